This is an optimization exercise on Yosys and OpenROAD, whose aim is small area, not a production implementation. At most, simulation tests tie the RTL to the original design; equivalence was not proved. The runs stand in the order in which they began. Some may have run side by side, so a run need not build on the results above it, and the first need not be the original design. Some runs may be left out. An edit can pass the tests and still lose a function that they never use. No functional check of the RTL was part of runs 13, 14, 16, 20 and 23 to 28. No activity file was given, so power comes from the tool's default toggle rates.

### flow/design.v
`default_nettype none
module infix_expression_evaluator #(
	parameter int STACK_DEPTH = 16,
	parameter int VALUE_WIDTH = 32
) (
	input  wire logic        clk,
	input  wire logic        arst_n,
	input  wire logic        start,
	output logic             busy,
	input  wire logic [7:0]  symbol,
	input  wire logic        last,
	output logic             done,
	output logic [31:0]      value,
	output logic [1:0]       status
);
	localparam int N = 15;    
	localparam logic [2:0] P_ADD = 3'b000, P_SUB = 3'b001, P_MUL = 3'b100, P_DIV = 3'b101,
	                       P_OPEN = 3'b010, P_CLOSE = 3'b011, P_FIN = 3'b110, P_NOP = 3'b111;
	localparam logic [1:0] E_OK = 2'd0, E_BAD = 2'd1, E_DIVZ = 2'd2, E_STACK = 2'd3;
	localparam logic [3:0] S_IDLE = 4'd0, S_OPR = 4'd1, S_PRE = 4'd2, S_EMIT = 4'd3,
	                       S_LD = 4'd4, S_ZR = 4'd5, S_A1 = 4'd6, S_MV = 4'd7,
	                       S_A2 = 4'd8, S_ZC = 4'd9, S_SH = 4'd10, S_TR = 4'd11,
	                       S_NG1 = 4'd12, S_NG2 = 4'd13, S_POP = 4'd14;
	logic [3:0]  state;
	logic [3:0]  ph;             
	logic [4:0]  cnt_d, cnt_o;   
	logic [1:0]  err;
	logic [2:0]  pend, top_o;
	logic        lastq, f, neg;
	logic [5:0]  k;
	logic [31:0] X, Y, R;
	logic [N*32-1:0] ring;
	logic [N*3-1:0]  oring;
	wire [31:0] tap  = ring[N*32-1 -: 32];
	wire [2:0]  otap = oring[N*3-1 -: 3];
	wire is_dig = (symbol >= 8'd48) && (symbol <= 8'd57);
	logic       is_op;
	logic [2:0] sym_code;
	always_comb begin
		is_op = 1'b1;
		sym_code = P_ADD;
		case (symbol)
			8'd43: sym_code = P_ADD;
			8'd45: sym_code = P_SUB;
			8'd42: sym_code = P_MUL;
			8'd47: sym_code = P_DIV;
			8'd40: sym_code = P_OPEN;
			8'd41: sym_code = P_CLOSE;
			default: is_op = 1'b0;
		endcase
	end
	wire [3:0] cd1 = 4'(cnt_d - 5'd1);
	wire [3:0] cd2 = 4'(cnt_d - 5'd2);
	wire [3:0] co1 = 4'(cnt_o - 5'd1);
	wire [3:0] co2 = 4'(cnt_o - 5'd2);
	wire d_empty = (cnt_d == 5'd0);
	wire d_full  = (cnt_d == 5'd16);
	wire o_empty = (cnt_o == 5'd0);
	wire o_full  = (cnt_o == 5'd16);
	wire dig_wait = is_dig && (err == E_OK) && !d_empty && !d_full && (ph != cd1);
	assign busy = (state != S_IDLE) || dig_wait;
	wire acc = start && !busy;
	wire op_mul = (top_o == P_MUL);
	wire op_div = (top_o == P_DIV);
	wire op_sub = (top_o == P_SUB);
	logic        inv;
	wire  [32:0] T  = {1'b0, R} + ({X[31], X} ^ {33{inv}}) + 33'(inv);
	wire         nb = !T[32];
	always_comb begin
		case (state)
			S_A1:  inv = op_div & X[31];
			S_A2:  inv = op_sub;
			S_NG2: inv = neg;
			default: inv = op_div & !X[31];
		endcase
	end
	logic [3:0] state_n;
	logic [4:0] cnt_d_n, cnt_o_n;
	logic [1:0] err_n;
	logic [2:0] pend_n, top_o_n;
	logic       lastq_n;
	logic       wr_d, wr_o;
	logic       red, push, pop, fin_now, cdone;
	logic       x_tap, x_y, y_r, y_sh, r_zero, r_dig, r_sum, r_sh;
	always_comb begin
		state_n = state;
		cnt_d_n = cnt_d;
		cnt_o_n = cnt_o;
		err_n   = err;
		pend_n  = pend;
		top_o_n = top_o;
		lastq_n = lastq;
		wr_d = 1'b0; wr_o = 1'b0;
		x_tap = 1'b0; x_y = 1'b0; y_r = 1'b0; y_sh = 1'b0;
		r_zero = 1'b0; r_dig = 1'b0; r_sum = 1'b0; r_sh = 1'b0;
		done = 1'b0;
		red = 1'b0; push = 1'b0; pop = 1'b0; fin_now = 1'b0; cdone = 1'b0;
		case (state)
			S_IDLE: if (acc) begin
				if (err != E_OK) begin
					if (last) state_n = S_PRE;
				end else if (is_dig) begin
					if (d_full) begin
						err_n = E_STACK;
						if (last) state_n = S_PRE;
					end else begin
						wr_d = !d_empty;
						r_dig = 1'b1;
						cnt_d_n = cnt_d + 5'd1;
						if (last) begin
							pend_n = P_FIN;
							lastq_n = 1'b1;
							state_n = S_OPR;
						end
					end
				end else if (is_op) begin
					pend_n = sym_code;
					lastq_n = last;
					state_n = S_OPR;
				end else begin
					err_n = E_BAD;
					if (last) state_n = S_PRE;
				end
			end
			S_OPR: begin
				red = 1'b0; push = 1'b0; pop = 1'b0; fin_now = 1'b0; cdone = 1'b0;
				case (pend)
					P_ADD, P_SUB: if (!o_empty && top_o != P_OPEN) red = 1'b1; else push = 1'b1;
					P_MUL, P_DIV: if (!o_empty && top_o[2]) red = 1'b1; else push = 1'b1;
					P_OPEN: push = 1'b1;
					P_CLOSE: begin
						if (o_empty) err_n = E_STACK;
						else if (top_o != P_OPEN) red = 1'b1;
						else begin pop = 1'b1; pend_n = P_NOP; end
					end
					P_NOP: cdone = 1'b1;
					default: begin  
						if (o_empty) fin_now = 1'b1;
						else if (top_o != P_OPEN) red = 1'b1;
						else pop = 1'b1;
					end
				endcase
				if (o_empty && pend == P_CLOSE) begin
					state_n = lastq ? S_PRE : S_IDLE;
				end else if (fin_now) begin
					if (d_empty) err_n = E_STACK;
					state_n = S_PRE;
				end else if (pop) begin
					state_n = S_POP;
				end else if (red) begin
					if (cnt_d < 5'd2) begin
						err_n = E_STACK;
						state_n = lastq ? S_PRE : S_IDLE;
					end else state_n = S_LD;
				end else if (push) begin
					if (o_full) begin
						err_n = E_STACK;
						state_n = lastq ? S_PRE : S_IDLE;
					end else if (o_empty || ph == co1) begin
						wr_o = !o_empty;
						top_o_n = pend;
						cnt_o_n = cnt_o + 5'd1;
						cdone = 1'b1;
					end
				end
				if (cdone) begin
					if (lastq) pend_n = P_FIN;
					else state_n = S_IDLE;
				end
			end
			S_POP: begin
				if (cnt_o < 5'd2 || ph == co2) begin
					top_o_n = otap;
					cnt_o_n = cnt_o - 5'd1;
					state_n = S_OPR;
				end
			end
			S_LD: begin
				if (ph == cd2) begin
					x_tap = 1'b1;
					y_r = 1'b1;
					cnt_d_n = cnt_d - 5'd1;
					state_n = S_ZR;
				end
			end
			S_ZR: begin
				r_zero = 1'b1;
				state_n = op_mul ? S_SH : S_A1;
			end
			S_A1: begin
				r_sum = 1'b1;
				state_n = S_MV;
			end
			S_MV: begin
				x_y = 1'b1;
				y_r = 1'b1;
				if (op_div) begin
					r_zero = 1'b1;
					state_n = S_ZC;
				end else state_n = S_A2;
			end
			S_A2: begin
				r_sum = 1'b1;
				state_n = S_POP;
			end
			S_ZC: begin
				if (nb) begin
					err_n = E_DIVZ;
					state_n = lastq ? S_PRE : S_IDLE;
				end else state_n = S_SH;
			end
			S_SH: begin
				r_sh = 1'b1;
				y_sh = 1'b1;
				state_n = (k == 6'd32) ? S_NG1 : S_TR;
			end
			S_TR: begin
				r_sum = op_mul ? f : nb;
				state_n = (op_mul && k == 6'd31) ? S_POP : S_SH;
			end
			S_NG1: begin
				x_y = 1'b1;
				r_zero = 1'b1;
				state_n = S_NG2;
			end
			S_NG2: begin
				r_sum = 1'b1;
				state_n = S_POP;
			end
			S_PRE: begin
				r_zero = (err != E_OK);
				state_n = S_EMIT;
			end
			S_EMIT: begin
				done = 1'b1;
				cnt_d_n = 5'd0;
				cnt_o_n = 5'd0;
				err_n = E_OK;
				state_n = S_IDLE;
			end
			default: state_n = S_IDLE;
		endcase
	end
	always_ff @(posedge clk or negedge arst_n) begin
		if (!arst_n) begin
			state <= S_IDLE;
			ph    <= 4'd0;
			cnt_d <= 5'd0;
			cnt_o <= 5'd0;
			err   <= E_OK;
		end else begin
			state <= state_n;
			ph    <= (ph == 4'(N-1)) ? 4'd0 : ph + 4'd1;
			cnt_d <= cnt_d_n;
			cnt_o <= cnt_o_n;
			err   <= err_n;
		end
	end
	always_ff @(posedge clk) begin
		pend  <= pend_n;
		top_o <= top_o_n;
		lastq <= lastq_n;
		if (state == S_SH) f <= Y[31];
		else if (state == S_TR) f <= nb;
		if (state == S_A1) neg <= X[31] ^ Y[31];
		if (state == S_ZC) k <= 6'd0;
		else if (state == S_ZR) k <= 6'd0;
		else if (state == S_TR) k <= k + 6'd1;
		if (x_tap) X <= tap;
		else if (x_y) X <= Y;
		if (y_r) Y <= R;
		else if (y_sh) Y <= {Y[30:0], f};
		if (r_sum) R <= T[31:0];
		else if (r_sh) R <= {R[30:0], op_div & Y[31]};
		else if (r_dig) R <= {28'd0, symbol[3:0]};
		else if (r_zero) R <= 32'd0;
		ring  <= {ring[(N-1)*32-1:0], wr_d ? R : tap};
		oring <= {oring[(N-1)*3-1:0], wr_o ? top_o : otap};
	end
	assign value  = R;
	assign status = err;
endmodule
`default_nettype wire
### flow/run.sh
#!/bin/bash
# synth_recipe.tcl (not shown) runs the flow's synth.tcl, then flattens the netlist and writes it again
# the make line also repeats each setting of config.mk as NAME=value (left out here)
make -C /OpenROAD-flow-scripts/flow DESIGN_CONFIG=/design/flow/config.mk WORK_HOME=/design/flow/orfs CLKGATE_MAP_FILE= SYNTH_SCRIPT=/design/flow/synth_recipe.tcl finish
### flow/config.mk
export PLATFORM = sky130hd
export DESIGN_NAME = infix_expression_evaluator
export DESIGN_NICKNAME = infix_expression_evaluator
export VERILOG_FILES = /design/flow/design.v
export SDC_FILE = /design/flow/constraint.sdc
export NUM_CORES = 4
export LEC_CHECK = 0
export CAP_MARGIN = 20
export CORE_MARGIN = 2
export CORE_UTILIZATION = 40
export SLEW_MARGIN = 20
### flow/constraint.sdc
create_clock -name core_clock -period 9.0 [get_ports {clk}]
set_input_delay 1.8000 -clock core_clock [delete_from_list [all_inputs] [get_ports {clk}]]
set_output_delay 1.8000 -clock core_clock [all_outputs]
set_load 0.01 [all_outputs]
==> run notes, run 1 <==
Setup repair after global routing left no endpoint under its margin. The wire-length estimate of the detail-placed layout is 23560 µm. The finished layout holds 2229 standard cells, fillers aside. After routing, the total negative slack on setup checks comes to 0 ns. The launch point of the critical path is state[2]. Ranked by total cell area, the synthesized netlist is headed by sky130_fd_sc_hd__dfxtp_1 (53%), sky130_fd_sc_hd__edfxtp_1 (16%), sky130_fd_sc_hd__mux2_2 (5.6%). The global routing usage summed across all routing layers was 14.49%. Class of the most critical hold timing path: reg2reg.

The required arrival time at the worst endpoint was 9.23 ns; the area of the die was 51720 µm². The logs give 0 for the initial antenna violation count and 0.03718 ns for the worst clock skew on the final layout. Wire length of the first global-routing pass: 58760 µm. The largest stage delay on the critical path was 0.82 ns; the total overflow reported by the global router was 0.

At the end of routability-driven placement, the weighted congestion stood at 0.8636. The core region is 49150 µm². In this run the most critical hold path is launched from ring[29]. The top cell type by area accounts for 53.24% of the synthesized area. The mean routed wirelength per cell is 16.40 µm.

The run gives 0 as the number of pins exceeding their max-slew limit in the final report. The leading register cell type out of synthesis is sky130_fd_sc_hd__dfxtp_1. The run gives 1443 as the number of instances in the synthesized netlist. For the worst-case setup slack after placement, the log shows 2.576 ns. Fraction of final layout cells with drive strength greater than 1: 15.14%. In the post-route analysis, the smallest setup slack over all paths is 2.563 ns. The most frequently used cell type in the post-synthesis netlist was sky130_fd_sc_hd__dfxtp_1. Across all register-to-register paths, the minimum setup slack is 2.56 ns.

The number of buffers inserted to repair setup after CTS was 0; the quantity of gates resized following cts was 0. After floorplanning, the core was divided into 81 placement rows. The clock input transition at the sequential cells of the worst setup and hold paths came out at 0.06 ns. Counting I/O delays and the setup requirement, the final critical path takes 6.437 ns. The floorplan step set the die width to 227.4 µm. For the cts-stage hold buffer count, the log shows 0. The worst setup path is launched from a flip-flop. For the pin with the worst max-slew slack, the measured transition is 0.9924 ns. The later pin in the worst-skew pair is clocked with a latency of 0.61 ns.

Across the VDD grid, the largest voltage drop is 229.0 µV. Vertical die dimension: 227.4 µm. The pin count of the biggest net entering global routing came out at 34.

The final route contains 10730 vias. For this run, the detailed router's first-pass iteration total came to 5. Summing every instance area after synthesis gives 19970 µm². In the global route stage, met1 resource usage came out at 20.24%. The worst register-to-register path ends at R[24]. In this run, distinct cell masters in the synthesized netlist total 75. The tools report the proportion of synthesized chip area in sequential cells as 71.53%. The final antenna-violating net count came out at 0.

The synthesized design contains 105 enable-type register cells. The run gives 40.62% as the starting density of the core. For met2 alone, demand over resource in global routing was 22.58%. The critical path's slowest cell was sky130_fd_sc_hd__o211ai_4.

The run finished with no timing, DRC or antenna violations. Number of max-capacitance violations reported: 0. Broken down by cell family, the worst path's largest delay share belongs to compound AO/OA/AOI/OAI gates. The number of cells traversed by the worst register-to-register path came out at 18.

The startpoint identified for the worst register-to-register timing path is state[2]. The tools report the count of endpoints failing hold in the final timing report as 0. Using the TritonRoute via totals, the vias-per-cell ratio works out to 4.812. In the final design database the tool counted 1573 nets. The average cell area after synthesis was 13.84 µm². Of the available clock period, the critical path in the final layout requires 71.52%. The number of buffers and inverters on the critical path was 2. For the arrival time of the worst setup path, the log shows 6.67 ns. For this run, global-route usage on met3 was measured as 2.620%.

The tools report the buffer cell driving the clock tree root as sky130_fd_sc_hd__clkbuf_16. The kind of capture point of the worst setup path is a flip-flop. After detailed routing, the number of remaining DRC violations is 0.

The logs give 8.450 mW for the total power consumption of the routed design and 1 for the number of warnings issued by yosys. The analysis attributes to cell leakage a power of 9.142 nW. Counting instances, the worst hold path has a depth of 0. Derived from the worst setup path, the maximum achievable clock frequency is 0.1554 GHz. In this run the tool buffered the top-level ports with 47 buffer cells.

The number of nets in the synthesized netlist is 1500. Total placed cells including tap cells: 2117. Relative to the synthesized area, the layout overhead comes to 16.35%. The number of clock buffers added by TritonCTS is 60. The logs give 4310 for the number of fill cells in the layout and 10720 for the via count of the first global-routing pass. The critical path is of the reg2reg type. Traced cell by cell, the critical path runs through nand2b_1 -> a21oi_1 -> a211o_1 -> nand2_1 -> o21ai_4 -> buf_4 -> xor2_1 -> ha_1 -> nand3_1 -> a21oi_2 -> o221ai_2 -> o31a_4 -> o211ai_4 -> a41oi_2 -> xnor2_2 -> o211ai_4 -> or3_1 -> buf_4. The number of synthesized register bits came out at 656. The depth of the CTS H-tree is 2.

The share of flip-flops with an asynchronous set or reset after synthesis was 3.049%. The remaining max-slew budget at the tightest pin was 33.53%. TritonCTS built the clock tree. The DRC marker count from the first detailed-route iteration was 749; the antenna diode count was 0. The capture endpoint of the worst hold path was ring[61]. By count the netlist is led by sky130_fd_sc_hd__dfxtp_1 (531), sky130_fd_sc_hd__edfxtp_1 (105), sky130_fd_sc_hd__mux2_2 (100), sky130_fd_sc_hd__nand2_1 (79), sky130_fd_sc_hd__a21oi_1 (65). No sink is reached through more buffers than the 3 on the longest clock path. The ratio of total power to cell area is 363.7 nW/µm², and the number of failing setup endpoints in the final timing report is 0.

The number of sinks driven by the clock tree came out at 656. In this run the most used layer during global routing was met2. The detailed-route wire length is 36550 µm, and the top fanout value on the critical path is 33. The I/O pin count came out at 48. The leading area contributor after synthesis is sky130_fd_sc_hd__dfxtp_1.
registers in the layout (all words and copies together), names as in the netlist:
name / cells
oring: 45
X: 32
state: 4
R: 32
ring: 480
k: 6
neg: 1
cnt_d: 5
cnt_o: 5
top_o: 3
err: 2
ph: 4
Y: 32
pend: 3
f: 1
lastq: 1
final cells by class:
| class | instances | area [µm²] | share of cell area, % |
|---|---|---|---|
| Clock inverter | 31 | 337.8 | 1.454 |
| Sequential cell | 656 | 14280 | 61.48 |
| Multi-Input combinational cell | 721 | 5409 | 23.28 |
| Inverter | 22 | 82.58 | 0.3554 |
| Clock buffer | 80 | 1743 | 7.502 |
| Timing Repair Buffer | 55 | 545.5 | 2.348 |
| Tap cell | 664 | 830.8 | 3.576 |
routing by layer:
metal / up-vias / routed length (µm)
li1: 5229 / -
met1: 5238 / 17810
met2: 207 / 16310
met3: 53 / 1498
met4: 0 / 925
met5: - / 0
worst max-delay path by stage:
stage	end	slack [ns]	depth (start not counted)
detailed placement	R[10]	2.58	18
CTS	R[24]	2.53	18
global route	R[24]	2.13	18
global placement	R[8]	2.72	18
floorplan	R[0]	4.00	19
finish	R[24]	2.56	18
logic make-up (layout without fill, tap and decap cells):
| family | Yosys count | count (layout) | synth area share (%) |
|---|---|---|---|
| flops | 656 | 656 | 71.53 |
| compound gates | 250 | 250 | 8.779 |
| simple gates | 237 | 237 | 5.727 |
| fa+ha+maj | 45 | 45 | 2.857 |
| mux | 103 | 103 | 5.790 |
| xor+xnor | 86 | 86 | 3.847 |
| buf+inv | 66 | 188 | 1.466 |
metrics by stage:
step                util (%)  hold WS [ns]  instance area (µm²)
global placement       42.99        0.3098                21130
detailed placement     42.99        0.3121                21130
floorplan                  -        0.3096                19970
finish                 47.26        0.2957                23230
CTS                    47.22        0.2914                23210
global route           47.26        0.2969                23230
report_power, final:
group / switching, mW / internal (mW) / total, mW
logic: 1.31 / 0.966 / 2.28
clock network: 1.07 / 1.51 / 2.59
registers: 0.295 / 3.29 / 3.59
placed cells by master, fill, tap and decap left out, drive strengths merged, types with 5 or more instances in the layout:
cell type,instances
nor2b,10
clkbuf,80
nor3,12
nor2,60
o21bai,6
ha,44
o31ai,11
buf,9
o211ai,7
edfxtp,105
a31oi,9
o21ai,47
a22oi,7
mux2,100
inv,27
a21boi,5
nand4,10
dfrtp,20
bufinv,5
nand3,23
a21oi,68
nand2b,13
a22o,27
dfxtp,531
nor3b,5
o21a,6
clkdlybuf4s50,46
o22ai,6
xor2,59
clkinv,21
xnor2,27
nand2,79
a21o,16
and3,6
==> run 2: changes to the inputs <==
--- a/flow/config.mk
+++ b/flow/config.mk
@@ -5,7 +5,9 @@
 export SDC_FILE = /design/flow/constraint.sdc
 export NUM_CORES = 4
 export LEC_CHECK = 0
+export ABC_AREA = 1
 export CAP_MARGIN = 20
 export CORE_MARGIN = 2
 export CORE_UTILIZATION = 40
+export CTS_BUF_LIST = sky130_fd_sc_hd__clkbuf_4
 export SLEW_MARGIN = 20
==> run 2 against run 1 <==
Compared with the run above: utilization shrank 0.35 points; still clean on timing, DRC and antenna; via count grew 16%; cell area grew 0.68%; critical path type is now in2out; setup slack gained 0.92 ns; area after synthesis grew 0.67%.
==> run notes, run 2 <==
The run gives 52060 µm² (+0.66%) as the area of the die. The critical path goes through clkdlybuf4s50_1 -> inv_1 -> nor2_1 -> nand2_1 -> nor2_1 -> inv_1 -> or2_1 -> nor3_1 -> o21ai_1 -> nand2_1 -> clkdlybuf4s50_1. The tools report the via count of the first global-routing pass as 12990 (+21%). The tools report the number of sinks driven by the clock tree as 656 (unchanged). The tools report the reg-to-reg startpoint as state[2].

The ratio of routed vias to standard cells is 4.480 (-6.9%). The port buffer count came out at 47 (unchanged). The class of the most critical hold timing path was reg2reg. The final period demand of the worst path came out at 5.521 ns (-0.9158 ns). For the clock network fraction of design power, the log shows 28.2% (-2.4 points). Total clock buffers created by CTS: 158 (+160%). The top cell types in the final layout, fill and taps aside, are sky130_fd_sc_hd__dfxtp_1 (531), sky130_fd_sc_hd__nand2_1 (379), sky130_fd_sc_hd__clkbuf_4 (222), sky130_fd_sc_hd__inv_1 (146), sky130_fd_sc_hd__o21ai_0 (121).

Leading register cell type out of synthesis: sky130_fd_sc_hd__dfxtp_1. The number of flip-flops under the largest register name was 480 (unchanged); the average cell area after synthesis was 11.11 µm² (-20%). The number of synthesized register bits was 656 (unchanged). The top fanout value on the critical path was 5 (-85%); the upper clock frequency limit was 0.1811 GHz (+17%). Mean routed wirelength per cell: 14.79 µm (-9.8%). The remaining max-slew budget at the tightest pin was 30.51% (-3.0 points); the I/O pin count was 48 (unchanged). The library cell used most frequently in the layout, excluding fill and tap cells, is sky130_fd_sc_hd__dfxtp_1. The number of search-and-repair iterations in the first detailed-routing pass is 4 (-1), and the total overflow reported by the global router is 0 (unchanged). The worst clock skew on the final layout is 0.05913 ns (+0.02194 ns), and the placed wire-length estimate after detailed placement is 27020 µm (+15%). For the starting density of the core, the log shows 40.31% (-0.31 points). The logs give 9.932 nW (+8.6%) for the leakage component of the power and 2 (+2) for the initial antenna violation count. The tools report the design internal power as 5.501 mW (-4.7%).

The number of instances in the synthesized netlist came out at 1809 (+25%). The tree is rooted in a sky130_fd_sc_hd__clkbuf_4. Horizontal die dimension: 228.2 µm (+0.33%). The largest registers in the layout are ring: 480 flops, oring: 45 flops. The logs give 0 (unchanged) for the count of endpoints failing hold in the final timing report and 16.35% (+1.9 points) for the global routing usage summed across all routing layers.

The power spent charging and discharging nets is 2.955 mW (+10%). The ratio of total power to cell area was 361.5 nW/µm² (-0.61%). The sum of negative setup slack was 0 ns (unchanged); the remaining design rule violation count was 0 (unchanged). The total power consumption of the routed design came out at 8.456 mW (about the same).

Yosys attributes the largest share of cell area to sky130_fd_sc_hd__dfxtp_1 (53%), sky130_fd_sc_hd__edfxtp_1 (16%), sky130_fd_sc_hd__nand2_1 (7.1%). The run gives 0 (unchanged) as the number of pins exceeding their max-slew limit in the final report. The largest individual stage delay along the critical path comes from the cell sky130_fd_sc_hd__clkdlybuf4s50_1. Number of distinct library cell variants in the gate-level netlist after synthesis: 50 (-33%). The run gives 67 (+97%) as the pin count of the biggest net entering global routing. The clock input transition at the sequential cells of the worst setup and hold paths is 0.06 ns (about the same). Post-synthesis instance area: 20100 µm² (+0.67%).

For the worst setup slack for register-to-register paths, the log shows 4.26 ns (+1.70 ns). The proportion of synthesized chip area in sequential cells is 71.06% (-0.48 points). By count the netlist is led by sky130_fd_sc_hd__dfxtp_1 (531), sky130_fd_sc_hd__nand2_1 (379), sky130_fd_sc_hd__inv_1 (146), sky130_fd_sc_hd__o21ai_0 (121), sky130_fd_sc_hd__nor2_1 (111). The share of flip-flops with an asynchronous set or reset after synthesis is 3.049% (unchanged).

The slew at the pin with the worst max-slew slack works out to 1.039 ns (+0.04624 ns). The worst setup path category is in2out. The number of max-capacitance violations reported came out at 0 (unchanged). Kind of capture point of the worst setup path: a primary output.

The area of all sequential standard cells is 14280 µm² (unchanged). The run gives 0 (unchanged) as the cts-stage hold buffer count. The required arrival time at the worst endpoint is 7.20 ns (-2.03 ns), and the fraction of power spent switching nets is 34.95% (+3.3 points). Register with the most flip-flops: ring. The arrival time of the worst setup path came out at 3.72 ns (-2.95 ns). The share of power burned in registers was 42.2% (-0.3 points); the placeable core region was 49860 µm² (+1.4%). The number of fill cells in the layout is 4734 (+9.8%), and the logic gate share of total power is 29.7% (+2.8 points). The maximum buffer depth of the clock tree is 3 (unchanged), and the number of buffers and inverters on the critical path is 4 (+2).

The area fraction of the dominant cell type after synthesis is 52.88% (-0.35 points), and the number of warnings issued by yosys is 1 (unchanged). The wire length of the first global-routing pass is 67120 µm (+14%). The critical path starts at symbol[5].

For the quantity of gates resized following cts, the log shows 0 (unchanged). The smallest setup slack after layout was 3.479 ns (+0.9158 ns). The worst-case setup slack after placement is 3.455 ns (+0.8793 ns), and the clock latency of the later-clocked register in the worst-skew pair is 0.94 ns (+0.33 ns).

The fraction of final layout cells with drive strength greater than 1 works out to 13.13% (-2.0 points). The DRC marker count from the first detailed-route iteration is 730 (-2.5%). The area taken by multi-input logic gates came out at 5125 µm² (-5.3%). The run finished with no timing, DRC or antenna violations. The launch instance of the worst min-delay path was ring[407]. The largest stage delay on the critical path was 0.54 ns (-0.28 ns); the detailed-route wire length was 41210 µm (+13%). Among all cell types in the netlist, the one instantiated most often is sky130_fd_sc_hd__dfxtp_1. The largest total area in the synthesized netlist belongs to sky130_fd_sc_hd__dfxtp_1.

The signed area change from the synthesized netlist to the final layout works out to 16.36% (about the same). TritonCTS built the clock tree. The tools report the number of buffers inserted to repair setup after CTS as 0 (unchanged). The number of placement rows was 82 (+1.2%); the count of flip-flops with a built-in enable after synthesis was 105 (unchanged). The number of nets in the final layout was 2050 (+30%); the vertical die dimension was 228.2 µm (+0.33%). The tools report the placer congestion estimate as 0.8963 (+3.8%).

The logs give 12480 (+16%) for the detailed-route via count and 162.2 µV (-29%) for the largest vdd supply drop. The post-route fraction of the period consumed by the critical path came out at 61.34% (-10 points). Kind of cell adding the most delay to the critical path: buffers and inverters. Setup repair after global routing left no endpoint under its margin.

The tools report the category of the worst setup path launch point as an input pin. The depth of the CTS H-tree is 4 (+2), and the final antenna-violating net count is 0 (unchanged). The logs give 1866 (+24%) for the net count after synthesis and 0 (unchanged) for the number of failing setup endpoints in the final timing report.
run 2: changes by cell type in the layout (fill, tap and decap cells not counted), sizes merged, moves of 54 or more:
cell / delta
clkbuf: +142
inv: +127
nor2: +54
o21ai: +90
mux2: -100
nand2: +304
run 2: cells by family after synthesis:
family          count (synthesis)  share of synthesized area (%)
simple gates                  608                          12.55
xor+xnor                       77                          3.355
fa+ha+maj                      45                          2.838
buf+inv                       181                          3.573
flops                         656                          71.06
compound gates                242                          6.623
run 2: path summary, 6_finish.rpt:
check | end | depth (start not counted)
setup / recovery | busy | 11
hold / removal | ring[439] | 0
setup reg to reg | R[23] | 22
hold reg to reg | ring[439] | 0
max in group asynchronous | cnt_o[2] | 1
min in group asynchronous | state[2] | 1
run 2: per-stage QoR:
stage | util, % | instances | cell area [µm²] | hold slack, ns
finish | 46.91 | 2786 | 23390 | 0.2870
global route | 46.91 | 2786 | 23390 | 0.2893
CTS | 46.90 | 2781 | 23380 | 0.2780
detailed placement | 42.80 | 2505 | 21340 | 0.3121
global placement | 42.80 | 2505 | 21340 | 0.3105
floorplan | - | 1809 | 20100 | 0.3096
run 2: layout make-up:
class                           count  area share, %
Multi-Input combinational cell    972          21.91
Tap cell                          672          3.595
Antenna cell                        5        0.05349
Clock inverter                     54          1.599
Sequential cell                   656          61.06
Clock buffer                      222          7.125
Inverter                          150          2.407
Timing Repair Buffer               55          2.247
run 2: power by group through the flow:
stage               Combinational [mW]  Clock [mW]  Sequential [mW]
finish                            2.51        2.38             3.57
global route                      2.85        2.65             3.60
CTS                               2.53        2.49             3.57
detailed placement                2.51           0             3.63
global placement                  2.52           0             3.63
floorplan                         1.71           0             3.59
run 2: routing by layer:
| layer | track usage (%) | vias to the layer above | wire length, µm |
|---|---|---|---|
| li1 | - | 6339 | - |
| met1 | 21.33 | 5821 | 19770 |
| met2 | 25.25 | 254 | 18740 |
| met3 | 4.963 | 68 | 1795 |
| met4 | 6.924 | 0 | 897 |
| met5 | 0 | - | 0 |
==> run 3: changes to the inputs <==
==> flow/design.v (replaced) <==
`default_nettype none
module infix_expression_evaluator #(
	parameter int STACK_DEPTH = 16,
	parameter int VALUE_WIDTH = 32
) (
	input  wire logic        clk,
	input  wire logic        arst_n,
	input  wire logic        start,
	output logic             busy,
	input  wire logic [7:0]  symbol,
	input  wire logic        last,
	output logic             done,
	output logic [31:0]      value,
	output logic [1:0]       status
);
	localparam int N = 14;    
	localparam logic [2:0] P_ADD = 3'b000, P_SUB = 3'b001, P_MUL = 3'b100, P_DIV = 3'b101,
	                       P_OPEN = 3'b010, P_CLOSE = 3'b011, P_FIN = 3'b110, P_NOP = 3'b111;
	localparam logic [1:0] E_OK = 2'd0, E_BAD = 2'd1, E_DIVZ = 2'd2, E_STACK = 2'd3;
	localparam logic [3:0] S_IDLE = 4'd0, S_OPR = 4'd1, S_PRE = 4'd2, S_EMIT = 4'd3,
	                       S_M1 = 4'd4, S_A1 = 4'd5, S_M2 = 4'd6, S_ZC = 4'd7,
	                       S_IT = 4'd8, S_M3 = 4'd9, S_A2 = 4'd10, S_RF = 4'd11,
	                       S_POP = 4'd12;
	logic [3:0]  state;
	logic [3:0]  ph;             
	logic [4:0]  cnt_d, cnt_o;   
	logic [1:0]  err;
	logic [2:0]  pend, top_o, sec_o;
	logic        lastq, neg;
	logic [4:0]  k;
	logic [31:0] X, Y;
	logic [32:0] R;
	logic [N*32-1:0] ring;
	logic [N*3-1:0]  oring;
	wire [31:0] tap  = ring[N*32-1 -: 32];
	wire [2:0]  otap = oring[N*3-1 -: 3];
	wire is_dig = (symbol >= 8'd48) && (symbol <= 8'd57);
	logic       is_op;
	logic [2:0] sym_code;
	always_comb begin
		is_op = 1'b1;
		sym_code = P_ADD;
		case (symbol)
			8'd43: sym_code = P_ADD;
			8'd45: sym_code = P_SUB;
			8'd42: sym_code = P_MUL;
			8'd47: sym_code = P_DIV;
			8'd40: sym_code = P_OPEN;
			8'd41: sym_code = P_CLOSE;
			default: is_op = 1'b0;
		endcase
	end
	wire [3:0] cd2 = 4'(cnt_d - 5'd2);
	wire [3:0] co2 = 4'(cnt_o - 5'd2);
	wire [3:0] co3 = 4'(cnt_o - 5'd3);
	wire d_empty = (cnt_d == 5'd0);
	wire d_lt2   = (cnt_d < 5'd2);
	wire d_full  = (cnt_d == 5'd16);
	wire o_empty = (cnt_o == 5'd0);
	wire o_lt2   = (cnt_o < 5'd2);
	wire o_lt3   = (cnt_o < 5'd3);
	wire o_full  = (cnt_o == 5'd16);
	wire dig_wait = is_dig && (err == E_OK) && !d_lt2 && !d_full && (ph != cd2);
	assign busy = (state != S_IDLE) || dig_wait;
	wire acc = start && !busy;
	wire op_mul = (top_o == P_MUL);
	wire op_div = (top_o == P_DIV);
	wire op_sub = (top_o == P_SUB);
	wire klast  = (k == 5'd31);
	logic        c, m, inv, cin;
	wire  [32:0] B  = ({X[31], X} & {33{m}}) ^ {33{inv}};
	wire  [32:0] T  = {R[31:0], c} + B + 33'(cin);
	always_comb begin
		c = 1'b0; m = 1'b1; inv = 1'b0; cin = 1'b0;
		case (state)
			S_A1: begin inv = X[31]; cin = X[31]; end
			S_ZC: begin inv = !X[31]; cin = !X[31]; end
			S_A2: begin inv = neg; cin = neg; end
			default: begin  
				if (op_mul) begin
					m = Y[31];
				end else if (op_div) begin
					c = Y[31];
					inv = !(R[32] ^ X[31]);
					cin = inv;
				end else begin
					c = Y[31] ^ op_sub;
					m = klast;
					cin = op_sub & klast;
				end
			end
		endcase
	end
	logic [3:0] state_n;
	logic [4:0] cnt_d_n, cnt_o_n;
	logic [1:0] err_n;
	logic [2:0] pend_n;
	logic       lastq_n;
	logic       wr_d, opush, opop;
	logic       red, push, pop, fin_now, cdone;
	logic       x_y, y_r, y_sh, y_tap, r_zero, r_dig, r_sum;
	always_comb begin
		state_n = state;
		cnt_d_n = cnt_d;
		cnt_o_n = cnt_o;
		err_n   = err;
		pend_n  = pend;
		lastq_n = lastq;
		wr_d = 1'b0; opush = 1'b0; opop = 1'b0;
		x_y = 1'b0; y_r = 1'b0; y_sh = 1'b0; y_tap = 1'b0;
		r_zero = 1'b0; r_dig = 1'b0; r_sum = 1'b0;
		done = 1'b0;
		red = 1'b0; push = 1'b0; pop = 1'b0; fin_now = 1'b0; cdone = 1'b0;
		case (state)
			S_IDLE: if (acc) begin
				if (err != E_OK) begin
					if (last) state_n = S_PRE;
				end else if (is_dig) begin
					if (d_full) begin
						err_n = E_STACK;
						if (last) state_n = S_PRE;
					end else begin
						wr_d = !d_lt2;
						y_r = 1'b1;
						r_dig = 1'b1;
						cnt_d_n = cnt_d + 5'd1;
						if (last) begin
							pend_n = P_FIN;
							lastq_n = 1'b1;
							state_n = S_OPR;
						end
					end
				end else if (is_op) begin
					pend_n = sym_code;
					lastq_n = last;
					state_n = S_OPR;
				end else begin
					err_n = E_BAD;
					if (last) state_n = S_PRE;
				end
			end
			S_OPR: begin
				case (pend)
					P_ADD, P_SUB: if (!o_empty && top_o != P_OPEN) red = 1'b1; else push = 1'b1;
					P_MUL, P_DIV: if (!o_empty && top_o[2]) red = 1'b1; else push = 1'b1;
					P_OPEN: push = 1'b1;
					P_CLOSE: begin
						if (o_empty) err_n = E_STACK;
						else if (top_o != P_OPEN) red = 1'b1;
						else begin pop = 1'b1; pend_n = P_NOP; end
					end
					P_NOP: cdone = 1'b1;
					default: begin  
						if (o_empty) fin_now = 1'b1;
						else if (top_o != P_OPEN) red = 1'b1;
						else pop = 1'b1;
					end
				endcase
				if (o_empty && pend == P_CLOSE) begin
					state_n = lastq ? S_PRE : S_IDLE;
				end else if (fin_now) begin
					if (d_empty) err_n = E_STACK;
					state_n = S_PRE;
				end else if (pop) begin
					state_n = S_POP;
				end else if (red) begin
					if (d_lt2) begin
						err_n = E_STACK;
						state_n = lastq ? S_PRE : S_IDLE;
					end else state_n = S_M1;
				end else if (push) begin
					if (o_full) begin
						err_n = E_STACK;
						state_n = lastq ? S_PRE : S_IDLE;
					end else if (o_lt2 || ph == co2) begin
						opush = 1'b1;
						cnt_o_n = cnt_o + 5'd1;
						cdone = 1'b1;
					end
				end
				if (cdone) begin
					if (lastq) pend_n = P_FIN;
					else state_n = S_IDLE;
				end
			end
			S_POP: begin
				if (o_lt3 || ph == co3) begin
					opop = 1'b1;
					cnt_o_n = cnt_o - 5'd1;
					state_n = S_OPR;
				end
			end
			S_M1: begin
				x_y = 1'b1;
				y_r = 1'b1;
				r_zero = 1'b1;
				cnt_d_n = cnt_d - 5'd1;
				state_n = op_div ? S_A1 : S_IT;
			end
			S_A1: begin
				r_sum = 1'b1;
				state_n = S_M2;
			end
			S_M2: begin
				x_y = 1'b1;
				y_r = 1'b1;
				r_zero = 1'b1;
				state_n = S_ZC;
			end
			S_ZC: begin
				if (!T[32]) begin
					err_n = E_DIVZ;
					state_n = lastq ? S_PRE : S_IDLE;
				end else state_n = S_IT;
			end
			S_IT: begin
				r_sum = 1'b1;
				y_sh = 1'b1;
				if (klast) state_n = op_div ? S_M3 : S_RF;
			end
			S_M3: begin
				x_y = 1'b1;
				r_zero = 1'b1;
				state_n = S_A2;
			end
			S_A2: begin
				r_sum = 1'b1;
				state_n = S_RF;
			end
			S_RF: begin
				if (d_lt2 || ph == cd2) begin
					y_tap = 1'b1;
					state_n = S_POP;
				end
			end
			S_PRE: begin
				r_zero = (err != E_OK);
				state_n = S_EMIT;
			end
			S_EMIT: begin
				done = 1'b1;
				cnt_d_n = 5'd0;
				cnt_o_n = 5'd0;
				err_n = E_OK;
				state_n = S_IDLE;
			end
			default: state_n = S_IDLE;
		endcase
	end
	always_ff @(posedge clk or negedge arst_n) begin
		if (!arst_n) begin
			state <= S_IDLE;
			ph    <= 4'd0;
			cnt_d <= 5'd0;
			cnt_o <= 5'd0;
			err   <= E_OK;
		end else begin
			state <= state_n;
			ph    <= (ph == 4'(N-1)) ? 4'd0 : ph + 4'd1;
			cnt_d <= cnt_d_n;
			cnt_o <= cnt_o_n;
			err   <= err_n;
		end
	end
	always_ff @(posedge clk) begin
		pend  <= pend_n;
		lastq <= lastq_n;
		if (state == S_M1) neg <= Y[31] ^ R[31];
		if (state == S_IT) k <= k + 5'd1;
		else k <= 5'd0;
		if (opush) begin
			top_o <= pend;
			sec_o <= top_o;
		end else if (opop) begin
			top_o <= sec_o;
			sec_o <= otap;
		end
		if (x_y) X <= Y;
		if (y_r) Y <= R[31:0];
		else if (y_tap) Y <= tap;
		else if (y_sh) Y <= {Y[30:0], !T[32]};
		if (r_sum) R <= T;
		else if (r_dig) R <= {29'd0, symbol[3:0]};
		else if (r_zero) R <= 33'd0;
		ring  <= {ring[(N-1)*32-1:0], wr_d ? Y : tap};
		oring <= {oring[(N-1)*3-1:0], (opush && !o_lt2) ? sec_o : otap};
	end
	assign value  = R[31:0];
	assign status = err;
endmodule
`default_nettype wire
--- a/flow/config.mk
+++ b/flow/config.mk
@@ -5,9 +5,7 @@
 export SDC_FILE = /design/flow/constraint.sdc
 export NUM_CORES = 4
 export LEC_CHECK = 0
-export ABC_AREA = 1
 export CAP_MARGIN = 20
 export CORE_MARGIN = 2
 export CORE_UTILIZATION = 40
-export CTS_BUF_LIST = sky130_fd_sc_hd__clkbuf_4
 export SLEW_MARGIN = 20
==> run 3 against run 2 <==
Compared with the run above: die area fell by 3.6%; worst hold slack better by 0.032 ns; flip-flop and latch count fell by 33; first-iteration DRC count down 2.9%; clock skew shrank 0.042 ns; critical path depth down 5; sequential share of layout area is 0.30 points higher; routed wire length fell by 15%; maximum frequency shrank 3.4%; total power decreased by 3.3%; area after synthesis decreased by 3.7%; register-to-register slack lost 0.85 ns; critical path type unchanged; largest power group unchanged.
==> run notes, run 3 <==
The run finished with no timing, DRC or antenna violations. The arrival time of the worst setup path came out at 3.92 ns (+0.20 ns). Synthesized-area fraction occupied by xor and xnor cells: 3.792% (+0.44 points). The average cell area after synthesis was 13.24 µm² (+19%); the number of instances in the synthesized netlist was 1463 (-19%). The clock input transition at the sequential cells of the worst setup and hold paths is 0.06 ns (about the same). The number of buffers inserted to repair setup after CTS came out at 0 (unchanged). The worst setup path is launched from an input pin. The compound-cell area share of the yosys netlist was 8.302% (+1.7 points); the worst clock skew on the final layout was 0.01747 ns (-0.04165 ns). The kind of cell with the highest combined delay along the critical path is buffers and inverters.

Among the stages of the critical path, the cell type that occurs most often is sky130_fd_sc_hd__clkdlybuf4s50_1. The post-synthesis instance area came out at 19370 µm² (-3.7%). The tools report the leakage component of the power as 8.812 nW (-11%). The count of flip-flops with a built-in enable after synthesis was 108 (+2.9%); the via count of the first global-routing pass was 10570 (-19%). The number of buffers and inverters on the critical path was 2 (-2); the number of placement rows was 80 (-2.4%).

Quantity of gates resized following cts: 0 (unchanged). Total clock buffers created by CTS: 58 (-63%). Area taken by multi-input logic gates: 5191 µm² (+1.3%). Area of the die: 50190 µm² (-3.6%).

Class of the most critical hold timing path: reg2reg. For the met2 layer wire length in the routed design, the log shows 15370 µm (-18%). The slew at the pin with the worst max-slew slack came out at 1.037 ns (-0.001702 ns). The tools report the placer congestion estimate as 0.8337 (-7.0%).

The antenna diode count is 0 (-5), and the number of max-capacitance violations reported is 0 (unchanged). The share of flip-flops with an asynchronous set or reset after synthesis is 3.210% (+0.16 points). The cts-stage hold buffer count was 0 (unchanged); the utilization of the core after routing was 46.60% (-0.31 points). The vertical die dimension works out to 224.0 µm (-1.8%). Leading cell type in the layout, fill and taps excluded: sky130_fd_sc_hd__dfxtp_1. The horizontal die dimension was 224.0 µm (-1.8%).

The synthesized design spends more area on one cell type than any other, namely sky130_fd_sc_hd__dfxtp_1. Ratio of routed vias to standard cells: 4.774 (+6.6%). The post-route fraction of the period consumed by the critical path works out to 63.51% (+2.2 points). Most frequently used cell type in the post-synthesis netlist: sky130_fd_sc_hd__dfxtp_1. The number of pins exceeding their max-slew limit in the final report is 0 (unchanged). The net count after synthesis was 1523 (-18%). The logs give 34820 µm (-15%) for the detailed-route wire length and 0 (unchanged) for the count of endpoints failing hold in the final timing report. The mean routed wirelength per cell works out to 16.16 µm (+9.2%). The tools report the global routing usage summed across all routing layers as 14.22% (-2.1 points).

The logs give 40.56% (+0.25 points) for the starting density of the core and 3.284 ns (-0.1951 ns) for the smallest setup slack after layout. The number of search-and-repair iterations in the first detailed-routing pass came out at 5 (+1). The multiplexer area fraction after synthesis was 4.206% (+4.2 points); the sum of negative setup slack was 0 ns (unchanged). The number of fill cells in the layout is 4240 (-10%). Fraction of final layout cells with drive strength greater than 1: 8.701% (-4.4 points). Traced cell by cell, the critical path runs through clkdlybuf4s50_1 -> nor3b_1 -> and3_1 -> nand3_1 -> o21ai_0 -> clkdlybuf4s50_1.

The number of nets in the final layout is 1557 (-24%). Area fraction of the dominant cell type after synthesis: 51.17% (-1.7 points). The total overflow reported by the global router is 0 (unchanged).

Basic-gate share of the synthesized area counting and, or, nand and nor cells: 6.945% (-5.6 points). The critical path's slowest cell was sky130_fd_sc_hd__clkdlybuf4s50_1. Remaining design rule violation count: 0 (unchanged). STA classifies the critical path endpoint as a primary output. The most used flip-flop cell after synthesis is sky130_fd_sc_hd__dfxtp_1. Ratio of total power to cell area: 367.6 nW/µm² (+1.7%). The synthesized-area fraction occupied by adder cells is 3.256% (+0.42 points). The largest vdd supply drop is 193.1 µV (+19%).

The top fanout value on the critical path came out at 5 (unchanged). For the detailed-route via count, the log shows 10290 (-18%). For the maximum buffer depth of the clock tree, the log shows 3 (unchanged).

Clock latency of the later-clocked register in the worst-skew pair: 0.60 ns (-0.34 ns). Pin count of the biggest net entering global routing: 64 (-4.5%). The run gives 1 (-1) as the initial antenna violation count.

The largest registers in the layout are ring: 448 flops, oring: 42 flops, R: 33 flops. Setup repair after global routing left no endpoint under its margin. The number of sinks driven by the clock tree was 623 (-5.0%); the largest stage delay on the critical path was 0.59 ns (+0.05 ns).

The cell sitting at the root of the clock tree is a sky130_fd_sc_hd__clkbuf_16. The required arrival time at the worst endpoint is 7.20 ns (about the same). Final period demand of the worst path: 5.716 ns (+0.1951 ns). The register with the most flip-flops was ring. TritonCTS built the clock tree. The number of warnings issued by yosys was 1 (unchanged); the I/O pin count was 48 (unchanged). The remaining max-slew budget at the tightest pin was 30.63% (+0.11 points). The signed area change from the synthesized netlist to the final layout came out at 14.88%. For the number of distinct library cell variants in the gate-level netlist after synthesis, the log shows 88 (+76%). Placed wire-length estimate after detailed placement: 22810 µm (-16%). In the synthesized netlist, the cells that appear most often are sky130_fd_sc_hd__dfxtp_1 (495), sky130_fd_sc_hd__edfxtp_1 (108), sky130_fd_sc_hd__nor2_1 (98), sky130_fd_sc_hd__a21oi_1 (86), sky130_fd_sc_hd__nand2_1 (79).

The run gives 0.1750 GHz (-3.4%) as the upper clock frequency limit. Number of failing setup endpoints in the final timing report: 0 (unchanged). Placeable core region: 47750 µm² (-4.2%). For the DRC marker count from the first detailed-route iteration, the log shows 709 (-2.9%). The run gives 13650 µm² (-4.4%) as the area of all sequential standard cells. The run gives 0 (unchanged) as the final antenna-violating net count.

The dominant combinational cell family by area after synthesis is compound AO/OA/AOI/OAI gates. In the layout the commonest cells are sky130_fd_sc_hd__dfxtp_1 (495), sky130_fd_sc_hd__edfxtp_1 (108), sky130_fd_sc_hd__nor2_1 (97), sky130_fd_sc_hd__a21oi_1 (86), sky130_fd_sc_hd__nand2_1 (78). For the wire length on met1, the log shows 17300 µm (-12%). The worst setup path is of the in2out kind. Signal routing reaches up to met4. The tools report the routed wire length on met3 as 1254 µm (-30%). The worst-case setup slack after placement is 3.238 ns (-0.2171 ns), and the number of synthesized register bits is 623 (-5.0%). The number of flip-flops under the largest register name works out to 448 (-6.7%). The run gives 70.50% (-0.56 points) as the proportion of synthesized chip area in sequential cells.

By area the synthesized netlist is led by sky130_fd_sc_hd__dfxtp_1 (51%), sky130_fd_sc_hd__edfxtp_1 (17%), sky130_fd_sc_hd__ha_1 (2.8%). The wire length of the first global-routing pass is 56750 µm (-15%), and the port buffer count is 47 (unchanged). The run gives 2 (-2) as the depth of the CTS H-tree.
## run 3: cell types whose count changed in the layout (fill, tap and decap cells not counted), moves of 13 or more
cell / previous run / this run
sky130_fd_sc_hd__o21ai_0: 121 / 37
sky130_fd_sc_hd__mux2_1: 0 / 35
sky130_fd_sc_hd__clkbuf_4: 222 / 0
sky130_fd_sc_hd__nor2_1: 110 / 97
sky130_fd_sc_hd__a21oi_1: 61 / 86
sky130_fd_sc_hd__dfxtp_1: 531 / 495
sky130_fd_sc_hd__nand2_1: 379 / 78
sky130_fd_sc_hd__inv_1: 146 / 28
sky130_fd_sc_hd__a21o_1: 4 / 26
sky130_fd_sc_hd__clkinv_1: 30 / 0
sky130_fd_sc_hd__mux2i_1: 0 / 33
sky130_fd_sc_hd__nand3_1: 54 / 15
sky130_fd_sc_hd__clkbuf_16: 0 / 62
sky130_fd_sc_hd__xnor2_1: 11 / 27
## run 3: path summary, 6_finish.rpt
check | from | slack (ns) | end | cells after the start
worst max-delay path | symbol[5] | 3.28 | busy | 6
worst min-delay path | oring[1] | 0.32 | oring[4] | 0
worst max register to register | state[0] | 3.41 | R[32] | 16
worst min register to register | oring[1] | 0.32 | oring[4] | 0
max in group asynchronous | arst_n | 6.63 | state[0] | 1
min in group asynchronous | arst_n | 1.75 | cnt_o[2] | 1
## run 3: worst register-to-register path: cells and delay by family (launching register included)
family | cells | cell delay [ns]
simple gates | 5 | 1.64
compound gates | 6 | 1.57
flops | 1 | 0.71
fa+ha+maj | 2 | 0.70
xor+xnor | 2 | 0.65
buf+inv | 1 | 0.08
## run 3: power breakdown
part / internal, mW / switching, mW / total (mW)
logic: 0.906 / 1.30 / 2.20
registers: 3.22 / 0.263 / 3.48
clock network: 1.47 / 1.03 / 2.49
## run 3: metal layers
layer / GRT usage [%] / vias to the layer above
met1: 19.95 / 4971
met4: 5.333 / 0
met2: 21.94 / 157
met5: 0 / -
met3: 2.584 / 61
li1: - / 5100
## run 3: cell families after synthesis
kind of cell | after synthesis
AO/OA/AOI/OAI | 244
XOR/XNOR | 83
adder cells (fa/ha/maj) | 48
buffers and inverters | 109
flip-flops | 623
multiplexers | 76
AND/OR/NAND/NOR | 280
## run 3: through the flow
step	cell area [µm²]	cells	hold WS (ns)	power [mW]
floorplan	19370	1463	0.3096	5.135
global placement	20250	2052	0.3100	5.751
detailed placement	20250	2052	0.3121	5.756
CTS	22250	2155	0.3215	8.281
global route	22250	2155	0.3249	8.650
finish	22250	2155	0.3192	8.179
## run 3: cell type report
| class | instances | area share, % |
|---|---|---|
| Sequential cell | 623 | 61.37 |
| Multi-Input combinational cell | 731 | 23.33 |
| Clock buffer | 84 | 7.794 |
| Tap cell | 615 | 3.459 |
| Timing Repair Buffer | 55 | 2.384 |
| Clock inverter | 19 | 1.192 |
| Inverter | 28 | 0.4724 |
==> run 4: changes to the inputs <==
--- a/flow/config.mk
+++ b/flow/config.mk
@@ -8,4 +8,6 @@
 export CAP_MARGIN = 20
 export CORE_MARGIN = 2
 export CORE_UTILIZATION = 40
+export CTS_CLUSTER_DIAMETER = 45
+export CTS_CLUSTER_SIZE = 40
 export SLEW_MARGIN = 20
==> run 4 against run 3 <==
Compared with the run above: still clean on timing, DRC and antenna; first-iteration DRC count decreased by 5.6%; clock power decreased by 4%; area after synthesis unchanged; global-route usage about the same; sequential power about the same; die area unchanged; register-to-register slack about the same; worst hold slack improved by 0.0020 ns.
==> run notes, run 4 <==
The run finished with no timing, DRC or antenna violations. The logs give 64 (unchanged) for the pin count of the biggest net entering global routing and 243.8 µV (+26%) for the largest vdd supply drop. Fraction of final layout cells with drive strength greater than 1: 8.585% (-0.12 points).

The run gives 14.19% (-0.026 points) as the global routing usage summed across all routing layers. The number of search-and-repair iterations in the first detailed-routing pass was 4 (-1). The number of sinks driven by the clock tree is 623 (unchanged), and the net count after synthesis is 1523 (unchanged). Cts-stage hold buffer count: 0 (unchanged). The clock input transition at the sequential cells of the worst setup and hold paths came out at 0.08 ns (+0.02 ns).

TritonCTS built the clock tree. Leaving out fill and tap cells, the most frequent cell in the layout is sky130_fd_sc_hd__dfxtp_1. The cell family contributing the most delay on the critical path is buffers and inverters.

The final antenna-violating net count is 0 (unchanged), and the detailed-route wire length is 34600 µm (-0.64%). Ranked by instance count, the synthesized netlist is headed by sky130_fd_sc_hd__dfxtp_1 (495), sky130_fd_sc_hd__edfxtp_1 (108), sky130_fd_sc_hd__nor2_1 (98), sky130_fd_sc_hd__a21oi_1 (86), sky130_fd_sc_hd__nand2_1 (79). The power spent charging and discharging nets is 2.720 mW (+5.2%), and the detailed-route via count is 10200 (-0.83%).

The area of the die came out at 50190 µm² (unchanged). For this design, the slowest cell found on the critical path is sky130_fd_sc_hd__clkdlybuf4s50_1. The startpoint identified for the worst register-to-register timing path is state[0].

The number of warnings issued by yosys was 1 (unchanged); the remaining design rule violation count was 0 (unchanged). The largest total area in the synthesized netlist belongs to sky130_fd_sc_hd__dfxtp_1. Share of flip-flops with an asynchronous set or reset after synthesis: 3.210% (unchanged). Among all flip-flop cells after synthesis, the most frequent one is sky130_fd_sc_hd__dfxtp_1.

The run gives 0.02589 ns (+0.008416 ns) as the worst clock skew on the final layout. Port buffer count: 47 (unchanged). The area after detailed placement came out at 20250 µm² (unchanged). In this run the critical register-to-register path is captured at R[32].

The tools report the logic gate share of total power as 27.4% (+0.5 points). The capture endpoint of the worst hold path was ring[80]. The tools report the kind of capture point of the worst setup path as a primary output. The number of nets in the final layout came out at 1547 (-0.64%).

The mean routed wirelength per cell was 16.16 µm (about the same); the placeable core region was 47750 µm² (unchanged). The run gives 19370 µm² (unchanged) as the post-synthesis instance area. The global-route layer with the greatest usage was met2. The tools report the launch instance of the worst min-delay path as ring[48]. The average cell area after synthesis was 13.24 µm² (unchanged); the cell area after layout was 22110 µm² (-0.65%). Proportion of synthesized chip area in sequential cells: 70.50% (unchanged). Fraction of power spent switching nets: 33.74% (+2.1 points). The clock network fraction of design power was 29.5% (-1.0 points).

The sum of negative setup slack is 0 ns (unchanged). The buffer cell driving the clock tree root was sky130_fd_sc_hd__clkbuf_16. The vertical die dimension came out at 224.0 µm (unchanged). In the final layout, the registers with the most flip-flops are ring: 448 flops, oring: 42 flops, R: 33 flops. Counting flops per register, the top entry is ring. The via count of the first global-routing pass came out at 10430 (-1.3%). The worst hold path belongs to the class reg2reg.

The tools report the maximum buffer depth of the clock tree as 3 (unchanged). The area taken by multi-input logic gates was 5191 µm² (unchanged); the depth of the CTS H-tree was 2 (unchanged). The area fraction of the dominant cell type after synthesis is 51.17% (unchanged). Worst-case setup slack after placement: 3.238 ns (unchanged). The number of failing setup endpoints in the final timing report is 0 (unchanged), and the number of flip-flops under the largest register name is 448 (unchanged). From synthesis to final layout, the design area changed by 14.14%.

The count of endpoints failing hold in the final timing report came out at 0 (unchanged). The number of synthesized register bits was 623 (unchanged). The number of logic stages on the critical path including buffering was 6 (unchanged); the starting density of the core was 40.56% (unchanged). The most prevalent standard cell on the critical path was sky130_fd_sc_hd__clkdlybuf4s50_1.

Leakage component of the power: 8.738 nW (-0.84%). The top fanout value on the critical path works out to 5 (unchanged). The logs give 48 (-17%) for the total clock buffers created by CTS and 0.60 ns (about the same) for the clock latency of the later-clocked register in the worst-skew pair.

DRC marker count from the first detailed-route iteration: 669 (-5.6%). The run gives 0 (unchanged) as the number of max-capacitance violations reported. The run gives 0.3211 ns (+0.001960 ns) as the smallest hold slack.

In the post-synthesis netlist, the cell with the most instances is sky130_fd_sc_hd__dfxtp_1. The remaining max-slew budget at the tightest pin is 30.99% (+0.36 points). The largest stage delay on the critical path was 0.59 ns (about the same). The upper clock frequency limit is 0.1749 GHz (about the same), and the instance count along the most critical hold path is 0 (unchanged).

The area of all sequential standard cells was 13650 µm² (unchanged). The initial antenna violation count was 1 (unchanged). The run gives 4240 (unchanged) as the number of fill cells in the layout. Horizontal die dimension: 224.0 µm (unchanged). The wire length of the first global-routing pass is 56540 µm (-0.38%). The tools report the category of the worst setup path launch point as an input pin. The post-route fraction of the period consumed by the critical path was 63.51% (about the same); the ratio of routed vias to standard cells was 4.766 (-0.18%). The smallest setup slack after layout is 3.284 ns (-0.0001900 ns), and the number of cells traversed by the worst register-to-register path is 16 (unchanged).

The logs give 88 (unchanged) for the number of distinct library cell variants in the gate-level netlist after synthesis and 3.41 ns (about the same) for the worst setup slack for register-to-register paths. The antenna diode count is 0 (unchanged), and the number of pins exceeding their max-slew limit in the final report is 0 (unchanged). Number of buffers inserted to repair setup after CTS: 0 (unchanged). The number of instances in the synthesized netlist was 1463 (unchanged); the quantity of gates resized following cts was 0 (unchanged). The logs give 0 (unchanged) for the total overflow reported by the global router and 21.83% (-0.11 points) for the met2 layer usage reported by global route. The tools report the required arrival time at the worst endpoint as 7.20 ns (about the same). The number of buffers and inverters on the critical path came out at 2 (unchanged).

The placed wire-length estimate after detailed placement was 22810 µm (unchanged). Tracing the worst setup path back leads to its startpoint at symbol[5]. Arrival time of the worst setup path: 3.92 ns (about the same). Yosys attributes the largest share of cell area to sky130_fd_sc_hd__dfxtp_1 (51%), sky130_fd_sc_hd__edfxtp_1 (17%), sky130_fd_sc_hd__ha_1 (2.8%). The number of placement rows was 80 (unchanged).

The ratio of total power to cell area was 364.7 nW/µm² (-0.80%); the count of flip-flops with a built-in enable after synthesis was 108 (unchanged). The I/O pin count was 48 (unchanged). Walking the worst path, the cells encountered are clkdlybuf4s50_1 -> nor3b_1 -> and3_1 -> nand3_1 -> o21ai_0 -> clkdlybuf4s50_1. The placer congestion estimate came out at 0.8337 (unchanged). The top cell types in the final layout, fill and taps aside, are sky130_fd_sc_hd__dfxtp_1 (495), sky130_fd_sc_hd__edfxtp_1 (108), sky130_fd_sc_hd__nor2_1 (97), sky130_fd_sc_hd__a21oi_1 (86), sky130_fd_sc_hd__nand2_1 (78). The slew at the pin with the worst max-slew slack is 1.031 ns (-0.005444 ns). The worst setup path category is in2out. Setup repair after global routing left no endpoint under its margin. The logs give 5.342 mW (-4.5%) for the design internal power and 43.2% (+0.6 points) for the share of power burned in registers. The final period demand of the worst path came out at 5.716 ns (+0.0001900 ns).

Fraction of met1 tracks used by global routing: 20.03% (+0.082 points). The met3 track demand over resource in global routing was 2.427% (-0.16 points).
==> run 4: layer usage <==
layer / up-vias / routed length, µm
li1: 5099 / -
met1: 4902 / 17230
met2: 152 / 15270
met3: 51 / 1227
met4: 0 / 872
met5: - / 0
==> run 4: layout make-up <==
cell class,count,area share (%)
well taps,615,3.481
flip-flops and latches,623,61.76
inverters,28,0.4755
clock buffers,55,5.926
repair buffers,55,2.400
clock inverters,34,2.468
multi-input cells,731,23.48
==> run 4: logic make-up after synthesis <==
family	Yosys count	share of synthesized area [%]
buf+inv	109	3.004
compound gates	244	8.302
flops	623	70.50
fa+ha+maj	48	3.256
simple gates	280	6.945
xor+xnor	83	3.792
mux	76	4.206
==> run 4: worst max path at each step <==
stage               slack (ns)  endpoint
finish                    3.28      busy
global route              2.85     R[32]
CTS                       3.24      busy
detailed placement        3.24      busy
global placement          3.33      busy
floorplan                 3.70      R[0]
==> run 4: power groups by stage <==
| stage | Combinational, mW | Sequential [mW] | Clock, mW |
|---|---|---|---|
| final | 2.21 | 3.48 | 2.38 |
| after global routing | 2.45 | 3.53 | 2.56 |
| after global placement | 2.20 | 3.56 | 0 |
| after CTS | 2.22 | 3.50 | 2.45 |
| after floorplan | 1.73 | 3.41 | 0 |
| after detailed placement | 2.20 | 3.56 | 0 |
==> run 4: per-stage QoR <==
step,util [%],std cells,power (mW)
final,46.30,2141,8.062
after global routing,46.30,2141,8.536
after CTS,46.30,2141,8.158
after detailed placement,42.41,2052,5.756
after global placement,42.41,2052,5.751
after floorplan,-,1463,5.135
==> run 5: changes to the inputs <==
--- a/flow/config.mk
+++ b/flow/config.mk
@@ -5,9 +5,10 @@
 export SDC_FILE = /design/flow/constraint.sdc
 export NUM_CORES = 4
 export LEC_CHECK = 0
+export ABC_AREA = 1
 export CAP_MARGIN = 20
 export CORE_MARGIN = 2
 export CORE_UTILIZATION = 40
-export CTS_CLUSTER_DIAMETER = 45
-export CTS_CLUSTER_SIZE = 40
+export CTS_CLUSTER_DIAMETER = 60
+export CTS_CLUSTER_SIZE = 30
 export SLEW_MARGIN = 20
==> run 5 against run 4 <==
Compared with the run above: sequential power grew 1%; via count grew 13%; utilization shrank 1.2 points; flip-flop and latch count is the same; first-iteration DRC count grew 5.2%; sequential share of layout area grew 0.43 points; register-to-register slack gained 0.80 ns; non-clock buffer count shrank 2; routed wire length grew 9.0%; critical endpoint is now Y[26].
==> run notes, run 5 <==
The run finished with no timing, DRC or antenna violations. The placed wire-length estimate after detailed placement is 25660 µm (+12%). For the number of fill cells in the layout, the log shows 4527 (+6.8%). The DRC marker count from the first detailed-route iteration was 704 (+5.2%); the quantity of gates resized following cts was 0 (unchanged). The area fraction of the dominant cell type after synthesis works out to 50.64% (-0.52 points).

Number of search-and-repair iterations in the first detailed-routing pass: 5 (+1). The number of instances in the synthesized netlist is 1773 (+21%), and the placeable core region is 48650 µm² (+1.9%). The leakage component of the power was 9.127 nW (+4.5%).

The instance count along the most critical hold path came out at 0 (unchanged). The I/O pin count was 48 (unchanged); the fraction of power spent switching nets was 37.36% (+3.6 points). The average cell area after synthesis is 11.04 µm² (-17%). The number of buffers inserted to repair setup after CTS was 0 (unchanged). Number of failing setup endpoints in the final timing report: 0 (unchanged). The number of nets in the final layout was 1863 (+20%). The utilization of the core after routing is 45.13% (-1.2 points). The multiplexer area fraction after synthesis was 0% (-4.2 points); the worst-case setup slack after placement was 2.688 ns (-0.5508 ns).

The power spent charging and discharging nets is 3.040 mW (+12%). The clock input transition at the sequential cells of the worst setup and hold paths is 0.10 ns (+0.02 ns). Count of flip-flops with a built-in enable after synthesis: 108 (unchanged). The fraction of final layout cells with drive strength greater than 1 came out at 5.625% (-3.0 points).

The worst setup path category was in2reg. The area of all sequential standard cells came out at 13650 µm² (unchanged). Synthesized-area fraction occupied by adder cells: 3.223% (-0.033 points).

The synthesized-area fraction occupied by xor and xnor cells was 2.193% (-1.6 points). The run gives 24.4% (-5.1 points) as the clock network fraction of design power. The number of flip-flops under the largest register name was 448 (unchanged). By area the synthesized netlist is led by sky130_fd_sc_hd__dfxtp_1 (51%), sky130_fd_sc_hd__edfxtp_1 (17%), sky130_fd_sc_hd__nand2_1 (6.8%). The leading register cell type out of synthesis was sky130_fd_sc_hd__dfxtp_1. The run gives 3.347 ns (+0.06329 ns) as the smallest setup slack after layout. Counting instances in the post-synthesis netlist gives the leading cell types as sky130_fd_sc_hd__dfxtp_1 (495), sky130_fd_sc_hd__nand2_1 (355), sky130_fd_sc_hd__inv_1 (152), sky130_fd_sc_hd__nor2_1 (115), sky130_fd_sc_hd__edfxtp_1 (108).

The number of distinct library cell variants in the gate-level netlist after synthesis is 46 (-48%), and the count of endpoints failing hold in the final timing report is 0 (unchanged). Kind of capture point of the worst setup path: a flip-flop. The pin count of the biggest net entering global routing came out at 64 (unchanged). The largest registers in the layout are ring: 448 flops, oring: 42 flops, R: 33 flops. The number of synthesized register bits works out to 623 (unchanged). Net count after synthesis: 1833 (+20%). The ratio of total power to cell area is 370.7 nW/µm² (+1.6%). The most frequently used cell type in the post-synthesis netlist is sky130_fd_sc_hd__dfxtp_1.

The ratio of routed vias to standard cells works out to 4.680 (-1.8%). The fraction of met1 tracks used by global routing is 20.89% (+0.86 points), and the remaining design rule violation count is 0 (unchanged). The clock latency of the later-clocked register in the worst-skew pair was 0.60 ns (about the same). The signed area change from the synthesized netlist to the final layout was 12.19%. The number of pins exceeding their max-slew limit in the final report was 0 (unchanged). The share of flip-flops with an asynchronous set or reset after synthesis was 3.210% (unchanged); the worst setup slack for register-to-register paths was 4.21 ns (+0.80 ns). Initial antenna violation count: 0 (-1). The remaining max-slew budget at the tightest pin is 33.25% (+2.3 points), and the total clock buffers created by CTS is 37 (-23%). The detailed-route wire length was 37710 µm (+9.0%). Largest vdd supply drop: 158.7 µV (-35%). In this run the worst hold path is classified as reg2reg. Area of the die: 50700 µm² (+1.0%).

The compound-cell area share of the yosys netlist was 7.226% (-1.1 points); the final period demand of the worst path was 5.653 ns (-0.06329 ns). The run gives 11480 (+13%) as the detailed-route via count. The met3 track demand over resource in global routing came out at 2.947% (+0.52 points). Ranked by flip-flop count, first place goes to ring. Proportion of synthesized chip area in sequential cells: 69.77% (-0.72 points).

The number of warnings issued by yosys was 1 (unchanged); the total overflow reported by the global router was 0 (unchanged). The tools report the design internal power as 5.097 mW (-4.6%). Setup repair after global routing left no endpoint under its margin.

The buffer cell driving the clock tree root was sky130_fd_sc_hd__clkbuf_16. The tools report the depth of the CTS H-tree as 2 (unchanged). The horizontal die dimension is 225.2 µm (+0.51%), and the share of power burned in registers is 43.3% (about the same).

The run gives 3 (unchanged) as the maximum buffer depth of the clock tree. The worst setup path is launched from an input pin. The worst clock skew on the final layout was 0.03313 ns (+0.007240 ns); the top fanout value on the critical path was 33 (+28). The dominant combinational cell family by area after synthesis is simple AND/OR/NAND/NOR gates. For the via count of the first global-routing pass, the log shows 11310 (+8.4%).

The basic-gate share of the synthesized area counting and, or, nand and nor cells is 12.44% (+5.5 points), and the post-synthesis instance area is 19570 µm² (+1.0%). The slew at the pin with the worst max-slew slack is 1.000 ns (-0.03141 ns). The number of placement rows was 81 (+1.3%); the logic gate share of total power was 32.3% (+4.9 points).

The number of max-capacitance violations reported came out at 0 (unchanged). The port buffer count is 47 (unchanged). The logs give 5.67 ns (+1.75 ns) for the arrival time of the worst setup path and 8.137 mW (+0.93%) for the total power consumption of the routed design. The number of cells traversed by the worst register-to-register path works out to 27 (+11).

The tools report the sum of negative setup slack as 0 ns (unchanged). The starting density of the core came out at 40.22% (-0.34 points). The run gives 9.02 ns (+1.82 ns) as the required arrival time at the worst endpoint.

The mean routed wirelength per cell came out at 15.37 µm (-4.9%). Met2 layer usage reported by global route: 23.93% (+2.1 points). The vertical die dimension was 225.2 µm (+0.51%); the number of sinks driven by the clock tree was 623 (unchanged). The post-route fraction of the period consumed by the critical path works out to 62.81% (-0.70 points).

The run gives 15.21% (+1.0 points) as the global routing usage summed across all routing layers. TritonCTS built the clock tree. Antenna diode count: 0 (unchanged). Leading cell type in the layout, fill and taps excluded: sky130_fd_sc_hd__dfxtp_1. The layer flagged by global routing as most heavily used is met2. The logs give 0.9253 (+11%) for the placer congestion estimate and 0 (unchanged) for the cts-stage hold buffer count. The library cells used most frequently in the layout, excluding fill and tap cells, are sky130_fd_sc_hd__dfxtp_1 (495), sky130_fd_sc_hd__nand2_1 (355), sky130_fd_sc_hd__inv_1 (152), sky130_fd_sc_hd__nor2_1 (115), sky130_fd_sc_hd__edfxtp_1 (108). The wire length of the first global-routing pass is 60520 µm (+7.0%), and the area taken by multi-input logic gates is 4935 µm² (-4.9%).

The run gives 0 (unchanged) as the final antenna-violating net count. sky130_fd_sc_hd__dfxtp_1 takes more of the synthesized area than any other cell. The upper clock frequency limit is 0.1769 GHz (+1.1%).
[run 5: cell types whose count changed in the layout (fill, tap and decap cells not counted), moves of 33 or more]
cell and delta:
sky130_fd_sc_hd__nand2_1 +277, sky130_fd_sc_hd__inv_1 +124, sky130_fd_sc_hd__o21ai_0 +33, sky130_fd_sc_hd__nand3_1 +48, sky130_fd_sc_hd__mux2_1 -35, sky130_fd_sc_hd__mux2i_1 -33
[run 5: path summary, 6_finish.rpt]
kind	end	from
max in group asynchronous	state[0]	arst_n
max reg2reg	Y[0]	k[0]
min reg2reg	oring[13]	oring[10]
max	Y[26]	symbol[6]
min	oring[13]	oring[10]
min in group asynchronous	cnt_o[2]	arst_n
[run 5: cell families after synthesis]
logic type | Yosys count
xor+xnor | 49
buf+inv | 221
compound gates | 245
flops | 623
simple gates | 587
fa+ha+maj | 48
[run 5: worst max-delay path, stage by stage]
cell and delay, ns:
sky130_fd_sc_hd__clkdlybuf4s50_1 0.52, sky130_fd_sc_hd__nor2_1 0.15, sky130_fd_sc_hd__nand3_1 0.09, sky130_fd_sc_hd__nor2_1 0.24, sky130_fd_sc_hd__nand4_1 0.12, sky130_fd_sc_hd__nor2_1 0.13, sky130_fd_sc_hd__nor2_1 0.07, sky130_fd_sc_hd__inv_2 0.07
sky130_fd_sc_hd__nor2_4 0.04, sky130_fd_sc_hd__nand2_2 0.17, sky130_fd_sc_hd__nand2_2 0.52, sky130_fd_sc_hd__inv_2 0.76, sky130_fd_sc_hd__nand3_2 0.94
[run 5: cell type report]
class,count,area share [%]
clock inverter,23,2.063
inverter,159,2.719
multi-input combinational,929,22.48
timing repair buffer,53,2.325
tap,622,3.545
clock buffer,44,4.674
sequential,623,62.19
[run 5: layer usage]
metal | part of all wire (%) | routed length (µm) | vias up
met5 | 0 | 0 | -
met4 | 2.5 | 950 | 0
met3 | 4.9 | 1829 | 56
met2 | 44 | 16740 | 210
met1 | 48 | 18190 | 5425
li1 | - | - | 5789
[run 5: through the flow]
step / std cells / area, µm² / hold slack (ns)
after detailed placement: 2386 / 20480 / 0.3121
final: 2453 / 21950 / 0.3081
after CTS: 2453 / 21960 / 0.3047
after global placement: 2386 / 20480 / 0.3100
after floorplan: 1773 / 19570 / 0.3096
after global routing: 2453 / 21950 / 0.3167
[run 5: power groups by stage]
| stage | sequential, mW | clock [mW] | combinational (mW) |
|---|---|---|---|
| 5_1_grt | 3.56 | 2.15 | 2.98 |
| 3_5_place_dp | 3.59 | 0 | 2.62 |
| 3_3_place_gp | 3.58 | 0 | 2.59 |
| 6_report | 3.52 | 1.98 | 2.63 |
| 2_1_floorplan | 3.48 | 0 | 1.91 |
| 4_1_cts | 3.53 | 2.04 | 2.64 |
==> run 6: changes to the inputs <==
==> flow/flow/run.sh (new file) <==
#!/bin/bash
# Layout flow: the standard flow (standard.sh, unchanged synthesis) with
# two settings passed through the environment:
#  - clock tree synthesis without dummy loads, with sink clusters of up to
#    30 flip-flops within 60 um;
#  - port buffers of the smallest buffer cell.
# The full output goes to standard.log in the work folder.
export CTS_ARGS="-sink_clustering_enable -repair_clock_nets -dont_use_dummy_load -sink_clustering_size 30 -sink_clustering_max_diameter 60"
export BUFFER_PORTS_ARGS="-buffer_cell sky130_fd_sc_hd__buf_1"
bash standard.sh > standard.log 2>&1
==> flow/standard.sh (new file) <==
#!/bin/bash
# synth_recipe.tcl (not shown) runs the flow's synth.tcl, then flattens the netlist and writes it again
# the make line also repeats each setting of config.mk as NAME=value (left out here)
make -C /OpenROAD-flow-scripts/flow DESIGN_CONFIG=/design/flow/config.mk WORK_HOME=/design/flow/orfs CLKGATE_MAP_FILE= SYNTH_SCRIPT=/design/flow/synth_recipe.tcl "${@:-finish}"
--- a/flow/config.mk
+++ b/flow/config.mk
@@ -5,10 +5,7 @@
 export SDC_FILE = /design/flow/constraint.sdc
 export NUM_CORES = 4
 export LEC_CHECK = 0
-export ABC_AREA = 1
 export CAP_MARGIN = 20
 export CORE_MARGIN = 2
 export CORE_UTILIZATION = 40
-export CTS_CLUSTER_DIAMETER = 60
-export CTS_CLUSTER_SIZE = 30
 export SLEW_MARGIN = 20
removed: flow/run.sh
==> run 6 against run 5 <==
Compared with the run above: critical endpoint is now state[3]; critical path type is now reg2reg; final cell count is 15% lower; combinational power fell by about 20%; largest cell class unchanged; utilization is 1.5 points lower.
==> run notes, run 6 <==
The number of instances in the synthesized netlist was 1463 (-17%); the largest vdd supply drop was 168.0 µV (+5.8%). Leading area contributor after synthesis: sky130_fd_sc_hd__dfxtp_1. The placeable core region was 47750 µm² (-1.9%); the worst clock skew on the final layout was 0.08903 ns (+0.05590 ns). The synthesized-area fraction occupied by adder cells came out at 3.256% (+0.033 points). Sorting the synthesized cells by area gives the leading types as sky130_fd_sc_hd__dfxtp_1 (51%), sky130_fd_sc_hd__edfxtp_1 (17%), sky130_fd_sc_hd__ha_1 (2.8%).

The fraction of final layout cells with drive strength greater than 1 is 5.363% (-0.26 points). The final antenna-violating net count is 0 (unchanged), and the total overflow reported by the global router is 0 (unchanged). The cts-stage hold buffer count came out at 0 (unchanged). The mean routed wirelength per cell was 16.29 µm (+5.9%). The tools report the number of failing setup endpoints in the final timing report as 0 (unchanged). After synthesis, the most frequently instantiated cells are sky130_fd_sc_hd__dfxtp_1 (495), sky130_fd_sc_hd__edfxtp_1 (108), sky130_fd_sc_hd__nor2_1 (98), sky130_fd_sc_hd__a21oi_1 (86), sky130_fd_sc_hd__nand2_1 (79).

Ranked by flip-flop count, first place goes to ring. The horizontal die dimension came out at 224.0 µm (-0.50%). The run gives 0 (unchanged) as the count of endpoints failing hold in the final timing report. The tools report the number of warnings issued by yosys as 1 (unchanged). The DRC marker count from the first detailed-route iteration is 719 (+2.1%), and the pin count of the biggest net entering global routing is 63 (-1.6%).

For the number of fill cells in the layout, the log shows 4359 (-3.7%). The tools report the proportion of synthesized chip area in sequential cells as 70.50% (+0.72 points). For the arrival time of the worst setup path, the log shows 5.91 ns (+0.24 ns).

In the final layout, the registers with the most flip-flops are ring: 448 flops, oring: 42 flops, R: 33 flops. The share of flip-flops with an asynchronous set or reset after synthesis is 3.210% (unchanged), and the antenna diode count is 0 (unchanged). The run gives 35 (-5.4%) as the total clock buffers created by CTS. The port buffer count works out to 47 (unchanged). The wire length of the first global-routing pass was 55460 µm (-8.4%); the clock input transition at the sequential cells of the worst setup and hold paths was 0.10 ns (about the same). The initial antenna violation count was 0 (unchanged).

The total power consumption of the routed design is 7.078 mW (-13%). In the layout the commonest cells are sky130_fd_sc_hd__dfxtp_1 (495), sky130_fd_sc_hd__edfxtp_1 (108), sky130_fd_sc_hd__nor2_1 (97), sky130_fd_sc_hd__a21oi_1 (86), sky130_fd_sc_hd__nand2_1 (78). The remaining design rule violation count is 0 (unchanged), and the vertical die dimension is 224.0 µm (-0.50%).

Number of flip-flops under the largest register name: 448 (unchanged). For the via count of the first global-routing pass, the log shows 10210 (-9.7%). The flow ran to the end and the layout has no timing, DRC or antenna violations. The largest stage delay on the critical path was 0.70 ns (-0.24 ns).

The tools report the required arrival time at the worst endpoint as 9.37 ns (+0.35 ns). The average cell area after synthesis is 13.24 µm² (+20%), and the number of placement rows is 80 (-1.2%). The sum of negative setup slack is 0 ns (unchanged), and the I/O pin count is 48 (unchanged). The kind of capture point of the worst setup path was a flip-flop.

The run gives 3.46 ns (-0.75 ns) as the worst setup slack for register-to-register paths. Counting stages on the worst path, the most repeated cell is sky130_fd_sc_hd__fa_1. The worst setup path category is reg2reg. The detailed-route via count was 10040 (-13%). TritonCTS built the clock tree. The signed area change from the synthesized netlist to the final layout was 7.597%; the number of max-capacitance violations reported was 0 (unchanged).

The tools report the number of distinct library cell variants in the gate-level netlist after synthesis as 88 (+91%). The tools report the number of search-and-repair iterations in the first detailed-routing pass as 5 (unchanged). The top fanout value on the critical path came out at 33 (unchanged).

The most frequently used cell type in the post-synthesis netlist was sky130_fd_sc_hd__dfxtp_1. The tools report the buffer cell driving the clock tree root as sky130_fd_sc_hd__clkbuf_16. Clock latency of the later-clocked register in the worst-skew pair: 0.57 ns (-0.03 ns).

Detailed-route wire length: 34010 µm (-9.8%). For this run, the leading register cell type out of synthesis is sky130_fd_sc_hd__dfxtp_1. The upper clock frequency limit was 0.1805 GHz (+2.0%).

Critical path's slowest cell: sky130_fd_sc_hd__dfrtp_1. Multiplexer area fraction after synthesis: 4.206% (+4.2 points). Area fraction of the dominant cell type after synthesis: 51.17% (+0.52 points). The path class of the tightest hold or removal check is reg2reg. The leakage component of the power is 8.150 nW (-11%), and the ratio of routed vias to standard cells is 4.807 (+2.7%). The slew at the pin with the worst max-slew slack works out to 1.014 ns (+0.01438 ns). The global routing usage summed across all routing layers is 13.91% (-1.3 points). By area, the combinational part of the netlist is dominated by compound AO/OA/AOI/OAI gates. For the post-synthesis instance area, the log shows 19370 µm² (-1.0%). Leading cell type in the layout, fill and taps excluded: sky130_fd_sc_hd__dfxtp_1.

The number of nets in the final layout came out at 1535 (-18%). The count of flip-flops with a built-in enable after synthesis is 108 (unchanged). Area of the die: 50190 µm² (-1.0%). Synthesized-area fraction occupied by xor and xnor cells: 3.792% (+1.6 points). Ratio of total power to cell area: 339.7 nW/µm² (-8.4%). The tools report the placed wire-length estimate after detailed placement as 22560 µm (-12%). Setup repair after global routing left no endpoint under its margin. Starting density of the core: 40.56% (+0.34 points). Basic-gate share of the synthesized area counting and, or, nand and nor cells: 6.945% (-5.5 points).

The run gives 2 (unchanged) as the depth of the CTS H-tree. The quantity of gates resized following cts is 0 (unchanged), and the final period demand of the worst path is 5.540 ns (-0.1127 ns). The placer congestion estimate came out at 0.8423 (-9.0%).

The maximum buffer depth of the clock tree came out at 3 (unchanged). The critical path goes through nor3b_1 -> a22oi_1 -> nand2_1 -> nand2_2 -> xor2_1 -> fa_1 -> inv_1 -> fa_1 -> nor2b_1 -> o31a_1 -> o211ai_1 -> a2111oi_2 -> o2111ai_1 -> a31oi_2 -> xnor2_2 -> a41o_1. The compound-cell area share of the yosys netlist came out at 8.302% (+1.1 points). The number of pins exceeding their max-slew limit in the final report was 0 (unchanged). Number of synthesized register bits: 623 (unchanged).

The net count after synthesis is 1523 (-17%), and the post-route fraction of the period consumed by the critical path is 61.56% (-1.3 points). Category of the worst setup path launch point: a flip-flop. The logs give 0 (unchanged) for the number of buffers inserted to repair setup after CTS and 32.37% (-0.88 points) for the remaining max-slew budget at the tightest pin.

Number of sinks driven by the clock tree: 623 (unchanged).
run 6: cell count changes in the layout (fill, tap and decap cells not counted), moves of 18 or more:
cell | before | now
sky130_fd_sc_hd__nand2_1 | 355 | 78
sky130_fd_sc_hd__inv_1 | 152 | 28
sky130_fd_sc_hd__nand3_1 | 63 | 15
sky130_fd_sc_hd__buf_1 | 0 | 47
sky130_fd_sc_hd__clkdlybuf4s50_1 | 46 | 0
sky130_fd_sc_hd__mux2_1 | 0 | 35
sky130_fd_sc_hd__mux2i_1 | 0 | 33
sky130_fd_sc_hd__o21ai_0 | 70 | 37
sky130_fd_sc_hd__o211ai_1 | 32 | 6
sky130_fd_sc_hd__a21o_1 | 3 | 26
sky130_fd_sc_hd__xnor2_1 | 5 | 27
sky130_fd_sc_hd__nor2_1 | 115 | 97
sky130_fd_sc_hd__o21ai_1 | 24 | 6
run 6: cell families after synthesis:
kind of cell / Yosys count
adder cells (fa/ha/maj): 48
XOR/XNOR: 83
multiplexers: 76
flip-flops: 623
AO/OA/AOI/OAI: 244
buffers and inverters: 109
AND/OR/NAND/NOR: 280
run 6: per-layer routing:
layer,GRT usage (%),vias to the layer above,part of all wire (%),wire (µm)
li1,-,5004,-,-
met1,19.59,4836,50,16930
met2,21.53,149,44,14880
met3,2.492,49,3.9,1320
met4,4.968,0,2.6,870
met5,0,-,0,0
run 6: cell type report:
cell class,count,area (µm²),area share (%)
flip-flops and latches,623,13650,65.52
multi-input cells,731,5191,24.91
clock buffers,35,875.8,4.203
well taps,615,769.5,3.693
repair buffers,56,244.0,1.171
inverters,28,105.1,0.5044
run 6: path summary, 6_finish.rpt:
kind / from / cells past startpoint / to
min in group asynchronous: arst_n / 2 / state[2]
max in group asynchronous: arst_n / 2 / state[3]
hold reg to reg: ring[213] / 0 / ring[245]
setup reg to reg: state[0] / 16 / state[3]
hold / removal: ring[213] / 0 / ring[245]
setup / recovery: state[0] / 16 / state[3]
run 6: power breakdown:
group | internal [mW] | switching [mW] | total (mW) | leakage (nW)
registers | 3.22 | 0.256 | 3.47 | 5.27
clock network | 0.694 | 0.805 | 1.50 | 0.431
logic | 0.809 | 1.30 | 2.11 | 2.45
total | 4.72 | 2.36 | 7.08 | 8.15
run 6: critical path: cells and delay by family (launching register included):
| family | cells | cell delay [ns] |
|---|---|---|
| compound gates | 7 | 1.87 |
| simple gates | 4 | 1.44 |
| flops | 1 | 0.70 |
| fa+ha+maj | 2 | 0.67 |
| xor+xnor | 2 | 0.62 |
| buf+inv | 1 | 0.07 |
run 6: stage by stage:
| step | util [%] | hold WS, ns | setup slack, ns | instances | area, µm² |
|---|---|---|---|---|---|
| finish | 43.65 | 0.2960 | 3.460 | 2088 | 20840 |
| global route | 43.65 | 0.2995 | 3.011 | 2088 | 20840 |
| CTS | 43.65 | 0.2983 | 3.386 | 2088 | 20840 |
| detailed placement | 41.81 | 0.3121 | 3.353 | 2053 | 19960 |
| global placement | 41.81 | 0.3096 | 3.529 | 2053 | 19960 |
| floorplan | - | 0.3096 | 3.702 | 1463 | 19370 |
==> run 7: changes to the inputs <==
==> flow/run.sh (new file) <==
#!/bin/bash
# synth_recipe.tcl (not shown) runs the flow's synth.tcl, then flattens the netlist and writes it again
# the make line also repeats each setting of config.mk as NAME=value (left out here)
make -C /OpenROAD-flow-scripts/flow DESIGN_CONFIG=/design/flow/config.mk WORK_HOME=/design/flow/orfs CLKGATE_MAP_FILE= SYNTH_SCRIPT=/design/flow/synth_recipe.tcl finish
--- a/flow/config.mk
+++ b/flow/config.mk
@@ -8,4 +8,6 @@
 export CAP_MARGIN = 20
 export CORE_MARGIN = 2
 export CORE_UTILIZATION = 40
+export CTS_CLUSTER_DIAMETER = 60
+export CTS_CLUSTER_SIZE = 30
 export SLEW_MARGIN = 20
removed: flow/flow/run.sh
removed: flow/standard.sh
==> run 7 against run 6 <==
Compared with the run above: sequential share of layout area shrank 2.5 points; non-clock buffer count shrank 1; utilization grew 1.7 points.
==> run notes, run 7 <==
The power spent charging and discharging nets is 2.612 mW (+11%). Most frequently used cell type in the post-synthesis netlist: sky130_fd_sc_hd__dfxtp_1. The arrival time of the worst setup path was 3.91 ns (-2.00 ns); the area fraction of the dominant cell type after synthesis was 51.17% (unchanged). The register with the most flip-flops was ring. The upper clock frequency limit is 0.1750 GHz (-3.0%), and the post-synthesis instance area is 19370 µm² (unchanged). The slew at the pin with the worst max-slew slack was 1.037 ns (+0.02278 ns); the number of sinks driven by the clock tree was 623 (unchanged).

The tools report the worst-case setup slack after placement as 3.238 ns (-0.1151 ns). For the cts-stage hold buffer count, the log shows 0 (unchanged). The total overflow reported by the global router was 0 (unchanged).

Leading area contributor after synthesis: sky130_fd_sc_hd__dfxtp_1. The ratio of routed vias to standard cells came out at 4.786 (-0.44%). The total placed cells including tap cells is 2052 (-0.049%). The global routing usage summed across all routing layers came out at 14.06% (+0.15 points).

The tools report the detailed-route wire length as 34600 µm (+1.8%). In the synthesized netlist, the cells that appear most often are sky130_fd_sc_hd__dfxtp_1 (495), sky130_fd_sc_hd__edfxtp_1 (108), sky130_fd_sc_hd__nor2_1 (98), sky130_fd_sc_hd__a21oi_1 (86), sky130_fd_sc_hd__nand2_1 (79). The port buffer count works out to 47 (unchanged). The run gives 1523 (unchanged) as the net count after synthesis. The count of flip-flops with a built-in enable after synthesis came out at 108 (unchanged). The via count of the first global-routing pass is 10270 (+0.55%), and the final period demand of the worst path is 5.714 ns (+0.1743 ns). Leading register cell type out of synthesis: sky130_fd_sc_hd__dfxtp_1. The total clock buffers created by CTS is 38 (+8.6%), and the worst clock skew on the final layout is 0.04136 ns (-0.04767 ns). For the share of power burned in registers, the log shows 45.4% (-3.7 points). The tools report the required arrival time at the worst endpoint as 7.20 ns (-2.17 ns). The vertical die dimension is 224.0 µm (unchanged). The tools report the leakage component of the power as 8.517 nW (+4.5%).

Setup repair after global routing left no endpoint under its margin. The tools report the pin count of the biggest net entering global routing as 64 (+1.6%). Remaining max-slew budget at the tightest pin: 30.61% (-1.8 points). The tools report the buffer cell driving the clock tree root as sky130_fd_sc_hd__clkbuf_16. The mean routed wirelength per cell was 16.32 µm (+0.22%). The largest stage delay on the critical path came out at 0.59 ns (-0.11 ns). The clock input transition at the sequential cells of the worst setup and hold paths came out at 0.10 ns (about the same).

Leaving out fill and tap cells, the most frequent cell in the layout is sky130_fd_sc_hd__dfxtp_1. The number of synthesized register bits is 623 (unchanged). The number of placement rows was 80 (unchanged). The tools report the number of instances in the synthesized netlist as 1463 (unchanged). By startpoint and endpoint, the worst setup path is classified as in2out. The total power consumption of the routed design came out at 7.669 mW (+8.4%). The tools report the antenna diode count as 0 (unchanged). The signal on the critical path passes through clkdlybuf4s50_1 -> nor3b_1 -> and3_1 -> nand3_1 -> o21ai_0 -> clkdlybuf4s50_1.

The number of search-and-repair iterations in the first detailed-routing pass was 5 (unchanged); the fraction of final layout cells with drive strength greater than 1 was 7.110% (+1.7 points). The run gives 3 (unchanged) as the maximum buffer depth of the clock tree. The largest vdd supply drop is 164.3 µV (-2.2%).

The average cell area after synthesis was 13.24 µm² (unchanged); the top fanout value on the critical path was 5 (-85%). The slowest stage of the critical path is the sky130_fd_sc_hd__clkdlybuf4s50_1 cell. The final instance count without filler cells is 2120 (+1.5%), and the placed wire-length estimate after detailed placement is 22810 µm (+1.1%). The run gives 50190 µm² (unchanged) as the area of the die. The fraction of power spent switching nets works out to 34.05% (+0.75 points). Relative to the synthesized area, the layout overhead comes to 11.84%. The clock latency of the later-clocked register in the worst-skew pair is 0.58 ns (about the same), and the detailed-route via count is 10150 (+1.1%). Leaving out fill and tap cells, the most frequent cells in the layout are sky130_fd_sc_hd__dfxtp_1 (495), sky130_fd_sc_hd__edfxtp_1 (108), sky130_fd_sc_hd__nor2_1 (97), sky130_fd_sc_hd__a21oi_1 (86), sky130_fd_sc_hd__nand2_1 (78). The placeable core region is 47750 µm² (unchanged).

Horizontal die dimension: 224.0 µm (unchanged). The number of failing setup endpoints in the final timing report was 0 (unchanged); the initial antenna violation count was 1 (+1). The area after detailed placement came out at 20250 µm² (+1.4%).

The count of endpoints failing hold in the final timing report was 0 (unchanged); the clock network fraction of design power was 25.9% (+4.7 points). The tools report the smallest setup slack after layout as 3.286 ns (-0.1743 ns). For the I/O pin count, the log shows 48 (unchanged). The number of buffers inserted to repair setup after CTS was 0 (unchanged); the quantity of gates resized following cts was 0 (unchanged). Category of the worst setup path launch point: an input pin.

The final antenna-violating net count was 0 (unchanged); the share of flip-flops with an asynchronous set or reset after synthesis was 3.210% (unchanged). By area the synthesized netlist is led by sky130_fd_sc_hd__dfxtp_1 (51%), sky130_fd_sc_hd__edfxtp_1 (17%), sky130_fd_sc_hd__ha_1 (2.8%). The run gives 70.50% (unchanged) as the proportion of synthesized chip area in sequential cells. The run gives 0 (unchanged) as the number of pins exceeding their max-slew limit in the final report. The run gives 0 ns (unchanged) as the sum of negative setup slack. The run gives 28.7% (-1.0 points) as the logic gate share of total power. The post-route fraction of the period consumed by the critical path was 63.49% (+1.9 points); the remaining design rule violation count was 0 (unchanged). By instance count, the cell type seen most on the critical path is sky130_fd_sc_hd__clkdlybuf4s50_1. The starting density of the core was 40.56% (unchanged).

Number of max-capacitance violations reported: 0 (unchanged). Ratio of total power to cell area: 354.1 nW/µm² (+4.2%). The logs give 5.058 mW (+7.1%) for the design internal power and 88 (unchanged) for the number of distinct library cell variants in the gate-level netlist after synthesis. The min-delay analysis places its worst path in the category reg2reg. The number of warnings issued by yosys came out at 1 (unchanged). STA classifies the critical path endpoint as a primary output. TritonCTS built the clock tree. The logs give 2 (unchanged) for the depth of the CTS H-tree and 45.37% (+1.7 points) for the utilization of the core after routing. The DRC marker count from the first detailed-route iteration is 669 (-7.0%), and the number of flip-flops under the largest register name is 448 (unchanged). For the wire length of the first global-routing pass, the log shows 55950 µm (+0.90%).

The tools report the cell area after layout as 21660 µm² (+3.9%). The smallest hold slack is 0.3117 ns (+0.01570 ns), and the number of nets in the final layout is 1537 (+0.13%). In the final layout, the registers with the most flip-flops are ring: 448 flops, oring: 42 flops, R: 33 flops. The flow ran to the end and the layout has no timing, DRC or antenna violations. The placer congestion estimate is 0.8337 (-1.0%).
==> run 7: cell count changes in the layout (fill, tap and decap cells not counted), moves of 2 or more <==
cell / change
sky130_fd_sc_hd__clkdlybuf4s50_1: +47
sky130_fd_sc_hd__inv_8: +2
sky130_fd_sc_hd__inv_16: +6
sky130_fd_sc_hd__clkinv_16: +2
sky130_fd_sc_hd__clkbuf_16: +4
sky130_fd_sc_hd__clkbuf_1: +3
sky130_fd_sc_hd__inv_12: +7
sky130_fd_sc_hd__buf_1: -47
sky130_fd_sc_hd__clkbuf_8: +2
==> run 7: critical path: cells and delay by family <==
family,cells,cell delay (ns)
buffers and inverters,2,1.03
and+or+nand+nor,3,0.75
AOI/OAI and AO/OA,1,0.33
==> run 7: layer usage <==
layer,GRT usage (%),vias up,share of wire [%]
li1,-,5053,-
met1,19.94,4878,50
met2,21.80,157,44
met3,2.256,59,3.5
met4,5.054,0,2.7
met5,0,-,0
==> run 7: kinds of logic after synthesis <==
logic type | synth area share [%]
flops | 70.50
simple gates | 6.945
compound gates | 8.302
buf+inv | 3.004
xor+xnor | 3.792
mux | 4.206
fa+ha+maj | 3.256
==> run 7: final timing paths <==
kind	start	to	slack, ns	cells after the start
max in group asynchronous	arst_n	cnt_o[3]	6.59	1
max	symbol[5]	busy	3.29	6
min	ring[61]	ring[93]	0.31	0
min reg2reg	ring[61]	ring[93]	0.31	0
min in group asynchronous	arst_n	state[3]	1.78	1
max reg2reg	state[0]	R[32]	3.45	16
==> run 7: cell type report <==
class / count / area, µm²
Clock buffer: 44 / 1015
Clock inverter: 24 / 396.6
Fill cell: 4286 / 26090
Inverter: 28 / 105.1
Multi-Input combinational cell: 731 / 5191
Sequential cell: 623 / 13650
Tap cell: 615 / 769.5
Timing Repair Buffer: 55 / 530.5
==> run 7: power by group through the flow <==
stage	logic, mW	clock network, mW	registers, mW
global route	2.45	2.15	3.53
detailed placement	2.20	0	3.56
finish	2.20	1.98	3.48
floorplan	1.73	0	3.41
CTS	2.22	2.05	3.50
global placement	2.20	0	3.56
==> run 8: changes to the inputs <==
==> flow/flow/run.sh (new file) <==
#!/bin/bash
# Layout flow: the standard flow (standard.sh, unchanged synthesis) with
# two settings passed through the environment:
#  - clock tree synthesis without dummy loads, with sink clusters of up to
#    30 flip-flops within 60 um;
#  - port buffers of the smallest buffer cell.
# The full output goes to standard.log in the work folder.
export CTS_ARGS="-sink_clustering_enable -repair_clock_nets -dont_use_dummy_load -sink_clustering_size 20 -sink_clustering_max_diameter 50 -buf_list sky130_fd_sc_hd__clkbuf_8"
export BUFFER_PORTS_ARGS="-buffer_cell sky130_fd_sc_hd__buf_1"
bash standard.sh > standard.log 2>&1
==> flow/standard.sh (new file) <==
#!/bin/bash
# synth_recipe.tcl (not shown) runs the flow's synth.tcl, then flattens the netlist and writes it again
# the make line also repeats each setting of config.mk as NAME=value (left out here)
make -C /OpenROAD-flow-scripts/flow DESIGN_CONFIG=/design/flow/config.mk WORK_HOME=/design/flow/orfs CLKGATE_MAP_FILE= SYNTH_SCRIPT=/design/flow/synth_recipe.tcl "${@:-finish}"
--- a/flow/config.mk
+++ b/flow/config.mk
@@ -8,6 +8,4 @@
 export CAP_MARGIN = 20
 export CORE_MARGIN = 2
 export CORE_UTILIZATION = 40
-export CTS_CLUSTER_DIAMETER = 60
-export CTS_CLUSTER_SIZE = 30
 export SLEW_MARGIN = 20
removed: flow/run.sh
==> run 8 against run 7 <==
Compared with the run above: cell area down 4.8%; via count is 0.42% lower; critical path depth rose by 10; register-to-register slack got worse by 0.05 ns; routed wire length fell by 1.1%; critical path type is now reg2reg; clock skew up 0.050 ns; highest routed layer unchanged; utilization is 2.2 points lower; largest power group unchanged; critical endpoint is now R[32]; flip-flop and latch count unchanged; die area unchanged; maximum frequency up 2.1%; largest cell class unchanged; synthesized cell count did not move.
==> run notes, run 8 <==
The flow ran to the end and the layout has no timing, DRC or antenna violations. Leaving out fill and tap cells, the most frequent cell in the layout is sky130_fd_sc_hd__dfxtp_1. In the synthesized netlist the dominant register cell turns out to be sky130_fd_sc_hd__dfxtp_1. The worst-case setup slack after placement was 3.353 ns (+0.1151 ns). The fraction of final layout cells with drive strength greater than 1 is 6.191% (-0.92 points). The final antenna-violating net count was 0 (unchanged); the maximum buffer depth of the clock tree was 3 (unchanged). The capture endpoint of the worst hold path is ring[402]. The number of flip-flops under the largest register name is 448 (unchanged).

The tools report the number of pins exceeding their max-slew limit in the final report as 0 (unchanged). The run gives 161.3 µV (-1.8%) as the largest vdd supply drop. The via count of the first global-routing pass is 10290 (+0.19%). The logs give 2 (unchanged) for the depth of the CTS H-tree and 0 (unchanged) for the number of failing setup endpoints in the final timing report.

TritonCTS built the clock tree. The worst setup path category was reg2reg. The proportion of synthesized chip area in sequential cells was 70.50% (unchanged); the fraction of power spent switching nets was 34.26% (+0.21 points).

For the number of sinks driven by the clock tree, the log shows 623 (unchanged). The final period demand of the worst path is 5.595 ns (-0.1193 ns), and the wire length of the first global-routing pass is 55730 µm (-0.39%). Among all stages on the critical path, the largest delay is contributed by sky130_fd_sc_hd__dfrtp_1. The run gives 0 (unchanged) as the antenna diode count. The share of flip-flops with an asynchronous set or reset after synthesis was 3.210% (unchanged). The share of power burned in registers was 50.8% (+5.4 points). The run gives 0.1787 GHz (+2.1%) as the upper clock frequency limit. The detailed-route wire length came out at 34230 µm (-1.1%). The tools report the count of endpoints failing hold in the final timing report as 0 (unchanged). The cts-stage hold buffer count was 0 (unchanged). The ratio of routed vias to standard cells is 4.809 (+0.48%). STA classifies the critical path startpoint as a flip-flop.

For the number of warnings issued by yosys, the log shows 1 (unchanged). The global routing usage summed across all routing layers was 13.97% (-0.094 points). The most frequently used cell type in the post-synthesis netlist is sky130_fd_sc_hd__dfxtp_1. The leakage component of the power was 8.064 nW (-5.3%); the clock latency of the later-clocked register in the worst-skew pair was 0.65 ns (+0.07 ns). The number of instances in the synthesized netlist is 1463 (unchanged).

Top fanout value on the critical path: 33 (+28). The mean routed wirelength per cell is 16.29 µm (-0.19%), and the placed wire-length estimate after detailed placement is 22560 µm (-1.1%). For the placer congestion estimate, the log shows 0.8423 (+1.0%). The ratio of total power to cell area is 332.2 nW/µm² (-6.2%). The number of distinct library cell variants in the gate-level netlist after synthesis was 88 (unchanged). The slew at the pin with the worst max-slew slack came out at 1.019 ns (-0.01834 ns). For the worst setup slack for register-to-register paths, the log shows 3.40 ns (-0.05 ns). Setup repair after global routing left no endpoint under its margin. In the layout the commonest cells are sky130_fd_sc_hd__dfxtp_1 (495), sky130_fd_sc_hd__edfxtp_1 (108), sky130_fd_sc_hd__nor2_1 (97), sky130_fd_sc_hd__a21oi_1 (86), sky130_fd_sc_hd__nand2_1 (78). The largest registers in the layout are ring: 448 flops, oring: 42 flops, R: 33 flops. Counting stages on the worst path, the most repeated cell is sky130_fd_sc_hd__fa_1.

The number of fill cells in the layout was 4387 (+2.4%). The number of cells traversed by the worst register-to-register path was 16 (unchanged); the number of synthesized register bits was 623 (unchanged). The class of the most critical hold timing path is reg2reg. The logs give 30.7% (+2.0 points) for the logic gate share of total power and 0 (-1) for the initial antenna violation count. The detailed-route via count came out at 10100 (-0.42%). The total clock buffers created by CTS is 48 (+26%). In this run the critical register-to-register path is captured at R[32]. The horizontal die dimension was 224.0 µm (unchanged).

The number of nets in the final layout was 1548 (+0.72%); the total overflow reported by the global router was 0 (unchanged). The logs give 80 (unchanged) for the number of placement rows and 3.405 ns (+0.1193 ns) for the smallest setup slack after layout. The placeable core region was 47750 µm² (unchanged). After synthesis, the most frequently instantiated cells are sky130_fd_sc_hd__dfxtp_1 (495), sky130_fd_sc_hd__edfxtp_1 (108), sky130_fd_sc_hd__nor2_1 (98), sky130_fd_sc_hd__a21oi_1 (86), sky130_fd_sc_hd__nand2_1 (79). The run gives 50190 µm² (unchanged) as the area of the die. The average cell area after synthesis is 13.24 µm² (unchanged), and the port buffer count is 47 (unchanged). The utilization of the core after routing came out at 43.19% (-2.2 points). The run gives 4.504 mW (-11%) as the design internal power. The leading area contributor after synthesis is sky130_fd_sc_hd__dfxtp_1.

The count of flip-flops with a built-in enable after synthesis is 108 (unchanged), and the post-route fraction of the period consumed by the critical path is 62.17% (-1.3 points). The run gives 0 (unchanged) as the number of max-capacitance violations reported. The arrival time of the worst setup path was 5.92 ns (+2.01 ns); the largest stage delay on the critical path was 0.70 ns (+0.11 ns). The logs give 63 (-1.6%) for the pin count of the biggest net entering global routing and 1523 (unchanged) for the net count after synthesis.

Ranked by total cell area, the synthesized netlist is headed by sky130_fd_sc_hd__dfxtp_1 (51%), sky130_fd_sc_hd__edfxtp_1 (17%), sky130_fd_sc_hd__ha_1 (2.8%). The sum of negative setup slack was 0 ns (unchanged); the smallest hold slack was 0.2659 ns (-0.04580 ns). The required arrival time at the worst endpoint is 9.32 ns (+2.12 ns), and the clock network fraction of design power is 18.5% (-7.4 points).

The vertical die dimension came out at 224.0 µm (unchanged). The worst setup path is captured at a flip-flop. Worst clock skew on the final layout: 0.09093 ns (+0.04957 ns). The DRC marker count from the first detailed-route iteration came out at 673 (+0.60%). The quantity of gates resized following cts is 0 (unchanged), and the instance count along the most critical hold path is 0 (unchanged). Reg-to-reg startpoint: state[0].

The area fraction of the dominant cell type after synthesis is 51.17% (unchanged). The run gives 48 (unchanged) as the I/O pin count. The remaining max-slew budget at the tightest pin came out at 32.08% (+1.5 points). The buffer cell driving the clock tree root is sky130_fd_sc_hd__clkbuf_8. The signal on the critical path passes through nor3b_1 -> a22oi_1 -> nand2_1 -> nand2_2 -> xor2_1 -> fa_1 -> inv_1 -> fa_1 -> nor2b_1 -> o31a_1 -> o211ai_1 -> a2111oi_2 -> o2111ai_1 -> a31oi_2 -> xnor2_2 -> and2_1. The clock input transition at the sequential cells of the worst setup and hold paths was 0.11 ns (about the same).

The number of search-and-repair iterations in the first detailed-routing pass came out at 5 (unchanged). The register with the most flip-flops in the final layout is ring. In this run the most critical hold path is launched from ring[370].

The logs give 0 (unchanged) for the number of buffers inserted to repair setup after CTS and 0 (unchanged) for the remaining design rule violation count. The area growth from synthesis to layout is 6.486%. The power spent charging and discharging nets is 2.348 mW (-10%). The logs give 19370 µm² (unchanged) for the post-synthesis instance area and 40.56% (unchanged) for the starting density of the core.
==> run 8: cell counts after synthesis <==
Identical to the previous run, type by type.
==> run 8: cell type report <==
cell class / instances / area, µm² / area share, %
inverter: 28 / 105.1 / 0.5096
timing repair buffer: 56 / 244.0 / 1.183
multi-input combinational: 731 / 5191 / 25.17
sequential: 623 / 13650 / 66.20
tap: 615 / 769.5 / 3.731
clock buffer: 48 / 660.6 / 3.203
==> run 8: kinds of logic after synthesis <==
group / synth area share (%)
DFF: 70.50
and+or+nand+nor: 6.945
AOI/OAI and AO/OA: 8.302
buffers and inverters: 3.004
xor gates and xnor gates: 3.792
muxes: 4.206
adders and majority gates: 3.256
==> run 8: layer usage <==
metal | track usage [%] | part of all wire, % | vias to the layer above
li1 | - | - | 5024
met1 | 19.59 | 50 | 4868
met2 | 21.41 | 43 | 158
met3 | 2.846 | 4.0 | 54
met4 | 5.075 | 2.5 | 0
met5 | 0 | 0 | -
==> run 8: worst max-delay path: cells and delay by family (launching register included) <==
family / cells / cell delay [ns]
AND/OR/NAND/NOR: 5 / 1.62
flip-flops: 1 / 0.70
AO/OA/AOI/OAI: 6 / 1.62
adder cells (fa/ha/maj): 2 / 0.67
XOR/XNOR: 2 / 0.63
buffers and inverters: 1 / 0.07
==> run 8: worst max path at each step <==
stage | from | end | depth (start not counted)
2_1_floorplan | symbol[7] | R[0] | 4
3_3_place_gp | state[0] | R[32] | 16
3_5_place_dp | state[0] | Y[0] | 16
4_1_cts | state[0] | R[32] | 16
5_1_grt | state[0] | R[32] | 16
6_report | state[0] | R[32] | 16
==> run 8: per-stage QoR <==
step / power, mW / std cells / instance area [µm²]
finish: 6.852 / 2101 / 20620
global route: 7.303 / 2101 / 20620
CTS: 6.935 / 2101 / 20620
detailed placement: 5.647 / 2053 / 19960
global placement: 5.646 / 2053 / 19960
floorplan: 5.135 / 1463 / 19370
==> run 8: power by group through the flow <==
stage | combinational, mW | clock [mW] | sequential, mW
global placement | 2.10 | 0 | 3.54
global route | 2.36 | 1.43 | 3.52
detailed placement | 2.10 | 0 | 3.54
CTS | 2.12 | 1.33 | 3.48
floorplan | 1.73 | 0 | 3.41
finish | 2.11 | 1.27 | 3.48
==> run 9: changes to the inputs <==
==> flow/flow/run.sh (replaced) <==
#!/bin/bash
# Layout flow: the standard flow (standard.sh, unchanged synthesis) with
# two settings passed through the environment:
#  - clock tree synthesis without dummy loads, with sink clusters of up to
#    30 flip-flops within 60 um;
#  - port buffers of the smallest buffer cell.
# The full output goes to standard.log in the work folder.
export CTS_ARGS="-sink_clustering_enable -repair_clock_nets -dont_use_dummy_load -sink_clustering_size 30 -sink_clustering_max_diameter 50 -buf_list sky130_fd_sc_hd__clkbuf_16"
export BUFFER_PORTS_ARGS="-buffer_cell sky130_fd_sc_hd__buf_1"
bash standard.sh > standard.log 2>&1
--- a/flow/config.mk
+++ b/flow/config.mk
@@ -7,5 +7,5 @@
 export LEC_CHECK = 0
 export CAP_MARGIN = 20
 export CORE_MARGIN = 2
-export CORE_UTILIZATION = 40
+export CORE_UTILIZATION = 65
 export SLEW_MARGIN = 20
==> run 9 against run 8 <==
Compared with the run above: critical path type unchanged; synthesized cell count unchanged; register-to-register slack improved by 0.30 ns; first-iteration DRC count decreased by 8.8%; utilization increased by 27 points; total power up 5.3%; still clean.
==> run notes, run 9 <==
The number of distinct library cell variants in the gate-level netlist after synthesis was 88 (unchanged); the clock latency of the later-clocked register in the worst-skew pair was 0.56 ns (-0.09 ns). In the synthesized netlist the dominant register cell turns out to be sky130_fd_sc_hd__dfxtp_1. The count of endpoints failing hold in the final timing report was 0 (unchanged). The total overflow reported by the global router is 0 (unchanged), and the starting density of the core is 65.69% (+25 points).

The tools report the total placed cells including tap cells as 1830 (-11%). Total clock buffers created by CTS: 41 (-15%). The worst setup path is captured at a flip-flop. The min-delay analysis places its worst path in the category reg2reg. The design internal power was 4.837 mW (+7.4%); the worst clock skew on the final layout was 0.06276 ns (-0.02816 ns). Leading cell type in the layout, fill and taps excluded: sky130_fd_sc_hd__dfxtp_1. For the placed wire-length estimate after detailed placement, the log shows 22430 µm (-0.58%).

Basic-gate share of the synthesized area counting and, or, nand and nor cells: 6.945% (unchanged). For the remaining design rule violation count, the log shows 0 (unchanged). Antenna diode count: 0 (unchanged). The tools report the detailed-route wire length as 35250 µm (+3.0%). The count of flip-flops with a built-in enable after synthesis works out to 108 (unchanged).

The largest registers in the layout are ring: 448 flops, oring: 42 flops, R: 33 flops. The synthesized-area fraction occupied by xor and xnor cells was 3.792% (unchanged); the fraction of final layout cells with drive strength greater than 1 was 5.874% (-0.32 points). The placer congestion estimate came out at 0.8579 (+1.9%).

The share of power burned in registers came out at 48.0% (-2.8 points). Summed over all instances, the cell type with the most area after synthesis is sky130_fd_sc_hd__dfxtp_1. The number of flip-flops under the largest register name is 448 (unchanged), and the number of buffers inserted to repair setup after CTS is 0 (unchanged).

The run gives 0 (unchanged) as the number of max-capacitance violations reported. The tools report the quantity of gates resized following cts as 0 (unchanged). The number of sinks driven by the clock tree was 623 (unchanged). The utilization of the core after routing came out at 70.26% (+27 points). The clock input transition at the sequential cells of the worst setup and hold paths works out to 0.11 ns (about the same).

Clock tree synthesis selected as its root buffer the cell sky130_fd_sc_hd__clkbuf_16. Ranked by flip-flop count, first place goes to ring. Post-route fraction of the period consumed by the critical path: 58.88% (-3.3 points).

The share of flip-flops with an asynchronous set or reset after synthesis is 3.210% (unchanged), and the number of nets in the final layout is 1543 (-0.32%). For the initial antenna violation count, the log shows 1 (+1). After synthesis, the largest family of logic cells by area is compound AO/OA/AOI/OAI gates. The smallest setup slack after layout was 3.701 ns (+0.2958 ns); the area of the die was 31190 µm² (-38%).

The run gives 2 (unchanged) as the depth of the CTS H-tree. Traced cell by cell, the critical path runs through nand2b_1 -> o32ai_1 -> a21oi_1 -> nand2_2 -> xor2_1 -> fa_1 -> inv_1 -> fa_1 -> nor2b_1 -> o31a_1 -> o211ai_1 -> a2111oi_2 -> o2111ai_1 -> a31oi_2 -> xnor2_2 -> and2_1. The synthesized-area fraction occupied by adder cells was 3.256% (unchanged). By count the netlist is led by sky130_fd_sc_hd__dfxtp_1 (495), sky130_fd_sc_hd__edfxtp_1 (108), sky130_fd_sc_hd__nor2_1 (98), sky130_fd_sc_hd__a21oi_1 (86), sky130_fd_sc_hd__nand2_1 (79).

The proportion of synthesized chip area in sequential cells is 70.50% (unchanged), and the final period demand of the worst path is 5.299 ns (-0.2958 ns). The number of pins exceeding their max-slew limit in the final report is 0 (unchanged). The DRC marker count from the first detailed-route iteration came out at 614 (-8.8%). The critical path's slowest cell was sky130_fd_sc_hd__nand2_2. The run gives 1 (unchanged) as the number of warnings issued by yosys.

Port buffer count: 47 (unchanged). The run finished with no timing, DRC or antenna violations. The largest stage delay on the critical path was 0.59 ns (-0.11 ns); the I/O pin count was 48 (unchanged). For the final antenna-violating net count, the log shows 0 (unchanged). The most prevalent standard cell on the critical path is sky130_fd_sc_hd__fa_1.

The number of placement rows is 63 (-21%). The pin count of the biggest net entering global routing was 64 (+1.6%); the cts-stage hold buffer count was 0 (unchanged). The sum of negative setup slack was 0 ns (unchanged); the remaining max-slew budget at the tightest pin was 33.30% (+1.2 points).

In the layout the commonest cells are sky130_fd_sc_hd__dfxtp_1 (495), sky130_fd_sc_hd__edfxtp_1 (108), sky130_fd_sc_hd__nor2_1 (97), sky130_fd_sc_hd__a21oi_1 (86), sky130_fd_sc_hd__nand2_1 (78). The total power consumption of the routed design was 7.216 mW (+5.3%); the power spent charging and discharging nets was 2.379 mW (+1.3%). The ratio of total power to cell area works out to 348.4 nW/µm² (+4.9%). The run gives 1523 (unchanged) as the net count after synthesis.

Yosys attributes the largest share of cell area to sky130_fd_sc_hd__dfxtp_1 (51%), sky130_fd_sc_hd__edfxtp_1 (17%), sky130_fd_sc_hd__ha_1 (2.8%). The number of search-and-repair iterations in the first detailed-routing pass came out at 5 (unchanged). Multiplexer area fraction after synthesis: 4.206% (unchanged). Setup repair after global routing left no endpoint under its margin.

The logic gate share of total power came out at 29.2% (-1.5 points). The signed area change from the synthesized netlist to the final layout is 6.951%, and the global routing usage summed across all routing layers is 23.05% (+9.1 points). The vertical die dimension works out to 176.6 µm (-21%).

The setup path with the least slack is of type reg2reg. Placeable core region: 29480 µm² (-38%). The number of synthesized register bits works out to 623 (unchanged).

The slew at the pin with the worst max-slew slack works out to 0.9970 ns (-0.02182 ns). The area fraction of the dominant cell type after synthesis is 51.17% (unchanged). Category of the worst setup path launch point: a flip-flop.

The worst-case setup slack after placement was 3.744 ns (+0.3910 ns). The number of failing setup endpoints in the final timing report is 0 (unchanged), and the upper clock frequency limit is 0.1887 GHz (+5.6%). The post-synthesis instance area was 19370 µm² (unchanged); the fraction of power spent switching nets was 32.96% (-1.3 points).

The mean routed wirelength per cell was 18.84 µm (+16%). The logs give 10170 (+0.68%) for the detailed-route via count and 1463 (unchanged) for the number of instances in the synthesized netlist. The maximum buffer depth of the clock tree was 3 (unchanged). The logs give 1871 (-11%) for the final instance count without filler cells and 10290 (+0.049%) for the via count of the first global-routing pass. The arrival time of the worst setup path is 5.56 ns (-0.36 ns), and the top fanout value on the critical path is 33 (unchanged). The required arrival time at the worst endpoint is 9.26 ns (-0.06 ns).

The average cell area after synthesis was 13.24 µm² (unchanged); the wire length of the first global-routing pass was 56120 µm (+0.69%). sky130_fd_sc_hd__dfxtp_1 is the most common cell in the netlist. The clock network fraction of design power was 22.8% (+4.3 points); the largest vdd supply drop was 184.5 µV (+14%). For the leakage component of the power, the log shows 8.232 nW (+2.1%).

TritonCTS built the clock tree. The number of buffers and inverters on the critical path came out at 1 (unchanged). The cell family contributing the most delay on the critical path is compound AO/OA/AOI/OAI gates. Horizontal die dimension: 176.6 µm (-21%). Compound-cell area share of the yosys netlist: 8.302% (unchanged).

The ratio of routed vias to standard cells works out to 5.437 (+13%).
run 9: per-layer routing:
metal,share of wire [%],global-route usage [%],routed length [µm]
met4,2.2,6.164,774
met1,48,32.06,16770
met3,4.1,3.952,1447
met5,0,0,0
met2,46,37.70,16250
run 9: path summary, 6_finish.rpt:
| kind | startpoint | to | slack, ns | cells past startpoint |
|---|---|---|---|---|
| max | state[2] | R[32] | 3.70 | 16 |
| min | ring[51] | ring[83] | 0.29 | 0 |
| max reg2reg | state[2] | R[32] | 3.70 | 16 |
| min reg2reg | ring[51] | ring[83] | 0.29 | 0 |
| max in group asynchronous | arst_n | cnt_o[1] | 7.50 | 2 |
| min in group asynchronous | arst_n | state[3] | 1.25 | 2 |
run 9: cell type report:
cell class / count / area, µm²
Timing Repair Buffer: 58 / 259.0
Sequential cell: 623 / 13650
Inverter: 28 / 105.1
Multi-Input combinational cell: 731 / 5182
Fill cell: 2007 / 8767
Tap cell: 390 / 488.0
Clock buffer: 41 / 1026
run 9: cell families (layout without fill, tap and decap cells):
logic type               count (synthesis)  after routing
AO/OA/AOI/OAI                          244            244
XOR/XNOR                                83             83
adder cells (fa/ha/maj)                 48             48
buffers and inverters                  109            127
flip-flops                             623            623
multiplexers                            76             76
AND/OR/NAND/NOR                        280            280
run 9: power groups by stage:
stage               sequential (mW)  combinational (mW)  clock, mW
CTS                            3.46                2.11       1.68
floorplan                      3.41                1.73          0
global placement               3.52                2.08          0
finish                         3.46                2.11       1.65
global route                   3.50                2.35       1.76
detailed placement             3.52                2.09          0
run 9: worst reg2reg max path: stages (launching register included):
cell                        delay [ns]
sky130_fd_sc_hd__dfrtp_1          0.58
sky130_fd_sc_hd__nand2b_1         0.40
sky130_fd_sc_hd__o32ai_1          0.12
sky130_fd_sc_hd__a21oi_1          0.23
sky130_fd_sc_hd__nand2_2          0.59
sky130_fd_sc_hd__xor2_1           0.48
sky130_fd_sc_hd__fa_1             0.27
sky130_fd_sc_hd__inv_1            0.06
sky130_fd_sc_hd__fa_1             0.39
sky130_fd_sc_hd__nor2b_1          0.20
sky130_fd_sc_hd__o31a_1           0.22
sky130_fd_sc_hd__o211ai_1         0.16
sky130_fd_sc_hd__a2111oi_2        0.48
sky130_fd_sc_hd__o2111ai_1        0.28
sky130_fd_sc_hd__a31oi_2          0.24
sky130_fd_sc_hd__xnor2_2          0.16
sky130_fd_sc_hd__and2_1           0.18
run 9: stage by stage:
step           hold WS [ns]  area (µm²)
2_1_floorplan        0.3096       19370
3_3_place_gp         0.3096       19690
3_5_place_dp         0.3121       19690
4_1_cts              0.2926       20710
5_1_grt              0.2895       20710
6_report             0.2876       20710
==> run 10: changes to the inputs <==
==> flow/flow/run.sh (replaced) <==
#!/bin/bash
# Layout flow: the standard flow (standard.sh, unchanged synthesis) with
# two settings passed through the environment:
#  - clock tree synthesis without dummy loads, with sink clusters of up to
#    30 flip-flops within 60 um;
#  - port buffers of the smallest buffer cell.
# The full output goes to standard.log in the work folder.
export CTS_ARGS="-sink_clustering_enable -repair_clock_nets -dont_use_dummy_load -sink_clustering_size 18 -sink_clustering_max_diameter 40 -buf_list sky130_fd_sc_hd__clkbuf_8"
export BUFFER_PORTS_ARGS="-buffer_cell sky130_fd_sc_hd__buf_1"
bash standard.sh > standard.log 2>&1
==> run 10 against run 9 <==
Compared with the run above: flip-flop and latch count unchanged; highest routed layer unchanged; routed wire length down 5.4%; combinational power about the same; first-iteration DRC count down 3.1%; register-to-register slack better by 0.02 ns; clock-buffer cell count up 13; still clean on timing, DRC and antenna; setup slack better by 0.015 ns; via count down 0.34%; sequential power about the same.
==> run notes, run 10 <==
The run finished with no timing, DRC or antenna violations. The average cell area after synthesis was 13.24 µm² (unchanged); the ratio of total power to cell area was 336.2 nW/µm² (-3.5%). The worst hold path begins at ring[147]. Counting instances in the post-synthesis netlist gives the leading cell types as sky130_fd_sc_hd__dfxtp_1 (495), sky130_fd_sc_hd__edfxtp_1 (108), sky130_fd_sc_hd__nor2_1 (98), sky130_fd_sc_hd__a21oi_1 (86), sky130_fd_sc_hd__nand2_1 (79). For the total overflow reported by the global router, the log shows 0 (unchanged). Post-route fraction of the period consumed by the critical path: 58.71% (-0.17 points). Vertical die dimension: 176.6 µm (unchanged). The number of distinct library cell variants in the gate-level netlist after synthesis was 88 (unchanged); the DRC marker count from the first detailed-route iteration was 595 (-3.1%). The run gives 3 (unchanged) as the maximum buffer depth of the clock tree. The critical path is of the reg2reg type. The run gives 0 (unchanged) as the final antenna-violating net count. The slew at the pin with the worst max-slew slack works out to 0.9957 ns (-0.001305 ns). The path with the worst hold slack has its endpoint at ring[179].

The fraction of met1 tracks used by global routing came out at 30.99% (-1.1 points). The number of warnings issued by yosys was 1 (unchanged); the total clock buffers created by CTS was 54 (+32%). The detailed-route wire length is 33340 µm (-5.4%), and the number of placement rows is 63 (unchanged).

The mean routed wirelength per cell is 17.70 µm (-6.1%), and the cts-stage hold buffer count is 0 (unchanged). Traced cell by cell, the critical path runs through nand2b_1 -> o32ai_1 -> a21oi_1 -> nand2_2 -> xor2_1 -> fa_1 -> inv_1 -> fa_1 -> nor2b_1 -> o31a_1 -> o211ai_1 -> a2111oi_2 -> o2111ai_1 -> a31oi_2 -> xnor2_2 -> and2_1. The run gives 48 (unchanged) as the I/O pin count. The placeable core region was 29480 µm² (unchanged); the number of cells traversed by the worst register-to-register path was 16 (unchanged).

Most frequently used cell type in the post-synthesis netlist: sky130_fd_sc_hd__dfxtp_1. The required arrival time at the worst endpoint is 9.32 ns (+0.06 ns). The met2 layer usage reported by global route was 34.94% (-2.8 points).

The most used flip-flop cell after synthesis is sky130_fd_sc_hd__dfxtp_1. The port buffer count works out to 47 (unchanged). Most prevalent standard cell on the critical path: sky130_fd_sc_hd__fa_1. The number of sinks driven by the clock tree came out at 623 (unchanged). The count of flip-flops with a built-in enable after synthesis came out at 108 (unchanged). For this design, the slowest cell found on the critical path is sky130_fd_sc_hd__nand2_2. Setup repair after global routing left no endpoint under its margin. The top fanout value on the critical path was 33 (unchanged).

The run gives 53520 µm (-4.6%) as the wire length of the first global-routing pass. For the largest vdd supply drop, the log shows 201.0 µV (+8.9%). The largest registers in the layout are ring: 448 flops, oring: 42 flops, R: 33 flops. The clock input transition at the sequential cells of the worst setup and hold paths works out to 0.09 ns (-0.02 ns). The run gives 2076 (+3.4%) as the number of fill cells in the layout. The proportion of synthesized chip area in sequential cells was 70.50% (unchanged); the area fraction of the dominant cell type after synthesis was 51.17% (unchanged). For the worst setup slack for register-to-register paths, the log shows 3.72 ns (+0.02 ns). Relative to the synthesized area, the layout overhead comes to 5.491%. The run gives 6.869 mW (-4.8%) as the total power consumption of the routed design. For the number of pins exceeding their max-slew limit in the final report, the log shows 0 (unchanged).

The number of flip-flops under the largest register name is 448 (unchanged). Sorting the synthesized cells by area gives the leading types as sky130_fd_sc_hd__dfxtp_1 (51%), sky130_fd_sc_hd__edfxtp_1 (17%), sky130_fd_sc_hd__ha_1 (2.8%). In the layout the commonest cells are sky130_fd_sc_hd__dfxtp_1 (495), sky130_fd_sc_hd__edfxtp_1 (108), sky130_fd_sc_hd__nor2_1 (97), sky130_fd_sc_hd__a21oi_1 (86), sky130_fd_sc_hd__nand2_1 (78).

The library cell used most frequently in the layout, excluding fill and tap cells, is sky130_fd_sc_hd__dfxtp_1. The endpoint of the most critical register-to-register path is R[32]. The instance count along the most critical hold path is 0 (unchanged). The fraction of final layout cells with drive strength greater than 1 was 6.693% (+0.82 points). Share of flip-flops with an asynchronous set or reset after synthesis: 3.210% (unchanged). For the starting density of the core, the log shows 65.69% (unchanged). The number of synthesized register bits works out to 623 (unchanged). The buffer cell driving the clock tree root was sky130_fd_sc_hd__clkbuf_8. Category of the worst setup path launch point: a flip-flop. The largest total area in the synthesized netlist belongs to sky130_fd_sc_hd__dfxtp_1. The class of the most critical hold timing path is reg2reg. The number of buffers and inverters on the critical path came out at 1 (unchanged). The largest stage delay on the critical path came out at 0.59 ns (about the same).

The number of buffers inserted to repair setup after CTS was 0 (unchanged); the global routing usage summed across all routing layers was 21.82% (-1.2 points). The leakage component of the power is 8.115 nW (-1.4%), and the met3 track demand over resource in global routing is 3.673% (-0.28 points). The final period demand of the worst path came out at 5.284 ns (-0.01529 ns).

The global-route layer with the greatest usage was met2. The via count of the first global-routing pass was 10120 (-1.7%). The tools report the detailed-route via count as 10140 (-0.34%).

The run gives 1463 (unchanged) as the number of instances in the synthesized netlist. Counting flops per register, the top entry is ring. Ratio of routed vias to standard cells: 5.381 (-1.0%). The number of search-and-repair iterations in the first detailed-routing pass was 5 (unchanged); the post-synthesis instance area was 19370 µm² (unchanged).

The tools report the depth of the CTS H-tree as 2 (unchanged). The number of nets in the final layout was 1556 (+0.84%). The number of max-capacitance violations reported is 0 (unchanged), and the worst clock skew on the final layout is 0.07510 ns (+0.01233 ns). The run gives 64 (unchanged) as the pin count of the biggest net entering global routing. The area of the die came out at 31190 µm² (unchanged).

The upper clock frequency limit came out at 0.1893 GHz (+0.29%). The remaining design rule violation count is 0 (unchanged), and the placer congestion estimate is 0.8579 (unchanged). The tools report the count of endpoints failing hold in the final timing report as 0 (unchanged). Kind of cell adding the most delay to the critical path: compound AO/OA/AOI/OAI gates. For the quantity of gates resized following cts, the log shows 0 (unchanged). TritonCTS built the clock tree. The antenna diode count is 0 (unchanged).

The tools report the reg-to-reg startpoint as state[2]. The arrival time of the worst setup path was 5.60 ns (+0.04 ns); the remaining max-slew budget at the tightest pin was 33.38% (+0.087 points). The run gives 0 ns (unchanged) as the sum of negative setup slack. The tools report the clock latency of the later-clocked register in the worst-skew pair as 0.61 ns (+0.05 ns).

The horizontal die dimension was 176.6 µm (unchanged); the number of failing setup endpoints in the final timing report was 0 (unchanged). The logs give 0 (-1) for the initial antenna violation count and 1523 (unchanged) for the net count after synthesis. For the placed wire-length estimate after detailed placement, the log shows 22430 µm (unchanged). Kind of capture point of the worst setup path: a flip-flop.
-- run 10: changes by cell type in the layout (fill, tap and decap cells not counted) --
| cell | previous run | this run |
|---|---|---|
| sky130_fd_sc_hd__clkbuf_8 | 0 | 54 |
| sky130_fd_sc_hd__clkbuf_16 | 41 | 0 |
-- run 10: worst max path at each step --
stage | startpoint | endpoint | slack (ns) | depth (start not counted)
after floorplan | symbol[7] | R[0] | 3.70 | 4
after global placement | state[2] | R[32] | 3.83 | 16
after detailed placement | state[2] | Y[0] | 3.74 | 16
after CTS | state[2] | R[32] | 3.73 | 16
after global routing | state[2] | Y[0] | 3.33 | 16
final | state[2] | R[32] | 3.72 | 16
-- run 10: cell type report --
type                       instances  area, µm²  area share, %
clock buffer                      54      743.2          3.638
sequential                       623      13650          66.83
multi-input combinational        731       5182          25.37
inverter                          28      105.1         0.5144
tap                              390      488.0          2.388
timing repair buffer              58      259.0          1.268
-- run 10: logic make-up after synthesis --
family,share of synthesized area [%]
AO/OA/AOI/OAI,8.302
XOR/XNOR,3.792
adder cells (fa/ha/maj),3.256
buffers and inverters,3.004
flip-flops,70.50
multiplexers,4.206
AND/OR/NAND/NOR,6.945
-- run 10: metal layers --
| layer | wire length (µm) | share of wire [%] |
|---|---|---|
| met1 | 16210 | 49 |
| met2 | 15090 | 45 |
| met3 | 1284 | 3.9 |
| met4 | 750 | 2.2 |
| met5 | 0 | 0 |
-- run 10: stage by stage --
| step | std cells | utilization, % | hold slack, ns | setup WS (ns) | area (µm²) |
|---|---|---|---|---|---|
| after floorplan | 1463 | - | 0.3096 | 3.702 | 19370 |
| after global placement | 1830 | 66.78 | 0.3096 | 3.827 | 19690 |
| after detailed placement | 1830 | 66.78 | 0.3121 | 3.744 | 19690 |
| after CTS | 1884 | 69.30 | 0.2897 | 3.726 | 20430 |
| after global routing | 1884 | 69.30 | 0.2928 | 3.335 | 20430 |
| final | 1884 | 69.30 | 0.2992 | 3.716 | 20430 |
-- run 10: worst reg2reg max path, stage by stage (launching register included) --
cell and delay (ns):
sky130_fd_sc_hd__dfrtp_1 0.57, sky130_fd_sc_hd__nand2b_1 0.39, sky130_fd_sc_hd__o32ai_1 0.13, sky130_fd_sc_hd__a21oi_1 0.23
sky130_fd_sc_hd__nand2_2 0.59, sky130_fd_sc_hd__xor2_1 0.48, sky130_fd_sc_hd__fa_1 0.27, sky130_fd_sc_hd__inv_1 0.06
sky130_fd_sc_hd__fa_1 0.39, sky130_fd_sc_hd__nor2b_1 0.18, sky130_fd_sc_hd__o31a_1 0.21, sky130_fd_sc_hd__o211ai_1 0.16
sky130_fd_sc_hd__a2111oi_2 0.49, sky130_fd_sc_hd__o2111ai_1 0.29, sky130_fd_sc_hd__a31oi_2 0.24, sky130_fd_sc_hd__xnor2_2 0.16
sky130_fd_sc_hd__and2_1 0.18
-- run 10: report_power, final --
part / internal (mW) / leakage [nW] / switching [mW]
combinational: 0.812 / 2.46 / 1.29
sequential: 3.22 / 5.27 / 0.239
clock: 0.532 / 0.388 / 0.779
total: 4.56 / 8.12 / 2.31
==> run 11: changes to the inputs <==
==> flow/flow/run.sh (replaced) <==
#!/bin/bash
# Layout flow: the standard flow (standard.sh, unchanged synthesis) with
# two settings passed through the environment:
#  - clock tree synthesis without dummy loads, with sink clusters of up to
#    30 flip-flops within 60 um;
#  - port buffers of the smallest buffer cell.
# The full output goes to standard.log in the work folder.
export CTS_ARGS="-sink_clustering_enable -repair_clock_nets -dont_use_dummy_load -sink_clustering_size 12 -sink_clustering_max_diameter 40 -buf_list {sky130_fd_sc_hd__clkbuf_4 sky130_fd_sc_hd__clkbuf_8}"
export BUFFER_PORTS_ARGS="-buffer_cell sky130_fd_sc_hd__buf_1"
bash standard.sh > standard.log 2>&1
--- a/flow/config.mk
+++ b/flow/config.mk
@@ -7,5 +7,5 @@
 export LEC_CHECK = 0
 export CAP_MARGIN = 20
 export CORE_MARGIN = 2
-export CORE_UTILIZATION = 65
+export CORE_UTILIZATION = 40
 export SLEW_MARGIN = 20
==> run 11 against run 10 <==
Compared with the run above: critical path depth is the same; largest cell class unchanged; global-route usage decreased by 7.5 points; cell area up 2.9%; critical endpoint unchanged; register-to-register slack lost 0.34 ns; maximum frequency decreased by 6.1%; area after synthesis unchanged; utilization fell by 25 points; still clean on timing, DRC and antenna; routed wire length grew 4.2%; synthesized cell count did not move.
==> run notes, run 11 <==
The flow ran to the end and the layout has no timing, DRC or antenna violations. The leading register cell type out of synthesis was sky130_fd_sc_hd__dfxtp_1. The run gives 0 (unchanged) as the number of buffers inserted to repair setup after CTS.

Ranked by flip-flop count, first place goes to ring. The tools report the antenna diode count as 0 (unchanged). Number of instances in the synthesized netlist: 1463 (unchanged).

The number of buffers and inverters on the critical path is 1 (unchanged), and the clock latency of the later-clocked register in the worst-skew pair is 0.66 ns (+0.05 ns). Among all stages on the critical path, the largest delay is contributed by sky130_fd_sc_hd__dfrtp_1. The number of max-capacitance violations reported came out at 0 (unchanged). The number of cells traversed by the worst register-to-register path is 16 (unchanged). Leaving out fill and tap cells, the most frequent cell in the layout is sky130_fd_sc_hd__dfxtp_1. The number of placement rows is 80 (+27%), and the required arrival time at the worst endpoint is 9.35 ns (+0.03 ns). The clock input transition at the sequential cells of the worst setup and hold paths was 0.08 ns (about the same). Capture endpoint of the worst hold path: ring[281]. The depth of the CTS H-tree is 3 (+1), and the pin count of the biggest net entering global routing is 63 (-1.6%). The count of flip-flops with a built-in enable after synthesis was 108 (unchanged).

Port buffer count: 47 (unchanged). The share of flip-flops with an asynchronous set or reset after synthesis works out to 3.210% (unchanged). The largest vdd supply drop is 153.2 µV (-24%). The I/O pin count was 48 (unchanged). The largest stage delay on the critical path came out at 0.70 ns (+0.11 ns). The tools report the remaining max-slew budget at the tightest pin as 32.37% (-1.0 points). In the final layout, the registers with the most flip-flops are ring: 448 flops, oring: 42 flops, R: 33 flops. The commonest cells after synthesis are sky130_fd_sc_hd__dfxtp_1 (495), sky130_fd_sc_hd__edfxtp_1 (108), sky130_fd_sc_hd__nor2_1 (98), sky130_fd_sc_hd__a21oi_1 (86), sky130_fd_sc_hd__nand2_1 (79). The DRC marker count from the first detailed-route iteration is 701 (+18%), and the proportion of synthesized chip area in sequential cells is 70.50% (unchanged). The remaining design rule violation count is 0 (unchanged).

The final period demand of the worst path was 5.626 ns (+0.3423 ns); the number of synthesized register bits was 623 (unchanged). The cts-stage hold buffer count came out at 0 (unchanged). The run gives 10270 (+1.3%) as the detailed-route via count. Starting density of the core: 40.56% (-25 points). The leakage component of the power was 8.272 nW (+1.9%); the cell area after layout was 21020 µm² (+2.9%). The run gives 0 (unchanged) as the total overflow reported by the global router. The number of logic stages on the critical path including buffering is 16 (unchanged), and the top fanout value on the critical path is 33 (unchanged). The library cells used most frequently in the layout, excluding fill and tap cells, are sky130_fd_sc_hd__dfxtp_1 (495), sky130_fd_sc_hd__edfxtp_1 (108), sky130_fd_sc_hd__nor2_1 (97), sky130_fd_sc_hd__a21oi_1 (86), sky130_fd_sc_hd__nand2_1 (78). The tools report the number of pins exceeding their max-slew limit in the final report as 0 (unchanged). The run gives 5.97 ns (+0.37 ns) as the arrival time of the worst setup path. The run gives 22560 µm (+0.58%) as the placed wire-length estimate after detailed placement.

Number of failing setup endpoints in the final timing report: 0 (unchanged). The run gives 623 (unchanged) as the number of sinks driven by the clock tree. The global routing usage summed across all routing layers is 14.33% (-7.5 points). The initial antenna violation count was 0 (unchanged); the smallest hold slack was 0.2846 ns (-0.01460 ns). The tools report the placeable core region as 47750 µm² (+62%). The average cell area after synthesis was 13.24 µm² (unchanged). The run gives 0.09532 ns (+0.02023 ns) as the worst clock skew on the final layout.

The tools report the smallest setup slack after layout as 3.374 ns (-0.3423 ns). The worst hold path belongs to the class reg2reg. The number of search-and-repair iterations in the first detailed-routing pass came out at 5 (unchanged).

Ratio of routed vias to standard cells: 4.820 (-10%). For the area after detailed placement, the log shows 19960 µm² (+1.4%). The leading area contributor after synthesis was sky130_fd_sc_hd__dfxtp_1. The most prevalent standard cell on the critical path was sky130_fd_sc_hd__fa_1.

The run gives 0.8423 (-1.8%) as the placer congestion estimate. STA classifies the critical path startpoint as a flip-flop. The tools report the endpoint of the most critical register-to-register path as R[32]. For the utilization of the core after routing, the log shows 44.03% (-25 points). The instance count along the most critical hold path came out at 0 (unchanged). The worst setup path is of the reg2reg kind. Number of warnings issued by yosys: 1 (unchanged). The signal on the critical path passes through nor3b_1 -> a22oi_1 -> nand2_1 -> nand2_2 -> xor2_1 -> fa_1 -> inv_1 -> fa_1 -> nor2b_1 -> o31a_1 -> o211ai_1 -> a2111oi_2 -> o2111ai_1 -> a31oi_2 -> xnor2_2 -> and2_1.

The via count of the first global-routing pass was 10570 (+4.5%); the quantity of gates resized following cts was 0 (unchanged). The total placed cells including tap cells was 2053 (+12%); the number of distinct library cell variants in the gate-level netlist after synthesis was 88 (unchanged). The post-route fraction of the period consumed by the critical path is 62.51% (+3.8 points). The kind of cell with the highest combined delay along the critical path is simple AND/OR/NAND/NOR gates.

The worst-case setup slack after placement is 3.353 ns (-0.3910 ns). CTS placed an instance of sky130_fd_sc_hd__clkbuf_8 at the clock tree root. By instance count, the leading cell after synthesis is sky130_fd_sc_hd__dfxtp_1. The number of flip-flops under the largest register name was 448 (unchanged). The maximum buffer depth of the clock tree was 3 (unchanged); the total clock buffers created by CTS was 77 (+43%). The vertical die dimension is 224.0 µm (+27%), and the upper clock frequency limit is 0.1777 GHz (-6.1%).

TritonCTS built the clock tree. Setup repair after global routing left no endpoint under its margin. The area fraction of the dominant cell type after synthesis was 51.17% (unchanged). The horizontal die dimension was 224.0 µm (+27%). The tools report the launch instance of the worst min-delay path as ring[249]. The run gives 7.208 mW (+4.9%) as the total power consumption of the routed design. The reg-to-reg startpoint is state[0]. The fraction of final layout cells with drive strength greater than 1 is 7.987% (+1.3 points), and the mean routed wirelength per cell is 16.31 µm (-7.9%).

The slew at the pin with the worst max-slew slack works out to 1.014 ns (+0.01872 ns). The count of endpoints failing hold in the final timing report came out at 0 (unchanged). The tools report the detailed-route wire length as 34730 µm (+4.2%).

The logs give 0 ns (unchanged) for the sum of negative setup slack and 1577 (+1.3%) for the number of nets in the final layout. Final antenna-violating net count: 0 (unchanged). The ratio of total power to cell area is 342.9 nW/µm² (+2.0%).

The kind of capture point of the worst setup path is a flip-flop. For the area of the die, the log shows 50190 µm² (+61%). The signed area change from the synthesized netlist to the final layout came out at 8.547%. The final instance count without filler cells was 2130 (+13%); the post-synthesis instance area was 19370 µm² (unchanged). The run gives 56770 µm (+6.1%) as the wire length of the first global-routing pass.

In the post-synthesis netlist, the biggest area contributors are sky130_fd_sc_hd__dfxtp_1 (51%), sky130_fd_sc_hd__edfxtp_1 (17%), sky130_fd_sc_hd__ha_1 (2.8%). The worst setup slack for register-to-register paths is 3.37 ns (-0.34 ns). The run gives 1523 (unchanged) as the net count after synthesis.
## run 11: cell counts after synthesis
No cell type changed its count.
## run 11: final cells by class
cell class              count  area, µm²
fillers                  4353      26720
inverters                  28      105.1
flip-flops and latches    623      13650
clock buffers              77       1060
well taps                 615      769.5
multi-input cells         731       5191
repair buffers             56      244.0
## run 11: worst max-delay path by stage
stage | from | slack (ns) | to
2_1_floorplan | symbol[7] | 3.70 | R[0]
3_3_place_gp | state[0] | 3.53 | R[32]
3_5_place_dp | state[0] | 3.35 | Y[0]
4_1_cts | state[0] | 3.33 | R[32]
5_1_grt | state[0] | 2.96 | R[32]
6_report | state[0] | 3.37 | R[32]
## run 11: cells by family after synthesis
family	synth area share, %
buffers and inverters	3.004
flip-flops	70.50
adder cells (fa/ha/maj)	3.256
multiplexers	4.206
AND/OR/NAND/NOR	6.945
XOR/XNOR	3.792
AO/OA/AOI/OAI	8.302
## run 11: worst register-to-register path, cell delays in order (launching register included)
cell                        delay [ns]
sky130_fd_sc_hd__dfrtp_1          0.70
sky130_fd_sc_hd__nor3b_1          0.58
sky130_fd_sc_hd__a22oi_1          0.22
sky130_fd_sc_hd__nand2_1          0.15
sky130_fd_sc_hd__nand2_2          0.54
sky130_fd_sc_hd__xor2_1           0.50
sky130_fd_sc_hd__fa_1             0.27
sky130_fd_sc_hd__inv_1            0.07
sky130_fd_sc_hd__fa_1             0.40
sky130_fd_sc_hd__nor2b_1          0.18
sky130_fd_sc_hd__o31a_1           0.23
sky130_fd_sc_hd__o211ai_1         0.16
sky130_fd_sc_hd__a2111oi_2        0.45
sky130_fd_sc_hd__o2111ai_1        0.31
sky130_fd_sc_hd__a31oi_2          0.26
sky130_fd_sc_hd__xnor2_2          0.18
sky130_fd_sc_hd__and2_1           0.20
## run 11: per-layer routing
layer / wire length [µm] / vias up / GRT usage [%]
met1: 17140 / 4917 / 19.56
met5: 0 / - / 0
li1: - / 5076 / -
met3: 1536 / 80 / 3.843
met2: 15000 / 193 / 21.65
met4: 1049 / 0 / 5.720
## run 11: power by group
part / switching [mW] / internal (mW) / leakage [nW]
registers: 0.258 / 3.22 / 5.27
logic: 1.30 / 0.809 / 2.45
clock network: 0.867 / 0.755 / 0.554
==> run 12: changes to the inputs <==
==> flow/flow/run.sh (replaced) <==
#!/bin/bash
# Layout flow: the standard flow (standard.sh, unchanged synthesis) with
# two settings passed through the environment:
#  - clock tree synthesis without dummy loads, with sink clusters of up to
#    30 flip-flops within 60 um;
#  - port buffers of the smallest buffer cell.
# The full output goes to standard.log in the work folder.
export CTS_ARGS="-sink_clustering_enable -repair_clock_nets -dont_use_dummy_load -sink_clustering_size 10 -sink_clustering_max_diameter 35 -buf_list sky130_fd_sc_hd__clkbuf_4"
export BUFFER_PORTS_ARGS="-buffer_cell sky130_fd_sc_hd__buf_1"
bash standard.sh > standard.log 2>&1
==> run 12 against run 11 <==
Compared with the run above: combinational power hardly changed; non-clock buffer count stayed put; synthesized cell count stayed put; worst hold slack worse by 0.060 ns; register-to-register slack better by 0.04 ns; total power is 4.9% lower; maximum frequency is 0.73% higher; clock skew is 0.0054 ns higher; utilization is 0.79 points lower; critical path type unchanged; highest routed layer unchanged.
==> run notes, run 12 <==
The category of the worst setup path launch point is a flip-flop. Number of placement rows: 80 (unchanged). The tools report the quantity of gates resized following cts as 0 (unchanged). For the arrival time of the worst setup path, the log shows 6.14 ns (+0.17 ns). The net count after synthesis was 1523 (unchanged). The library cell used most frequently in the layout, excluding fill and tap cells, is sky130_fd_sc_hd__dfxtp_1.

The fraction of power spent switching nets works out to 34.66% (+1.0 points). The tools report the placeable core region as 47750 µm² (unchanged). The post-route fraction of the period consumed by the critical path came out at 62.06% (-0.46 points).

The area taken by multi-input logic gates is 5191 µm² (unchanged), and the final period demand of the worst path is 5.585 ns (-0.04099 ns). The detailed-route wire length was 34740 µm (about the same). The fraction of met1 tracks used by global routing is 19.46% (-0.10 points).

The mean routed wirelength per cell works out to 16.18 µm (-0.78%). The leakage component of the power was 8.128 nW (-1.7%). The number of fill cells in the layout came out at 4418 (+1.5%). The run finished with no timing, DRC or antenna violations. Global-route layer with the greatest usage: met2. Leading register cell type out of synthesis: sky130_fd_sc_hd__dfxtp_1.

The post-synthesis instance area was 19370 µm² (unchanged). The number of pins exceeding their max-slew limit in the final report came out at 0 (unchanged). The required arrival time at the worst endpoint was 9.55 ns (+0.20 ns); the signed area change from the synthesized netlist to the final layout was 6.589%. The sum of negative setup slack came out at 0 ns (unchanged). The number of flip-flops under the largest register name was 448 (unchanged).

The logs give 3 (unchanged) for the maximum buffer depth of the clock tree and 3.353 ns (unchanged) for the worst-case setup slack after placement. Tracing the worst setup path back leads to its startpoint at state[0]. The startpoint identified for the worst hold timing path is ring[214]. The critical path in this run is classified as reg2reg.

The cts-stage hold buffer count is 0 (unchanged), and the number of instances in the synthesized netlist is 1463 (unchanged). The top fanout value on the critical path came out at 33 (unchanged). The total clock buffers created by CTS is 89 (+16%). The logs give 0.1007 ns (+0.005388 ns) for the worst clock skew on the final layout and 0 (unchanged) for the count of endpoints failing hold in the final timing report.

In the layout the commonest cells are sky130_fd_sc_hd__dfxtp_1 (495), sky130_fd_sc_hd__edfxtp_1 (108), sky130_fd_sc_hd__nor2_1 (97), sky130_fd_sc_hd__clkbuf_4 (89), sky130_fd_sc_hd__a21oi_1 (86). The global routing usage summed across all routing layers is 14.39% (+0.057 points). The ratio of total power to cell area was 332.1 nW/µm² (-3.1%).

For the DRC marker count from the first detailed-route iteration, the log shows 678 (-3.3%). Buffer cell driving the clock tree root: sky130_fd_sc_hd__clkbuf_4. The register with the most flip-flops was ring. For the proportion of synthesized chip area in sequential cells, the log shows 70.50% (unchanged). Ratio of routed vias to standard cells: 4.826 (+0.14%).

The largest registers in the layout are ring: 448 flops, oring: 42 flops, R: 33 flops. The tools report the remaining max-slew budget at the tightest pin as 32.04% (-0.33 points). The horizontal die dimension works out to 224.0 µm (unchanged). For the remaining design rule violation count, the log shows 0 (unchanged). The placer congestion estimate came out at 0.8423 (unchanged). TritonCTS built the clock tree. The run gives 10690 (+1.1%) as the via count of the first global-routing pass. The worst register-to-register path begins at state[0].

Total overflow reported by the global router: 0 (unchanged). The tightest min-delay check is of the reg2reg type. The number of max-capacitance violations reported was 0 (unchanged).

The number of distinct library cell variants in the gate-level netlist after synthesis was 88 (unchanged). The tools report the final antenna-violating net count as 0 (unchanged). The number of synthesized register bits is 623 (unchanged), and the pin count of the biggest net entering global routing is 63 (unchanged). The clock latency of the later-clocked register in the worst-skew pair is 0.83 ns (+0.17 ns), and the area fraction of the dominant cell type after synthesis is 51.17% (unchanged).

The clock network fraction of design power was 18.6% (-3.9 points); the number of sinks driven by the clock tree was 623 (unchanged). The tools report the power spent charging and discharging nets as 2.376 mW (-1.9%). The tools report the number of failing setup endpoints in the final timing report as 0 (unchanged).

The average cell area after synthesis is 13.24 µm² (unchanged), and the number of buffers inserted to repair setup after CTS is 0 (unchanged). The run gives 0.1790 GHz (+0.73%) as the upper clock frequency limit. Yosys attributes the largest share of cell area to sky130_fd_sc_hd__dfxtp_1 (51%), sky130_fd_sc_hd__edfxtp_1 (17%), sky130_fd_sc_hd__ha_1 (2.8%). The number of search-and-repair iterations in the first detailed-routing pass was 5 (unchanged).

The share of flip-flops with an asynchronous set or reset after synthesis works out to 3.210% (unchanged). The vertical die dimension came out at 224.0 µm (unchanged). Area of all sequential standard cells: 13650 µm² (unchanged).

Logic gate share of total power: 30.7% (+1.5 points). Met2 layer usage reported by global route: 21.61% (-0.040 points). The tools report the starting density of the core as 40.56% (unchanged). The area of the die came out at 50190 µm² (unchanged). The slew at the pin with the worst max-slew slack was 1.019 ns (+0.005009 ns); the number of nets in the final layout was 1589 (+0.76%).

The tools report the kind of capture point of the worst setup path as a flip-flop. Smallest setup slack after layout: 3.415 ns (+0.04099 ns). The tools report the I/O pin count as 48 (unchanged). Yosys instantiated no cell more often than sky130_fd_sc_hd__dfxtp_1.

The initial antenna violation count was 2 (+2); the wire length of the first global-routing pass was 56910 µm (+0.26%). Setup repair after global routing left no endpoint under its margin. The number of warnings issued by yosys was 1 (unchanged). The detailed-route via count is 10360 (+0.94%). The clock input transition at the sequential cells of the worst setup and hold paths is 0.10 ns (+0.02 ns).

The logs give 50.7% (+2.4 points) for the share of power burned in registers and 4.479 mW (-6.4%) for the design internal power. The count of flip-flops with a built-in enable after synthesis is 108 (unchanged). Counting instances in the post-synthesis netlist gives the leading cell types as sky130_fd_sc_hd__dfxtp_1 (495), sky130_fd_sc_hd__edfxtp_1 (108), sky130_fd_sc_hd__nor2_1 (98), sky130_fd_sc_hd__a21oi_1 (86), sky130_fd_sc_hd__nand2_1 (79).

The run gives 22560 µm (unchanged) as the placed wire-length estimate after detailed placement. The port buffer count came out at 47 (unchanged). The met3 track demand over resource in global routing was 4.158% (+0.31 points). The logs give 3 (unchanged) for the depth of the CTS H-tree and 138.4 µV (-9.7%) for the largest vdd supply drop. The fraction of final layout cells with drive strength greater than 1 works out to 8.710% (+0.72 points). The leading area contributor after synthesis is sky130_fd_sc_hd__dfxtp_1.
-- run 12: cell types whose count changed in the layout (fill, tap and decap cells not counted) --
cell,delta
sky130_fd_sc_hd__clkbuf_4,+89
sky130_fd_sc_hd__clkbuf_8,-77
sky130_fd_sc_hd__diode_2,+5
-- run 12: cell type report --
type	count	area share (%)
sequential	623	66.14
multi-input combinational	731	25.15
tap	615	3.728
clock buffer	89	3.237
timing repair buffer	56	1.182
inverter	28	0.5091
antenna	5	0.06061
-- run 12: worst paths after layout --
path,to,slack [ns],depth (start not counted)
max,R[32],3.41,16
min,ring[246],0.22,0
min reg2reg,ring[246],0.22,0
max in group asynchronous,cnt_d[4],7.77,2
min in group asynchronous,state[2],0.95,2
max reg2reg,R[32],3.41,16
-- run 12: metal layers --
layer	part of all wire (%)	vias up
met1	49	4977
met2	44	192
met3	4.4	63
met5	0	-
li1	-	5130
met4	2.6	0
-- run 12: critical path, stage by stage, from the launching register on --
cell and delay [ns]:
sky130_fd_sc_hd__dfrtp_1 0.71, sky130_fd_sc_hd__nor3b_1 0.57, sky130_fd_sc_hd__a22oi_1 0.22, sky130_fd_sc_hd__nand2_1 0.15, sky130_fd_sc_hd__nand2_2 0.56, sky130_fd_sc_hd__xor2_1 0.46
sky130_fd_sc_hd__fa_1 0.27, sky130_fd_sc_hd__inv_1 0.07, sky130_fd_sc_hd__fa_1 0.40, sky130_fd_sc_hd__nor2b_1 0.16, sky130_fd_sc_hd__o31a_1 0.22, sky130_fd_sc_hd__o211ai_1 0.16
sky130_fd_sc_hd__a2111oi_2 0.45, sky130_fd_sc_hd__o2111ai_1 0.31, sky130_fd_sc_hd__a31oi_2 0.26, sky130_fd_sc_hd__xnor2_2 0.17, sky130_fd_sc_hd__and2_1 0.19
-- run 12: power groups by stage --
| stage | clock network (mW) | logic (mW) | registers (mW) |
|---|---|---|---|
| 2_1_floorplan | 0 | 1.73 | 3.41 |
| 3_3_place_gp | 0 | 2.10 | 3.54 |
| 3_5_place_dp | 0 | 2.10 | 3.54 |
| 4_1_cts | 1.36 | 2.12 | 3.48 |
| 5_1_grt | 1.47 | 2.36 | 3.52 |
| 6_report | 1.28 | 2.10 | 3.47 |
-- run 12: stage by stage --
step                      util, %  instances  cell area [µm²]  power (mW)  hold slack (ns)
after floorplan                 -       1463            19370       5.135           0.3096
after global placement      41.81       2053            19960       5.646           0.3096
after detailed placement    41.81       2053            19960       5.647           0.3121
after CTS                   43.21       2142            20630       6.958           0.2064
after global routing        43.24       2147            20640       7.340           0.1990
final                       43.24       2147            20640       6.855           0.2247
-- run 12: logic make-up (layout without fill, tap and decap cells) --
logic type      count (synthesis)  count (layout)  synth area share [%]
other cells                     0               5                     0
xor+xnor                       83              83                 3.792
mux                            76              76                 4.206
buf+inv                       109             173                 3.004
flops                         623             623                 70.50
simple gates                  280             280                 6.945
compound gates                244             244                 8.302
fa+ha+maj                      48              48                 3.256
==> run 13: changes to the inputs <==
--- a/flow/design.v
+++ b/flow/design.v
@@ -20,14 +20,14 @@
 	localparam logic [3:0] S_IDLE = 4'd0, S_OPR = 4'd1, S_PRE = 4'd2, S_EMIT = 4'd3,
 	                       S_M1 = 4'd4, S_A1 = 4'd5, S_M2 = 4'd6, S_ZC = 4'd7,
 	                       S_IT = 4'd8, S_M3 = 4'd9, S_A2 = 4'd10, S_RF = 4'd11,
-	                       S_POP = 4'd12;
+	                       S_POP = 4'd12, S_PW = 4'd13;
 	logic [3:0]  state;
 	logic [3:0]  ph;             
 	logic [4:0]  cnt_d, cnt_o;   
 	logic [1:0]  err;
 	logic [2:0]  pend, top_o, sec_o;
 	logic        lastq, neg;
-	logic [4:0]  k;
+	logic [4:0]  yrot;
 	logic [31:0] X, Y;
 	logic [32:0] R;
 	logic [N*32-1:0] ring;
@@ -51,6 +51,7 @@
 		endcase
 	end
 	wire [3:0] cd2 = 4'(cnt_d - 5'd2);
+	wire [3:0] cd3 = 4'(cnt_d - 5'd3);
 	wire [3:0] co2 = 4'(cnt_o - 5'd2);
 	wire [3:0] co3 = 4'(cnt_o - 5'd3);
 	wire d_empty = (cnt_d == 5'd0);
@@ -60,16 +61,26 @@
 	wire o_lt2   = (cnt_o < 5'd2);
 	wire o_lt3   = (cnt_o < 5'd3);
 	wire o_full  = (cnt_o == 5'd16);
-	wire dig_wait = is_dig && (err == E_OK) && !d_lt2 && !d_full && (ph != cd2);
+	wire yal = (yrot == 5'd0);
+	wire dig_wait = is_dig && (err == E_OK) && !d_lt2 && !d_full && !yal;
 	assign busy = (state != S_IDLE) || dig_wait;
 	wire acc = start && !busy;
 	wire op_mul = (top_o == P_MUL);
 	wire op_div = (top_o == P_DIV);
 	wire op_sub = (top_o == P_SUB);
-	wire klast  = (k == 5'd31);
+	wire klast  = (yrot == 5'd31);
 	logic        c, m, inv, cin;
 	wire  [32:0] B  = ({X[31], X} & {33{m}}) ^ {33{inv}};
-	wire  [32:0] T  = {R[31:0], c} + B + 33'(cin);
+	wire  [32:0] A  = {R[31:0], c};
+	logic [32:0] T;
+	logic [33:0] cy;
+	always_comb begin
+		cy[0] = cin;
+		for (int i = 0; i < 33; i++) begin
+			T[i] = A[i] ^ B[i] ^ cy[i];
+			cy[i+1] = (A[i] & B[i]) | (cy[i] & (A[i] ^ B[i]));
+		end
+	end
 	always_comb begin
 		c = 1'b0; m = 1'b1; inv = 1'b0; cin = 1'b0;
 		case (state)
@@ -120,15 +131,14 @@
 						err_n = E_STACK;
 						if (last) state_n = S_PRE;
 					end else begin
-						wr_d = !d_lt2;
+						x_y = 1'b1;
 						y_r = 1'b1;
 						r_dig = 1'b1;
 						cnt_d_n = cnt_d + 5'd1;
-						if (last) begin
-							pend_n = P_FIN;
-							lastq_n = 1'b1;
-							state_n = S_OPR;
-						end
+						pend_n = P_FIN;
+						lastq_n = last;
+						if (!d_lt2) state_n = S_PW;
+						else if (last) state_n = S_OPR;
 					end
 				end else if (is_op) begin
 					pend_n = sym_code;
@@ -183,6 +193,12 @@
 					else state_n = S_IDLE;
 				end
 			end
+			S_PW: begin
+				if (ph == cd3) begin
+					wr_d = 1'b1;
+					state_n = lastq ? S_OPR : S_IDLE;
+				end
+			end
 			S_POP: begin
 				if (o_lt3 || ph == co3) begin
 					opop = 1'b1;
@@ -190,7 +206,7 @@
 					state_n = S_OPR;
 				end
 			end
-			S_M1: begin
+			S_M1: if (yal) begin
 				x_y = 1'b1;
 				y_r = 1'b1;
 				r_zero = 1'b1;
@@ -201,13 +217,13 @@
 				r_sum = 1'b1;
 				state_n = S_M2;
 			end
-			S_M2: begin
+			S_M2: if (yal) begin
 				x_y = 1'b1;
 				y_r = 1'b1;
 				r_zero = 1'b1;
 				state_n = S_ZC;
 			end
-			S_ZC: begin
+			S_ZC: if (klast) begin
 				if (!T[32]) begin
 					err_n = E_DIVZ;
 					state_n = lastq ? S_PRE : S_IDLE;
@@ -266,8 +282,8 @@
 		pend  <= pend_n;
 		lastq <= lastq_n;
 		if (state == S_M1) neg <= Y[31] ^ R[31];
-		if (state == S_IT) k <= k + 5'd1;
-		else k <= 5'd0;
+		if (y_r || y_tap) yrot <= 5'd0;
+		else yrot <= yrot + 5'd1;
 		if (opush) begin
 			top_o <= pend;
 			sec_o <= top_o;
@@ -278,11 +294,11 @@
 		if (x_y) X <= Y;
 		if (y_r) Y <= R[31:0];
 		else if (y_tap) Y <= tap;
-		else if (y_sh) Y <= {Y[30:0], !T[32]};
+		else Y <= {Y[30:0], (state == S_IT && op_div) ? !T[32] : Y[31]};
 		if (r_sum) R <= T;
 		else if (r_dig) R <= {29'd0, symbol[3:0]};
 		else if (r_zero) R <= 33'd0;
-		ring  <= {ring[(N-1)*32-1:0], wr_d ? Y : tap};
+		ring  <= {ring[(N-1)*32-1:0], wr_d ? X : tap};
 		oring <= {oring[(N-1)*3-1:0], (opush && !o_lt2) ? sec_o : otap};
 	end
 	assign value  = R[31:0];
==> flow/flow/run.sh (replaced) <==
#!/bin/bash
# Layout flow: the standard flow (standard.sh, unchanged synthesis) with
# two settings passed through the environment:
#  - clock tree synthesis without dummy loads, with sink clusters of up to
#    20 flip-flops within 50 um, driven by clkbuf_8 cells;
#  - port buffers of the smallest buffer cell.
# The full output goes to standard.log in the work folder.
export CTS_ARGS="-sink_clustering_enable -repair_clock_nets -dont_use_dummy_load -sink_clustering_size 20 -sink_clustering_max_diameter 50 -buf_list sky130_fd_sc_hd__clkbuf_8"
export BUFFER_PORTS_ARGS="-buffer_cell sky130_fd_sc_hd__buf_1"
bash standard.sh > standard.log 2>&1
==> run 13 against run 12 <==
Compared with the run above: now fails the layout checks on setup timing; utilization increased by 1.1 points; setup slack got worse by 7.8 ns; total power decreased by 5.1%; sequential share of layout area increased by 0.27 points; synthesized cell count decreased by 10%; sequential power decreased by 2%; via count decreased by 14%; non-clock buffer count increased by 46; area after synthesis decreased by 5.3%; largest power group unchanged.
==> run notes, run 13 <==
TritonCTS built the clock tree. The run gives 0.2821 ns (+0.05733 ns) as the smallest hold slack. The tools report the starting density of the core as 40.51% (-0.052 points). The logs give 20.18% (-1.4 points) for the met2 layer usage reported by global route and 623 (unchanged) for the number of sinks driven by the clock tree. Top fanout value on the critical path: 4 (-88%). Count of flip-flops with a built-in enable after synthesis: 76 (-30%). For the net count after synthesis, the log shows 1379 (-9.5%).

For the number of instances in the synthesized netlist, the log shows 1316 (-10%). In this run the worst setup path begins at yrot[1]. Via count of the first global-routing pass: 9210 (-14%).

The global routing stage identified its most utilized layer as met2. The ratio of routed vias to standard cells works out to 4.484 (-7.1%). After synthesis, the cell types taking the most area are sky130_fd_sc_hd__dfxtp_1 (58%), sky130_fd_sc_hd__edfxtp_1 (12%), sky130_fd_sc_hd__fa_1 (3.7%).

The tools report the detailed-route via count as 8928 (-14%). The area after detailed placement is 19340 µm² (-3.1%), and the detailed-route wire length is 30610 µm (-12%). For the number of max-capacitance violations reported, the log shows 0 (unchanged). The commonest cells after synthesis are sky130_fd_sc_hd__dfxtp_1 (527), sky130_fd_sc_hd__nand2_1 (96), sky130_fd_sc_hd__edfxtp_1 (76), sky130_fd_sc_hd__nor2_1 (58), sky130_fd_sc_hd__o21ai_0 (56).

The run gives 52.4% (+1.7 points) as the share of power burned in registers. Buffer cell driving the clock tree root: sky130_fd_sc_hd__clkbuf_8. The share of flip-flops with an asynchronous set or reset after synthesis works out to 3.210% (unchanged). The run did not pass the layout checks because of setup timing. Count of endpoints failing hold in the final timing report: 0 (unchanged). The post-synthesis instance area is 18350 µm² (-5.3%), and the remaining design rule violation count is 0 (unchanged). Ratio of total power to cell area: 323.9 nW/µm² (-2.5%).

Smallest setup slack after layout: -4.423 ns (-7.838 ns). Design internal power: 4.449 mW (-0.66%). Total power consumption of the routed design: 6.505 mW (-5.1%).

The tools report the pin count of the biggest net entering global routing as 68 (+7.9%). The mean routed wirelength per cell is 15.38 µm (-5.0%), and the number of failing setup endpoints in the final timing report is 18 (+18). The number of buffers and inverters on the critical path is 2 (+1). The maximum buffer depth of the clock tree is 3 (unchanged).

The logic gate share of total power came out at 28.3% (-2.4 points). The fraction of final layout cells with drive strength greater than 1 was 15.82% (+7.1 points); the required arrival time at the worst endpoint was 9.48 ns (-0.07 ns). The horizontal die dimension was 218.2 µm (-2.6%). For the number of search-and-repair iterations in the first detailed-routing pass, the log shows 5 (unchanged). The fraction of power spent switching nets was 31.61% (-3.1 points); the number of warnings issued by yosys was 1 (unchanged). The final period demand of the worst path was 13.42 ns (+7.838 ns); the area fraction of the dominant cell type after synthesis was 57.51% (+6.3 points). The slowest stage of the critical path belongs to the cell sky130_fd_sc_hd__fa_2. STA classifies the critical path endpoint as a flip-flop. Most prevalent standard cell on the critical path: sky130_fd_sc_hd__fa_2. The cell area after layout came out at 20080 µm² (-2.7%). The slew at the pin with the worst max-slew slack was 1.032 ns (+0.01211 ns); the wire length of the first global-routing pass was 50050 µm (-12%).

The class of the most critical hold timing path was reg2reg. The logs give 0 (unchanged) for the total overflow reported by the global router and 18.71% (-0.75 points) for the fraction of met1 tracks used by global routing. The leading register cell type out of synthesis was sky130_fd_sc_hd__dfxtp_1.

The remaining max-slew budget at the tightest pin came out at 31.08% (-0.96 points). For the initial antenna violation count, the log shows 0 (-2). The area growth from synthesis to layout is 9.480%. The clock latency of the later-clocked register in the worst-skew pair was 0.64 ns (-0.19 ns); the final antenna-violating net count was 0 (unchanged). The placed wire-length estimate after detailed placement came out at 20140 µm (-11%). The worst clock skew on the final layout is 0.07837 ns (-0.02234 ns).

The startpoint identified for the worst register-to-register timing path is yrot[1]. The arrival time of the worst setup path was 13.91 ns (+7.77 ns); the antenna diode count was 0 (-5). The launch instance of the worst min-delay path was ring[319]. Leading cell type in the layout, fill and taps excluded: sky130_fd_sc_hd__dfxtp_1. sky130_fd_sc_hd__dfxtp_1 is the most common cell in the netlist. Leaving out fill and tap cells, the most frequent cells in the layout are sky130_fd_sc_hd__dfxtp_1 (526), sky130_fd_sc_hd__nand2_1 (94), sky130_fd_sc_hd__edfxtp_1 (76), sky130_fd_sc_hd__buf_4 (55), sky130_fd_sc_hd__nor2_1 (54). The flow ran to the end, but the layout failed its checks.

The logs give 2.056 mW (-13%) for the power spent charging and discharging nets and -50.09 ns (-50.09 ns) for the sum of negative setup slack. Number of pins exceeding their max-slew limit in the final report: 0 (unchanged). In the final layout, the registers with the most flip-flops are ring: 448 flops, oring: 42 flops, R: 33 flops. The leading area contributor after synthesis was sky130_fd_sc_hd__dfxtp_1. I/O pin count: 48 (unchanged). The number of distinct library cell variants in the gate-level netlist after synthesis came out at 79 (-10%). The number of synthesized register bits was 623 (unchanged).

The clock input transition at the sequential cells of the worst setup and hold paths was 0.11 ns (about the same); the placer congestion estimate was 0.8725 (+3.6%). The worst setup path category is reg2reg. The largest vdd supply drop is 145.8 µV (+5.3%), and the total placed cells including tap cells is 1941 (-5.5%). ring holds more flip-flops than any other register. The DRC marker count from the first detailed-route iteration is 501 (-26%), and the number of placement rows is 78 (-2.5%).

The tools report the area of the die as 47590 µm² (-5.2%). The run gives 2.951% (-1.2 points) as the met3 track demand over resource in global routing. The run gives 1991 (-7.3%) as the final instance count without filler cells.

STA classifies the critical path startpoint as a flip-flop. Clock network fraction of design power: 19.2% (+0.6 points). The vertical die dimension came out at 218.2 µm (-2.6%). The logs give 46 (-48%) for the total clock buffers created by CTS and 1456 (-8.4%) for the number of nets in the final layout. The port buffer count works out to 47 (unchanged).

For the proportion of synthesized chip area in sequential cells, the log shows 72.68% (+2.2 points). The depth of the CTS H-tree is 2 (-1). The run gives 0.07450 GHz (-58%) as the upper clock frequency limit. The largest stage delay on the critical path was 0.39 ns (-0.32 ns). In this design, the largest share of critical-path delay is due to adder cells. The placeable core region is 45280 µm² (-5.2%), and the leakage component of the power is 7.675 nW (-5.6%). The average cell area after synthesis works out to 13.94 µm² (+5.3%). The post-route fraction of the period consumed by the critical path was 149.1% (+87 points). Setup repair after global routing could not meet its margin everywhere. The number of flip-flops under the largest register name is 448 (unchanged). For the global routing usage summed across all routing layers, the log shows 13.36% (-1.0 points).
-- run 13: layout make-up --
| type | instances | area (µm²) |
|---|---|---|
| timing repair buffer | 102 | 589.3 |
| fill | 4092 | 25200 |
| multi-input combinational | 568 | 4579 |
| sequential | 623 | 13340 |
| clock buffer | 46 | 633.1 |
| tap | 600 | 750.7 |
| inverter | 52 | 195.2 |
-- run 13: final timing paths --
| check | endpoint | slack, ns | cells past startpoint |
|---|---|---|---|
| max in group asynchronous | cnt_d[3] | 7.58 | 2 |
| min | ring[351] | 0.28 | 0 |
| min in group asynchronous | err[0] | 1.14 | 2 |
| max reg2reg | err[1] | -4.42 | 46 |
| min reg2reg | ring[351] | 0.28 | 0 |
| max | err[1] | -4.42 | 46 |
-- run 13: what timing repair did --
item                                    4_1_cts  5_1_grt
hold buffers                                  0        0
pin swaps                                    16        6
setup buffers                                 3        3
endpoints found under the setup margin       18       18
resized for setup                            13        9
-- run 13: through the flow --
stage / util [%] / setup slack, ns
finish: 44.35 / -4.423
global route: 44.35 / -4.781
CTS: 44.26 / -4.469
detailed placement: 42.71 / -4.519
global placement: 42.71 / -4.347
floorplan: - / -4.097
-- run 13: power by group through the flow --
stage / Sequential [mW] / Combinational, mW / Clock, mW
finish: 3.41 / 1.84 / 1.25
global route: 3.46 / 2.08 / 1.41
CTS: 3.42 / 1.83 / 1.31
detailed placement: 3.47 / 1.80 / 0
global placement: 3.46 / 1.76 / 0
floorplan: 3.38 / 1.34 / 0
-- run 13: logic make-up (layout without fill, tap and decap cells) --
logic type	Yosys count	after routing	synth area share, %
mux	81	81	4.727
buf+inv	125	200	3.410
flops	623	623	72.68
simple gates	230	230	5.961
compound gates	142	142	4.999
xor+xnor	64	64	3.356
fa+ha+maj	51	51	4.870
-- run 13: per-layer routing --
layer | routed length, µm | vias up
li1 | - | 4452
met4 | 888 | 0
met3 | 1362 | 57
met1 | 15220 | 4281
met5 | 0 | -
met2 | 13140 | 138
==> run 14: changes to the inputs <==
--- a/flow/design.v
+++ b/flow/design.v
@@ -73,13 +73,24 @@
 	wire  [32:0] B  = ({X[31], X} & {33{m}}) ^ {33{inv}};
 	wire  [32:0] A  = {R[31:0], c};
 	logic [32:0] T;
-	logic [33:0] cy;
+	logic [15:0] s0, s1;
+	logic [17:0] cl;
+	logic [16:0] ch0, ch1;
 	always_comb begin
-		cy[0] = cin;
-		for (int i = 0; i < 33; i++) begin
-			T[i] = A[i] ^ B[i] ^ cy[i];
-			cy[i+1] = (A[i] & B[i]) | (cy[i] & (A[i] ^ B[i]));
+		cl[0] = cin;
+		for (int i = 0; i < 17; i++) begin
+			T[i] = A[i] ^ B[i] ^ cl[i];
+			cl[i+1] = (A[i] & B[i]) | (cl[i] & (A[i] ^ B[i]));
 		end
+		ch0[0] = 1'b0;
+		ch1[0] = 1'b1;
+		for (int i = 0; i < 16; i++) begin
+			s0[i] = A[17+i] ^ B[17+i] ^ ch0[i];
+			ch0[i+1] = (A[17+i] & B[17+i]) | (ch0[i] & (A[17+i] ^ B[17+i]));
+			s1[i] = A[17+i] ^ B[17+i] ^ ch1[i];
+			ch1[i+1] = (A[17+i] & B[17+i]) | (ch1[i] & (A[17+i] ^ B[17+i]));
+		end
+		T[32:17] = cl[17] ? s1 : s0;
 	end
 	always_comb begin
 		c = 1'b0; m = 1'b1; inv = 1'b0; cin = 1'b0;
==> run 14 against run 13 <==
Compared with the run above: still fails the layout checks on setup timing; routed wire length down 0.49%; sequential power down 7.6%; critical path depth down 1; utilization about the same; non-clock buffer count up 4; setup slack better by 0.13 ns; total power down 9.6%; global-route usage down 0.23 points; critical endpoint is now state[1]; largest power group unchanged.
==> run notes, run 14 <==
Setup repair after global routing could not meet its margin everywhere. Worst setup path category: reg2reg. The run finished, with violations left. The run gives 40.40% (-0.12 points) as the starting density of the core. The tools report the final instance count without filler cells as 2005 (+0.70%). The depth of the CTS H-tree was 2 (unchanged). The vertical die dimension was 217.9 µm (-0.14%); the wire length on met1 was 14890 µm (-2.2%). The tools report the cell area after layout as 20100 µm² (about the same).

The initial antenna violation count is 0 (unchanged), and the mean routed wirelength per cell is 15.19 µm (-1.2%). The total overflow reported by the global router is 0 (unchanged), and the ratio of total power to cell area is 292.4 nW/µm² (-9.7%). The met2 layer wire length in the routed design came out at 13450 µm (+2.4%). The tools report the number of warnings issued by yosys as 1 (unchanged). STA classifies the critical path endpoint as a flip-flop. The number of synthesized register bits came out at 623 (unchanged).

The net count after synthesis is 1390 (+0.80%). The cts-stage hold buffer count was 0 (unchanged); the placeable core region was 45280 µm² (unchanged). The slowest stage of the critical path belongs to the cell sky130_fd_sc_hd__fa_2. The smallest hold slack is 0.2703 ns (-0.01178 ns). The largest vdd supply drop was 145.6 µV (-0.12%); the number of pins exceeding their max-slew limit in the final report was 0 (unchanged).

The final period demand of the worst path is 13.30 ns (-0.1275 ns). The detailed router used layers up to and including met4. Area of the die: 47460 µm² (-0.28%). The number of distinct library cell variants in the gate-level netlist after synthesis is 68 (-14%), and the total placed cells including tap cells is 1952 (+0.57%). The number of instances in the synthesized netlist was 1326 (+0.76%); the port buffer count was 47 (unchanged). For the number of sinks driven by the clock tree, the log shows 623 (unchanged). The tools report the post-synthesis instance area as 18290 µm² (-0.29%).

The top cell types in the final layout, fill and taps aside, are sky130_fd_sc_hd__dfxtp_1 (525), sky130_fd_sc_hd__nand2_1 (101), sky130_fd_sc_hd__edfxtp_1 (76), sky130_fd_sc_hd__buf_4 (58), sky130_fd_sc_hd__nor2_1 (57). The detailed-route via count came out at 9017 (+1.0%). For the number of max-capacitance violations reported, the log shows 0 (unchanged). The remaining max-slew budget at the tightest pin is 29.17% (-1.9 points), and the count of endpoints failing hold in the final timing report is 0 (unchanged).

In the final layout, the registers with the most flip-flops are ring: 448 flops, oring: 42 flops, R: 33 flops. The proportion of synthesized chip area in sequential cells was 72.89% (+0.21 points); the smallest setup slack after layout was -4.296 ns (+0.1275 ns). The worst setup slack for register-to-register paths is -4.30 ns (+0.13 ns). For the via count of the first global-routing pass, the log shows 9196 (-0.15%). The post-route fraction of the period consumed by the critical path was 147.7% (-1.4 points). For the DRC marker count from the first detailed-route iteration, the log shows 488 (-2.6%). The placer congestion estimate was 0.8310 (-4.8%); the number of nets in the final layout was 1471 (+1.0%). The total clock buffers created by CTS was 45 (-2.2%); the upper clock frequency limit was 0.07521 GHz (+0.96%).

Number of flip-flops under the largest register name: 448 (unchanged). For the pin count of the biggest net entering global routing, the log shows 67 (-1.5%). The ratio of routed vias to standard cells is 4.497 (+0.29%).

I/O pin count: 48 (unchanged). The library cell used most frequently in the layout, excluding fill and tap cells, is sky130_fd_sc_hd__dfxtp_1. The share of flip-flops with an asynchronous set or reset after synthesis works out to 3.210% (unchanged).

The logs give 13.75 ns (-0.16 ns) for the arrival time of the worst setup path and 9.45 ns (-0.03 ns) for the required arrival time at the worst endpoint. The worst-case setup slack after placement was -4.396 ns (+0.1225 ns). In the post-synthesis netlist, the cell with the most instances is sky130_fd_sc_hd__dfxtp_1. Fraction of final layout cells with drive strength greater than 1: 15.02% (-0.80 points).

The tools report the maximum buffer depth of the clock tree as 3 (unchanged). Yosys attributes the largest share of cell area to sky130_fd_sc_hd__dfxtp_1 (58%), sky130_fd_sc_hd__edfxtp_1 (12%), sky130_fd_sc_hd__fa_1 (3.6%). The total power consumption of the routed design is 5.879 mW (-9.6%), and the clock input transition at the sequential cells of the worst setup and hold paths is 0.11 ns (about the same). The slew at the pin with the worst max-slew slack was 1.054 ns (+0.02271 ns).

Among all flip-flop cells after synthesis, the most frequent one is sky130_fd_sc_hd__dfxtp_1. The detailed-route wire length came out at 30460 µm (-0.49%). The leading area contributor after synthesis is sky130_fd_sc_hd__dfxtp_1.

The violated checks flagged are setup timing. The worst clock skew on the final layout was 0.08011 ns (+0.001744 ns); the area fraction of the dominant cell type after synthesis was 57.67% (+0.17 points). Buffer cell driving the clock tree root: sky130_fd_sc_hd__clkbuf_8. Count of flip-flops with a built-in enable after synthesis: 76 (unchanged). The tools report the clock latency of the later-clocked register in the worst-skew pair as 0.63 ns (about the same). For the leakage component of the power, the log shows 7.679 nW (about the same).

The number of search-and-repair iterations in the first detailed-routing pass was 4 (-1); the average cell area after synthesis was 13.80 µm² (-1.0%). The class of the most critical hold timing path was reg2reg. The remaining design rule violation count is 0 (unchanged), and the routed wire length on met3 is 1338 µm (-1.8%). The number of placement rows was 78 (unchanged); the largest stage delay on the critical path was 0.38 ns (about the same). TritonCTS built the clock tree.

The tools report the number of failing setup endpoints in the final timing report as 17 (-1). Register with the most flip-flops: ring. Top fanout value on the critical path: 4 (unchanged).

The most numerous cell type found on the critical path is sky130_fd_sc_hd__fa_2. STA classifies the critical path startpoint as a flip-flop. The run gives 13.14% (-0.23 points) as the global routing usage summed across all routing layers. Horizontal die dimension: 217.9 µm (-0.14%). By count the netlist is led by sky130_fd_sc_hd__dfxtp_1 (527), sky130_fd_sc_hd__nand2_1 (103), sky130_fd_sc_hd__edfxtp_1 (76), sky130_fd_sc_hd__nor2_1 (61), sky130_fd_sc_hd__o21ai_0 (57).

The wire length of the first global-routing pass was 49270 µm (-1.5%). For the area after detailed placement, the log shows 19350 µm² (about the same). From synthesis to final layout, the design area changed by 9.904%. For the final antenna-violating net count, the log shows 0 (unchanged).

The run gives 19920 µm (-1.1%) as the placed wire-length estimate after detailed placement. For the antenna diode count, the log shows 0 (unchanged).
run 14: path summary, 6_finish.rpt:
check | startpoint | endpoint | depth (start not counted)
worst max-delay path | yrot[0] | state[1] | 45
worst min-delay path | oring[8] | oring[11] | 0
worst max register to register | yrot[0] | state[1] | 45
worst min register to register | oring[8] | oring[11] | 0
max in group asynchronous | arst_n | ph[1] | 2
min in group asynchronous | arst_n | cnt_o[2] | 2
run 14: cell families (layout without fill, tap and decap cells):
logic type | Yosys count | in the layout | share of synthesized area, %
compound gates | 141 | 141 | 4.884
xor+xnor | 64 | 64 | 3.290
fa+ha+maj | 52 | 52 | 4.911
buf+inv | 126 | 205 | 3.311
flops | 623 | 623 | 72.89
mux | 80 | 80 | 4.672
simple gates | 240 | 240 | 6.047
run 14: worst max-delay path, delay by kind of cell (launching register included):
kind | cells | cell delay [ns]
adder cells (fa/ha/maj) | 33 | 10.81
multiplexers | 3 | 0.60
AND/OR/NAND/NOR | 2 | 0.28
buffers and inverters | 3 | 0.17
flip-flops | 1 | 0.36
XOR/XNOR | 2 | 0.45
AO/OA/AOI/OAI | 2 | 0.44
run 14: through the flow:
stage | utilization [%] | TNS (ns)
3_5_place_dp | 42.72 | -49.12
3_3_place_gp | 42.72 | -46.74
6_report | 44.40 | -47.81
5_1_grt | 44.40 | -52.36
4_1_cts | 44.29 | -48.04
2_1_floorplan | - | -42.79
run 14: timing repair:
item                                    CTS  global route
setup buffers                             5             3
endpoints found under the setup margin   18            18
pin swaps                                 5             6
resized for setup                         9             8
run 14: cell type report:
| cell class | count | area, µm² |
|---|---|---|
| fill | 4156 | 25180 |
| sequential | 623 | 13340 |
| multi-input combinational | 577 | 4571 |
| tap | 600 | 750.7 |
| timing repair buffer | 106 | 623.1 |
| clock buffer | 45 | 619.3 |
| inverter | 54 | 205.2 |
run 14: power by group:
part	switching, mW	internal [mW]	total (mW)
registers	0.143	3.01	3.15
logic	0.895	0.600	1.50
clock network	0.783	0.449	1.23
total	1.82	4.06	5.88
run 14: per-layer routing:
layer / vias to the layer above / track usage, %
met2: 125 / 20.33
li1: 4485 / -
met3: 54 / 2.831
met5: - / 0
met1: 4353 / 18.11
met4: 0 / 4.943
==> run 15: changes to the inputs <==
--- a/flow/design.v
+++ b/flow/design.v
@@ -71,27 +71,7 @@
 	wire klast  = (yrot == 5'd31);
 	logic        c, m, inv, cin;
 	wire  [32:0] B  = ({X[31], X} & {33{m}}) ^ {33{inv}};
-	wire  [32:0] A  = {R[31:0], c};
-	logic [32:0] T;
-	logic [15:0] s0, s1;
-	logic [17:0] cl;
-	logic [16:0] ch0, ch1;
-	always_comb begin
-		cl[0] = cin;
-		for (int i = 0; i < 17; i++) begin
-			T[i] = A[i] ^ B[i] ^ cl[i];
-			cl[i+1] = (A[i] & B[i]) | (cl[i] & (A[i] ^ B[i]));
-		end
-		ch0[0] = 1'b0;
-		ch1[0] = 1'b1;
-		for (int i = 0; i < 16; i++) begin
-			s0[i] = A[17+i] ^ B[17+i] ^ ch0[i];
-			ch0[i+1] = (A[17+i] & B[17+i]) | (ch0[i] & (A[17+i] ^ B[17+i]));
-			s1[i] = A[17+i] ^ B[17+i] ^ ch1[i];
-			ch1[i+1] = (A[17+i] & B[17+i]) | (ch1[i] & (A[17+i] ^ B[17+i]));
-		end
-		T[32:17] = cl[17] ? s1 : s0;
-	end
+	wire  [32:0] T  = {R[31:0], c} + B + 33'(cin);
 	always_comb begin
 		c = 1'b0; m = 1'b1; inv = 1'b0; cin = 1'b0;
 		case (state)
==> run 15 against run 14 <==
Compared with the run above: the run now finishes clean; total power up 18%; clock-buffer cell count rose by 3; final cell count up 7.0%; worst hold slack got worse by 0.014 ns; global-route usage grew 0.59 points; area after synthesis rose by 5.2%; setup slack improved by 8.2 ns; die area up 5.1%; sequential share of layout area down 1.3 points; routed wire length is 9.4% higher; combinational power is 59% higher; cell area rose by 2.0%; critical path type is now in2out.
==> run notes, run 15 <==
Area of the die: 49880 µm² (+5.1%). The tools report the post-synthesis instance area as 19240 µm² (+5.2%). For this design, the slowest cell found on the critical path is sky130_fd_sc_hd__nor3_1.

After synthesis, the cell types taking the most area are sky130_fd_sc_hd__dfxtp_1 (55%), sky130_fd_sc_hd__edfxtp_1 (12%), sky130_fd_sc_hd__ha_1 (3.1%). The share of flip-flops with an asynchronous set or reset after synthesis was 3.210% (unchanged). The cell area after layout was 20510 µm² (+2.0%). The critical path in this run is classified as in2out. The post-route fraction of the period consumed by the critical path came out at 56.54% (-91 points). The number of pins exceeding their max-slew limit in the final report was 0 (unchanged). Sum of negative setup slack: 0 ns (+47.81 ns).

The cts-stage hold buffer count is 0 (unchanged). The class of the most critical hold timing path is reg2reg. The ratio of total power to cell area came out at 339.7 nW/µm² (+16%). TritonCTS built the clock tree. The largest registers in the layout are ring: 448 flops, oring: 42 flops, R: 33 flops.

The run gives 10110 (+9.9%) as the via count of the first global-routing pass. The tree is rooted in a sky130_fd_sc_hd__clkbuf_8. The logs give 44.81% (+16 points) for the remaining max-slew budget at the tightest pin and 0 (-17) for the number of failing setup endpoints in the final timing report. The run gives 43.04% (-1.4 points) as the utilization of the core after routing. Summed over all instances, the cell type with the most area after synthesis is sky130_fd_sc_hd__dfxtp_1.

The total power consumption of the routed design is 6.966 mW (+18%). For the detailed-route wire length, the log shows 33340 µm (+9.4%). For the final instance count without filler cells, the log shows 2146 (+7.0%). The maximum buffer depth of the clock tree is 3 (unchanged), and the count of flip-flops with a built-in enable after synthesis is 76 (unchanged). The number of warnings issued by yosys was 1 (unchanged). For the pin count of the biggest net entering global routing, the log shows 68 (+1.5%). Walking the worst path, the cells encountered are buf_1 -> o21ai_0 -> nand3_1 -> nor3_1 -> nand2_1 -> o21ai_0 -> buf_1. The number of max-capacitance violations reported came out at 0 (unchanged). The number of synthesized register bits was 623 (unchanged); the number of flip-flops under the largest register name was 448 (unchanged).

The total overflow reported by the global router was 0 (unchanged). The logs give 8.020 nW (+4.4%) for the leakage component of the power and 10210 (+13%) for the detailed-route via count. Sorting the synthesized cells by how often they occur yields sky130_fd_sc_hd__dfxtp_1 (527), sky130_fd_sc_hd__nand2_1 (122), sky130_fd_sc_hd__o21ai_0 (78), sky130_fd_sc_hd__edfxtp_1 (76), sky130_fd_sc_hd__nor2_1 (71). The startpoint identified for the worst register-to-register timing path is state[2]. The final antenna-violating net count came out at 0 (unchanged). For the remaining design rule violation count, the log shows 0 (unchanged). The number of placement rows is 80 (+2.6%), and the wire length of the first global-routing pass is 54300 µm (+10%). The starting density of the core is 40.39% (about the same). For the number of instances in the synthesized netlist, the log shows 1505 (+13%).

Proportion of synthesized chip area in sequential cells: 69.28% (-3.6 points). The top fanout value on the critical path works out to 6 (+2). The logs give 48 (unchanged) for the I/O pin count and 19820 µm² (+2.4%) for the area after detailed placement.

sky130_fd_sc_hd__dfxtp_1 is the most common cell in the netlist. From synthesis to final layout, the design area changed by 6.567%. The number of buffers inserted to repair setup after CTS came out at 0 (-5). The largest stage delay on the critical path is 0.35 ns (-0.03 ns), and the upper clock frequency limit is 0.1965 GHz (+160%). The tools report the number of nets in the final layout as 1597 (+8.6%). Leaving out fill and tap cells, the most frequent cell in the layout is sky130_fd_sc_hd__dfxtp_1.

Leaving out fill and tap cells, the most frequent cells in the layout are sky130_fd_sc_hd__dfxtp_1 (527), sky130_fd_sc_hd__nand2_1 (122), sky130_fd_sc_hd__o21ai_0 (78), sky130_fd_sc_hd__edfxtp_1 (76), sky130_fd_sc_hd__nor2_1 (71). The logs give 4379 (+5.4%) for the number of fill cells in the layout and 2097 (+7.4%) for the total placed cells including tap cells. The DRC marker count from the first detailed-route iteration is 686 (+41%), and the placeable core region is 47650 µm² (+5.2%).

Global routing usage summed across all routing layers: 13.73% (+0.59 points). The run gives 2 (unchanged) as the depth of the CTS H-tree. The mean routed wirelength per cell is 15.54 µm (+2.3%). The final period demand of the worst path is 5.089 ns (-8.207 ns). For the required arrival time at the worst endpoint, the log shows 7.20 ns (-2.25 ns).

The leading register cell type out of synthesis was sky130_fd_sc_hd__dfxtp_1. The count of endpoints failing hold in the final timing report came out at 0 (unchanged). The tools report the number of sinks driven by the clock tree as 623 (unchanged). The tools report the kind of capture point of the worst setup path as a primary output. Number of search-and-repair iterations in the first detailed-routing pass: 5 (+1).

Area fraction of the dominant cell type after synthesis: 54.82% (-2.8 points). Setup repair after global routing left no endpoint under its margin. The slew at the pin with the worst max-slew slack came out at 0.8279 ns (-0.2264 ns). The run gives 80 (+18%) as the number of distinct library cell variants in the gate-level netlist after synthesis.

The clock latency of the later-clocked register in the worst-skew pair is 0.66 ns (+0.03 ns), and the worst clock skew on the final layout is 0.08487 ns (+0.004754 ns). Number of buffers and inverters on the critical path: 2 (-1). The fraction of final layout cells with drive strength greater than 1 was 8.752% (-6.3 points). In this run the most critical hold path is launched from ring[222]. For the total clock buffers created by CTS, the log shows 48 (+6.7%). The placer congestion estimate was 0.8696 (+4.6%).

The register with the most flip-flops was ring. The placed wire-length estimate after detailed placement is 22470 µm (+13%), and the ratio of routed vias to standard cells is 4.760 (+5.8%). The port buffer count was 47 (unchanged). Kind of cell adding the most delay to the critical path: simple AND/OR/NAND/NOR gates.

The horizontal die dimension is 223.3 µm (+2.5%), and the net count after synthesis is 1569 (+13%). Arrival time of the worst setup path: 3.29 ns (-10.46 ns). The quantity of gates resized following cts is 0 (-9), and the average cell area after synthesis is 12.79 µm² (-7.3%).

The vertical die dimension is 223.3 µm (+2.5%), and the clock input transition at the sequential cells of the worst setup and hold paths is 0.09 ns (-0.02 ns). The run finished with no timing, DRC or antenna violations. The worst setup path is launched from an input pin. The antenna diode count was 0 (unchanged).

For the largest vdd supply drop, the log shows 141.8 µV (-2.6%). The initial antenna violation count came out at 0 (unchanged). In this run the worst setup path begins at symbol[2].
run 15: final timing paths:
| path | end | slack, ns | cells after the start |
|---|---|---|---|
| min reg2reg | ring[254] | 0.26 | 0 |
| max in group asynchronous | ph[0] | 7.58 | 2 |
| min | ring[254] | 0.26 | 0 |
| max | busy | 3.91 | 7 |
| min in group asynchronous | cnt_d[3] | 1.13 | 2 |
| max reg2reg | err[0] | 3.94 | 18 |
run 15: report_power, final:
part	switching, mW	internal [mW]	leakage (nW)	total, mW
sequential	0.247	3.08	5.25	3.32
combinational	1.45	0.930	2.43	2.38
clock	0.789	0.477	0.345	1.27
total	2.48	4.48	8.02	6.97
run 15: cell type report:
| class | instances | area [µm²] | share of cell area [%] |
|---|---|---|---|
| multi-input cells | 773 | 5360 | 26.14 |
| well taps | 615 | 769.5 | 3.752 |
| clock buffers | 48 | 660.6 | 3.221 |
| repair buffers | 57 | 271.5 | 1.324 |
| inverters | 30 | 112.6 | 0.5491 |
| flip-flops and latches | 623 | 13330 | 65.02 |
run 15: cell families (layout without fill, tap and decap cells):
kind of cell    Yosys count  in the layout  synth area share (%)
compound gates          246            246                 8.264
xor+xnor                 88             88                 4.122
fa+ha+maj                52             52                 3.537
buf+inv                 109            135                 2.939
flops                   623            623                 69.28
mux                      75             75                 4.174
simple gates            312            312                 7.679
run 15: stage by stage:
| stage | worst slack (ns) | hold slack, ns |
|---|---|---|
| 2_1_floorplan | 4.306 | 0.3096 |
| 3_3_place_gp | 3.964 | 0.3097 |
| 3_5_place_dp | 3.868 | 0.3121 |
| 4_1_cts | 3.908 | 0.2539 |
| 5_1_grt | 3.534 | 0.2616 |
| 6_report | 3.911 | 0.2563 |
run 15: per-layer routing:
metal	share of wire, %	up-vias	GRT usage [%]	routed length (µm)
li1	-	5112	-	-
met1	50	4890	19.43	16710
met2	43	162	20.75	14330
met3	4.4	50	3.332	1464
met4	2.5	0	4.280	838
met5	0	-	0	0
==> run 16: changes to the inputs <==
--- a/flow/design.v
+++ b/flow/design.v
@@ -20,7 +20,7 @@
 	localparam logic [3:0] S_IDLE = 4'd0, S_OPR = 4'd1, S_PRE = 4'd2, S_EMIT = 4'd3,
 	                       S_M1 = 4'd4, S_A1 = 4'd5, S_M2 = 4'd6, S_ZC = 4'd7,
 	                       S_IT = 4'd8, S_M3 = 4'd9, S_A2 = 4'd10, S_RF = 4'd11,
-	                       S_POP = 4'd12, S_PW = 4'd13;
+	                       S_POP = 4'd12, S_PW = 4'd13, S_POP2 = 4'd14;
 	logic [3:0]  state;
 	logic [3:0]  ph;             
 	logic [4:0]  cnt_d, cnt_o;   
@@ -50,16 +50,13 @@
 			default: is_op = 1'b0;
 		endcase
 	end
-	wire [3:0] cd2 = 4'(cnt_d - 5'd2);
-	wire [3:0] cd3 = 4'(cnt_d - 5'd3);
-	wire [3:0] co2 = 4'(cnt_o - 5'd2);
-	wire [3:0] co3 = 4'(cnt_o - 5'd3);
+	wire d_at = (ph == cnt_d[3:0]);
+	wire o_at = (ph == cnt_o[3:0]);
 	wire d_empty = (cnt_d == 5'd0);
 	wire d_lt2   = (cnt_d < 5'd2);
 	wire d_full  = (cnt_d == 5'd16);
 	wire o_empty = (cnt_o == 5'd0);
 	wire o_lt2   = (cnt_o < 5'd2);
-	wire o_lt3   = (cnt_o < 5'd3);
 	wire o_full  = (cnt_o == 5'd16);
 	wire yal = (yrot == 5'd0);
 	wire dig_wait = is_dig && (err == E_OK) && !d_lt2 && !d_full && !yal;
@@ -98,7 +95,7 @@
 	logic [1:0] err_n;
 	logic [2:0] pend_n;
 	logic       lastq_n;
-	logic       wr_d, opush, opop;
+	logic       wr_d, opush, opop, osec;
 	logic       red, push, pop, fin_now, cdone;
 	logic       x_y, y_r, y_sh, y_tap, r_zero, r_dig, r_sum;
 	always_comb begin
@@ -108,7 +105,7 @@
 		err_n   = err;
 		pend_n  = pend;
 		lastq_n = lastq;
-		wr_d = 1'b0; opush = 1'b0; opop = 1'b0;
+		wr_d = 1'b0; opush = 1'b0; opop = 1'b0; osec = 1'b0;
 		x_y = 1'b0; y_r = 1'b0; y_sh = 1'b0; y_tap = 1'b0;
 		r_zero = 1'b0; r_dig = 1'b0; r_sum = 1'b0;
 		done = 1'b0;
@@ -125,11 +122,13 @@
 						x_y = 1'b1;
 						y_r = 1'b1;
 						r_dig = 1'b1;
-						cnt_d_n = cnt_d + 5'd1;
 						pend_n = P_FIN;
 						lastq_n = last;
 						if (!d_lt2) state_n = S_PW;
-						else if (last) state_n = S_OPR;
+						else begin
+							cnt_d_n = cnt_d + 5'd1;
+							if (last) state_n = S_OPR;
+						end
 					end
 				end else if (is_op) begin
 					pend_n = sym_code;
@@ -173,7 +172,7 @@
 					if (o_full) begin
 						err_n = E_STACK;
 						state_n = lastq ? S_PRE : S_IDLE;
-					end else if (o_lt2 || ph == co2) begin
+					end else if (o_lt2 || o_at) begin
 						opush = 1'b1;
 						cnt_o_n = cnt_o + 5'd1;
 						cdone = 1'b1;
@@ -185,15 +184,20 @@
 				end
 			end
 			S_PW: begin
-				if (ph == cd3) begin
+				if (d_at) begin
 					wr_d = 1'b1;
+					cnt_d_n = cnt_d + 5'd1;
 					state_n = lastq ? S_OPR : S_IDLE;
 				end
 			end
 			S_POP: begin
-				if (o_lt3 || ph == co3) begin
-					opop = 1'b1;
-					cnt_o_n = cnt_o - 5'd1;
+				opop = 1'b1;
+				cnt_o_n = cnt_o - 5'd1;
+				state_n = S_POP2;
+			end
+			S_POP2: begin
+				if (o_lt2 || o_at) begin
+					osec = 1'b1;
 					state_n = S_OPR;
 				end
 			end
@@ -235,7 +239,7 @@
 				state_n = S_RF;
 			end
 			S_RF: begin
-				if (d_lt2 || ph == cd2) begin
+				if (d_lt2 || d_at) begin
 					y_tap = 1'b1;
 					state_n = S_POP;
 				end
@@ -257,13 +261,13 @@
 	always_ff @(posedge clk or negedge arst_n) begin
 		if (!arst_n) begin
 			state <= S_IDLE;
-			ph    <= 4'd0;
+			ph    <= 4'd2;
 			cnt_d <= 5'd0;
 			cnt_o <= 5'd0;
 			err   <= E_OK;
 		end else begin
 			state <= state_n;
-			ph    <= (ph == 4'(N-1)) ? 4'd0 : ph + 4'd1;
+			ph    <= (ph == 4'd15) ? 4'd2 : ph + 4'd1;
 			cnt_d <= cnt_d_n;
 			cnt_o <= cnt_o_n;
 			err   <= err_n;
@@ -278,9 +282,9 @@
 		if (opush) begin
 			top_o <= pend;
 			sec_o <= top_o;
-		end else if (opop) begin
-			top_o <= sec_o;
-			sec_o <= otap;
+		end else begin
+			if (opop) top_o <= sec_o;
+			if (osec) sec_o <= otap;
 		end
 		if (x_y) X <= Y;
 		if (y_r) Y <= R[31:0];
==> flow/flow/run.sh (replaced) <==
#!/bin/bash
# Layout flow: the standard flow (standard.sh, unchanged synthesis) with
# two settings passed through the environment:
#  - clock tree synthesis without dummy loads, with sink clusters of up to
#    30 flip-flops within 60 um;
#  - port buffers of the smallest buffer cell.
# The full output goes to standard.log in the work folder.
export CTS_ARGS="-sink_clustering_enable -repair_clock_nets -dont_use_dummy_load -sink_clustering_size 22 -sink_clustering_max_diameter 45 -buf_list sky130_fd_sc_hd__clkbuf_8"
export BUFFER_PORTS_ARGS="-buffer_cell sky130_fd_sc_hd__buf_1"
bash standard.sh > standard.log 2>&1
--- a/flow/config.mk
+++ b/flow/config.mk
@@ -7,5 +7,5 @@
 export LEC_CHECK = 0
 export CAP_MARGIN = 20
 export CORE_MARGIN = 2
-export CORE_UTILIZATION = 40
+export CORE_UTILIZATION = 60
 export SLEW_MARGIN = 20
==> run 16 against run 15 <==
Compared with the run above: synthesized cell count fell by 0.33%; area after synthesis fell by 0.70%; non-clock buffer count rose by 1; setup slack got worse by 0.53 ns; global-route usage rose by 7.0 points; utilization rose by 21 points; critical path type is now reg2reg; critical endpoint is now state[1].
==> run notes, run 16 <==
For the remaining design rule violation count, the log shows 0 (unchanged). For the share of power burned in registers, the log shows 45.6% (-2.1 points). The number of placement rows was 65 (-19%).

The final antenna-violating net count is 0 (unchanged). Leading register cell type out of synthesis: sky130_fd_sc_hd__dfxtp_1. The share of flip-flops with an asynchronous set or reset after synthesis is 3.210% (unchanged), and the clock network fraction of design power is 16.0% (-2.2 points). The clock latency of the later-clocked register in the worst-skew pair was 0.62 ns (-0.04 ns). For the number of buffers inserted to repair setup after CTS, the log shows 0 (unchanged). The ratio of total power to cell area is 379.1 nW/µm² (+12%).

The setup path with the least slack is of type reg2reg. By area the synthesized netlist is led by sky130_fd_sc_hd__dfxtp_1 (55%), sky130_fd_sc_hd__edfxtp_1 (12%), sky130_fd_sc_hd__ha_1 (2.7%). The horizontal die dimension is 182.5 µm (-18%). The run gives 33290 µm² (-33%) as the area of the die.

Setup repair after global routing left no endpoint under its margin. The number of instances in the synthesized netlist came out at 1500 (-0.33%). The average cell area after synthesis works out to 12.74 µm² (-0.37%). The I/O pin count was 48 (unchanged). The port buffer count is 47 (unchanged). The slew at the pin with the worst max-slew slack is 0.9558 ns (+0.1279 ns). The tools report the depth of the CTS H-tree as 2 (unchanged).

The initial antenna violation count was 0 (unchanged). The worst-case setup slack after placement was 3.399 ns (-0.4686 ns); the arrival time of the worst setup path was 6.08 ns (+2.79 ns). The run gives 0 (unchanged) as the total overflow reported by the global router. The remaining max-slew budget at the tightest pin is 35.93% (-8.9 points), and the vertical die dimension is 182.5 µm (-18%).

TritonCTS built the clock tree. Yosys instantiated no cell more often than sky130_fd_sc_hd__dfxtp_1. The placer congestion estimate was 0.8810 (+1.3%); the top fanout value on the critical path was 32 (+26). The signed area change from the synthesized netlist to the final layout is 4.918%, and the fraction of power spent switching nets is 36.83% (+1.2 points). The run gives 4.802 mW (+7.1%) as the design internal power.

The run finished with no timing, DRC or antenna violations. The mean routed wirelength per cell was 17.60 µm (+13%). The area fraction of the dominant cell type after synthesis was 55.21% (+0.39 points). Among all stages on the critical path, the largest delay is contributed by sky130_fd_sc_hd__dfrtp_1.

Power spent charging and discharging nets: 2.799 mW (+13%). The required arrival time at the worst endpoint is 9.46 ns (+2.26 ns). The starting density of the core came out at 60.71% (+20 points). The placed wire-length estimate after detailed placement came out at 22740 µm (+1.2%). Ranked by flip-flop count, first place goes to ring. The tools report the net count after synthesis as 1557 (-0.76%).

The count of endpoints failing hold in the final timing report is 0 (unchanged). The quantity of gates resized following cts came out at 0 (unchanged). The run gives 38.4% (+4.3 points) as the logic gate share of total power. The DRC marker count from the first detailed-route iteration was 544 (-21%); the number of buffers and inverters on the critical path was 2 (unchanged). The run gives 10170 (-0.40%) as the detailed-route via count.

Number of sinks driven by the clock tree: 623 (unchanged). The global routing usage summed across all routing layers is 20.69% (+7.0 points), and the ratio of routed vias to standard cells is 5.312 (+12%). The count of flip-flops with a built-in enable after synthesis is 76 (unchanged). Kind of cell adding the most delay to the critical path: compound AO/OA/AOI/OAI gates. In the final layout, the registers with the most flip-flops are ring: 448 flops, oring: 42 flops, R: 33 flops. The maximum buffer depth of the clock tree is 3 (unchanged), and the number of search-and-repair iterations in the first detailed-routing pass is 5 (unchanged). The smallest setup slack after layout is 3.380 ns (-0.5317 ns), and the clock input transition at the sequential cells of the worst setup and hold paths is 0.10 ns (about the same). The number of synthesized register bits was 623 (unchanged); the number of flip-flops under the largest register name was 448 (unchanged).

For the number of nets in the final layout, the log shows 1572 (-1.6%). The cts-stage hold buffer count is 0 (unchanged). The tightest min-delay check is of the reg2reg type. The run gives 206.9 µV (+46%) as the largest vdd supply drop.

The signal on the critical path passes through nand2b_1 -> o221ai_4 -> o211a_2 -> buf_4 -> xnor2_1 -> fa_1 -> inv_1 -> fa_1 -> nand2b_1 -> a21oi_1 -> o21ai_0 -> a211oi_1 -> o2111ai_1 -> o311ai_4 -> o221ai_1 -> mux2_2. The number of distinct library cell variants in the gate-level netlist after synthesis is 75 (-6.3%). The tools report the smallest hold slack as 0.2590 ns (+0.002697 ns). In the layout the commonest cells are sky130_fd_sc_hd__dfxtp_1 (527), sky130_fd_sc_hd__nand2_1 (116), sky130_fd_sc_hd__o21ai_0 (81), sky130_fd_sc_hd__edfxtp_1 (76), sky130_fd_sc_hd__nor2_1 (70).

The total clock buffers created by CTS was 45 (-6.3%). The wire length of the first global-routing pass was 53880 µm (-0.79%). The run gives 0 (unchanged) as the number of pins exceeding their max-slew limit in the final report. The run gives 0.07299 ns (-0.01187 ns) as the worst clock skew on the final layout. STA classifies the critical path startpoint as a flip-flop. The post-synthesis instance area is 19110 µm² (-0.70%). The pin count of the biggest net entering global routing came out at 65 (-4.4%). The number of failing setup endpoints in the final timing report was 0 (unchanged). In the synthesized netlist, the cells that appear most often are sky130_fd_sc_hd__dfxtp_1 (527), sky130_fd_sc_hd__nand2_1 (116), sky130_fd_sc_hd__o21ai_0 (82), sky130_fd_sc_hd__edfxtp_1 (76), sky130_fd_sc_hd__nor2_1 (70). The worst setup path is captured at a flip-flop. The fraction of final layout cells with drive strength greater than 1 is 8.130% (-0.62 points).

The cell sitting at the root of the clock tree is a sky130_fd_sc_hd__clkbuf_8. The leading area contributor after synthesis was sky130_fd_sc_hd__dfxtp_1. The via count of the first global-routing pass came out at 9953 (-1.6%).

The total power consumption of the routed design is 7.601 mW (+9.1%). The post-route fraction of the period consumed by the critical path was 62.45% (+5.9 points); the placeable core region was 31470 µm² (-34%). The sum of negative setup slack was 0 ns (unchanged); the leakage component of the power was 7.804 nW (-2.7%). The proportion of synthesized chip area in sequential cells came out at 69.78% (+0.50 points). The run gives 0 (unchanged) as the antenna diode count. Number of warnings issued by yosys: 1 (unchanged). The number of max-capacitance violations reported came out at 0 (unchanged). The library cell used most frequently in the layout, excluding fill and tap cells, is sky130_fd_sc_hd__dfxtp_1. The final period demand of the worst path came out at 5.620 ns (+0.5317 ns).

The largest stage delay on the critical path is 0.89 ns (+0.54 ns), and the upper clock frequency limit is 0.1779 GHz (-9.5%). Detailed-route wire length: 33710 µm (+1.1%).
## run 16: logic make-up after synthesis
logic type	Yosys count	synth area share (%)
flops	623	69.78
simple gates	307	7.681
compound gates	247	8.362
buf+inv	123	3.110
xor+xnor	77	3.601
mux	77	4.309
fa+ha+maj	46	3.156
## run 16: final timing paths
check,slack [ns],startpoint,end,cells after the start
setup reg to reg,3.38,state[3],state[1],16
hold / removal,0.26,ring[31],ring[63],0
min in group asynchronous,1.19,arst_n,cnt_d[1],2
hold reg to reg,0.26,ring[31],ring[63],0
setup / recovery,3.38,state[3],state[1],16
max in group asynchronous,7.51,arst_n,ph[1],2
## run 16: power by group through the flow
stage                     Clock (mW)  Sequential, mW  Combinational [mW]
after CTS                       1.26            3.47                2.92
after detailed placement           0            3.53                2.90
after floorplan                    0            3.39                2.38
after global placement             0            3.53                2.89
final                           1.22            3.47                2.92
after global routing            1.36            3.50                3.25
## run 16: per-layer routing
layer	wire [µm]	vias up	track usage, %
met1	16400	4847	29.31
met5	0	-	0
li1	-	5100	-
met2	15080	155	32.64
met4	945	0	6.774
met3	1280	71	3.512
## run 16: worst reg2reg max path: stages (launching register included)
cell	delay, ns
sky130_fd_sc_hd__dfrtp_1	0.89
sky130_fd_sc_hd__nand2b_1	0.52
sky130_fd_sc_hd__o221ai_4	0.37
sky130_fd_sc_hd__o211a_2	0.21
sky130_fd_sc_hd__buf_4	0.45
sky130_fd_sc_hd__xnor2_1	0.25
sky130_fd_sc_hd__fa_1	0.26
sky130_fd_sc_hd__inv_1	0.07
sky130_fd_sc_hd__fa_1	0.37
sky130_fd_sc_hd__nand2b_1	0.23
sky130_fd_sc_hd__a21oi_1	0.20
sky130_fd_sc_hd__o21ai_0	0.18
sky130_fd_sc_hd__a211oi_1	0.65
sky130_fd_sc_hd__o2111ai_1	0.24
sky130_fd_sc_hd__o311ai_4	0.20
sky130_fd_sc_hd__o221ai_1	0.17
sky130_fd_sc_hd__mux2_2	0.28
## run 16: layout make-up
cell class	instances	area, µm²
fill	2423	11430
multi-input combinational	754	5209
tap	402	503.0
clock buffer	45	619.3
sequential	623	13330
timing repair buffer	58	259.0
inverter	33	123.9
## run 16: per-stage QoR
step                      area [µm²]  std cells  utilization [%]
after CTS                      20050       1915            63.69
after global routing           20050       1915            63.70
after global placement         19430       1870            61.72
after detailed placement       19430       1870            61.72
final                          20050       1915            63.70
after floorplan                19110       1500                -
==> run 17: changes to the inputs <==
--- a/flow/design.v
+++ b/flow/design.v
@@ -27,7 +27,7 @@
 	logic [1:0]  err;
 	logic [2:0]  pend, top_o, sec_o;
 	logic        lastq, neg;
-	logic [4:0]  yrot;
+	logic [4:0]  yrot, rrot;
 	logic [31:0] X, Y;
 	logic [32:0] R;
 	logic [N*32-1:0] ring;
@@ -75,7 +75,7 @@
 			S_A1: begin inv = X[31]; cin = X[31]; end
 			S_ZC: begin inv = !X[31]; cin = !X[31]; end
 			S_A2: begin inv = neg; cin = neg; end
-			default: begin  
+			S_IT: begin
 				if (op_mul) begin
 					m = Y[31];
 				end else if (op_div) begin
@@ -88,6 +88,10 @@
 					cin = op_sub & klast;
 				end
 			end
+			default: begin
+				c = R[31];
+				m = 1'b0;
+			end
 		endcase
 	end
 	logic [3:0] state_n;
@@ -206,7 +210,7 @@
 				y_r = 1'b1;
 				r_zero = 1'b1;
 				cnt_d_n = cnt_d - 5'd1;
-				state_n = op_div ? S_A1 : S_IT;
+				state_n = op_div ? S_A1 : S_ZC;
 			end
 			S_A1: begin
 				r_sum = 1'b1;
@@ -218,8 +222,10 @@
 				r_zero = 1'b1;
 				state_n = S_ZC;
 			end
-			S_ZC: if (klast) begin
-				if (!T[32]) begin
+			S_ZC: begin
+				r_zero = 1'b1;
+				if (!klast) begin
+				end else if (op_div && !T[32]) begin
 					err_n = E_DIVZ;
 					state_n = lastq ? S_PRE : S_IDLE;
 				end else state_n = S_IT;
@@ -245,8 +251,10 @@
 				end
 			end
 			S_PRE: begin
-				r_zero = (err != E_OK);
-				state_n = S_EMIT;
+				if (err != E_OK) begin
+					r_zero = 1'b1;
+					state_n = S_EMIT;
+				end else if (rrot == 5'd31) state_n = S_EMIT;
 			end
 			S_EMIT: begin
 				done = 1'b1;
@@ -276,9 +284,13 @@
 	always_ff @(posedge clk) begin
 		pend  <= pend_n;
 		lastq <= lastq_n;
-		if (state == S_M1) neg <= Y[31] ^ R[31];
-		if (y_r || y_tap) yrot <= 5'd0;
+		if (state == S_A1) neg <= X[31];
+		else if (state == S_ZC && klast) neg <= neg ^ X[31];
+		if (y_tap) yrot <= 5'd0;
+		else if (y_r) yrot <= rrot;
 		else yrot <= yrot + 5'd1;
+		if (r_sum || r_dig || r_zero) rrot <= 5'd0;
+		else rrot <= rrot + 5'd1;
 		if (opush) begin
 			top_o <= pend;
 			sec_o <= top_o;
@@ -290,9 +302,9 @@
 		if (y_r) Y <= R[31:0];
 		else if (y_tap) Y <= tap;
 		else Y <= {Y[30:0], (state == S_IT && op_div) ? !T[32] : Y[31]};
-		if (r_sum) R <= T;
-		else if (r_dig) R <= {29'd0, symbol[3:0]};
+		if (r_dig) R <= {29'd0, symbol[3:0]};
 		else if (r_zero) R <= 33'd0;
+		else R <= T;
 		ring  <= {ring[(N-1)*32-1:0], wr_d ? X : tap};
 		oring <= {oring[(N-1)*3-1:0], (opush && !o_lt2) ? sec_o : otap};
 	end
==> flow/flow/run.sh (replaced) <==
#!/bin/bash
# Layout flow: the standard flow (standard.sh, unchanged synthesis) with
# two settings passed through the environment:
#  - clock tree synthesis without dummy loads, with sink clusters of up to
#    30 flip-flops within 60 um;
#  - port buffers of the smallest buffer cell.
# The full output goes to standard.log in the work folder.
export CTS_ARGS="-sink_clustering_enable -repair_clock_nets -dont_use_dummy_load -sink_clustering_size 20 -sink_clustering_max_diameter 45 -buf_list sky130_fd_sc_hd__clkbuf_8"
export BUFFER_PORTS_ARGS="-buffer_cell sky130_fd_sc_hd__buf_1"
bash standard.sh > standard.log 2>&1
--- a/flow/config.mk
+++ b/flow/config.mk
@@ -7,5 +7,5 @@
 export LEC_CHECK = 0
 export CAP_MARGIN = 20
 export CORE_MARGIN = 2
-export CORE_UTILIZATION = 60
+export CORE_UTILIZATION = 55
 export SLEW_MARGIN = 20
==> run 17 against run 16 <==
Compared with the run above: die area rose by 7.9%; clock-buffer cell count grew 3; register-to-register slack gained 0.45 ns; routed wire length increased by 3.7%; area after synthesis decreased by 0.88%; critical path depth is the same; critical path type unchanged; combinational power down 29%; synthesized cell count increased by 1.1%; global-route usage decreased by 0.66 points; sequential share of layout area down 1.0 points; largest cell class unchanged; first-iteration DRC count decreased by 8.1%; clock power rose by 4%.
==> run notes, run 17 <==
For the cts-stage hold buffer count, the log shows 0 (unchanged). Ratio of total power to cell area: 333.7 nW/µm² (-12%). Signed area change from the synthesized netlist to the final layout: 5.642%.

The initial antenna violation count was 0 (unchanged); the required arrival time at the worst endpoint was 9.46 ns (about the same). The post-route fraction of the period consumed by the critical path is 57.47% (-5.0 points), and the number of distinct library cell variants in the gate-level netlist after synthesis is 81 (+8.0%). The detailed-route via count was 10340 (+1.6%); the number of sinks driven by the clock tree was 628 (+0.80%). The arrival time of the worst setup path is 5.64 ns (-0.44 ns), and the area fraction of the dominant cell type after synthesis is 59.72% (+4.5 points).

The leading area contributor after synthesis was sky130_fd_sc_hd__dfxtp_1. The tools report the wire length of the first global-routing pass as 56080 µm (+4.1%). The remaining design rule violation count is 0 (unchanged), and the DRC marker count from the first detailed-route iteration is 500 (-8.1%). The register with the most flip-flops is ring.

The category of the worst setup path launch point is a flip-flop. Leaving out fill and tap cells, the most frequent cells in the layout are sky130_fd_sc_hd__dfxtp_1 (565), sky130_fd_sc_hd__nor2_1 (103), sky130_fd_sc_hd__nand2_1 (94), sky130_fd_sc_hd__a21oi_1 (78), sky130_fd_sc_hd__xnor2_1 (54). The kind of capture point of the worst setup path was a flip-flop.

The post-synthesis instance area was 18940 µm² (-0.88%); the area taken by multi-input logic gates was 5285 µm² (+1.5%). The total overflow reported by the global router is 0 (unchanged), and the fraction of final layout cells with drive strength greater than 1 is 7.902% (-0.23 points). The I/O pin count was 48 (unchanged); the number of flip-flops under the largest register name was 448 (unchanged). The maximum buffer depth of the clock tree is 3 (unchanged), and the area of all sequential standard cells is 13100 µm² (-1.7%).

Setup repair after global routing left no endpoint under its margin. The tools report the clock latency of the later-clocked register in the worst-skew pair as 0.66 ns (+0.04 ns). The leakage component of the power was 8.078 nW (+3.5%); the synthesized-area fraction occupied by xor and xnor cells was 3.363% (-0.24 points). Among all flip-flop cells after synthesis, the most frequent one is sky130_fd_sc_hd__dfxtp_1. The port buffer count works out to 47 (unchanged). The worst hold path belongs to the class reg2reg.

The compound-cell area share of the yosys netlist is 8.410% (+0.048 points). For the number of placement rows, the log shows 67 (+3.1%). TritonCTS built the clock tree. In the synthesized netlist, the cells that appear most often are sky130_fd_sc_hd__dfxtp_1 (565), sky130_fd_sc_hd__nor2_1 (103), sky130_fd_sc_hd__nand2_1 (94), sky130_fd_sc_hd__a21oi_1 (78), sky130_fd_sc_hd__xnor2_1 (54). The number of instances in the synthesized netlist was 1516 (+1.1%). The total clock buffers created by CTS was 48 (+6.7%); the vertical die dimension was 189.6 µm (+3.9%). The depth of the CTS H-tree was 2 (unchanged); the slew at the pin with the worst max-slew slack was 1.059 ns (+0.1027 ns). The final period demand of the worst path is 5.172 ns (-0.4480 ns). In the final layout, the registers with the most flip-flops are ring: 448 flops, oring: 42 flops, R: 33 flops. The placer congestion estimate came out at 0.8784 (-0.30%). The leading cell type in the layout, fill and taps excluded is sky130_fd_sc_hd__dfxtp_1. The logs give 35930 µm² (+7.9%) for the area of the die and 0 (unchanged) for the final antenna-violating net count. The clock input transition at the sequential cells of the worst setup and hold paths is 0.11 ns (about the same), and the quantity of gates resized following cts is 0 (unchanged). After synthesis, the largest family of logic cells by area is compound AO/OA/AOI/OAI gates.

Remaining max-slew budget at the tightest pin: 28.43% (-7.5 points). The starting density of the core came out at 56.20% (-4.5 points). Yosys attributes the largest share of cell area to sky130_fd_sc_hd__dfxtp_1 (60%), sky130_fd_sc_hd__edfxtp_1 (6.8%), sky130_fd_sc_hd__ha_1 (2.8%).

The net count after synthesis came out at 1575 (+1.2%). The number of fill cells in the layout is 2803 (+16%). The setup path with the least slack is of type reg2reg. The tools report the sum of negative setup slack as 0 ns (unchanged). The count of endpoints failing hold in the final timing report came out at 0 (unchanged). The mean routed wirelength per cell was 17.55 µm (-0.27%); the largest vdd supply drop was 189.8 µV (-8.2%). The number of synthesized register bits is 628 (+0.80%), and the top fanout value on the critical path is 33 (+3.1%). Synthesized-area fraction occupied by adder cells: 3.264% (+0.11 points). The ratio of routed vias to standard cells was 5.191 (-2.3%); the worst clock skew on the final layout was 0.08756 ns (+0.01457 ns). The run gives 0.1933 GHz (+8.7%) as the upper clock frequency limit. The number of pins exceeding their max-slew limit in the final report is 0 (unchanged), and the basic-gate share of the synthesized area counting and, or, nand and nor cells is 8.205% (+0.52 points). The average cell area after synthesis came out at 12.49 µm² (-1.9%).

The utilization of the core after routing is 59.37% (-4.3 points), and the share of flip-flops with an asynchronous set or reset after synthesis is 3.185% (-0.026 points). The placeable core region is 33700 µm² (+7.1%). The pin count of the biggest net entering global routing was 76 (+17%). The count of flip-flops with a built-in enable after synthesis was 43 (-43%); the number of warnings issued by yosys was 1 (unchanged).

The run gives 34970 µm (+3.7%) as the detailed-route wire length. The flow ran to the end and the layout has no timing, DRC or antenna violations. By instance count, the leading cell after synthesis is sky130_fd_sc_hd__dfxtp_1. The number of search-and-repair iterations in the first detailed-routing pass was 5 (unchanged). The proportion of synthesized chip area in sequential cells was 69.19% (-0.59 points). Number of failing setup endpoints in the final timing report: 0 (unchanged).

For the via count of the first global-routing pass, the log shows 10290 (+3.4%). The horizontal die dimension is 189.6 µm (+3.9%). The number of buffers inserted to repair setup after CTS is 0 (unchanged). The placed wire-length estimate after detailed placement is 23580 µm (+3.7%), and the multiplexer area fraction after synthesis is 4.499% (+0.19 points).

For the number of max-capacitance violations reported, the log shows 0 (unchanged). The antenna diode count is 0 (unchanged), and the global routing usage summed across all routing layers is 20.03% (-0.66 points). The tools report the buffer cell driving the clock tree root as sky130_fd_sc_hd__clkbuf_8.

Number of nets in the final layout: 1605 (+2.1%).
run 17: cell types whose count changed after synthesis, moves of 5 or more:
cell / before / now
sky130_fd_sc_hd__or4_1: 1 / 6
sky130_fd_sc_hd__buf_2: 4 / 15
sky130_fd_sc_hd__o21ai_0: 82 / 52
sky130_fd_sc_hd__nor2_1: 70 / 103
sky130_fd_sc_hd__dfxtp_1: 527 / 565
sky130_fd_sc_hd__clkbuf_1: 48 / 28
sky130_fd_sc_hd__nor3b_1: 4 / 11
sky130_fd_sc_hd__nand2_1: 116 / 94
sky130_fd_sc_hd__a31oi_1: 9 / 16
sky130_fd_sc_hd__a211oi_1: 13 / 5
sky130_fd_sc_hd__a21oi_1: 53 / 78
sky130_fd_sc_hd__edfxtp_1: 76 / 43
run 17: worst paths after layout:
check / startpoint / endpoint / slack, ns / depth (start not counted)
hold / removal: ring[152] / ring[184] / 0.30 / 0
min in group asynchronous: arst_n / state[2] / 1.17 / 2
setup reg to reg: state[3] / err[0] / 3.83 / 16
max in group asynchronous: arst_n / ph[1] / 7.48 / 2
setup / recovery: state[3] / err[0] / 3.83 / 16
hold reg to reg: ring[152] / ring[184] / 0.30 / 0
run 17: area by class of cell:
cell class / count / area share [%]
Sequential cell: 628 / 65.49
Tap cell: 448 / 2.802
Multi-Input combinational cell: 775 / 26.41
Timing Repair Buffer: 60 / 1.370
Clock buffer: 48 / 3.302
Inverter: 33 / 0.6191
run 17: critical path: stages (launching register included):
cell and delay (ns):
sky130_fd_sc_hd__dfrtp_1 0.85, sky130_fd_sc_hd__nand2b_4 0.19, sky130_fd_sc_hd__nor4_1 0.50, sky130_fd_sc_hd__a21bo_2 0.21, sky130_fd_sc_hd__buf_4 0.45, sky130_fd_sc_hd__xor2_1 0.25
sky130_fd_sc_hd__fa_1 0.23, sky130_fd_sc_hd__inv_1 0.06, sky130_fd_sc_hd__fa_1 0.40, sky130_fd_sc_hd__a21o_1 0.19, sky130_fd_sc_hd__a41o_1 0.27, sky130_fd_sc_hd__nor4_2 0.28
sky130_fd_sc_hd__nor3b_1 0.15, sky130_fd_sc_hd__o2111ai_1 0.35, sky130_fd_sc_hd__a21oi_1 0.21, sky130_fd_sc_hd__o41ai_1 0.33, sky130_fd_sc_hd__a21boi_1 0.10
run 17: through the flow:
stage                     worst slack [ns]  hold WS, ns  power (mW)  instances  area [µm²]
after CTS                            3.831       0.3042       6.754       1992       20010
after floorplan                      4.085       0.3096       4.984       1516       18940
after global placement               3.969       0.3095       5.475       1944       19350
final                                3.828       0.2992       6.676       1992       20010
after global routing                 3.404       0.3092       7.138       1992       20010
after detailed placement             3.825       0.3121       5.472       1944       19350
run 17: per-layer routing:
layer	track usage [%]	part of all wire, %	up-vias
met3	3.616	3.8	62
li1	-	-	5194
met1	28.56	50	4927
met4	7.185	2.5	0
met2	30.80	44	157
met5	0	0	-
run 17: cell families (layout without fill, tap and decap cells):
logic type | count (synthesis) | in the layout
compound gates | 249 | 249
buf+inv | 113 | 141
simple gates | 328 | 328
flops | 628 | 628
mux | 80 | 80
xor+xnor | 71 | 71
fa+ha+maj | 47 | 47
run 17: where the power goes:
group	switching, mW	total [mW]	internal (mW)
Combinational	1.24	2.06	0.821
Sequential	0.238	3.35	3.11
Clock	0.794	1.27	0.477
Total	2.27	6.68	4.41
==> run 18: changes to the inputs <==
==> flow/flow/run.sh (replaced) <==
#!/bin/bash
# Layout flow: the standard flow (standard.sh, unchanged synthesis) with
# two settings passed through the environment:
#  - clock tree synthesis without dummy loads, with sink clusters of up to
#    30 flip-flops within 60 um;
#  - port buffers of the smallest buffer cell.
# The full output goes to standard.log in the work folder.
export CTS_ARGS="-sink_clustering_enable -repair_clock_nets -dont_use_dummy_load -sink_clustering_size 20 -sink_clustering_max_diameter 50 -buf_list sky130_fd_sc_hd__clkbuf_8"
export BUFFER_PORTS_ARGS="-buffer_cell sky130_fd_sc_hd__buf_1"
bash standard.sh > standard.log 2>&1
--- a/flow/config.mk
+++ b/flow/config.mk
@@ -7,5 +7,5 @@
 export LEC_CHECK = 0
 export CAP_MARGIN = 20
 export CORE_MARGIN = 2
-export CORE_UTILIZATION = 55
+export CORE_UTILIZATION = 40
 export SLEW_MARGIN = 20
==> run 18 against run 17 <==
Compared with the run above: global-route usage shrank 5.7 points; worst hold slack lost 0.015 ns; via count grew 1.3%; die area grew 37%; synthesized cell count is the same; clock skew grew 0.023 ns; still clean.
==> run notes, run 18 <==
The flow ran to the end and the layout has no timing, DRC or antenna violations. The smallest setup slack after layout came out at 3.647 ns (-0.1807 ns). The detailed-route via count is 10470 (+1.3%), and the global routing usage summed across all routing layers is 14.30% (-5.7 points). The run gives 0 (unchanged) as the quantity of gates resized following cts. Smallest hold slack: 0.2843 ns (-0.01485 ns).

On the critical path, the stage with the largest delay is an instance of sky130_fd_sc_hd__dfrtp_1. The via count of the first global-routing pass is 10210 (-0.75%), and the number of buffers and inverters on the critical path is 3 (+1). The mean routed wirelength per cell is 16.03 µm (-8.7%). The proportion of synthesized chip area in sequential cells is 69.19% (unchanged), and the number of sinks driven by the clock tree is 628 (unchanged).

The maximum buffer depth of the clock tree came out at 3 (unchanged). The area fraction of the dominant cell type after synthesis works out to 59.72% (unchanged). For this run, the leading register cell type out of synthesis is sky130_fd_sc_hd__dfxtp_1. Average cell area after synthesis: 12.49 µm² (unchanged). The tools report the design internal power as 4.409 mW (about the same).

By instance count, the leading cell after synthesis is sky130_fd_sc_hd__dfxtp_1. The clock network fraction of design power came out at 19.1% (about the same). For the leakage component of the power, the log shows 8.088 nW (+0.12%). TritonCTS built the clock tree. The worst setup path category is reg2reg. The number of synthesized register bits works out to 628 (unchanged). The ratio of routed vias to standard cells works out to 4.858 (-6.4%). The cell area after layout is 20230 µm² (+1.1%), and the largest stage delay on the critical path is 0.82 ns (-0.03 ns). In the layout the commonest cells are sky130_fd_sc_hd__dfxtp_1 (565), sky130_fd_sc_hd__nor2_1 (103), sky130_fd_sc_hd__nand2_1 (94), sky130_fd_sc_hd__a21oi_1 (78), sky130_fd_sc_hd__xnor2_1 (54). Count of flip-flops with a built-in enable after synthesis: 43 (unchanged). The kind of cell adding the most delay to the critical path was compound AO/OA/AOI/OAI gates.

Vertical die dimension: 221.6 µm (+17%). The tools report the number of placement rows as 79 (+18%). The root buffer cell chosen for the clock tree is sky130_fd_sc_hd__clkbuf_8. For the total overflow reported by the global router, the log shows 0 (unchanged). For the sum of negative setup slack, the log shows 0 ns (unchanged). STA classifies the critical path endpoint as a flip-flop. The library cell used most frequently in the layout, excluding fill and tap cells, is sky130_fd_sc_hd__dfxtp_1. The fraction of power spent switching nets was 33.92% (-0.054 points). For the DRC marker count from the first detailed-route iteration, the log shows 564 (+13%).

The placeable core region is 46650 µm² (+38%), and the port buffer count is 47 (unchanged). The wire length of the first global-routing pass is 55960 µm (-0.22%). The fraction of final layout cells with drive strength greater than 1 works out to 8.021% (+0.12 points). The class of the most critical hold timing path is reg2reg. For the remaining max-slew budget at the tightest pin, the log shows 36.63% (+8.2 points). The logs give 0 (unchanged) for the final antenna-violating net count and 0.1103 ns (+0.02277 ns) for the worst clock skew on the final layout.

The share of power burned in registers came out at 50.2% (about the same). Counting flops per register, the top entry is ring. The clock input transition at the sequential cells of the worst setup and hold paths came out at 0.11 ns (about the same). The worst-case setup slack after placement was 3.607 ns (-0.2188 ns); the number of max-capacitance violations reported was 0 (unchanged). The total power consumption of the routed design is 6.673 mW (about the same), and the post-route fraction of the period consumed by the critical path is 59.48% (+2.0 points). The horizontal die dimension is 221.6 µm (+17%). Ranked by instance count, the synthesized netlist is headed by sky130_fd_sc_hd__dfxtp_1 (565), sky130_fd_sc_hd__nor2_1 (103), sky130_fd_sc_hd__nand2_1 (94), sky130_fd_sc_hd__a21oi_1 (78), sky130_fd_sc_hd__xnor2_1 (54).

The number of buffers inserted to repair setup after CTS is 0 (unchanged). The number of search-and-repair iterations in the first detailed-routing pass is 18 (+13), and the net count after synthesis is 1575 (unchanged). The logs give 0 (unchanged) for the number of failing setup endpoints in the final timing report and 0 (unchanged) for the count of endpoints failing hold in the final timing report. The run gives 76 (unchanged) as the pin count of the biggest net entering global routing.

Traced cell by cell, the critical path runs through clkinv_1 -> nand2_1 -> a21o_1 -> buf_4 -> nand2_1 -> xor2_1 -> fa_1 -> inv_1 -> fa_1 -> a21o_1 -> a41o_1 -> nor4_2 -> nor3b_1 -> o2111ai_1 -> a21oi_1 -> o41ai_1 -> a21boi_1. The run gives 48 (unchanged) as the I/O pin count. The run gives 23350 µm (-0.96%) as the placed wire-length estimate after detailed placement. For the area of the die, the log shows 49100 µm² (+37%). Number of distinct library cell variants in the gate-level netlist after synthesis: 81 (unchanged).

After synthesis, the cell types taking the most area are sky130_fd_sc_hd__dfxtp_1 (60%), sky130_fd_sc_hd__edfxtp_1 (6.8%), sky130_fd_sc_hd__ha_1 (2.8%). Number of pins exceeding their max-slew limit in the final report: 0 (unchanged). The detailed-route wire length was 34550 µm (-1.2%); the upper clock frequency limit was 0.1868 GHz (-3.4%). For the total clock buffers created by CTS, the log shows 48 (unchanged). Number of instances in the synthesized netlist: 1516 (unchanged).

Placer congestion estimate: 0.8314 (-5.4%). The largest vdd supply drop was 189.5 µV (-0.18%); the depth of the CTS H-tree was 2 (unchanged). Final period demand of the worst path: 5.353 ns (+0.1807 ns). The tools report the number of nets in the final layout as 1607 (+0.12%). The clock latency of the later-clocked register in the worst-skew pair is 0.66 ns (about the same). The logs give 5.84 ns (+0.20 ns) for the arrival time of the worst setup path and 2.264 mW (-0.21%) for the power spent charging and discharging nets.

The cts-stage hold buffer count was 0 (unchanged); the number of flip-flops under the largest register name was 448 (unchanged). The number of warnings issued by yosys came out at 1 (unchanged). Of all cell types, the one taking the most synthesized area is sky130_fd_sc_hd__dfxtp_1. The tools report the category of the worst setup path launch point as a flip-flop. The top fanout value on the critical path came out at 31 (-6.1%).

Compared with the post-synthesis result, the final layout area differs by 6.811%. In the final layout, the registers with the most flip-flops are ring: 448 flops, oring: 42 flops, R: 33 flops. The share of flip-flops with an asynchronous set or reset after synthesis was 3.185% (unchanged); the area after detailed placement was 19560 µm² (+1.1%). The required arrival time at the worst endpoint came out at 9.48 ns (+0.02 ns). The logic gate share of total power is 30.7% (about the same), and the initial antenna violation count is 1 (+1). The logs give 0 (unchanged) for the remaining design rule violation count and 40.59% (-16 points) for the starting density of the core. The post-synthesis instance area is 18940 µm² (unchanged), and the ratio of total power to cell area is 329.9 nW/µm² (-1.1%). The slew at the pin with the worst max-slew slack works out to 0.9382 ns (-0.1203 ns). Setup repair after global routing left no endpoint under its margin.
[run 18: changes by cell type in the layout (fill, tap and decap cells not counted)]
cell / before / now
sky130_fd_sc_hd__buf_4: 13 / 15
sky130_fd_sc_hd__diode_2: 0 / 3
[run 18: through the flow]
step	cells	util [%]
4_1_cts	2153	43.34
5_1_grt	2154	43.35
2_1_floorplan	1516	-
3_5_place_dp	2105	41.93
6_report	2156	43.36
3_3_place_gp	2105	41.93
[run 18: power by group through the flow]
stage | logic [mW] | registers (mW) | clock network [mW]
floorplan | 1.68 | 3.30 | 0
global placement | 2.05 | 3.41 | 0
detailed placement | 2.06 | 3.42 | 0
CTS | 2.07 | 3.36 | 1.34
global route | 2.32 | 3.39 | 1.44
finish | 2.05 | 3.35 | 1.27
[run 18: worst paths after layout]
path | from | to | slack (ns) | cells past startpoint
min in group asynchronous | arst_n | cnt_o[3] | 1.15 | 2
worst max-delay path | state[1] | err[0] | 3.65 | 17
worst max register to register | state[1] | err[0] | 3.65 | 17
worst min-delay path | ring[329] | ring[361] | 0.28 | 0
worst min register to register | ring[329] | ring[361] | 0.28 | 0
max in group asynchronous | arst_n | ph[1] | 7.55 | 2
[run 18: per-layer routing]
layer	routed length, µm	share of wire, %	vias up	track usage, %
met3	1797	5.2	51	3.300
met4	852	2.5	0	4.708
li1	-	-	5200	-
met1	17370	50	5044	20.64
met5	0	0	-	0
met2	14530	42	179	21.12
[run 18: logic make-up (layout without fill, tap and decap cells)]
logic type / after synthesis / count (layout) / synth area share, %
flops: 628 / 628 / 69.19
simple gates: 328 / 328 / 8.205
compound gates: 249 / 249 / 8.410
buf+inv: 113 / 143 / 3.072
mux: 80 / 80 / 4.499
xor+xnor: 71 / 71 / 3.363
fa+ha+maj: 47 / 47 / 3.264
other cells: 0 / 3 / 0
[run 18: final cells by class]
cell class	count	area [µm²]
clock buffer	48	660.6
sequential	628	13100
timing repair buffer	62	289.0
inverter	33	123.9
antenna	3	7.507
multi-input combinational	775	5285
fill	4390	26430
tap	607	759.5
==> run 19: changes to the inputs <==
==> flow/flow/run.sh (replaced) <==
#!/bin/bash
# Layout flow: the standard flow (standard.sh, unchanged synthesis) with
# two settings passed through the environment:
#  - clock tree synthesis without dummy loads, with sink clusters of up to
#    20 flip-flops within 45 um, driven by clkbuf_8 cells;
#  - port buffers of the smallest buffer cell.
# The full output goes to standard.log in the work folder.
export CTS_ARGS="-sink_clustering_enable -repair_clock_nets -dont_use_dummy_load -sink_clustering_size 20 -sink_clustering_max_diameter 45 -buf_list sky130_fd_sc_hd__clkbuf_8"
export BUFFER_PORTS_ARGS="-buffer_cell sky130_fd_sc_hd__buf_1"
bash standard.sh > standard.log 2>&1
--- a/flow/config.mk
+++ b/flow/config.mk
@@ -7,5 +7,5 @@
 export LEC_CHECK = 0
 export CAP_MARGIN = 20
 export CORE_MARGIN = 2
-export CORE_UTILIZATION = 40
+export CORE_UTILIZATION = 55
 export SLEW_MARGIN = 20
==> run 19 against run 18 <==
Compared with the run above: routed wire length grew 1.2%; via count fell by 1.3%; setup slack improved by 0.18 ns; clock skew fell by 0.023 ns; critical path depth shrank 1; register-to-register slack improved by 0.18 ns; die area fell by 27%; synthesized cell count is the same; largest cell class unchanged; highest routed layer unchanged.
==> run notes, run 19 <==
The synthesized-area fraction occupied by xor and xnor cells is 3.363% (unchanged). The slowest stage of the critical path belongs to the cell sky130_fd_sc_hd__dfrtp_1. The logs give 18940 µm² (unchanged) for the post-synthesis instance area and 19.0% (about the same) for the clock network fraction of design power.

Number of buffers inserted to repair setup after CTS: 0 (unchanged). Ratio of routed vias to standard cells: 5.191 (+6.8%). The logs give 0 (unchanged) for the number of pins exceeding their max-slew limit in the final report and 1605 (-0.12%) for the number of nets in the final layout. The buffer cell driving the clock tree root is sky130_fd_sc_hd__clkbuf_8. The share of power burned in registers is 50.2% (about the same), and the number of distinct library cell variants in the gate-level netlist after synthesis is 81 (unchanged). The most prevalent standard cell on the critical path is sky130_fd_sc_hd__fa_1. Ratio of total power to cell area: 333.7 nW/µm² (+1.2%).

The worst setup path is launched from a flip-flop. The placer congestion estimate was 0.8784 (+5.7%); the final period demand of the worst path was 5.172 ns (-0.1807 ns). The logs give 0 (unchanged) for the number of failing setup endpoints in the final timing report and 5285 µm² (unchanged) for the area taken by multi-input logic gates.

The logic gate share of total power was 30.8% (about the same); the signed area change from the synthesized netlist to the final layout was 5.642%. The synthesized-area fraction occupied by adder cells came out at 3.264% (unchanged). The logs give 3 (unchanged) for the maximum buffer depth of the clock tree and 0 (unchanged) for the final antenna-violating net count. The number of max-capacitance violations reported was 0 (unchanged). The largest stage delay on the critical path came out at 0.85 ns (+0.03 ns).

For the clock latency of the later-clocked register in the worst-skew pair, the log shows 0.66 ns (about the same). The number of flip-flops under the largest register name was 448 (unchanged); the vertical die dimension was 189.6 µm (-14%). The sum of negative setup slack came out at 0 ns (unchanged).

STA classifies the critical path endpoint as a flip-flop. The count of flip-flops with a built-in enable after synthesis came out at 43 (unchanged). The area fraction of the dominant cell type after synthesis was 59.72% (unchanged); the required arrival time at the worst endpoint was 9.46 ns (-0.02 ns).

The top fanout value on the critical path works out to 33 (+6.5%). The run finished with no timing, DRC or antenna violations. TritonCTS built the clock tree. Global routing usage summed across all routing layers: 20.03% (+5.7 points). The cell family contributing the most delay on the critical path is compound AO/OA/AOI/OAI gates. After synthesis, the cell types taking the most area are sky130_fd_sc_hd__dfxtp_1 (60%), sky130_fd_sc_hd__edfxtp_1 (6.8%), sky130_fd_sc_hd__ha_1 (2.8%). The tools report the I/O pin count as 48 (unchanged). The wire length of the first global-routing pass came out at 56080 µm (+0.22%).

The port buffer count came out at 47 (unchanged). The net count after synthesis is 1575 (unchanged). The signal on the critical path passes through nand2b_4 -> nor4_1 -> a21bo_2 -> buf_4 -> xor2_1 -> fa_1 -> inv_1 -> fa_1 -> a21o_1 -> a41o_1 -> nor4_2 -> nor3b_1 -> o2111ai_1 -> a21oi_1 -> o41ai_1 -> a21boi_1. The tools report the utilization of the core after routing as 59.37% (+16 points).

The mean routed wirelength per cell works out to 17.55 µm (+9.5%). For the detailed-route wire length, the log shows 34970 µm (+1.2%). Depth of the CTS H-tree: 2 (unchanged).

The remaining max-slew budget at the tightest pin came out at 28.43% (-8.2 points). The count of endpoints failing hold in the final timing report was 0 (unchanged); the largest vdd supply drop was 189.8 µV (+0.18%). The most frequently used cell type in the post-synthesis netlist was sky130_fd_sc_hd__dfxtp_1.

Leading register cell type out of synthesis: sky130_fd_sc_hd__dfxtp_1. Setup repair after global routing left no endpoint under its margin. The multiplexer area fraction after synthesis was 4.499% (unchanged); the number of search-and-repair iterations in the first detailed-routing pass was 5 (-13).

The number of sinks driven by the clock tree was 628 (unchanged). The power spent charging and discharging nets is 2.268 mW (+0.21%), and the number of placement rows is 67 (-15%). The post-route fraction of the period consumed by the critical path is 57.47% (-2.0 points).

The share of flip-flops with an asynchronous set or reset after synthesis came out at 3.185% (unchanged). The pin count of the biggest net entering global routing was 76 (unchanged); the design internal power was 4.408 mW (about the same). The compound-cell area share of the yosys netlist was 8.410% (unchanged).

After synthesis, the largest family of logic cells by area is compound AO/OA/AOI/OAI gates. The number of instances in the synthesized netlist is 1516 (unchanged). Leading cell type in the layout, fill and taps excluded: sky130_fd_sc_hd__dfxtp_1.

The tools report the antenna diode count as 0 (-3). The run gives 6.676 mW (about the same) as the total power consumption of the routed design. The via count of the first global-routing pass is 10290 (+0.75%), and the horizontal die dimension is 189.6 µm (-14%).

The placed wire-length estimate after detailed placement was 23580 µm (+0.97%); the arrival time of the worst setup path was 5.64 ns (-0.20 ns). The smallest hold slack came out at 0.2992 ns (+0.01485 ns). The worst setup path category is reg2reg.

The run gives 8.078 nW (-0.12%) as the leakage component of the power. The logs give 69.19% (unchanged) for the proportion of synthesized chip area in sequential cells and 2803 (-36%) for the number of fill cells in the layout. The slew at the pin with the worst max-slew slack came out at 1.059 ns (+0.1203 ns).

Counting flops per register, the top entry is ring. Leaving out fill and tap cells, the most frequent cells in the layout are sky130_fd_sc_hd__dfxtp_1 (565), sky130_fd_sc_hd__nor2_1 (103), sky130_fd_sc_hd__nand2_1 (94), sky130_fd_sc_hd__a21oi_1 (78), sky130_fd_sc_hd__xnor2_1 (54). For the starting density of the core, the log shows 56.20% (+16 points). Quantity of gates resized following cts: 0 (unchanged). The fraction of final layout cells with drive strength greater than 1 is 7.902% (-0.12 points), and the area of the die is 35930 µm² (-27%).

The cts-stage hold buffer count was 0 (unchanged); the worst clock skew on the final layout was 0.08756 ns (-0.02277 ns). Fraction of power spent switching nets: 33.98% (+0.054 points). The basic-gate share of the synthesized area counting and, or, nand and nor cells was 8.205% (unchanged); the number of buffers and inverters on the critical path was 2 (-1).

The run gives 1 (unchanged) as the number of warnings issued by yosys. Total overflow reported by the global router: 0 (unchanged). The tools report the area of all sequential standard cells as 13100 µm² (unchanged). Upper clock frequency limit: 0.1933 GHz (+3.5%). sky130_fd_sc_hd__dfxtp_1 takes more of the synthesized area than any other cell. The number of synthesized register bits was 628 (unchanged). The tools report the initial antenna violation count as 0 (-1).

The detailed-route via count is 10340 (-1.3%). The remaining design rule violation count is 0 (unchanged). By count the netlist is led by sky130_fd_sc_hd__dfxtp_1 (565), sky130_fd_sc_hd__nor2_1 (103), sky130_fd_sc_hd__nand2_1 (94), sky130_fd_sc_hd__a21oi_1 (78), sky130_fd_sc_hd__xnor2_1 (54). The DRC marker count from the first detailed-route iteration is 500 (-11%). The largest registers in the layout are ring: 448 flops, oring: 42 flops, R: 33 flops.

The average cell area after synthesis was 12.49 µm² (unchanged); the clock input transition at the sequential cells of the worst setup and hold paths was 0.11 ns (about the same). The placeable core region was 33700 µm² (-28%). The class of the most critical hold timing path was reg2reg. The total clock buffers created by CTS is 48 (unchanged).
[run 19: logic make-up after synthesis]
kind of cell             Yosys count
AND/OR/NAND/NOR                  328
XOR/XNOR                          71
flip-flops                       628
multiplexers                      80
adder cells (fa/ha/maj)           47
buffers and inverters            113
AO/OA/AOI/OAI                    249
[run 19: per-layer routing]
metal / vias to the layer above / GRT usage, % / share of wire, %
li1: 5194 / - / -
met1: 4927 / 28.56 / 50
met2: 157 / 30.80 / 44
met3: 62 / 3.616 / 3.8
met4: 0 / 7.185 / 2.5
met5: - / 0 / 0
[run 19: power groups by stage]
| stage | sequential [mW] | clock, mW | combinational [mW] |
|---|---|---|---|
| 3_3_place_gp | 3.42 | 0 | 2.06 |
| 3_5_place_dp | 3.42 | 0 | 2.05 |
| 6_report | 3.35 | 1.27 | 2.06 |
| 2_1_floorplan | 3.30 | 0 | 1.68 |
| 5_1_grt | 3.39 | 1.43 | 2.32 |
| 4_1_cts | 3.36 | 1.33 | 2.07 |
[run 19: metrics by stage]
stage / area, µm² / std cells / setup slack [ns]
2_1_floorplan: 18940 / 1516 / 4.085
3_3_place_gp: 19350 / 1944 / 3.969
3_5_place_dp: 19350 / 1944 / 3.825
4_1_cts: 20010 / 1992 / 3.831
5_1_grt: 20010 / 1992 / 3.404
6_report: 20010 / 1992 / 3.828
[run 19: path summary, 6_finish.rpt]
path                       slack, ns      start        end  cells after the start
setup / recovery                3.83   state[3]     err[0]                     16
hold reg to reg                 0.30  ring[152]  ring[184]                      0
min in group asynchronous       1.17     arst_n   state[2]                      2
max in group asynchronous       7.48     arst_n      ph[1]                      2
setup reg to reg                3.83   state[3]     err[0]                     16
hold / removal                  0.30  ring[152]  ring[184]                      0
[run 19: layout make-up]
class / instances / share of cell area [%]
clock buffers: 48 / 3.302
flip-flops and latches: 628 / 65.49
repair buffers: 60 / 1.370
well taps: 448 / 2.802
multi-input cells: 775 / 26.41
inverters: 33 / 0.6191
==> run 20: changes to the inputs <==
==> flow/design.v (replaced) <==
`default_nettype none
module infix_expression_evaluator #(
	parameter int STACK_DEPTH = 16,
	parameter int VALUE_WIDTH = 32
) (
	input  wire logic        clk,
	input  wire logic        arst_n,
	input  wire logic        start,
	output logic             busy,
	input  wire logic [7:0]  symbol,
	input  wire logic        last,
	output logic             done,
	output logic [31:0]      value,
	output logic [1:0]       status
);
	localparam int ND = 28;   
	localparam int NO = 15;   
	localparam logic [2:0] P_ADD = 3'b000, P_SUB = 3'b001, P_MUL = 3'b100, P_DIV = 3'b101,
	                       P_OPEN = 3'b010, P_CLOSE = 3'b011, P_FIN = 3'b110, P_NOP = 3'b111;
	localparam logic [1:0] E_OK = 2'd0, E_BAD = 2'd1, E_DIVZ = 2'd2, E_STACK = 2'd3;
	localparam logic [4:0] S_IDLE = 5'd0, S_ACC = 5'd1, S_OPR = 5'd2, S_PRE = 5'd3,
	                       S_EMIT = 5'd4, S_M1 = 5'd5, S_A1 = 5'd6, S_M2 = 5'd7,
	                       S_ZC = 5'd8, S_IT = 5'd9, S_FS = 5'd10, S_M3 = 5'd11,
	                       S_A2 = 5'd12, S_RF = 5'd13, S_POP = 5'd14, S_POP2 = 5'd15,
	                       S_PW = 5'd16;
	logic [4:0]  state;
	logic [4:0]  ph;             
	logic [3:0]  pho;            
	logic [4:0]  cnt_d, cnt_o;   
	logic [1:0]  err;
	logic [2:0]  pend, top_o, sec_o;
	logic        lastq, neg;
	logic [4:0]  k;              
	logic [15:0] Xa, Xb, Ya, Yb, Ra, Rb;
	logic        R32;            
	logic        rsave, ysave, cf, qbit;
	logic [ND*16-1:0] ring;
	logic [NO*3-1:0]  oring;
	wire        h    = ph[0];
	wire [15:0] tap  = ring[ND*16-1 -: 16];
	wire [2:0]  otap = oring[NO*3-1 -: 3];
	wire is_dig = (symbol >= 8'd48) && (symbol <= 8'd57);
	logic       is_op;
	logic [2:0] sym_code;
	always_comb begin
		is_op = 1'b1;
		sym_code = P_ADD;
		case (symbol)
			8'd43: sym_code = P_ADD;
			8'd45: sym_code = P_SUB;
			8'd42: sym_code = P_MUL;
			8'd47: sym_code = P_DIV;
			8'd40: sym_code = P_OPEN;
			8'd41: sym_code = P_CLOSE;
			default: is_op = 1'b0;
		endcase
	end
	wire d_at = (ph[4:1] == cnt_d[3:0]);             
	wire o_at = (pho == 4'(cnt_o[3:0] - 4'd2));      
	wire d_empty = (cnt_d == 5'd0);
	wire d_lt2   = (cnt_d < 5'd2);
	wire d_full  = (cnt_d == 5'd16);
	wire o_empty = (cnt_o == 5'd0);
	wire o_lt2   = (cnt_o < 5'd2);
	wire o_full  = (cnt_o == 5'd16);
	assign busy = (state != S_IDLE) || h;
	wire acc = start && !busy;
	wire op_mul = (top_o == P_MUL);
	wire op_div = (top_o == P_DIV);
	wire op_sub = (top_o == P_SUB);
	wire klast  = (k == 5'd31);
	wire X31 = h ? Xa[15] : Xb[15];
	wire Y31 = h ? Ya[15] : Yb[15];
	logic        c, m, inv, cin;
	wire  [15:0] Ah = {Ra[14:0], h ? rsave : c};
	wire  [15:0] Bh = (Xa & {16{m}}) ^ {16{inv}};
	wire  [16:0] Th = {1'b0, Ah} + {1'b0, Bh} + 17'(h ? cf : cin);
	wire         T32 = Ra[15] ^ (Xa[15] & m) ^ inv ^ Th[16];    
	always_comb begin
		c = 1'b0; m = 1'b1; inv = 1'b0; cin = 1'b0;
		case (state)
			S_A1: begin inv = X31; cin = X31; end
			S_ZC: begin inv = !X31; cin = !X31; end
			S_A2: begin inv = neg; cin = neg; end
			default: begin  
				if (op_mul) begin
					m = Y31;
				end else if (op_div) begin
					c = Y31;
					inv = !(R32 ^ X31);
					cin = inv;
				end else begin
					c = Y31 ^ op_sub;
					m = klast;
					cin = op_sub & klast;
				end
			end
		endcase
	end
	logic [4:0] state_n;
	logic [4:0] cnt_d_n, cnt_o_n;
	logic [1:0] err_n;
	logic [2:0] pend_n;
	logic       lastq_n;
	logic       wr_d, opush, opop, osec;
	logic       red, push, pop, fin_now, cdone;
	logic       x_y, y_r, y_sh, y_tap, r_zero, r_dig, r_sum;
	always_comb begin
		state_n = state;
		cnt_d_n = cnt_d;
		cnt_o_n = cnt_o;
		err_n   = err;
		pend_n  = pend;
		lastq_n = lastq;
		wr_d = 1'b0; opush = 1'b0; opop = 1'b0; osec = 1'b0;
		x_y = 1'b0; y_r = 1'b0; y_sh = 1'b0; y_tap = 1'b0;
		r_zero = 1'b0; r_dig = 1'b0; r_sum = 1'b0;
		done = 1'b0;
		red = 1'b0; push = 1'b0; pop = 1'b0; fin_now = 1'b0; cdone = 1'b0;
		case (state)
			S_IDLE: if (acc) begin
				state_n = S_ACC;
				lastq_n = last;
				pend_n = P_NOP;
				if (err != E_OK) begin
				end else if (is_dig) begin
					if (d_full) err_n = E_STACK;
					else begin
						pend_n = P_FIN;
						x_y = 1'b1;
						y_r = 1'b1;
						r_dig = 1'b1;
					end
				end else if (is_op) begin
					pend_n = sym_code;
				end else err_n = E_BAD;
			end
			S_ACC: begin
				case (pend)
					P_FIN: begin
						x_y = 1'b1;
						y_r = 1'b1;
						r_dig = 1'b1;
						if (!d_lt2) state_n = S_PW;
						else begin
							cnt_d_n = cnt_d + 5'd1;
							state_n = lastq ? S_OPR : S_IDLE;
						end
					end
					P_NOP: state_n = lastq ? S_PRE : S_IDLE;
					default: state_n = S_OPR;
				endcase
			end
			S_PW: begin
				if (d_at) begin
					wr_d = 1'b1;
					if (h) begin
						cnt_d_n = cnt_d + 5'd1;
						state_n = lastq ? S_OPR : S_IDLE;
					end
				end
			end
			S_OPR: if (h) begin
				case (pend)
					P_ADD, P_SUB: if (!o_empty && top_o != P_OPEN) red = 1'b1; else push = 1'b1;
					P_MUL, P_DIV: if (!o_empty && top_o[2]) red = 1'b1; else push = 1'b1;
					P_OPEN: push = 1'b1;
					P_CLOSE: begin
						if (o_empty) err_n = E_STACK;
						else if (top_o != P_OPEN) red = 1'b1;
						else begin pop = 1'b1; pend_n = P_NOP; end
					end
					P_NOP: cdone = 1'b1;
					default: begin  
						if (o_empty) fin_now = 1'b1;
						else if (top_o != P_OPEN) red = 1'b1;
						else pop = 1'b1;
					end
				endcase
				if (o_empty && pend == P_CLOSE) begin
					state_n = lastq ? S_PRE : S_IDLE;
				end else if (fin_now) begin
					if (d_empty) err_n = E_STACK;
					state_n = S_PRE;
				end else if (pop) begin
					state_n = S_POP;
				end else if (red) begin
					if (d_lt2) begin
						err_n = E_STACK;
						state_n = lastq ? S_PRE : S_IDLE;
					end else state_n = S_M1;
				end else if (push) begin
					if (o_full) begin
						err_n = E_STACK;
						state_n = lastq ? S_PRE : S_IDLE;
					end else if (o_lt2 || o_at) begin
						opush = 1'b1;
						cnt_o_n = cnt_o + 5'd1;
						cdone = 1'b1;
					end
				end
				if (cdone) begin
					if (lastq) pend_n = P_FIN;
					else state_n = S_IDLE;
				end
			end
			S_POP: if (h) begin
				opop = 1'b1;
				cnt_o_n = cnt_o - 5'd1;
				state_n = S_POP2;
			end
			S_POP2: if (h && (o_lt2 || o_at)) begin
				osec = 1'b1;
				state_n = S_OPR;
			end
			S_M1: begin
				x_y = 1'b1;
				y_r = 1'b1;
				r_zero = 1'b1;
				if (h) begin
					cnt_d_n = cnt_d - 5'd1;
					state_n = op_div ? S_A1 : S_IT;
				end
			end
			S_A1: begin
				r_sum = 1'b1;
				if (h) state_n = S_M2;
			end
			S_M2: begin
				x_y = 1'b1;
				y_r = 1'b1;
				r_zero = 1'b1;
				if (h) state_n = S_ZC;
			end
			S_ZC: if (h) begin
				if (!T32) begin
					err_n = E_DIVZ;
					state_n = lastq ? S_PRE : S_IDLE;
				end else state_n = S_IT;
			end
			S_IT: begin
				r_sum = 1'b1;
				y_sh = 1'b1;
				if (h && klast) state_n = op_div ? S_FS : S_RF;
			end
			S_FS: begin
				y_sh = 1'b1;
				if (h) state_n = S_M3;
			end
			S_M3: begin
				x_y = 1'b1;
				r_zero = 1'b1;
				if (h) state_n = S_A2;
			end
			S_A2: begin
				r_sum = 1'b1;
				if (h) state_n = S_RF;
			end
			S_RF: begin
				if (d_lt2) begin
					if (h) state_n = S_POP;
				end else if (d_at) begin
					y_tap = 1'b1;
					if (h) state_n = S_POP;
				end
			end
			S_PRE: begin
				r_zero = (err != E_OK);
				if (h) state_n = S_EMIT;
			end
			S_EMIT: begin
				done = !h;
				if (h) begin
					cnt_d_n = 5'd0;
					cnt_o_n = 5'd0;
					err_n = E_OK;
					state_n = S_IDLE;
				end
			end
			default: state_n = S_IDLE;
		endcase
	end
	always_ff @(posedge clk or negedge arst_n) begin
		if (!arst_n) begin
			state <= S_IDLE;
			ph    <= 5'd4;
			pho   <= 4'd0;
			cnt_d <= 5'd0;
			cnt_o <= 5'd0;
			err   <= E_OK;
		end else begin
			state <= state_n;
			ph    <= (ph == 5'd31) ? 5'd4 : ph + 5'd1;
			pho   <= (pho == 4'(NO-1)) ? 4'd0 : pho + 4'd1;
			cnt_d <= cnt_d_n;
			cnt_o <= cnt_o_n;
			err   <= err_n;
		end
	end
	always_ff @(posedge clk) begin
		pend  <= pend_n;
		lastq <= lastq_n;
		if (h && state == S_A1) neg <= X31;
		else if (h && state == S_ZC) neg <= neg ^ X31;
		if (state != S_IT) k <= 5'd0;
		else if (h) k <= k + 5'd1;
		if (opush) begin
			top_o <= pend;
			sec_o <= top_o;
		end else begin
			if (opop) top_o <= sec_o;
			if (osec) sec_o <= otap;
		end
		cf    <= Th[16];
		rsave <= Ra[15];
		ysave <= Ya[15];
		if (h && state == S_IT) qbit <= !T32;
		if (h && r_sum) R32 <= T32;
		else if (r_zero) R32 <= 1'b0;
		Xa <= Xb;
		Ya <= Yb;
		Ra <= Rb;
		Xb <= x_y ? Ya : Xa;
		if (y_r) Yb <= Ra;
		else if (y_tap) Yb <= tap;
		else if (y_sh) Yb <= {Ya[14:0], h ? ysave : qbit};
		else Yb <= Ya;
		if (r_dig) Rb <= h ? 16'd0 : {12'd0, symbol[3:0]};
		else if (r_zero) Rb <= 16'd0;
		else if (r_sum) Rb <= Th[15:0];
		else Rb <= Ra;
		ring  <= {ring[(ND-1)*16-1:0], wr_d ? Xa : tap};
		oring <= {oring[(NO-1)*3-1:0], (opush && !o_lt2) ? sec_o : otap};
	end
	assign value  = {Rb, Ra};
	assign status = err;
endmodule
`default_nettype wire
==> run 20 against run 19 <==
Compared with the run above: largest power group unchanged; area after synthesis down 6.6%; setup slack better by 0.24 ns; largest cell class unchanged; flip-flop and latch count up 8; still clean on timing, DRC and antenna; die area down 6.5%; register-to-register slack better by 0.24 ns; first-iteration DRC count down 6.0%; routed wire length down 15%; combinational power down 48%; clock power down 3%; non-clock buffer count down 1.
==> run notes, run 20 <==
For the post-synthesis instance area, the log shows 17690 µm² (-6.6%). Yosys attributes the largest share of cell area to sky130_fd_sc_hd__dfxtp_1 (68%), sky130_fd_sc_hd__dfrtp_1 (3.5%), sky130_fd_sc_hd__nand2_1 (2.5%). The logs give 46 (-4.2%) for the total clock buffers created by CTS and 65 (-3.0%) for the number of placement rows.

The ratio of total power to cell area works out to 294.6 nW/µm² (-12%). The logs give 33.15% (+4.7 points) for the remaining max-slew budget at the tightest pin and 0 (unchanged) for the number of max-capacitance violations reported. The fraction of met1 tracks used by global routing was 25.79% (-2.8 points).

The global routing usage summed across all routing layers is 18.38% (-1.6 points), and the upper clock frequency limit is 0.2028 GHz (+4.9%). The met3 track demand over resource in global routing was 3.991% (+0.38 points); the worst setup slack for register-to-register paths was 4.07 ns (+0.24 ns). The detailed-route wire length is 29860 µm (-15%), and the final antenna-violating net count is 0 (unchanged). The slew at the pin with the worst max-slew slack is 1.000 ns (-0.05820 ns).

The logs give 19410 µm (-18%) for the placed wire-length estimate after detailed placement and 0 (unchanged) for the number of pins exceeding their max-slew limit in the final report. The maximum buffer depth of the clock tree came out at 3 (unchanged). The worst setup path is launched from a flip-flop. Setup repair after global routing left no endpoint under its margin.

The horizontal die dimension works out to 183.3 µm (-3.3%). The number of search-and-repair iterations in the first detailed-routing pass was 5 (unchanged). The tools report the area taken by multi-input logic gates as 4375 µm² (-17%). Global-route layer with the greatest usage: met2. The number of synthesized register bits is 636 (+1.3%), and the ratio of routed vias to standard cells is 5.102 (-1.7%). The area of all sequential standard cells is 12990 µm² (-0.84%).

The most frequently used cell type in the post-synthesis netlist was sky130_fd_sc_hd__dfxtp_1. The tools report the sum of negative setup slack as 0 ns (unchanged). The antenna diode count was 0 (unchanged); the vertical die dimension was 183.3 µm (-3.3%). The final period demand of the worst path works out to 4.930 ns (-0.2422 ns). The clock input transition at the sequential cells of the worst setup and hold paths is 0.10 ns (about the same), and the number of instances in the synthesized netlist is 1343 (-11%). The cts-stage hold buffer count is 0 (unchanged), and the signed area change from the synthesized netlist to the final layout is 6.500%. The I/O pin count was 48 (unchanged); the number of distinct library cell variants in the gate-level netlist after synthesis was 84 (+3.7%). DRC marker count from the first detailed-route iteration: 470 (-6.0%). The largest registers in the layout are ring: 448 flops, oring: 45 flops.

The tools report the number of warnings issued by yosys as 1 (unchanged). The leading area contributor after synthesis is sky130_fd_sc_hd__dfxtp_1. Leakage component of the power: 7.734 nW (-4.3%).

The wire length of the first global-routing pass came out at 48540 µm (-13%). The quantity of gates resized following cts was 0 (unchanged); the net count after synthesis was 1385 (-12%). The port buffer count came out at 47 (unchanged). The library cell used most frequently in the layout, excluding fill and tap cells, is sky130_fd_sc_hd__dfxtp_1. The via count of the first global-routing pass came out at 9093 (-12%). For the proportion of synthesized chip area in sequential cells, the log shows 73.45% (+4.3 points). For the depth of the CTS H-tree, the log shows 2 (unchanged).

Register with the most flip-flops: ring. For the number of buffers inserted to repair setup after CTS, the log shows 0 (unchanged). The post-route fraction of the period consumed by the critical path works out to 54.78% (-2.7 points). The number of failing setup endpoints in the final timing report was 0 (unchanged). The number of cells traversed by the worst register-to-register path works out to 16 (unchanged).

The tools report the total overflow reported by the global router as 0 (unchanged). The placer congestion estimate was 0.8716 (-0.77%); the placeable core region was 31640 µm² (-6.1%). The pin count of the biggest net entering global routing was 36 (-53%).

STA classifies the critical path endpoint as a flip-flop. The run gives 18840 µm² (-5.8%) as the cell area after layout. For the starting density of the core, the log shows 55.91% (-0.29 points). The run finished with no timing, DRC or antenna violations. The required arrival time at the worst endpoint is 9.39 ns (-0.07 ns), and the number of flip-flops under the largest register name is 448 (unchanged).

The area fraction of the dominant cell type after synthesis is 67.56% (+7.8 points), and the remaining design rule violation count is 0 (unchanged). The top fanout value on the critical path was 25 (-24%). The detailed-route via count is 9230 (-11%), and the instance count along the most critical hold path is 0 (unchanged). The area after detailed placement is 18210 µm² (-5.9%). The run gives 2563 (-8.6%) as the number of fill cells in the layout. For the number of nets in the final layout, the log shows 1451 (-9.6%). In the synthesized netlist the dominant register cell turns out to be sky130_fd_sc_hd__dfxtp_1. The largest vdd supply drop is 193.2 µV (+1.8%), and the clock latency of the later-clocked register in the worst-skew pair is 0.63 ns (-0.03 ns). The count of flip-flops with a built-in enable after synthesis came out at 13 (-70%).

The tools report the arrival time of the worst setup path as 5.32 ns (-0.32 ns). The run gives 33610 µm² (-6.5%) as the area of the die. The library cells used most frequently in the layout, excluding fill and tap cells, are sky130_fd_sc_hd__dfxtp_1 (597), sky130_fd_sc_hd__nand2_1 (117), sky130_fd_sc_hd__nor2_1 (61), sky130_fd_sc_hd__o21ai_0 (61), sky130_fd_sc_hd__buf_1 (47). The initial antenna violation count was 0 (unchanged); the worst clock skew on the final layout was 0.1064 ns (+0.01883 ns). The met2 layer usage reported by global route was 27.70% (-3.1 points). Counting instances in the post-synthesis netlist gives the leading cell types as sky130_fd_sc_hd__dfxtp_1 (597), sky130_fd_sc_hd__nand2_1 (117), sky130_fd_sc_hd__o21ai_0 (62), sky130_fd_sc_hd__nor2_1 (61), sky130_fd_sc_hd__a21oi_1 (43). The cell sitting at the root of the clock tree is a sky130_fd_sc_hd__clkbuf_8. The total power consumption of the routed design was 5.551 mW (-17%). The share of flip-flops with an asynchronous set or reset after synthesis was 4.088% (+0.90 points); the fraction of final layout cells with drive strength greater than 1 was 8.529% (+0.63 points). The class of the most critical hold timing path is reg2reg. The average cell area after synthesis came out at 13.17 µm² (+5.4%). TritonCTS built the clock tree. The count of endpoints failing hold in the final timing report was 0 (unchanged). The number of sinks driven by the clock tree was 636 (+1.3%); the smallest hold slack was 0.2649 ns (-0.03427 ns). The mean routed wirelength per cell is 16.50 µm (-6.0%). By startpoint and endpoint, the worst setup path is classified as reg2reg.
[run 20: per-stage QoR]
stage | util (%) | std cells | worst slack [ns]
floorplan | - | 1343 | 5.046
global placement | 57.55 | 1763 | 4.226
detailed placement | 57.55 | 1763 | 4.133
CTS | 59.55 | 1809 | 4.027
global route | 59.55 | 1809 | 3.625
finish | 59.55 | 1809 | 4.070
[run 20: cell type report]
cell class                      instances  area share (%)
Sequential cell                       636           68.97
Multi-Input combinational cell        648           23.23
Clock buffer                           46           3.361
Tap cell                              402           2.670
Timing Repair Buffer                   59           1.415
Inverter                               18          0.3586
[run 20: kinds of logic (layout without fill, tap and decap cells)]
group	Yosys count	in the layout	share of synthesized area, %
compound gates	216	216	7.901
flops	636	636	73.45
buf+inv	59	123	1.832
fa+ha+maj	31	31	2.348
mux	68	68	4.166
simple gates	282	282	7.526
xor+xnor	51	51	2.773
[run 20: per-layer routing]
metal / routed length, µm / vias up / part of all wire, %
met5: 0 / - / 0
met4: 1052 / 0 / 3.5
met3: 1416 / 70 / 4.7
met2: 12700 / 162 / 43
met1: 14690 / 4352 / 49
li1: - / 4646 / -
[run 20: path summary, 6_finish.rpt]
path,startpoint,endpoint
worst max-delay path,state[2],err[0]
worst min-delay path,ring[399],ring[415]
worst max register to register,state[2],err[0]
worst min register to register,ring[399],ring[415]
max in group asynchronous,arst_n,ph[2]
min in group asynchronous,arst_n,state[2]
[run 20: critical path, stage by stage (launching register included)]
cell	delay (ns)
sky130_fd_sc_hd__dfrtp_1	0.89
sky130_fd_sc_hd__nor3b_2	0.19
sky130_fd_sc_hd__and2_1	0.27
sky130_fd_sc_hd__a2111oi_2	0.42
sky130_fd_sc_hd__or2_1	0.15
sky130_fd_sc_hd__buf_4	0.29
sky130_fd_sc_hd__xnor2_1	0.15
sky130_fd_sc_hd__fa_1	0.41
sky130_fd_sc_hd__inv_1	0.08
sky130_fd_sc_hd__fa_1	0.22
sky130_fd_sc_hd__a211oi_1	0.11
sky130_fd_sc_hd__o21ai_1	0.25
sky130_fd_sc_hd__a21boi_0	0.17
sky130_fd_sc_hd__or3_1	0.47
sky130_fd_sc_hd__and3_2	0.23
sky130_fd_sc_hd__mux2i_2	0.27
sky130_fd_sc_hd__a31oi_1	0.13
[run 20: power breakdown]
group	internal, mW	switching (mW)
clock	0.458	0.771
sequential	3.04	0.214
combinational	0.434	0.632
==> run 21: changes to the inputs <==
--- a/flow/design.v
+++ b/flow/design.v
@@ -74,7 +74,16 @@
 	logic        c, m, inv, cin;
 	wire  [15:0] Ah = {Ra[14:0], h ? rsave : c};
 	wire  [15:0] Bh = (Xa & {16{m}}) ^ {16{inv}};
-	wire  [16:0] Th = {1'b0, Ah} + {1'b0, Bh} + 17'(h ? cf : cin);
+	logic [16:0] Th;
+	logic [16:0] cy;
+	always_comb begin
+		cy[0] = h ? cf : cin;
+		for (int i = 0; i < 16; i++) begin
+			Th[i] = Ah[i] ^ Bh[i] ^ cy[i];
+			cy[i+1] = (Ah[i] & Bh[i]) | (cy[i] & (Ah[i] ^ Bh[i]));
+		end
+		Th[16] = cy[16];
+	end
 	wire         T32 = Ra[15] ^ (Xa[15] & m) ^ inv ^ Th[16];    
 	always_comb begin
 		c = 1'b0; m = 1'b1; inv = 1'b0; cin = 1'b0;
==> run 21 against run 20 <==
Compared with the run above: sequential share of layout area rose by 1.4 points; highest routed layer unchanged; total power rose by 5.7%; critical path type unchanged; clock skew fell by 0.022 ns; area after synthesis fell by 3.2%; register-to-register slack got worse by 3.7 ns; non-clock buffer count rose by 9.
==> run notes, run 21 <==
The detailed-route via count came out at 8623 (-6.6%). The post-synthesis instance area is 17120 µm² (-3.2%), and the share of flip-flops with an asynchronous set or reset after synthesis is 4.088% (unchanged). The number of distinct library cell variants in the gate-level netlist after synthesis is 74 (-12%). Leaving out fill and tap cells, the most frequent cells in the layout are sky130_fd_sc_hd__dfxtp_1 (597), sky130_fd_sc_hd__nand2_1 (82), sky130_fd_sc_hd__nor2_1 (60), sky130_fd_sc_hd__o21ai_0 (56). Fraction of final layout cells with drive strength greater than 1: 9.789% (+1.3 points). The logs give 64 (-1.5%) for the number of placement rows and 8549 (-6.0%) for the via count of the first global-routing pass.

The wire length of the first global-routing pass is 47330 µm (-2.5%), and the count of endpoints failing hold in the final timing report is 0 (unchanged). In the final layout, the registers with the most flip-flops are ring: 448 flops, oring: 45 flops. Number of nets in the final layout: 1371 (-5.5%).

The area after detailed placement is 17790 µm² (-2.3%). The depth of the CTS H-tree is 2 (unchanged). The horizontal die dimension came out at 180.4 µm (-1.6%). The critical path's slowest cell was sky130_fd_sc_hd__dfrtp_1. The average cell area after synthesis works out to 13.69 µm² (+3.9%). Register with the most flip-flops: ring.

The number of sinks driven by the clock tree was 636 (unchanged); the slew at the pin with the worst max-slew slack was 1.000 ns (-0.0002469 ns). The tools report the placer congestion estimate as 0.8826 (+1.3%). For the placed wire-length estimate after detailed placement, the log shows 19160 µm (-1.3%). Setup repair after global routing could not meet its margin everywhere.

The DRC marker count from the first detailed-route iteration is 540 (+15%). The leading area contributor after synthesis is sky130_fd_sc_hd__dfxtp_1. The logs give 48 (unchanged) for the I/O pin count and 0 (unchanged) for the cts-stage hold buffer count. For the area of the die, the log shows 32560 µm² (-3.1%). The leading cell type in the layout, fill and taps excluded is sky130_fd_sc_hd__dfxtp_1. The initial antenna violation count is 2 (+2). Most frequently used cell type in the post-synthesis netlist: sky130_fd_sc_hd__dfxtp_1.

The number of synthesized register bits works out to 636 (unchanged). The final period demand of the worst path came out at 8.671 ns (+3.741 ns). The worst register-to-register path begins at ph[0]. The tools report the final antenna-violating net count as 0 (unchanged). Number of buffers and inverters on the critical path: 1 (-1).

Number of flip-flops under the largest register name: 448 (unchanged). The total clock buffers created by CTS is 47 (+2.2%), and the clock input transition at the sequential cells of the worst setup and hold paths is 0.11 ns (about the same). The antenna diode count came out at 0 (unchanged). The largest stage delay on the critical path is 0.41 ns (-0.48 ns), and the required arrival time at the worst endpoint is 9.47 ns (+0.08 ns). The area fraction of the dominant cell type after synthesis was 69.80% (+2.2 points); the number of search-and-repair iterations in the first detailed-routing pass was 5 (unchanged). The run gives 3 (unchanged) as the maximum buffer depth of the clock tree. The clock latency of the later-clocked register in the worst-skew pair was 0.62 ns (about the same). The signed area change from the synthesized netlist to the final layout was 7.849%; the largest vdd supply drop was 192.8 µV (-0.21%). The root buffer cell chosen for the clock tree is sky130_fd_sc_hd__clkbuf_8.

The worst setup path is of the reg2reg kind. The number of warnings issued by yosys was 1 (unchanged). The worst setup path is launched from a flip-flop. The leakage component of the power is 7.530 nW (-2.6%). The most prevalent standard cell on the critical path is sky130_fd_sc_hd__fa_1. The net count after synthesis is 1292 (-6.7%), and the vertical die dimension is 180.4 µm (-1.6%).

The mean routed wirelength per cell is 17.00 µm (+3.0%). The global routing usage summed across all routing layers came out at 18.41% (+0.023 points). The flow ran to the end and the layout has no timing, DRC or antenna violations. The launch point of the critical path is ph[0]. Among all flip-flop cells after synthesis, the most frequent one is sky130_fd_sc_hd__dfxtp_1. The port buffer count was 47 (unchanged). Number of max-capacitance violations reported: 0 (unchanged). Ratio of total power to cell area: 317.7 nW/µm² (+7.8%).

The starting density of the core is 55.97% (+0.057 points). The kind of cell adding the most delay to the critical path is adder cells. The post-route fraction of the period consumed by the critical path works out to 96.34% (+42 points).

The count of flip-flops with a built-in enable after synthesis is 13 (unchanged). The kind of capture point of the worst setup path was a flip-flop. The worst hold path begins at Yb[1]. TritonCTS built the clock tree.

The top fanout value on the critical path was 7 (-72%); the proportion of synthesized chip area in sequential cells was 75.89% (+2.4 points). By count the netlist is led by sky130_fd_sc_hd__dfxtp_1 (597), sky130_fd_sc_hd__nand2_1 (82), sky130_fd_sc_hd__nor2_1 (60), sky130_fd_sc_hd__o21ai_0 (57), sky130_fd_sc_hd__mux2_2 (42). For the remaining design rule violation count, the log shows 0 (unchanged). The logs give 0 (unchanged) for the number of pins exceeding their max-slew limit in the final report and 33.31% (+0.16 points) for the remaining max-slew budget at the tightest pin. In the post-synthesis netlist, the biggest area contributors are sky130_fd_sc_hd__dfxtp_1 (70%), sky130_fd_sc_hd__dfrtp_1 (3.7%), sky130_fd_sc_hd__mux2_2 (2.8%). The number of failing setup endpoints in the final timing report came out at 0 (unchanged). Detailed-route wire length: 29320 µm (-1.8%).

For the number of instances in the synthesized netlist, the log shows 1251 (-6.9%). The total overflow reported by the global router is 0 (unchanged), and the smallest hold slack is 0.2889 ns (+0.02399 ns). The cell area after layout is 18470 µm² (-2.0%). The ratio of routed vias to standard cells was 5.002 (-2.0%); the worst clock skew on the final layout was 0.08412 ns (-0.02227 ns). The arrival time of the worst setup path came out at 9.14 ns (+3.82 ns).

The pin count of the biggest net entering global routing came out at 32 (-11%). The class of the most critical hold timing path is reg2reg. Placeable core region: 30590 µm² (-3.3%).

For the upper clock frequency limit, the log shows 0.1153 GHz (-43%).
==> run 21: final cells by class <==
type	count	area (µm²)
inverters	34	127.6
clock buffers	47	646.9
multi-input cells	543	3867
flip-flops and latches	636	12990
fillers	2471	12120
well taps	396	495.5
repair buffers	68	334.1
==> run 21: logic make-up after synthesis <==
| family | count (synthesis) | share of synthesized area, % |
|---|---|---|
| compound gates | 174 | 6.482 |
| xor+xnor | 42 | 2.324 |
| fa+ha+maj | 30 | 2.967 |
| buf+inv | 72 | 1.673 |
| flops | 636 | 75.89 |
| mux | 70 | 4.421 |
| simple gates | 227 | 6.241 |
==> run 21: repair_timing <==
action | in CTS | in global routing
setup endpoints to repair | 0 | 5
gates resized for setup | 0 | 4
setup buffers | 0 | 1
==> run 21: worst paths after layout <==
check	to	slack [ns]	cells after the start
max in group asynchronous	ph[2]	7.26	2
worst min register to register	Ya[1]	0.29	0
worst max register to register	state[0]	0.33	26
min in group asynchronous	cnt_d[0]	1.09	1
worst max-delay path	state[0]	0.33	26
worst min-delay path	Ya[1]	0.29	0
==> run 21: worst reg2reg max path: stages, from the launching register on <==
cell and delay [ns]:
sky130_fd_sc_hd__dfrtp_1 0.41, sky130_fd_sc_hd__mux2i_2 0.35, sky130_fd_sc_hd__xor2_2 0.23, sky130_fd_sc_hd__mux2_2 0.19, sky130_fd_sc_hd__a311o_1 0.16, sky130_fd_sc_hd__o21ai_0 0.11
sky130_fd_sc_hd__fa_1 0.40, sky130_fd_sc_hd__fa_1 0.39, sky130_fd_sc_hd__fa_1 0.39, sky130_fd_sc_hd__fa_1 0.39, sky130_fd_sc_hd__fa_1 0.38, sky130_fd_sc_hd__fa_1 0.39
sky130_fd_sc_hd__fa_1 0.39, sky130_fd_sc_hd__fa_1 0.39, sky130_fd_sc_hd__fa_1 0.41, sky130_fd_sc_hd__fa_1 0.40, sky130_fd_sc_hd__fa_1 0.40, sky130_fd_sc_hd__fa_1 0.41
sky130_fd_sc_hd__fa_1 0.39, sky130_fd_sc_hd__fa_1 0.40, sky130_fd_sc_hd__fa_1 0.38, sky130_fd_sc_hd__inv_1 0.08, sky130_fd_sc_hd__fa_1 0.20, sky130_fd_sc_hd__xnor2_1 0.13
sky130_fd_sc_hd__xnor3_2 0.36, sky130_fd_sc_hd__o32a_1 0.22, sky130_fd_sc_hd__a311oi_1 0.25
==> run 21: power breakdown <==
part / total (mW) / switching, mW / leakage, nW / internal [mW]
clock: 1.26 / 0.788 / 0.338 / 0.468
combinational: 1.38 / 0.815 / 1.93 / 0.561
sequential: 3.23 / 0.181 / 5.26 / 3.05
total: 5.87 / 1.78 / 7.53 / 4.08
==> run 21: stage by stage <==
step	cells	TNS [ns]	setup WS, ns	power (mW)	util (%)
2_1_floorplan	1251	0	0.6657	4.214	-
4_1_cts	1723	0	0.2527	5.913	60.28
3_3_place_gp	1676	0	0.3717	4.677	58.16
6_report	1724	0	0.3291	5.866	60.36
5_1_grt	1724	-0.05760	-0.03376	6.214	60.36
3_5_place_dp	1676	0	0.2660	4.661	58.16
==> run 21: routing by layer <==
layer	routed length, µm	share of wire (%)	track usage [%]
met5	0	0	0
met4	1225	4.2	7.677
met3	1233	4.2	3.416
met2	12440	42	27.56
met1	14420	49	26.47
==> run 22: changes to the inputs <==
--- a/flow/design.v
+++ b/flow/design.v
@@ -13,7 +13,10 @@
 	output logic [31:0]      value,
 	output logic [1:0]       status
 );
-	localparam int ND = 28;   
+	localparam int Q  = 4;          
+	localparam int P  = 32 / Q;     
+	localparam int QB = $clog2(Q);
+	localparam int ND = 14 * Q;     
 	localparam int NO = 15;   
 	localparam logic [2:0] P_ADD = 3'b000, P_SUB = 3'b001, P_MUL = 3'b100, P_DIV = 3'b101,
 	                       P_OPEN = 3'b010, P_CLOSE = 3'b011, P_FIN = 3'b110, P_NOP = 3'b111;
@@ -24,20 +27,22 @@
 	                       S_A2 = 5'd12, S_RF = 5'd13, S_POP = 5'd14, S_POP2 = 5'd15,
 	                       S_PW = 5'd16;
 	logic [4:0]  state;
-	logic [4:0]  ph;             
+	logic [QB+3:0] ph;           
 	logic [3:0]  pho;            
 	logic [4:0]  cnt_d, cnt_o;   
 	logic [1:0]  err;
 	logic [2:0]  pend, top_o, sec_o;
 	logic        lastq, neg;
 	logic [4:0]  k;              
-	logic [15:0] Xa, Xb, Ya, Yb, Ra, Rb;
+	logic [Q*P-1:0] Xv, Yv, Rv;   
 	logic        R32;            
 	logic        rsave, ysave, cf, qbit;
-	logic [ND*16-1:0] ring;
+	logic [ND*P-1:0] ring;
 	logic [NO*3-1:0]  oring;
-	wire        h    = ph[0];
-	wire [15:0] tap  = ring[ND*16-1 -: 16];
+	wire [QB-1:0] q   = ph[QB-1:0];
+	wire          q0  = (q == QB'(0));
+	wire          ql  = (q == QB'(Q-1));
+	wire [P-1:0]  tap = ring[ND*P-1 -: P];
 	wire [2:0]  otap = oring[NO*3-1 -: 3];
 	wire is_dig = (symbol >= 8'd48) && (symbol <= 8'd57);
 	logic       is_op;
@@ -55,7 +60,7 @@
 			default: is_op = 1'b0;
 		endcase
 	end
-	wire d_at = (ph[4:1] == cnt_d[3:0]);             
+	wire d_at = (ph[QB+3:QB] == cnt_d[3:0]);         
 	wire o_at = (pho == 4'(cnt_o[3:0] - 4'd2));      
 	wire d_empty = (cnt_d == 5'd0);
 	wire d_lt2   = (cnt_d < 5'd2);
@@ -63,28 +68,35 @@
 	wire o_empty = (cnt_o == 5'd0);
 	wire o_lt2   = (cnt_o < 5'd2);
 	wire o_full  = (cnt_o == 5'd16);
-	assign busy = (state != S_IDLE) || h;
+	assign busy = (state != S_IDLE) || !q0;
 	wire acc = start && !busy;
 	wire op_mul = (top_o == P_MUL);
 	wire op_div = (top_o == P_DIV);
 	wire op_sub = (top_o == P_SUB);
 	wire klast  = (k == 5'd31);
-	wire X31 = h ? Xa[15] : Xb[15];
-	wire Y31 = h ? Ya[15] : Yb[15];
+	logic X31, Y31;
+	always_comb begin
+		X31 = 1'b0;
+		Y31 = 1'b0;
+		for (int i = 0; i < Q; i++) if (q == QB'(Q-1-i)) begin
+			X31 = Xv[i*P+P-1];
+			Y31 = Yv[i*P+P-1];
+		end
+	end
 	logic        c, m, inv, cin;
-	wire  [15:0] Ah = {Ra[14:0], h ? rsave : c};
-	wire  [15:0] Bh = (Xa & {16{m}}) ^ {16{inv}};
-	logic [16:0] Th;
-	logic [16:0] cy;
+	wire  [P-1:0] Ah = {Rv[P-2:0], q0 ? c : rsave};
+	wire  [P-1:0] Bh = (Xv[P-1:0] & {P{m}}) ^ {P{inv}};
+	logic [P:0] Th;
+	logic [P:0] cy;
 	always_comb begin
-		cy[0] = h ? cf : cin;
-		for (int i = 0; i < 16; i++) begin
+		cy[0] = q0 ? cin : cf;
+		for (int i = 0; i < P; i++) begin
 			Th[i] = Ah[i] ^ Bh[i] ^ cy[i];
 			cy[i+1] = (Ah[i] & Bh[i]) | (cy[i] & (Ah[i] ^ Bh[i]));
 		end
-		Th[16] = cy[16];
+		Th[P] = cy[P];
 	end
-	wire         T32 = Ra[15] ^ (Xa[15] & m) ^ inv ^ Th[16];    
+	wire         T32 = Rv[P-1] ^ (Xv[P-1] & m) ^ inv ^ Th[P];    
 	always_comb begin
 		c = 1'b0; m = 1'b1; inv = 1'b0; cin = 1'b0;
 		case (state)
@@ -150,26 +162,27 @@
 						x_y = 1'b1;
 						y_r = 1'b1;
 						r_dig = 1'b1;
-						if (!d_lt2) state_n = S_PW;
+						if (!ql) begin
+						end else if (!d_lt2) state_n = S_PW;
 						else begin
 							cnt_d_n = cnt_d + 5'd1;
 							state_n = lastq ? S_OPR : S_IDLE;
 						end
 					end
-					P_NOP: state_n = lastq ? S_PRE : S_IDLE;
-					default: state_n = S_OPR;
+					P_NOP: if (ql) state_n = lastq ? S_PRE : S_IDLE;
+					default: if (ql) state_n = S_OPR;
 				endcase
 			end
 			S_PW: begin
 				if (d_at) begin
 					wr_d = 1'b1;
-					if (h) begin
+					if (ql) begin
 						cnt_d_n = cnt_d + 5'd1;
 						state_n = lastq ? S_OPR : S_IDLE;
 					end
 				end
 			end
-			S_OPR: if (h) begin
+			S_OPR: if (ql) begin
 				case (pend)
 					P_ADD, P_SUB: if (!o_empty && top_o != P_OPEN) red = 1'b1; else push = 1'b1;
 					P_MUL, P_DIV: if (!o_empty && top_o[2]) red = 1'b1; else push = 1'b1;
@@ -213,12 +226,12 @@
 					else state_n = S_IDLE;
 				end
 			end
-			S_POP: if (h) begin
+			S_POP: if (ql) begin
 				opop = 1'b1;
 				cnt_o_n = cnt_o - 5'd1;
 				state_n = S_POP2;
 			end
-			S_POP2: if (h && (o_lt2 || o_at)) begin
+			S_POP2: if (ql && (o_lt2 || o_at)) begin
 				osec = 1'b1;
 				state_n = S_OPR;
 			end
@@ -226,22 +239,22 @@
 				x_y = 1'b1;
 				y_r = 1'b1;
 				r_zero = 1'b1;
-				if (h) begin
+				if (ql) begin
 					cnt_d_n = cnt_d - 5'd1;
 					state_n = op_div ? S_A1 : S_IT;
 				end
 			end
 			S_A1: begin
 				r_sum = 1'b1;
-				if (h) state_n = S_M2;
+				if (ql) state_n = S_M2;
 			end
 			S_M2: begin
 				x_y = 1'b1;
 				y_r = 1'b1;
 				r_zero = 1'b1;
-				if (h) state_n = S_ZC;
+				if (ql) state_n = S_ZC;
 			end
-			S_ZC: if (h) begin
+			S_ZC: if (ql) begin
 				if (!T32) begin
 					err_n = E_DIVZ;
 					state_n = lastq ? S_PRE : S_IDLE;
@@ -250,36 +263,36 @@
 			S_IT: begin
 				r_sum = 1'b1;
 				y_sh = 1'b1;
-				if (h && klast) state_n = op_div ? S_FS : S_RF;
+				if (ql && klast) state_n = op_div ? S_FS : S_RF;
 			end
 			S_FS: begin
 				y_sh = 1'b1;
-				if (h) state_n = S_M3;
+				if (ql) state_n = S_M3;
 			end
 			S_M3: begin
 				x_y = 1'b1;
 				r_zero = 1'b1;
-				if (h) state_n = S_A2;
+				if (ql) state_n = S_A2;
 			end
 			S_A2: begin
 				r_sum = 1'b1;
-				if (h) state_n = S_RF;
+				if (ql) state_n = S_RF;
 			end
 			S_RF: begin
 				if (d_lt2) begin
-					if (h) state_n = S_POP;
+					if (ql) state_n = S_POP;
 				end else if (d_at) begin
 					y_tap = 1'b1;
-					if (h) state_n = S_POP;
+					if (ql) state_n = S_POP;
 				end
 			end
 			S_PRE: begin
 				r_zero = (err != E_OK);
-				if (h) state_n = S_EMIT;
+				if (ql) state_n = S_EMIT;
 			end
 			S_EMIT: begin
-				done = !h;
-				if (h) begin
+				done = q0;
+				if (ql) begin
 					cnt_d_n = 5'd0;
 					cnt_o_n = 5'd0;
 					err_n = E_OK;
@@ -292,14 +305,14 @@
 	always_ff @(posedge clk or negedge arst_n) begin
 		if (!arst_n) begin
 			state <= S_IDLE;
-			ph    <= 5'd4;
+			ph    <= (QB+4)'(2*Q);
 			pho   <= 4'd0;
 			cnt_d <= 5'd0;
 			cnt_o <= 5'd0;
 			err   <= E_OK;
 		end else begin
 			state <= state_n;
-			ph    <= (ph == 5'd31) ? 5'd4 : ph + 5'd1;
+			ph    <= (ph == (QB+4)'(16*Q-1)) ? (QB+4)'(2*Q) : ph + (QB+4)'(1);
 			pho   <= (pho == 4'(NO-1)) ? 4'd0 : pho + 4'd1;
 			cnt_d <= cnt_d_n;
 			cnt_o <= cnt_o_n;
@@ -309,10 +322,10 @@
 	always_ff @(posedge clk) begin
 		pend  <= pend_n;
 		lastq <= lastq_n;
-		if (h && state == S_A1) neg <= X31;
-		else if (h && state == S_ZC) neg <= neg ^ X31;
+		if (ql && state == S_A1) neg <= X31;
+		else if (ql && state == S_ZC) neg <= neg ^ X31;
 		if (state != S_IT) k <= 5'd0;
-		else if (h) k <= k + 5'd1;
+		else if (ql) k <= k + 5'd1;
 		if (opush) begin
 			top_o <= pend;
 			sec_o <= top_o;
@@ -320,28 +333,30 @@
 			if (opop) top_o <= sec_o;
 			if (osec) sec_o <= otap;
 		end
-		cf    <= Th[16];
-		rsave <= Ra[15];
-		ysave <= Ya[15];
-		if (h && state == S_IT) qbit <= !T32;
-		if (h && r_sum) R32 <= T32;
+		cf    <= Th[P];
+		rsave <= Rv[P-1];
+		ysave <= Yv[P-1];
+		if (ql && state == S_IT) qbit <= !T32;
+		if (ql && r_sum) R32 <= T32;
 		else if (r_zero) R32 <= 1'b0;
-		Xa <= Xb;
-		Ya <= Yb;
-		Ra <= Rb;
-		Xb <= x_y ? Ya : Xa;
-		if (y_r) Yb <= Ra;
-		else if (y_tap) Yb <= tap;
-		else if (y_sh) Yb <= {Ya[14:0], h ? ysave : qbit};
-		else Yb <= Ya;
-		if (r_dig) Rb <= h ? 16'd0 : {12'd0, symbol[3:0]};
-		else if (r_zero) Rb <= 16'd0;
-		else if (r_sum) Rb <= Th[15:0];
-		else Rb <= Ra;
-		ring  <= {ring[(ND-1)*16-1:0], wr_d ? Xa : tap};
+		for (int i = 0; i < Q-1; i++) begin
+			Xv[i*P +: P] <= Xv[(i+1)*P +: P];
+			Yv[i*P +: P] <= Yv[(i+1)*P +: P];
+			Rv[i*P +: P] <= Rv[(i+1)*P +: P];
+		end
+		Xv[Q*P-1 -: P] <= x_y ? Yv[P-1:0] : Xv[P-1:0];
+		if (y_r) Yv[Q*P-1 -: P] <= Rv[P-1:0];
+		else if (y_tap) Yv[Q*P-1 -: P] <= tap;
+		else if (y_sh) Yv[Q*P-1 -: P] <= {Yv[P-2:0], q0 ? qbit : ysave};
+		else Yv[Q*P-1 -: P] <= Yv[P-1:0];
+		if (r_dig) Rv[Q*P-1 -: P] <= q0 ? P'(symbol[3:0]) : P'(0);
+		else if (r_zero) Rv[Q*P-1 -: P] <= P'(0);
+		else if (r_sum) Rv[Q*P-1 -: P] <= Th[P-1:0];
+		else Rv[Q*P-1 -: P] <= Rv[P-1:0];
+		ring  <= {ring[(ND-1)*P-1:0], wr_d ? Xv[P-1:0] : tap};
 		oring <= {oring[(NO-1)*3-1:0], (opush && !o_lt2) ? sec_o : otap};
 	end
-	assign value  = {Rb, Ra};
+	assign value = Rv;
 	assign status = err;
 endmodule
 `default_nettype wire
==> run 22 against run 21 <==
Compared with the run above: clock-buffer cell count is 1 lower; clock power shrank 3%; flip-flop and latch count rose by 1; sequential share of layout area rose by 3.3 points; die area decreased by 3.7%; maximum frequency is 26% higher; sequential power is essentially flat.
==> run notes, run 22 <==
The logs give 227.1 µV (+18%) for the largest vdd supply drop and 3 (unchanged) for the maximum buffer depth of the clock tree. The net count after synthesis was 1178 (-8.8%). In this run the critical register-to-register path is launched from ph[0]. The tools report the placeable core region as 29560 µm² (-3.4%). Register with the most flip-flops: ring. The run gives 625 (+16%) as the DRC marker count from the first detailed-route iteration. The I/O pin count was 48 (unchanged).

In this run the most critical hold path is launched from ring[238]. The number of buffers inserted to repair setup after CTS is 0 (unchanged). The total overflow reported by the global router was 0 (unchanged); the total clock buffers created by CTS was 46 (-2.1%). The antenna diode count came out at 0 (unchanged). The logic gate share of total power is 14.2% (-9.2 points), and the power spent charging and discharging nets is 1.402 mW (-21%). The placer congestion estimate was 0.8663 (-1.8%); the number of distinct library cell variants in the gate-level netlist after synthesis was 80 (+8.1%). The class of the most critical hold timing path was reg2reg. The area fraction of the dominant cell type after synthesis is 72.54% (+2.7 points), and the cell area after layout is 17680 µm² (-4.3%). The tools report the post-synthesis instance area as 16480 µm² (-3.8%). The horizontal die dimension was 177.1 µm (-1.9%); the via count of the first global-routing pass was 7654 (-10%). By count the netlist is led by sky130_fd_sc_hd__dfxtp_1 (597), sky130_fd_sc_hd__nand2_1 (64), sky130_fd_sc_hd__o21ai_0 (36), sky130_fd_sc_hd__nor2_1 (31). The share of flip-flops with an asynchronous set or reset after synthesis was 4.239% (+0.15 points); the count of flip-flops with a built-in enable after synthesis was 13 (unchanged).

The placed wire-length estimate after detailed placement was 16130 µm (-16%); the initial antenna violation count was 0 (-2). The kind of capture point of the worst setup path was a flip-flop. The final period demand of the worst path was 6.859 ns (-1.812 ns); the number of placement rows was 63 (-1.6%).

The global-route layer with the greatest usage is met1. Compared with the post-synthesis result, the final layout area differs by 7.306%. By instance count, the leading cell after synthesis is sky130_fd_sc_hd__dfxtp_1. The tools report the met2 layer usage reported by global route as 22.32% (-5.2 points). Number of synthesized register bits: 637 (+0.16%).

The remaining max-slew budget at the tightest pin was 33.59% (+0.28 points); the number of max-capacitance violations reported was 0 (unchanged). The run finished with no timing, DRC or antenna violations. The remaining design rule violation count is 0 (unchanged).

TritonCTS built the clock tree. The number of search-and-repair iterations in the first detailed-routing pass was 5 (unchanged); the ratio of routed vias to standard cells was 5.004 (about the same). The logs give 28 (-13%) for the pin count of the biggest net entering global routing and 3232 µm² (-16%) for the area taken by multi-input logic gates. Setup repair after global routing left no endpoint under its margin. The tools report the met3 track demand over resource in global routing as 3.071% (-0.34 points). The final antenna-violating net count came out at 0 (unchanged). Ranked by total cell area, the synthesized netlist is headed by sky130_fd_sc_hd__dfxtp_1 (73%), sky130_fd_sc_hd__dfrtp_1 (3.9%), sky130_fd_sc_hd__edfxtp_1 (2.4%). The required arrival time at the worst endpoint is 9.45 ns (-0.02 ns), and the area of the die is 31360 µm² (-3.7%). The ratio of total power to cell area is 293.3 nW/µm² (-7.7%). Detailed-route wire length: 25370 µm (-13%). Launch point of the critical path: ph[0]. The proportion of synthesized chip area in sequential cells was 79.02% (+3.1 points). The global routing usage summed across all routing layers came out at 16.52% (-1.9 points). Leaving out fill and tap cells, the most frequent cells in the layout are sky130_fd_sc_hd__dfxtp_1 (597), sky130_fd_sc_hd__nand2_1 (64), sky130_fd_sc_hd__buf_1 (47), sky130_fd_sc_hd__clkbuf_8 (46), sky130_fd_sc_hd__o21ai_0 (36). The number of flip-flops under the largest register name is 448 (unchanged), and the quantity of gates resized following cts is 0 (unchanged).

The vertical die dimension works out to 177.1 µm (-1.9%). The cts-stage hold buffer count was 0 (unchanged). The fraction of power spent switching nets came out at 27.03% (-3.4 points). Clock network fraction of design power: 23.6% (+2.2 points).

The depth of the CTS H-tree is 2 (unchanged), and the port buffer count is 47 (unchanged). For the fraction of met1 tracks used by global routing, the log shows 26.39% (-0.081 points). The library cell used most frequently in the layout, excluding fill and tap cells, is sky130_fd_sc_hd__dfxtp_1. Share of power burned in registers: 62.1% (+7.0 points).

The mean routed wirelength per cell came out at 15.85 µm (-6.8%). The synthesized design spends more area on one cell type than any other, namely sky130_fd_sc_hd__dfxtp_1. The average cell area after synthesis was 14.41 µm² (+5.3%). The leakage component of the power is 7.013 nW (-6.9%). The worst clock skew on the final layout is 0.09107 ns (+0.006948 ns), and the fraction of final layout cells with drive strength greater than 1 is 7.355% (-2.4 points).

The number of nets in the final layout was 1247 (-9.0%). The arrival time of the worst setup path was 7.31 ns (-1.83 ns). The leading register cell type out of synthesis is sky130_fd_sc_hd__dfxtp_1. The tools report the starting density of the core as 55.74% (-0.23 points).

The number of failing setup endpoints in the final timing report was 0 (unchanged); the number of pins exceeding their max-slew limit in the final report was 0 (unchanged). The wire length of the first global-routing pass is 40850 µm (-14%). The largest registers in the layout are ring: 448 flops, oring: 45 flops. The area of all sequential standard cells was 13020 µm² (+0.19%); the count of endpoints failing hold in the final timing report was 0 (unchanged). Slew at the pin with the worst max-slew slack: 0.9962 ns (-0.003920 ns). The post-route fraction of the period consumed by the critical path came out at 76.21% (-20 points). The area after detailed placement is 17050 µm² (-4.2%). Design internal power: 3.784 mW (-7.3%).

The logs give 8007 (-7.1%) for the detailed-route via count and 0.59 ns (-0.03 ns) for the clock latency of the later-clocked register in the worst-skew pair. The number of warnings issued by yosys is 1 (unchanged). The worst setup path is of the reg2reg kind.

The number of instances in the synthesized netlist is 1143 (-8.6%). Upper clock frequency limit: 0.1458 GHz (+26%). The tools report the sum of negative setup slack as 0 ns (unchanged). The clock input transition at the sequential cells of the worst setup and hold paths is 0.10 ns (about the same). STA classifies the critical path startpoint as a flip-flop.

The tree is rooted in a sky130_fd_sc_hd__clkbuf_8. For the number of sinks driven by the clock tree, the log shows 637 (+0.16%). The top fanout value on the critical path came out at 15 (+8). The run gives 2366 (-4.2%) as the number of fill cells in the layout.
-- run 22: cell types whose count changed after synthesis, sizes merged, moves of 9 or more --
cell	before	now
o21ai	60	45
nand2	82	64
mux2i	28	19
a21oi	38	23
xnor2	25	11
nor2	60	32
-- run 22: stage by stage --
stage,util [%],setup slack (ns),total power [mW],hold WS (ns),cells
floorplan,-,2.937,3.736,0.3096,1143
global placement,57.66,2.298,4.011,0.3096,1554
detailed placement,57.67,2.151,4.017,0.3121,1554
CTS,59.81,2.111,5.243,0.2700,1600
global route,59.81,1.850,5.455,0.2620,1600
finish,59.81,2.141,5.186,0.2693,1600
-- run 22: worst max-delay path, stage by stage, from the launching register on --
cell,delay (ns)
sky130_fd_sc_hd__dfrtp_1,0.45
sky130_fd_sc_hd__inv_1,0.12
sky130_fd_sc_hd__ha_1,0.50
sky130_fd_sc_hd__a211oi_1,0.12
sky130_fd_sc_hd__a211oi_2,0.50
sky130_fd_sc_hd__mux2_4,0.35
sky130_fd_sc_hd__a211o_1,0.47
sky130_fd_sc_hd__xor2_1,0.24
sky130_fd_sc_hd__fa_1,0.43
sky130_fd_sc_hd__fa_1,0.39
sky130_fd_sc_hd__fa_1,0.38
sky130_fd_sc_hd__fa_1,0.38
sky130_fd_sc_hd__fa_1,0.38
sky130_fd_sc_hd__fa_1,0.39
sky130_fd_sc_hd__fa_1,0.37
sky130_fd_sc_hd__inv_1,0.08
sky130_fd_sc_hd__fa_1,0.20
sky130_fd_sc_hd__xor2_1,0.18
sky130_fd_sc_hd__xnor3_2,0.36
sky130_fd_sc_hd__o21ba_1,0.22
sky130_fd_sc_hd__o211a_1,0.20
-- run 22: kinds of logic after synthesis --
family | share of synthesized area (%)
adders and majority gates | 2.263
buffers and inverters | 1.428
and+or+nand+nor | 5.650
muxes | 3.501
DFF | 79.02
xor gates and xnor gates | 2.088
AOI/OAI and AO/OA | 6.053
-- run 22: path summary, 6_finish.rpt --
| path | to | slack [ns] | cells after the start |
|---|---|---|---|
| min in group asynchronous | ph[0] | 1.26 | 2 |
| worst min register to register | ring[246] | 0.27 | 0 |
| worst max register to register | err[0] | 2.14 | 20 |
| worst min-delay path | ring[246] | 0.27 | 0 |
| max in group asynchronous | cnt_d[3] | 7.33 | 2 |
| worst max-delay path | err[0] | 2.14 | 20 |
-- run 22: power by group through the flow --
| stage | Sequential (mW) | Combinational (mW) | Clock [mW] |
|---|---|---|---|
| 2_1_floorplan | 3.21 | 0.525 | 0 |
| 3_3_place_gp | 3.28 | 0.733 | 0 |
| 3_5_place_dp | 3.29 | 0.732 | 0 |
| 4_1_cts | 3.22 | 0.737 | 1.28 |
| 5_1_grt | 3.25 | 0.821 | 1.38 |
| 6_report | 3.22 | 0.739 | 1.22 |
-- run 22: routing by layer --
layer	up-vias	share of wire (%)
met5	-	0
met4	0	2.4
met3	55	5.1
met2	208	39
met1	3788	54
li1	3956	-
-- run 22: area by class of cell --
class	count	area share, %
inverters	29	0.6157
flip-flops and latches	637	73.64
repair buffers	50	1.125
clock buffers	46	3.581
well taps	390	2.760
multi-input cells	448	18.28
==> run 23: changes to the inputs <==
--- a/flow/design.v
+++ b/flow/design.v
@@ -35,7 +35,6 @@
 	logic        lastq, neg;
 	logic [4:0]  k;              
 	logic [Q*P-1:0] Xv, Yv, Rv;   
-	logic        R32;            
 	logic        rsave, ysave, cf, qbit;
 	logic [ND*P-1:0] ring;
 	logic [NO*3-1:0]  oring;
@@ -68,7 +67,7 @@
 	wire o_empty = (cnt_o == 5'd0);
 	wire o_lt2   = (cnt_o < 5'd2);
 	wire o_full  = (cnt_o == 5'd16);
-	assign busy = (state != S_IDLE) || !q0;
+	assign busy = (state != S_IDLE) || !q0 || lastq;
 	wire acc = start && !busy;
 	wire op_mul = (top_o == P_MUL);
 	wire op_div = (top_o == P_DIV);
@@ -108,7 +107,7 @@
 					m = Y31;
 				end else if (op_div) begin
 					c = Y31;
-					inv = !(R32 ^ X31);
+					inv = qbit ^ X31;    
 					cin = inv;
 				end else begin
 					c = Y31 ^ op_sub;
@@ -139,7 +138,10 @@
 		done = 1'b0;
 		red = 1'b0; push = 1'b0; pop = 1'b0; fin_now = 1'b0; cdone = 1'b0;
 		case (state)
-			S_IDLE: if (acc) begin
+			S_IDLE: if (lastq) begin
+				pend_n = P_FIN;
+				if (ql) state_n = (err != E_OK) ? S_PRE : S_OPR;
+			end else if (acc) begin
 				state_n = S_ACC;
 				lastq_n = last;
 				pend_n = P_NOP;
@@ -166,10 +168,10 @@
 						end else if (!d_lt2) state_n = S_PW;
 						else begin
 							cnt_d_n = cnt_d + 5'd1;
-							state_n = lastq ? S_OPR : S_IDLE;
+							state_n = S_IDLE;
 						end
 					end
-					P_NOP: if (ql) state_n = lastq ? S_PRE : S_IDLE;
+					P_NOP: if (ql) state_n = S_IDLE;
 					default: if (ql) state_n = S_OPR;
 				endcase
 			end
@@ -178,7 +180,7 @@
 					wr_d = 1'b1;
 					if (ql) begin
 						cnt_d_n = cnt_d + 5'd1;
-						state_n = lastq ? S_OPR : S_IDLE;
+						state_n = S_IDLE;
 					end
 				end
 			end
@@ -200,7 +202,7 @@
 					end
 				endcase
 				if (o_empty && pend == P_CLOSE) begin
-					state_n = lastq ? S_PRE : S_IDLE;
+					state_n = S_IDLE;
 				end else if (fin_now) begin
 					if (d_empty) err_n = E_STACK;
 					state_n = S_PRE;
@@ -209,22 +211,19 @@
 				end else if (red) begin
 					if (d_lt2) begin
 						err_n = E_STACK;
-						state_n = lastq ? S_PRE : S_IDLE;
+						state_n = S_IDLE;
 					end else state_n = S_M1;
 				end else if (push) begin
 					if (o_full) begin
 						err_n = E_STACK;
-						state_n = lastq ? S_PRE : S_IDLE;
+						state_n = S_IDLE;
 					end else if (o_lt2 || o_at) begin
 						opush = 1'b1;
 						cnt_o_n = cnt_o + 5'd1;
 						cdone = 1'b1;
 					end
 				end
-				if (cdone) begin
-					if (lastq) pend_n = P_FIN;
-					else state_n = S_IDLE;
-				end
+				if (cdone) state_n = S_IDLE;
 			end
 			S_POP: if (ql) begin
 				opop = 1'b1;
@@ -257,7 +256,7 @@
 			S_ZC: if (ql) begin
 				if (!T32) begin
 					err_n = E_DIVZ;
-					state_n = lastq ? S_PRE : S_IDLE;
+					state_n = S_IDLE;
 				end else state_n = S_IT;
 			end
 			S_IT: begin
@@ -296,6 +295,7 @@
 					cnt_d_n = 5'd0;
 					cnt_o_n = 5'd0;
 					err_n = E_OK;
+					lastq_n = 1'b0;
 					state_n = S_IDLE;
 				end
 			end
@@ -310,6 +310,7 @@
 			cnt_d <= 5'd0;
 			cnt_o <= 5'd0;
 			err   <= E_OK;
+			lastq <= 1'b0;
 		end else begin
 			state <= state_n;
 			ph    <= (ph == (QB+4)'(16*Q-1)) ? (QB+4)'(2*Q) : ph + (QB+4)'(1);
@@ -317,11 +318,11 @@
 			cnt_d <= cnt_d_n;
 			cnt_o <= cnt_o_n;
 			err   <= err_n;
+			lastq <= lastq_n;
 		end
 	end
 	always_ff @(posedge clk) begin
 		pend  <= pend_n;
-		lastq <= lastq_n;
 		if (ql && state == S_A1) neg <= X31;
 		else if (ql && state == S_ZC) neg <= neg ^ X31;
 		if (state != S_IT) k <= 5'd0;
@@ -337,8 +338,7 @@
 		rsave <= Rv[P-1];
 		ysave <= Yv[P-1];
 		if (ql && state == S_IT) qbit <= !T32;
-		if (ql && r_sum) R32 <= T32;
-		else if (r_zero) R32 <= 1'b0;
+		else if (state == S_ZC) qbit <= 1'b1;
 		for (int i = 0; i < Q-1; i++) begin
 			Xv[i*P +: P] <= Xv[(i+1)*P +: P];
 			Yv[i*P +: P] <= Yv[(i+1)*P +: P];
==> flow/flow/run.sh (replaced) <==
#!/bin/bash
# Layout flow: the standard flow (standard.sh, unchanged synthesis) with
# two settings passed through the environment:
#  - clock tree synthesis without dummy loads, with sink clusters of up to
#    30 flip-flops within 60 um;
#  - port buffers of the smallest buffer cell.
# The full output goes to standard.log in the work folder.
export CTS_ARGS="-sink_clustering_enable -repair_clock_nets -dont_use_dummy_load -sink_clustering_size 20 -sink_clustering_max_diameter 45 -buf_list sky130_fd_sc_hd__clkbuf_8"
export BUFFER_PORTS_ARGS="-buffer_cell sky130_fd_sc_hd__buf_1"
bash standard.sh > standard.log 2>&1
==> run 23 against run 22 <==
Compared with the run above: global-route usage up 0.54 points; die area decreased by 0.45%; area after synthesis down 0.46%; non-clock buffer count rose by 4; critical path type unchanged; largest power group unchanged.
==> run notes, run 23 <==
Number of fill cells in the layout: 2347 (-0.80%). The basic-gate share of the synthesized area counting and, or, nand and nor cells works out to 6.004% (+0.35 points). The slew at the pin with the worst max-slew slack came out at 1.112 ns (+0.1163 ns). After synthesis, the largest family of logic cells by area is simple AND/OR/NAND/NOR gates. The multiplexer area fraction after synthesis is 3.555% (+0.054 points). The final instance count without filler cells was 1599 (-0.063%).

For the net count after synthesis, the log shows 1172 (-0.51%). TritonCTS built the clock tree. The synthesized-area fraction occupied by adder cells works out to 2.212% (-0.051 points). Area fraction of the dominant cell type after synthesis: 72.87% (+0.33 points).

The logs give 0.8771 (+1.2%) for the placer congestion estimate and 1137 (-0.52%) for the number of instances in the synthesized netlist. The run gives 17.06% (+0.54 points) as the global routing usage summed across all routing layers. For the antenna diode count, the log shows 0 (unchanged). The via count of the first global-routing pass was 7796 (+1.9%).

Setup repair after global routing left no endpoint under its margin. Proportion of synthesized chip area in sequential cells: 79.17% (+0.15 points). The average cell area after synthesis is 14.42 µm² (about the same), and the arrival time of the worst setup path is 6.67 ns (-0.64 ns).

The total clock buffers created by CTS was 46 (unchanged). The starting density of the core was 55.63% (-0.11 points). Category of the worst setup path launch point: a flip-flop. The cts-stage hold buffer count was 0 (unchanged); the sum of negative setup slack was 0 ns (unchanged). The library cell used most frequently in the layout, excluding fill and tap cells, is sky130_fd_sc_hd__dfxtp_1. The final period demand of the worst path was 6.407 ns (-0.4521 ns). The library cells used most frequently in the layout, excluding fill and tap cells, are sky130_fd_sc_hd__dfxtp_1 (597), sky130_fd_sc_hd__nand2_1 (58), sky130_fd_sc_hd__nor2_1 (47), sky130_fd_sc_hd__buf_1 (47), sky130_fd_sc_hd__clkbuf_8 (46). The run gives 48 (unchanged) as the I/O pin count. The worst setup path is captured at a flip-flop. The leakage component of the power was 7.071 nW (+0.83%); the remaining max-slew budget at the tightest pin was 25.56% (-8.0 points). The run gives 0 (unchanged) as the count of endpoints failing hold in the final timing report. In the final layout, the registers with the most flip-flops are ring: 448 flops, oring: 45 flops. In this run the worst hold path is classified as reg2reg. The run gives 0 (unchanged) as the number of buffers inserted to repair setup after CTS. The logs give 29480 µm² (-0.27%) for the placeable core region and 29 (+3.6%) for the pin count of the biggest net entering global routing. For this run, the leading register cell type out of synthesis is sky130_fd_sc_hd__dfxtp_1.

The logs give 0 (unchanged) for the initial antenna violation count and 17630 µm² (-0.30%) for the cell area after layout. Number of synthesized register bits: 636 (-0.16%). Ranked by total cell area, the synthesized netlist is headed by sky130_fd_sc_hd__dfxtp_1 (73%), sky130_fd_sc_hd__dfrtp_1 (4.1%), sky130_fd_sc_hd__mux2_2 (2.3%). The number of failing setup endpoints in the final timing report came out at 0 (unchanged). The count of flip-flops with a built-in enable after synthesis was 11 (-2); the placed wire-length estimate after detailed placement was 16260 µm (+0.76%). The flow ran to the end and the layout has no timing, DRC or antenna violations. For the utilization of the core after routing, the log shows 59.79% (about the same).

The largest vdd supply drop is 196.3 µV (-14%), and the number of distinct library cell variants in the gate-level netlist after synthesis is 72 (-10%). The depth of the CTS H-tree came out at 2 (unchanged). The area of the die came out at 31220 µm² (-0.45%).

The cell sitting at the root of the clock tree is a sky130_fd_sc_hd__clkbuf_8. The wire length of the first global-routing pass came out at 41990 µm (+2.8%). The synthesized-area fraction occupied by xor and xnor cells came out at 1.930% (-0.16 points).

The mean routed wirelength per cell came out at 16.11 µm (+1.6%). Share of flip-flops with an asynchronous set or reset after synthesis: 4.403% (+0.16 points). Most frequently used cell type in the post-synthesis netlist: sky130_fd_sc_hd__dfxtp_1. The tools report the worst clock skew on the final layout as 0.1274 ns (+0.03630 ns). Leading area contributor after synthesis: sky130_fd_sc_hd__dfxtp_1. The total overflow reported by the global router was 0 (unchanged); the ratio of routed vias to standard cells was 4.877 (-2.5%). The vertical die dimension was 176.7 µm (-0.22%). The register with the most flip-flops was ring. The number of warnings issued by yosys is 1 (unchanged), and the quantity of gates resized following cts is 0 (unchanged).

The logs give 16990 µm² (-0.31%) for the area after detailed placement and 407 (-35%) for the DRC marker count from the first detailed-route iteration. The area growth from synthesis to layout is 7.476%. Upper clock frequency limit: 0.1561 GHz (+7.1%). The required arrival time at the worst endpoint is 9.27 ns (-0.18 ns), and the top fanout value on the critical path is 16 (+1). The maximum buffer depth of the clock tree was 3 (unchanged). Worst setup path category: reg2reg. By count the netlist is led by sky130_fd_sc_hd__dfxtp_1 (597), sky130_fd_sc_hd__nand2_1 (58), sky130_fd_sc_hd__nor2_1 (47), sky130_fd_sc_hd__o21ai_0 (36), sky130_fd_sc_hd__mux2_2 (34). The post-route fraction of the period consumed by the critical path was 71.19% (-5.0 points). The run gives 0 (unchanged) as the number of pins exceeding their max-slew limit in the final report. The fraction of final layout cells with drive strength greater than 1 was 8.768% (+1.4 points). The port buffer count was 47 (unchanged). The number of flip-flops under the largest register name is 448 (unchanged), and the horizontal die dimension is 176.7 µm (-0.22%). Remaining design rule violation count: 0 (unchanged). Total placed cells including tap cells: 1553 (-0.064%). The run gives 1246 (-0.080%) as the number of nets in the final layout.

Ratio of total power to cell area: 288.1 nW/µm² (-1.8%). The final antenna-violating net count was 0 (unchanged); the number of sinks driven by the clock tree was 636 (-0.16%). The clock latency of the later-clocked register in the worst-skew pair is 0.61 ns (+0.02 ns).

The compound-cell area share of the yosys netlist is 5.806% (-0.25 points), and the detailed-route via count is 7799 (-2.6%). The run gives 16400 µm² (-0.46%) as the post-synthesis instance area. The number of search-and-repair iterations in the first detailed-routing pass is 5 (unchanged). The number of placement rows came out at 63 (unchanged). The detailed-route wire length is 25760 µm (+1.5%).

The tools report the number of max-capacitance violations reported as 0 (unchanged). The clock input transition at the sequential cells of the worst setup and hold paths was 0.10 ns (about the same).
[run 23: changes by cell type in the layout (fill, tap and decap cells not counted), moves of 4 or more]
cell,previous run,this run
sky130_fd_sc_hd__nand2b_1,5,11
sky130_fd_sc_hd__o22ai_1,10,3
sky130_fd_sc_hd__o211ai_1,10,6
sky130_fd_sc_hd__nand2_1,64,58
sky130_fd_sc_hd__or2_2,0,7
sky130_fd_sc_hd__o21ai_1,9,3
sky130_fd_sc_hd__mux2_1,9,0
sky130_fd_sc_hd__a21oi_1,22,33
sky130_fd_sc_hd__mux2_2,24,34
sky130_fd_sc_hd__o31ai_1,8,3
sky130_fd_sc_hd__nor2_1,31,47
sky130_fd_sc_hd__buf_4,3,7
[run 23: cell families after synthesis]
kind of cell	Yosys count
DFF	636
and+or+nand+nor	199
AOI/OAI and AO/OA	139
muxes	54
buffers and inverters	53
xor gates and xnor gates	33
adders and majority gates	23
[run 23: worst paths after layout]
check / slack [ns] / start / end / cells after the start
worst max-delay path: 2.59 / ph[0] / qbit / 21
worst min-delay path: 0.26 / ring[367] / ring[375] / 0
worst max register to register: 2.59 / ph[0] / qbit / 21
worst min register to register: 0.26 / ring[367] / ring[375] / 0
max in group asynchronous: 7.40 / arst_n / cnt_d[2] / 2
min in group asynchronous: 1.24 / arst_n / ph[2] / 2
[run 23: area by class of cell]
cell class / count / area (µm²) / area share (%)
clock buffer: 46 / 633.1 / 3.592
sequential: 636 / 12980 / 73.66
multi-input combinational: 448 / 3199 / 18.15
inverter: 25 / 93.84 / 0.5324
timing repair buffer: 54 / 229.0 / 1.299
tap: 390 / 488.0 / 2.768
[run 23: routing by layer]
layer / vias to the layer above / global-route usage, % / wire (µm)
li1: 3898 / - / -
met1: 3675 / 26.20 / 13820
met2: 164 / 23.93 / 10090
met3: 62 / 3.415 / 1103
met4: 0 / 5.992 / 748
met5: - / 0 / 0
[run 23: metrics by stage]
| step | hold WS, ns | power, mW | setup slack [ns] |
|---|---|---|---|
| floorplan | 0.3096 | 3.661 | 3.501 |
| global placement | 0.3098 | 3.913 | 2.773 |
| detailed placement | 0.3121 | 3.908 | 2.539 |
| CTS | 0.2678 | 5.130 | 2.541 |
| global route | 0.2482 | 5.338 | 2.226 |
| finish | 0.2649 | 5.078 | 2.593 |
[run 23: power breakdown]
group	switching, mW	internal [mW]
Clock	0.769	0.459
Combinational	0.426	0.288
Sequential	0.148	2.99
[run 23: critical path, cell delays in order, from the launching register on]
cell and delay, ns:
sky130_fd_sc_hd__dfrtp_1 0.44, sky130_fd_sc_hd__inv_1 0.13, sky130_fd_sc_hd__ha_1 0.59, sky130_fd_sc_hd__nor3b_2 0.15
sky130_fd_sc_hd__a211oi_4 0.35, sky130_fd_sc_hd__xor2_1 0.24, sky130_fd_sc_hd__a311o_1 0.55, sky130_fd_sc_hd__xor2_1 0.24
sky130_fd_sc_hd__fa_1 0.22, sky130_fd_sc_hd__fa_1 0.17, sky130_fd_sc_hd__inv_1 0.05, sky130_fd_sc_hd__fa_1 0.37
sky130_fd_sc_hd__fa_1 0.36, sky130_fd_sc_hd__inv_1 0.07, sky130_fd_sc_hd__fa_1 0.15, sky130_fd_sc_hd__inv_1 0.05
sky130_fd_sc_hd__fa_1 0.37, sky130_fd_sc_hd__fa_1 0.40, sky130_fd_sc_hd__fa_1 0.42, sky130_fd_sc_hd__xor2_1 0.19
sky130_fd_sc_hd__xnor3_1 0.31, sky130_fd_sc_hd__or3_1 0.32
==> run 24: changes to the inputs <==
==> flow/flow/run.sh (replaced) <==
#!/bin/bash
# Layout flow: the standard flow (standard.sh, unchanged synthesis) with
# two settings passed through the environment:
#  - clock tree synthesis without dummy loads, with sink clusters of up to
#    30 flip-flops within 60 um;
#  - port buffers of the smallest buffer cell.
# The full output goes to standard.log in the work folder.
export CTS_ARGS="-sink_clustering_enable -repair_clock_nets -dont_use_dummy_load -sink_clustering_size 12 -sink_clustering_max_diameter 35 -buf_list sky130_fd_sc_hd__clkbuf_4"
export BUFFER_PORTS_ARGS="-buffer_cell sky130_fd_sc_hd__buf_1"
bash standard.sh > standard.log 2>&1
==> run 24 against run 23 <==
Compared with the run above: still clean on timing, DRC and antenna; area after synthesis is the same; first-iteration DRC count grew 11%; setup slack gained 0.00068 ns; worst hold slack lost 0.025 ns; non-clock buffer count is the same; clock skew shrank 0.027 ns; clock power shrank 7%; critical path depth is the same; via count grew 2.2%; cell area shrank 0.45%; final cell count grew 1.8%; register-to-register slack is essentially flat; critical path type unchanged; highest routed layer unchanged.
==> run notes, run 24 <==
The leading cell type in the layout, fill and taps excluded is sky130_fd_sc_hd__dfxtp_1. Total overflow reported by the global router: 0 (unchanged). The tools report the detailed-route via count as 7968 (+2.2%).

For the proportion of synthesized chip area in sequential cells, the log shows 79.17% (unchanged). The critical path is of the reg2reg type. The fraction of power spent switching nets is 27.05% (+0.61 points), and the number of buffers inserted to repair setup after CTS is 0 (unchanged).

Placer congestion estimate: 0.8771 (unchanged). The run gives 8075 (+3.6%) as the via count of the first global-routing pass. The number of sinks driven by the clock tree is 636 (unchanged), and the detailed-route wire length is 26060 µm (+1.2%). The number of warnings issued by yosys was 1 (unchanged). The number of pins exceeding their max-slew limit in the final report is 0 (unchanged), and the design internal power is 3.652 mW (-2.2%).

Register with the most flip-flops: ring. For the cell area after layout, the log shows 17550 µm² (-0.45%). The average cell area after synthesis was 14.42 µm² (unchanged); the cts-stage hold buffer count was 0 (unchanged).

Mean routed wirelength per cell: 16.01 µm (-0.64%). In the post-synthesis netlist, the cell with the most instances is sky130_fd_sc_hd__dfxtp_1. The ratio of total power to cell area was 285.3 nW/µm² (-0.96%). For the area of the die, the log shows 31220 µm² (unchanged). Maximum buffer depth of the clock tree: 3 (unchanged). The logs give 29 (unchanged) for the pin count of the biggest net entering global routing and 73 (+59%) for the total clock buffers created by CTS. The placeable core region was 29480 µm² (unchanged); the vertical die dimension was 176.7 µm (unchanged).

The class of the most critical hold timing path was reg2reg. By area the synthesized netlist is led by sky130_fd_sc_hd__dfxtp_1 (73%), sky130_fd_sc_hd__dfrtp_1 (4.1%), sky130_fd_sc_hd__mux2_2 (2.3%). The tools report the buffer cell driving the clock tree root as sky130_fd_sc_hd__clkbuf_4.

The tools report the number of distinct library cell variants in the gate-level netlist after synthesis as 72 (unchanged). For the required arrival time at the worst endpoint, the log shows 9.38 ns (+0.11 ns). The tools report the net count after synthesis as 1172 (unchanged). The top cell types in the final layout, fill and taps aside, are sky130_fd_sc_hd__dfxtp_1 (597), sky130_fd_sc_hd__clkbuf_4 (73), sky130_fd_sc_hd__nand2_1 (58), sky130_fd_sc_hd__nor2_1 (47), sky130_fd_sc_hd__buf_1 (47).

The leading area contributor after synthesis was sky130_fd_sc_hd__dfxtp_1. For the final antenna-violating net count, the log shows 0 (unchanged). The tools report the arrival time of the worst setup path as 6.79 ns (+0.12 ns). The number of nets in the final layout was 1273 (+2.2%).

TritonCTS built the clock tree. The share of flip-flops with an asynchronous set or reset after synthesis is 4.403% (unchanged), and the area fraction of the dominant cell type after synthesis is 72.87% (unchanged). Total power consumption of the routed design: 5.007 mW (-1.4%).

The clock input transition at the sequential cells of the worst setup and hold paths is 0.09 ns (about the same). The port buffer count works out to 47 (unchanged). The area after detailed placement came out at 16990 µm² (unchanged). The placed wire-length estimate after detailed placement was 16260 µm (unchanged); the sum of negative setup slack was 0 ns (unchanged). The run gives 55.63% (unchanged) as the starting density of the core.

The tools report the number of search-and-repair iterations in the first detailed-routing pass as 4 (-1). The slew at the pin with the worst max-slew slack works out to 1.114 ns (+0.001937 ns). For the logic gate share of total power, the log shows 14.3% (+0.2 points).

Kind of capture point of the worst setup path: a flip-flop. The number of instances in the synthesized netlist was 1137 (unchanged); the power spent charging and discharging nets was 1.354 mW (+0.88%). The count of endpoints failing hold in the final timing report is 0 (unchanged).

The run gives 48 (unchanged) as the I/O pin count. The number of placement rows was 63 (unchanged); the number of max-capacitance violations reported was 0 (unchanged). For the leakage component of the power, the log shows 7.076 nW (about the same). The top fanout value on the critical path was 16 (unchanged); the smallest hold slack was 0.2394 ns (-0.02549 ns). By count the netlist is led by sky130_fd_sc_hd__dfxtp_1 (597), sky130_fd_sc_hd__nand2_1 (58), sky130_fd_sc_hd__nor2_1 (47), sky130_fd_sc_hd__o21ai_0 (36), sky130_fd_sc_hd__mux2_2 (34). The clock network fraction of design power was 23.1% (-1.1 points); the worst clock skew on the final layout was 0.1002 ns (-0.02712 ns). For the remaining design rule violation count, the log shows 0 (unchanged). The fraction of final layout cells with drive strength greater than 1 works out to 10.76% (+2.0 points). In the final layout, the registers with the most flip-flops are ring: 448 flops, oring: 45 flops.

The number of flip-flops under the largest register name is 448 (unchanged). The final period demand of the worst path is 6.406 ns (-0.0006800 ns). The upper clock frequency limit was 0.1561 GHz (about the same); the quantity of gates resized following cts was 0 (unchanged). The clock latency of the later-clocked register in the worst-skew pair is 0.68 ns (+0.07 ns). The count of flip-flops with a built-in enable after synthesis is 11 (unchanged). The run finished with no timing, DRC or antenna violations. The share of power burned in registers came out at 62.7% (+0.9 points). The logs give 2 (+2) for the initial antenna violation count and 453 (+11%) for the DRC marker count from the first detailed-route iteration. Compared with the post-synthesis result, the final layout area differs by 6.988%. The tools report the remaining max-slew budget at the tightest pin as 25.43% (-0.13 points). The depth of the CTS H-tree was 3 (+1); the global routing usage summed across all routing layers was 17.49% (+0.43 points). The post-synthesis instance area came out at 16400 µm² (unchanged). The horizontal die dimension works out to 176.7 µm (unchanged). Among all flip-flop cells after synthesis, the most frequent one is sky130_fd_sc_hd__dfxtp_1. The category of the worst setup path launch point was a flip-flop. The post-route fraction of the period consumed by the critical path is 71.18% (about the same), and the ratio of routed vias to standard cells is 4.894 (+0.35%). The number of synthesized register bits came out at 636 (unchanged).

The largest vdd supply drop is 171.2 µV (-13%), and the wire length of the first global-routing pass is 42810 µm (+2.0%). Setup repair after global routing left no endpoint under its margin. Number of failing setup endpoints in the final timing report: 0 (unchanged).
[run 24: changes by cell type in the layout (fill, tap and decap cells not counted), sizes merged]
cell    before  now
clkbuf      46   73
diode        0    2
[run 24: final timing paths]
path | from | endpoint | slack [ns] | cells past startpoint
worst min-delay path | ring[31] | ring[39] | 0.24 | 0
max in group asynchronous | arst_n | ph[0] | 7.50 | 2
worst max register to register | ph[1] | qbit | 2.59 | 21
worst min register to register | ring[31] | ring[39] | 0.24 | 0
worst max-delay path | ph[1] | qbit | 2.59 | 21
min in group asynchronous | arst_n | err[1] | 1.13 | 2
[run 24: stage by stage]
stage               cells  util (%)  worst slack (ns)
floorplan            1137         -             3.501
finish               1628     59.52             2.594
global placement     1553     57.64             2.773
detailed placement   1553     57.64             2.539
CTS                  1626     59.50             2.524
global route         1628     59.52             2.221
[run 24: power by group through the flow]
stage	logic, mW	registers (mW)	clock network, mW
detailed placement	0.708	3.20	0
global placement	0.713	3.20	0
CTS	0.712	3.14	1.21
floorplan	0.510	3.15	0
global route	0.796	3.16	1.33
finish	0.714	3.14	1.15
[run 24: cell type report]
type / instances / area, µm²
Antenna cell: 2 / 5.005
Clock buffer: 73 / 548.0
Fill cell: 2385 / 11930
Inverter: 25 / 93.84
Multi-Input combinational cell: 448 / 3199
Sequential cell: 636 / 12980
Tap cell: 390 / 488.0
Timing Repair Buffer: 54 / 229.0
[run 24: kinds of logic (layout without fill, tap and decap cells)]
kind of cell / count (synthesis) / after routing / share of synthesized area, %
muxes: 54 / 54 / 3.555
other: 0 / 2 / 0
DFF: 636 / 636 / 79.17
AOI/OAI and AO/OA: 139 / 139 / 5.806
adders and majority gates: 23 / 23 / 2.212
buffers and inverters: 53 / 152 / 1.327
xor gates and xnor gates: 33 / 33 / 1.930
and+or+nand+nor: 199 / 199 / 6.004
[run 24: per-layer routing]
layer | routed length (µm) | vias to the layer above | GRT usage, %
met5 | 0 | - | 0
met4 | 764 | 0 | 7.335
met3 | 1452 | 62 | 4.596
met2 | 10210 | 180 | 23.63
met1 | 13630 | 3745 | 26.44
li1 | - | 3981 | -
[run 24: critical path, stage by stage (launching register included)]
cell,delay [ns]
sky130_fd_sc_hd__dfrtp_1,0.44
sky130_fd_sc_hd__inv_1,0.13
sky130_fd_sc_hd__ha_1,0.58
sky130_fd_sc_hd__nor3b_2,0.14
sky130_fd_sc_hd__a211oi_4,0.35
sky130_fd_sc_hd__xor2_1,0.24
sky130_fd_sc_hd__a311o_1,0.55
sky130_fd_sc_hd__xor2_1,0.24
sky130_fd_sc_hd__fa_1,0.22
sky130_fd_sc_hd__fa_1,0.16
sky130_fd_sc_hd__inv_1,0.05
sky130_fd_sc_hd__fa_1,0.37
sky130_fd_sc_hd__fa_1,0.36
sky130_fd_sc_hd__inv_1,0.07
sky130_fd_sc_hd__fa_1,0.15
sky130_fd_sc_hd__inv_1,0.05
sky130_fd_sc_hd__fa_1,0.37
sky130_fd_sc_hd__fa_1,0.39
sky130_fd_sc_hd__fa_1,0.42
sky130_fd_sc_hd__xor2_1,0.20
sky130_fd_sc_hd__xnor3_1,0.31
sky130_fd_sc_hd__or3_1,0.32
==> run 25: changes to the inputs <==
==> flow/flow/run.sh (replaced) <==
#!/bin/bash
# Layout flow: the standard flow (standard.sh, unchanged synthesis) with
# two settings passed through the environment:
#  - clock tree synthesis without dummy loads, with sink clusters of up to
#    30 flip-flops within 60 um;
#  - port buffers of the smallest buffer cell.
# The full output goes to standard.log in the work folder.
export CTS_ARGS="-sink_clustering_enable -repair_clock_nets -dont_use_dummy_load -sink_clustering_size 11 -sink_clustering_max_diameter 35 -buf_list sky130_fd_sc_hd__clkbuf_4"
export BUFFER_PORTS_ARGS="-buffer_cell sky130_fd_sc_hd__buf_1"
bash standard.sh > standard.log 2>&1
--- a/flow/config.mk
+++ b/flow/config.mk
@@ -7,5 +7,5 @@
 export LEC_CHECK = 0
 export CAP_MARGIN = 20
 export CORE_MARGIN = 2
-export CORE_UTILIZATION = 55
+export CORE_UTILIZATION = 65
 export SLEW_MARGIN = 20
==> run 25 against run 24 <==
Compared with the run above: die area down 15%; synthesized cell count unchanged; largest power group unchanged; worst hold slack better by 0.022 ns; global-route usage up 3.6 points; critical path depth unchanged; still clean; clock power about the same; maximum frequency down 0.84%.
==> run notes, run 25 <==
The total overflow reported by the global router is 0 (unchanged), and the proportion of synthesized chip area in sequential cells is 79.17% (unchanged). The met2 layer wire length in the routed design came out at 11300 µm (+11%). The count of flip-flops with a built-in enable after synthesis is 11 (unchanged). Worst setup path category: reg2reg. Pin count of the biggest net entering global routing: 29 (unchanged).

The slowest stage of the critical path belongs to the cell sky130_fd_sc_hd__ha_1. The vertical die dimension was 162.8 µm (-7.8%). The average cell area after synthesis was 14.42 µm² (unchanged). The required arrival time at the worst endpoint was 9.35 ns (-0.03 ns). The leakage component of the power came out at 7.076 nW (about the same).

Among all flip-flop cells after synthesis, the most frequent one is sky130_fd_sc_hd__dfxtp_1. The most prevalent standard cell on the critical path is sky130_fd_sc_hd__fa_1. The tools report the remaining design rule violation count as 0 (unchanged).

The number of warnings issued by yosys is 1 (unchanged). The final antenna-violating net count was 0 (unchanged). In the layout the commonest cells are sky130_fd_sc_hd__dfxtp_1 (597), sky130_fd_sc_hd__clkbuf_4 (75), sky130_fd_sc_hd__nand2_1 (58), sky130_fd_sc_hd__nor2_1 (47), sky130_fd_sc_hd__buf_1 (47). TritonCTS built the clock tree. The signal on the critical path passes through inv_1 -> ha_1 -> nor3b_2 -> a211oi_4 -> xor2_1 -> a311o_1 -> xor2_1 -> fa_1 -> fa_1 -> inv_1 -> fa_1 -> fa_1 -> inv_1 -> fa_1 -> inv_1 -> fa_1 -> fa_1 -> fa_1 -> xor2_1 -> xnor3_1 -> or3_1.

For the worst clock skew on the final layout, the log shows 0.09939 ns (-0.0008501 ns). The number of failing setup endpoints in the final timing report is 0 (unchanged), and the number of buffers inserted to repair setup after CTS is 0 (unchanged). The number of sinks driven by the clock tree was 636 (unchanged). Relative to the synthesized area, the layout overhead comes to 6.568%. The number of placement rows is 58 (-7.9%). Area fraction of the dominant cell type after synthesis: 72.87% (unchanged). Horizontal die dimension: 162.8 µm (-7.8%). Setup repair after global routing left no endpoint under its margin. The ratio of total power to cell area is 286.8 nW/µm² (+0.51%), and the number of distinct library cell variants in the gate-level netlist after synthesis is 72 (unchanged). Leaving out fill and tap cells, the most frequent cell in the layout is sky130_fd_sc_hd__dfxtp_1. Number of search-and-repair iterations in the first detailed-routing pass: 5 (+1). Of all cell types, the one taking the most synthesized area is sky130_fd_sc_hd__dfxtp_1. The port buffer count is 47 (unchanged).

For the final instance count without filler cells, the log shows 1568 (-3.7%). The area of the die was 26520 µm² (-15%); the DRC marker count from the first detailed-route iteration was 578 (+28%). The number of buffers and inverters on the critical path was 4 (unchanged). The sum of negative setup slack was 0 ns (unchanged); the depth of the CTS H-tree was 3 (unchanged). Quantity of gates resized following cts: 0 (unchanged). The placeable core region is 24960 µm² (-15%), and the ratio of routed vias to standard cells is 5.159 (+5.4%).

Number of flip-flops under the largest register name: 448 (unchanged). In the final layout, the registers with the most flip-flops are ring: 448 flops, oring: 45 flops. The category of the worst setup path launch point was a flip-flop. The largest stage delay on the critical path came out at 0.56 ns (-0.02 ns). In this run the worst hold path is classified as reg2reg. The share of flip-flops with an asynchronous set or reset after synthesis works out to 4.403% (unchanged).

In this run the top signal layer used is met4. The logs give 0.1548 GHz (-0.84%) for the upper clock frequency limit and 0 (unchanged) for the count of endpoints failing hold in the final timing report. The number of pins exceeding their max-slew limit in the final report was 0 (unchanged). Ranked by flip-flop count, first place goes to ring. The placer congestion estimate is 0.9143 (+4.2%). The via count of the first global-routing pass is 8008 (-0.83%), and the area after detailed placement is 16910 µm² (-0.49%). Kind of cell adding the most delay to the critical path: adder cells.

Clock input transition at the sequential cells of the worst setup and hold paths: 0.10 ns (about the same). The post-route fraction of the period consumed by the critical path works out to 71.79% (+0.61 points). The cell area after layout was 17480 µm² (-0.39%); the initial antenna violation count was 2 (unchanged). The number of fill cells in the layout is 1728 (-28%). The slew at the pin with the worst max-slew slack came out at 0.9462 ns (-0.1682 ns). The tools report the net count after synthesis as 1172 (unchanged).

The final period demand of the worst path was 6.461 ns (+0.05455 ns); the cts-stage hold buffer count was 0 (unchanged). The root buffer cell chosen for the clock tree is sky130_fd_sc_hd__clkbuf_4. The number of nets in the final layout was 1273 (unchanged); the top fanout value on the critical path was 16 (unchanged). The detailed-route wire length was 26840 µm (+3.0%). Fraction of final layout cells with drive strength greater than 1: 10.84% (+0.081 points). The logs give 8090 (+1.5%) for the detailed-route via count and 17220 µm (+5.9%) for the placed wire-length estimate after detailed placement. Ranked by instance count, the synthesized netlist is headed by sky130_fd_sc_hd__dfxtp_1 (597), sky130_fd_sc_hd__nand2_1 (58), sky130_fd_sc_hd__nor2_1 (47), sky130_fd_sc_hd__o21ai_0 (36), sky130_fd_sc_hd__mux2_2 (34). Clock latency of the later-clocked register in the worst-skew pair: 0.68 ns (about the same). The tools report the post-synthesis instance area as 16400 µm² (unchanged). The number of synthesized register bits is 636 (unchanged). The tools report the largest vdd supply drop as 213.4 µV (+25%). The number of max-capacitance violations reported was 0 (unchanged); the wire length of the first global-routing pass was 43130 µm (+0.74%). The run gives 48 (unchanged) as the I/O pin count. For the maximum buffer depth of the clock tree, the log shows 3 (unchanged). sky130_fd_sc_hd__dfxtp_1 is the most common cell in the netlist.

The arrival time of the worst setup path is 6.81 ns (+0.02 ns). The run gives 75 (+2.7%) as the total clock buffers created by CTS. Total placed cells including tap cells: 1491 (-4.0%).

Mean routed wirelength per cell: 17.12 µm (+7.0%). The kind of capture point of the worst setup path is a flip-flop. The remaining max-slew budget at the tightest pin was 36.69% (+11 points). The logs give 1137 (unchanged) for the number of instances in the synthesized netlist and 65.70% (+10 points) for the starting density of the core. Sorting the synthesized cells by area gives the leading types as sky130_fd_sc_hd__dfxtp_1 (73%), sky130_fd_sc_hd__dfrtp_1 (4.1%), sky130_fd_sc_hd__mux2_2 (2.3%). The run finished with no timing, DRC or antenna violations. The logs give 21.08% (+3.6 points) for the global routing usage summed across all routing layers and 1561 µm (+7.5%) for the routed wire length on met3. For the wire length on met1, the log shows 13420 µm (-1.6%).
## run 25: cell counts after synthesis
Identical to the previous run, type by type.
## run 25: final timing paths
check | startpoint | end | slack [ns] | depth (start not counted)
max in group asynchronous | arst_n | cnt_d[3] | 7.52 | 2
min | ring[11] | ring[19] | 0.26 | 0
min in group asynchronous | arst_n | ph[0] | 1.13 | 2
max reg2reg | ph[0] | qbit | 2.54 | 21
max | ph[0] | qbit | 2.54 | 21
min reg2reg | ring[11] | ring[19] | 0.26 | 0
## run 25: cell families (layout without fill, tap and decap cells)
family	count (synthesis)	count (layout)	share of synthesized area, %
other	0	2	0
buffers and inverters	53	152	1.327
muxes	54	54	3.555
and+or+nand+nor	199	199	6.004
DFF	636	636	79.17
AOI/OAI and AO/OA	139	139	5.806
xor gates and xnor gates	33	33	1.930
adders and majority gates	23	23	2.212
## run 25: metal layers
metal  GRT usage, %  vias to the layer above
met5              0                        -
met4          6.919                        0
met3          5.551                       47
met2          30.07                      211
met1          31.54                     3845
li1               -                     3987
## run 25: report_power, final
part / leakage, nW / switching [mW] / internal, mW
combinational: 1.48 / 0.421 / 0.285
clock: 0.345 / 0.770 / 0.386
sequential: 5.25 / 0.161 / 2.99
## run 25: final cells by class
cell class	count	area (µm²)	share of cell area, %
Antenna cell	2	5.005	0.02863
Clock buffer	75	563.0	3.221
Inverter	25	93.84	0.5369
Multi-Input combinational cell	448	3206	18.34
Sequential cell	636	12980	74.29
Tap cell	330	412.9	2.362
Timing Repair Buffer	52	214.0	1.224
## run 25: stage by stage
step | hold slack [ns] | utilization (%) | power (mW) | setup WS (ns)
2_1_floorplan | 0.3096 | - | 3.661 | 3.501
3_3_place_gp | 0.3100 | 67.71 | 3.894 | 2.808
3_5_place_dp | 0.3121 | 67.74 | 3.909 | 2.657
4_1_cts | 0.2316 | 69.99 | 5.056 | 2.536
5_1_grt | 0.2309 | 70.01 | 5.278 | 2.143
6_report | 0.2612 | 70.01 | 5.012 | 2.539
==> run 26: changes to the inputs <==
==> flow/flow/run.sh (replaced) <==
#!/bin/bash
# Layout flow: the standard flow (standard.sh, unchanged synthesis) with
# two settings passed through the environment:
#  - clock tree synthesis without dummy loads, with sink clusters of up to
#    30 flip-flops within 60 um;
#  - port buffers of the smallest buffer cell.
# The full output goes to standard.log in the work folder.
export CTS_ARGS="-sink_clustering_enable -repair_clock_nets -dont_use_dummy_load -sink_clustering_size 10 -sink_clustering_max_diameter 30 -buf_list sky130_fd_sc_hd__clkbuf_4"
export BUFFER_PORTS_ARGS="-buffer_cell sky130_fd_sc_hd__buf_1"
bash standard.sh > standard.log 2>&1
--- a/flow/config.mk
+++ b/flow/config.mk
@@ -7,5 +7,5 @@
 export LEC_CHECK = 0
 export CAP_MARGIN = 20
 export CORE_MARGIN = 2
-export CORE_UTILIZATION = 65
+export CORE_UTILIZATION = 55
 export SLEW_MARGIN = 20
==> run 26 against run 25 <==
Compared with the run above: largest cell class unchanged; utilization fell by 10 points; total power rose by 2.1%; cell area rose by 1.2%; global-route usage fell by 3.5 points; highest routed layer unchanged; via count barely moved; setup slack improved by 0.057 ns; maximum frequency rose by 0.90%; die area rose by 18%; clock-buffer cell count rose by 17.
==> run notes, run 26 <==
The run finished with no timing, DRC or antenna violations. Cts-stage hold buffer count: 0 (unchanged). The number of sinks driven by the clock tree is 636 (unchanged). The final period demand of the worst path works out to 6.403 ns (-0.05745 ns). Among all cell types in the netlist, the one instantiated most often is sky130_fd_sc_hd__dfxtp_1. Counting instances in the post-synthesis netlist gives the leading cell types as sky130_fd_sc_hd__dfxtp_1 (597), sky130_fd_sc_hd__nand2_1 (58), sky130_fd_sc_hd__nor2_1 (47), sky130_fd_sc_hd__o21ai_0 (36), sky130_fd_sc_hd__mux2_2 (34).

The DRC marker count from the first detailed-route iteration came out at 451 (-22%). The buffer cell driving the clock tree root is sky130_fd_sc_hd__clkbuf_4. The slew at the pin with the worst max-slew slack was 1.113 ns (+0.1669 ns); the number of placement rows was 63 (+8.6%). The via count of the first global-routing pass was 8264 (+3.2%); the number of pins exceeding their max-slew limit in the final report was 0 (unchanged). The run gives 1.374 mW (+1.5%) as the power spent charging and discharging nets.

The tools report the remaining max-slew budget at the tightest pin as 25.52% (-11 points). The port buffer count was 47 (unchanged); the number of nets in the final layout was 1292 (+1.5%). The horizontal die dimension came out at 176.7 µm (+8.5%).

From synthesis to final layout, the design area changed by 7.843%. The total overflow reported by the global router came out at 0 (unchanged). Clock input transition at the sequential cells of the worst setup and hold paths: 0.10 ns (about the same). Largest vdd supply drop: 189.8 µV (-11%). The vertical die dimension is 176.7 µm (+8.5%), and the initial antenna violation count is 1 (-1).

The post-route fraction of the period consumed by the critical path was 71.15% (-0.64 points). TritonCTS built the clock tree. The logs give 29480 µm² (+18%) for the placeable core region and 8086 (-0.049%) for the detailed-route via count. The run gives 5.120 mW (+2.1%) as the total power consumption of the routed design.

STA classifies the critical path startpoint as a flip-flop. The fraction of power spent switching nets works out to 26.83% (-0.16 points). The net count after synthesis came out at 1172 (unchanged).

The area fraction of the dominant cell type after synthesis is 72.87% (unchanged). The logs give 31220 µm² (+18%) for the area of the die and 42950 µm (-0.42%) for the wire length of the first global-routing pass. The depth of the CTS H-tree is 3 (unchanged), and the number of warnings issued by yosys is 1 (unchanged).

The pin count of the biggest net entering global routing was 29 (unchanged). For the sum of negative setup slack, the log shows 0 ns (unchanged). The final antenna-violating net count is 0 (unchanged). The ratio of total power to cell area is 289.5 nW/µm² (+0.93%). The tools report the count of endpoints failing hold in the final timing report as 0 (unchanged).

The I/O pin count is 48 (unchanged), and the required arrival time at the worst endpoint is 9.42 ns (+0.07 ns). The post-synthesis instance area came out at 16400 µm² (unchanged). The library cells used most frequently in the layout, excluding fill and tap cells, are sky130_fd_sc_hd__dfxtp_1 (597), sky130_fd_sc_hd__clkbuf_4 (92), sky130_fd_sc_hd__nand2_1 (58), sky130_fd_sc_hd__nor2_1 (47), sky130_fd_sc_hd__buf_1 (47). The worst setup path is captured at a flip-flop. The placer congestion estimate came out at 0.8771 (-4.1%). The worst clock skew on the final layout was 0.05813 ns (-0.04127 ns); the mean routed wirelength per cell was 15.85 µm (-7.4%). The count of flip-flops with a built-in enable after synthesis works out to 11 (unchanged).

By startpoint and endpoint, the worst setup path is classified as reg2reg. The tools report the smallest setup slack after layout as 2.597 ns (+0.05745 ns). The fraction of final layout cells with drive strength greater than 1 is 12.11% (+1.3 points).

The quantity of gates resized following cts is 0 (unchanged), and the logic gate share of total power is 13.9% (-0.2 points). The remaining design rule violation count came out at 0 (unchanged). The logs give 1468 µm (-6.0%) for the routed wire length on met3 and 16260 µm (-5.6%) for the placed wire-length estimate after detailed placement. The number of distinct library cell variants in the gate-level netlist after synthesis came out at 72 (unchanged). The proportion of synthesized chip area in sequential cells was 79.17% (unchanged); the clock network fraction of design power was 24.8% (+1.7 points). The largest registers in the layout are ring: 448 flops, oring: 45 flops.

The top fanout value on the critical path works out to 16 (unchanged). The path class of the tightest hold or removal check is reg2reg. The run gives 0.72 ns (+0.04 ns) as the clock latency of the later-clocked register in the worst-skew pair. The upper clock frequency limit came out at 0.1562 GHz (+0.90%). For the arrival time of the worst setup path, the log shows 6.82 ns (about the same). The logs give 13350 µm (-0.48%) for the wire length on met1 and 55.63% (-10 points) for the starting density of the core. Average cell area after synthesis: 14.42 µm² (unchanged). The share of power burned in registers is 61.3% (-1.5 points), and the detailed-route wire length is 26090 µm (-2.8%). The global routing usage summed across all routing layers is 17.58% (-3.5 points). The tools report the number of instances in the synthesized netlist as 1137 (unchanged). Yosys attributes the largest share of cell area to sky130_fd_sc_hd__dfxtp_1 (73%), sky130_fd_sc_hd__dfrtp_1 (4.1%), sky130_fd_sc_hd__mux2_2 (2.3%).

The worst-case setup slack after placement was 2.539 ns (-0.1188 ns); the ratio of routed vias to standard cells was 4.913 (-4.8%). The leakage component of the power was 7.163 nW (+1.2%). The tools report the maximum buffer depth of the clock tree as 3 (unchanged). The register with the most flip-flops is ring. In the synthesized netlist the dominant register cell turns out to be sky130_fd_sc_hd__dfxtp_1. For the total clock buffers created by CTS, the log shows 92 (+23%). The number of search-and-repair iterations in the first detailed-routing pass is 6 (+1). Number of synthesized register bits: 636 (unchanged). The library cell used most frequently in the layout, excluding fill and tap cells, is sky130_fd_sc_hd__dfxtp_1. Number of max-capacitance violations reported: 0 (unchanged).

Share of flip-flops with an asynchronous set or reset after synthesis: 4.403% (unchanged). The leading area contributor after synthesis is sky130_fd_sc_hd__dfxtp_1. The number of failing setup endpoints in the final timing report was 0 (unchanged).

The design internal power was 3.746 mW (+2.4%). The uppermost layer routed was met4. The number of flip-flops under the largest register name came out at 448 (unchanged). The number of buffers inserted to repair setup after CTS is 0 (unchanged), and the met2 layer wire length in the routed design is 10400 µm (-7.9%). Setup repair after global routing left no endpoint under its margin.
==> run 26: cell counts after synthesis <==
Identical to the previous run, type by type.
==> run 26: path summary, 6_finish.rpt <==
kind	from	to	slack (ns)	cells after the start
setup / recovery	ph[0]	qbit	2.60	21
hold reg to reg	ring[47]	ring[55]	0.28	0
max in group asynchronous	arst_n	cnt_d[1]	7.57	2
hold / removal	ring[47]	ring[55]	0.28	0
setup reg to reg	ph[0]	qbit	2.60	21
min in group asynchronous	arst_n	ph[2]	1.10	2
==> run 26: critical path: stages (launching register included) <==
cell,delay [ns]
sky130_fd_sc_hd__dfrtp_1,0.44
sky130_fd_sc_hd__inv_1,0.13
sky130_fd_sc_hd__ha_1,0.59
sky130_fd_sc_hd__nor3b_2,0.15
sky130_fd_sc_hd__a211oi_4,0.35
sky130_fd_sc_hd__xor2_1,0.24
sky130_fd_sc_hd__a311o_1,0.55
sky130_fd_sc_hd__xor2_1,0.24
sky130_fd_sc_hd__fa_1,0.22
sky130_fd_sc_hd__fa_1,0.17
sky130_fd_sc_hd__inv_1,0.05
sky130_fd_sc_hd__fa_1,0.37
sky130_fd_sc_hd__fa_1,0.36
sky130_fd_sc_hd__inv_1,0.07
sky130_fd_sc_hd__fa_1,0.15
sky130_fd_sc_hd__inv_1,0.05
sky130_fd_sc_hd__fa_1,0.37
sky130_fd_sc_hd__fa_1,0.39
sky130_fd_sc_hd__fa_1,0.42
sky130_fd_sc_hd__xor2_1,0.20
sky130_fd_sc_hd__xnor3_1,0.31
sky130_fd_sc_hd__or3_1,0.32
==> run 26: stage by stage <==
| step | hold slack, ns | cell area (µm²) | cells | utilization (%) |
|---|---|---|---|---|
| floorplan | 0.3096 | 16400 | 1137 | - |
| global placement | 0.3098 | 16990 | 1553 | 57.64 |
| detailed placement | 0.3121 | 16990 | 1553 | 57.64 |
| CTS | 0.2672 | 17680 | 1645 | 59.99 |
| global route | 0.2654 | 17690 | 1646 | 59.99 |
| finish | 0.2756 | 17690 | 1646 | 59.99 |
==> run 26: per-layer routing <==
layer	vias up	track usage (%)
li1	4014	-
met1	3797	26.04
met2	209	24.02
met3	66	4.338
met4	0	8.540
met5	-	0
==> run 26: layout make-up <==
type,instances,area (µm²)
Multi-Input combinational cell,448,3199
Tap cell,390,488.0
Clock buffer,92,690.7
Fill cell,2367,11790
Sequential cell,636,12980
Antenna cell,1,2.502
Inverter,25,93.84
Timing Repair Buffer,54,229.0
==> run 26: kinds of logic after synthesis <==
logic type | synth area share (%)
buf+inv | 1.327
fa+ha+maj | 2.212
flops | 79.17
compound gates | 5.806
xor+xnor | 1.930
mux | 3.555
simple gates | 6.004
==> run 26: power groups by stage <==
| stage | clock [mW] | combinational, mW | sequential, mW |
|---|---|---|---|
| after global routing | 1.45 | 0.795 | 3.16 |
| after CTS | 1.34 | 0.712 | 3.14 |
| after global placement | 0 | 0.713 | 3.20 |
| after floorplan | 0 | 0.510 | 3.15 |
| after detailed placement | 0 | 0.708 | 3.20 |
| final | 1.27 | 0.713 | 3.14 |
==> run 27: changes to the inputs <==
--- a/flow/design.v
+++ b/flow/design.v
@@ -21,12 +21,11 @@
 	localparam logic [2:0] P_ADD = 3'b000, P_SUB = 3'b001, P_MUL = 3'b100, P_DIV = 3'b101,
 	                       P_OPEN = 3'b010, P_CLOSE = 3'b011, P_FIN = 3'b110, P_NOP = 3'b111;
 	localparam logic [1:0] E_OK = 2'd0, E_BAD = 2'd1, E_DIVZ = 2'd2, E_STACK = 2'd3;
-	localparam logic [4:0] S_IDLE = 5'd0, S_ACC = 5'd1, S_OPR = 5'd2, S_PRE = 5'd3,
-	                       S_EMIT = 5'd4, S_M1 = 5'd5, S_A1 = 5'd6, S_M2 = 5'd7,
-	                       S_ZC = 5'd8, S_IT = 5'd9, S_FS = 5'd10, S_M3 = 5'd11,
-	                       S_A2 = 5'd12, S_RF = 5'd13, S_POP = 5'd14, S_POP2 = 5'd15,
-	                       S_PW = 5'd16;
-	logic [4:0]  state;
+	localparam logic [3:0] S_IDLE = 4'd0, S_ACC = 4'd1, S_OPR = 4'd2, S_PRE = 4'd3,
+	                       S_EMIT = 4'd4, S_M1 = 4'd5, S_A1 = 4'd6, S_M2 = 4'd7,
+	                       S_ZC = 4'd8, S_IT = 4'd9, S_FS = 4'd10, S_M3 = 4'd11,
+	                       S_A2 = 4'd12, S_RF = 4'd13, S_POP = 4'd14, S_POP2 = 4'd15;
+	logic [3:0]  state;
 	logic [QB+3:0] ph;           
 	logic [3:0]  pho;            
 	logic [4:0]  cnt_d, cnt_o;   
@@ -67,7 +66,8 @@
 	wire o_empty = (cnt_o == 5'd0);
 	wire o_lt2   = (cnt_o < 5'd2);
 	wire o_full  = (cnt_o == 5'd16);
-	assign busy = (state != S_IDLE) || !q0 || lastq;
+	wire dig_wait = is_dig && (err == E_OK) && !d_lt2 && !d_full && !d_at;
+	assign busy = (state != S_IDLE) || !q0 || lastq || dig_wait;
 	wire acc = start && !busy;
 	wire op_mul = (top_o == P_MUL);
 	wire op_div = (top_o == P_DIV);
@@ -117,7 +117,7 @@
 			end
 		endcase
 	end
-	logic [4:0] state_n;
+	logic [3:0] state_n;
 	logic [4:0] cnt_d_n, cnt_o_n;
 	logic [1:0] err_n;
 	logic [2:0] pend_n;
@@ -150,7 +150,7 @@
 					if (d_full) err_n = E_STACK;
 					else begin
 						pend_n = P_FIN;
-						x_y = 1'b1;
+						wr_d = !d_lt2;
 						y_r = 1'b1;
 						r_dig = 1'b1;
 					end
@@ -161,12 +161,10 @@
 			S_ACC: begin
 				case (pend)
 					P_FIN: begin
-						x_y = 1'b1;
+						wr_d = !d_lt2;
 						y_r = 1'b1;
 						r_dig = 1'b1;
-						if (!ql) begin
-						end else if (!d_lt2) state_n = S_PW;
-						else begin
+						if (ql) begin
 							cnt_d_n = cnt_d + 5'd1;
 							state_n = S_IDLE;
 						end
@@ -175,15 +173,6 @@
 					default: if (ql) state_n = S_OPR;
 				endcase
 			end
-			S_PW: begin
-				if (d_at) begin
-					wr_d = 1'b1;
-					if (ql) begin
-						cnt_d_n = cnt_d + 5'd1;
-						state_n = S_IDLE;
-					end
-				end
-			end
 			S_OPR: if (ql) begin
 				case (pend)
 					P_ADD, P_SUB: if (!o_empty && top_o != P_OPEN) red = 1'b1; else push = 1'b1;
@@ -353,7 +342,7 @@
 		else if (r_zero) Rv[Q*P-1 -: P] <= P'(0);
 		else if (r_sum) Rv[Q*P-1 -: P] <= Th[P-1:0];
 		else Rv[Q*P-1 -: P] <= Rv[P-1:0];
-		ring  <= {ring[(ND-1)*P-1:0], wr_d ? Xv[P-1:0] : tap};
+		ring  <= {ring[(ND-1)*P-1:0], wr_d ? Yv[P-1:0] : tap};
 		oring <= {oring[(NO-1)*3-1:0], (opush && !o_lt2) ? sec_o : otap};
 	end
 	assign value = Rv;
==> flow/flow/run.sh (replaced) <==
#!/bin/bash
# Layout flow: the standard flow (standard.sh, unchanged synthesis) with
# two settings passed through the environment:
#  - clock tree synthesis without dummy loads, with sink clusters of up to
#    11 flip-flops within 35 um, driven by clkbuf_4 cells;
#  - port buffers of the smallest buffer cell.
# The full output goes to standard.log in the work folder.
export CTS_ARGS="-sink_clustering_enable -repair_clock_nets -dont_use_dummy_load -sink_clustering_size 11 -sink_clustering_max_diameter 35 -buf_list sky130_fd_sc_hd__clkbuf_4"
export BUFFER_PORTS_ARGS="-buffer_cell sky130_fd_sc_hd__buf_1"
bash standard.sh > standard.log 2>&1
--- a/flow/config.mk
+++ b/flow/config.mk
@@ -7,5 +7,5 @@
 export LEC_CHECK = 0
 export CAP_MARGIN = 20
 export CORE_MARGIN = 2
-export CORE_UTILIZATION = 55
+export CORE_UTILIZATION = 65
 export SLEW_MARGIN = 20
==> run 27 against run 26 <==
Compared with the run above: sequential share of layout area is 0.99 points higher; via count down 0.62%; clock skew increased by 0.032 ns; highest routed layer unchanged; largest cell class unchanged; flip-flop and latch count shrank 1; synthesized cell count about the same; critical path type unchanged; sequential power grew 3%; non-clock buffer count shrank 1; largest power group unchanged; still clean on timing, DRC and antenna.
==> run notes, run 27 <==
The tools report the number of buffers inserted to repair setup after CTS as 0 (unchanged). The placed wire-length estimate after detailed placement is 16780 µm (+3.2%). The initial antenna violation count was 2 (+1). In the post-synthesis netlist, the cell with the most instances is sky130_fd_sc_hd__dfxtp_1. Final period demand of the worst path: 6.631 ns (+0.2275 ns).

Slew at the pin with the worst max-slew slack: 0.9209 ns (-0.1922 ns). Depth of the CTS H-tree: 3 (unchanged). The area of the die is 26420 µm² (-15%).

The area after detailed placement came out at 16850 µm² (-0.83%). The path class of the tightest hold or removal check is reg2reg. Number of search-and-repair iterations in the first detailed-routing pass: 5 (-1). The tools report the pin count of the biggest net entering global routing as 35 (+21%).

Sorting the synthesized cells by area gives the leading types as sky130_fd_sc_hd__dfxtp_1 (73%), sky130_fd_sc_hd__dfrtp_1 (4.0%), sky130_fd_sc_hd__mux2_2 (2.1%). The placeable core region was 24960 µm² (-15%). The largest registers in the layout are ring: 448 flops, oring: 45 flops. TritonCTS built the clock tree. The critical path in this run is classified as reg2reg.

The run gives 0.2714 ns (-0.004203 ns) as the smallest hold slack. For this design, the slowest cell found on the critical path is sky130_fd_sc_hd__ha_1. The launch point of the critical path was ph[0].

The run gives 16340 µm² (-0.38%) as the post-synthesis instance area. The number of flip-flops under the largest register name works out to 448 (unchanged). STA classifies the critical path endpoint as a flip-flop. The worst hold path begins at ring[43]. The wire length of the first global-routing pass is 42310 µm (-1.5%).

Setup repair after global routing left no endpoint under its margin. The via count of the first global-routing pass is 8105 (-1.9%). For the leakage component of the power, the log shows 6.971 nW (-2.7%). The number of nets in the final layout is 1272 (-1.5%), and the cell area after layout is 17420 µm² (-1.5%). More flip-flops sit in one register than any other, and that register is ring. Maximum buffer depth of the clock tree: 3 (unchanged).

The ratio of routed vias to standard cells was 5.128 (+4.4%); the number of failing setup endpoints in the final timing report was 0 (unchanged). The area fraction of the dominant cell type after synthesis came out at 73.15% (+0.28 points). The cts-stage hold buffer count is 0 (unchanged). The total overflow reported by the global router was 0 (unchanged). The DRC marker count from the first detailed-route iteration came out at 475 (+5.3%). The tools report the arrival time of the worst setup path as 7.14 ns (+0.32 ns). In the layout the commonest cells are sky130_fd_sc_hd__dfxtp_1 (597), sky130_fd_sc_hd__nand2_1 (75), sky130_fd_sc_hd__clkbuf_4 (74), sky130_fd_sc_hd__buf_1 (47), sky130_fd_sc_hd__o21ai_0 (44). The tools report the detailed-route wire length as 25990 µm (-0.38%). The tools report the worst clock skew on the final layout as 0.08982 ns (+0.03169 ns). The number of synthesized register bits is 635 (-0.16%), and the count of flip-flops with a built-in enable after synthesis is 11 (unchanged).

The mean routed wirelength per cell works out to 16.58 µm (+4.6%). The tools report the total power consumption of the routed design as 5.376 mW (+5.0%). The run finished with no timing, DRC or antenna violations.

The vertical die dimension came out at 162.5 µm (-8.0%). On the critical path the largest part of the delay comes from adder cells. The commonest cells after synthesis are sky130_fd_sc_hd__dfxtp_1 (597), sky130_fd_sc_hd__nand2_1 (75), sky130_fd_sc_hd__o21ai_0 (44), sky130_fd_sc_hd__nor2_1 (42), sky130_fd_sc_hd__mux2_2 (30). For the upper clock frequency limit, the log shows 0.1508 GHz (-3.4%). The final antenna-violating net count was 0 (unchanged). The leading cell type in the layout, fill and taps excluded is sky130_fd_sc_hd__dfxtp_1. The critical path goes through inv_1 -> ha_1 -> a211oi_2 -> a211oi_4 -> mux2_1 -> a31o_1 -> xor2_1 -> fa_1 -> fa_1 -> fa_1 -> fa_1 -> fa_1 -> fa_1 -> fa_1 -> inv_1 -> fa_1 -> xnor2_1 -> xnor3_2 -> a211oi_1 -> nor3_1. The number of pins exceeding their max-slew limit in the final report was 0 (unchanged); the number of buffers and inverters on the critical path was 2 (-2). The starting density of the core is 65.45% (+9.8 points), and the required arrival time at the worst endpoint is 9.51 ns (+0.09 ns). The number of sinks driven by the clock tree was 635 (-0.16%); the number of max-capacitance violations reported was 0 (unchanged). The logs give 194.9 µV (+2.7%) for the largest vdd supply drop and 48 (unchanged) for the I/O pin count. The post-route fraction of the period consumed by the critical path works out to 73.68% (+2.5 points). The largest stage delay on the critical path is 0.57 ns (-0.02 ns), and the number of distinct library cell variants in the gate-level netlist after synthesis is 74 (+2.8%). The remaining design rule violation count was 0 (unchanged).

The placer congestion estimate was 0.8288 (-5.5%). For the number of instances in the synthesized netlist, the log shows 1136 (-0.088%). The fraction of final layout cells with drive strength greater than 1 is 10.36% (-1.7 points), and the sum of negative setup slack is 0 ns (unchanged). Average cell area after synthesis: 14.38 µm² (-0.29%).

The tools report the buffer cell driving the clock tree root as sky130_fd_sc_hd__clkbuf_4. The clock input transition at the sequential cells of the worst setup and hold paths is 0.10 ns (about the same). Among the stages of the critical path, the cell type that occurs most often is sky130_fd_sc_hd__fa_1.

The detailed-route via count was 8036 (-0.62%); the count of endpoints failing hold in the final timing report was 0 (unchanged). The top fanout value on the critical path works out to 16 (unchanged). The tools report the remaining max-slew budget at the tightest pin as 38.20% (+13 points). The clock latency of the later-clocked register in the worst-skew pair was 0.69 ns (-0.03 ns); the number of warnings issued by yosys was 1 (unchanged). The total clock buffers created by CTS is 74 (-20%), and the proportion of synthesized chip area in sequential cells is 79.32% (+0.15 points). The reg-to-reg startpoint was ph[0]. For this run, the leading register cell type out of synthesis is sky130_fd_sc_hd__dfxtp_1.

The horizontal die dimension is 162.5 µm (-8.0%), and the quantity of gates resized following cts is 0 (unchanged). STA classifies the critical path startpoint as a flip-flop. The share of flip-flops with an asynchronous set or reset after synthesis works out to 4.252% (-0.15 points).

Global routing usage summed across all routing layers: 20.67% (+3.1 points). The final instance count without filler cells is 1567 (-4.8%). The logs give 2.37 ns (-0.23 ns) for the worst setup slack for register-to-register paths and 1171 (-0.085%) for the net count after synthesis. The ratio of total power to cell area works out to 308.6 nW/µm² (+6.6%).

The port buffer count is 47 (unchanged). The signed area change from the synthesized netlist to the final layout was 6.609%. Total placed cells including tap cells: 1491 (-4.0%).

Summed over all instances, the cell type with the most area after synthesis is sky130_fd_sc_hd__dfxtp_1. The number of placement rows is 58 (-7.9%).
-- run 27: cell types whose count changed in the layout (fill, tap and decap cells not counted), moves of 4 or more --
cell and change:
sky130_fd_sc_hd__a211o_1 -4, sky130_fd_sc_hd__a21oi_1 -8, sky130_fd_sc_hd__a41o_1 +4, sky130_fd_sc_hd__clkbuf_4 -18, sky130_fd_sc_hd__inv_1 -5, sky130_fd_sc_hd__mux2_2 -4
sky130_fd_sc_hd__nand2_1 +17, sky130_fd_sc_hd__nand3_1 -10, sky130_fd_sc_hd__nor2_1 -5, sky130_fd_sc_hd__nor2b_1 +5, sky130_fd_sc_hd__o211ai_1 -4, sky130_fd_sc_hd__o21ai_0 +8
-- run 27: final timing paths --
check	endpoint	cells past startpoint
max	state[3]	20
min	ring[51]	0
max reg2reg	state[3]	20
min reg2reg	ring[51]	0
max in group asynchronous	state[0]	2
min in group asynchronous	cnt_d[2]	2
-- run 27: cells by family after synthesis --
logic type | synth area share [%]
AO/OA/AOI/OAI | 5.935
XOR/XNOR | 1.945
adder cells (fa/ha/maj) | 2.221
buffers and inverters | 1.195
flip-flops | 79.32
multiplexers | 3.370
AND/OR/NAND/NOR | 6.019
-- run 27: metal layers --
layer  global-route usage [%]  share of wire, %  wire, µm  up-vias
li1                         -                 -         -     3974
met1                    30.66                50     12870     3801
met2                    29.75                43     11060      202
met3                    4.329               4.9      1268       59
met4                    8.769               3.0       783        0
met5                        0                 0         0        -
-- run 27: through the flow --
step                      setup WS, ns  util, %
final                            2.369    69.77
after floorplan                  3.168        -
after detailed placement         2.388    67.51
after CTS                        2.331    69.73
after global routing             1.981    69.77
after global placement           2.519    67.51
-- run 27: worst reg2reg max path: stages, from the launching register on --
cell                       delay, ns
sky130_fd_sc_hd__dfrtp_1        0.44
sky130_fd_sc_hd__inv_1          0.12
sky130_fd_sc_hd__ha_1           0.58
sky130_fd_sc_hd__a211oi_2       0.14
sky130_fd_sc_hd__a211oi_4       0.35
sky130_fd_sc_hd__mux2_1         0.38
sky130_fd_sc_hd__a31o_1         0.35
sky130_fd_sc_hd__xor2_1         0.24
sky130_fd_sc_hd__fa_1           0.43
sky130_fd_sc_hd__fa_1           0.39
sky130_fd_sc_hd__fa_1           0.42
sky130_fd_sc_hd__fa_1           0.40
sky130_fd_sc_hd__fa_1           0.40
sky130_fd_sc_hd__fa_1           0.40
sky130_fd_sc_hd__fa_1           0.37
sky130_fd_sc_hd__inv_1          0.07
sky130_fd_sc_hd__fa_1           0.21
sky130_fd_sc_hd__xnor2_1        0.13
sky130_fd_sc_hd__xnor3_2        0.34
sky130_fd_sc_hd__a211oi_1       0.26
sky130_fd_sc_hd__nor3_1         0.09
-- run 27: cell type report --
| type | count | area, µm² |
|---|---|---|
| Multi-Input combinational cell | 453 | 3189 |
| Antenna cell | 2 | 5.005 |
| Fill cell | 1693 | 7546 |
| Inverter | 20 | 75.07 |
| Timing Repair Buffer | 53 | 221.5 |
| Tap cell | 330 | 412.9 |
| Clock buffer | 74 | 555.5 |
| Sequential cell | 635 | 12960 |
-- run 27: power breakdown --
| group | switching (mW) | leakage (nW) | internal [mW] | total, mW |
|---|---|---|---|---|
| registers | 0.155 | 5.25 | 3.07 | 3.23 |
| clock network | 0.766 | 0.340 | 0.381 | 1.15 |
| logic | 0.609 | 1.38 | 0.394 | 1.00 |
| total | 1.53 | 6.97 | 3.85 | 5.38 |
==> run 28: changes to the inputs <==
==> flow/flow/run.sh (replaced) <==
#!/bin/bash
# Layout flow: the standard flow (standard.sh, unchanged synthesis) with
# two settings passed through the environment:
#  - clock tree synthesis without dummy loads, with sink clusters of up to
#    30 flip-flops within 60 um;
#  - port buffers of the smallest buffer cell.
# The full output goes to standard.log in the work folder.
export CTS_ARGS="-sink_clustering_enable -repair_clock_nets -dont_use_dummy_load -sink_clustering_size 12 -sink_clustering_max_diameter 35 -buf_list sky130_fd_sc_hd__clkbuf_4"
export BUFFER_PORTS_ARGS="-buffer_cell sky130_fd_sc_hd__buf_1"
bash standard.sh > standard.log 2>&1
==> run 28 against run 27 <==
Compared with the run above: clock-buffer cell count shrank 4; routed wire length about the same; setup slack worse by 0.012 ns; clock skew grew 0.019 ns; via count fell by 0.27%; maximum frequency fell by 0.18%; sequential share of layout area up 0.14 points; register-to-register slack about the same; cell area fell by 0.19%; worst hold slack worse by 0.0045 ns; total power shrank 0.44%; non-clock buffer count stayed put; critical path type unchanged.
==> run notes, run 28 <==
The logs give 0 (unchanged) for the remaining design rule violation count and 3 (unchanged) for the depth of the CTS H-tree. The tools report the final antenna-violating net count as 0 (unchanged). For the routed wire length on met3, the log shows 1207 µm (-4.8%).

The kind of capture point of the worst setup path is a flip-flop. TritonCTS built the clock tree. The tools report the placed wire-length estimate after detailed placement as 16780 µm (unchanged). Detailed-route wire length: 26000 µm (about the same).

The tools report the net count after synthesis as 1171 (unchanged). The most used flip-flop cell after synthesis is sky130_fd_sc_hd__dfxtp_1. The maximum buffer depth of the clock tree was 3 (unchanged).

The number of flip-flops under the largest register name was 448 (unchanged); the remaining max-slew budget at the tightest pin was 38.17% (about the same). The register with the most flip-flops in the final layout is ring. The run gives 209.2 µV (+7.4%) as the largest vdd supply drop.

The post-route fraction of the period consumed by the critical path is 73.81% (+0.13 points). The tools report the wire length of the first global-routing pass as 42410 µm (+0.25%). The leading area contributor after synthesis is sky130_fd_sc_hd__dfxtp_1.

For the cell area after layout, the log shows 17390 µm² (-0.19%). The share of flip-flops with an asynchronous set or reset after synthesis came out at 4.252% (unchanged). For the clock latency of the later-clocked register in the worst-skew pair, the log shows 0.72 ns (+0.03 ns). The smallest setup slack after layout is 2.357 ns (-0.01206 ns).

The share of power burned in registers was 60.3% (+0.3 points); the logic gate share of total power was 18.7% (about the same). For the via count of the first global-routing pass, the log shows 8086 (-0.23%). The run gives 1 (unchanged) as the number of warnings issued by yosys.

The run gives 12960 µm² (unchanged) as the area of all sequential standard cells. The run gives 79.32% (unchanged) as the proportion of synthesized chip area in sequential cells. The final period demand of the worst path is 6.643 ns (+0.01206 ns). The mean routed wirelength per cell works out to 16.65 µm (+0.38%). Among all stages on the critical path, the largest delay is contributed by sky130_fd_sc_hd__ha_1.

The initial antenna violation count was 2 (unchanged). The required arrival time at the worst endpoint was 9.54 ns (+0.03 ns). The vertical die dimension is 162.5 µm (unchanged).

The worst setup path is launched from a flip-flop. The signal on the critical path passes through inv_1 -> ha_1 -> a211oi_2 -> a211oi_4 -> mux2_1 -> a31o_1 -> xor2_1 -> fa_1 -> fa_1 -> fa_1 -> fa_1 -> fa_1 -> fa_1 -> fa_1 -> inv_1 -> fa_1 -> xnor2_1 -> xnor3_2 -> a211oi_1 -> nor3_1. The area of the die was 26420 µm² (unchanged); the ratio of routed vias to standard cells was 5.131 (about the same).

The number of fill cells in the layout came out at 1699 (+0.35%). Horizontal die dimension: 162.5 µm (unchanged). The total power consumption of the routed design is 5.352 mW (-0.44%), and the number of sinks driven by the clock tree is 635 (unchanged). The most prevalent standard cell on the critical path was sky130_fd_sc_hd__fa_1.

The tree is rooted in a sky130_fd_sc_hd__clkbuf_4. The number of pins exceeding their max-slew limit in the final report was 0 (unchanged); the area after detailed placement was 16850 µm² (unchanged). The wire length on met1 is 12890 µm (+0.16%), and the number of logic stages on the critical path including buffering is 20 (unchanged).

The final instance count without filler cells was 1562 (-0.32%). Uppermost layer routed: met4. The upper clock frequency limit was 0.1505 GHz (-0.18%). The tools report the number of instances in the synthesized netlist as 1136 (unchanged). The tools report the number of placement rows as 58 (unchanged). The number of failing setup endpoints in the final timing report was 0 (unchanged). Number of synthesized register bits: 635 (unchanged).

The number of cells traversed by the worst register-to-register path came out at 20 (unchanged). The flow ran to the end and the layout has no timing, DRC or antenna violations. The tools report the pin count of the biggest net entering global routing as 35 (unchanged).

Starting density of the core: 65.45% (unchanged). The placer congestion estimate is 0.8288 (unchanged). The tightest min-delay check is of the reg2reg type. The top cell types in the final layout, fill and taps aside, are sky130_fd_sc_hd__dfxtp_1 (597), sky130_fd_sc_hd__nand2_1 (75), sky130_fd_sc_hd__clkbuf_4 (70), sky130_fd_sc_hd__buf_1 (47), sky130_fd_sc_hd__o21ai_0 (44).

For the total overflow reported by the global router, the log shows 0 (unchanged). The DRC marker count from the first detailed-route iteration was 541 (+14%); the detailed-route via count was 8014 (-0.27%). The power spent charging and discharging nets is 1.526 mW (-0.27%). The tools report the number of max-capacitance violations reported as 0 (unchanged). The leakage component of the power is 6.952 nW (-0.26%), and the number of buffers and inverters on the critical path is 2 (unchanged).

The area fraction of the dominant cell type after synthesis was 73.15% (unchanged). The tools report the number of search-and-repair iterations in the first detailed-routing pass as 5 (unchanged). The largest stage delay on the critical path works out to 0.59 ns (+0.02 ns). The logs give 0.2668 ns (-0.004534 ns) for the smallest hold slack and 48 (unchanged) for the I/O pin count. The design internal power is 3.825 mW (-0.51%), and the fraction of power spent switching nets is 28.52% (+0.051 points).

The post-synthesis instance area came out at 16340 µm² (unchanged). Counting instances in the post-synthesis netlist gives the leading cell types as sky130_fd_sc_hd__dfxtp_1 (597), sky130_fd_sc_hd__nand2_1 (75), sky130_fd_sc_hd__o21ai_0 (44), sky130_fd_sc_hd__nor2_1 (42), sky130_fd_sc_hd__mux2_2 (30). Setup repair after global routing left no endpoint under its margin. The ratio of total power to cell area works out to 307.8 nW/µm² (-0.26%). The run gives 0.1086 ns (+0.01877 ns) as the worst clock skew on the final layout.

The count of flip-flops with a built-in enable after synthesis came out at 11 (unchanged). For the quantity of gates resized following cts, the log shows 0 (unchanged). Sorting the synthesized cells by area gives the leading types as sky130_fd_sc_hd__dfxtp_1 (73%), sky130_fd_sc_hd__dfrtp_1 (4.0%), sky130_fd_sc_hd__mux2_2 (2.1%). The number of nets in the final layout is 1268 (-0.31%), and the worst-case setup slack after placement is 2.388 ns (unchanged).

The tools report the sum of negative setup slack as 0 ns (unchanged). The worst setup path category is reg2reg. Global routing usage summed across all routing layers: 20.75% (+0.078 points). The total placed cells including tap cells is 1491 (unchanged). Number of distinct library cell variants in the gate-level netlist after synthesis: 74 (unchanged). For the total clock buffers created by CTS, the log shows 70 (-5.4%). The placeable core region is 24960 µm² (unchanged), and the clock network fraction of design power is 21.0% (-0.3 points). The signed area change from the synthesized netlist to the final layout is 6.410%, and the average cell area after synthesis is 14.38 µm² (unchanged). The most frequently used cell type in the post-synthesis netlist is sky130_fd_sc_hd__dfxtp_1. The area taken by multi-input logic gates came out at 3189 µm² (unchanged).

The port buffer count was 47 (unchanged). In the final layout, the registers with the most flip-flops are ring: 448 flops, oring: 45 flops. The fraction of final layout cells with drive strength greater than 1 is 10.07% (-0.29 points).

The logs give 7.18 ns (+0.04 ns) for the arrival time of the worst setup path and 0 (unchanged) for the count of endpoints failing hold in the final timing report. Instance count along the most critical hold path: 0 (unchanged). The slew at the pin with the worst max-slew slack is 0.9213 ns (+0.0004470 ns). The top fanout value on the critical path came out at 16 (unchanged). Leading cell type in the layout, fill and taps excluded: sky130_fd_sc_hd__dfxtp_1. The number of buffers inserted to repair setup after CTS came out at 0 (unchanged). The logs give 0 (unchanged) for the cts-stage hold buffer count and 69.64% (-0.13 points) for the utilization of the core after routing. The clock input transition at the sequential cells of the worst setup and hold paths was 0.11 ns (about the same); the met2 layer wire length in the routed design was 11080 µm (+0.16%).

The kind of cell adding the most delay to the critical path was adder cells.
run 28: cell counts after synthesis:
Identical to the previous run, type by type.
run 28: worst paths after layout:
kind                            from   endpoint  slack (ns)
min reg2reg                ring[127]  ring[135]        0.27
max reg2reg                    ph[0]   state[3]        2.36
max                            ph[0]   state[3]        2.36
min in group asynchronous     arst_n   cnt_d[2]        1.10
min                        ring[127]  ring[135]        0.27
max in group asynchronous     arst_n   state[0]        7.52
run 28: area by class of cell:
| cell class | count | area share [%] |
|---|---|---|
| flip-flops and latches | 635 | 74.54 |
| multi-input cells | 453 | 18.34 |
| clock buffers | 70 | 3.023 |
| well taps | 330 | 2.375 |
| repair buffers | 53 | 1.274 |
| inverters | 20 | 0.4318 |
| diodes | 1 | 0.01439 |
run 28: routing by layer:
| layer | vias up | GRT usage, % |
|---|---|---|
| met5 | - | 0 |
| met4 | 0 | 9.131 |
| met3 | 62 | 4.329 |
| met2 | 205 | 29.75 |
| met1 | 3778 | 30.74 |
| li1 | 3969 | - |
run 28: logic make-up (layout without fill, tap and decap cells):
| logic type | Yosys count | count (layout) | synth area share [%] |
|---|---|---|---|
| and+or+nand+nor | 204 | 204 | 6.019 |
| adders and majority gates | 23 | 23 | 2.221 |
| xor gates and xnor gates | 33 | 33 | 1.945 |
| muxes | 51 | 51 | 3.370 |
| AOI/OAI and AO/OA | 142 | 142 | 5.935 |
| other | 0 | 1 | 0 |
| buffers and inverters | 48 | 143 | 1.195 |
| DFF | 635 | 635 | 79.32 |
run 28: power by group through the flow:
stage / Clock (mW) / Sequential, mW / Combinational, mW
2_1_floorplan: 0 / 3.26 / 0.703
3_3_place_gp: 0 / 3.28 / 0.986
3_5_place_dp: 0 / 3.29 / 0.991
4_1_cts: 1.17 / 3.23 / 0.998
5_1_grt: 1.28 / 3.26 / 1.12
6_report: 1.12 / 3.23 / 1.00
==> run 29: changes to the inputs <==
--- a/flow/design.v
+++ b/flow/design.v
@@ -59,7 +59,7 @@
 		endcase
 	end
 	wire d_at = (ph[QB+3:QB] == cnt_d[3:0]);         
-	wire o_at = (pho == 4'(cnt_o[3:0] - 4'd2));      
+	wire o_at = (pho == cnt_o[3:0]);                 
 	wire d_empty = (cnt_d == 5'd0);
 	wire d_lt2   = (cnt_d < 5'd2);
 	wire d_full  = (cnt_d == 5'd16);
@@ -142,36 +142,29 @@
 				pend_n = P_FIN;
 				if (ql) state_n = (err != E_OK) ? S_PRE : S_OPR;
 			end else if (acc) begin
-				state_n = S_ACC;
 				lastq_n = last;
-				pend_n = P_NOP;
 				if (err != E_OK) begin
 				end else if (is_dig) begin
 					if (d_full) err_n = E_STACK;
 					else begin
-						pend_n = P_FIN;
+						state_n = S_ACC;
 						wr_d = !d_lt2;
 						y_r = 1'b1;
 						r_dig = 1'b1;
 					end
 				end else if (is_op) begin
 					pend_n = sym_code;
+					state_n = S_OPR;
 				end else err_n = E_BAD;
 			end
 			S_ACC: begin
-				case (pend)
-					P_FIN: begin
-						wr_d = !d_lt2;
-						y_r = 1'b1;
-						r_dig = 1'b1;
-						if (ql) begin
-							cnt_d_n = cnt_d + 5'd1;
-							state_n = S_IDLE;
-						end
-					end
-					P_NOP: if (ql) state_n = S_IDLE;
-					default: if (ql) state_n = S_OPR;
-				endcase
+				wr_d = !d_lt2;
+				y_r = 1'b1;
+				r_dig = 1'b1;
+				if (ql) begin
+					cnt_d_n = cnt_d + 5'd1;
+					state_n = S_IDLE;
+				end
 			end
 			S_OPR: if (ql) begin
 				case (pend)
@@ -295,7 +288,7 @@
 		if (!arst_n) begin
 			state <= S_IDLE;
 			ph    <= (QB+4)'(2*Q);
-			pho   <= 4'd0;
+			pho   <= 4'd1;
 			cnt_d <= 5'd0;
 			cnt_o <= 5'd0;
 			err   <= E_OK;
@@ -303,7 +296,7 @@
 		end else begin
 			state <= state_n;
 			ph    <= (ph == (QB+4)'(16*Q-1)) ? (QB+4)'(2*Q) : ph + (QB+4)'(1);
-			pho   <= (pho == 4'(NO-1)) ? 4'd0 : pho + 4'd1;
+			pho   <= (pho == 4'd15) ? 4'd1 : pho + 4'd1;
 			cnt_d <= cnt_d_n;
 			cnt_o <= cnt_o_n;
 			err   <= err_n;
==> flow/flow/run.sh (replaced) <==
#!/bin/bash
# Layout flow: the standard flow (standard.sh, unchanged synthesis) with
# two settings passed through the environment:
#  - clock tree synthesis without dummy loads, with sink clusters of up to
#    11 flip-flops within 35 um, driven by clkbuf_4 cells;
#  - port buffers of the smallest buffer cell.
# The full output goes to standard.log in the work folder.
export CTS_ARGS="-sink_clustering_enable -repair_clock_nets -dont_use_dummy_load -sink_clustering_size 11 -sink_clustering_max_diameter 35 -buf_list sky130_fd_sc_hd__clkbuf_4"
export BUFFER_PORTS_ARGS="-buffer_cell sky130_fd_sc_hd__buf_1"
bash standard.sh > standard.log 2>&1
==> run 29 against run 28 <==
Compared with the run above: global-route usage decreased by 0.93 points; still clean on timing, DRC and antenna; non-clock buffer count fell by 1; flip-flop and latch count stayed put; register-to-register slack worse by 0.13 ns; routed wire length down 5.3%; synthesized cell count down 2.2%; largest cell class unchanged; via count down 3.5%; die area shrank 1.2%; highest routed layer unchanged; area after synthesis is 1.3% lower; critical endpoint is now err[0]; utilization rose by 1.1 points; worst hold slack improved by 0.00096 ns.
==> run notes, run 29 <==
The flow ran to the end and the layout has no timing, DRC or antenna violations. The area growth from synthesis to layout is 6.647%. The detailed-route via count was 7732 (-3.5%); the arrival time of the worst setup path was 7.28 ns (+0.10 ns).

The net count after synthesis was 1146 (-2.1%); the number of nets in the final layout was 1249 (-1.5%). The remaining design rule violation count came out at 0 (unchanged). The post-synthesis instance area was 16130 µm² (-1.3%).

Placed wire-length estimate after detailed placement: 15730 µm (-6.3%). Wire length of the first global-routing pass: 40750 µm (-3.9%). The DRC marker count from the first detailed-route iteration is 350 (-35%). The detailed-route wire length came out at 24620 µm (-5.3%). The worst setup path is launched from a flip-flop. The basic-gate share of the synthesized area counting and, or, nand and nor cells was 5.903% (-0.12 points); the share of flip-flops with an asynchronous set or reset after synthesis was 4.252% (unchanged). The number of search-and-repair iterations in the first detailed-routing pass is 5 (unchanged). The run gives 0.69 ns (-0.03 ns) as the clock latency of the later-clocked register in the worst-skew pair. The mean routed wirelength per cell was 15.98 µm (-4.0%). Worst setup path category: reg2reg.

The tools report the I/O pin count as 48 (unchanged). The proportion of synthesized chip area in sequential cells is 80.34% (+1.0 points), and the average cell area after synthesis is 14.52 µm² (+0.95%). The synthesized-area fraction occupied by xor and xnor cells is 1.831% (-0.11 points). The run gives 71 (+1.4%) as the total clock buffers created by CTS.

The number of failing setup endpoints in the final timing report was 0 (unchanged); the area fraction of the dominant cell type after synthesis was 74.09% (+0.94 points). The compound-cell area share of the yosys netlist was 5.538% (-0.40 points). The count of endpoints failing hold in the final timing report was 0 (unchanged). Setup repair after global routing left no endpoint under its margin. The maximum buffer depth of the clock tree is 3 (unchanged), and the number of warnings issued by yosys is 1 (unchanged). The fraction of final layout cells with drive strength greater than 1 came out at 9.818% (-0.25 points). The upper clock frequency limit is 0.1476 GHz (-1.9%).

In the final layout, the registers with the most flip-flops are ring: 448 flops, oring: 45 flops. The tightest min-delay check is of the reg2reg type. Leakage component of the power: 6.827 nW (-1.8%). The placeable core region came out at 24320 µm² (-2.6%).

For the starting density of the core, the log shows 66.33% (+0.88 points). The post-route fraction of the period consumed by the critical path is 75.27% (+1.5 points). Worst clock skew on the final layout: 0.1322 ns (+0.02360 ns). The final instance count without filler cells was 1541 (-1.3%).

The depth of the CTS H-tree was 3 (unchanged). The ratio of routed vias to standard cells is 5.018 (-2.2%), and the pin count of the biggest net entering global routing is 32 (-8.6%). The top cell types in the final layout, fill and taps aside, are sky130_fd_sc_hd__dfxtp_1 (597), sky130_fd_sc_hd__clkbuf_4 (71), sky130_fd_sc_hd__nand2_1 (57), sky130_fd_sc_hd__nor2_1 (47), sky130_fd_sc_hd__buf_1 (47). The library cell used most frequently in the layout, excluding fill and tap cells, is sky130_fd_sc_hd__dfxtp_1. By area the synthesized netlist is led by sky130_fd_sc_hd__dfxtp_1 (74%), sky130_fd_sc_hd__dfrtp_1 (3.9%), sky130_fd_sc_hd__mux2_2 (2.1%). The vertical die dimension is 161.5 µm (-0.62%). The horizontal die dimension is 161.5 µm (-0.62%), and the remaining max-slew budget at the tightest pin is 33.83% (-4.3 points). The initial antenna violation count came out at 1 (-1). The synthesized design spends more area on one cell type than any other, namely sky130_fd_sc_hd__dfxtp_1. The root buffer cell chosen for the clock tree is sky130_fd_sc_hd__clkbuf_4. TritonCTS built the clock tree. Largest vdd supply drop: 180.5 µV (-14%). After synthesis, the largest family of logic cells by area is simple AND/OR/NAND/NOR gates. The logs give 0 (unchanged) for the cts-stage hold buffer count and 1465 (-1.7%) for the total placed cells including tap cells. The port buffer count was 47 (unchanged).

The global routing usage summed across all routing layers was 19.81% (-0.93 points). The multiplexer area fraction after synthesis was 3.025% (-0.34 points). The number of synthesized register bits works out to 635 (unchanged). The quantity of gates resized following cts was 0 (unchanged); the clock input transition at the sequential cells of the worst setup and hold paths was 0.10 ns (about the same). The slew at the pin with the worst max-slew slack was 0.9676 ns (+0.04627 ns).

Synthesized-area fraction occupied by adder cells: 2.249% (+0.029 points). The register with the most flip-flops is ring. For the final antenna-violating net count, the log shows 0 (unchanged). The run gives 57 (-1.7%) as the number of placement rows.

The logs give 0 (unchanged) for the total overflow reported by the global router and 0 (unchanged) for the number of pins exceeding their max-slew limit in the final report. The number of instances in the synthesized netlist is 1111 (-2.2%), and the top fanout value on the critical path is 11 (-5). The sum of negative setup slack was 0 ns (unchanged). The required arrival time at the worst endpoint is 9.51 ns (-0.03 ns), and the number of max-capacitance violations reported is 0 (unchanged). The number of flip-flops under the largest register name works out to 448 (unchanged). Kind of capture point of the worst setup path: a flip-flop. Sorting the synthesized cells by how often they occur yields sky130_fd_sc_hd__dfxtp_1 (597), sky130_fd_sc_hd__nand2_1 (57), sky130_fd_sc_hd__nor2_1 (47), sky130_fd_sc_hd__o21ai_0 (40), sky130_fd_sc_hd__a21oi_1 (33).

The leading register cell type out of synthesis is sky130_fd_sc_hd__dfxtp_1. The tools report the number of buffers inserted to repair setup after CTS as 0 (unchanged). The ratio of total power to cell area came out at 285.1 nW/µm² (-7.4%). The most common cell in the synthesized netlist is sky130_fd_sc_hd__dfxtp_1.

The run gives 26090 µm² (-1.2%) as the area of the die. The final period demand of the worst path works out to 6.774 ns (+0.1315 ns). The count of flip-flops with a built-in enable after synthesis works out to 11 (unchanged).

The via count of the first global-routing pass was 7845 (-3.0%); the number of sinks driven by the clock tree was 635 (unchanged). Number of distinct library cell variants in the gate-level netlist after synthesis: 63 (-15%). The run gives 0.8151 (-1.7%) as the placer congestion estimate.
==> run 29: layout make-up <==
type | instances | area, µm²
Antenna cell | 5 | 12.51
Fill cell | 1604 | 7117
Timing Repair Buffer | 52 | 214.0
Clock buffer | 71 | 533.0
Sequential cell | 635 | 12960
Multi-Input combinational cell | 431 | 2992
Inverter | 23 | 86.33
Tap cell | 324 | 405.4
==> run 29: layer usage <==
layer	share of wire (%)	track usage (%)	wire (µm)	vias up
met5	0	0	0	-
met4	2.7	8.198	675	0
met3	3.9	3.647	961	49
met2	43	29.10	10560	147
met1	50	29.29	12430	3629
li1	-	-	-	3907
==> run 29: worst paths after layout <==
check / startpoint / to / cells after the start / slack [ns]
max: ph[0] / err[0] / 20 / 2.23
max reg2reg: ph[0] / err[0] / 20 / 2.23
min reg2reg: ring[14] / ring[22] / 0 / 0.27
min: ring[14] / ring[22] / 0 / 0.27
min in group asynchronous: arst_n / state[3] / 2 / 1.12
max in group asynchronous: arst_n / lastq / 2 / 7.47
==> run 29: power breakdown <==
group	switching, mW	internal [mW]	leakage, nW
logic	0.400	0.231	1.26
registers	0.138	3.01	5.24
clock network	0.760	0.365	0.327
==> run 29: through the flow <==
stage / hold slack, ns / setup slack (ns) / util [%] / area [µm²] / total power [mW]
2_1_floorplan: 0.3096 / 2.973 / - / 16130 / 3.623
3_3_place_gp: 0.3096 / 2.520 / 68.49 / 16660 / 3.832
3_5_place_dp: 0.3121 / 2.304 / 68.49 / 16660 / 3.836
4_1_cts: 0.2659 / 2.185 / 70.68 / 17190 / 4.958
5_1_grt: 0.2623 / 1.747 / 70.74 / 17200 / 5.164
6_report: 0.2678 / 2.226 / 70.74 / 17200 / 4.904
==> run 29: cells by family (layout without fill, tap and decap cells) <==
logic type,after synthesis,count (layout)
AO/OA/AOI/OAI,138,138
flip-flops,635,635
multiplexers,45,45
XOR/XNOR,32,32
adder cells (fa/ha/maj),23,23
AND/OR/NAND/NOR,193,193
buffers and inverters,45,146
other,0,5
==> run 29: worst max-delay path, cell delays in order, from the launching register on <==
cell,delay [ns]
sky130_fd_sc_hd__dfrtp_1,0.46
sky130_fd_sc_hd__inv_1,0.11
sky130_fd_sc_hd__ha_1,0.35
sky130_fd_sc_hd__nor2b_2,0.22
sky130_fd_sc_hd__a211oi_2,0.36
sky130_fd_sc_hd__mux2_2,0.42
sky130_fd_sc_hd__a211oi_4,0.54
sky130_fd_sc_hd__xor2_1,0.17
sky130_fd_sc_hd__fa_1,0.45
sky130_fd_sc_hd__fa_1,0.39
sky130_fd_sc_hd__fa_1,0.41
sky130_fd_sc_hd__fa_1,0.39
sky130_fd_sc_hd__fa_1,0.39
sky130_fd_sc_hd__fa_1,0.39
sky130_fd_sc_hd__fa_1,0.37
sky130_fd_sc_hd__inv_1,0.08
sky130_fd_sc_hd__fa_1,0.19
sky130_fd_sc_hd__xnor2_1,0.13
sky130_fd_sc_hd__xnor3_2,0.34
sky130_fd_sc_hd__a21o_1,0.22
sky130_fd_sc_hd__a211oi_1,0.23
==> run 30: changes to the inputs <==
==> flow/flow/run.sh (replaced) <==
#!/bin/bash
# Layout flow: the standard flow (standard.sh, unchanged synthesis) with
# two settings passed through the environment:
#  - clock tree synthesis without dummy loads, with sink clusters of up to
#    30 flip-flops within 60 um;
#  - port buffers of the smallest buffer cell.
# The full output goes to standard.log in the work folder.
export CTS_ARGS="-sink_clustering_enable -repair_clock_nets -dont_use_dummy_load -sink_clustering_size 11 -sink_clustering_max_diameter 35 -buf_list sky130_fd_sc_hd__clkbuf_4"
export BUFFER_PORTS_ARGS="-buffer_cell sky130_fd_sc_hd__buf_1"
bash standard.sh > standard.log 2>&1
--- a/flow/config.mk
+++ b/flow/config.mk
@@ -7,5 +7,5 @@
 export LEC_CHECK = 0
 export CAP_MARGIN = 20
 export CORE_MARGIN = 2
-export CORE_UTILIZATION = 65
+export CORE_UTILIZATION = 75
 export SLEW_MARGIN = 20
==> run 30 against run 29 <==
Compared with the run above: non-clock buffer count rose by 1; synthesized cell count did not move; clock power rose by 4%; clock skew fell by 0.060 ns; global-route usage rose by 10 points; register-to-register slack got worse by 0.18 ns; combinational power rose by 7.6%; area after synthesis did not move.
==> run notes, run 30 <==
The run finished with no timing, DRC or antenna violations. Reg-to-reg startpoint: ph[0]. The port buffer count is 47 (unchanged). Compound-cell area share of the yosys netlist: 5.538% (unchanged).

For this run, the leading register cell type out of synthesis is sky130_fd_sc_hd__dfxtp_1. Area after detailed placement: 16600 µm² (-0.32%). The tools report the placeable core region as 21090 µm² (-13%). The share of flip-flops with an asynchronous set or reset after synthesis was 4.252% (unchanged).

The tools report the total clock buffers created by CTS as 70 (-1.4%). The logs give 14 (+9) for the number of search-and-repair iterations in the first detailed-routing pass and 80.34% (unchanged) for the proportion of synthesized chip area in sequential cells. After synthesis, the most frequently instantiated cells are sky130_fd_sc_hd__dfxtp_1 (597), sky130_fd_sc_hd__nand2_1 (57), sky130_fd_sc_hd__nor2_1 (47), sky130_fd_sc_hd__o21ai_0 (40), sky130_fd_sc_hd__a21oi_1 (33). The logs give 2.269 ns (-0.03533 ns) for the worst-case setup slack after placement and 48 (unchanged) for the I/O pin count. The tools report the number of warnings issued by yosys as 1 (unchanged).

By area the synthesized netlist is led by sky130_fd_sc_hd__dfxtp_1 (74%), sky130_fd_sc_hd__dfrtp_1 (3.9%), sky130_fd_sc_hd__mux2_2 (2.1%). The power spent charging and discharging nets came out at 1.430 mW (+10%). The multiplexer area fraction after synthesis is 3.025% (unchanged), and the number of instances in the synthesized netlist is 1111 (unchanged). The clock input transition at the sequential cells of the worst setup and hold paths was 0.11 ns (about the same); the initial antenna violation count was 1 (unchanged). The via count of the first global-routing pass is 8947 (+14%). The global routing usage summed across all routing layers was 29.78% (+10 points); the fraction of final layout cells with drive strength greater than 1 was 9.818% (unchanged).

The number of max-capacitance violations reported was 0 (unchanged). The number of distinct library cell variants in the gate-level netlist after synthesis was 63 (unchanged); the design internal power was 3.607 mW (about the same). The slew at the pin with the worst max-slew slack is 1.052 ns (+0.08437 ns).

Number of synthesized register bits: 635 (unchanged). The run gives 32 (unchanged) as the pin count of the biggest net entering global routing. Category of the worst setup path launch point: a flip-flop. The run gives 0 (unchanged) as the remaining design rule violation count. The count of flip-flops with a built-in enable after synthesis is 11 (unchanged), and the post-synthesis instance area is 16130 µm² (unchanged). The horizontal die dimension was 150.7 µm (-6.7%); the final antenna-violating net count was 0 (unchanged).

The launch point of the critical path is ph[0]. Area of the die: 22700 µm² (-13%). The logic gate share of total power was 13.5% (+0.6 points). The number of buffers inserted to repair setup after CTS was 0 (unchanged); the starting density of the core was 76.49% (+10 points). The smallest hold slack was 0.2863 ns (+0.01846 ns). The number of nets in the final layout was 1249 (unchanged). The net count after synthesis is 1146 (unchanged).

The clock network fraction of design power was 23.4% (+0.4 points); the required arrival time at the worst endpoint was 9.58 ns (+0.07 ns). Of all cell types, the one taking the most synthesized area is sky130_fd_sc_hd__dfxtp_1. Buffer cell driving the clock tree root: sky130_fd_sc_hd__clkbuf_4. The average cell area after synthesis is 14.52 µm² (unchanged), and the number of sinks driven by the clock tree is 635 (unchanged). Basic-gate share of the synthesized area counting and, or, nand and nor cells: 5.903% (unchanged). sky130_fd_sc_hd__dfxtp_1 is the most common cell in the netlist. The smallest setup slack after layout is 2.047 ns (-0.1791 ns), and the post-route fraction of the period consumed by the critical path is 77.26% (+2.0 points). The final period demand of the worst path was 6.953 ns (+0.1791 ns). The largest vdd supply drop came out at 200.1 µV (+11%).

In the final layout, the registers with the most flip-flops are ring: 448 flops, oring: 45 flops. Dominant combinational cell family by area after synthesis: simple AND/OR/NAND/NOR gates. The library cell used most frequently in the layout, excluding fill and tap cells, is sky130_fd_sc_hd__dfxtp_1. The worst clock skew on the final layout came out at 0.07208 ns (-0.06010 ns). The logs give 53 (-7.0%) for the number of placement rows and 0 (unchanged) for the count of endpoints failing hold in the final timing report. STA classifies the critical path endpoint as a flip-flop. The total overflow reported by the global router is 0 (unchanged), and the vertical die dimension is 150.7 µm (-6.7%). The worst setup path category is reg2reg. The ratio of routed vias to standard cells was 5.729 (+14%). The synthesized-area fraction occupied by xor and xnor cells came out at 1.831% (unchanged). The area growth from synthesis to layout is 6.267%.

The most numerous cell type found on the critical path is sky130_fd_sc_hd__fa_1. The tools report the detailed-route wire length as 33000 µm (+34%). The number of pins exceeding their max-slew limit in the final report is 0 (unchanged).

Wire length of the first global-routing pass: 50250 µm (+23%). The clock latency of the later-clocked register in the worst-skew pair came out at 0.70 ns (about the same). Leaving out fill and tap cells, the most frequent cells in the layout are sky130_fd_sc_hd__dfxtp_1 (597), sky130_fd_sc_hd__clkbuf_4 (70), sky130_fd_sc_hd__nand2_1 (57), sky130_fd_sc_hd__nor2_1 (47), sky130_fd_sc_hd__buf_1 (47). The cts-stage hold buffer count came out at 0 (unchanged). The slowest stage of the critical path belongs to the cell sky130_fd_sc_hd__a211oi_4.

Top fanout value on the critical path: 11 (unchanged). Leakage component of the power: 6.827 nW (about the same). The number of flip-flops under the largest register name was 448 (unchanged); the largest stage delay on the critical path was 0.51 ns (-0.03 ns). The placed wire-length estimate after detailed placement came out at 19860 µm (+26%). Ranked by flip-flop count, first place goes to ring.

The tools report the share of power burned in registers as 63.1% (-1.1 points). The maximum buffer depth of the clock tree was 3 (unchanged); the mean routed wirelength per cell was 22.12 µm (+38%). For the upper clock frequency limit, the log shows 0.1438 GHz (-2.6%).

Ratio of total power to cell area: 293.9 nW/µm² (+3.1%). TritonCTS built the clock tree. Walking the worst path, the cells encountered are inv_1 -> ha_1 -> a211oi_2 -> a211oi_2 -> mux2_2 -> a211oi_4 -> xor2_1 -> fa_1 -> fa_1 -> fa_1 -> fa_1 -> fa_1 -> fa_1 -> fa_1 -> inv_1 -> fa_1 -> xnor2_1 -> xnor3_2 -> a21o_1 -> a211oi_1. The run gives 0 ns (unchanged) as the sum of negative setup slack. The depth of the CTS H-tree was 3 (unchanged); the worst setup slack for register-to-register paths was 2.05 ns (-0.18 ns). The logs give 0.8367 (+2.6%) for the placer congestion estimate and 7.53 ns (+0.25 ns) for the arrival time of the worst setup path. Setup repair after global routing left no endpoint under its margin. The tools report the cell area after layout as 17140 µm² (-0.36%). The detailed-route via count is 8548 (+11%). The class of the most critical hold timing path is reg2reg.

The synthesized-area fraction occupied by adder cells works out to 2.249% (unchanged). The fraction of power spent switching nets was 28.39% (+1.9 points); the remaining max-slew budget at the tightest pin was 29.61% (-4.2 points). The area fraction of the dominant cell type after synthesis came out at 74.09% (unchanged). The number of failing setup endpoints in the final timing report is 0 (unchanged).

The tools report the quantity of gates resized following cts as 0 (unchanged). The tools report the launch instance of the worst min-delay path as ring[174]. The tools report the DRC marker count from the first detailed-route iteration as 728 (+110%).
run 30: layout make-up:
type	count	area (µm²)
tap	275	344.1
clock buffer	70	525.5
antenna	5	12.51
sequential	635	12960
fill	991	3946
multi-input combinational	431	2992
inverter	23	86.33
timing repair buffer	53	221.5
run 30: critical path: cells and delay by family (launching register included):
kind	cells	cell delay (ns)
adders and majority gates	9	3.48
AOI/OAI and AO/OA	5	1.54
xor gates and xnor gates	3	0.68
DFF	1	0.47
muxes	1	0.43
buffers and inverters	2	0.27
run 30: metrics by stage:
| step | power, mW | utilization (%) | std cells |
|---|---|---|---|
| 6_report | 5.037 | 81.29 | 1492 |
| 5_1_grt | 5.230 | 81.29 | 1492 |
| 4_1_cts | 5.044 | 81.23 | 1487 |
| 3_5_place_dp | 3.886 | 78.74 | 1417 |
| 3_3_place_gp | 3.836 | 78.74 | 1417 |
| 2_1_floorplan | 3.623 | - | 1111 |
run 30: path summary, 6_finish.rpt:
kind,cells after the start,end
worst max-delay path,20,err[0]
worst min-delay path,0,ring[182]
worst max register to register,20,err[0]
worst min register to register,0,ring[182]
max in group asynchronous,2,ph[3]
min in group asynchronous,2,cnt_d[2]
run 30: cell families (layout without fill, tap and decap cells):
kind of cell	after synthesis	count (layout)
flops	635	635
simple gates	193	193
compound gates	138	138
mux	45	45
buf+inv	45	146
xor+xnor	32	32
fa+ha+maj	23	23
other cells	0	5
run 30: power by group through the flow:
| stage | Clock, mW | Combinational [mW] | Sequential [mW] |
|---|---|---|---|
| 4_1_cts | 1.20 | 0.665 | 3.18 |
| 6_report | 1.18 | 0.679 | 3.18 |
| 5_1_grt | 1.29 | 0.741 | 3.20 |
| 3_3_place_gp | 0 | 0.629 | 3.21 |
| 3_5_place_dp | 0 | 0.653 | 3.23 |
| 2_1_floorplan | 0 | 0.451 | 3.17 |
run 30: layer usage:
| layer | vias to the layer above | share of wire, % | GRT usage, % |
|---|---|---|---|
| met1 | 4064 | 41 | 38.55 |
| met2 | 453 | 48 | 49.14 |
| met5 | - | 0 | 0 |
| li1 | 3896 | - | - |
| met3 | 135 | 6.3 | 6.212 |
| met4 | 0 | 4.4 | 12.80 |
==> run 31: changes to the inputs <==
==> flow/flow/run.sh (replaced) <==
#!/bin/bash
# Layout flow: the standard flow (standard.sh, unchanged synthesis) with
# two settings passed through the environment:
#  - clock tree synthesis without dummy loads, with sink clusters of up to
#    30 flip-flops within 60 um;
#  - port buffers of the smallest buffer cell.
# The full output goes to standard.log in the work folder.
export CTS_ARGS="-sink_clustering_enable -repair_clock_nets -dont_use_dummy_load -sink_clustering_size 10 -sink_clustering_max_diameter 40 -buf_list sky130_fd_sc_hd__clkbuf_4"
export BUFFER_PORTS_ARGS="-buffer_cell sky130_fd_sc_hd__buf_1"
bash standard.sh > standard.log 2>&1
--- a/flow/config.mk
+++ b/flow/config.mk
@@ -7,5 +7,5 @@
 export LEC_CHECK = 0
 export CAP_MARGIN = 20
 export CORE_MARGIN = 2
-export CORE_UTILIZATION = 75
+export CORE_UTILIZATION = 65
 export SLEW_MARGIN = 20
==> run 31 against run 30 <==
Compared with the run above: setup slack better by 0.23 ns; die area is 15% higher; clock skew grew 0.015 ns; synthesized cell count unchanged; total power shrank 2.1%; sequential power about the same; register-to-register slack gained 0.23 ns; cell area is 0.58% higher; first-iteration DRC count fell by 46%; maximum frequency increased by 3.5%; clock-buffer cell count rose by 6; largest power group unchanged.
==> run notes, run 31 <==
The logic gate share of total power came out at 12.8% (-0.7 points). The run gives 33.85% (+4.2 points) as the remaining max-slew budget at the tightest pin. The most prevalent standard cell on the critical path is sky130_fd_sc_hd__fa_1. The clock input transition at the sequential cells of the worst setup and hold paths came out at 0.09 ns (-0.02 ns). For the clock latency of the later-clocked register in the worst-skew pair, the log shows 0.70 ns (about the same).

The slew at the pin with the worst max-slew slack works out to 0.9672 ns (-0.08476 ns). The number of synthesized register bits was 635 (unchanged); the area fraction of the dominant cell type after synthesis was 74.09% (unchanged). The number of pins exceeding their max-slew limit in the final report is 0 (unchanged), and the horizontal die dimension is 161.5 µm (+7.2%). For the number of instances in the synthesized netlist, the log shows 1111 (unchanged).

Setup repair after global routing left no endpoint under its margin. The ratio of routed vias to standard cells works out to 5.031 (-12%). The power spent charging and discharging nets is 1.302 mW (-9.0%), and the I/O pin count is 48 (unchanged). After synthesis, the cell types taking the most area are sky130_fd_sc_hd__dfxtp_1 (74%), sky130_fd_sc_hd__dfrtp_1 (3.9%), sky130_fd_sc_hd__mux2_2 (2.1%). The run gives 0 ns (unchanged) as the sum of negative setup slack. Share of flip-flops with an asynchronous set or reset after synthesis: 4.252% (unchanged). The largest registers in the layout are ring: 448 flops, oring: 45 flops.

The number of fill cells in the layout was 1617 (+63%). The worst setup path is launched from a flip-flop. The worst clock skew on the final layout is 0.08755 ns (+0.01547 ns), and the number of flip-flops under the largest register name is 448 (unchanged).

The most frequently used cell type in the post-synthesis netlist is sky130_fd_sc_hd__dfxtp_1. The remaining design rule violation count was 0 (unchanged). Leaving out fill and tap cells, the most frequent cell in the layout is sky130_fd_sc_hd__dfxtp_1.

The final antenna-violating net count was 0 (unchanged); the fraction of power spent switching nets was 26.40% (-2.0 points). The net count after synthesis is 1146 (unchanged), and the starting density of the core is 66.33% (-10 points). The vertical die dimension is 161.5 µm (+7.2%). The run gives 76 (+8.6%) as the total clock buffers created by CTS. The share of power burned in registers is 63.8% (+0.7 points), and the top fanout value on the critical path is 11 (unchanged). The utilization of the core after routing was 70.89% (-10 points).

The cts-stage hold buffer count was 0 (unchanged); the port buffer count was 47 (unchanged). Clock network fraction of design power: 23.4% (about the same). Number of search-and-repair iterations in the first detailed-routing pass: 6 (-8).

For the design internal power, the log shows 3.630 mW (+0.62%). The fraction of final layout cells with drive strength greater than 1 is 10.19% (+0.37 points), and the number of max-capacitance violations reported is 0 (unchanged). Number of failing setup endpoints in the final timing report: 0 (unchanged).

The final period demand of the worst path was 6.719 ns (-0.2347 ns). The global routing usage summed across all routing layers was 19.88% (-9.9 points). For this run, the leading register cell type out of synthesis is sky130_fd_sc_hd__dfxtp_1. The tools report the via count of the first global-routing pass as 7882 (-12%). The critical path is of the reg2reg type.

The wire length of the first global-routing pass was 40840 µm (-19%); the post-synthesis instance area was 16130 µm² (unchanged). The initial antenna violation count is 1 (unchanged), and the post-route fraction of the period consumed by the critical path is 74.65% (-2.6 points). STA classifies the critical path endpoint as a flip-flop.

The tools report the number of sinks driven by the clock tree as 635 (unchanged). Clock tree synthesis selected as its root buffer the cell sky130_fd_sc_hd__clkbuf_4. The quantity of gates resized following cts was 0 (unchanged); the detailed-route via count was 7778 (-9.0%).

Relative to the synthesized area, the layout overhead comes to 6.880%. The tools report the number of placement rows as 57 (+7.5%). The detailed-route wire length was 24610 µm (-25%). The area of the die is 26090 µm² (+15%), and the count of flip-flops with a built-in enable after synthesis is 11 (unchanged). By count the netlist is led by sky130_fd_sc_hd__dfxtp_1 (597), sky130_fd_sc_hd__nand2_1 (57), sky130_fd_sc_hd__nor2_1 (47), sky130_fd_sc_hd__o21ai_0 (40), sky130_fd_sc_hd__a21oi_1 (33). The tools report the number of distinct library cell variants in the gate-level netlist after synthesis as 63 (unchanged). The tools report the placed wire-length estimate after detailed placement as 15730 µm (-21%).

TritonCTS built the clock tree. The total power consumption of the routed design came out at 4.932 mW (-2.1%). The logs give 1254 (+0.40%) for the number of nets in the final layout and 196.4 µV (-1.8%) for the largest vdd supply drop. The logs give 9.52 ns (-0.06 ns) for the required arrival time at the worst endpoint and 0 (unchanged) for the total overflow reported by the global router. The tools report the placeable core region as 24320 µm² (+15%). The mean routed wirelength per cell came out at 15.92 µm (-28%). For the DRC marker count from the first detailed-route iteration, the log shows 396 (-46%). The run gives 32 (unchanged) as the pin count of the biggest net entering global routing. The ratio of total power to cell area was 286.1 nW/µm² (-2.7%); the count of endpoints failing hold in the final timing report was 0 (unchanged). The register with the most flip-flops is ring.

The average cell area after synthesis came out at 14.52 µm² (unchanged). The logs give 7.24 ns (-0.29 ns) for the arrival time of the worst setup path and 0 (unchanged) for the number of buffers inserted to repair setup after CTS. The flow ran to the end and the layout has no timing, DRC or antenna violations. Leading area contributor after synthesis: sky130_fd_sc_hd__dfxtp_1. The critical path goes through inv_1 -> ha_1 -> nor2b_2 -> a211oi_2 -> mux2_2 -> a211oi_4 -> xor2_1 -> fa_1 -> fa_1 -> fa_1 -> fa_1 -> fa_1 -> fa_1 -> fa_1 -> inv_1 -> fa_1 -> xnor2_1 -> xnor3_2 -> a21o_1 -> a211oi_1. The depth of the CTS H-tree came out at 3 (unchanged). For the upper clock frequency limit, the log shows 0.1488 GHz (+3.5%). The largest stage delay on the critical path came out at 0.54 ns (+0.03 ns). The proportion of synthesized chip area in sequential cells was 80.34% (unchanged); the placer congestion estimate was 0.8151 (-2.6%). The maximum buffer depth of the clock tree is 3 (unchanged), and the number of warnings issued by yosys is 1 (unchanged).

In the layout the commonest cells are sky130_fd_sc_hd__dfxtp_1 (597), sky130_fd_sc_hd__clkbuf_4 (76), sky130_fd_sc_hd__nand2_1 (57), sky130_fd_sc_hd__nor2_1 (47), sky130_fd_sc_hd__buf_1 (47). The min-delay analysis places its worst path in the category reg2reg. For the leakage component of the power, the log shows 6.850 nW (+0.34%). On the critical path, the stage with the largest delay is an instance of sky130_fd_sc_hd__a211oi_4.
-- run 31: cell counts after synthesis --
No cell type changed its count.
-- run 31: critical path, delay by kind of cell, from the launching register on --
family | cells | cell delay, ns
and+or+nand+nor | 1 | 0.22
muxes | 1 | 0.42
buffers and inverters | 2 | 0.19
AOI/OAI and AO/OA | 4 | 1.35
DFF | 1 | 0.45
adders and majority gates | 9 | 3.33
xor gates and xnor gates | 3 | 0.65
-- run 31: kinds of logic after synthesis --
logic type	synth area share (%)
compound gates	5.538
mux	3.025
fa+ha+maj	2.249
xor+xnor	1.831
simple gates	5.903
flops	80.34
buf+inv	1.109
-- run 31: layer usage --
metal,vias to the layer above,wire [µm],track usage [%]
li1,3916,-,-
met1,3625,12530,29.45
met2,179,10400,29.16
met3,58,1034,3.955
met4,0,651,7.711
met5,-,0,0
-- run 31: final timing paths --
kind                       startpoint       end  slack, ns  cells past startpoint
min in group asynchronous      arst_n  state[3]       1.13                      2
setup reg to reg                ph[0]    err[0]       2.28                     20
setup / recovery                ph[0]    err[0]       2.28                     20
max in group asynchronous      arst_n     ph[3]       7.49                      2
hold / removal               ring[14]  ring[22]       0.28                      0
hold reg to reg              ring[14]  ring[22]       0.28                      0
-- run 31: power by group through the flow --
stage          Combinational, mW  Clock [mW]  Sequential [mW]
4_1_cts                    0.629        1.21             3.15
2_1_floorplan              0.451           0             3.17
3_3_place_gp               0.626           0             3.21
6_report                   0.632        1.15             3.15
3_5_place_dp               0.626           0             3.21
5_1_grt                    0.702        1.32             3.17
-- run 31: area by class of cell --
| type | count | area [µm²] | share of cell area (%) |
|---|---|---|---|
| multi-input cells | 431 | 2992 | 17.35 |
| flip-flops and latches | 635 | 12960 | 75.17 |
| well taps | 324 | 405.4 | 2.351 |
| clock buffers | 76 | 570.5 | 3.309 |
| inverters | 23 | 86.33 | 0.5008 |
| repair buffers | 52 | 214.0 | 1.241 |
| diodes | 5 | 12.51 | 0.07257 |
-- run 31: through the flow --
stage | hold WS (ns) | setup WS (ns) | std cells | area [µm²]
finish | 0.2832 | 2.281 | 1546 | 17240
CTS | 0.2765 | 2.263 | 1541 | 17230
floorplan | 0.3096 | 2.973 | 1111 | 16130
global route | 0.2857 | 1.867 | 1546 | 17240
global placement | 0.3096 | 2.520 | 1465 | 16660
detailed placement | 0.3121 | 2.304 | 1465 | 16660
==> run 32: changes to the inputs <==
==> flow/flow/run.sh (replaced) <==
#!/bin/bash
# Layout flow: the standard flow (standard.sh, unchanged synthesis) with
# two settings passed through the environment:
#  - clock tree synthesis without dummy loads, with sink clusters of up to
#    30 flip-flops within 60 um;
#  - port buffers of the smallest buffer cell.
# The full output goes to standard.log in the work folder.
export CTS_ARGS="-sink_clustering_enable -repair_clock_nets -dont_use_dummy_load -sink_clustering_size 11 -sink_clustering_max_diameter 35 -buf_list {sky130_fd_sc_hd__clkbuf_2 sky130_fd_sc_hd__clkbuf_4}"
export BUFFER_PORTS_ARGS="-buffer_cell sky130_fd_sc_hd__buf_1"
bash standard.sh > standard.log 2>&1
==> run 32 against run 31 <==
Compared with the run above: clock skew is 0.045 ns higher; flip-flop and latch count stayed put; total power is 0.56% lower; global-route usage is 0.066 points lower; die area stayed put; sequential share of layout area is 0.16 points higher; clock power hardly changed; utilization is 0.15 points lower; still clean; setup slack worse by 0.056 ns.
==> run notes, run 32 <==
The top fanout value on the critical path was 11 (unchanged). The ratio of total power to cell area was 285.1 nW/µm² (-0.35%). The average cell area after synthesis works out to 14.52 µm² (unchanged). The class of the most critical hold timing path is reg2reg. The number of nets in the final layout was 1249 (-0.40%).

The largest registers in the layout are ring: 448 flops, oring: 45 flops. For the worst-case setup slack after placement, the log shows 2.304 ns (unchanged). Among all stages on the critical path, the largest delay is contributed by sky130_fd_sc_hd__a211oi_4. For the number of placement rows, the log shows 57 (unchanged). The count of flip-flops with a built-in enable after synthesis works out to 11 (unchanged). The remaining max-slew budget at the tightest pin was 33.83% (about the same); the final instance count without filler cells was 1541 (-0.32%). The leading register cell type out of synthesis is sky130_fd_sc_hd__dfxtp_1. The slew at the pin with the worst max-slew slack is 0.9676 ns (+0.0003896 ns). The run finished with no timing, DRC or antenna violations. The cts-stage hold buffer count is 0 (unchanged).

Clock input transition at the sequential cells of the worst setup and hold paths: 0.10 ns (about the same). The post-route fraction of the period consumed by the critical path is 75.27% (+0.62 points). The commonest cells after synthesis are sky130_fd_sc_hd__dfxtp_1 (597), sky130_fd_sc_hd__nand2_1 (57), sky130_fd_sc_hd__nor2_1 (47), sky130_fd_sc_hd__o21ai_0 (40), sky130_fd_sc_hd__a21oi_1 (33).

Launch instance of the worst min-delay path: ring[14]. In the post-synthesis netlist, the cell with the most instances is sky130_fd_sc_hd__dfxtp_1. The port buffer count is 47 (unchanged), and the number of instances in the synthesized netlist is 1111 (unchanged). The library cells used most frequently in the layout, excluding fill and tap cells, are sky130_fd_sc_hd__dfxtp_1 (597), sky130_fd_sc_hd__clkbuf_4 (71), sky130_fd_sc_hd__nand2_1 (57), sky130_fd_sc_hd__nor2_1 (47), sky130_fd_sc_hd__buf_1 (47). The largest total area in the synthesized netlist belongs to sky130_fd_sc_hd__dfxtp_1.

The initial antenna violation count was 1 (unchanged); the wire length of the first global-routing pass was 40750 µm (-0.22%). The tools report the upper clock frequency limit as 0.1476 GHz (-0.82%). The number of pins exceeding their max-slew limit in the final report is 0 (unchanged), and the largest stage delay on the critical path is 0.54 ns (about the same). The launch point of the critical path was ph[0].

The number of flip-flops under the largest register name was 448 (unchanged); the share of flip-flops with an asynchronous set or reset after synthesis was 4.252% (unchanged). For the smallest setup slack after layout, the log shows 2.226 ns (-0.05554 ns). The category of the worst setup path launch point was a flip-flop.

The starting density of the core is 66.33% (unchanged). The tools report the number of buffers inserted to repair setup after CTS as 0 (unchanged). The quantity of gates resized following cts is 0 (unchanged). The placed wire-length estimate after detailed placement was 15730 µm (unchanged); the DRC marker count from the first detailed-route iteration was 350 (-12%). The worst clock skew on the final layout was 0.1322 ns (+0.04464 ns). Number of sinks driven by the clock tree: 635 (unchanged). The final antenna-violating net count came out at 0 (unchanged). The signed area change from the synthesized netlist to the final layout is 6.647%, and the utilization of the core after routing is 70.74% (-0.15 points). The vertical die dimension is 161.5 µm (unchanged).

The run gives 9.51 ns (about the same) as the required arrival time at the worst endpoint. Count of endpoints failing hold in the final timing report: 0 (unchanged). The area after detailed placement is 16660 µm² (unchanged), and the maximum buffer depth of the clock tree is 3 (unchanged). The remaining design rule violation count was 0 (unchanged); the clock latency of the later-clocked register in the worst-skew pair was 0.69 ns (about the same).

The placeable core region came out at 24320 µm² (unchanged). Final period demand of the worst path: 6.774 ns (+0.05554 ns). The placer congestion estimate is 0.8151 (unchanged), and the area fraction of the dominant cell type after synthesis is 74.09% (unchanged).

The worst setup path is of the reg2reg kind. The root buffer cell chosen for the clock tree is sky130_fd_sc_hd__clkbuf_4. For the global routing usage summed across all routing layers, the log shows 19.81% (-0.066 points).

For the area of the die, the log shows 26090 µm² (unchanged). Setup repair after global routing left no endpoint under its margin. Post-synthesis instance area: 16130 µm² (unchanged). The startpoint identified for the worst register-to-register timing path is ph[0].

Total clock buffers created by CTS: 71 (-6.6%). The horizontal die dimension is 161.5 µm (unchanged). Ratio of routed vias to standard cells: 5.018 (-0.27%). The I/O pin count is 48 (unchanged), and the depth of the CTS H-tree is 3 (unchanged). The tools report the detailed-route wire length as 24620 µm (about the same). The tools report the sum of negative setup slack as 0 ns (unchanged). Counting flops per register, the top entry is ring. In the post-synthesis netlist, the biggest area contributors are sky130_fd_sc_hd__dfxtp_1 (74%), sky130_fd_sc_hd__dfrtp_1 (3.9%), sky130_fd_sc_hd__mux2_2 (2.1%). Leading cell type in the layout, fill and taps excluded: sky130_fd_sc_hd__dfxtp_1.

Number of search-and-repair iterations in the first detailed-routing pass: 5 (-1). The worst setup path is captured at a flip-flop. Total placed cells including tap cells: 1465 (unchanged). The largest vdd supply drop is 180.5 µV (-8.1%), and the number of fill cells in the layout is 1604 (-0.80%).

For the via count of the first global-routing pass, the log shows 7845 (-0.47%). TritonCTS built the clock tree. On the critical path the largest part of the delay comes from adder cells.

The logs give 32 (unchanged) for the pin count of the biggest net entering global routing and 1146 (unchanged) for the net count after synthesis. The total overflow reported by the global router was 0 (unchanged). The fraction of final layout cells with drive strength greater than 1 works out to 9.818% (-0.37 points). The logs give 1 (unchanged) for the number of warnings issued by yosys and 6.827 nW (-0.34%) for the leakage component of the power. The mean routed wirelength per cell was 15.98 µm (+0.38%); the number of distinct library cell variants in the gate-level netlist after synthesis was 63 (unchanged).

Arrival time of the worst setup path: 7.28 ns (+0.04 ns). The cell that appears most often on the critical path is sky130_fd_sc_hd__fa_1. The number of buffers and inverters on the critical path came out at 2 (unchanged). The detailed-route via count was 7732 (-0.59%). The cell area after layout was 17200 µm² (-0.22%).

The number of synthesized register bits was 635 (unchanged); the number of max-capacitance violations reported was 0 (unchanged). The proportion of synthesized chip area in sequential cells is 80.34% (unchanged). The critical path goes through inv_1 -> ha_1 -> nor2b_2 -> a211oi_2 -> mux2_2 -> a211oi_4 -> xor2_1 -> fa_1 -> fa_1 -> fa_1 -> fa_1 -> fa_1 -> fa_1 -> fa_1 -> inv_1 -> fa_1 -> xnor2_1 -> xnor3_2 -> a21o_1 -> a211oi_1.

The number of failing setup endpoints in the final timing report was 0 (unchanged).
## run 32: through the flow
stage               hold WS (ns)  power, mW
global placement          0.3096      3.832
global route              0.2623      5.164
CTS                       0.2659      4.958
floorplan                 0.3096      3.623
finish                    0.2678      4.904
detailed placement        0.3121      3.836
## run 32: cell families (layout without fill, tap and decap cells)
family,count (synthesis),after routing,share of synthesized area (%)
multiplexers,45,45,3.025
AND/OR/NAND/NOR,193,193,5.903
other,0,5,0
adder cells (fa/ha/maj),23,23,2.249
XOR/XNOR,32,32,1.831
flip-flops,635,635,80.34
AO/OA/AOI/OAI,138,138,5.538
buffers and inverters,45,146,1.109
## run 32: path summary, 6_finish.rpt
check	slack, ns	depth (start not counted)	end
worst max-delay path	2.23	20	err[0]
worst min-delay path	0.27	0	ring[22]
worst max register to register	2.23	20	err[0]
worst min register to register	0.27	0	ring[22]
max in group asynchronous	7.47	2	lastq
min in group asynchronous	1.12	2	state[3]
## run 32: layout make-up
| class | instances | area [µm²] | share of cell area, % |
|---|---|---|---|
| Multi-Input combinational cell | 431 | 2992 | 17.39 |
| Tap cell | 324 | 405.4 | 2.357 |
| Timing Repair Buffer | 52 | 214.0 | 1.244 |
| Inverter | 23 | 86.33 | 0.5019 |
| Antenna cell | 5 | 12.51 | 0.07273 |
| Clock buffer | 71 | 533.0 | 3.098 |
| Sequential cell | 635 | 12960 | 75.34 |
## run 32: worst register-to-register path: cells and delay by family, from the launching register on
kind,cells,cell delay [ns]
multiplexers,1,0.42
flip-flops,1,0.46
adder cells (fa/ha/maj),9,3.33
XOR/XNOR,3,0.64
AND/OR/NAND/NOR,1,0.22
buffers and inverters,2,0.19
AO/OA/AOI/OAI,4,1.35
## run 32: power breakdown
part	switching [mW]	leakage, nW	internal, mW
sequential	0.138	5.24	3.01
combinational	0.400	1.26	0.231
clock	0.760	0.327	0.365
## run 32: routing by layer
metal	vias to the layer above	GRT usage, %	wire length [µm]
li1	3907	-	-
met5	-	0	0
met2	147	29.10	10560
met4	0	8.198	675
met1	3629	29.29	12430
met3	49	3.647	961
==> run 33: changes to the inputs <==
==> flow/flow/run.sh (replaced) <==
#!/bin/bash
# Layout flow: the standard flow (standard.sh, unchanged synthesis) with
# two settings passed through the environment:
#  - clock tree synthesis without dummy loads, with sink clusters of up to
#    30 flip-flops within 60 um;
#  - port buffers of the smallest buffer cell.
# The full output goes to standard.log in the work folder.
export CTS_ARGS="-sink_clustering_enable -repair_clock_nets -dont_use_dummy_load -sink_clustering_size 11 -sink_clustering_max_diameter 35 -buf_list sky130_fd_sc_hd__clkbuf_4"
export BUFFER_PORTS_ARGS="-buffer_cell sky130_fd_sc_hd__buf_1"
bash standard.sh > standard.log 2>&1
--- a/flow/config.mk
+++ b/flow/config.mk
@@ -5,7 +5,7 @@
 export SDC_FILE = /design/flow/constraint.sdc
 export NUM_CORES = 4
 export LEC_CHECK = 0
-export CAP_MARGIN = 20
+export CAP_MARGIN = 0
 export CORE_MARGIN = 2
 export CORE_UTILIZATION = 65
-export SLEW_MARGIN = 20
+export SLEW_MARGIN = 0
==> run 33 against run 32 <==
Compared with the run above: utilization unchanged; synthesized cell count is the same; highest routed layer unchanged; flip-flop and latch count unchanged.
==> run notes, run 33 <==
The run gives 1.299 mW (unchanged) as the power spent charging and discharging nets. The number of flip-flops under the largest register name came out at 448 (unchanged). The tools report the detailed-route via count as 7732 (unchanged). The tools report the cts-stage hold buffer count as 0 (unchanged).

Number of search-and-repair iterations in the first detailed-routing pass: 5 (unchanged). The clock input transition at the sequential cells of the worst setup and hold paths came out at 0.10 ns (about the same). The detailed-route wire length was 24620 µm (unchanged). The number of distinct library cell variants in the gate-level netlist after synthesis is 63 (unchanged), and the largest vdd supply drop is 180.5 µV (unchanged). The post-route fraction of the period consumed by the critical path is 75.27% (unchanged). The tools report the arrival time of the worst setup path as 7.28 ns (about the same). The fraction of power spent switching nets was 26.48% (unchanged). The leakage component of the power is 6.827 nW (unchanged). Sorting the synthesized cells by how often they occur yields sky130_fd_sc_hd__dfxtp_1 (597), sky130_fd_sc_hd__nand2_1 (57), sky130_fd_sc_hd__nor2_1 (47), sky130_fd_sc_hd__o21ai_0 (40), sky130_fd_sc_hd__a21oi_1 (33). The run gives 0.1476 GHz (unchanged) as the upper clock frequency limit. The most critical setup path has its startpoint at ph[0].

The tools report the number of max-capacitance violations reported as 0 (unchanged). The logs give 0 (unchanged) for the remaining design rule violation count and 12.9% (about the same) for the logic gate share of total power. The number of sinks driven by the clock tree was 635 (unchanged). The net count after synthesis is 1146 (unchanged), and the fraction of final layout cells with drive strength greater than 1 is 9.818% (unchanged). The design internal power was 3.605 mW (unchanged).

Area of the die: 26090 µm² (unchanged). By area the synthesized netlist is led by sky130_fd_sc_hd__dfxtp_1 (74%), sky130_fd_sc_hd__dfrtp_1 (3.9%), sky130_fd_sc_hd__mux2_2 (2.1%). The placed wire-length estimate after detailed placement is 15730 µm (unchanged), and the depth of the CTS H-tree is 3 (unchanged).

The number of instances in the synthesized netlist was 1111 (unchanged); the ratio of routed vias to standard cells was 5.018 (unchanged). The area of all sequential standard cells came out at 12960 µm² (unchanged). The number of warnings issued by yosys was 1 (unchanged). For the required arrival time at the worst endpoint, the log shows 9.51 ns (about the same).

Class of the most critical hold timing path: reg2reg. The utilization of the core after routing is 70.74% (unchanged). The pin count of the biggest net entering global routing was 32 (unchanged); the share of power burned in registers was 64.2% (about the same). The vertical die dimension came out at 161.5 µm (unchanged).

The most frequently used cell type in the post-synthesis netlist is sky130_fd_sc_hd__dfxtp_1. TritonCTS built the clock tree. The maximum buffer depth of the clock tree came out at 3 (unchanged). The count of endpoints failing hold in the final timing report is 0 (unchanged).

For the initial antenna violation count, the log shows 1 (unchanged). The horizontal die dimension is 161.5 µm (unchanged). The number of fill cells in the layout is 1604 (unchanged), and the area taken by multi-input logic gates is 2992 µm² (unchanged).

The proportion of synthesized chip area in sequential cells came out at 80.34% (unchanged). Ratio of total power to cell area: 285.1 nW/µm² (unchanged). The clock network fraction of design power came out at 23.0% (about the same). The run finished with no timing, DRC or antenna violations. The final period demand of the worst path works out to 6.774 ns (unchanged). Setup repair after global routing left no endpoint under its margin. The global routing usage summed across all routing layers is 19.81% (unchanged), and the count of flip-flops with a built-in enable after synthesis is 11 (unchanged). The share of flip-flops with an asynchronous set or reset after synthesis works out to 4.252% (unchanged). The number of synthesized register bits came out at 635 (unchanged). The average cell area after synthesis is 14.52 µm² (unchanged), and the total overflow reported by the global router is 0 (unchanged). The leading cell type in the layout, fill and taps excluded is sky130_fd_sc_hd__dfxtp_1. Of all cell types, the one taking the most synthesized area is sky130_fd_sc_hd__dfxtp_1. The number of nets in the final layout was 1249 (unchanged). The critical path in this run is classified as reg2reg.

For the placeable core region, the log shows 24320 µm² (unchanged). The starting density of the core is 66.33% (unchanged). The top fanout value on the critical path is 11 (unchanged), and the quantity of gates resized following cts is 0 (unchanged).

The register with the most flip-flops in the final layout is ring. Worst clock skew on the final layout: 0.1322 ns (unchanged). The largest registers in the layout are ring: 448 flops, oring: 45 flops. Kind of capture point of the worst setup path: a flip-flop. The root buffer cell chosen for the clock tree is sky130_fd_sc_hd__clkbuf_4. Area fraction of the dominant cell type after synthesis: 74.09% (unchanged). The leading register cell type out of synthesis was sky130_fd_sc_hd__dfxtp_1. The tools report the number of failing setup endpoints in the final timing report as 0 (unchanged). The final antenna-violating net count was 0 (unchanged). The mean routed wirelength per cell is 15.98 µm (unchanged). The port buffer count was 47 (unchanged).

The run gives 40750 µm (unchanged) as the wire length of the first global-routing pass. For the number of placement rows, the log shows 57 (unchanged). The number of buffers inserted to repair setup after CTS is 0 (unchanged), and the remaining max-slew budget at the tightest pin is 33.83% (unchanged). Post-synthesis instance area: 16130 µm² (unchanged). The launch instance of the worst min-delay path is ring[14]. The placer congestion estimate is 0.8151 (unchanged). Reg-to-reg startpoint: ph[0]. I/O pin count: 48 (unchanged). The worst setup path is launched from a flip-flop.

The tools report the number of pins exceeding their max-slew limit in the final report as 0 (unchanged). In the layout the commonest cells are sky130_fd_sc_hd__dfxtp_1 (597), sky130_fd_sc_hd__clkbuf_4 (71), sky130_fd_sc_hd__nand2_1 (57), sky130_fd_sc_hd__nor2_1 (47), sky130_fd_sc_hd__buf_1 (47). The tools report the DRC marker count from the first detailed-route iteration as 350 (unchanged). The signed area change from the synthesized netlist to the final layout is 6.647% (unchanged). Sum of negative setup slack: 0 ns (unchanged).

The total clock buffers created by CTS is 71 (unchanged), and the via count of the first global-routing pass is 7845 (unchanged). Slew at the pin with the worst max-slew slack: 0.9676 ns (unchanged). The tools report the clock latency of the later-clocked register in the worst-skew pair as 0.69 ns (about the same).
run 33: cell counts after synthesis:
Identical to the previous run, type by type.
run 33: layer usage:
| metal | global-route usage, % | up-vias | share of wire, % |
|---|---|---|---|
| met3 | 3.647 | 49 | 3.9 |
| met1 | 29.29 | 3629 | 50 |
| met2 | 29.10 | 147 | 43 |
| met5 | 0 | - | 0 |
| li1 | - | 3907 | - |
| met4 | 8.198 | 0 | 2.7 |
run 33: metrics by stage:
step	total power [mW]	setup slack, ns	hold slack, ns	cells	instance area [µm²]
2_1_floorplan	3.623	2.973	0.3096	1111	16130
3_3_place_gp	3.832	2.520	0.3096	1465	16660
3_5_place_dp	3.836	2.304	0.3121	1465	16660
4_1_cts	4.958	2.185	0.2659	1536	17190
5_1_grt	5.164	1.747	0.2623	1541	17200
6_report	4.904	2.226	0.2678	1541	17200
run 33: kinds of logic (layout without fill, tap and decap cells):
group	after synthesis	after routing	synth area share, %
adders and majority gates	23	23	2.249
other	0	5	0
xor gates and xnor gates	32	32	1.831
AOI/OAI and AO/OA	138	138	5.538
muxes	45	45	3.025
DFF	635	635	80.34
buffers and inverters	45	146	1.109
and+or+nand+nor	193	193	5.903
run 33: area by class of cell:
class / instances / area share [%]
clock buffer: 71 / 3.098
sequential: 635 / 75.34
multi-input combinational: 431 / 17.39
tap: 324 / 2.357
antenna: 5 / 0.07273
timing repair buffer: 52 / 1.244
inverter: 23 / 0.5019
run 33: critical path, cell delays in order (launching register included):
cell                       delay (ns)
sky130_fd_sc_hd__dfrtp_1         0.46
sky130_fd_sc_hd__inv_1           0.11
sky130_fd_sc_hd__ha_1            0.35
sky130_fd_sc_hd__nor2b_2         0.22
sky130_fd_sc_hd__a211oi_2        0.36
sky130_fd_sc_hd__mux2_2          0.42
sky130_fd_sc_hd__a211oi_4        0.54
sky130_fd_sc_hd__xor2_1          0.17
sky130_fd_sc_hd__fa_1            0.45
sky130_fd_sc_hd__fa_1            0.39
sky130_fd_sc_hd__fa_1            0.41
sky130_fd_sc_hd__fa_1            0.39
sky130_fd_sc_hd__fa_1            0.39
sky130_fd_sc_hd__fa_1            0.39
sky130_fd_sc_hd__fa_1            0.37
sky130_fd_sc_hd__inv_1           0.08
sky130_fd_sc_hd__fa_1            0.19
sky130_fd_sc_hd__xnor2_1         0.13
sky130_fd_sc_hd__xnor3_2         0.34
sky130_fd_sc_hd__a21o_1          0.22
sky130_fd_sc_hd__a211oi_1        0.23
run 33: power groups by stage:
| stage | registers (mW) | clock network (mW) | logic (mW) |
|---|---|---|---|
| after global placement | 3.21 | 0 | 0.626 |
| after detailed placement | 3.21 | 0 | 0.626 |
| final | 3.15 | 1.13 | 0.631 |
| after floorplan | 3.17 | 0 | 0.451 |
| after global routing | 3.17 | 1.29 | 0.702 |
| after CTS | 3.15 | 1.18 | 0.629 |
run 33: final timing paths:
path                                  to  slack (ns)  cells past startpoint
worst min register to register  ring[22]        0.27                      0
min in group asynchronous       state[3]        1.12                      2
worst max-delay path              err[0]        2.23                     20
max in group asynchronous          lastq        7.47                      2
worst min-delay path            ring[22]        0.27                      0
worst max register to register    err[0]        2.23                     20

afterwards: timing with drivers on the ports:
Ports are ideal in the flow. The routed layouts listed here were re-timed in OpenROAD.
Step 1: set_driving_cell puts a clkbuf_16 on clk and a buf_2 on each other input, an assumption about the parent block.
Step 2 also shifts input and output timing later by t, the mid clock arrival at the registers, as if the neighbouring blocks saw the same clock.
Slacks: ideal / step 1 / step 2; pairs: ideal / step 1.
run | t, ns | setup WS [ns] | worst setup path at the end | latest minus earliest clock arrival (ns) | worst slew at a driven data input, ns
run 1 | 0.649 | 2.563 / 2.563 / 2.563 | register to register | 0.039 / 0.039 | 0.05
run 2 | 0.962 | 3.479 / 3.453 / 3.453 | input to output | 0.070 / 0.070 | 0.04
run 3 | 0.648 | 3.284 / 3.259 / 3.259 | input to output | 0.020 / 0.020 | 0.04
run 4 | 0.637 | 3.284 / 3.259 / 3.259 | input to output | 0.028 / 0.028 | 0.04
run 5 | 0.639 | 3.347 / 3.381 / 2.742 | input to register | 0.037 / 0.038 | 0.05
run 6 | 0.579 | 3.460 / 3.460 / 3.460 | register to register | 0.089 / 0.090 | 0.03
run 7 | 0.615 | 3.286 / 3.261 / 3.261 | input to output | 0.044 / 0.044 | 0.04
run 8 | 0.654 | 3.405 / 3.405 / 3.405 | register to register | 0.092 / 0.091 | 0.04
run 9 | 0.574 | 3.701 / 3.701 / 3.701 | register to register | 0.074 / 0.074 | 0.03
run 10 | 0.618 | 3.716 / 3.716 / 3.716 | register to register | 0.076 / 0.076 | 0.03
run 11 | 0.661 | 3.374 / 3.374 / 3.374 | register to register | 0.097 / 0.097 | 0.03
run 12 | 0.834 | 3.415 / 3.415 / 3.415 | register to register | 0.116 / 0.116 | 0.04
run 13 | 0.653 | -4.423 / -4.423 / -4.423 | register to register | 0.078 / 0.078 | 0.04
run 14 | 0.635 | -4.296 / -4.296 / -4.296 | register to register | 0.080 / 0.081 | 0.03
run 15 | 0.656 | 3.911 / 3.892 / 3.892 | input to output | 0.093 / 0.093 | 0.03
run 16 | 0.631 | 3.380 / 3.380 / 3.380 | register to register | 0.077 / 0.078 | 0.03
run 17 | 0.663 | 3.828 / 3.828 / 3.828 | register to register | 0.092 / 0.091 | 0.03
run 18 | 0.658 | 3.647 / 3.647 / 3.647 | register to register | 0.110 / 0.111 | 0.08
run 19 | 0.663 | 3.828 / 3.828 / 3.828 | register to register | 0.092 / 0.091 | 0.03
run 20 | 0.625 | 4.070 / 4.070 / 4.070 | register to register | 0.109 / 0.109 | 0.04
run 21 | 0.627 | 0.329 / 0.329 / 0.329 | register to register | 0.085 / 0.085 | 0.05
run 22 | 0.589 | 2.141 / 2.141 / 2.141 | register to register | 0.093 / 0.093 | 0.03
run 23 | 0.590 | 2.593 / 2.593 / 2.593 | register to register | 0.127 / 0.128 | 0.06
run 24 | 0.696 | 2.594 / 2.594 / 2.594 | register to register | 0.140 / 0.140 | 0.07
run 25 | 0.682 | 2.539 / 2.539 / 2.539 | register to register | 0.105 / 0.105 | 0.07
run 26 | 0.730 | 2.597 / 2.597 / 2.597 | register to register | 0.058 / 0.059 | 0.07
run 27 | 0.682 | 2.369 / 2.369 / 2.369 | register to register | 0.108 / 0.109 | 0.03
run 28 | 0.709 | 2.357 / 2.357 / 2.357 | register to register | 0.115 / 0.115 | 0.03
run 29 | 0.668 | 2.226 / 2.226 / 2.226 | register to register | 0.133 / 0.133 | 0.03
run 30 | 0.722 | 2.047 / 2.047 / 2.047 | register to register | 0.075 / 0.075 | 0.03
run 31 | 0.693 | 2.281 / 2.281 / 2.281 | register to register | 0.104 / 0.104 | 0.03
run 32 | 0.668 | 2.226 / 2.226 / 2.226 | register to register | 0.133 / 0.133 | 0.03
run 33 | 0.668 | 2.226 / 2.226 / 2.226 | register to register | 0.133 / 0.133 | 0.03
For run 5, which loses most, drivers alone change the setup slack by +0.034 ns; drivers and shift together by -0.605 ns.
